From an optimization exercise on the open Yosys and OpenROAD flow, aimed at small area, a short achievable clock period and few clock cycles; shortcuts taken in it are not production practice. At most, simulation tests tie the RTL to the original design; equivalence was not proved. Runs are listed by start time; runs that overlapped did not see each other's results, and the first one shown may already differ from the original design. Some runs may be left out. An edit can pass the tests and still lose a function that they never use. Only the layout flow was run in runs 6, 9, 10, 12 to 19 and 25; the RTL was not checked for function there. Power figures rest on the tool's default switching activity, not on a simulated workload.

===== constraint.sdc =====
create_clock -name core_clock -period 5.0 [get_ports {clk}]
set_input_delay 1.0000 -clock core_clock [delete_from_list [all_inputs] [get_ports {clk}]]
set_output_delay 1.0000 -clock core_clock [all_outputs]
set_load 0.01 [all_outputs]

===== config.mk =====
export PLATFORM = sky130hd
export DESIGN_NAME = voxel_file_stream_parser
export DESIGN_NICKNAME = voxel_file_stream_parser
export VERILOG_FILES = /design/flow/design.v
export SDC_FILE = /design/flow/constraint.sdc
export NUM_CORES = 4
export LEC_CHECK = 0
export CAP_MARGIN = 20
export CORE_MARGIN = 2
export CORE_UTILIZATION = 40
export SLEW_MARGIN = 20

===== design.v =====
package vfsp_pkg;
  localparam logic [2:0] EV_VOXEL        = 3'd0;
  localparam logic [2:0] EV_DIMENSIONS   = 3'd1;
  localparam logic [2:0] EV_HEADER_OK    = 3'd2;
  localparam logic [2:0] EV_BAD_HEADER   = 3'd3;
  localparam logic [2:0] EV_SIZE_MISSING = 3'd4;
  localparam logic [2:0] EV_XYZI_MISSING = 3'd5;
  localparam logic [2:0] EV_MAIN_MISSING = 3'd6;
  typedef struct packed {
    logic [2:0]         kind;
    logic [7:0]         voxel_x;
    logic [7:0]         voxel_y;
    logic [7:0]         voxel_z;
    logic [7:0]         material;
    logic signed [31:0] size_x;
    logic signed [31:0] size_y;
    logic signed [31:0] size_z;
    logic signed [31:0] file_version;
    logic [15:0]        model_number;
    logic               last_voxel;
  } event_t;
endpackage
module vfsp_core (
  input  logic            clk,
  input  logic            rst,
  input  logic            advance,
  input  logic [7:0]      data_byte,
  input  logic            start_of_file,
  output vfsp_pkg::event_t res,
  output logic            res_valid
);
  typedef enum logic [3:0] {
    PH_MAGIC, PH_VERSION, PH_MAIN_HDR, PH_SECOND_HDR, PH_PACK_COUNT, PH_TOP_DIMS,
    PH_SIZE_HDR, PH_DIMS, PH_XYZI_HDR, PH_VOX_COUNT, PH_VOXELS, PH_DONE
  } phase_t;
  typedef enum logic [2:0] {
    CK_MAIN = 3'd0, CK_PACK = 3'd1, CK_SIZE = 3'd2, CK_XYZI = 3'd3, CK_RGBA = 3'd4,
    CK_UNKNOWN = 3'd7
  } chunk_t;
  localparam logic [7:0] CHAR_M     = 8'h4d;
  localparam logic [7:0] CHAR_P     = 8'h50;
  localparam logic [7:0] CHAR_S     = 8'h53;
  localparam logic [7:0] CHAR_X     = 8'h58;
  localparam logic [7:0] CHAR_R     = 8'h52;
  localparam logic [7:0] CHAR_V     = 8'h56;
  localparam logic [7:0] CHAR_O     = 8'h4f;
  localparam logic [7:0] CHAR_SPACE = 8'h20;
  phase_t      phase, phase_next, ph_c;
  logic [3:0]  pos, pos_next, pos_c, pos_inc;
  logic [31:0] word, word_next, word_c;
  chunk_t      ck, ck_next, ck_c, kind_b;
  logic [31:0] d0, d0_next, d0_c;
  logic [31:0] d1, d1_next, d1_c;
  logic [30:0] ml, ml_next, ml_c, ml_dec;
  logic [15:0] mc, mc_next, mc_c, mc_inc;
  logic [30:0] vl, vl_next, vl_c;
  logic [30:0] count_w;
  logic [7:0]  ub, magic_ch;
  logic        neg;
  function automatic phase_t entry_phase(input logic [30:0] left, input chunk_t kind);
    phase_t p;
    if (left == '0) begin
      p = PH_DONE;
    end else if (kind == CK_SIZE) begin
      p = PH_XYZI_HDR;
    end else begin
      p = PH_SIZE_HDR;
    end
    entry_phase = p;
  endfunction
  always_comb begin
    ub = (data_byte >= 8'h61 && data_byte <= 8'h7a) ? data_byte - 8'd32 : data_byte;
    case (ub)
      CHAR_M:  kind_b = CK_MAIN;
      CHAR_P:  kind_b = CK_PACK;
      CHAR_S:  kind_b = CK_SIZE;
      CHAR_X:  kind_b = CK_XYZI;
      CHAR_R:  kind_b = CK_RGBA;
      default: kind_b = CK_UNKNOWN;
    endcase
  end
  always_comb begin
    ph_c   = start_of_file ? PH_MAGIC : phase;
    pos_c  = start_of_file ? 4'd0 : pos;
    word_c = start_of_file ? 32'd0 : word;
    ck_c   = start_of_file ? CK_UNKNOWN : ck;
    d0_c   = start_of_file ? 32'd0 : d0;
    d1_c   = start_of_file ? 32'd0 : d1;
    ml_c   = start_of_file ? 31'd1 : ml;
    mc_c   = start_of_file ? 16'd0 : mc;
    vl_c   = start_of_file ? 31'd0 : vl;
    case (pos_c[1:0])
      2'd0:    magic_ch = CHAR_V;
      2'd1:    magic_ch = CHAR_O;
      2'd2:    magic_ch = CHAR_X;
      default: magic_ch = CHAR_SPACE;
    endcase
    word_next = {data_byte, word_c[31:8]};
    neg       = data_byte[7];
    count_w   = neg ? 31'd0 : word_next[30:0];
    ml_dec    = ml_c - 31'd1;
    mc_inc    = mc_c + 16'd1;
    pos_inc   = pos_c + 4'd1;
    phase_next = ph_c;
    pos_next   = pos_c;
    ck_next    = ck_c;
    d0_next    = d0_c;
    d1_next    = d1_c;
    ml_next    = ml_c;
    mc_next    = mc_c;
    vl_next    = vl_c;
    res        = '0;
    res_valid  = 1'b0;
    case (ph_c)
      PH_MAGIC: begin
        if (ub != magic_ch) begin
          phase_next       = PH_DONE;
          res.kind         = vfsp_pkg::EV_BAD_HEADER;
          res.file_version = '1;
          res_valid        = 1'b1;
        end else if (pos_c >= 4'd3) begin
          phase_next = PH_VERSION;
          pos_next   = 4'd0;
        end else begin
          pos_next = pos_inc;
        end
      end
      PH_VERSION, PH_PACK_COUNT, PH_VOX_COUNT: begin
        if (pos_c < 4'd3) begin
          pos_next = pos_inc;
        end else begin
          pos_next = 4'd0;
          if (ph_c == PH_VERSION) begin
            res.kind         = neg ? vfsp_pkg::EV_BAD_HEADER : vfsp_pkg::EV_HEADER_OK;
            res.file_version = word_next;
            res_valid        = 1'b1;
            phase_next       = neg ? PH_DONE : PH_MAIN_HDR;
          end else if (ph_c == PH_PACK_COUNT) begin
            ml_next    = count_w;
            phase_next = entry_phase(count_w, ck_c);
          end else begin
            vl_next = count_w;
            if (count_w == '0) begin
              ml_next    = ml_dec;
              mc_next    = mc_inc;
              phase_next = entry_phase(ml_dec, ck_c);
            end else begin
              phase_next = PH_VOXELS;
            end
          end
        end
      end
      PH_MAIN_HDR, PH_SECOND_HDR, PH_SIZE_HDR, PH_XYZI_HDR: begin
        if (pos_c == 4'd0) begin
          ck_next = kind_b;
        end
        if (pos_c < 4'd11) begin
          pos_next = pos_inc;
        end else begin
          pos_next = 4'd0;
          if (ph_c == PH_MAIN_HDR) begin
            if (ck_c != CK_MAIN) begin
              phase_next = PH_DONE;
              res.kind   = vfsp_pkg::EV_MAIN_MISSING;
              res_valid  = 1'b1;
            end else begin
              phase_next = PH_SECOND_HDR;
            end
          end else if (ph_c == PH_SECOND_HDR) begin
            if (ck_c == CK_PACK) begin
              phase_next = PH_PACK_COUNT;
            end else if (ck_c == CK_SIZE) begin
              phase_next = PH_TOP_DIMS;
            end else begin
              phase_next = entry_phase(ml_c, ck_c);
            end
          end else if (ph_c == PH_SIZE_HDR) begin
            if (ck_c == CK_SIZE) begin
              phase_next = PH_DIMS;
            end else begin
              phase_next       = PH_XYZI_HDR;
              res.kind         = vfsp_pkg::EV_SIZE_MISSING;
              res.model_number = mc_c;
              res_valid        = 1'b1;
            end
          end else begin
            if (ck_c == CK_XYZI) begin
              phase_next = PH_VOX_COUNT;
            end else begin
              res.kind         = vfsp_pkg::EV_XYZI_MISSING;
              res.model_number = mc_c;
              res_valid        = 1'b1;
              ml_next          = ml_dec;
              mc_next          = mc_inc;
              phase_next       = entry_phase(ml_dec, ck_c);
            end
          end
        end
      end
      PH_TOP_DIMS, PH_DIMS: begin
        if (pos_c == 4'd3) begin
          d0_next = word_next;
        end else if (pos_c == 4'd7) begin
          d1_next = word_next;
        end
        if (pos_c < 4'd11) begin
          pos_next = pos_inc;
        end else begin
          pos_next         = 4'd0;
          res.kind         = vfsp_pkg::EV_DIMENSIONS;
          res.size_x       = d0_c;
          res.size_y       = d1_c;
          res.size_z       = word_next;
          res.model_number = mc_c;
          res_valid        = 1'b1;
          phase_next       = (ph_c == PH_TOP_DIMS) ? entry_phase(ml_c, ck_c) : PH_XYZI_HDR;
        end
      end
      PH_VOXELS: begin
        if (pos_c < 4'd3) begin
          pos_next = pos_inc;
        end else begin
          pos_next         = 4'd0;
          vl_next          = vl_c - 31'd1;
          res.kind         = vfsp_pkg::EV_VOXEL;
          res.voxel_x      = word_next[7:0];
          res.voxel_y      = word_next[15:8];
          res.voxel_z      = word_next[23:16];
          res.material     = data_byte;
          res.model_number = mc_c;
          res.last_voxel   = (vl_c == 31'd1);
          res_valid        = 1'b1;
          if (vl_c == 31'd1) begin
            ml_next    = ml_dec;
            mc_next    = mc_inc;
            phase_next = entry_phase(ml_dec, ck_c);
          end
        end
      end
      default: begin
        phase_next = PH_DONE;
        pos_next   = 4'd0;
      end
    endcase
  end
  always_ff @(posedge clk) begin
    if (rst) begin
      phase <= PH_MAGIC;
      pos   <= 4'd0;
      word  <= 32'd0;
      ck    <= CK_UNKNOWN;
      d0    <= 32'd0;
      d1    <= 32'd0;
      ml    <= 31'd1;
      mc    <= 16'd0;
      vl    <= 31'd0;
    end else if (advance) begin
      phase <= phase_next;
      pos   <= pos_next;
      word  <= word_next;
      ck    <= ck_next;
      d0    <= d0_next;
      d1    <= d1_next;
      ml    <= ml_next;
      mc    <= mc_next;
      vl    <= vl_next;
    end
  end
endmodule
module voxel_file_stream_parser (
  input  logic               clk,
  input  logic               rst,
  input  logic               data_valid,
  output logic               data_stall,
  input  logic [7:0]         data_byte,
  input  logic               start_of_file,
  output logic               event_valid,
  input  logic               event_stall,
  output logic [2:0]         event_kind,
  output logic [7:0]         voxel_x,
  output logic [7:0]         voxel_y,
  output logic [7:0]         voxel_z,
  output logic [7:0]         material,
  output logic signed [31:0] size_x,
  output logic signed [31:0] size_y,
  output logic signed [31:0] size_z,
  output logic signed [31:0] file_version,
  output logic [15:0]        model_number,
  output logic               last_voxel
);
  logic             in_full;
  logic [7:0]       in_byte;
  logic             in_sof;
  logic             advance;
  vfsp_pkg::event_t res;
  logic             res_valid;
  vfsp_pkg::event_t held;
  logic             skid_valid;
  vfsp_pkg::event_t skid;
  assign data_stall = in_full && skid_valid;
  assign advance    = in_full && !skid_valid;
  vfsp_core u_core (
    .clk           (clk),
    .rst           (rst),
    .advance       (advance),
    .data_byte     (in_byte),
    .start_of_file (in_sof),
    .res           (res),
    .res_valid     (res_valid)
  );
  always_ff @(posedge clk) begin
    if (rst) begin
      in_full <= 1'b0;
    end else if (data_valid && !data_stall) begin
      in_full <= 1'b1;
    end else if (advance) begin
      in_full <= 1'b0;
    end
    if (data_valid && !data_stall) begin
      in_byte <= data_byte;
      in_sof  <= start_of_file;
    end
  end
  always_ff @(posedge clk) begin
    if (rst) begin
      event_valid <= 1'b0;
      skid_valid  <= 1'b0;
    end else if (advance && res_valid) begin
      if (event_valid && event_stall) begin
        skid       <= res;
        skid_valid <= 1'b1;
      end else begin
        held        <= res;
        event_valid <= 1'b1;
      end
    end else if (event_valid && !event_stall) begin
      if (skid_valid) begin
        held       <= skid;
        skid_valid <= 1'b0;
      end else begin
        event_valid <= 1'b0;
      end
    end
  end
  assign event_kind   = held.kind;
  assign voxel_x      = held.voxel_x;
  assign voxel_y      = held.voxel_y;
  assign voxel_z      = held.voxel_z;
  assign material     = held.material;
  assign size_x       = held.size_x;
  assign size_y       = held.size_y;
  assign size_z       = held.size_z;
  assign file_version = held.file_version;
  assign model_number = held.model_number;
  assign last_voxel   = held.last_voxel;
endmodule

===== run.sh =====
#!/bin/bash
# synth_recipe.tcl (not shown) runs the flow's synth.tcl, then flattens the netlist and writes it again
# the make line also repeats each setting of config.mk as NAME=value (left out here)
make -C /OpenROAD-flow-scripts/flow DESIGN_CONFIG=/design/flow/config.mk WORK_HOME=/design/flow/orfs CLKGATE_MAP_FILE= SYNTH_SCRIPT=/design/flow/synth_recipe.tcl finish

==> results of run 1 <==
## cells in the final DEF, fill, tap and decap left out, types with 11 or more instances in the layout
cell type,netlist,final
sky130_fd_sc_hd__nor4_1,26,26
sky130_fd_sc_hd__buf_4,1,68
sky130_fd_sc_hd__o31ai_1,12,12
sky130_fd_sc_hd__clkbuf_16,0,60
sky130_fd_sc_hd__dfxtp_1,180,180
sky130_fd_sc_hd__or3_1,18,18
sky130_fd_sc_hd__a31oi_1,23,23
sky130_fd_sc_hd__nor2_1,255,253
sky130_fd_sc_hd__o22ai_1,22,22
sky130_fd_sc_hd__clkdlybuf4s50_1,0,193
sky130_fd_sc_hd__nand3_1,32,32
sky130_fd_sc_hd__nor2b_1,42,41
sky130_fd_sc_hd__mux2_2,165,165
sky130_fd_sc_hd__and2_1,22,22
sky130_fd_sc_hd__nor3_1,53,50
sky130_fd_sc_hd__edfxtp_1,369,369
sky130_fd_sc_hd__nand4_1,19,19
sky130_fd_sc_hd__a22oi_1,91,91
sky130_fd_sc_hd__o21ai_0,152,150
sky130_fd_sc_hd__a21oi_1,134,134
sky130_fd_sc_hd__clkinv_2,0,11
sky130_fd_sc_hd__xnor2_1,20,20
sky130_fd_sc_hd__o21ai_1,21,21
sky130_fd_sc_hd__nand2_1,263,262
sky130_fd_sc_hd__inv_1,23,21
sky130_fd_sc_hd__and3_1,83,83
sky130_fd_sc_hd__a211oi_1,12,12
## cell usage after synthesis (12+ instances only)
master	instances
sky130_fd_sc_hd__and3_1	83
sky130_fd_sc_hd__o22ai_1	22
sky130_fd_sc_hd__nand3_1	32
sky130_fd_sc_hd__clkbuf_1	146
sky130_fd_sc_hd__a211oi_1	12
sky130_fd_sc_hd__buf_1	14
sky130_fd_sc_hd__nor4_1	26
sky130_fd_sc_hd__o21ai_0	152
sky130_fd_sc_hd__nor2b_1	42
sky130_fd_sc_hd__edfxtp_1	369
sky130_fd_sc_hd__nand2_1	263
sky130_fd_sc_hd__or3_1	18
sky130_fd_sc_hd__a21oi_1	134
sky130_fd_sc_hd__mux2_2	165
sky130_fd_sc_hd__inv_1	23
sky130_fd_sc_hd__xnor2_1	20
sky130_fd_sc_hd__nor2_1	255
sky130_fd_sc_hd__dfxtp_1	180
sky130_fd_sc_hd__o31ai_1	12
sky130_fd_sc_hd__o21ai_1	21
sky130_fd_sc_hd__and2_1	22
sky130_fd_sc_hd__a22oi_1	91
sky130_fd_sc_hd__nor3_1	53
sky130_fd_sc_hd__buf_2	13
sky130_fd_sc_hd__a31oi_1	23
sky130_fd_sc_hd__nand4_1	19
## worst max-delay path, cell delays in order, from the launching register on
cell	delay, ns
sky130_fd_sc_hd__edfxtp_1	0.46
sky130_fd_sc_hd__buf_12	0.54
sky130_fd_sc_hd__nor2b_1	0.22
sky130_fd_sc_hd__and3_1	0.34
sky130_fd_sc_hd__a21oi_1	0.26
sky130_fd_sc_hd__o21a_1	0.19
sky130_fd_sc_hd__o21ai_1	0.17
sky130_fd_sc_hd__a41oi_4	0.71
sky130_fd_sc_hd__buf_4	0.47
sky130_fd_sc_hd__mux2_2	0.40
## power by group through the flow
stage / registers [W] / logic [W] / clock network (W)
6_report: 0.00499 / 0.000841 / 0.00447
5_1_grt: 0.00499 / 0.000895 / 0.00472
4_1_cts: 0.00499 / 0.000835 / 0.00456
3_5_place_dp: 0.00508 / 0.000831 / 0
3_3_place_gp: 0.00508 / 0.000826 / 0
2_1_floorplan: 0.00509 / 0.000487 / 0
## stage by stage
| stage | cells | power [W] | cell area [um^2] |
|---|---|---|---|
| 6_report | 3420 | 0.01030 | 30290 |
| 5_1_grt | 3420 | 0.01061 | 30290 |
| 4_1_cts | 3420 | 0.01038 | 30290 |
| 3_5_place_dp | 3314 | 0.005915 | 28320 |
| 3_3_place_gp | 3314 | 0.005910 | 28320 |
| 2_1_floorplan | 2377 | 0.005574 | 25400 |
## area by class of cell
type	count	area share, %
Multi-Input combinational cell	1628	32.81
Clock inverter	34	1.293
Timing Repair Buffer	266	8.395
Tap cell	846	3.495
Inverter	25	0.3181
Sequential cell	549	48.48
Clock buffer	72	5.205
## logic make-up (layout without fill, tap and decap cells)
| group | count (synthesis) | in the layout | share of synthesized area (%) |
|---|---|---|---|
| simple gates | 861 | 861 | 16.08 |
| flops | 549 | 549 | 58.10 |
| buf+inv | 200 | 397 | 3.079 |
| xor+xnor | 26 | 26 | 0.9010 |
| compound gates | 560 | 560 | 13.76 |
| fa+ha+maj | 10 | 10 | 0.4950 |
| mux | 171 | 171 | 7.589 |
## registers in the layout, summed over array words and instances (netlist names), 3 cells and up
signal	flops
u_core.pos	4
u_core.ml	31
u_core.phase	4
held	180
u_core.d0	32
in_byte	8
u_core.d1	32
u_core.vl	31
u_core.word	24
u_core.mc	16
u_core.ck	3
skid	180
## how the worst max path moves through the flow
stage / startpoint / end / cells after the start
global route: in_sof / u_core.phase[3] / 14
global placement: in_sof / u_core.phase[3] / 14
floorplan: in_sof / skid[0] / 16
CTS: in_sof / held[35] / 9
finish: in_sof / held[35] / 9
detailed placement: in_sof / held[43] / 9
## per-layer routing
layer	vias up	part of all wire [%]
met1	10000	43
li1	9096	-
met5	-	0.030
met4	4	3.0
met3	144	7.6
met2	853	46
==> impl_summary.txt, run 1 <==
----------------------------------------------------
[Yosys]
  Top cells by area in the synthesized netlist ... sky130_fd_sc_hd__edfxtp_1 44%, sky130_fd_sc_hd__dfxtp_1 14%, sky130_fd_sc_hd__mux2_2 7.4%, sky130_fd_sc_hd__nand2_1 3.9%, sky130_fd_sc_hd__nor2_1 3.8%
  Post-synth design cell area ... ~0.025 mm^2
  Fraction of post-synthesis cell area in the top cell type by area ... approximately 44%
  Register bit total from synthesis ... between 500 and 600
  Proportion of synthesized chip area in sequential cells ... 58.10%
  Number of enable flip-flop cells after synthesis ... about 370
  Proportion of synthesized flip-flops having asynchronous set or reset ... 0%
  Total number of yosys warnings ... 2
  Most used flip-flop cell after synthesis ... sky130_fd_sc_hd__edfxtp_1
  Post-synthesis cell type count ... 74
  Per-instance average area after synthesis ... 10.63 um^2
  Net count of the mapped netlist ... 2400
  Cell count after synthesis ... 2377
  Top cell type by total area after synthesis ... sky130_fd_sc_hd__edfxtp_1

[Floorplanning]
  Starting Density ... slightly above 40%
  Core Region ... 0.06274 mm^2
  Die area ... 0.06522 mm^2
  Number of rows in the core area ... 92
  Total I/O pin count ... 195
  Vertical die dimension ... 255.4 um
  Die Width ... around 260 um

[Drt]
  Number of optimization iterations in the first detailed-route pass ... 6
  Final antenna-violating net count ... 0
  Total number of vias ... 20100
  Routed via count divided by cell count ... 5.877
  Number of DRC violations after detailed-routing iteration 0 ... about 2000
  Count of unresolved DRC violations after routing ... 0
  Routed wire length ... 79.14 mm
  Detailed-route wire length per cell ... 23.14 um

[Global route]
  Total Routing Usage GR ... a little under a quarter
  GR Layer Usage met3 ... around 4%
  Antenna violations before repair ... 1
  Met1 Track Usage GR ... around a third
  Largest net degree at the start of global routing ... 139
  Vias in the first global route ... 19220
  GR peak layer ... met2
  First-pass GRT wire length ... 120.8 mm
  Gr ovfl total ... 0
  Met2 capacity usage during global routing ... a little under two fifths

[Power]
  PD cells ... around 340 mW/mm^2
  Leakage ... 9.818 nW
  Logic pwr share ... 8.2%
  Cell internal pwr ... 0.007854 W
  Clk network pwr share ... 43.4%
  Peak supply drop ... 0.2989 mV
  Net switching power of the design ... 0.002444 W
  Fraction of power spent switching nets ... 23.74%
  Sequential fraction of design power ... 48.4%

[Critical path]
  Critical path data required time ... 5.36 ns
  Number of cells traversed by the worst register-to-register path ... 9
  Signal arrival time at the worst endpoint ... around 4.5 ns
  Worst R2R Setup Slack ... 0.90 ns
  Critical Setup Path Class ... register to register
  Reg2Reg Capture Point ... held[35]
  Element type at the critical path start ... register
  Critical path capture point type ... register
  Reg-to-Reg Start ... in_sof
  Maximum fanout along the worst path ... 138

[Clock network]
  Number of buffers added by the clock tree synthesis step ... 56
  Buffer count from post-CTS setup fixing ... 0
  Clock-pin slew on the worst setup and hold paths ... 0.07 ns
  TritonCTS clock tree ... done
  Hold buffer count at CTS ... 0
  Sink Count ... approximately 550
  H-tree depth ... 2
  Maximum count of clock buffers along a single path ... 3
  Post-cts repair resize count ... 0
  Clock latency at the later pin of the worst-skew pair ... 0.64 ns
  Root buffer selected by CTS ... sky130_fd_sc_hd__clkbuf_16

[Timing]
  Unrepaired setup endpoints after global routing ... no
  Transition time at the pin with the least slew margin ... 1.050 ns
  Final setup fails ... 0
  Fin Clk Skew ... just under 0.03 ns
  Minimum clock period ... 4.096 ns
  Slew margin rel. ... 30.02%
  Final Worst Setup Slack ... ~0.9 ns
  Setup TNS ... 0 ns
  Final number of max-transition violations ... 0
  Final worst hold slack ... 0.4885 ns
  Number of hold violations in the final report ... 0
  Fraction of the cycle the final worst path needs ... between 80% and 90%
  Fmax ... 244.1 MHz

[Final layout]
  Flip-flop and latch area ... 0.01468 mm^2
  Fraction of final layout cells with drive strength greater than 1 ... 14.10%
  Layout Area Growth over Synthesis ... 19.83%
  Number of fill cells ... 5675
  # diodes ... 0
  Multi-input gate area in the final layout ... approximately 0.0099 mm^2
  Final core occ ... between 40% and 50%
  Layout net count ... 2549

[Worst hold path]
  Worst Hold Endpoint ... u_core.word[24]
  Number of instances on the worst hold path ... 2
  Type of the tightest min-delay check ... register to register
  Start point of the worst min-delay path ... u_core.word[24]

[Place]
  Final GP Congestion ... 0.9370
  HPWL after detailed placement ... around 52 mm
  Pre-CTS setup slack ... 1.022 ns
  Port Buffers ... 194

[Status]
  Status ... timing/DRC/antenna clean

[Run]
  Maximum Capacitance Violations ... 0

----------------------------------------------------
Testbench counts, summed over its fixed seeds: cycles 16,060.
==> inputs of run 2 (changes only) <==
==> design.v (replaced) <==
package vfsp_pkg;
  localparam logic [2:0] EV_VOXEL        = 3'd0;
  localparam logic [2:0] EV_DIMENSIONS   = 3'd1;
  localparam logic [2:0] EV_HEADER_OK    = 3'd2;
  localparam logic [2:0] EV_BAD_HEADER   = 3'd3;
  localparam logic [2:0] EV_SIZE_MISSING = 3'd4;
  localparam logic [2:0] EV_XYZI_MISSING = 3'd5;
  localparam logic [2:0] EV_MAIN_MISSING = 3'd6;
  typedef struct packed {
    logic [2:0]         kind;
    logic [7:0]         voxel_x;
    logic [7:0]         voxel_y;
    logic [7:0]         voxel_z;
    logic [7:0]         material;
    logic signed [31:0] size_x;
    logic signed [31:0] size_y;
    logic signed [31:0] size_z;
    logic signed [31:0] file_version;
    logic [15:0]        model_number;
    logic               last_voxel;
  } event_t;
endpackage
module vfsp_core (
  input  logic        clk,
  input  logic        rst,
  input  logic        data_valid,
  output logic        data_stall,
  input  logic [7:0]  data_byte,
  input  logic        start_of_file,
  output logic        event_valid,
  input  logic        event_stall,
  output logic [2:0]  event_kind,
  output logic [7:0]  voxel_x,
  output logic [7:0]  voxel_y,
  output logic [7:0]  voxel_z,
  output logic [7:0]  material,
  output logic [31:0] size_x,
  output logic [31:0] size_y,
  output logic [31:0] size_z,
  output logic [31:0] file_version,
  output logic [15:0] model_number,
  output logic        last_voxel
);
  localparam logic [3:0] PH_MAGIC   = 4'd0;
  localparam logic [3:0] PH_VERSION = 4'd1;
  localparam logic [3:0] PH_PACK    = 4'd2;    
  localparam logic [3:0] PH_VCOUNT  = 4'd3;    
  localparam logic [3:0] PH_VOXELS  = 4'd4;
  localparam logic [3:0] PH_DIMS    = 4'd5;
  localparam logic [3:0] PH_DONE    = 4'd6;
  localparam logic [3:0] PH_MAIN    = 4'd8;    
  localparam logic [3:0] PH_SECOND  = 4'd9;
  localparam logic [3:0] PH_SIZE    = 4'd10;
  localparam logic [3:0] PH_XYZI    = 4'd11;
  logic [3:0]  phase, ph;
  logic [3:0]  pos, p;
  logic        flag;       
  logic        ck_s;       
  logic        wsel;       
  logic [31:0] ra, rb, rc;
  logic [30:0] ml;         
  logic        ml_unset;   
  logic [15:0] mc;
  logic        mc_inc_p, mc_clr_p;
  logic        bad_p;      
  logic [2:0]  kind;
  logic        ones, last;
  logic        take, free, ev_take;
  logic [7:0]  b, bu;
  logic        is_hdr, p0, p3, p11, byte_zero, cnt_zero, ml_last, rc_zero;
  logic        emit, emit_next, conflict, finish;
  logic [2:0]  emit_kind;
  logic        magic_ok;
  logic [7:0]  magic_ch;
  assign emit_next = ((phase[3:2] == 2'b10 || phase == PH_DIMS) && pos == 4'd11) ||
                     ((phase == PH_VERSION || phase == PH_PACK || phase == PH_VCOUNT ||
                       phase == PH_VOXELS) && pos == 4'd3);
  assign conflict  = ((phase == PH_VERSION || phase == PH_DIMS) && !kind[2]) ||
                     ((phase == PH_VCOUNT || phase == PH_VOXELS) && !kind[2] && kind[1:0] != 2'd0);
  assign data_stall = bad_p || (event_valid && (emit_next || conflict));
  assign take    = data_valid && !data_stall;
  assign ev_take = event_valid && !event_stall;
  assign free    = !event_valid || !event_stall;
  assign b   = data_byte;
  assign bu  = data_byte & 8'hdf;
  assign ph  = start_of_file ? PH_MAGIC : phase;
  assign p   = start_of_file ? 4'd0 : pos;
  assign p0  = (p == 4'd0);
  assign p3  = (p == 4'd3);
  assign p11 = (p == 4'd11);
  assign is_hdr = (ph[3:2] == 2'b10);
  assign byte_zero = (b == 8'd0);
  assign cnt_zero  = b[7] || (flag && b[6:0] == 7'd0);
  assign ml_last   = ml_unset || (ml == 31'd1);
  assign rc_zero   = (rc[30:0] == 31'd0);
  always_comb begin
    case (p[1:0])
      2'd0:    magic_ch = 8'h56;
      2'd1:    magic_ch = 8'h4f;
      2'd2:    magic_ch = 8'h58;
      default: magic_ch = 8'h20;
    endcase
    magic_ok = (p[1:0] == 2'd3) ? (b == 8'h20) : (bu == magic_ch);
  end
  logic [3:0] ph_next, pos_next;
  logic       flag_next;
  always_comb begin
    ph_next   = ph;
    pos_next  = p + 4'd1;
    flag_next = flag;
    emit      = 1'b0;
    emit_kind = vfsp_pkg::EV_VOXEL;
    finish    = 1'b0;
    case (ph)
      PH_MAGIC: begin
        if (!magic_ok) begin
          ph_next = PH_DONE;
          emit    = 1'b1;
          emit_kind = vfsp_pkg::EV_BAD_HEADER;
        end else if (p3) begin
          ph_next  = PH_VERSION;
          pos_next = 4'd0;
        end
      end
      PH_VERSION: begin
        if (p3) begin
          emit      = 1'b1;
          emit_kind = b[7] ? vfsp_pkg::EV_BAD_HEADER : vfsp_pkg::EV_HEADER_OK;
          ph_next   = b[7] ? PH_DONE : PH_MAIN;
          pos_next  = 4'd0;
        end
      end
      PH_PACK: begin
        flag_next = (p0 || flag) && byte_zero;
        if (p3) begin
          ph_next  = cnt_zero ? PH_DONE : PH_SIZE;
          pos_next = 4'd0;
        end
      end
      PH_VCOUNT: begin
        flag_next = (p0 || flag) && byte_zero;
        if (p3) begin
          pos_next = 4'd0;
          if (cnt_zero) begin
            finish  = 1'b1;
            ph_next = ml_last ? PH_DONE : PH_SIZE;
          end else begin
            ph_next = PH_VOXELS;
          end
        end
      end
      PH_VOXELS: begin
        if (p3) begin
          pos_next  = 4'd0;
          emit      = 1'b1;
          emit_kind = vfsp_pkg::EV_VOXEL;
          if (rc_zero) begin
            finish  = 1'b1;
            ph_next = ml_last ? PH_DONE : PH_SIZE;
          end
        end
      end
      PH_DIMS: begin
        if (p11) begin
          pos_next  = 4'd0;
          emit      = 1'b1;
          emit_kind = vfsp_pkg::EV_DIMENSIONS;
          ph_next   = PH_XYZI;
        end
      end
      PH_MAIN, PH_SECOND, PH_SIZE, PH_XYZI: begin
        if (p0) begin
          case (ph[1:0])
            2'd0:    flag_next = (bu == 8'h4d);
            2'd1:    flag_next = (bu == 8'h50);
            2'd2:    flag_next = (bu == 8'h53);
            default: flag_next = (bu == 8'h58);
          endcase
        end
        if (p11) begin
          pos_next = 4'd0;
          case (ph[1:0])
            2'd0: begin
              if (flag) begin
                ph_next = PH_SECOND;
              end else begin
                ph_next   = PH_DONE;
                emit      = 1'b1;
                emit_kind = vfsp_pkg::EV_MAIN_MISSING;
              end
            end
            2'd1: ph_next = flag ? PH_PACK : (ck_s ? PH_DIMS : PH_SIZE);
            2'd2: begin
              if (flag) begin
                ph_next = PH_DIMS;
              end else begin
                ph_next   = PH_XYZI;
                emit      = 1'b1;
                emit_kind = vfsp_pkg::EV_SIZE_MISSING;
              end
            end
            default: begin
              if (flag) begin
                ph_next = PH_VCOUNT;
              end else begin
                emit      = 1'b1;
                emit_kind = vfsp_pkg::EV_XYZI_MISSING;
                finish    = 1'b1;
                ph_next   = ml_last ? PH_DONE : (ck_s ? PH_XYZI : PH_SIZE);
              end
            end
          endcase
        end
      end
      default: begin
        ph_next  = PH_DONE;
        pos_next = 4'd0;
      end
    endcase
  end
  logic [3:0] wa, wb, wc, wm;
  logic [3:0] lane;
  assign lane = 4'b0001 << p[1:0];
  always_comb begin
    wa = 4'd0; wb = 4'd0; wc = 4'd0; wm = 4'd0;
    if (take) begin
      case (ph)
        PH_VERSION: wa = lane;
        PH_PACK:    wm = lane;
        PH_VCOUNT:  wc = lane;
        PH_VOXELS:  if (wsel) wb = lane; else wa = lane;
        PH_DIMS: begin
          if (p[3:2] == 2'd0) wa = lane;
          if (p[3:2] == 2'd1) wb = lane;
          if (p[3:2] == 2'd2) wc = lane;
        end
        default: ;
      endcase
    end
  end
  always_ff @(posedge clk) begin
    for (int i = 0; i < 4; i++) begin
      if (wa[i]) ra[8*i +: 8] <= b;
      if (wb[i]) rb[8*i +: 8] <= b;
      if (wc[i]) rc[8*i +: 8] <= b;
    end
    if (wm[0]) ml[7:0]   <= b;
    if (wm[1]) ml[15:8]  <= b;
    if (wm[2]) ml[23:16] <= b;
    if (wm[3]) ml[30:24] <= b[6:0];
    if (take && ph == PH_VOXELS && p0) rc[30:0] <= rc[30:0] - 31'd1;
    if (take && finish && !ml_last) ml <= ml - 31'd1;
    if (take) begin
      flag <= flag_next;
      if (is_hdr && p0) ck_s <= (bu == 8'h53);
      if (ph == PH_VOXELS && p3) wsel <= !wsel;
    end
  end
  always_ff @(posedge clk) begin
    if (rst) begin
      phase    <= PH_MAGIC;
      pos      <= 4'd0;
      ml_unset <= 1'b1;
    end else if (take) begin
      phase <= ph_next;
      pos   <= pos_next;
      if (start_of_file) ml_unset <= 1'b1;
      else if (ph == PH_PACK && p3) ml_unset <= 1'b0;
    end
  end
  always_ff @(posedge clk) begin
    if (rst) begin
      mc       <= 16'd0;
      mc_inc_p <= 1'b0;
      mc_clr_p <= 1'b0;
    end else begin
      if (free) begin
        if (mc_clr_p || (take && start_of_file)) mc <= 16'd0;
        else if (mc_inc_p) mc <= mc + 16'd1;
      end
      mc_clr_p <= (mc_clr_p || (take && start_of_file)) && !free;
      mc_inc_p <= (take && finish) || (mc_inc_p && !free && !mc_clr_p);
      if (take && start_of_file) mc_inc_p <= 1'b0;
    end
  end
  always_ff @(posedge clk) begin
    if (rst) begin
      event_valid <= 1'b0;
      bad_p       <= 1'b0;
    end else if (bad_p && free) begin
      event_valid <= 1'b1;
      bad_p       <= 1'b0;
      kind        <= vfsp_pkg::EV_BAD_HEADER;
      ones        <= 1'b1;
      last        <= 1'b0;
    end else if (take && emit && !(ph == PH_MAGIC && !free)) begin
      event_valid <= 1'b1;
      kind        <= emit_kind;
      ones        <= (ph == PH_MAGIC);
      last        <= (ph == PH_VOXELS) && rc_zero;
    end else begin
      if (take && emit) bad_p <= 1'b1;
      if (ev_take) event_valid <= 1'b0;
    end
  end
  logic is_v, is_d, is_h;
  assign is_v = (kind == vfsp_pkg::EV_VOXEL);
  assign is_d = (kind == vfsp_pkg::EV_DIMENSIONS);
  assign is_h = (kind[2:1] == 2'b01);
  assign event_kind   = kind;
  assign {material, voxel_z, voxel_y, voxel_x} = (ra & {32{is_v && wsel}}) | (rb & {32{is_v && !wsel}});
  assign size_x       = ra & {32{is_d}};
  assign size_y       = rb & {32{is_d}};
  assign size_z       = rc & {32{is_d}};
  assign file_version = (ra | {32{ones}}) & {32{is_h}};
  assign model_number = mc;
  assign last_voxel   = last;
endmodule
module voxel_file_stream_parser (
  input  logic               clk,
  input  logic               rst,
  input  logic               data_valid,
  output logic               data_stall,
  input  logic [7:0]         data_byte,
  input  logic               start_of_file,
  output logic               event_valid,
  input  logic               event_stall,
  output logic [2:0]         event_kind,
  output logic [7:0]         voxel_x,
  output logic [7:0]         voxel_y,
  output logic [7:0]         voxel_z,
  output logic [7:0]         material,
  output logic signed [31:0] size_x,
  output logic signed [31:0] size_y,
  output logic signed [31:0] size_z,
  output logic signed [31:0] file_version,
  output logic [15:0]        model_number,
  output logic               last_voxel
);
  vfsp_core u_core (
    .clk           (clk),
    .rst           (rst),
    .data_valid    (data_valid),
    .data_stall    (data_stall),
    .data_byte     (data_byte),
    .start_of_file (start_of_file),
    .event_valid   (event_valid),
    .event_stall   (event_stall),
    .event_kind    (event_kind),
    .voxel_x       (voxel_x),
    .voxel_y       (voxel_y),
    .voxel_z       (voxel_z),
    .material      (material),
    .size_x        (size_x),
    .size_y        (size_y),
    .size_z        (size_z),
    .file_version  (file_version),
    .model_number  (model_number),
    .last_voxel    (last_voxel)
  );
endmodule
==> impl_summary.txt, run 2 <==
----------------------------------------------------
[Critical path]
  Number of cells traversed by the worst register-to-register path ... 9
  Critical path's most frequent cell ... sky130_fd_sc_hd__inv_1
  Family with the most delay on the worst path ... simple AND/OR/NAND/NOR gates
  Maximum fanout along the worst path ... 11
  Signal arrival time at the worst endpoint ... 4.19 ns
  Critical path depth in cells ... 12
  Worst R2R Setup Slack ... 1.42 ns
  Worst Setup SP ... start_of_file
  Critical Setup Path Class ... input port to register
  Termination of the worst setup path ... u_core.ml[19]
  Reg2Reg Capture Point ... u_core.ml[19]
  Element type at the critical path start ... input port
  Critical path capture point type ... register
  Reg-to-Reg Start ... u_core.rc[0]
  Worst-path cell chain ... clkdlybuf4s50_1 -> inv_1 -> nand2_1 -> inv_1 -> ha_1 -> or3b_2 -> a2111oi_4 -> nand4_2 -> a21boi_2 -> buf_4 -> a21oi_1 -> nor2_1
  Critical path data required time ... 5.06 ns
  Maximum cell stage delay along the critical path ... about 0.54 ns
  Library cell contributing the largest single delay on the critical path ... sky130_fd_sc_hd__nor2_1
  Crit path buffers/inverters ... 4

[Yosys]
  Top cells by area in the synthesized netlist ... sky130_fd_sc_hd__edfxtp_1 41%, sky130_fd_sc_hd__and2_1 6.6%, sky130_fd_sc_hd__dfxtp_1 5.8%, sky130_fd_sc_hd__nor2_1 4.3%, sky130_fd_sc_hd__a21oi_1 3.8%
  Most used flip-flop cell after synthesis ... sky130_fd_sc_hd__edfxtp_1
  Per-instance average area after synthesis ... 9.850 um^2
  Proportion of synthesized chip area in sequential cells ... 46.40%
  Net count of the mapped netlist ... roughly 1000
  Register bit total from synthesis ... 164
  Number of enable flip-flop cells after synthesis ... 135
  Proportion of synthesized flip-flops having asynchronous set or reset ... 0%
  Top cell type by total area after synthesis ... sky130_fd_sc_hd__edfxtp_1
  Fraction of post-synthesis cell area in the top cell type by area ... 40.59%
  Post-synthesis cell type count ... 87
  Most instantiated library cell after synthesis ... sky130_fd_sc_hd__edfxtp_1
  Cell count after synthesis ... a little over 1000
  Total number of yosys warnings ... 1
  Post-synth design cell area ... 0.009988 mm^2
  Most frequent cells after synthesis ... 135 x sky130_fd_sc_hd__edfxtp_1, 115 x sky130_fd_sc_hd__nor2_1, 106 x sky130_fd_sc_hd__and2_1, 75 x sky130_fd_sc_hd__a21oi_1, 52 x sky130_fd_sc_hd__nand2_1

[Power]
  PnR Total Power ... 0.003138 W
  PD cells ... 244.5 mW/mm^2
  Net switching power of the design ... about 0.0008 W
  Clk network pwr share ... about two fifths
  Fraction of power spent switching nets ... about a quarter
  Logic pwr share ... 10.6%
  Cell internal pwr ... 0.002336 W
  Sequential fraction of design power ... 48.5%
  Leakage ... roughly 4.3 nW
  Peak supply drop ... 0.2430 mV

[Place]
  Final GP Congestion ... 0.9401
  Port Buffers ... a little under 200
  HPWL after detailed placement ... 22.32 mm
  Pre-CTS setup slack ... roughly 0.50 ns

[Timing]
  Final number of max-transition violations ... 0
  Unrepaired setup endpoints after global routing ... no
  Transition time at the pin with the least slew margin ... 0.8434 ns
  Setup TNS ... 0 ns
  Slew margin rel. ... 43.77%
  Fin Clk Skew ... 0.01284 ns
  Fmax ... 242.5 MHz
  Minimum clock period ... 4.124 ns
  Final Worst Setup Slack ... ~0.88 ns
  Number of hold violations in the final report ... 0
  Fraction of the cycle the final worst path needs ... 82.48%
  Final setup fails ... 0

[Drt]
  Number of optimization iterations in the first detailed-route pass ... 5
  Count of unresolved DRC violations after routing ... 0
  Detailed-route wire length per cell ... 20.16 um
  Final antenna-violating net count ... 0
  Number of DRC violations after detailed-routing iteration 0 ... 836
  Routed wire length ... a little over 30 mm
  Total number of vias ... between 8000 and 9000
  Routed via count divided by cell count ... 5.572

[Final layout]
  Layout net count ... 1217
  Largest registers ranked by flip-flop count ... u_core.ra (32), u_core.rb (32), u_core.rc (32)
  Number of fill cells ... 2266
  Flip-flop and latch area ... approximately 0.0046 mm^2
  Layout Area Growth over Synthesis ... 28.51%
  Multi-input gate area in the final layout ... 0.004935 mm^2
  Fraction of final layout cells with drive strength greater than 1 ... 8.940%
  # diodes ... 0
  Commonest non-fill, non-tap cell in the layout ... sky130_fd_sc_hd__clkdlybuf4s50_1
  Most frequent cells in the layout ... 194 x sky130_fd_sc_hd__clkdlybuf4s50_1, 135 x sky130_fd_sc_hd__edfxtp_1, 115 x sky130_fd_sc_hd__nor2_1

[Clock network]
  Buffer count from post-CTS setup fixing ... 0
  H-tree depth ... 4
  Root buffer selected by CTS ... sky130_fd_sc_hd__clkbuf_16
  Post-cts repair resize count ... 0
  Clock-pin slew on the worst setup and hold paths ... 0.07 ns
  TritonCTS clock tree ... done
  Number of buffers added by the clock tree synthesis step ... 17
  Hold buffer count at CTS ... 0
  Sink Count ... 164
  Maximum count of clock buffers along a single path ... 2
  Clock latency at the later pin of the worst-skew pair ... roughly 0.44 ns

[Floorplanning]
  Die Width ... 162.0 um
  Vertical die dimension ... 162.0 um
  Number of rows in the core area ... 57
  Starting Density ... between 40% and 50%
  Total I/O pin count ... 195
  Die area ... 0.02625 mm^2
  Core Region ... 0.02439 mm^2

[Global route]
  Gr ovfl total ... 0
  Antenna violations before repair ... 0
  Vias in the first global route ... slightly above 8000
  Largest net degree at the start of global routing ... 53
  Total Routing Usage GR ... 23.44%
  First-pass GRT wire length ... 47.81 mm

[Worst hold path]
  Type of the tightest min-delay check ... register to register

[Status]
  Status ... timing/DRC/antenna clean

[Run]
  Maximum Capacitance Violations ... 0

----------------------------------------------------
## run 2: per-layer routing
metal  GRT usage (%)  wire length, um
met1           32.73            14030
met2           37.66            14480
met3           4.137             1810
met4           6.396              558
met5               0                0
## run 2: worst register-to-register path, delay by kind of cell, from the launching register on
kind,cells,cell delay [ns]
AOI/OAI and AO/OA,2,0.33
DFF,1,0.44
buffers and inverters,2,0.30
and+or+nand+nor,4,1.93
adders and majority gates,1,0.21
## run 2: power by group through the flow
stage	Combinational, W	Sequential (W)	Clock, W
after floorplan	0.000186	0.00154	0
after global placement	0.000326	0.00155	0
after CTS	0.000329	0.00152	0.00131
after global routing	0.000359	0.00152	0.00136
final	0.000332	0.00152	0.00128
after detailed placement	0.000328	0.00155	0
## run 2: through the flow
step	hold WS (ns)	util (%)	std cells	cell area, um^2
4_1_cts	0.4954	52.56	1531	12820
3_5_place_dp	0.4832	50.23	1499	12250
3_3_place_gp	0.4678	50.23	1499	12250
6_report	0.4943	52.63	1532	12840
5_1_grt	0.5181	52.63	1532	12840
2_1_floorplan	0.4510	-	1014	9988
## run 2: cell type report
| cell class | instances | area share (%) |
|---|---|---|
| clock buffers | 17 | 3.314 |
| clock inverters | 15 | 1.121 |
| inverters | 22 | 0.6433 |
| multi-input cells | 763 | 38.44 |
| flip-flops and latches | 164 | 36.10 |
| well taps | 324 | 3.158 |
| repair buffers | 227 | 17.21 |
## run 2: logic make-up after synthesis
group                    synth area share (%)
AND/OR/NAND/NOR                         25.27
AO/OA/AOI/OAI                           14.18
flip-flops                              46.40
buffers and inverters                   4.372
XOR/XNOR                                5.261
multiplexers                            3.395
adder cells (fa/ha/maj)                 1.127
## run 2: how the worst min path moves through the flow
stage | startpoint | end | cells after the start
2_1_floorplan | u_core.ml_unset | u_core.ml_unset | 2
3_3_place_gp | u_core.mc[15] | u_core.mc[15] | 2
3_5_place_dp | u_core.mc[15] | u_core.mc[15] | 2
4_1_cts | u_core.mc[15] | u_core.mc[15] | 2
5_1_grt | u_core.ml_unset | u_core.ml_unset | 2
6_report | u_core.mc[15] | u_core.mc[15] | 2
Testbench counts for the RTL of run 2, summed over its fixed seeds: cycles 16,095.
==> inputs of run 3 (changes only) <==
==> design.v (replaced) <==
package vfsp_pkg;
  localparam logic [2:0] EV_VOXEL        = 3'd0;
  localparam logic [2:0] EV_DIMENSIONS   = 3'd1;
  localparam logic [2:0] EV_HEADER_OK    = 3'd2;
  localparam logic [2:0] EV_BAD_HEADER   = 3'd3;
  localparam logic [2:0] EV_SIZE_MISSING = 3'd4;
  localparam logic [2:0] EV_XYZI_MISSING = 3'd5;
  localparam logic [2:0] EV_MAIN_MISSING = 3'd6;
  typedef struct packed {
    logic [2:0]         kind;
    logic [7:0]         voxel_x;
    logic [7:0]         voxel_y;
    logic [7:0]         voxel_z;
    logic [7:0]         material;
    logic signed [31:0] size_x;
    logic signed [31:0] size_y;
    logic signed [31:0] size_z;
    logic signed [31:0] file_version;
    logic [15:0]        model_number;
    logic               last_voxel;
  } event_t;
endpackage
module vfsp_core (
  input  logic        clk,
  input  logic        rst,
  input  logic        data_valid,
  output logic        data_stall,
  input  logic [7:0]  data_byte,
  input  logic        start_of_file,
  output logic        event_valid,
  input  logic        event_stall,
  output logic [2:0]  event_kind,
  output logic [7:0]  voxel_x,
  output logic [7:0]  voxel_y,
  output logic [7:0]  voxel_z,
  output logic [7:0]  material,
  output logic [31:0] size_x,
  output logic [31:0] size_y,
  output logic [31:0] size_z,
  output logic [31:0] file_version,
  output logic [15:0] model_number,
  output logic        last_voxel
);
  localparam logic [3:0] PH_MAGIC   = 4'd0;
  localparam logic [3:0] PH_VERSION = 4'd1;
  localparam logic [3:0] PH_PACK    = 4'd2;    
  localparam logic [3:0] PH_VCOUNT  = 4'd3;    
  localparam logic [3:0] PH_VOXELS  = 4'd4;
  localparam logic [3:0] PH_DIMS    = 4'd5;
  localparam logic [3:0] PH_DONE    = 4'd6;
  localparam logic [3:0] PH_MAIN    = 4'd8;    
  localparam logic [3:0] PH_SECOND  = 4'd9;
  localparam logic [3:0] PH_SIZE    = 4'd10;
  localparam logic [3:0] PH_XYZI    = 4'd11;
  logic [3:0]  phase, pos;
  logic        flag;       
  logic        ck_s;       
  logic        wsel;       
  logic        vlast;      
  logic [31:0] ra, rb, rc;
  logic [30:0] ml;         
  logic        ml_unset;   
  logic        ml_dec_p;   
  logic [15:0] mc;
  logic        mc_inc_p, mc_clr_p;
  logic        bad_p;      
  logic [2:0]  kind;
  logic        last, sel_va, sel_vb, sel_d, sel_h, sel_o;
  logic        stall_q;
  logic        take, tk, tks, free, ev_take;
  logic [7:0]  b, bu;
  logic        p0, p3, p11, byte_zero, cnt_zero, ml_last;
  logic        magic_ok, magic0_ok;
  logic [7:0]  magic_ch;
  assign data_stall = stall_q;
  assign take    = data_valid && !stall_q;
  assign tk      = take && !start_of_file;    
  assign tks     = take && start_of_file;     
  assign ev_take = event_valid && !event_stall;
  assign free    = !event_valid || !event_stall;
  assign b   = data_byte;
  assign bu  = data_byte & 8'hdf;
  assign p0  = (pos == 4'd0);
  assign p3  = (pos == 4'd3);
  assign p11 = (pos == 4'd11);
  assign byte_zero = (b == 8'd0);
  assign cnt_zero  = b[7] || (flag && b[6:0] == 7'd0);
  assign ml_last   = ml_unset || (ml == 31'd1);
  always_comb begin
    case (pos[1:0])
      2'd0:    magic_ch = 8'h56;
      2'd1:    magic_ch = 8'h4f;
      2'd2:    magic_ch = 8'h58;
      default: magic_ch = 8'h20;
    endcase
    magic_ok  = (pos[1:0] == 2'd3) ? (b == 8'h20) : (bu == magic_ch);
    magic0_ok = (bu == 8'h56);
  end
  logic [3:0] n_ph, n_pos;
  logic       n_flag, n_emit, n_finish;
  logic [2:0] n_kind;
  always_comb begin
    n_ph     = phase;
    n_pos    = pos + 4'd1;
    n_flag   = flag;
    n_emit   = 1'b0;
    n_kind   = vfsp_pkg::EV_VOXEL;
    n_finish = 1'b0;
    case (phase)
      PH_MAGIC: begin
        if (!magic_ok) begin
          n_ph   = PH_DONE;
          n_emit = 1'b1;
          n_kind = vfsp_pkg::EV_BAD_HEADER;
        end else if (p3) begin
          n_ph  = PH_VERSION;
          n_pos = 4'd0;
        end
      end
      PH_VERSION: begin
        if (p3) begin
          n_emit = 1'b1;
          n_kind = b[7] ? vfsp_pkg::EV_BAD_HEADER : vfsp_pkg::EV_HEADER_OK;
          n_ph   = b[7] ? PH_DONE : PH_MAIN;
          n_pos  = 4'd0;
        end
      end
      PH_PACK: begin
        n_flag = (p0 || flag) && byte_zero;
        if (p3) begin
          n_ph  = cnt_zero ? PH_DONE : PH_SIZE;
          n_pos = 4'd0;
        end
      end
      PH_VCOUNT: begin
        n_flag = (p0 || flag) && byte_zero;
        if (p3) begin
          n_pos = 4'd0;
          if (cnt_zero) begin
            n_finish = 1'b1;
            n_ph     = ml_last ? PH_DONE : PH_SIZE;
          end else begin
            n_ph = PH_VOXELS;
          end
        end
      end
      PH_VOXELS: begin
        if (p3) begin
          n_pos  = 4'd0;
          n_emit = 1'b1;
          n_kind = vfsp_pkg::EV_VOXEL;
          if (vlast) begin
            n_finish = 1'b1;
            n_ph     = ml_last ? PH_DONE : PH_SIZE;
          end
        end
      end
      PH_DIMS: begin
        if (p11) begin
          n_pos  = 4'd0;
          n_emit = 1'b1;
          n_kind = vfsp_pkg::EV_DIMENSIONS;
          n_ph   = PH_XYZI;
        end
      end
      PH_MAIN, PH_SECOND, PH_SIZE, PH_XYZI: begin
        if (p0) begin
          case (phase[1:0])
            2'd0:    n_flag = (bu == 8'h4d);
            2'd1:    n_flag = (bu == 8'h50);
            2'd2:    n_flag = (bu == 8'h53);
            default: n_flag = (bu == 8'h58);
          endcase
        end
        if (p11) begin
          n_pos = 4'd0;
          case (phase[1:0])
            2'd0: begin
              if (flag) begin
                n_ph = PH_SECOND;
              end else begin
                n_ph   = PH_DONE;
                n_emit = 1'b1;
                n_kind = vfsp_pkg::EV_MAIN_MISSING;
              end
            end
            2'd1: n_ph = flag ? PH_PACK : (ck_s ? PH_DIMS : PH_SIZE);
            2'd2: begin
              if (flag) begin
                n_ph = PH_DIMS;
              end else begin
                n_ph   = PH_XYZI;
                n_emit = 1'b1;
                n_kind = vfsp_pkg::EV_SIZE_MISSING;
              end
            end
            default: begin
              if (flag) begin
                n_ph = PH_VCOUNT;
              end else begin
                n_emit   = 1'b1;
                n_kind   = vfsp_pkg::EV_XYZI_MISSING;
                n_finish = 1'b1;
                n_ph     = ml_last ? PH_DONE : (ck_s ? PH_XYZI : PH_SIZE);
              end
            end
          endcase
        end
      end
      default: begin
        n_ph  = PH_DONE;
        n_pos = 4'd0;
      end
    endcase
  end
  logic [3:0] ph_next, pos_next;
  logic       emit, finish, emit_magic;
  logic [2:0] emit_kind;
  always_comb begin
    if (!take) begin
      ph_next    = phase;
      pos_next   = pos;
      emit       = 1'b0;
      finish     = 1'b0;
      emit_kind  = n_kind;
      emit_magic = 1'b0;
    end else if (start_of_file) begin
      ph_next    = magic0_ok ? PH_MAGIC : PH_DONE;
      pos_next   = magic0_ok ? 4'd1 : 4'd0;
      emit       = !magic0_ok;
      finish     = 1'b0;
      emit_kind  = vfsp_pkg::EV_BAD_HEADER;
      emit_magic = 1'b1;
    end else begin
      ph_next    = n_ph;
      pos_next   = n_pos;
      emit       = n_emit;
      finish     = n_finish;
      emit_kind  = n_kind;
      emit_magic = (phase == PH_MAGIC);
    end
  end
  logic [3:0] wa, wb, wc, wm;
  logic [3:0] lane;
  assign lane = 4'b0001 << pos[1:0];
  always_comb begin
    wa = 4'd0; wb = 4'd0; wc = 4'd0; wm = 4'd0;
    if (tk) begin
      case (phase)
        PH_VERSION: wa = lane;
        PH_PACK:    wm = lane;
        PH_VCOUNT:  wc = lane;
        PH_VOXELS:  if (wsel) wb = lane; else wa = lane;
        PH_DIMS: begin
          if (pos[3:2] == 2'd0) wa = lane;
          if (pos[3:2] == 2'd1) wb = lane;
          if (pos[3:2] == 2'd2) wc = lane;
        end
        default: ;
      endcase
    end
  end
  always_ff @(posedge clk) begin
    for (int i = 0; i < 4; i++) begin
      if (wa[i]) ra[8*i +: 8] <= b;
      if (wb[i]) rb[8*i +: 8] <= b;
      if (wc[i]) rc[8*i +: 8] <= b;
    end
    if (wm[0]) ml[7:0]   <= b;
    if (wm[1]) ml[15:8]  <= b;
    if (wm[2]) ml[23:16] <= b;
    if (wm[3]) ml[30:24] <= b[6:0];
    if (ml_dec_p) ml <= ml - 31'd1;
    if (tk && phase == PH_VOXELS && p0) begin
      rc[30:0] <= rc[30:0] - 31'd1;
      vlast    <= (rc[30:0] == 31'd1);
    end
    if (tk) begin
      flag <= n_flag;
      if (phase[3:2] == 2'b10 && p0) ck_s <= (bu == 8'h53);
      if (phase == PH_VOXELS && p3) wsel <= !wsel;
    end
  end
  always_ff @(posedge clk) begin
    if (rst) begin
      phase    <= PH_MAGIC;
      pos      <= 4'd0;
      ml_unset <= 1'b1;
      ml_dec_p <= 1'b0;
    end else begin
      phase    <= ph_next;
      pos      <= pos_next;
      ml_dec_p <= tk && n_finish && !ml_last;
      if (tks) ml_unset <= 1'b1;
      else if (tk && phase == PH_PACK && p3) ml_unset <= 1'b0;
    end
  end
  always_ff @(posedge clk) begin
    if (rst) begin
      mc       <= 16'd0;
      mc_inc_p <= 1'b0;
      mc_clr_p <= 1'b0;
    end else begin
      if (free) begin
        if (mc_clr_p || tks) mc <= 16'd0;
        else if (mc_inc_p) mc <= mc + 16'd1;
      end
      mc_clr_p <= (mc_clr_p || tks) && !free;
      mc_inc_p <= (tk && n_finish) || (mc_inc_p && !free && !mc_clr_p && !tks);
    end
  end
  logic ev_load, ev_load_bad, ev_valid_next, bad_p_next;
  assign ev_load_bad = bad_p && free;
  assign ev_load     = !bad_p && emit && !(emit_magic && !free);
  assign bad_p_next  = !rst && (bad_p ? !free : (emit && emit_magic && !free));
  assign ev_valid_next = !rst && (ev_load_bad || ev_load || (event_valid && event_stall));
  always_ff @(posedge clk) begin
    event_valid <= ev_valid_next;
    bad_p       <= bad_p_next;
    if (ev_load_bad || ev_load) begin
      kind   <= ev_load_bad ? vfsp_pkg::EV_BAD_HEADER : emit_kind;
      last   <= !ev_load_bad && emit_kind == vfsp_pkg::EV_VOXEL && vlast;
      sel_va <= !ev_load_bad && emit_kind == vfsp_pkg::EV_VOXEL && !wsel;
      sel_vb <= !ev_load_bad && emit_kind == vfsp_pkg::EV_VOXEL && wsel;
      sel_d  <= !ev_load_bad && emit_kind == vfsp_pkg::EV_DIMENSIONS;
      sel_h  <= !ev_load_bad && !emit_magic &&
                (emit_kind == vfsp_pkg::EV_HEADER_OK || emit_kind == vfsp_pkg::EV_BAD_HEADER);
      sel_o  <= ev_load_bad || emit_magic;
    end
  end
  logic emit_risk, conflict, kind_data;
  logic [2:0] kind_next;
  assign kind_next = (ev_load_bad || ev_load) ? (ev_load_bad ? vfsp_pkg::EV_BAD_HEADER : emit_kind) : kind;
  assign kind_data = !kind_next[2];
  assign emit_risk = ((ph_next[3:2] == 2'b10 || ph_next == PH_DIMS) && pos_next == 4'd11) ||
                     ((ph_next == PH_VERSION || ph_next == PH_PACK || ph_next == PH_VCOUNT ||
                       ph_next == PH_VOXELS) && pos_next == 4'd3);
  assign conflict  = ((ph_next == PH_VERSION || ph_next == PH_DIMS) && kind_data) ||
                     ((ph_next == PH_VCOUNT || ph_next == PH_VOXELS) && kind_data &&
                      kind_next[1:0] != 2'd0);
  always_ff @(posedge clk) begin
    stall_q <= bad_p_next || (ev_valid_next && (emit_risk || conflict));
  end
  assign event_kind   = kind;
  assign {material, voxel_z, voxel_y, voxel_x} = (ra & {32{sel_va}}) | (rb & {32{sel_vb}});
  assign size_x       = ra & {32{sel_d}};
  assign size_y       = rb & {32{sel_d}};
  assign size_z       = rc & {32{sel_d}};
  assign file_version = (ra & {32{sel_h}}) | {32{sel_o}};
  assign model_number = mc;
  assign last_voxel   = last;
endmodule
module voxel_file_stream_parser (
  input  logic               clk,
  input  logic               rst,
  input  logic               data_valid,
  output logic               data_stall,
  input  logic [7:0]         data_byte,
  input  logic               start_of_file,
  output logic               event_valid,
  input  logic               event_stall,
  output logic [2:0]         event_kind,
  output logic [7:0]         voxel_x,
  output logic [7:0]         voxel_y,
  output logic [7:0]         voxel_z,
  output logic [7:0]         material,
  output logic signed [31:0] size_x,
  output logic signed [31:0] size_y,
  output logic signed [31:0] size_z,
  output logic signed [31:0] file_version,
  output logic [15:0]        model_number,
  output logic               last_voxel
);
  vfsp_core u_core (
    .clk           (clk),
    .rst           (rst),
    .data_valid    (data_valid),
    .data_stall    (data_stall),
    .data_byte     (data_byte),
    .start_of_file (start_of_file),
    .event_valid   (event_valid),
    .event_stall   (event_stall),
    .event_kind    (event_kind),
    .voxel_x       (voxel_x),
    .voxel_y       (voxel_y),
    .voxel_z       (voxel_z),
    .material      (material),
    .size_x        (size_x),
    .size_y        (size_y),
    .size_z        (size_z),
    .file_version  (file_version),
    .model_number  (model_number),
    .last_voxel    (last_voxel)
  );
endmodule
==> impl_summary.txt, run 3 <==
----------------------------------------------------
[Yosys]
  Proportion of synthesized chip area in sequential cells ... 49.53%
  Post-synth design cell area ... 0.009681 mm^2
  Top cells by area in the synthesized netlist ... sky130_fd_sc_hd__edfxtp_1 42%, sky130_fd_sc_hd__dfxtp_1 7.0%, sky130_fd_sc_hd__and2_1 6.5%, sky130_fd_sc_hd__a21oi_1 4.0%, sky130_fd_sc_hd__nor2_1 3.6%
  Most instantiated library cell after synthesis ... sky130_fd_sc_hd__edfxtp_1
  Cell count after synthesis ... roughly 970
  Number of enable flip-flop cells after synthesis ... 137
  Fraction of post-synthesis cell area in the top cell type by area ... 42.50%
  Post-synthesis cell type count ... 76
  Register bit total from synthesis ... around 170
  Most used flip-flop cell after synthesis ... sky130_fd_sc_hd__edfxtp_1
  Most frequent cells after synthesis ... 137 x sky130_fd_sc_hd__edfxtp_1, 100 x sky130_fd_sc_hd__and2_1, 94 x sky130_fd_sc_hd__nor2_1, 77 x sky130_fd_sc_hd__a21oi_1, 63 x sky130_fd_sc_hd__nand2_1
  Net count of the mapped netlist ... approximately 990
  Total number of yosys warnings ... 1
  Proportion of synthesized flip-flops having asynchronous set or reset ... 0%
  Top cell type by total area after synthesis ... sky130_fd_sc_hd__edfxtp_1
  Per-instance average area after synthesis ... 9.959 um^2

[Final layout]
  Fraction of final layout cells with drive strength greater than 1 ... about 6.3%
  Number of fill cells ... 2163
  Final cell count without fillers ... about 1500
  Most frequent cells in the layout ... 194 x sky130_fd_sc_hd__clkdlybuf4s50_1, 137 x sky130_fd_sc_hd__edfxtp_1, 100 x sky130_fd_sc_hd__and2_1
  # diodes ... 0
  Largest registers ranked by flip-flop count ... u_core.ra (32), u_core.rb (32), u_core.rc (32)
  Layout Area Growth over Synthesis ... 29.65%
  Commonest non-fill, non-tap cell in the layout ... sky130_fd_sc_hd__clkdlybuf4s50_1
  Layout net count ... roughly 1200

[Worst hold path]
  Start point of the worst min-delay path ... u_core.mc[15]
  Number of instances on the worst hold path ... 2
  Type of the tightest min-delay check ... register to register
  Worst Hold Endpoint ... u_core.mc[15]

[Floorplanning]
  Die area ... about 0.025 mm^2
  Starting Density ... between 40% and 50%
  Total I/O pin count ... just under 200
  Number of rows in the core area ... 56
  Vertical die dimension ... roughly 160 um
  Core Region ... 0.02361 mm^2
  Die Width ... 159.6 um

[Power]
  Peak supply drop ... around 0.21 mV
  Leakage ... 4.334 nW
  PD cells ... 284.5 mW/mm^2

[Drt]
  Routed via count divided by cell count ... 5.498
  Final antenna-violating net count ... 0
  Total number of vias ... roughly 8100
  Number of DRC violations after detailed-routing iteration 0 ... around 710
  Detailed-route wire length per cell ... between 20 and 25 um
  Count of unresolved DRC violations after routing ... 0
  Number of optimization iterations in the first detailed-route pass ... 5
  Routed wire length ... 29.96 mm

[Timing]
  Minimum clock period ... 3.992 ns
  Fin Clk Skew ... 0.01326 ns
  Unrepaired setup endpoints after global routing ... no
  Setup TNS ... 0 ns
  Final number of max-transition violations ... 0
  Transition time at the pin with the least slew margin ... 1.082 ns
  Final setup fails ... 0
  Fmax ... 250.5 MHz
  Slew margin rel. ... 27.13%
  Number of hold violations in the final report ... 0
  Fraction of the cycle the final worst path needs ... 79.84%
  Final worst hold slack ... about 0.52 ns

[Clock network]
  Post-cts repair resize count ... 0
  Buffer count from post-CTS setup fixing ... 0
  TritonCTS clock tree ... done
  Clock latency at the later pin of the worst-skew pair ... around 0.44 ns
  Clock-pin slew on the worst setup and hold paths ... 0.06 ns
  Maximum count of clock buffers along a single path ... 2
  Sink Count ... 171
  H-tree depth ... 4
  Number of buffers added by the clock tree synthesis step ... 17
  Hold buffer count at CTS ... 0
  Root buffer selected by CTS ... sky130_fd_sc_hd__clkbuf_16

[Critical path]
  Reg-to-Reg Start ... u_core.pos[0]
  Critical path capture point type ... register
  Family with the most delay on the worst path ... compound AO/OA/AOI/OAI gates
  Library cell contributing the largest single delay on the critical path ... sky130_fd_sc_hd__clkdlybuf4s50_1
  Reg2Reg Capture Point ... u_core.stall_q
  Signal arrival time at the worst endpoint ... about 4.3 ns
  Maximum cell stage delay along the critical path ... roughly 0.8 ns
  Maximum fanout along the worst path ... 9
  Number of cells traversed by the worst register-to-register path ... 10
  Critical path data required time ... 5.31 ns
  Element type at the critical path start ... input port
  Worst-path cell chain ... clkdlybuf4s50_1 -> buf_4 -> or4bb_1 -> o31ai_2 -> a311o_1 -> mux2_2 -> o2bb2a_4 -> o31a_1 -> or3_1
  Critical Setup Path Class ... input port to register
  Crit path buffers/inverters ... 2
  Worst R2R Setup Slack ... 1.52 ns

[Place]
  Final GP Congestion ... 0.8827
  HPWL after detailed placement ... about 22 mm
  Cell count after placement ... approximately 1400
  Port Buffers ... 194

[Run]
  Maximum Capacitance Violations ... 0

[Global route]
  Total Routing Usage GR ... 23.31%
  First-pass GRT wire length ... 46.40 mm
  Gr ovfl total ... 0
  Vias in the first global route ... between 7000 and 8000
  Antenna violations before repair ... 1
  Largest net degree at the start of global routing ... 97

[Status]
  Status ... timing/DRC/antenna clean

----------------------------------------------------
run 3: changes by cell type in the layout (fill, tap and decap cells not counted), sizes merged, moves of 11 or more:
cell   previous run  this run
a21o              5        40
buf              33        21
nor2            115        95
nand2            52        63
mux2i            26         5
run 3: worst max path at each step:
stage / start / endpoint / slack [ns] / cells after the start
final: data_byte[4] / u_core.stall_q / 1.01 / 9
after global routing: data_byte[3] / u_core.stall_q / 0.93 / 10
after CTS: data_byte[4] / u_core.stall_q / 1.05 / 9
after detailed placement: data_byte[4] / u_core.stall_q / 0.63 / 9
after global placement: data_byte[4] / u_core.stall_q / 0.60 / 9
after floorplan: data_byte[3] / u_core.stall_q / 1.64 / 10
run 3: kinds of logic (layout without fill, tap and decap cells):
group / after synthesis / count (layout) / synth area share, %
buffers and inverters: 77 / 266 / 3.154
muxes: 6 / 6 / 0.6333
AOI/OAI and AO/OA: 230 / 230 / 16.36
DFF: 171 / 171 / 49.53
adders and majority gates: 9 / 9 / 1.163
and+or+nand+nor: 409 / 409 / 22.83
xor gates and xnor gates: 70 / 70 / 6.333
run 3: report_power, final:
part           switching [W]  total, W  internal, W
clock               0.000592   0.00130     0.000708
combinational       0.000330  0.000667     0.000336
sequential         0.0000399   0.00160      0.00156
run 3: metal layers:
metal  vias to the layer above  global-route usage, %  part of all wire, %
met5                         -                      0                    0
met4                         0                  6.116                  1.7
met3                        36                  4.454                  7.0
met2                       317                  39.06                   47
met1                      3891                  30.99                   44
li1                       3893                      -                    -
run 3: cell type report:
class,count,area (um^2),area share [%]
Timing Repair Buffer,215,2130,16.97
Clock inverter,12,95.09,0.7577
Clock buffer,20,479.2,3.818
Multi-Input combinational cell,724,4581,36.50
Sequential cell,171,4796,38.21
Inverter,19,71.32,0.5682
Tap cell,319,399.1,3.180
run 3: stage by stage:
| stage | total power [W] | worst slack [ns] | area [um^2] | utilization, % |
|---|---|---|---|---|
| global placement | 0.002295 | 0.6044 | 11920 | 50.47 |
| CTS | 0.003591 | 1.054 | 12510 | 52.96 |
| floorplan | 0.001955 | 1.635 | 9681 | - |
| detailed placement | 0.002296 | 0.6338 | 11930 | 50.53 |
| finish | 0.003571 | 1.008 | 12550 | 53.15 |
| global route | 0.003695 | 0.9295 | 12550 | 53.15 |
run 3: worst min-delay path: cells and delay by family (launching register included):
family / cells / cell delay (ns)
and+or+nand+nor: 1 / 0.07
DFF: 1 / 0.34
xor gates and xnor gates: 1 / 0.07
Testbench counts for the RTL of run 3, summed over its fixed seeds: cycles 16,095.
==> inputs of run 4 (changes only) <==
--- a/config.mk
+++ b/config.mk
@@ -5,7 +5,9 @@
 export SDC_FILE = /design/flow/constraint.sdc
 export NUM_CORES = 4
 export LEC_CHECK = 0
+export ABC_CLOCK_PERIOD_IN_PS = 2200
 export CAP_MARGIN = 20
 export CORE_MARGIN = 2
 export CORE_UTILIZATION = 40
+export SETUP_SLACK_MARGIN = 2.6
 export SLEW_MARGIN = 20
==> impl_summary.txt, run 4 <==
----------------------------------------------------
[Status]
  Status ... timing/DRC/antenna clean

[Clock network]
  Clock-pin slew on the worst setup and hold paths ... 0.07 ns
  TritonCTS clock tree ... done
  Sink Count ... 171
  Hold buffer count at CTS ... 0
  Root buffer selected by CTS ... sky130_fd_sc_hd__clkbuf_16
  Number of buffers added by the clock tree synthesis step ... 17
  Clock latency at the later pin of the worst-skew pair ... approximately 0.44 ns
  Maximum count of clock buffers along a single path ... 2
  H-tree depth ... 4

[Global route]
  Antenna violations before repair ... 2
  Met1 Track Usage GR ... a little under a third
  First-pass GRT wire length ... roughly 52 mm
  Vias in the first global route ... ~8600
  Gr ovfl total ... 0
  GR peak layer ... met2
  Largest net degree at the start of global routing ... 44
  Met2 capacity usage during global routing ... between 40% and 50%
  GR Layer Usage met3 ... 6.043%
  Total Routing Usage GR ... 26.16%

[Drt]
  Number of DRC violations after detailed-routing iteration 0 ... roughly 600
  Detailed-route wire length per cell ... 21.94 um
  Routed wire length ... 35.39 mm
  Count of unresolved DRC violations after routing ... 0
  Number of optimization iterations in the first detailed-route pass ... 7
  Final antenna-violating net count ... 0
  Total number of vias ... between 9000 and 10000
  Routed via count divided by cell count ... between 5 and 6

[Final layout]
  Layout Area Growth over Synthesis ... 56.25%
  Most frequent cells in the layout ... 157 x sky130_fd_sc_hd__buf_6, 137 x sky130_fd_sc_hd__edfxtp_1, 95 x sky130_fd_sc_hd__and2_4
  Flip-flop and latch area ... 0.004813 mm^2
  Largest registers ranked by flip-flop count ... u_core.ra (32), u_core.rb (32), u_core.rc (32)
  Number of fill cells ... 1900
  Layout net count ... 1302
  Fraction of final layout cells with drive strength greater than 1 ... 43.85%
  Multi-input gate area in the final layout ... between 0.005 and 0.006 mm^2
  Commonest non-fill, non-tap cell in the layout ... sky130_fd_sc_hd__buf_6

[Floorplanning]
  Starting Density ... 41.00%
  Die area ... between 0.02 and 0.03 mm^2
  Core Region ... 0.02361 mm^2
  Number of rows in the core area ... 56
  Die Width ... 159.6 um
  Vertical die dimension ... 159.6 um
  Total I/O pin count ... 195

[Critical path]
  Signal arrival time at the worst endpoint ... roughly 3.3 ns
  Element type at the critical path start ... input port
  Crit path buffers/inverters ... 2
  Critical path data required time ... 5.32 ns
  Critical path capture point type ... register
  Maximum cell stage delay along the critical path ... 0.35 ns
  Library cell contributing the largest single delay on the critical path ... sky130_fd_sc_hd__o31a_1
  Family with the most delay on the worst path ... compound AO/OA/AOI/OAI gates
  Maximum fanout along the worst path ... 5
  Critical Setup Path Class ... input port to register
  Worst-path cell chain ... buf_2 -> xnor2_2 -> o211ai_1 -> o31a_1 -> a211o_1 -> o41ai_4 -> nor2b_2 -> buf_4 -> a32oi_2 -> a211oi_1 -> or3_1

[Yosys]
  Net count of the mapped netlist ... 994
  Total number of yosys warnings ... 1
  Number of enable flip-flop cells after synthesis ... 137
  Top cells by area in the synthesized netlist ... sky130_fd_sc_hd__edfxtp_1 42%, sky130_fd_sc_hd__dfxtp_1 7.0%, sky130_fd_sc_hd__and2_1 6.5%, sky130_fd_sc_hd__a21oi_1 4.0%, sky130_fd_sc_hd__nor2_1 3.6%
  Cell count after synthesis ... 972
  Proportion of synthesized chip area in sequential cells ... 49.53%
  Register bit total from synthesis ... 171
  Most frequent cells after synthesis ... 137 x sky130_fd_sc_hd__edfxtp_1, 100 x sky130_fd_sc_hd__and2_1, 94 x sky130_fd_sc_hd__nor2_1, 77 x sky130_fd_sc_hd__a21oi_1, 63 x sky130_fd_sc_hd__nand2_1
  Most used flip-flop cell after synthesis ... sky130_fd_sc_hd__edfxtp_1
  Most instantiated library cell after synthesis ... sky130_fd_sc_hd__edfxtp_1
  Top cell type by total area after synthesis ... sky130_fd_sc_hd__edfxtp_1
  Proportion of synthesized flip-flops having asynchronous set or reset ... 0%
  Fraction of post-synthesis cell area in the top cell type by area ... 42.50%
  Per-instance average area after synthesis ... 9.959 um^2
  Post-synthesis cell type count ... 76
  Post-synth design cell area ... 0.009681 mm^2

[Worst hold path]
  Type of the tightest min-delay check ... register to register

[Power]
  Peak supply drop ... approximately 0.23 mV
  PD cells ... 263.2 mW/mm^2
  PnR Total Power ... between 0.003 and 0.004 W
  Leakage ... 5.995 nW

[Timing]
  Slew margin rel. ... 32.80%
  Unrepaired setup endpoints after global routing ... yes
  Final setup fails ... 0
  Minimum clock period ... roughly 2.9 ns
  Transition time at the pin with the least slew margin ... 1.008 ns
  Final number of max-transition violations ... 0
  Setup TNS ... 0 ns
  Number of hold violations in the final report ... 0
  Fmax ... about 340 MHz
  Fin Clk Skew ... 0.01137 ns
  Fraction of the cycle the final worst path needs ... 58.99%

[Place]
  Final GP Congestion ... 0.9384
  HPWL after detailed placement ... 21.71 mm
  Port Buffers ... 194

[Run]
  Maximum Capacitance Violations ... 0

----------------------------------------------------
[run 4: metal layers]
layer	routed length (um)	vias to the layer above
met5	13	-
met1	14150	4421
met4	1290	2
li1	-	4159
met3	2344	78
met2	17590	373
[run 4: kinds of logic after synthesis]
group	synth area share [%]
compound gates	16.36
xor+xnor	6.333
fa+ha+maj	1.163
buf+inv	3.154
flops	49.53
mux	0.6333
simple gates	22.83
[run 4: per-stage QoR]
stage / area, um^2 / setup WS, ns / cells / hold slack [ns] / util (%)
floorplan: 9881 / 1.768 / 972 / 0.4792 / -
global placement: 12080 / 0.8825 / 1444 / 0.5011 / 51.15
detailed placement: 12110 / 0.8782 / 1446 / 0.5079 / 51.28
CTS: 13690 / 1.915 / 1573 / 0.5187 / 58.00
global route: 15120 / 1.957 / 1612 / 0.5532 / 64.05
finish: 15130 / 2.051 / 1613 / 0.5187 / 64.06
[run 4: tightest hold or removal path: cells and delay by family (launching register included)]
kind / cells / cell delay (ns)
flops: 1 / 0.34
compound gates: 2 / 0.14
[run 4: cell type report]
cell class              count  share of cell area, %
inverters                  19                 0.5046
well taps                 319                  2.639
diodes                      1                0.01654
repair buffers            347                  25.58
clock inverters            13                 0.7776
multi-input cells         724                  35.80
clock buffers              19                  2.862
flip-flops and latches    171                  31.82
[run 4: final timing paths]
path / from / end / slack (ns) / depth (start not counted)
worst max-delay path: data_byte[3] / u_core.stall_q / 2.05 / 11
worst min-delay path: u_core.mc[2] / u_core.mc[2] / 0.52 / 2
worst max register to register: u_core.pos[0] / u_core.stall_q / 2.09 / 12
worst min register to register: u_core.mc[2] / u_core.mc[2] / 0.52 / 2
[run 4: what timing repair did]
action	in CTS	in global routing
endpoints found under the setup margin	376	295
setup buffers	77	35
cloned	18	4
pin swaps	53	71
resized for setup	876	264
[run 4: where the power goes]
part	internal [W]	switching, W
Clock	0.000687	0.000573
Combinational	0.000633	0.000498
Sequential	0.00156	0.0000273
==> inputs of run 5 (changes only) <==
==> flow/run.sh (new file) <==
#!/bin/bash
# Standard ORFS layout, with the port buffers made from the smallest buffer cell.
set -euo pipefail
export BUFFER_PORTS_ARGS="-buffer_cell sky130_fd_sc_hd__buf_1"
bash standard.sh finish > standard_make.log 2>&1
==> standard.sh (new file) <==
#!/bin/bash
# synth_recipe.tcl (not shown) runs the flow's synth.tcl, then flattens the netlist and writes it again
# the make line also repeats each setting of config.mk as NAME=value (left out here)
make -C /OpenROAD-flow-scripts/flow DESIGN_CONFIG=/design/flow/config.mk WORK_HOME=/design/flow/orfs CLKGATE_MAP_FILE= SYNTH_SCRIPT=/design/flow/synth_recipe.tcl "${@:-finish}"
removed: run.sh
==> impl_summary.txt, run 5 <==
----------------------------------------------------
[Timing]
  Number of hold violations in the final report ... 0
  Final number of max-transition violations ... 0
  Unrepaired setup endpoints after global routing ... yes
  Fmax ... 322.3 MHz
  Slew margin rel. ... 29.23%
  Setup TNS ... 0 ns
  Transition time at the pin with the least slew margin ... 1.057 ns
  Final setup fails ... 0
  Fraction of the cycle the final worst path needs ... about 62%
  Minimum clock period ... 3.102 ns
  Fin Clk Skew ... 0.02301 ns

[Yosys]
  Proportion of synthesized chip area in sequential cells ... 49.53%
  Cell count after synthesis ... a little under 1000
  Fraction of post-synthesis cell area in the top cell type by area ... a little over two fifths
  Per-instance average area after synthesis ... 9.959 um^2
  Net count of the mapped netlist ... 994
  Compound-gate portion of the synthesized area ... 16.36%
  Adder-cell share of the synthesized area ... 1.163%
  Total number of yosys warnings ... 1
  Simple-gate share of the synthesized area ... between 20% and 30%
  Most used flip-flop cell after synthesis ... sky130_fd_sc_hd__edfxtp_1
  Share of the synthesized netlist area taken by xor and xnor gates ... 6.333%
  Register bit total from synthesis ... 171
  Combinational family with the most area after synthesis ... simple AND/OR/NAND/NOR gates
  Most frequent cells after synthesis ... 137 x sky130_fd_sc_hd__edfxtp_1, 100 x sky130_fd_sc_hd__and2_1, 94 x sky130_fd_sc_hd__nor2_1, 77 x sky130_fd_sc_hd__a21oi_1, 63 x sky130_fd_sc_hd__nand2_1
  Most instantiated library cell after synthesis ... sky130_fd_sc_hd__edfxtp_1
  Number of enable flip-flop cells after synthesis ... 137
  Post-synth design cell area ... 0.009681 mm^2
  Proportion of synthesized area in mux cells ... 0.6333%
  Top cell type by total area after synthesis ... sky130_fd_sc_hd__edfxtp_1
  Post-synthesis cell type count ... 76
  Top cells by area in the synthesized netlist ... sky130_fd_sc_hd__edfxtp_1 42%, sky130_fd_sc_hd__dfxtp_1 7.0%, sky130_fd_sc_hd__and2_1 6.5%, sky130_fd_sc_hd__a21oi_1 4.0%, sky130_fd_sc_hd__nor2_1 3.6%
  Proportion of synthesized flip-flops having asynchronous set or reset ... 0%

[Clock network]
  Sink Count ... between 150 and 200
  Clock latency at the later pin of the worst-skew pair ... 0.44 ns
  TritonCTS clock tree ... done
  Maximum count of clock buffers along a single path ... 2
  Root buffer selected by CTS ... sky130_fd_sc_hd__clkbuf_16
  Number of buffers added by the clock tree synthesis step ... 17
  Clock-pin slew on the worst setup and hold paths ... roughly 0.07 ns
  H-tree depth ... 4

[Final layout]
  Commonest non-fill, non-tap cell in the layout ... sky130_fd_sc_hd__edfxtp_1
  Largest registers ranked by flip-flop count ... u_core.ra (32), u_core.rb (32), u_core.rc (32)
  # diodes ... 0
  Layout net count ... 1272
  Flip-flop and latch area ... 0.004816 mm^2
  Multi-input gate area in the final layout ... between 0.005 and 0.006 mm^2
  Number of fill cells ... between 1500 and 2000
  Layout Area Growth over Synthesis ... 50.17%
  Post-layout instance area ... 0.01454 mm^2
  Final cell count without fillers ... 1582
  Most frequent cells in the layout ... 137 x sky130_fd_sc_hd__edfxtp_1, 133 x sky130_fd_sc_hd__buf_6, 96 x sky130_fd_sc_hd__and2_4
  Fraction of final layout cells with drive strength greater than 1 ... 40.46%

[Floorplanning]
  Core Region ... 0.02361 mm^2
  Starting Density ... approximately 41%
  Vertical die dimension ... approximately 160 um
  Die Width ... 159.6 um
  Number of rows in the core area ... 56
  Total I/O pin count ... 195
  Die area ... 0.02546 mm^2

[Global route]
  Largest net degree at the start of global routing ... 44
  Vias in the first global route ... ~8600
  Antenna violations before repair ... 1
  Gr ovfl total ... 0
  First-pass GRT wire length ... 50.78 mm
  Total Routing Usage GR ... 25.63%

[Critical path]
  Element type at the critical path start ... input port
  Critical path capture point type ... register
  Maximum fanout along the worst path ... 3
  Worst R2R Setup Slack ... 1.94 ns
  Critical path data required time ... 5.31 ns
  Critical Setup Path Class ... input port to register
  Worst-path cell chain ... buf_8 -> nand2b_4 -> or2_1 -> o31a_1 -> a211o_1 -> o41ai_4 -> nor2b_2 -> o2bb2a_4 -> o31a_1 -> or3_1
  Maximum cell stage delay along the critical path ... 0.36 ns
  Library cell contributing the largest single delay on the critical path ... sky130_fd_sc_hd__o31a_1
  Critical path's most frequent cell ... sky130_fd_sc_hd__o31a_1
  Worst Setup SP ... data_byte[7]
  Signal arrival time at the worst endpoint ... approximately 3.4 ns
  Reg2Reg Capture Point ... u_core.stall_q
  Termination of the worst setup path ... u_core.stall_q
  Reg-to-Reg Start ... u_core.pos[1]
  Number of cells traversed by the worst register-to-register path ... 12

[Power]
  Peak supply drop ... 0.2014 mV
  PD cells ... around 270 mW/mm^2
  Leakage ... 5.513 nW

[Drt]
  Final antenna-violating net count ... 0
  Total number of vias ... 9023
  Routed via count divided by cell count ... ~5.7
  Number of optimization iterations in the first detailed-route pass ... 7
  Number of DRC violations after detailed-routing iteration 0 ... 929
  Detailed-route wire length per cell ... between 20 and 25 um
  Routed wire length ... 34.74 mm
  Count of unresolved DRC violations after routing ... 0

[Place]
  Total placed instance area ... 0.01083 mm^2
  Cell count after placement ... between 1000 and 1500
  HPWL after detailed placement ... 19.87 mm
  Port Buffers ... 194
  Final GP Congestion ... just over 0.9

[Worst hold path]
  Type of the tightest min-delay check ... register to register

[Status]
  Status ... timing/DRC/antenna clean

[Run]
  Maximum Capacitance Violations ... 0

----------------------------------------------------
run 5: cell types whose count changed in the layout (fill, tap and decap cells not counted), moves of 5 or more:
cell | previous run | this run
sky130_fd_sc_hd__buf_1 | 0 | 64
sky130_fd_sc_hd__buf_2 | 57 | 4
sky130_fd_sc_hd__buf_6 | 157 | 133
sky130_fd_sc_hd__buf_8 | 17 | 1
sky130_fd_sc_hd__clkbuf_2 | 1 | 29
sky130_fd_sc_hd__clkdlybuf4s50_1 | 13 | 0
sky130_fd_sc_hd__dlymetal6s2s_1 | 8 | 0
sky130_fd_sc_hd__nor2_4 | 10 | 15
sky130_fd_sc_hd__o21ai_4 | 0 | 6
run 5: layer usage:
metal  vias up  global-route usage (%)  wire [um]
li1       4102                       -          -
met1      4408                   33.16      13950
met2       437                   43.70      17320
met3        74                   3.907       2295
met4         2                   9.050       1159
met5         -                       0         13
run 5: area by class of cell:
cell class | instances | share of cell area (%)
Tap cell | 319 | 2.746
Multi-Input combinational cell | 724 | 38.29
Inverter | 19 | 0.5508
Timing Repair Buffer | 317 | 21.23
Clock inverter | 13 | 1.076
Sequential cell | 171 | 33.13
Clock buffer | 19 | 2.978
run 5: cell families after synthesis:
group,Yosys count
AO/OA/AOI/OAI,230
multiplexers,6
flip-flops,171
AND/OR/NAND/NOR,409
adder cells (fa/ha/maj),9
XOR/XNOR,70
buffers and inverters,77
run 5: how the worst min path moves through the flow:
stage,startpoint,depth (start not counted),slack (ns),endpoint
after CTS,u_core.mc_inc_p,2,0.51,u_core.mc_inc_p
final,u_core.mc_inc_p,2,0.51,u_core.mc_inc_p
after floorplan,u_core.mc_inc_p,2,0.48,u_core.mc_inc_p
after global placement,u_core.mc[15],2,0.50,u_core.mc[15]
after global routing,u_core.mc_inc_p,2,0.54,u_core.mc_inc_p
after detailed placement,u_core.mc_inc_p,2,0.50,u_core.mc_inc_p
run 5: per-stage QoR:
step	hold WS [ns]	utilization, %	setup slack, ns	total power, W
final	0.5070	61.57	1.898	0.003928
after floorplan	0.4792	-	1.768	0.001965
after CTS	0.5113	57.33	1.919	0.003810
after detailed placement	0.5037	45.85	1.290	0.002140
after global placement	0.4958	45.85	1.362	0.002141
after global routing	0.5402	61.57	1.829	0.004055
run 5: repair_timing:
| action | 4_1_cts | 5_1_grt |
|---|---|---|
| gates resized for setup | 331 | 198 |
| setup buffers | 63 | 31 |
| endpoints found under the setup margin | 365 | 302 |
| hold buffers | 0 | 0 |
| cloned | 15 | 2 |
| pin swaps | 62 | 46 |
run 5: power by group:
group,internal (W),switching [W],total (W),leakage (nW)
Sequential,0.00156,0.0000366,0.00160,1.52
Combinational,0.000509,0.000471,0.000980,3.71
Clock,0.000751,0.000598,0.00135,0.283
run 5: critical path: cells and delay by family:
kind | cells | cell delay (ns)
simple gates | 4 | 0.86
compound gates | 5 | 1.46
buf+inv | 1 | 0.10
==> inputs of run 6 (changes only) <==
--- a/design.v
+++ b/design.v
@@ -57,10 +57,12 @@
   logic        ck_s;       
   logic        wsel;       
   logic        vlast;      
-  logic [31:0] ra, rb, rc;
-  logic [30:0] ml;         
+  logic [31:0] ra, rb, rc;  
+  logic [31:0] ml;         
   logic        ml_unset;   
-  logic        ml_dec_p;   
+  logic        mact;       
+  logic [1:0]  mstep;
+  logic        bw;         
   logic [15:0] mc;
   logic        mc_inc_p, mc_clr_p;
   logic        bad_p;      
@@ -85,7 +87,7 @@
   assign p11 = (pos == 4'd11);
   assign byte_zero = (b == 8'd0);
   assign cnt_zero  = b[7] || (flag && b[6:0] == 7'd0);
-  assign ml_last   = ml_unset || (ml == 31'd1);
+  assign ml_last   = ml_unset || (ml[30:0] == 31'd1);
   always_comb begin
     case (pos[1:0])
       2'd0:    magic_ch = 8'h56;
@@ -240,41 +242,40 @@
       emit_magic = (phase == PH_MAGIC);
     end
   end
-  logic [3:0] wa, wb, wc, wm;
-  logic [3:0] lane;
-  assign lane = 4'b0001 << pos[1:0];
+  logic sh_a, sh_b, sh_c, sh_m, dec_c;
+  logic [7:0] dsrc, dec8, dbus;
+  logic       bin;
   always_comb begin
-    wa = 4'd0; wb = 4'd0; wc = 4'd0; wm = 4'd0;
+    sh_a = 1'b0; sh_b = 1'b0; sh_c = 1'b0; sh_m = 1'b0; dec_c = 1'b0;
     if (tk) begin
       case (phase)
-        PH_VERSION: wa = lane;
-        PH_PACK:    wm = lane;
-        PH_VCOUNT:  wc = lane;
-        PH_VOXELS:  if (wsel) wb = lane; else wa = lane;
+        PH_VERSION: sh_a = 1'b1;
+        PH_PACK:    sh_m = 1'b1;
+        PH_VCOUNT:  sh_c = 1'b1;
+        PH_VOXELS: begin
+          if (wsel) sh_b = 1'b1; else sh_a = 1'b1;
+          dec_c = 1'b1;
+        end
         PH_DIMS: begin
-          if (pos[3:2] == 2'd0) wa = lane;
-          if (pos[3:2] == 2'd1) wb = lane;
-          if (pos[3:2] == 2'd2) wc = lane;
+          if (pos[3:2] == 2'd0) sh_a = 1'b1;
+          if (pos[3:2] == 2'd1) sh_b = 1'b1;
+          if (pos[3:2] == 2'd2) sh_c = 1'b1;
         end
         default: ;
       endcase
     end
   end
+  assign dsrc = mact ? ml[7:0] : rc[7:0];
+  assign bin  = mact ? (mstep == 2'd0 || bw) : (p0 || bw);
+  assign dec8 = dsrc - {7'd0, bin};
+  assign dbus = (mact || dec_c) ? dec8 : b;
   always_ff @(posedge clk) begin
-    for (int i = 0; i < 4; i++) begin
-      if (wa[i]) ra[8*i +: 8] <= b;
-      if (wb[i]) rb[8*i +: 8] <= b;
-      if (wc[i]) rc[8*i +: 8] <= b;
-    end
-    if (wm[0]) ml[7:0]   <= b;
-    if (wm[1]) ml[15:8]  <= b;
-    if (wm[2]) ml[23:16] <= b;
-    if (wm[3]) ml[30:24] <= b[6:0];
-    if (ml_dec_p) ml <= ml - 31'd1;
-    if (tk && phase == PH_VOXELS && p0) begin
-      rc[30:0] <= rc[30:0] - 31'd1;
-      vlast    <= (rc[30:0] == 31'd1);
-    end
+    if (sh_a) ra <= {b, ra[31:8]};
+    if (sh_b) rb <= {b, rb[31:8]};
+    if (sh_c || dec_c) rc <= {dbus, rc[31:8]};
+    if (sh_m || mact) ml <= {dbus, ml[31:8]};
+    if (mact || dec_c) bw <= bin && (dsrc == 8'd0);
+    if (dec_c && p0) vlast <= (rc[30:0] == 31'd1);
     if (tk) begin
       flag <= n_flag;
       if (phase[3:2] == 2'b10 && p0) ck_s <= (bu == 8'h53);
@@ -286,11 +287,18 @@
       phase    <= PH_MAGIC;
       pos      <= 4'd0;
       ml_unset <= 1'b1;
-      ml_dec_p <= 1'b0;
+      mact     <= 1'b0;
+      mstep    <= 2'd0;
     end else begin
       phase    <= ph_next;
       pos      <= pos_next;
-      ml_dec_p <= tk && n_finish && !ml_last;
+      if (tk && n_finish && !ml_last) begin
+        mact  <= 1'b1;
+        mstep <= 2'd0;
+      end else if (mact) begin
+        mact  <= (mstep != 2'd3);
+        mstep <= mstep + 2'd1;
+      end
       if (tks) ml_unset <= 1'b1;
       else if (tk && phase == PH_PACK && p3) ml_unset <= 1'b0;
     end
==> run.sh (new file) <==
#!/bin/bash
# synth_recipe.tcl (not shown) runs the flow's synth.tcl, then flattens the netlist and writes it again
# the make line also repeats each setting of config.mk as NAME=value (left out here)
make -C /OpenROAD-flow-scripts/flow DESIGN_CONFIG=/design/flow/config.mk WORK_HOME=/design/flow/orfs CLKGATE_MAP_FILE= SYNTH_SCRIPT=/design/flow/synth_recipe.tcl finish
removed: flow/run.sh
removed: standard.sh
==> impl_summary.txt, run 6 <==
----------------------------------------------------
[Worst hold path]
  Worst Hold Endpoint ... u_core.ml[23]
  Start point of the worst min-delay path ... u_core.ml[31]
  Type of the tightest min-delay check ... register to register
  Number of instances on the worst hold path ... 0

[Clock network]
  Root buffer selected by CTS ... sky130_fd_sc_hd__clkbuf_16
  Maximum count of clock buffers along a single path ... 2
  TritonCTS clock tree ... done
  H-tree depth ... 4
  Sink Count ... 175
  Clock latency at the later pin of the worst-skew pair ... between 0.4 and 0.5 ns
  Clock-pin slew on the worst setup and hold paths ... ~0.08 ns
  Number of buffers added by the clock tree synthesis step ... 17
  Hold buffer count at CTS ... 0

[Global route]
  Vias in the first global route ... between 7000 and 8000
  Largest net degree at the start of global routing ... 33
  Antenna violations before repair ... 0
  First-pass GRT wire length ... 42.23 mm
  Total Routing Usage GR ... 23.51%
  Gr ovfl total ... 0

[Critical path]
  Reg2Reg Capture Point ... u_core.stall_q
  Number of cells traversed by the worst register-to-register path ... 9
  Maximum fanout along the worst path ... 5
  Signal arrival time at the worst endpoint ... 3.01 ns
  Critical Setup Path Class ... input port to register
  Critical path data required time ... 5.30 ns
  Element type at the critical path start ... input port
  Worst R2R Setup Slack ... around 2.3 ns
  Worst Setup SP ... data_byte[3]
  Critical path capture point type ... register
  Reg-to-Reg Start ... u_core.phase[1]

[Final layout]
  Final core occ ... roughly 62%
  Post-layout instance area ... 0.01353 mm^2
  # diodes ... 0
  Commonest non-fill, non-tap cell in the layout ... sky130_fd_sc_hd__edfxtp_1
  Most frequent cells in the layout ... 139 x sky130_fd_sc_hd__edfxtp_1, 121 x sky130_fd_sc_hd__buf_6, 94 x sky130_fd_sc_hd__and2_4
  Layout Area Growth over Synthesis ... 54.46%
  Number of fill cells ... about 1800
  Layout net count ... 1078
  Fraction of final layout cells with drive strength greater than 1 ... 46.07%

[Yosys]
  Post-synthesis cell type count ... 70
  Proportion of synthesized chip area in sequential cells ... 55.86%
  Total number of yosys warnings ... 1
  Fraction of post-synthesis cell area in the top cell type by area ... 47.64%
  Number of enable flip-flop cells after synthesis ... 139
  Register bit total from synthesis ... 175
  Most frequent cells after synthesis ... 139 x sky130_fd_sc_hd__edfxtp_1, 97 x sky130_fd_sc_hd__and2_1, 69 x sky130_fd_sc_hd__nor2_1, 40 x sky130_fd_sc_hd__clkbuf_1, 40 x sky130_fd_sc_hd__nand2_1
  Most instantiated library cell after synthesis ... sky130_fd_sc_hd__edfxtp_1
  Cell count after synthesis ... 796
  Top cells by area in the synthesized netlist ... sky130_fd_sc_hd__edfxtp_1 48%, sky130_fd_sc_hd__dfxtp_1 8.2%, sky130_fd_sc_hd__and2_1 6.9%, sky130_fd_sc_hd__a22o_1 3.2%, sky130_fd_sc_hd__a21o_1 3.2%
  Proportion of synthesized flip-flops having asynchronous set or reset ... 0%
  Net count of the mapped netlist ... 817
  Top cell type by total area after synthesis ... sky130_fd_sc_hd__edfxtp_1
  Per-instance average area after synthesis ... 11.01 um^2
  Post-synth design cell area ... between 0.008 and 0.009 mm^2
  Most used flip-flop cell after synthesis ... sky130_fd_sc_hd__edfxtp_1

[Floorplanning]
  Total I/O pin count ... 195
  Die area ... 0.02311 mm^2
  Starting Density ... 40.40%
  Core Region ... between 0.02 and 0.025 mm^2
  Die Width ... 152.0 um
  Number of rows in the core area ... 54
  Vertical die dimension ... 152.0 um

[Timing]
  Minimum clock period ... 2.710 ns
  Fin Clk Skew ... 0.01326 ns
  Fraction of the cycle the final worst path needs ... a little over half
  Number of hold violations in the final report ... 0
  Transition time at the pin with the least slew margin ... 0.7128 ns
  Slew margin rel. ... a little over half
  Final number of max-transition violations ... 0
  Unrepaired setup endpoints after global routing ... yes
  Setup TNS ... 0 ns
  Fmax ... roughly 370 MHz
  Final setup fails ... 0

[Drt]
  Number of optimization iterations in the first detailed-route pass ... 6
  Number of DRC violations after detailed-routing iteration 0 ... around 560
  Detailed-route wire length per cell ... 21.65 um
  Count of unresolved DRC violations after routing ... 0
  Final antenna-violating net count ... 0
  Routed wire length ... 29.23 mm
  Total number of vias ... 7465
  Routed via count divided by cell count ... between 5 and 6

[Place]
  HPWL after detailed placement ... 17.26 mm
  Port Buffers ... 194
  Final GP Congestion ... 0.8951
  Total placed instance area ... between 0.01 and 0.015 mm^2

[Status]
  Status ... timing/DRC/antenna clean

[Power]
  PD cells ... between 200 and 300 mW/mm^2
  Peak supply drop ... 0.2496 mV
  Leakage ... 5.408 nW

[Run]
  Maximum Capacitance Violations ... 0

----------------------------------------------------
[run 6: changes by cell type after synthesis, sizes merged, moves of 4 or more]
cell	before	now
o31a	5	0
nor2b	9	14
nor2	95	69
clkbuf	44	40
or4	7	3
nand2	63	40
xnor2	38	14
nand2b	12	8
buf	14	10
nor3	33	22
mux2i	5	10
a21oi	77	32
xor2	32	15
or3	11	5
[run 6: final cells by class]
class                           instances  area (um^2)  area share (%)
Sequential cell                       175         4922           36.37
Timing Repair Buffer                  290         3172           23.44
Clock buffer                           17        425.4           3.143
Multi-Input combinational cell        556         4397           32.49
Inverter                               17        66.31          0.4900
Tap cell                              280        350.3           2.589
Clock inverter                         15        201.4           1.488
[run 6: power breakdown]
| group | leakage (nW) | switching [W] | internal (W) |
|---|---|---|---|
| combinational | 3.54 | 0.000378 | 0.000429 |
| clock | 0.306 | 0.000645 | 0.000731 |
| sequential | 1.56 | 0.0000412 | 0.00160 |
| total | 5.41 | 0.00106 | 0.00276 |
[run 6: logic make-up (layout without fill, tap and decap cells)]
family / Yosys count / in the layout / share of synthesized area [%]
AND/OR/NAND/NOR: 328 / 330 / 20.79
flip-flops: 175 / 175 / 55.86
AO/OA/AOI/OAI: 179 / 179 / 15.11
multiplexers: 10 / 10 / 1.142
XOR/XNOR: 29 / 29 / 2.899
adder cells (fa/ha/maj): 8 / 8 / 1.142
buffers and inverters: 67 / 339 / 3.056
[run 6: metal layers]
metal  share of wire [%]  vias to the layer above  GRT usage [%]
li1                    -                     3463              -
met1                  41                     3611          31.08
met2                  50                      342          39.36
met3                 6.1                       49          4.421
met4                 2.6                        0          7.254
met5                   0                        -              0
[run 6: worst max path at each step]
stage,end,cells past startpoint
finish,u_core.stall_q,9
global route,u_core.stall_q,11
CTS,u_core.stall_q,10
detailed placement,u_core.stall_q,9
global placement,u_core.stall_q,9
floorplan,u_core.stall_q,9
[run 6: critical path: stages]
cell and delay [ns]:
sky130_fd_sc_hd__buf_12 0.10, sky130_fd_sc_hd__or4_4 0.56, sky130_fd_sc_hd__o31ai_4 0.26, sky130_fd_sc_hd__buf_4 0.17, sky130_fd_sc_hd__a21o_4 0.12, sky130_fd_sc_hd__a31oi_4 0.13, sky130_fd_sc_hd__o211a_1 0.26, sky130_fd_sc_hd__o311ai_2 0.29
sky130_fd_sc_hd__a31oi_1 0.12
[run 6: metrics by stage]
stage	hold WS [ns]	power (W)	std cells	setup slack, ns
floorplan	0.4003	0.001951	796	2.156
global placement	0.4029	0.002227	1230	1.217
detailed placement	0.4182	0.002227	1230	1.148
CTS	0.4371	0.003732	1326	2.329
global route	0.4442	0.003963	1350	2.190
finish	0.4339	0.003822	1350	2.290
[run 6: timing repair]
item                                    CTS  global route
setup buffers                            49            17
cloned                                   15             7
resized for setup                       819           272
endpoints found under the setup margin  362           238
endpoints found under the hold margin     0             0
pin swaps                                57            42
==> inputs of run 7 (changes only) <==
--- a/design.v
+++ b/design.v
@@ -67,7 +67,7 @@
   logic        mc_inc_p, mc_clr_p;
   logic        bad_p;      
   logic [2:0]  kind;
-  logic        last, sel_va, sel_vb, sel_d, sel_h, sel_o;
+  logic        last, sel_va, sel_vb, sel_dx, sel_dy, sel_dz, sel_h, sel_o;
   logic        stall_q;
   logic        take, tk, tks, free, ev_take;
   logic [7:0]  b, bu;
@@ -330,30 +330,68 @@
       last   <= !ev_load_bad && emit_kind == vfsp_pkg::EV_VOXEL && vlast;
       sel_va <= !ev_load_bad && emit_kind == vfsp_pkg::EV_VOXEL && !wsel;
       sel_vb <= !ev_load_bad && emit_kind == vfsp_pkg::EV_VOXEL && wsel;
-      sel_d  <= !ev_load_bad && emit_kind == vfsp_pkg::EV_DIMENSIONS;
+      sel_dx <= !ev_load_bad && emit_kind == vfsp_pkg::EV_DIMENSIONS;
       sel_h  <= !ev_load_bad && !emit_magic &&
                 (emit_kind == vfsp_pkg::EV_HEADER_OK || emit_kind == vfsp_pkg::EV_BAD_HEADER);
       sel_o  <= ev_load_bad || emit_magic;
     end
   end
-  logic emit_risk, conflict, kind_data;
-  logic [2:0] kind_next;
-  assign kind_next = (ev_load_bad || ev_load) ? (ev_load_bad ? vfsp_pkg::EV_BAD_HEADER : emit_kind) : kind;
-  assign kind_data = !kind_next[2];
-  assign emit_risk = ((ph_next[3:2] == 2'b10 || ph_next == PH_DIMS) && pos_next == 4'd11) ||
-                     ((ph_next == PH_VERSION || ph_next == PH_PACK || ph_next == PH_VCOUNT ||
-                       ph_next == PH_VOXELS) && pos_next == 4'd3);
-  assign conflict  = ((ph_next == PH_VERSION || ph_next == PH_DIMS) && kind_data) ||
-                     ((ph_next == PH_VCOUNT || ph_next == PH_VOXELS) && kind_data &&
-                      kind_next[1:0] != 2'd0);
   always_ff @(posedge clk) begin
-    stall_q <= bad_p_next || (ev_valid_next && (emit_risk || conflict));
+    if (rst) sel_dy <= 1'b0;
+    else if (ev_load_bad || ev_load) sel_dy <= !ev_load_bad && emit_kind == vfsp_pkg::EV_DIMENSIONS;
+  end
+  always_ff @(posedge clk) begin
+    if (ev_load_bad || ev_load) sel_dz <= !ev_load_bad && emit_kind == vfsp_pkg::EV_DIMENSIONS;
+    else if (ev_take) sel_dz <= 1'b0;
+  end
+  logic kd, k123, r_now, r_tk, risk_keep;
+  assign kd   = !kind[2];
+  assign k123 = !kind[2] && kind[1:0] != 2'd0;
+  always_comb begin
+    r_now = 1'b0;
+    r_tk  = 1'b0;
+    case (phase)
+      PH_MAGIC: r_tk = (pos == 4'd3) && kd;
+      PH_VERSION: begin
+        r_now = p3 || kd;
+        r_tk  = (pos == 4'd2) || ((pos != 4'd3) && kd);
+      end
+      PH_VCOUNT: begin
+        r_now = p3 || k123;
+        r_tk  = (pos == 4'd2) || k123;
+      end
+      PH_VOXELS: begin
+        r_now = p3 || k123;
+        r_tk  = (pos == 4'd2) || ((pos != 4'd3) && k123);
+      end
+      PH_DIMS: begin
+        r_now = p11 || kd;
+        r_tk  = (pos == 4'd10) || (!p11 && kd);
+      end
+      PH_MAIN: begin
+        r_now = p11;
+        r_tk  = (pos == 4'd10);
+      end
+      PH_SECOND, PH_SIZE: begin
+        r_now = p11;
+        r_tk  = (pos == 4'd10) || (p11 && kd);
+      end
+      PH_XYZI: begin
+        r_now = p11;
+        r_tk  = (pos == 4'd10) || (p11 && k123);
+      end
+      default: ;
+    endcase
+  end
+  assign risk_keep = take ? (!start_of_file && r_tk) : r_now;
+  always_ff @(posedge clk) begin
+    stall_q <= bad_p_next || (!rst && event_valid && event_stall && risk_keep);
   end
   assign event_kind   = kind;
   assign {material, voxel_z, voxel_y, voxel_x} = (ra & {32{sel_va}}) | (rb & {32{sel_vb}});
-  assign size_x       = ra & {32{sel_d}};
-  assign size_y       = rb & {32{sel_d}};
-  assign size_z       = rc & {32{sel_d}};
+  assign size_x       = ra & {32{sel_dx}};
+  assign size_y       = rb & {32{sel_dy}};
+  assign size_z       = rc & {32{sel_dz}};
   assign file_version = (ra & {32{sel_h}}) | {32{sel_o}};
   assign model_number = mc;
   assign last_voxel   = last;
==> impl_summary.txt, run 7 <==
----------------------------------------------------
[Global route]
  Vias in the first global route ... 7051
  Gr ovfl total ... 0
  First-pass GRT wire length ... 42.30 mm
  Antenna violations before repair ... 0
  Total Routing Usage GR ... 23.46%
  Largest net degree at the start of global routing ... 33

[Timing]
  Final setup fails ... 0
  Setup TNS ... 0 ns
  Number of hold violations in the final report ... 0
  Fin Clk Skew ... around 0.011 ns
  Unrepaired setup endpoints after global routing ... yes
  Final number of max-transition violations ... 0
  Slew margin rel. ... 55.25%
  Final Worst Setup Slack ... 2.378 ns
  Transition time at the pin with the least slew margin ... ~0.66 ns
  Minimum clock period ... between 2 and 3 ns
  Fraction of the cycle the final worst path needs ... 52.43%
  Fmax ... around 380 MHz
  Final worst hold slack ... about 0.45 ns

[Floorplanning]
  Number of rows in the core area ... 54
  Core Region ... between 0.02 and 0.025 mm^2
  Die area ... 0.02342 mm^2
  Total I/O pin count ... 195
  Starting Density ... 40.71%
  Vertical die dimension ... between 150 and 200 um
  Die Width ... ~150 um

[Drt]
  Number of optimization iterations in the first detailed-route pass ... 7
  Number of DRC violations after detailed-routing iteration 0 ... 622
  Routed via count divided by cell count ... 5.450
  Routed wire length ... 28.37 mm
  Total number of vias ... 7385
  Final antenna-violating net count ... 0
  Count of unresolved DRC violations after routing ... 0
  Detailed-route wire length per cell ... 20.94 um

[Yosys]
  Post-synth design cell area ... 0.008885 mm^2
  Most instantiated library cell after synthesis ... sky130_fd_sc_hd__edfxtp_1
  Per-instance average area after synthesis ... 11.20 um^2
  Proportion of synthesized flip-flops having asynchronous set or reset ... 0%
  Top cell type by total area after synthesis ... sky130_fd_sc_hd__edfxtp_1
  Register bit total from synthesis ... roughly 180
  Most frequent cells after synthesis ... 143 x sky130_fd_sc_hd__edfxtp_1, 97 x sky130_fd_sc_hd__and2_1, 64 x sky130_fd_sc_hd__nor2_1, 39 x sky130_fd_sc_hd__nand2_1
  Top cells by area in the synthesized netlist ... sky130_fd_sc_hd__edfxtp_1 48%, sky130_fd_sc_hd__dfxtp_1 7.7%, sky130_fd_sc_hd__and2_1 6.8%, sky130_fd_sc_hd__a22o_1 3.2%, sky130_fd_sc_hd__a21o_1 3.0%
  Cell count after synthesis ... 793
  Post-synthesis cell type count ... 77
  Number of enable flip-flop cells after synthesis ... 143
  Fraction of post-synthesis cell area in the top cell type by area ... 48.33%
  Proportion of synthesized chip area in sequential cells ... between 50% and 60%
  Total number of yosys warnings ... 1
  Most used flip-flop cell after synthesis ... sky130_fd_sc_hd__edfxtp_1
  Net count of the mapped netlist ... 816

[Clock network]
  Sink Count ... 177
  Hold buffer count at CTS ... 0
  Maximum count of clock buffers along a single path ... 2
  H-tree depth ... 4
  Clock latency at the later pin of the worst-skew pair ... 0.43 ns
  Root buffer selected by CTS ... sky130_fd_sc_hd__clkbuf_16
  Number of buffers added by the clock tree synthesis step ... 17
  TritonCTS clock tree ... done
  Clock-pin slew on the worst setup and hold paths ... 0.07 ns

[Critical path]
  Library cell contributing the largest single delay on the critical path ... sky130_fd_sc_hd__edfxtp_1
  Critical Setup Path Class ... register to output pin
  Crit path buffers/inverters ... 4
  Worst-path cell chain ... clkbuf_16 -> buf_8 -> buf_12 -> a22o_1 -> buf_2
  Maximum cell stage delay along the critical path ... 0.43 ns
  Signal arrival time at the worst endpoint ... 1.62 ns
  Element type at the critical path start ... register
  Family with the most delay on the worst path ... buffers and inverters
  Maximum fanout along the worst path ... 7
  Critical path capture point type ... output pin
  Critical path data required time ... 4.00 ns
  Worst R2R Setup Slack ... 2.58 ns

[Place]
  Total placed instance area ... about 0.011 mm^2
  Port Buffers ... 194
  Pre-CTS setup slack ... 1.463 ns
  HPWL after detailed placement ... 18.18 mm
  Final GP Congestion ... 0.9269

[Final layout]
  Flip-flop and latch area ... 0.004999 mm^2
  Post-layout instance area ... roughly 0.013 mm^2
  Most frequent cells in the layout ... 143 x sky130_fd_sc_hd__edfxtp_1, 113 x sky130_fd_sc_hd__buf_6, 63 x sky130_fd_sc_hd__and2_4
  Final core occ ... approximately three fifths
  Commonest non-fill, non-tap cell in the layout ... sky130_fd_sc_hd__edfxtp_1
  Layout net count ... 1086
  Fraction of final layout cells with drive strength greater than 1 ... 37.77%
  Number of fill cells ... 1806
  # diodes ... 0
  Layout Area Growth over Synthesis ... 46.99%
  Multi-input gate area in the final layout ... 0.004128 mm^2

[Power]
  PD cells ... between 300 and 400 mW/mm^2
  Leakage ... 5.261 nW
  Peak supply drop ... between 0.2 and 0.25 mV

[Worst hold path]
  Type of the tightest min-delay check ... register to register

[Run]
  Maximum Capacitance Violations ... 0

[Status]
  Status ... timing/DRC/antenna clean

----------------------------------------------------
[run 7: cell count changes in the layout (fill, tap and decap cells not counted), sizes merged, moves of 5 or more]
cell	delta
a22oi	+7
nand3	+5
dlygate4sd2	+19
o211ai	+6
clkdlybuf4s15	+14
nor2	-6
o31ai	-6
nor3	-8
nor2b	-9
buf	-29
[run 7: through the flow]
stage	power, W	instances
2_1_floorplan	0.002223	793
6_report	0.004114	1355
5_1_grt	0.004269	1355
3_3_place_gp	0.002602	1232
3_5_place_dp	0.002609	1234
4_1_cts	0.004006	1336
[run 7: power by group]
group          internal [W]  leakage, nW  total (W)  switching [W]
Clock              0.000660        0.276    0.00128       0.000618
Combinational      0.000544         3.40    0.00111       0.000562
Sequential          0.00167         1.58    0.00173      0.0000559
Total               0.00288         5.26    0.00411        0.00124
[run 7: per-layer routing]
layer	wire length, um	GRT usage, %	vias to the layer above
li1	-	-	3501
met1	11890	30.33	3551
met2	14130	39.14	290
met3	1664	5.103	43
met4	688	8.069	0
met5	0	0	-
[run 7: layout make-up]
type / count / area share (%)
sequential: 177 / 38.27
inverter: 15 / 0.4790
clock buffer: 17 / 3.257
multi-input combinational: 557 / 31.61
tap: 280 / 2.683
timing repair buffer: 294 / 22.57
clock inverter: 14 / 1.073
timing repair inverter: 1 / 0.05748
[run 7: worst paths after layout]
| path | startpoint | to | cells past startpoint |
|---|---|---|---|
| worst max register to register | u_core.pos[0] | u_core.rc[29] | 12 |
| worst min-delay path | u_core.ml[22] | u_core.ml[14] | 0 |
| worst max-delay path | u_core.sel_vb | voxel_z[6] | 5 |
| worst min register to register | u_core.ml[22] | u_core.ml[14] | 0 |
[run 7: cell families after synthesis]
kind of cell | after synthesis | synth area share (%)
AOI/OAI and AO/OA | 182 | 14.83
xor gates and xnor gates | 30 | 2.957
adders and majority gates | 10 | 1.408
buffers and inverters | 60 | 2.690
DFF | 177 | 55.99
muxes | 11 | 1.239
and+or+nand+nor | 323 | 20.88
[run 7: what timing repair did]
action,4_1_cts,5_1_grt
setup buffers,63,18
setup endpoints to repair,328,295
resized for setup,693,184
gates cloned,8,1
pin swaps,57,32
[run 7: worst register-to-register path: stages (launching register included)]
cell	delay [ns]
sky130_fd_sc_hd__dfxtp_4	0.38
sky130_fd_sc_hd__clkinvlp_4	0.16
sky130_fd_sc_hd__ha_4	0.22
sky130_fd_sc_hd__nand2_4	0.08
sky130_fd_sc_hd__nor2_2	0.04
sky130_fd_sc_hd__a211o_1	0.32
sky130_fd_sc_hd__ha_4	0.19
sky130_fd_sc_hd__buf_4	0.13
sky130_fd_sc_hd__o211ai_1	0.14
sky130_fd_sc_hd__nor2_1	0.09
sky130_fd_sc_hd__xor2_1	0.16
sky130_fd_sc_hd__mux2i_1	0.14
sky130_fd_sc_hd__o21ai_1	0.12
Testbench counts for the RTL of run 7, summed over its fixed seeds: cycles 16,095.
==> inputs of run 8 (changes only) <==
==> flow/run.sh (new file) <==
#!/bin/bash
# Standard ORFS layout, with the port buffers made from the smallest buffer cell.
set -euo pipefail
export BUFFER_PORTS_ARGS="-buffer_cell sky130_fd_sc_hd__buf_1"
bash standard.sh finish > standard_make.log 2>&1
==> standard.sh (new file) <==
#!/bin/bash
# synth_recipe.tcl (not shown) runs the flow's synth.tcl, then flattens the netlist and writes it again
# the make line also repeats each setting of config.mk as NAME=value (left out here)
make -C /OpenROAD-flow-scripts/flow DESIGN_CONFIG=/design/flow/config.mk WORK_HOME=/design/flow/orfs CLKGATE_MAP_FILE= SYNTH_SCRIPT=/design/flow/synth_recipe.tcl "${@:-finish}"
removed: run.sh
==> impl_summary.txt, run 8 <==
----------------------------------------------------
[Yosys]
  Top cells by area in the synthesized netlist ... sky130_fd_sc_hd__edfxtp_1 48%, sky130_fd_sc_hd__dfxtp_1 7.7%, sky130_fd_sc_hd__and2_1 6.8%, sky130_fd_sc_hd__a22o_1 3.2%, sky130_fd_sc_hd__a21o_1 3.0%
  Fraction of post-synthesis cell area in the top cell type by area ... between 40 and 50%
  Most instantiated library cell after synthesis ... sky130_fd_sc_hd__edfxtp_1
  Number of enable flip-flop cells after synthesis ... 143
  Most frequent cells after synthesis ... 143 x sky130_fd_sc_hd__edfxtp_1, 97 x sky130_fd_sc_hd__and2_1, 64 x sky130_fd_sc_hd__nor2_1, 39 x sky130_fd_sc_hd__nand2_1
  Register bit total from synthesis ... roughly 180
  Per-instance average area after synthesis ... 11.20 um^2
  Most used flip-flop cell after synthesis ... sky130_fd_sc_hd__edfxtp_1
  Top cell type by total area after synthesis ... sky130_fd_sc_hd__edfxtp_1
  Net count of the mapped netlist ... 816
  Post-synth design cell area ... 0.008885 mm^2
  Total number of yosys warnings ... 1
  Proportion of synthesized flip-flops having asynchronous set or reset ... 0%
  Cell count after synthesis ... ~790
  Post-synthesis cell type count ... 77
  Proportion of synthesized chip area in sequential cells ... 55.99%

[Clock network]
  Sink Count ... 177
  Clock latency at the later pin of the worst-skew pair ... 0.44 ns
  Number of buffers added by the clock tree synthesis step ... 17
  Hold buffer count at CTS ... 0
  H-tree depth ... 4
  TritonCTS clock tree ... done
  Root buffer selected by CTS ... sky130_fd_sc_hd__clkbuf_16
  Clock-pin slew on the worst setup and hold paths ... 0.08 ns
  Maximum count of clock buffers along a single path ... 2

[Power]
  Leakage ... 3.795 nW
  PnR Total Power ... 0.003847 W
  Cell internal pwr ... 0.002643 W
  PD cells ... 349.0 mW/mm^2
  Fraction of power spent switching nets ... 31.30%
  Clk network pwr share ... 34.8%
  Net switching power of the design ... between 0.001 and 0.0015 W
  Peak supply drop ... 0.2239 mV
  Logic pwr share ... 20.2%
  Sequential fraction of design power ... 45.0%

[Critical path]
  Crit path buffers/inverters ... 2
  Worst-path cell chain ... buf_12 -> a22o_1 -> buf_1
  Critical path capture point type ... output pin
  Worst Setup SP ... u_core.sel_va
  Element type at the critical path start ... register
  Reg-to-Reg Start ... u_core.phase[3]
  Critical Setup Path Class ... register to output pin
  Critical path data required time ... 4.00 ns
  Maximum fanout along the worst path ... 16
  Signal arrival time at the worst endpoint ... 1.47 ns
  Family with the most delay on the worst path ... flip-flops
  Library cell contributing the largest single delay on the critical path ... sky130_fd_sc_hd__edfxtp_1
  Maximum cell stage delay along the critical path ... 0.46 ns

[Timing]
  Fraction of the cycle the final worst path needs ... between 40% and 50%
  Setup TNS ... 0 ns
  Number of hold violations in the final report ... 0
  Final setup fails ... 0
  Unrepaired setup endpoints after global routing ... yes
  Fin Clk Skew ... between 0.01 and 0.015 ns
  Slew margin rel. ... 51.40%
  Minimum clock period ... 2.472 ns
  Final number of max-transition violations ... 0
  Fmax ... about 400 MHz
  Transition time at the pin with the least slew margin ... 0.7291 ns

[Global route]
  Gr ovfl total ... 0
  Vias in the first global route ... 6754
  Total Routing Usage GR ... 21.65%
  Largest net degree at the start of global routing ... 34
  First-pass GRT wire length ... 39.41 mm
  Antenna violations before repair ... 0

[Drt]
  Final antenna-violating net count ... 0
  Total number of vias ... 7154
  Number of DRC violations after detailed-routing iteration 0 ... roughly 660
  Routed wire length ... 25.97 mm
  Routed via count divided by cell count ... 5.554
  Number of optimization iterations in the first detailed-route pass ... 5
  Detailed-route wire length per cell ... 20.17 um
  Count of unresolved DRC violations after routing ... 0

[Place]
  Port Buffers ... 194
  Final GP Congestion ... a little over 0.9
  HPWL after detailed placement ... 17.37 mm

[Status]
  Status ... timing/DRC/antenna clean

[Run]
  Maximum Capacitance Violations ... 0

[Worst hold path]
  Start point of the worst min-delay path ... u_core.ml[22]
  Type of the tightest min-delay check ... register to register

[Floorplanning]
  Die Width ... 153.0 um
  Core Region ... about 0.022 mm^2
  Die area ... 0.02342 mm^2
  Number of rows in the core area ... 54
  Vertical die dimension ... 153.0 um
  Total I/O pin count ... 195
  Starting Density ... 40.71%

[Final layout]
  Final core occ ... 50.51%
  Layout Area Growth over Synthesis ... 24.07%
  # diodes ... 0
  Layout net count ... 1018
  Fraction of final layout cells with drive strength greater than 1 ... between 10% and 20%
  Commonest non-fill, non-tap cell in the layout ... sky130_fd_sc_hd__buf_1
  Most frequent cells in the layout ... 185 x sky130_fd_sc_hd__buf_1, 143 x sky130_fd_sc_hd__edfxtp_1, 97 x sky130_fd_sc_hd__and2_1

----------------------------------------------------
-- run 8: cell counts after synthesis --
Identical to the previous run, type by type.
-- run 8: routing by layer --
| metal | global-route usage (%) | up-vias | part of all wire, % | wire length [um] |
|---|---|---|---|---|
| met5 | 0 | - | 0 | 0 |
| met4 | 7.496 | 0 | 2.4 | 635 |
| met3 | 4.650 | 43 | 5.2 | 1363 |
| met2 | 35.06 | 267 | 48 | 12500 |
| met1 | 28.92 | 3498 | 44 | 11480 |
| li1 | - | 3346 | - | - |
-- run 8: stage by stage --
stage / hold slack (ns) / instances / instance area [um^2] / setup slack, ns
CTS: 0.4470 / 1279 / 10810 / 2.538
finish: 0.4475 / 1288 / 11020 / 2.528
detailed placement: 0.4288 / 1231 / 9925 / 1.828
floorplan: 0.4003 / 793 / 8961 / 2.053
global route: 0.4657 / 1288 / 11020 / 2.493
global placement: 0.4276 / 1231 / 9925 / 1.861
-- run 8: power groups by stage --
stage / clock (W) / sequential [W] / combinational (W)
after floorplan: 0 / 0.00174 / 0.000483
after global placement: 0 / 0.00181 / 0.000635
after detailed placement: 0 / 0.00181 / 0.000630
after CTS: 0.00137 / 0.00173 / 0.000755
after global routing: 0.00143 / 0.00174 / 0.000839
final: 0.00134 / 0.00173 / 0.000777
-- run 8: cells by family after synthesis --
logic type      after synthesis  synth area share (%)
fa+ha+maj                    10                 1.408
compound gates              182                 14.83
xor+xnor                     30                 2.957
buf+inv                      60                 2.690
mux                          11                 1.239
flops                       177                 55.99
simple gates                323                 20.88
-- run 8: worst register-to-register path, delay by kind of cell, from the launching register on --
kind | cells | cell delay, ns
flip-flops | 1 | 0.32
AND/OR/NAND/NOR | 2 | 0.66
buffers and inverters | 1 | 0.30
AO/OA/AOI/OAI | 4 | 0.78
-- run 8: what timing repair did --
item	CTS	global route
cloned	1	1
setup buffers	15	8
resized for setup	29	29
setup endpoints to repair	304	301
pin swaps	4	9
-- run 8: final timing paths --
path / end / slack, ns / cells after the start
min reg2reg: u_core.ml[14] / 0.45 / 0
min: u_core.ml[14] / 0.45 / 0
max reg2reg: u_core.sel_dz / 2.67 / 7
max: voxel_z[2] / 2.53 / 3
-- run 8: cell type report --
cell class | count | area, um^2
fillers | 1986 | 10800
multi-input cells | 557 | 3864
clock inverters | 15 | 180.2
inverters | 15 | 61.31
repair buffers | 226 | 1149
repair inverters | 1 | 5.005
well taps | 280 | 350.3
clock buffers | 17 | 425.4
flip-flops and latches | 177 | 4989
==> inputs of run 9 (changes only) <==
--- a/design.v
+++ b/design.v
@@ -322,27 +322,30 @@
   assign ev_load     = !bad_p && emit && !(emit_magic && !free);
   assign bad_p_next  = !rst && (bad_p ? !free : (emit && emit_magic && !free));
   assign ev_valid_next = !rst && (ev_load_bad || ev_load || (event_valid && event_stall));
+  logic ev_ld, n_va, n_vb, n_d, n_h, n_o;
+  assign ev_ld = ev_load_bad || ev_load;
+  assign n_va  = !ev_load_bad && emit_kind == vfsp_pkg::EV_VOXEL && !wsel;
+  assign n_vb  = !ev_load_bad && emit_kind == vfsp_pkg::EV_VOXEL && wsel;
+  assign n_d   = !ev_load_bad && emit_kind == vfsp_pkg::EV_DIMENSIONS;
+  assign n_h   = !ev_load_bad && !emit_magic &&
+                 (emit_kind == vfsp_pkg::EV_HEADER_OK || emit_kind == vfsp_pkg::EV_BAD_HEADER);
+  assign n_o   = ev_load_bad || emit_magic;
   always_ff @(posedge clk) begin
     event_valid <= ev_valid_next;
     bad_p       <= bad_p_next;
-    if (ev_load_bad || ev_load) begin
+    sel_va      <= (ev_ld & n_va) | (!ev_ld & !ev_take & sel_va);
+    sel_vb      <= (ev_ld & n_vb) | (!ev_ld & !ev_take & sel_vb);
+    sel_dx      <= (ev_ld & n_d) | (!ev_ld & !ev_take & sel_dx);
+    sel_h       <= (ev_ld & n_h) | (!ev_ld & !ev_take & sel_h);
+    sel_o       <= (ev_ld & n_o) | (!ev_ld & !ev_take & sel_o);
+    if (ev_ld) begin
       kind   <= ev_load_bad ? vfsp_pkg::EV_BAD_HEADER : emit_kind;
       last   <= !ev_load_bad && emit_kind == vfsp_pkg::EV_VOXEL && vlast;
-      sel_va <= !ev_load_bad && emit_kind == vfsp_pkg::EV_VOXEL && !wsel;
-      sel_vb <= !ev_load_bad && emit_kind == vfsp_pkg::EV_VOXEL && wsel;
-      sel_dx <= !ev_load_bad && emit_kind == vfsp_pkg::EV_DIMENSIONS;
-      sel_h  <= !ev_load_bad && !emit_magic &&
-                (emit_kind == vfsp_pkg::EV_HEADER_OK || emit_kind == vfsp_pkg::EV_BAD_HEADER);
-      sel_o  <= ev_load_bad || emit_magic;
     end
   end
   always_ff @(posedge clk) begin
-    if (rst) sel_dy <= 1'b0;
-    else if (ev_load_bad || ev_load) sel_dy <= !ev_load_bad && emit_kind == vfsp_pkg::EV_DIMENSIONS;
-  end
-  always_ff @(posedge clk) begin
-    if (ev_load_bad || ev_load) sel_dz <= !ev_load_bad && emit_kind == vfsp_pkg::EV_DIMENSIONS;
-    else if (ev_take) sel_dz <= 1'b0;
+    sel_dy <= !rst & ((ev_ld & n_d) | (!ev_ld & sel_dy));
+    sel_dz <= !rst & ((ev_ld & n_d) | (!ev_ld & !ev_take & sel_dz));
   end
   logic kd, k123, r_now, r_tk, risk_keep;
   assign kd   = !kind[2];
==> impl_summary.txt, run 9 <==
----------------------------------------------------
[Yosys]
  Top cells by area in the synthesized netlist ... sky130_fd_sc_hd__edfxtp_1 46%, sky130_fd_sc_hd__dfxtp_1 9.0%, sky130_fd_sc_hd__and2_1 7.1%, sky130_fd_sc_hd__a22o_1 3.2%, sky130_fd_sc_hd__a21o_1 3.0%
  Post-synthesis cell type count ... 68
  Net count of the mapped netlist ... between 800 and 900
  Most frequent cells after synthesis ... 137 x sky130_fd_sc_hd__edfxtp_1, 101 x sky130_fd_sc_hd__and2_1, 59 x sky130_fd_sc_hd__nor2_1, 53 x sky130_fd_sc_hd__clkbuf_1, 40 x sky130_fd_sc_hd__dfxtp_1
  Proportion of synthesized flip-flops having asynchronous set or reset ... 0%
  Total number of yosys warnings ... 1
  Fraction of post-synthesis cell area in the top cell type by area ... 46.25%
  Top cell type by total area after synthesis ... sky130_fd_sc_hd__edfxtp_1
  Proportion of synthesized chip area in sequential cells ... 55.25%
  Per-instance average area after synthesis ... 10.87 um^2
  Cell count after synthesis ... about 800
  Post-synth design cell area ... approximately 0.009 mm^2
  Number of enable flip-flop cells after synthesis ... ~140
  Register bit total from synthesis ... about 180
  Most used flip-flop cell after synthesis ... sky130_fd_sc_hd__edfxtp_1
  Most instantiated library cell after synthesis ... sky130_fd_sc_hd__edfxtp_1

[Final layout]
  Final cell count without fillers ... 1313
  Fraction of final layout cells with drive strength greater than 1 ... 16.10%
  Flip-flop and latch area ... 0.004962 mm^2
  Commonest non-fill, non-tap cell in the layout ... sky130_fd_sc_hd__buf_1
  Layout net count ... 1041
  Multi-input gate area in the final layout ... 0.004054 mm^2
  Most frequent cells in the layout ... 183 x sky130_fd_sc_hd__buf_1, 137 x sky130_fd_sc_hd__edfxtp_1, 101 x sky130_fd_sc_hd__and2_1
  Number of fill cells ... 1983
  Layout Area Growth over Synthesis ... 27.01%
  Final core occ ... 51.77%

[Floorplanning]
  Die Width ... 153.1 um
  Die area ... 0.02345 mm^2
  Number of rows in the core area ... 54
  Starting Density ... about two fifths
  Vertical die dimension ... 153.1 um
  Total I/O pin count ... 195
  Core Region ... roughly 0.022 mm^2

[Power]
  PD cells ... between 300 and 400 mW/mm^2
  Peak supply drop ... roughly 0.25 mV
  Net switching power of the design ... 0.001356 W
  Fraction of power spent switching nets ... 33.01%
  Clk network pwr share ... 34.0%
  Leakage ... 3.916 nW
  Sequential fraction of design power ... between 40% and 50%
  Cell internal pwr ... between 0.002 and 0.003 W
  Logic pwr share ... 23.7%

[Timing]
  Fmax ... 399.4 MHz
  Unrepaired setup endpoints after global routing ... yes
  Fin Clk Skew ... 0.01468 ns
  Slew margin rel. ... 49.07%
  Minimum clock period ... 2.503 ns
  Final worst hold slack ... ~0.42 ns
  Fraction of the cycle the final worst path needs ... between 50% and 60%
  Number of hold violations in the final report ... 0
  Final number of max-transition violations ... 0
  Final Worst Setup Slack ... 2.497 ns
  Setup TNS ... 0 ns
  Final setup fails ... 0
  Transition time at the pin with the least slew margin ... 0.7559 ns

[Drt]
  Number of DRC violations after detailed-routing iteration 0 ... ~490
  Detailed-route wire length per cell ... 20.43 um
  Routed wire length ... about 27 mm
  Routed via count divided by cell count ... 5.634
  Number of optimization iterations in the first detailed-route pass ... 10
  Count of unresolved DRC violations after routing ... 0
  Final antenna-violating net count ... 0
  Total number of vias ... 7397

[Clock network]
  Hold buffer count at CTS ... 0
  Maximum count of clock buffers along a single path ... 2
  Root buffer selected by CTS ... sky130_fd_sc_hd__clkbuf_16
  Clock-pin slew on the worst setup and hold paths ... 0.07 ns
  Number of buffers added by the clock tree synthesis step ... 17
  TritonCTS clock tree ... done
  Sink Count ... roughly 180
  H-tree depth ... 4
  Clock latency at the later pin of the worst-skew pair ... 0.43 ns

[Status]
  Status ... timing/DRC/antenna clean

[Critical path]
  Critical path data required time ... 5.36 ns
  Reg-to-Reg Start ... u_core.phase[3]
  Critical Setup Path Class ... input port to register
  Maximum fanout along the worst path ... 6
  Reg2Reg Capture Point ... u_core.sel_dz
  Element type at the critical path start ... input port
  Number of cells traversed by the worst register-to-register path ... 7
  Worst Setup SP ... start_of_file
  Worst R2R Setup Slack ... 2.53 ns
  Termination of the worst setup path ... u_core.sel_dz
  Signal arrival time at the worst endpoint ... about 2.9 ns
  Critical path capture point type ... register

[Run]
  Maximum Capacitance Violations ... 0

[Place]
  Cell count after placement ... 1246
  HPWL after detailed placement ... between 15 and 20 mm
  Pre-CTS setup slack ... 1.561 ns
  Final GP Congestion ... 0.9144
  Port Buffers ... 194

[Worst hold path]
  Type of the tightest min-delay check ... register to register

[Global route]
  Vias in the first global route ... approximately 7000
  First-pass GRT wire length ... 39.92 mm
  Largest net degree at the start of global routing ... 35
  Antenna violations before repair ... 2
  Total Routing Usage GR ... 21.63%
  Gr ovfl total ... 0

----------------------------------------------------
-- run 9: changes by cell type after synthesis, sizes merged, moves of 5 or more --
cell / before / now
and3: 7 / 2
nor4: 16 / 21
clkbuf: 35 / 53
buf: 10 / 5
nor2: 64 / 59
edfxtp: 143 / 137
nand2: 40 / 31
nor2b: 5 / 11
dfxtp: 34 / 40
a21oi: 31 / 40
-- run 9: how the worst min path moves through the flow --
stage / startpoint / endpoint / slack (ns) / cells past startpoint
6_report: u_core.ml[31] / u_core.ml[23] / 0.42 / 0
5_1_grt: u_core.ml[31] / u_core.ml[23] / 0.43 / 0
4_1_cts: u_core.ml[31] / u_core.ml[23] / 0.43 / 0
3_5_place_dp: u_core.ml[31] / u_core.ml[23] / 0.41 / 0
3_3_place_gp: u_core.ml[31] / u_core.ml[23] / 0.40 / 0
2_1_floorplan: u_core.ml[31] / u_core.ml[23] / 0.40 / 0
-- run 9: final cells by class --
| class | count | share of cell area, % |
|---|---|---|
| Antenna cell | 2 | 0.04430 |
| Clock buffer | 17 | 3.766 |
| Clock inverter | 15 | 1.883 |
| Inverter | 13 | 0.4541 |
| Multi-Input combinational cell | 571 | 35.88 |
| Sequential cell | 177 | 43.93 |
| Tap cell | 280 | 3.101 |
| Timing Repair Buffer | 238 | 10.94 |
-- run 9: cell families (layout without fill, tap and decap cells) --
| group | after synthesis | count (layout) | synth area share, % |
|---|---|---|---|
| AOI/OAI and AO/OA | 201 | 201 | 16.16 |
| other | 0 | 2 | 0 |
| adders and majority gates | 10 | 10 | 1.407 |
| and+or+nand+nor | 322 | 323 | 20.30 |
| muxes | 9 | 9 | 1.013 |
| DFF | 177 | 177 | 55.25 |
| xor gates and xnor gates | 28 | 28 | 2.757 |
| buffers and inverters | 71 | 283 | 3.109 |
-- run 9: stage by stage --
| step | area, um^2 | total power (W) |
|---|---|---|
| floorplan | 9054 | 0.002312 |
| global placement | 9942 | 0.002600 |
| detailed placement | 9943 | 0.002584 |
| CTS | 11000 | 0.004064 |
| global route | 11290 | 0.004286 |
| finish | 11300 | 0.004108 |
-- run 9: layer usage --
metal	wire length [um]	GRT usage, %	vias up
li1	-	-	3462
met2	13470	36.99	277
met1	11360	28.07	3611
met3	1428	4.083	47
met4	577	6.173	0
met5	0	0	-
-- run 9: critical path, cell delays in order --
cell,delay [ns]
sky130_fd_sc_hd__buf_1,0.15
sky130_fd_sc_hd__inv_1,0.29
sky130_fd_sc_hd__nor4_4,0.12
sky130_fd_sc_hd__a311o_1,0.38
sky130_fd_sc_hd__a311o_2,0.37
sky130_fd_sc_hd__or3_4,0.40
sky130_fd_sc_hd__a21oi_2,0.14
-- run 9: what timing repair did --
item,in CTS,in global routing
resized for setup,73,38
setup endpoints to repair,271,90
cloned,2,2
setup buffers,20,9
pin swaps,10,7
-- run 9: power by group through the flow --
stage                     logic, W  clock network, W  registers, W
final                     0.000975           0.00140       0.00174
after floorplan           0.000612                 0       0.00170
after global placement    0.000806                 0       0.00179
after CTS                 0.000894           0.00143       0.00174
after global routing       0.00106           0.00148       0.00174
after detailed placement  0.000789                 0       0.00179
==> inputs of run 10 (changes only) <==
--- a/design.v
+++ b/design.v
@@ -270,9 +270,9 @@
   assign dec8 = dsrc - {7'd0, bin};
   assign dbus = (mact || dec_c) ? dec8 : b;
   always_ff @(posedge clk) begin
-    if (sh_a) ra <= {b, ra[31:8]};
-    if (sh_b) rb <= {b, rb[31:8]};
-    if (sh_c || dec_c) rc <= {dbus, rc[31:8]};
+    ra <= {32{!rst}} & (({32{sh_a}} & {b, ra[31:8]}) | ({32{!sh_a}} & ra));
+    rb <= {32{!rst}} & (({32{sh_b}} & {b, rb[31:8]}) | ({32{!sh_b}} & rb));
+    rc <= {32{!rst}} & (({32{sh_c || dec_c}} & {dbus, rc[31:8]}) | ({32{!(sh_c || dec_c)}} & rc));
     if (sh_m || mact) ml <= {dbus, ml[31:8]};
     if (mact || dec_c) bw <= bin && (dsrc == 8'd0);
     if (dec_c && p0) vlast <= (rc[30:0] == 31'd1);
==> impl_summary.txt, run 10 <==
----------------------------------------------------
[Yosys]
  Number of enable flip-flop cells after synthesis ... 41
  Compound-gate portion of the synthesized area ... 19.51%
  Register bit total from synthesis ... about 180
  Proportion of synthesized chip area in sequential cells ... 43.05%
  Most frequent cells after synthesis ... 207 x sky130_fd_sc_hd__nand2_1, 136 x sky130_fd_sc_hd__dfxtp_1, 120 x sky130_fd_sc_hd__a21oi_1, 99 x sky130_fd_sc_hd__and2_1, 76 x sky130_fd_sc_hd__clkbuf_1
  Combinational family with the most area after synthesis ... simple AND/OR/NAND/NOR gates
  Proportion of synthesized area in mux cells ... less than 1%
  Most used flip-flop cell after synthesis ... sky130_fd_sc_hd__dfxtp_1
  Total number of yosys warnings ... 1
  Top cell type by total area after synthesis ... sky130_fd_sc_hd__dfxtp_1
  Proportion of synthesized flip-flops having asynchronous set or reset ... 0%
  Post-synthesis cell type count ... 63
  Per-instance average area after synthesis ... 8.150 um^2
  Cell count after synthesis ... 1127
  Simple-gate share of the synthesized area ... 27.83%
  Most instantiated library cell after synthesis ... sky130_fd_sc_hd__nand2_1
  Net count of the mapped netlist ... 1150
  Top cells by area in the synthesized netlist ... sky130_fd_sc_hd__dfxtp_1 30%, sky130_fd_sc_hd__edfxtp_1 13%, sky130_fd_sc_hd__nand2_1 8.5%, sky130_fd_sc_hd__and2_1 6.7%, sky130_fd_sc_hd__a21oi_1 6.5%
  Share of the synthesized netlist area taken by xor and xnor gates ... 2.861%
  Adder-cell share of the synthesized area ... 1.362%
  Post-synth design cell area ... 0.009185 mm^2
  Fraction of post-synthesis cell area in the top cell type by area ... 29.64%

[Clock network]
  Clock latency at the later pin of the worst-skew pair ... approximately 0.44 ns
  Number of buffers added by the clock tree synthesis step ... 17
  Hold buffer count at CTS ... 0
  Root buffer selected by CTS ... sky130_fd_sc_hd__clkbuf_16
  H-tree depth ... 4
  Sink Count ... around 180
  TritonCTS clock tree ... done
  Clock-pin slew on the worst setup and hold paths ... ~0.070 ns
  Maximum count of clock buffers along a single path ... 2

[Critical path]
  Number of cells traversed by the worst register-to-register path ... 12
  Critical Setup Path Class ... register to register
  Signal arrival time at the worst endpoint ... 2.79 ns
  Worst Setup SP ... u_core.pos[0]
  Maximum cell stage delay along the critical path ... 0.38 ns
  Worst R2R Setup Slack ... 2.54 ns
  Worst-path cell chain ... clkinvlp_4 -> ha_4 -> nand2_4 -> nor2_2 -> a211o_1 -> ha_4 -> o21ai_4 -> or3_4 -> xor2_1 -> nor2_1 -> a211o_1 -> o21a_1
  Reg-to-Reg Start ... u_core.pos[0]
  Element type at the critical path start ... register
  Critical path data required time ... 5.33 ns
  Critical path capture point type ... register
  Maximum fanout along the worst path ... 4
  Library cell contributing the largest single delay on the critical path ... sky130_fd_sc_hd__or3_4
  Reg2Reg Capture Point ... u_core.rc[29]

[Status]
  Status ... timing/DRC/antenna clean

[Floorplanning]
  Vertical die dimension ... 155.5 um
  Total I/O pin count ... 195
  Number of rows in the core area ... 55
  Die Width ... 155.5 um
  Starting Density ... 40.69%
  Die area ... roughly 0.024 mm^2
  Core Region ... between 0.02 and 0.025 mm^2

[Global route]
  Vias in the first global route ... 7966
  Largest net degree at the start of global routing ... between 60 and 70
  Gr ovfl total ... 0
  Antenna violations before repair ... 0
  Total Routing Usage GR ... 23.47%
  First-pass GRT wire length ... 44.47 mm

[Timing]
  Fraction of the cycle the final worst path needs ... roughly half
  Final number of max-transition violations ... 0
  Number of hold violations in the final report ... 0
  Minimum clock period ... 2.457 ns
  Transition time at the pin with the least slew margin ... 0.9741 ns
  Fin Clk Skew ... 0.008267 ns
  Unrepaired setup endpoints after global routing ... yes
  Setup TNS ... 0 ns
  Fmax ... 407.0 MHz
  Slew margin rel. ... 34.93%
  Final setup fails ... 0

[Place]
  HPWL after detailed placement ... 19.85 mm
  Final GP Congestion ... between 0.9 and 1
  Port Buffers ... 194
  Cell count after placement ... 1524
  Total placed instance area ... 0.01012 mm^2

[Worst hold path]
  Type of the tightest min-delay check ... register to register
  Start point of the worst min-delay path ... u_core.ml[31]
  Worst Hold Endpoint ... u_core.ml[23]
  Number of instances on the worst hold path ... 0

[Power]
  Leakage ... just over 4 nW
  PD cells ... 331.1 mW/mm^2
  Peak supply drop ... 0.2093 mV
  PnR Total Power ... 0.003849 W

[Drt]
  Routed via count divided by cell count ... 5.644
  Total number of vias ... a little over 9000
  Final antenna-violating net count ... 0
  Count of unresolved DRC violations after routing ... 0
  Number of optimization iterations in the first detailed-route pass ... 6
  Detailed-route wire length per cell ... 18.81 um
  Routed wire length ... 30.22 mm
  Number of DRC violations after detailed-routing iteration 0 ... 793

[Final layout]
  Layout net count ... 1331
  Most frequent cells in the layout ... 202 x sky130_fd_sc_hd__nand2_1, 184 x sky130_fd_sc_hd__buf_1, 122 x sky130_fd_sc_hd__dfxtp_1
  # diodes ... 0
  Fraction of final layout cells with drive strength greater than 1 ... 14.31%
  Layout Area Growth over Synthesis ... 26.56%
  Final cell count without fillers ... around 1600
  Commonest non-fill, non-tap cell in the layout ... sky130_fd_sc_hd__nand2_1
  Post-layout instance area ... roughly 0.012 mm^2
  Final core occ ... 51.50%

[Run]
  Maximum Capacitance Violations ... 0

----------------------------------------------------
run 10: changes by cell type after synthesis, sizes merged, moves of 8 or more:
cell    before  now
nand2       31  207
dfxtp       40  136
edfxtp     137   41
a21oi       40  120
clkbuf      53   76
nor2        59   70
nor3        16   24
run 10: routing by layer:
metal | global-route usage (%) | vias up | routed length (um)
met1 | 32.59 | 4345 | 13440
met5 | 0 | - | 0
met2 | 36.58 | 380 | 14050
met4 | 7.121 | 0 | 717
met3 | 5.250 | 57 | 2005
li1 | - | 4282 | -
run 10: how the worst max path moves through the flow:
| stage | end | slack [ns] | cells past startpoint |
|---|---|---|---|
| finish | u_core.rc[29] | 2.54 | 12 |
| detailed placement | u_core.rb[18] | 1.61 | 5 |
| floorplan | u_core.kind[0] | 2.33 | 8 |
| CTS | u_core.sel_dy | 2.55 | 8 |
| global placement | u_core.sel_dy | 1.59 | 8 |
| global route | u_core.rc[29] | 2.44 | 12 |
run 10: power breakdown:
part	switching [W]	leakage, nW	total (W)	internal [W]
Sequential	0.000118	1.48	0.00164	0.00152
Clock	0.000596	0.297	0.00137	0.000769
Combinational	0.000503	2.35	0.000843	0.000339
Total	0.00122	4.12	0.00385	0.00263
run 10: timing repair:
action / in CTS / in global routing
setup endpoints to repair: 338 / 162
resized for setup: 87 / 47
pin swaps: 26 / 28
cloned: 0 / 1
setup buffers: 27 / 22
run 10: critical path, delay by kind of cell, from the launching register on:
| family | cells | cell delay (ns) |
|---|---|---|
| compound gates | 4 | 0.75 |
| xor+xnor | 1 | 0.14 |
| fa+ha+maj | 2 | 0.37 |
| buf+inv | 1 | 0.12 |
| flops | 1 | 0.37 |
| simple gates | 4 | 0.59 |
run 10: kinds of logic after synthesis:
family | Yosys count
buf+inv | 106
mux | 9
fa+ha+maj | 10
compound gates | 279
flops | 177
simple gates | 516
xor+xnor | 30
run 10: cell type report:
type	count	area (um^2)
Inverter	18	75.07
Sequential cell	177	4001
Tap cell	285	356.6
Timing Repair Buffer	249	1280
Fill cell	2154	10950
Multi-Input combinational cell	845	5311
Clock inverter	14	171.4
Clock buffer	18	429.2
run 10: through the flow:
stage	hold WS, ns	worst slack (ns)
final	0.4342	2.543
after global routing	0.4480	2.435
after CTS	0.4366	2.553
after detailed placement	0.4104	1.610
after global placement	0.4177	1.589
after floorplan	0.4003	2.328
==> inputs of run 11 (changes only) <==
==> design.v: back to that of run 7 <==
--- a/config.mk
+++ b/config.mk
@@ -5,6 +5,7 @@
 export SDC_FILE = /design/flow/constraint.sdc
 export NUM_CORES = 4
 export LEC_CHECK = 0
+export ABC_AREA = 1
 export ABC_CLOCK_PERIOD_IN_PS = 2200
 export CAP_MARGIN = 20
 export CORE_MARGIN = 2
==> impl_summary.txt, run 11 <==
----------------------------------------------------
[Yosys]
  Top cell type by total area after synthesis ... sky130_fd_sc_hd__edfxtp_1
  Number of enable flip-flop cells after synthesis ... 143
  Most used flip-flop cell after synthesis ... sky130_fd_sc_hd__edfxtp_1
  Most frequent cells after synthesis ... 234 x sky130_fd_sc_hd__nand2_1, 227 x sky130_fd_sc_hd__inv_1, 143 x sky130_fd_sc_hd__edfxtp_1, 103 x sky130_fd_sc_hd__o21ai_0, 72 x sky130_fd_sc_hd__nor2_1
  Register bit total from synthesis ... 177
  Net count of the mapped netlist ... ~1100
  Post-synthesis cell type count ... 45
  Proportion of synthesized chip area in sequential cells ... 55.51%
  Fraction of post-synthesis cell area in the top cell type by area ... 47.91%
  Per-instance average area after synthesis ... 8.609 um^2
  Cell count after synthesis ... 1041
  Proportion of synthesized flip-flops having asynchronous set or reset ... 0%
  Top cells by area in the synthesized netlist ... sky130_fd_sc_hd__edfxtp_1 48%, sky130_fd_sc_hd__nand2_1 9.8%, sky130_fd_sc_hd__inv_1 9.5%, sky130_fd_sc_hd__dfxtp_1 7.6%, sky130_fd_sc_hd__o21ai_0 5.8%
  Most instantiated library cell after synthesis ... sky130_fd_sc_hd__nand2_1
  Post-synth design cell area ... 0.008962 mm^2
  Total number of yosys warnings ... 1

[Clock network]
  H-tree depth ... 4
  Sink Count ... about 180
  Root buffer selected by CTS ... sky130_fd_sc_hd__clkbuf_16
  Clock latency at the later pin of the worst-skew pair ... 0.44 ns
  Clock-pin slew on the worst setup and hold paths ... 0.08 ns
  Maximum count of clock buffers along a single path ... 2
  TritonCTS clock tree ... done
  Number of buffers added by the clock tree synthesis step ... 17

[Drt]
  Routed via count divided by cell count ... 5.082
  Final antenna-violating net count ... 0
  Number of DRC violations after detailed-routing iteration 0 ... 633
  Detailed-route wire length per cell ... 18.63 um
  Number of optimization iterations in the first detailed-route pass ... 5
  Routed wire length ... 29.16 mm
  Count of unresolved DRC violations after routing ... 0
  Total number of vias ... 7954

[Power]
  Clk network pwr share ... 35.7%
  Fraction of power spent switching nets ... 29.52%
  PD cells ... 308.5 mW/mm^2
  Sequential fraction of design power ... 46.7%
  Net switching power of the design ... 0.001055 W
  Logic pwr share ... 17.6%
  Cell internal pwr ... 0.002519 W
  Peak supply drop ... 0.2358 mV
  Leakage ... 5.204 nW

[Global route]
  Gr ovfl total ... 0
  Vias in the first global route ... 7372
  First-pass GRT wire length ... 43.20 mm
  Total Routing Usage GR ... between 20% and 30%
  Antenna violations before repair ... 0
  Largest net degree at the start of global routing ... 34

[Final layout]
  Layout net count ... 1295
  Layout Area Growth over Synthesis ... 29.25%
  Number of fill cells ... 2069
  Multi-input gate area in the final layout ... 0.003339 mm^2
  Most frequent cells in the layout ... 232 x sky130_fd_sc_hd__nand2_1, 216 x sky130_fd_sc_hd__inv_1, 143 x sky130_fd_sc_hd__edfxtp_1
  Commonest non-fill, non-tap cell in the layout ... sky130_fd_sc_hd__nand2_1
  # diodes ... 0
  Fraction of final layout cells with drive strength greater than 1 ... 20.62%
  Flip-flop and latch area ... ~0.0050 mm^2

[Floorplanning]
  Core Region ... 0.02189 mm^2
  Die area ... around 0.024 mm^2
  Starting Density ... 40.94%
  Number of rows in the core area ... between 50 and 60
  Die Width ... 153.7 um
  Total I/O pin count ... 195
  Vertical die dimension ... 153.7 um

[Timing]
  Fraction of the cycle the final worst path needs ... approximately half
  Number of hold violations in the final report ... 0
  Fin Clk Skew ... roughly 0.02 ns
  Final number of max-transition violations ... 0
  Minimum clock period ... 2.596 ns
  Unrepaired setup endpoints after global routing ... yes
  Final setup fails ... 0
  Fmax ... 385.2 MHz
  Transition time at the pin with the least slew margin ... 0.7963 ns
  Final worst hold slack ... 0.4294 ns
  Setup TNS ... 0 ns
  Slew margin rel. ... between 40% and 50%

[Critical path]
  Reg-to-Reg Start ... u_core.phase[0]
  Family with the most delay on the worst path ... buffers and inverters
  Element type at the critical path start ... register
  Maximum fanout along the worst path ... 16
  Critical path's most frequent cell ... sky130_fd_sc_hd__buf_12
  Critical path data required time ... 4.00 ns
  Maximum cell stage delay along the critical path ... between 0.4 and 0.5 ns
  Number of cells traversed by the worst register-to-register path ... 12
  Library cell contributing the largest single delay on the critical path ... sky130_fd_sc_hd__edfxtp_1
  Signal arrival time at the worst endpoint ... 1.60 ns
  Critical Setup Path Class ... register to output pin
  Reg2Reg Capture Point ... u_core.sel_dx
  Worst R2R Setup Slack ... 2.73 ns
  Crit path buffers/inverters ... 5
  Worst-path cell chain ... buf_12 -> buf_4 -> clkinvlp_4 -> buf_12 -> o21ai_1 -> buf_2
  Critical path capture point type ... output pin

[Worst hold path]
  Number of instances on the worst hold path ... 0
  Worst Hold Endpoint ... u_core.ml[23]
  Start point of the worst min-delay path ... u_core.ml[31]
  Type of the tightest min-delay check ... register to register

[Place]
  HPWL after detailed placement ... about 20 mm
  Port Buffers ... 194
  Final GP Congestion ... 0.9989

[Status]
  Status ... timing/DRC/antenna clean

[Run]
  Maximum Capacitance Violations ... 0

----------------------------------------------------
==> run 11: cell types whose count changed in the layout (fill, tap and decap cells not counted), sizes merged, moves of 12 or more <==
cell      change
a21o         -35
a21oi        -91
a22o         -32
and2         -98
buf          -21
clkinvlp     +12
dfxtp       -102
edfxtp      +102
inv         +219
nand2        +40
nor2         +14
o21ai        +79
xor2         -14
==> run 11: timing repair <==
action / in CTS / in global routing
hold buffers: 0 / 0
endpoints found under the setup margin: 326 / 229
pin swaps: 23 / 17
gates cloned: 11 / 1
resized for setup: 166 / 86
setup buffers: 20 / 14
==> run 11: metal layers <==
layer	up-vias	track usage [%]	part of all wire (%)
li1	3822	-	-
met1	3748	31.50	42
met2	342	40.61	49
met3	42	3.720	5.9
met4	0	9.000	2.5
met5	-	0	0
==> run 11: metrics by stage <==
| stage | power (W) | setup slack, ns | util [%] | instances | area (um^2) |
|---|---|---|---|---|---|
| 2_1_floorplan | 0.001983 | 2.265 | - | 1041 | 9006 |
| 3_3_place_gp | 0.002152 | 1.630 | 45.52 | 1487 | 9965 |
| 3_5_place_dp | 0.002150 | 1.625 | 45.52 | 1487 | 9966 |
| 4_1_cts | 0.003537 | 2.360 | 51.03 | 1550 | 11170 |
| 5_1_grt | 0.003713 | 2.327 | 52.92 | 1565 | 11580 |
| 6_report | 0.003574 | 2.404 | 52.92 | 1565 | 11580 |
==> run 11: how the worst max path moves through the flow <==
stage / start / endpoint / cells past startpoint
2_1_floorplan: data_valid / u_core.rb[0] / 8
3_3_place_gp: data_valid / u_core.rb[7] / 9
3_5_place_dp: data_valid / u_core.rb[5] / 9
4_1_cts: u_core.sel_o / file_version[20] / 5
5_1_grt: u_core.sel_h / file_version[5] / 5
6_report: u_core.sel_h / file_version[25] / 6
==> run 11: power groups by stage <==
stage | logic (W) | registers (W) | clock network (W)
CTS | 0.000575 | 0.00167 | 0.00130
finish | 0.000631 | 0.00167 | 0.00128
detailed placement | 0.000426 | 0.00172 | 0
floorplan | 0.000296 | 0.00169 | 0
global route | 0.000685 | 0.00167 | 0.00136
global placement | 0.000429 | 0.00172 | 0
==> run 11: worst reg2reg max path, delay by kind of cell, from the launching register on <==
kind / cells / cell delay (ns)
DFF: 1 / 0.45
and+or+nand+nor: 9 / 1.12
buffers and inverters: 3 / 0.39
==> run 11: cell type report <==
| type | count | area share [%] |
|---|---|---|
| well taps | 280 | 3.024 |
| inverters | 235 | 7.831 |
| multi-input cells | 603 | 28.83 |
| clock buffers | 19 | 3.737 |
| clock inverters | 13 | 1.069 |
| repair inverters | 7 | 0.4537 |
| repair buffers | 231 | 11.99 |
| flip-flops and latches | 177 | 43.07 |
==> run 11: cells by family (layout without fill, tap and decap cells) <==
logic type | count (synthesis) | in the layout | synth area share [%]
mux | 2 | 2 | 0.2234
flops | 177 | 177 | 55.51
simple gates | 422 | 422 | 21.21
xor+xnor | 9 | 9 | 0.8795
compound gates | 158 | 160 | 9.605
fa+ha+maj | 10 | 10 | 1.396
buf+inv | 263 | 505 | 11.18
Testbench counts for the RTL of run 11, summed over its fixed seeds: cycles 16,095.
==> inputs of run 12 (changes only) <==
--- a/design.v
+++ b/design.v
@@ -322,28 +322,29 @@
   assign ev_load     = !bad_p && emit && !(emit_magic && !free);
   assign bad_p_next  = !rst && (bad_p ? !free : (emit && emit_magic && !free));
   assign ev_valid_next = !rst && (ev_load_bad || ev_load || (event_valid && event_stall));
+  logic ld_dim, ld_va, ld_vb, ld_h, ld_o;
+  assign ld_dim = tk && phase == PH_DIMS && p11;
+  assign ld_va  = tk && phase == PH_VOXELS && p3 && !wsel;
+  assign ld_vb  = tk && phase == PH_VOXELS && p3 && wsel;
+  assign ld_h   = tk && phase == PH_VERSION && p3;
+  assign ld_o   = ev_load_bad || (ev_load && emit_magic);
+  always_ff @(posedge clk) begin
+    sel_va <= !rst && (ld_va  || (sel_va && !ev_take));
+    sel_vb <= !rst && (ld_vb  || (sel_vb && !ev_take));
+    sel_h  <= !rst && (ld_h   || (sel_h  && !ev_take));
+    sel_o  <= !rst && (ld_o   || (sel_o  && !ev_take));
+    sel_dx <= !rst && (ld_dim || (sel_dx && !ev_take));
+    sel_dy <= !rst && (ld_dim || (sel_dy && event_stall));
+    sel_dz <= !rst && (ld_dim || (sel_dz && event_valid && event_stall));
+  end
   always_ff @(posedge clk) begin
     event_valid <= ev_valid_next;
     bad_p       <= bad_p_next;
     if (ev_load_bad || ev_load) begin
-      kind   <= ev_load_bad ? vfsp_pkg::EV_BAD_HEADER : emit_kind;
-      last   <= !ev_load_bad && emit_kind == vfsp_pkg::EV_VOXEL && vlast;
-      sel_va <= !ev_load_bad && emit_kind == vfsp_pkg::EV_VOXEL && !wsel;
-      sel_vb <= !ev_load_bad && emit_kind == vfsp_pkg::EV_VOXEL && wsel;
-      sel_dx <= !ev_load_bad && emit_kind == vfsp_pkg::EV_DIMENSIONS;
-      sel_h  <= !ev_load_bad && !emit_magic &&
-                (emit_kind == vfsp_pkg::EV_HEADER_OK || emit_kind == vfsp_pkg::EV_BAD_HEADER);
-      sel_o  <= ev_load_bad || emit_magic;
+      kind <= ev_load_bad ? vfsp_pkg::EV_BAD_HEADER : emit_kind;
+      last <= !ev_load_bad && emit_kind == vfsp_pkg::EV_VOXEL && vlast;
     end
   end
-  always_ff @(posedge clk) begin
-    if (rst) sel_dy <= 1'b0;
-    else if (ev_load_bad || ev_load) sel_dy <= !ev_load_bad && emit_kind == vfsp_pkg::EV_DIMENSIONS;
-  end
-  always_ff @(posedge clk) begin
-    if (ev_load_bad || ev_load) sel_dz <= !ev_load_bad && emit_kind == vfsp_pkg::EV_DIMENSIONS;
-    else if (ev_take) sel_dz <= 1'b0;
-  end
   logic kd, k123, r_now, r_tk, risk_keep;
   assign kd   = !kind[2];
   assign k123 = !kind[2] && kind[1:0] != 2'd0;
--- a/config.mk
+++ b/config.mk
@@ -5,7 +5,6 @@
 export SDC_FILE = /design/flow/constraint.sdc
 export NUM_CORES = 4
 export LEC_CHECK = 0
-export ABC_AREA = 1
 export ABC_CLOCK_PERIOD_IN_PS = 2200
 export CAP_MARGIN = 20
 export CORE_MARGIN = 2
==> impl_summary.txt, run 12 <==
----------------------------------------------------
[Timing]
  Number of hold violations in the final report ... 0
  Final number of max-transition violations ... 0
  Final worst hold slack ... 0.4300 ns
  Fmax ... 423.7 MHz
  Final Worst Setup Slack ... 2.640 ns
  Fraction of the cycle the final worst path needs ... 47.20%
  Minimum clock period ... 2.360 ns
  Fin Clk Skew ... 0.01246 ns
  Setup TNS ... 0 ns
  Transition time at the pin with the least slew margin ... slightly above 0.7 ns
  Slew margin rel. ... 52.15%
  Unrepaired setup endpoints after global routing ... yes
  Final setup fails ... 0

[Status]
  Status ... timing/DRC/antenna clean

[Place]
  HPWL after detailed placement ... 17.29 mm
  Pre-CTS setup slack ... 1.850 ns
  Final GP Congestion ... 0.9049
  Port Buffers ... just under 200
  Total placed instance area ... 0.009902 mm^2

[Drt]
  Routed via count divided by cell count ... 5.526
  Detailed-route wire length per cell ... between 15 and 20 um
  Routed wire length ... 25.17 mm
  Final antenna-violating net count ... 0
  Total number of vias ... 7129
  Number of optimization iterations in the first detailed-route pass ... 5
  Number of DRC violations after detailed-routing iteration 0 ... 531
  Count of unresolved DRC violations after routing ... 0

[Critical path]
  Worst R2R Setup Slack ... 2.64 ns
  Crit path buffers/inverters ... 1
  Reg-to-Reg Start ... u_core.phase[0]
  Termination of the worst setup path ... u_core.ml[13]
  Critical path data required time ... 5.09 ns
  Element type at the critical path start ... register
  Critical Setup Path Class ... register to register
  Maximum cell stage delay along the critical path ... 0.56 ns
  Worst Setup SP ... u_core.phase[0]
  Critical path capture point type ... register
  Signal arrival time at the worst endpoint ... ~2.5 ns
  Number of cells traversed by the worst register-to-register path ... 4
  Worst-path cell chain ... buf_4 -> or2b_2 -> nor3_1 -> a21o_4
  Family with the most delay on the worst path ... simple AND/OR/NAND/NOR gates
  Maximum fanout along the worst path ... 32
  Reg2Reg Capture Point ... u_core.ml[13]
  Library cell contributing the largest single delay on the critical path ... sky130_fd_sc_hd__nor3_1
  Critical path depth in cells ... 4

[Yosys]
  Most instantiated library cell after synthesis ... sky130_fd_sc_hd__edfxtp_1
  Compound-gate portion of the synthesized area ... between 10% and 20%
  Post-synthesis cell type count ... 77
  Register bit total from synthesis ... roughly 180
  Post-synth design cell area ... 0.008875 mm^2
  Number of enable flip-flop cells after synthesis ... 137
  Most used flip-flop cell after synthesis ... sky130_fd_sc_hd__edfxtp_1
  Per-instance average area after synthesis ... 11.09 um^2
  Proportion of synthesized flip-flops having asynchronous set or reset ... 0%
  Adder-cell share of the synthesized area ... 1.410%
  Net count of the mapped netlist ... 823
  Combinational family with the most area after synthesis ... simple AND/OR/NAND/NOR gates
  Total number of yosys warnings ... 1
  Fraction of post-synthesis cell area in the top cell type by area ... 46.36%
  Top cells by area in the synthesized netlist ... sky130_fd_sc_hd__edfxtp_1 46%, sky130_fd_sc_hd__dfxtp_1 9.0%, sky130_fd_sc_hd__and2_1 6.8%, sky130_fd_sc_hd__a21o_1 3.2%, sky130_fd_sc_hd__a22o_1 3.2%
  Proportion of synthesized area in mux cells ... less than 1%
  Share of the synthesized netlist area taken by xor and xnor gates ... under 10%
  Proportion of synthesized chip area in sequential cells ... 55.38%
  Most frequent cells after synthesis ... 137 x sky130_fd_sc_hd__edfxtp_1, 96 x sky130_fd_sc_hd__and2_1, 56 x sky130_fd_sc_hd__nor2_1, 43 x sky130_fd_sc_hd__nand2_1, 40 x sky130_fd_sc_hd__dfxtp_1
  Top cell type by total area after synthesis ... sky130_fd_sc_hd__edfxtp_1
  Cell count after synthesis ... 800
  Simple-gate share of the synthesized area ... 19.96%

[Global route]
  Largest net degree at the start of global routing ... 35
  Vias in the first global route ... 6676
  Total Routing Usage GR ... 21.12%
  First-pass GRT wire length ... approximately 39 mm
  Gr ovfl total ... 0
  Antenna violations before repair ... 0

[Clock network]
  Root buffer selected by CTS ... sky130_fd_sc_hd__clkbuf_16
  Hold buffer count at CTS ... 0
  H-tree depth ... 4
  Sink Count ... 177
  TritonCTS clock tree ... done
  Clock latency at the later pin of the worst-skew pair ... about 0.44 ns
  Number of buffers added by the clock tree synthesis step ... 17
  Maximum count of clock buffers along a single path ... 2
  Clock-pin slew on the worst setup and hold paths ... 0.08 ns

[Power]
  Leakage ... 3.914 nW
  Peak supply drop ... around 0.23 mV
  PnR Total Power ... about 0.0032 W
  PD cells ... 294.8 mW/mm^2

[Final layout]
  Layout Area Growth over Synthesis ... 24.09%
  Most frequent cells in the layout ... 182 x sky130_fd_sc_hd__buf_1, 137 x sky130_fd_sc_hd__edfxtp_1, 96 x sky130_fd_sc_hd__and2_1
  # diodes ... 0
  Layout net count ... 1020
  Fraction of final layout cells with drive strength greater than 1 ... 15.54%
  Post-layout instance area ... 0.01101 mm^2
  Commonest non-fill, non-tap cell in the layout ... sky130_fd_sc_hd__buf_1

[Floorplanning]
  Total I/O pin count ... between 150 and 200
  Die area ... 0.02339 mm^2
  Number of rows in the core area ... 54
  Vertical die dimension ... 153.0 um
  Die Width ... roughly 150 um
  Starting Density ... 40.67%
  Core Region ... 0.02182 mm^2

[Worst hold path]
  Type of the tightest min-delay check ... register to register

[Run]
  Maximum Capacitance Violations ... 0

----------------------------------------------------
[run 12: cell count changes after synthesis, moves of 13 or more]
cell	previous run	this run
sky130_fd_sc_hd__a21o_1	0	38
sky130_fd_sc_hd__a22o_1	0	32
sky130_fd_sc_hd__and2_1	1	96
sky130_fd_sc_hd__clkbuf_1	23	39
sky130_fd_sc_hd__inv_1	227	10
sky130_fd_sc_hd__nand2_1	234	43
sky130_fd_sc_hd__nand3_1	36	19
sky130_fd_sc_hd__nor2_1	72	56
sky130_fd_sc_hd__o21ai_0	103	28
sky130_fd_sc_hd__xor2_1	5	18
[run 12: metal layers]
layer,wire (um),GRT usage (%),up-vias
li1,-,-,3379
met1,11270,29.31,3453
met2,12060,34.40,263
met3,1371,3.459,34
met4,473,6.129,0
met5,0,0,-
[run 12: through the flow]
stage                     utilization [%]  instances
after CTS                           49.40       1277
after global placement              45.37       1234
after global routing                50.46       1290
after detailed placement            45.37       1234
final                               50.46       1290
after floorplan                         -        800
[run 12: area by class of cell]
class	instances	area (um^2)
clock inverter	15	158.9
sequential	177	4950
inverter	10	37.54
multi-input combinational	561	3961
fill	1986	10810
clock buffer	17	425.4
tap	280	350.3
timing repair buffer	230	1130
[run 12: worst min-delay path by stage]
| stage | slack [ns] | cells after the start | end | startpoint |
|---|---|---|---|---|
| 3_5_place_dp | 0.41 | 0 | u_core.ml[23] | u_core.ml[31] |
| 2_1_floorplan | 0.40 | 0 | u_core.ml[23] | u_core.ml[31] |
| 6_report | 0.43 | 0 | u_core.ml[23] | u_core.ml[31] |
| 5_1_grt | 0.45 | 0 | u_core.ml[23] | u_core.ml[31] |
| 4_1_cts | 0.43 | 0 | u_core.ml[23] | u_core.ml[31] |
| 3_3_place_gp | 0.40 | 0 | u_core.ml[23] | u_core.ml[31] |
[run 12: where the power goes]
| group | total (W) | internal (W) | switching (W) |
|---|---|---|---|
| combinational | 0.000294 | 0.000108 | 0.000186 |
| sequential | 0.00163 | 0.00160 | 0.0000258 |
| clock | 0.00132 | 0.000671 | 0.000652 |
| total | 0.00325 | 0.00238 | 0.000864 |
[run 12: cells by family (layout without fill, tap and decap cells)]
kind of cell | after synthesis | in the layout
and+or+nand+nor | 318 | 319
AOI/OAI and AO/OA | 194 | 194
DFF | 177 | 177
buffers and inverters | 63 | 272
xor gates and xnor gates | 30 | 30
adders and majority gates | 10 | 10
muxes | 8 | 8
[run 12: timing repair]
| item | CTS | global route |
|---|---|---|
| setup buffers | 9 | 12 |
| gates resized for setup | 60 | 30 |
| pin swaps | 8 | 11 |
| endpoints found under the hold margin | 0 | 0 |
| setup endpoints to repair | 294 | 67 |
| gates cloned | 2 | 1 |
[run 12: worst register-to-register path, stage by stage, from the launching register on]
cell	delay [ns]
sky130_fd_sc_hd__dfxtp_2	0.41
sky130_fd_sc_hd__buf_4	0.24
sky130_fd_sc_hd__or2b_2	0.32
sky130_fd_sc_hd__nor3_1	0.56
sky130_fd_sc_hd__a21o_4	0.48
==> inputs of run 13 (changes only) <==
--- a/config.mk
+++ b/config.mk
@@ -9,5 +9,5 @@
 export CAP_MARGIN = 20
 export CORE_MARGIN = 2
 export CORE_UTILIZATION = 40
-export SETUP_SLACK_MARGIN = 2.6
+export SETUP_SLACK_MARGIN = 2.9
 export SLEW_MARGIN = 20
==> impl_summary.txt, run 13 <==
----------------------------------------------------
[Power]
  Logic pwr share ... between 10% and 20%
  Sequential fraction of design power ... 47.9%
  Fraction of power spent switching nets ... 28.03%
  PD cells ... 266.3 mW/mm^2
  Clk network pwr share ... 41.3%
  Cell internal pwr ... about 0.0025 W
  Net switching power of the design ... between 0.0009 and 0.001 W
  Peak supply drop ... 0.2381 mV
  Leakage ... 5.089 nW

[Worst hold path]
  Type of the tightest min-delay check ... register to register
  Number of instances on the worst hold path ... 0

[Place]
  Pre-CTS setup slack ... 1.878 ns
  Cell count after placement ... 1234
  Total placed instance area ... between 0.01 and 0.015 mm^2
  HPWL after detailed placement ... 17.68 mm
  Port Buffers ... roughly 190
  Final GP Congestion ... 0.9247

[Drt]
  Routed length on met1 ... approximately 12 mm
  Number of DRC violations after detailed-routing iteration 0 ... 477
  Max layer used ... met4
  Detailed-route wire length per cell ... 21.30 um
  Count of unresolved DRC violations after routing ... 0
  Routed via count divided by cell count ... 5.695
  Met2 routed wirelength ... 14.41 mm
  Number of optimization iterations in the first detailed-route pass ... 6
  Total number of vias ... 7699
  Final antenna-violating net count ... 0
  Detailed-routed wire length on met3 ... 1.872 mm
  Routed wire length ... between 20 and 30 mm

[Timing]
  Final number of max-transition violations ... 0
  Number of hold violations in the final report ... 0
  Setup TNS ... 0 ns
  Final Worst Setup Slack ... 2.655 ns
  Fin Clk Skew ... around 0.013 ns
  Fraction of the cycle the final worst path needs ... 46.89%
  Fmax ... between 400 and 500 MHz
  Final worst hold slack ... 0.4338 ns
  Slew margin rel. ... 67.73%
  Transition time at the pin with the least slew margin ... 0.4829 ns
  Minimum clock period ... 2.345 ns
  Final setup fails ... 0
  Unrepaired setup endpoints after global routing ... yes

[Global route]
  Antenna violations before repair ... 0
  Gr ovfl total ... 0
  First-pass GRT wire length ... between 40 and 50 mm
  Largest net degree at the start of global routing ... 35
  Vias in the first global route ... just over 7000
  Total Routing Usage GR ... 22.83%

[Clock network]
  Number of buffers added by the clock tree synthesis step ... 17
  Clock-pin slew on the worst setup and hold paths ... roughly 0.08 ns
  TritonCTS clock tree ... done
  Maximum count of clock buffers along a single path ... 2
  Root buffer selected by CTS ... sky130_fd_sc_hd__clkbuf_16
  H-tree depth ... 4
  Sink Count ... 177
  Clock latency at the later pin of the worst-skew pair ... 0.44 ns

[Yosys]
  Cell count after synthesis ... 800
  Post-synthesis cell type count ... 77
  Top cell type by total area after synthesis ... sky130_fd_sc_hd__edfxtp_1
  Proportion of synthesized chip area in sequential cells ... 55.38%
  Per-instance average area after synthesis ... around 11 um^2
  Total number of yosys warnings ... 1
  Most used flip-flop cell after synthesis ... sky130_fd_sc_hd__edfxtp_1
  Net count of the mapped netlist ... 823
  Most frequent cells after synthesis ... 137 x sky130_fd_sc_hd__edfxtp_1, 96 x sky130_fd_sc_hd__and2_1, 56 x sky130_fd_sc_hd__nor2_1, 43 x sky130_fd_sc_hd__nand2_1, 40 x sky130_fd_sc_hd__dfxtp_1
  Top cells by area in the synthesized netlist ... sky130_fd_sc_hd__edfxtp_1 46%, sky130_fd_sc_hd__dfxtp_1 9.0%, sky130_fd_sc_hd__and2_1 6.8%, sky130_fd_sc_hd__a21o_1 3.2%, sky130_fd_sc_hd__a22o_1 3.2%
  Fraction of post-synthesis cell area in the top cell type by area ... 46.36%
  Proportion of synthesized flip-flops having asynchronous set or reset ... 0%
  Post-synth design cell area ... 0.008875 mm^2
  Register bit total from synthesis ... 177
  Number of enable flip-flop cells after synthesis ... 137
  Most instantiated library cell after synthesis ... sky130_fd_sc_hd__edfxtp_1

[Floorplanning]
  Die Width ... 153.0 um
  Die area ... 0.02339 mm^2
  Total I/O pin count ... 195
  Number of rows in the core area ... 54
  Core Region ... 0.02182 mm^2
  Starting Density ... 40.67%
  Vertical die dimension ... 153.0 um

[Critical path]
  Element type at the critical path start ... register
  Signal arrival time at the worst endpoint ... 1.34 ns
  Critical path capture point type ... output pin
  Maximum fanout along the worst path ... 4
  Number of cells traversed by the worst register-to-register path ... 6
  Maximum cell stage delay along the critical path ... between 0.5 and 0.6 ns
  Library cell contributing the largest single delay on the critical path ... sky130_fd_sc_hd__edfxtp_1
  Critical Setup Path Class ... register to output pin
  Critical path data required time ... 4.00 ns
  Worst R2R Setup Slack ... 2.75 ns
  Worst-path cell chain ... a22o_1 -> buf_1

[Final layout]
  Commonest non-fill, non-tap cell in the layout ... sky130_fd_sc_hd__edfxtp_1
  Layout net count ... 1082
  Final cell count without fillers ... 1352
  Post-layout instance area ... 0.01283 mm^2
  Fraction of final layout cells with drive strength greater than 1 ... between 40% and 50%
  Most frequent cells in the layout ... 137 x sky130_fd_sc_hd__edfxtp_1, 66 x sky130_fd_sc_hd__buf_4, 64 x sky130_fd_sc_hd__buf_6
  # diodes ... 0
  Layout Area Growth over Synthesis ... 44.57%

[Run]
  Maximum Capacitance Violations ... 0

[Status]
  Status ... timing/DRC/antenna clean

----------------------------------------------------
run 13: changes by cell type in the layout (fill, tap and decap cells not counted), moves of 8 or more:
cell,before,now
sky130_fd_sc_hd__clkbuf_2,2,54
sky130_fd_sc_hd__and2_4,0,45
sky130_fd_sc_hd__and2_1,96,51
sky130_fd_sc_hd__buf_6,1,64
sky130_fd_sc_hd__buf_4,27,66
sky130_fd_sc_hd__buf_1,182,38
sky130_fd_sc_hd__buf_2,8,47
sky130_fd_sc_hd__a21oi_1,28,20
sky130_fd_sc_hd__o21ai_0,23,15
sky130_fd_sc_hd__buf_12,5,15
run 13: worst paths after layout:
kind / startpoint / to
min reg2reg: u_core.ml[31] / u_core.ml[23]
max: u_core.ra[31] / material[7]
max reg2reg: u_core.phase[0] / u_core.kind[0]
min: u_core.ml[31] / u_core.ml[23]
run 13: cell type report:
| type | instances | area [um^2] |
|---|---|---|
| flip-flops and latches | 177 | 4965 |
| multi-input cells | 562 | 4516 |
| fillers | 1736 | 8994 |
| clock buffers | 17 | 425.4 |
| repair buffers | 291 | 2322 |
| clock inverters | 15 | 209.0 |
| well taps | 280 | 350.3 |
| inverters | 10 | 42.54 |
run 13: power groups by stage:
| stage | logic (W) | registers (W) | clock network [W] |
|---|---|---|---|
| after global placement | 0.000263 | 0.00167 | 0 |
| final | 0.000370 | 0.00164 | 0.00141 |
| after global routing | 0.000395 | 0.00164 | 0.00149 |
| after floorplan | 0.000187 | 0.00166 | 0 |
| after CTS | 0.000313 | 0.00163 | 0.00143 |
| after detailed placement | 0.000261 | 0.00167 | 0 |
run 13: per-stage QoR:
| step | power, W | utilization, % |
|---|---|---|
| 6_report | 0.003417 | 58.79 |
| 5_1_grt | 0.003525 | 58.79 |
| 4_1_cts | 0.003381 | 54.29 |
| 3_5_place_dp | 0.001933 | 45.88 |
| 3_3_place_gp | 0.001933 | 45.87 |
| 2_1_floorplan | 0.001846 | - |
run 13: per-layer routing:
metal,vias up,global-route usage [%]
met1,3766,29.87
li1,3517,-
met3,56,4.139
met5,-,0
met2,360,38.22
met4,0,8.113
run 13: logic make-up after synthesis:
group,after synthesis,share of synthesized area (%)
flip-flops,177,55.38
adder cells (fa/ha/maj),10,1.410
XOR/XNOR,30,2.961
buffers and inverters,63,3.454
AND/OR/NAND/NOR,318,19.96
multiplexers,8,0.9164
AO/OA/AOI/OAI,194,15.92
run 13: critical path, delay by kind of cell, from the launching register on:
family | cells | cell delay (ns)
AO/OA/AOI/OAI | 1 | 0.27
buffers and inverters | 1 | 0.13
flip-flops | 1 | 0.52
run 13: what timing repair did:
item	CTS	global route
setup buffers	58	20
cloned	3	5
hold buffers	0	0
gates resized for setup	228	232
pin swaps	36	46
setup endpoints to repair	347	329
==> inputs of run 14 (changes only) <==
==> flow/run.sh (replaced) <==
#!/bin/bash
# Standard ORFS layout (standard.sh), with two changes: the port
# buffers are the smallest buffer cell, and clock tree synthesis adds no
# dummy loads at the clock tree leaves.
set -euo pipefail
export BUFFER_PORTS_ARGS="-buffer_cell sky130_fd_sc_hd__buf_1"
export CTS_ARGS="-sink_clustering_enable -repair_clock_nets -dont_use_dummy_load"
bash standard.sh finish > standard_make.log 2>&1
--- a/config.mk
+++ b/config.mk
@@ -9,5 +9,5 @@
 export CAP_MARGIN = 20
 export CORE_MARGIN = 2
 export CORE_UTILIZATION = 40
-export SETUP_SLACK_MARGIN = 2.9
+export SETUP_SLACK_MARGIN = 2.6
 export SLEW_MARGIN = 20
==> impl_summary.txt, run 14 <==
----------------------------------------------------
[Status]
  Status ... timing/DRC/antenna clean

[Clock network]
  Maximum count of clock buffers along a single path ... 2
  Sink Count ... 177
  Root buffer selected by CTS ... sky130_fd_sc_hd__clkbuf_16
  Number of buffers added by the clock tree synthesis step ... 17
  Clock latency at the later pin of the worst-skew pair ... about 0.44 ns
  H-tree depth ... 4
  Clock-pin slew on the worst setup and hold paths ... around 0.080 ns
  TritonCTS clock tree ... done
  Hold buffer count at CTS ... 0

[Power]
  Leakage ... 3.756 nW
  PD cells ... 278.7 mW/mm^2
  Logic pwr share ... 9.7%
  Cell internal pwr ... 0.002302 W
  Peak supply drop ... approximately 0.23 mV
  Clk network pwr share ... 36.0%
  Net switching power of the design ... 0.0007021 W
  Sequential fraction of design power ... 54.3%
  PnR Total Power ... 0.003004 W
  Fraction of power spent switching nets ... 23.37%

[Final layout]
  Multi-input gate area in the final layout ... 0.003984 mm^2
  Most frequent cells in the layout ... 185 x sky130_fd_sc_hd__buf_1, 137 x sky130_fd_sc_hd__edfxtp_1, 96 x sky130_fd_sc_hd__and2_1
  Fraction of final layout cells with drive strength greater than 1 ... 13.17%
  Number of fill cells ... 2010
  Layout net count ... 1012
  Flip-flop and latch area ... ~0.005 mm^2
  Commonest non-fill, non-tap cell in the layout ... sky130_fd_sc_hd__buf_1
  # diodes ... 0
  Layout Area Growth over Synthesis ... 21.47%

[Yosys]
  Total number of yosys warnings ... 1
  Proportion of synthesized flip-flops having asynchronous set or reset ... 0%
  Post-synthesis cell type count ... 77
  Top cells by area in the synthesized netlist ... sky130_fd_sc_hd__edfxtp_1 46%, sky130_fd_sc_hd__dfxtp_1 9.0%, sky130_fd_sc_hd__and2_1 6.8%, sky130_fd_sc_hd__a21o_1 3.2%, sky130_fd_sc_hd__a22o_1 3.2%
  Proportion of synthesized chip area in sequential cells ... between 50 and 60%
  Cell count after synthesis ... 800
  Fraction of post-synthesis cell area in the top cell type by area ... 46.36%
  Net count of the mapped netlist ... 823
  Per-instance average area after synthesis ... 11.09 um^2
  Post-synth design cell area ... 0.008875 mm^2
  Top cell type by total area after synthesis ... sky130_fd_sc_hd__edfxtp_1
  Number of enable flip-flop cells after synthesis ... 137
  Most instantiated library cell after synthesis ... sky130_fd_sc_hd__edfxtp_1
  Most used flip-flop cell after synthesis ... sky130_fd_sc_hd__edfxtp_1
  Register bit total from synthesis ... 177
  Most frequent cells after synthesis ... 137 x sky130_fd_sc_hd__edfxtp_1, 96 x sky130_fd_sc_hd__and2_1, 56 x sky130_fd_sc_hd__nor2_1, 43 x sky130_fd_sc_hd__nand2_1, 40 x sky130_fd_sc_hd__dfxtp_1

[Place]
  Final GP Congestion ... just over 0.9
  HPWL after detailed placement ... 17.29 mm
  Pre-CTS setup slack ... 1.850 ns
  Port Buffers ... 194

[Timing]
  Slew margin rel. ... 52.79%
  Unrepaired setup endpoints after global routing ... yes
  Fmax ... 418.3 MHz
  Final setup fails ... 0
  Fin Clk Skew ... 0.03091 ns
  Final number of max-transition violations ... 0
  Setup TNS ... 0 ns
  Number of hold violations in the final report ... 0
  Transition time at the pin with the least slew margin ... 0.7082 ns
  Minimum clock period ... roughly 2.4 ns
  Fraction of the cycle the final worst path needs ... a little under half
  Final Worst Setup Slack ... 2.609 ns

[Drt]
  Count of unresolved DRC violations after routing ... 0
  Number of optimization iterations in the first detailed-route pass ... 7
  Total number of vias ... 7103
  Detailed-route wire length per cell ... between 15 and 20 um
  Routed via count divided by cell count ... 5.606
  Final antenna-violating net count ... 0
  Routed wire length ... 24.92 mm
  Number of DRC violations after detailed-routing iteration 0 ... 477

[Floorplanning]
  Vertical die dimension ... about 150 um
  Number of rows in the core area ... 54
  Die area ... 0.02339 mm^2
  Total I/O pin count ... 195
  Die Width ... 153.0 um
  Starting Density ... 40.67%
  Core Region ... 0.02182 mm^2

[Critical path]
  Critical Setup Path Class ... input port to register
  Element type at the critical path start ... input port
  Worst-path cell chain ... buf_2 -> nor4_4 -> nand4_1 -> buf_4 -> o21ai_2 -> o2111ai_2 -> and3_1 -> o31a_1
  Signal arrival time at the worst endpoint ... 2.69 ns
  Critical path capture point type ... register
  Maximum cell stage delay along the critical path ... ~0.33 ns
  Worst R2R Setup Slack ... 2.66 ns
  Critical path data required time ... 5.30 ns
  Reg-to-Reg Start ... u_core.pos[1]
  Library cell contributing the largest single delay on the critical path ... sky130_fd_sc_hd__nor4_4
  Maximum fanout along the worst path ... 10
  Worst Setup SP ... data_byte[1]

[Global route]
  Vias in the first global route ... between 6000 and 7000
  Largest net degree at the start of global routing ... 35
  Antenna violations before repair ... 0
  First-pass GRT wire length ... approximately 40 mm
  Gr ovfl total ... 0
  Total Routing Usage GR ... between 20% and 30%

[Worst hold path]
  Start point of the worst min-delay path ... u_core.ml[31]
  Type of the tightest min-delay check ... register to register

[Run]
  Maximum Capacitance Violations ... 0

----------------------------------------------------
==> run 14: per-stage QoR <==
step                      util (%)  area, um^2  hold slack [ns]  instances
after floorplan                  -        9014           0.4003        800
after CTS                    48.48       10580           0.4418       1262
after global placement       45.37        9902           0.4037       1234
after global routing         49.40       10780           0.4624       1267
final                        49.40       10780           0.4432       1267
after detailed placement     45.37        9902           0.4071       1234
==> run 14: timing repair <==
item / 4_1_cts / 5_1_grt
pin swaps: 8 / 9
setup buffers: 10 / 4
resized for setup: 55 / 29
gates cloned: 1 / 1
endpoints found under the setup margin: 294 / 68
==> run 14: kinds of logic after synthesis <==
kind of cell / after synthesis / synth area share, %
flip-flops: 177 / 55.38
XOR/XNOR: 30 / 2.961
multiplexers: 8 / 0.9164
adder cells (fa/ha/maj): 10 / 1.410
buffers and inverters: 63 / 3.454
AND/OR/NAND/NOR: 318 / 19.96
AO/OA/AOI/OAI: 194 / 15.92
==> run 14: layout make-up <==
class | count | share of cell area [%]
flip-flops and latches | 177 | 45.87
multi-input cells | 561 | 36.95
repair buffers | 222 | 9.633
clock buffers | 17 | 3.946
well taps | 280 | 3.250
inverters | 10 | 0.3482
==> run 14: path summary, 6_finish.rpt <==
check,endpoint,depth (start not counted)
worst max-delay path,u_core.pos[3],8
worst min-delay path,u_core.ml[23],0
worst max register to register,u_core.last,6
worst min register to register,u_core.ml[23],0
==> run 14: per-layer routing <==
layer	routed length, um	vias to the layer above	global-route usage (%)	part of all wire, %
met5	0	-	0	0
met4	482	0	6.085	1.9
met3	1422	38	3.828	5.7
met2	11850	288	33.87	48
met1	11170	3428	29.15	45
li1	-	3349	-	-
==> run 14: power by group through the flow <==
stage	Combinational [W]	Sequential, W	Clock [W]
finish	0.000291	0.00163	0.00108
global route	0.000315	0.00164	0.00117
CTS	0.000277	0.00163	0.00111
detailed placement	0.000258	0.00167	0
global placement	0.000261	0.00167	0
floorplan	0.000181	0.00166	0
==> run 14: worst max-delay path: cells and delay by family <==
| kind | cells | cell delay [ns] |
|---|---|---|
| AOI/OAI and AO/OA | 3 | 0.53 |
| buffers and inverters | 2 | 0.40 |
| and+or+nand+nor | 3 | 0.77 |
==> inputs of run 15 (changes only) <==
--- a/design.v
+++ b/design.v
@@ -67,7 +67,7 @@
   logic        mc_inc_p, mc_clr_p;
   logic        bad_p;      
   logic [2:0]  kind;
-  logic        last, sel_va, sel_vb, sel_dx, sel_dy, sel_dz, sel_h, sel_o;
+  logic        last;
   logic        stall_q;
   logic        take, tk, tks, free, ev_take;
   logic [7:0]  b, bu;
@@ -87,7 +87,7 @@
   assign p11 = (pos == 4'd11);
   assign byte_zero = (b == 8'd0);
   assign cnt_zero  = b[7] || (flag && b[6:0] == 7'd0);
-  assign ml_last   = ml_unset || (ml[30:0] == 31'd1);
+  assign ml_last   = ml_unset || (ml[30:0] == 31'h7ffffffe);
   always_comb begin
     case (pos[1:0])
       2'd0:    magic_ch = 8'h56;
@@ -267,15 +267,15 @@
   end
   assign dsrc = mact ? ml[7:0] : rc[7:0];
   assign bin  = mact ? (mstep == 2'd0 || bw) : (p0 || bw);
-  assign dec8 = dsrc - {7'd0, bin};
-  assign dbus = (mact || dec_c) ? dec8 : b;
+  assign dec8 = dsrc + {7'd0, bin};
+  assign dbus = (mact || dec_c) ? dec8 : ~b;
   always_ff @(posedge clk) begin
-    if (sh_a) ra <= {b, ra[31:8]};
-    if (sh_b) rb <= {b, rb[31:8]};
+    if (sh_a) ra <= {~b, ra[31:8]};
+    if (sh_b) rb <= {~b, rb[31:8]};
     if (sh_c || dec_c) rc <= {dbus, rc[31:8]};
     if (sh_m || mact) ml <= {dbus, ml[31:8]};
-    if (mact || dec_c) bw <= bin && (dsrc == 8'd0);
-    if (dec_c && p0) vlast <= (rc[30:0] == 31'd1);
+    if (mact || dec_c) bw <= bin && (dsrc == 8'hff);
+    if (dec_c && p0) vlast <= (rc[30:0] == 31'h7ffffffe);
     if (tk) begin
       flag <= n_flag;
       if (phase[3:2] == 2'b10 && p0) ck_s <= (bu == 8'h53);
@@ -328,14 +328,15 @@
   assign ld_vb  = tk && phase == PH_VOXELS && p3 && wsel;
   assign ld_h   = tk && phase == PH_VERSION && p3;
   assign ld_o   = ev_load_bad || (ev_load && emit_magic);
+  logic nsel_va, nsel_vb, nsel_dx, nsel_dy, nsel_dz, nsel_h, nsel_o;
   always_ff @(posedge clk) begin
-    sel_va <= !rst && (ld_va  || (sel_va && !ev_take));
-    sel_vb <= !rst && (ld_vb  || (sel_vb && !ev_take));
-    sel_h  <= !rst && (ld_h   || (sel_h  && !ev_take));
-    sel_o  <= !rst && (ld_o   || (sel_o  && !ev_take));
-    sel_dx <= !rst && (ld_dim || (sel_dx && !ev_take));
-    sel_dy <= !rst && (ld_dim || (sel_dy && event_stall));
-    sel_dz <= !rst && (ld_dim || (sel_dz && event_valid && event_stall));
+    nsel_va <= rst || (!ld_va  && (nsel_va || ev_take));
+    nsel_vb <= rst || (!ld_vb  && (nsel_vb || ev_take));
+    nsel_h  <= rst || (!ld_h   && (nsel_h  || ev_take));
+    nsel_o  <= rst || (!ld_o   && (nsel_o  || ev_take));
+    nsel_dx <= rst || (!ld_dim && (nsel_dx || ev_take));
+    nsel_dy <= rst || (!ld_dim && (nsel_dy || !event_stall));
+    nsel_dz <= rst || (!ld_dim && (nsel_dz || !event_valid || !event_stall));
   end
   always_ff @(posedge clk) begin
     event_valid <= ev_valid_next;
@@ -389,11 +390,11 @@
     stall_q <= bad_p_next || (!rst && event_valid && event_stall && risk_keep);
   end
   assign event_kind   = kind;
-  assign {material, voxel_z, voxel_y, voxel_x} = (ra & {32{sel_va}}) | (rb & {32{sel_vb}});
-  assign size_x       = ra & {32{sel_dx}};
-  assign size_y       = rb & {32{sel_dy}};
-  assign size_z       = rc & {32{sel_dz}};
-  assign file_version = (ra & {32{sel_h}}) | {32{sel_o}};
+  assign {material, voxel_z, voxel_y, voxel_x} = ~((ra | {32{nsel_va}}) & (rb | {32{nsel_vb}}));
+  assign size_x       = ~(ra | {32{nsel_dx}});
+  assign size_y       = ~(rb | {32{nsel_dy}});
+  assign size_z       = ~(rc | {32{nsel_dz}});
+  assign file_version = ~((ra | {32{nsel_h}}) & {32{nsel_o}});
   assign model_number = mc;
   assign last_voxel   = last;
 endmodule
==> flow/run.sh (replaced) <==
#!/bin/bash
# Standard ORFS layout, with the port buffers made from the smallest buffer cell.
set -euo pipefail
export BUFFER_PORTS_ARGS="-buffer_cell sky130_fd_sc_hd__buf_1"
bash standard.sh finish > standard_make.log 2>&1
==> impl_summary.txt, run 15 <==
----------------------------------------------------
[Clock network]
  Clock-pin slew on the worst setup and hold paths ... 0.07 ns
  Hold buffer count at CTS ... 0
  Root buffer selected by CTS ... sky130_fd_sc_hd__clkbuf_16
  Number of buffers added by the clock tree synthesis step ... 17
  Clock latency at the later pin of the worst-skew pair ... 0.43 ns
  Sink Count ... 177
  TritonCTS clock tree ... done
  H-tree depth ... 4
  Maximum count of clock buffers along a single path ... 2

[Global route]
  Total Routing Usage GR ... 20.27%
  Antenna violations before repair ... 0
  First-pass GRT wire length ... 35.10 mm
  Largest net degree at the start of global routing ... 34
  Vias in the first global route ... roughly 6400
  Gr ovfl total ... 0

[Timing]
  Fraction of the cycle the final worst path needs ... about half
  Minimum clock period ... approximately 2.5 ns
  Unrepaired setup endpoints after global routing ... yes
  Final Worst Setup Slack ... 2.499 ns
  Final setup fails ... 0
  Transition time at the pin with the least slew margin ... 0.7817 ns
  Slew margin rel. ... roughly 48%
  Setup TNS ... 0 ns
  Fmax ... 399.8 MHz
  Final number of max-transition violations ... 0
  Number of hold violations in the final report ... 0
  Fin Clk Skew ... 0.01451 ns

[Worst hold path]
  Type of the tightest min-delay check ... register to register
  Number of instances on the worst hold path ... 0

[Final layout]
  Fraction of final layout cells with drive strength greater than 1 ... 13.42%
  Layout net count ... 1032
  # diodes ... 0
  Commonest non-fill, non-tap cell in the layout ... sky130_fd_sc_hd__buf_1
  Layout Area Growth over Synthesis ... 24.85%
  Most frequent cells in the layout ... 185 x sky130_fd_sc_hd__buf_1, 152 x sky130_fd_sc_hd__nor2_1, 137 x sky130_fd_sc_hd__edfxtp_1
  Final core occ ... 50.76%

[Yosys]
  Share of the synthesized netlist area taken by xor and xnor gates ... 2.673%
  Simple-gate share of the synthesized area ... ~19%
  Per-instance average area after synthesis ... a little over 10 um^2
  Proportion of synthesized chip area in sequential cells ... 57.68%
  Most instantiated library cell after synthesis ... sky130_fd_sc_hd__nor2_1
  Proportion of synthesized flip-flops having asynchronous set or reset ... 0%
  Total number of yosys warnings ... 1
  Number of enable flip-flop cells after synthesis ... 137
  Adder-cell share of the synthesized area ... under 10%
  Combinational family with the most area after synthesis ... simple AND/OR/NAND/NOR gates
  Fraction of post-synthesis cell area in the top cell type by area ... between 40% and 50%
  Most frequent cells after synthesis ... 156 x sky130_fd_sc_hd__nor2_1, 137 x sky130_fd_sc_hd__edfxtp_1, 60 x sky130_fd_sc_hd__o21ai_0, 51 x sky130_fd_sc_hd__nand2_1, 50 x sky130_fd_sc_hd__clkbuf_1
  Post-synth design cell area ... 0.008521 mm^2
  Register bit total from synthesis ... ~180
  Top cell type by total area after synthesis ... sky130_fd_sc_hd__edfxtp_1
  Net count of the mapped netlist ... 848
  Cell count after synthesis ... 825
  Proportion of synthesized area in mux cells ... 1.233%
  Top cells by area in the synthesized netlist ... sky130_fd_sc_hd__edfxtp_1 48%, sky130_fd_sc_hd__dfxtp_1 9.4%, sky130_fd_sc_hd__nor2_1 6.9%, sky130_fd_sc_hd__o21ai_0 3.5%, sky130_fd_sc_hd__o22ai_1 2.6%
  Most used flip-flop cell after synthesis ... sky130_fd_sc_hd__edfxtp_1
  Post-synthesis cell type count ... 66
  Compound-gate portion of the synthesized area ... 14.11%

[Place]
  Final GP Congestion ... 0.9507
  Pre-CTS setup slack ... 1.707 ns
  HPWL after detailed placement ... 16.53 mm
  Port Buffers ... 194

[Floorplanning]
  Die Width ... 150.0 um
  Starting Density ... 40.66%
  Vertical die dimension ... 150.0 um
  Total I/O pin count ... 195
  Die area ... 0.02249 mm^2
  Number of rows in the core area ... 53
  Core Region ... 0.02096 mm^2

[Critical path]
  Critical path data required time ... between 5 and 6 ns
  Maximum fanout along the worst path ... 4
  Critical Setup Path Class ... input port to register
  Element type at the critical path start ... input port
  Number of cells traversed by the worst register-to-register path ... 6
  Critical path capture point type ... register
  Signal arrival time at the worst endpoint ... 2.80 ns

[Drt]
  Number of DRC violations after detailed-routing iteration 0 ... 470
  Number of optimization iterations in the first detailed-route pass ... 5
  Routed wire length ... 23.67 mm
  Total number of vias ... 7167
  Routed via count divided by cell count ... between 5 and 6
  Count of unresolved DRC violations after routing ... 0
  Detailed-route wire length per cell ... 18.27 um
  Final antenna-violating net count ... 0

[Run]
  Maximum Capacitance Violations ... 0

[Power]
  PD cells ... 316.0 mW/mm^2
  Peak supply drop ... 0.2349 mV
  Leakage ... between 3 and 4 nW

[Status]
  Status ... timing/DRC/antenna clean

----------------------------------------------------
==> run 15: area by class of cell <==
cell class	instances	area [um^2]
Fill cell	1961	10320
Sequential cell	177	4954
Multi-Input combinational cell	572	3645
Timing Repair Buffer	219	1001
Clock buffer	19	432.9
Tap cell	275	344.1
Clock inverter	12	172.7
Inverter	22	88.84
==> run 15: critical path: stages <==
cell and delay (ns):
sky130_fd_sc_hd__buf_12 0.11, sky130_fd_sc_hd__or4_4 0.56, sky130_fd_sc_hd__nor4_4 0.17, sky130_fd_sc_hd__or2b_1 0.21
sky130_fd_sc_hd__o211ai_1 0.17, sky130_fd_sc_hd__a211oi_2 0.32, sky130_fd_sc_hd__buf_4 0.18, sky130_fd_sc_hd__o221ai_2 0.08
==> run 15: per-layer routing <==
metal	global-route usage (%)	share of wire (%)
met2	33.81	48
met1	25.84	43
met3	4.451	6.8
met5	0	0
met4	7.642	2.7
==> run 15: through the flow <==
step           cells  power (W)  cell area (um^2)  hold WS [ns]
2_1_floorplan    825   0.001875              8638        0.4003
3_3_place_gp    1245   0.001973              9530        0.4020
3_5_place_dp    1245   0.001973              9532        0.4268
4_1_cts         1286   0.003367             10420        0.4388
5_1_grt         1296   0.003475             10640        0.4633
6_report        1296   0.003362             10640        0.4384
==> run 15: what timing repair did <==
action,4_1_cts,5_1_grt
gates cloned,1,0
setup buffers,9,10
resized for setup,62,27
endpoints found under the setup margin,298,78
pin swaps,9,6
==> run 15: power by group <==
group	internal (W)	switching (W)
sequential	0.00161	0.0000363
clock	0.000799	0.000571
combinational	0.000126	0.000216
total	0.00254	0.000823
==> run 15: worst paths after layout <==
| kind | startpoint | to | slack [ns] |
|---|---|---|---|
| worst max-delay path | data_byte[6] | u_core.stall_q | 2.50 |
| worst min-delay path | u_core.ml[31] | u_core.ml[23] | 0.44 |
| worst max register to register | u_core.phase[3] | u_core.phase[2] | 2.59 |
| worst min register to register | u_core.ml[31] | u_core.ml[23] | 0.44 |
==> run 15: kinds of logic after synthesis <==
kind of cell / Yosys count
AND/OR/NAND/NOR: 336
AO/OA/AOI/OAI: 189
flip-flops: 177
buffers and inverters: 77
XOR/XNOR: 26
multiplexers: 10
adder cells (fa/ha/maj): 10
==> inputs of run 16 (changes only) <==
==> flow/run.sh (replaced) <==
#!/bin/bash
# Standard ORFS layout (standard.sh), with two changes: the port
# buffers are the smallest buffer cell, and clock tree synthesis adds no
# dummy loads at the clock tree leaves.
set -euo pipefail
export BUFFER_PORTS_ARGS="-buffer_cell sky130_fd_sc_hd__buf_1"
export CTS_ARGS="-sink_clustering_enable -repair_clock_nets -dont_use_dummy_load -buf_list {sky130_fd_sc_hd__clkbuf_4 sky130_fd_sc_hd__clkbuf_8}"
bash standard.sh finish > standard_make.log 2>&1
--- a/config.mk
+++ b/config.mk
@@ -9,5 +9,6 @@
 export CAP_MARGIN = 20
 export CORE_MARGIN = 2
 export CORE_UTILIZATION = 40
+export CTS_BUF_LIST = sky130_fd_sc_hd__clkbuf_4 sky130_fd_sc_hd__clkbuf_8
 export SETUP_SLACK_MARGIN = 2.6
 export SLEW_MARGIN = 20
==> impl_summary.txt, run 16 <==
----------------------------------------------------
[Clock network]
  Maximum count of clock buffers along a single path ... 2
  Number of buffers added by the clock tree synthesis step ... 17
  Hold buffer count at CTS ... 0
  TritonCTS clock tree ... done
  Clock-pin slew on the worst setup and hold paths ... approximately 0.080 ns
  Sink Count ... 177
  Clock latency at the later pin of the worst-skew pair ... about 0.45 ns
  H-tree depth ... 4
  Root buffer selected by CTS ... sky130_fd_sc_hd__clkbuf_8

[Global route]
  First-pass GRT wire length ... 34.82 mm
  Largest net degree at the start of global routing ... 34
  Antenna violations before repair ... 0
  Gr ovfl total ... 0
  Total Routing Usage GR ... 20.14%
  Vias in the first global route ... 6341

[Critical path]
  Element type at the critical path start ... input port
  Number of cells traversed by the worst register-to-register path ... 9
  Library cell contributing the largest single delay on the critical path ... sky130_fd_sc_hd__or4_4
  Critical Setup Path Class ... input port to register
  Signal arrival time at the worst endpoint ... 2.78 ns
  Family with the most delay on the worst path ... simple AND/OR/NAND/NOR gates
  Critical path data required time ... between 5 and 6 ns
  Maximum cell stage delay along the critical path ... 0.56 ns
  Termination of the worst setup path ... u_core.last
  Critical path capture point type ... register
  Worst Setup SP ... data_byte[6]
  Worst R2R Setup Slack ... around 2.6 ns
  Worst-path cell chain ... buf_12 -> or4_4 -> nor4_4 -> or2b_1 -> nor2_4 -> or4_4 -> and4bb_1
  Critical path's most frequent cell ... sky130_fd_sc_hd__or4_4
  Crit path buffers/inverters ... 1
  Maximum fanout along the worst path ... 5
  Reg2Reg Capture Point ... u_core.stall_q
  Critical path depth in cells ... 7
  Reg-to-Reg Start ... u_core.pos[0]

[Power]
  Leakage ... ~3.4 nW
  PnR Total Power ... 0.002708 W
  Peak supply drop ... 0.1553 mV
  PD cells ... 262.9 mW/mm^2

[Drt]
  Routed via count divided by cell count ... between 5 and 6
  Count of unresolved DRC violations after routing ... 0
  Number of optimization iterations in the first detailed-route pass ... 5
  Final antenna-violating net count ... 0
  Routed wire length ... ~24 mm
  Detailed-route wire length per cell ... 18.58 um
  Total number of vias ... 7161
  Number of DRC violations after detailed-routing iteration 0 ... approximately 530

[Yosys]
  Most frequent cells after synthesis ... 156 x sky130_fd_sc_hd__nor2_1, 137 x sky130_fd_sc_hd__edfxtp_1, 60 x sky130_fd_sc_hd__o21ai_0, 51 x sky130_fd_sc_hd__nand2_1, 50 x sky130_fd_sc_hd__clkbuf_1
  Post-synth design cell area ... 0.008521 mm^2
  Top cells by area in the synthesized netlist ... sky130_fd_sc_hd__edfxtp_1 48%, sky130_fd_sc_hd__dfxtp_1 9.4%, sky130_fd_sc_hd__nor2_1 6.9%, sky130_fd_sc_hd__o21ai_0 3.5%, sky130_fd_sc_hd__o22ai_1 2.6%
  Net count of the mapped netlist ... 848
  Post-synthesis cell type count ... 66
  Proportion of synthesized chip area in sequential cells ... 57.68%
  Fraction of post-synthesis cell area in the top cell type by area ... between 40% and 50%
  Top cell type by total area after synthesis ... sky130_fd_sc_hd__edfxtp_1
  Register bit total from synthesis ... 177
  Number of enable flip-flop cells after synthesis ... 137
  Most used flip-flop cell after synthesis ... sky130_fd_sc_hd__edfxtp_1
  Most instantiated library cell after synthesis ... sky130_fd_sc_hd__nor2_1
  Proportion of synthesized flip-flops having asynchronous set or reset ... 0%
  Per-instance average area after synthesis ... 10.33 um^2
  Cell count after synthesis ... 825
  Total number of yosys warnings ... 1

[Timing]
  Fraction of the cycle the final worst path needs ... 49.56%
  Setup TNS ... 0 ns
  Fmax ... approximately 400 MHz
  Slew margin rel. ... 44.54%
  Final setup fails ... 0
  Unrepaired setup endpoints after global routing ... yes
  Minimum clock period ... 2.478 ns
  Final number of max-transition violations ... 0
  Number of hold violations in the final report ... 0
  Final worst hold slack ... ~0.45 ns
  Final Worst Setup Slack ... 2.522 ns
  Fin Clk Skew ... 0.03316 ns
  Transition time at the pin with the least slew margin ... 0.8319 ns

[Place]
  Port Buffers ... 194
  HPWL after detailed placement ... 16.53 mm
  Pre-CTS setup slack ... approximately 1.7 ns
  Final GP Congestion ... 0.9507

[Floorplanning]
  Starting Density ... between 40% and 50%
  Vertical die dimension ... between 100 and 150 um
  Die Width ... 150.0 um
  Die area ... 0.02249 mm^2
  Number of rows in the core area ... between 50 and 60
  Core Region ... approximately 0.021 mm^2
  Total I/O pin count ... around 200

[Final layout]
  # diodes ... 0
  Fraction of final layout cells with drive strength greater than 1 ... 13.19%
  Layout net count ... 1033
  Most frequent cells in the layout ... 178 x sky130_fd_sc_hd__buf_1, 151 x sky130_fd_sc_hd__nor2_1, 137 x sky130_fd_sc_hd__edfxtp_1
  Commonest non-fill, non-tap cell in the layout ... sky130_fd_sc_hd__buf_1
  Layout Area Growth over Synthesis ... 20.90%

[Run]
  Maximum Capacitance Violations ... 0

[Worst hold path]
  Start point of the worst min-delay path ... u_core.ml[8]
  Type of the tightest min-delay check ... register to register

[Status]
  Status ... timing/DRC/antenna clean

----------------------------------------------------
run 16: cell types whose count changed in the layout (fill, tap and decap cells not counted), sizes merged:
cell / previous run / this run
buf: 218 / 213
clkbuf: 20 / 24
inv: 26 / 21
bufinv: 3 / 0
clkinv: 4 / 0
run 16: worst register-to-register path, cell delays in order (launching register included):
cell and delay, ns:
sky130_fd_sc_hd__dfxtp_4 0.37, sky130_fd_sc_hd__clkinvlp_4 0.11, sky130_fd_sc_hd__ha_4 0.25, sky130_fd_sc_hd__xnor2_1 0.14, sky130_fd_sc_hd__nand2_1 0.10, sky130_fd_sc_hd__a2111oi_4 0.47, sky130_fd_sc_hd__o211ai_1 0.25, sky130_fd_sc_hd__a211oi_2 0.32
sky130_fd_sc_hd__buf_4 0.18, sky130_fd_sc_hd__o221ai_2 0.08
run 16: kinds of logic after synthesis:
group | synth area share [%]
simple gates | 19.40
compound gates | 14.11
flops | 57.68
buf+inv | 3.436
xor+xnor | 2.673
mux | 1.233
fa+ha+maj | 1.468
run 16: worst min path at each step:
| stage | to | slack [ns] | cells after the start |
|---|---|---|---|
| floorplan | u_core.ml[23] | 0.40 | 0 |
| global placement | u_core.ml[23] | 0.40 | 0 |
| detailed placement | u_core.ml[23] | 0.43 | 0 |
| CTS | u_core.ml[23] | 0.45 | 0 |
| global route | u_core.ml[0] | 0.47 | 0 |
| finish | u_core.ml[0] | 0.45 | 0 |
run 16: final cells by class:
type	count	area [um^2]
Clock buffer	17	234.0
Timing Repair Buffer	220	1059
Multi-Input combinational cell	572	3622
Inverter	22	88.84
Sequential cell	177	4954
Tap cell	275	344.1
Fill cell	1980	10650
run 16: metrics by stage:
stage | cells | cell area [um^2] | util, %
2_1_floorplan | 825 | 8638 | -
3_3_place_gp | 1245 | 9530 | 45.48
3_5_place_dp | 1245 | 9532 | 45.49
4_1_cts | 1273 | 10060 | 47.99
5_1_grt | 1283 | 10300 | 49.16
6_report | 1283 | 10300 | 49.16
run 16: metal layers:
layer	vias to the layer above	GRT usage, %	wire length [um]
li1	3384	-	-
met1	3406	25.71	10220
met2	323	33.84	11480
met3	48	4.634	1597
met4	0	6.651	540
met5	-	0	0
run 16: what timing repair did:
action,CTS,global route
setup buffers,10,10
gates resized for setup,62,36
gates cloned,1,0
pin swaps,8,2
setup endpoints to repair,293,99
run 16: power by group:
| group | total [W] | internal, W | leakage (nW) | switching [W] |
|---|---|---|---|---|
| Clock | 0.000726 | 0.000301 | 0.122 | 0.000425 |
| Sequential | 0.00165 | 0.00161 | 1.57 | 0.0000363 |
| Combinational | 0.000333 | 0.000121 | 1.71 | 0.000212 |
| Total | 0.00271 | 0.00204 | 3.40 | 0.000673 |
==> inputs of run 17 (changes only) <==
--- a/design.v
+++ b/design.v
@@ -60,8 +60,8 @@
   logic [31:0] ra, rb, rc;  
   logic [31:0] ml;         
   logic        ml_unset;   
-  logic        mact;       
-  logic [1:0]  mstep;
+  logic        mpend;      
+  logic        mact;
   logic        bw;         
   logic [15:0] mc;
   logic        mc_inc_p, mc_clr_p;
@@ -74,8 +74,8 @@
   logic        p0, p3, p11, byte_zero, cnt_zero, ml_last;
   logic        magic_ok, magic0_ok;
   logic [7:0]  magic_ch;
-  assign data_stall = stall_q;
-  assign take    = data_valid && !stall_q;
+  assign data_stall = stall_q || bad_p;
+  assign take    = data_valid && !data_stall;
   assign tk      = take && !start_of_file;    
   assign tks     = take && start_of_file;     
   assign ev_take = event_valid && !event_stall;
@@ -265,8 +265,9 @@
       endcase
     end
   end
-  assign dsrc = mact ? ml[7:0] : rc[7:0];
-  assign bin  = mact ? (mstep == 2'd0 || bw) : (p0 || bw);
+  assign mact = tk && mpend && phase[3:2] == 2'b10 && pos[3:2] == 2'd0;
+  assign dsrc = mpend ? ml[7:0] : rc[7:0];
+  assign bin  = p0 || bw;
   assign dec8 = dsrc + {7'd0, bin};
   assign dbus = (mact || dec_c) ? dec8 : ~b;
   always_ff @(posedge clk) begin
@@ -287,18 +288,12 @@
       phase    <= PH_MAGIC;
       pos      <= 4'd0;
       ml_unset <= 1'b1;
-      mact     <= 1'b0;
-      mstep    <= 2'd0;
+      mpend    <= 1'b0;
     end else begin
       phase    <= ph_next;
       pos      <= pos_next;
-      if (tk && n_finish && !ml_last) begin
-        mact  <= 1'b1;
-        mstep <= 2'd0;
-      end else if (mact) begin
-        mact  <= (mstep != 2'd3);
-        mstep <= mstep + 2'd1;
-      end
+      if (tk && n_finish && !ml_last) mpend <= 1'b1;
+      else if (tks || (mact && p3)) mpend <= 1'b0;
       if (tks) ml_unset <= 1'b1;
       else if (tk && phase == PH_PACK && p3) ml_unset <= 1'b0;
     end
@@ -319,15 +314,15 @@
   end
   logic ev_load, ev_load_bad, ev_valid_next, bad_p_next;
   assign ev_load_bad = bad_p && free;
-  assign ev_load     = !bad_p && emit && !(emit_magic && !free);
-  assign bad_p_next  = !rst && (bad_p ? !free : (emit && emit_magic && !free));
+  assign ev_load     = emit && !emit_magic;
+  assign bad_p_next  = !rst && (bad_p ? !free : (emit && emit_magic));
   assign ev_valid_next = !rst && (ev_load_bad || ev_load || (event_valid && event_stall));
   logic ld_dim, ld_va, ld_vb, ld_h, ld_o;
   assign ld_dim = tk && phase == PH_DIMS && p11;
   assign ld_va  = tk && phase == PH_VOXELS && p3 && !wsel;
   assign ld_vb  = tk && phase == PH_VOXELS && p3 && wsel;
   assign ld_h   = tk && phase == PH_VERSION && p3;
-  assign ld_o   = ev_load_bad || (ev_load && emit_magic);
+  assign ld_o   = ev_load_bad;
   logic nsel_va, nsel_vb, nsel_dx, nsel_dy, nsel_dz, nsel_h, nsel_o;
   always_ff @(posedge clk) begin
     nsel_va <= rst || (!ld_va  && (nsel_va || ev_take));
@@ -387,7 +382,7 @@
   end
   assign risk_keep = take ? (!start_of_file && r_tk) : r_now;
   always_ff @(posedge clk) begin
-    stall_q <= bad_p_next || (!rst && event_valid && event_stall && risk_keep);
+    stall_q <= !rst && event_valid && event_stall && risk_keep;
   end
   assign event_kind   = kind;
   assign {material, voxel_z, voxel_y, voxel_x} = ~((ra | {32{nsel_va}}) & (rb | {32{nsel_vb}}));
==> flow/run.sh (replaced) <==
#!/bin/bash
# Standard ORFS layout (standard.sh), with two changes: the port
# buffers are the smallest buffer cell, and clock tree synthesis adds no
# dummy loads at the clock tree leaves.
set -euo pipefail
export BUFFER_PORTS_ARGS="-buffer_cell sky130_fd_sc_hd__buf_1"
export CTS_ARGS="-sink_clustering_enable -repair_clock_nets -dont_use_dummy_load"
bash standard.sh finish > standard_make.log 2>&1
--- a/config.mk
+++ b/config.mk
@@ -9,6 +9,5 @@
 export CAP_MARGIN = 20
 export CORE_MARGIN = 2
 export CORE_UTILIZATION = 40
-export CTS_BUF_LIST = sky130_fd_sc_hd__clkbuf_4 sky130_fd_sc_hd__clkbuf_8
 export SETUP_SLACK_MARGIN = 2.6
 export SLEW_MARGIN = 20
==> impl_summary.txt, run 17 <==
----------------------------------------------------
[Status]
  Status ... timing/DRC/antenna clean

[Clock network]
  H-tree depth ... 4
  Maximum count of clock buffers along a single path ... 2
  Clock latency at the later pin of the worst-skew pair ... roughly 0.43 ns
  Sink Count ... 175
  Root buffer selected by CTS ... sky130_fd_sc_hd__clkbuf_16
  TritonCTS clock tree ... done
  Clock-pin slew on the worst setup and hold paths ... 0.06 ns
  Number of buffers added by the clock tree synthesis step ... 17

[Final layout]
  Most frequent cells in the layout ... 186 x sky130_fd_sc_hd__buf_1, 139 x sky130_fd_sc_hd__nor2_1, 137 x sky130_fd_sc_hd__edfxtp_1
  Fraction of final layout cells with drive strength greater than 1 ... under 10%
  Final core occ ... between 40% and 50%
  Layout Area Growth over Synthesis ... 20.87%
  Commonest non-fill, non-tap cell in the layout ... sky130_fd_sc_hd__buf_1
  Layout net count ... 999
  # diodes ... 0

[Worst hold path]
  Type of the tightest min-delay check ... register to register
  Start point of the worst min-delay path ... u_core.ml[31]

[Yosys]
  Post-synthesis cell type count ... 69
  Post-synth design cell area ... 0.008273 mm^2
  Net count of the mapped netlist ... 812
  Most used flip-flop cell after synthesis ... sky130_fd_sc_hd__edfxtp_1
  Proportion of synthesized flip-flops having asynchronous set or reset ... 0%
  Total number of yosys warnings ... 1
  Per-instance average area after synthesis ... ~10 um^2
  Most instantiated library cell after synthesis ... sky130_fd_sc_hd__nor2_1
  Number of enable flip-flop cells after synthesis ... 137
  Top cells by area in the synthesized netlist ... sky130_fd_sc_hd__edfxtp_1 50%, sky130_fd_sc_hd__dfxtp_1 9.2%, sky130_fd_sc_hd__nor2_1 6.4%, sky130_fd_sc_hd__o21ai_0 3.7%, sky130_fd_sc_hd__o22ai_1 2.6%
  Most frequent cells after synthesis ... 142 x sky130_fd_sc_hd__nor2_1, 137 x sky130_fd_sc_hd__edfxtp_1, 61 x sky130_fd_sc_hd__o21ai_0, 54 x sky130_fd_sc_hd__nand2_1, 43 x sky130_fd_sc_hd__clkbuf_1
  Register bit total from synthesis ... 175
  Top cell type by total area after synthesis ... sky130_fd_sc_hd__edfxtp_1
  Fraction of post-synthesis cell area in the top cell type by area ... around half
  Proportion of synthesized chip area in sequential cells ... 58.92%
  Cell count after synthesis ... 791

[Timing]
  Unrepaired setup endpoints after global routing ... yes
  Final Worst Setup Slack ... 2.526 ns
  Number of hold violations in the final report ... 0
  Fmax ... 404.2 MHz
  Transition time at the pin with the least slew margin ... between 0.6 and 0.7 ns
  Final setup fails ... 0
  Slew margin rel. ... 53.90%
  Final number of max-transition violations ... 0
  Fin Clk Skew ... 0.02300 ns
  Setup TNS ... 0 ns
  Minimum clock period ... 2.474 ns
  Fraction of the cycle the final worst path needs ... 49.48%

[Global route]
  Gr ovfl total ... 0
  First-pass GRT wire length ... around 37 mm
  Antenna violations before repair ... 0
  Largest net degree at the start of global routing ... 34
  Vias in the first global route ... 6358
  Total Routing Usage GR ... 22.02%

[Power]
  Net switching power of the design ... roughly 0.00081 W
  Fraction of power spent switching nets ... 25.45%
  PD cells ... ~320 mW/mm^2
  PnR Total Power ... 0.003178 W
  Clk network pwr share ... 33.0%
  Leakage ... 3.279 nW
  Peak supply drop ... 0.2045 mV
  Sequential fraction of design power ... 52.9%
  Cell internal pwr ... about 0.0024 W
  Logic pwr share ... about 14%

[Place]
  Pre-CTS setup slack ... 1.834 ns
  Final GP Congestion ... about 0.96
  HPWL after detailed placement ... 17.67 mm
  Port Buffers ... about 190

[Floorplanning]
  Total I/O pin count ... 195
  Vertical die dimension ... 147.8 um
  Die area ... 0.02185 mm^2
  Die Width ... 147.8 um
  Starting Density ... 40.89%
  Core Region ... 0.02023 mm^2
  Number of rows in the core area ... 52

[Drt]
  Total number of vias ... 7084
  Count of unresolved DRC violations after routing ... 0
  Detailed-route wire length per cell ... 19.58 um
  Routed wire length ... 24.40 mm
  Routed via count divided by cell count ... 5.685
  Number of optimization iterations in the first detailed-route pass ... 5
  Number of DRC violations after detailed-routing iteration 0 ... between 600 and 700
  Final antenna-violating net count ... 0

[Critical path]
  Signal arrival time at the worst endpoint ... 2.73 ns
  Worst Setup SP ... data_byte[4]
  Maximum fanout along the worst path ... 7
  Critical Setup Path Class ... input port to register
  Critical path capture point type ... register
  Critical path data required time ... 5.25 ns
  Reg-to-Reg Start ... u_core.pos[1]
  Element type at the critical path start ... input port

[Run]
  Maximum Capacitance Violations ... 0

----------------------------------------------------
-- run 17: cell types whose count changed in the layout (fill, tap and decap cells not counted), sizes merged, moves of 5 or more --
cell	change
a21oi	-5
nand2b	-8
nand3	+11
nor2	-15
nor2b	-7
o311ai	+6
-- run 17: kinds of logic after synthesis --
family	count (synthesis)	share of synthesized area [%]
xor gates and xnor gates	24	2.541
AOI/OAI and AO/OA	173	13.08
muxes	14	1.770
buffers and inverters	75	3.569
adders and majority gates	8	1.210
and+or+nand+nor	322	18.91
DFF	175	58.92
-- run 17: worst max-delay path, cell delays in order --
cell	delay (ns)
sky130_fd_sc_hd__buf_2	0.16
sky130_fd_sc_hd__or3_1	0.33
sky130_fd_sc_hd__a21o_1	0.18
sky130_fd_sc_hd__o31a_1	0.28
sky130_fd_sc_hd__and2_4	0.19
sky130_fd_sc_hd__a2111o_1	0.32
sky130_fd_sc_hd__nor4bb_2	0.26
-- run 17: layer usage --
metal,track usage (%),vias up,share of wire [%]
li1,-,3288,-
met1,30.78,3417,44
met2,34.05,332,46
met3,4.660,47,7.7
met4,8.000,0,2.4
met5,0,-,0
-- run 17: final timing paths --
path,cells after the start,slack (ns),end
min,0,0.45,u_core.ml[23]
max reg2reg,8,2.55,u_core.last
max,7,2.53,u_core.last
min reg2reg,0,0.45,u_core.ml[23]
-- run 17: metrics by stage --
step | hold WS [ns] | area, um^2 | cells
2_1_floorplan | 0.4003 | 8349 | 791
3_3_place_gp | 0.4332 | 9303 | 1218
3_5_place_dp | 0.4294 | 9304 | 1218
4_1_cts | 0.4455 | 9916 | 1241
5_1_grt | 0.4500 | 10000 | 1246
6_report | 0.4454 | 10000 | 1246
-- run 17: timing repair --
| item | CTS | global route |
|---|---|---|
| setup endpoints to repair | 231 | 74 |
| pin swaps | 3 | 1 |
| hold buffers | 0 | 0 |
| gates resized for setup | 42 | 15 |
| setup buffers | 5 | 5 |
| gates cloned | 1 | 0 |
-- run 17: power groups by stage --
| stage | logic (W) | registers (W) | clock network [W] |
|---|---|---|---|
| 4_1_cts | 0.000418 | 0.00168 | 0.00108 |
| 2_1_floorplan | 0.000286 | 0.00168 | 0 |
| 5_1_grt | 0.000484 | 0.00169 | 0.00114 |
| 3_3_place_gp | 0.000405 | 0.00171 | 0 |
| 3_5_place_dp | 0.000400 | 0.00171 | 0 |
| 6_report | 0.000448 | 0.00168 | 0.00105 |
-- run 17: cell type report --
cell class                 count  area (um^2)
clock buffer                  17        425.4
multi-input combinational    542         3286
tap                          270        337.8
timing repair buffer         216        943.4
fill                        1880        10230
sequential                   175         4910
inverter                      26        97.59
==> inputs of run 18 (changes only) <==
--- a/design.v
+++ b/design.v
@@ -314,7 +314,7 @@
   end
   logic ev_load, ev_load_bad, ev_valid_next, bad_p_next;
   assign ev_load_bad = bad_p && free;
-  assign ev_load     = emit && !emit_magic;
+  assign ev_load     = tk && n_emit && phase != PH_MAGIC;
   assign bad_p_next  = !rst && (bad_p ? !free : (emit && emit_magic));
   assign ev_valid_next = !rst && (ev_load_bad || ev_load || (event_valid && event_stall));
   logic ld_dim, ld_va, ld_vb, ld_h, ld_o;
@@ -337,8 +337,8 @@
     event_valid <= ev_valid_next;
     bad_p       <= bad_p_next;
     if (ev_load_bad || ev_load) begin
-      kind <= ev_load_bad ? vfsp_pkg::EV_BAD_HEADER : emit_kind;
-      last <= !ev_load_bad && emit_kind == vfsp_pkg::EV_VOXEL && vlast;
+      kind <= ev_load_bad ? vfsp_pkg::EV_BAD_HEADER : n_kind;
+      last <= !ev_load_bad && phase == PH_VOXELS && vlast;
     end
   end
   logic kd, k123, r_now, r_tk, risk_keep;
--- a/flow/run.sh
+++ b/flow/run.sh
@@ -4,5 +4,5 @@
 # dummy loads at the clock tree leaves.
 set -euo pipefail
 export BUFFER_PORTS_ARGS="-buffer_cell sky130_fd_sc_hd__buf_1"
-export CTS_ARGS="-sink_clustering_enable -repair_clock_nets -dont_use_dummy_load"
+export CTS_ARGS="-sink_clustering_enable -repair_clock_nets -dont_use_dummy_load -buf_list {sky130_fd_sc_hd__clkbuf_4 sky130_fd_sc_hd__clkbuf_8}"
 bash standard.sh finish > standard_make.log 2>&1
--- a/config.mk
+++ b/config.mk
@@ -9,5 +9,6 @@
 export CAP_MARGIN = 20
 export CORE_MARGIN = 2
 export CORE_UTILIZATION = 40
+export CTS_BUF_LIST = sky130_fd_sc_hd__clkbuf_4 sky130_fd_sc_hd__clkbuf_8
 export SETUP_SLACK_MARGIN = 2.6
 export SLEW_MARGIN = 20
==> impl_summary.txt, run 18 <==
----------------------------------------------------
[Status]
  Status ... timing/DRC/antenna clean

[Critical path]
  Signal arrival time at the worst endpoint ... between 1 and 1.5 ns
  Critical path capture point type ... output pin
  Crit path buffers/inverters ... 1
  Library cell contributing the largest single delay on the critical path ... sky130_fd_sc_hd__edfxtp_1
  Family with the most delay on the worst path ... flip-flops
  Maximum cell stage delay along the critical path ... 0.50 ns
  Maximum fanout along the worst path ... 4
  Critical path data required time ... ~4.0 ns
  Critical path depth in cells ... 2
  Worst-path cell chain ... o22ai_2 -> buf_1
  Element type at the critical path start ... register
  Critical Setup Path Class ... register to output pin
  Number of cells traversed by the worst register-to-register path ... 6

[Place]
  Final GP Congestion ... roughly 0.93
  Total placed instance area ... approximately 0.0093 mm^2
  Port Buffers ... 194
  HPWL after detailed placement ... between 15 and 20 mm

[Yosys]
  Top cell type by total area after synthesis ... sky130_fd_sc_hd__edfxtp_1
  Net count of the mapped netlist ... just over 800
  Proportion of synthesized chip area in sequential cells ... 58.24%
  Cell count after synthesis ... about 780
  Per-instance average area after synthesis ... 10.68 um^2
  Total number of yosys warnings ... 1
  Number of enable flip-flop cells after synthesis ... 137
  Most frequent cells after synthesis ... 137 x sky130_fd_sc_hd__edfxtp_1, 131 x sky130_fd_sc_hd__nor2_1, 64 x sky130_fd_sc_hd__o21ai_0, 51 x sky130_fd_sc_hd__nand2_1, 40 x sky130_fd_sc_hd__o22ai_1
  Fraction of post-synthesis cell area in the top cell type by area ... 49.16%
  Register bit total from synthesis ... between 150 and 200
  Most used flip-flop cell after synthesis ... sky130_fd_sc_hd__edfxtp_1
  Top cells by area in the synthesized netlist ... sky130_fd_sc_hd__edfxtp_1 49%, sky130_fd_sc_hd__dfxtp_1 9.1%, sky130_fd_sc_hd__nor2_1 5.9%, sky130_fd_sc_hd__o21ai_0 3.8%, sky130_fd_sc_hd__o22ai_1 3.0%
  Most instantiated library cell after synthesis ... sky130_fd_sc_hd__edfxtp_1
  Proportion of synthesized flip-flops having asynchronous set or reset ... 0%
  Post-synthesis cell type count ... 79
  Post-synth design cell area ... between 0.008 and 0.009 mm^2

[Power]
  Sequential fraction of design power ... 59.5%
  PD cells ... 284.0 mW/mm^2
  Net switching power of the design ... 0.0007586 W
  Logic pwr share ... 14.9%
  Cell internal pwr ... 0.002074 W
  Fraction of power spent switching nets ... 26.78%
  Peak supply drop ... 0.1734 mV
  Leakage ... 3.179 nW
  Clk network pwr share ... 25.6%

[Clock network]
  Maximum count of clock buffers along a single path ... 2
  Clock-pin slew on the worst setup and hold paths ... 0.10 ns
  Sink Count ... 175
  Number of buffers added by the clock tree synthesis step ... 17
  TritonCTS clock tree ... done
  H-tree depth ... 4
  Clock latency at the later pin of the worst-skew pair ... 0.45 ns
  Hold buffer count at CTS ... 0
  Root buffer selected by CTS ... sky130_fd_sc_hd__clkbuf_8

[Final layout]
  Layout net count ... ~990
  Fraction of final layout cells with drive strength greater than 1 ... 12.05%
  Flip-flop and latch area ... 0.004903 mm^2
  Multi-input gate area in the final layout ... 0.003368 mm^2
  Post-layout instance area ... 0.009975 mm^2
  # diodes ... 0
  Commonest non-fill, non-tap cell in the layout ... sky130_fd_sc_hd__buf_1
  Most frequent cells in the layout ... 185 x sky130_fd_sc_hd__buf_1, 137 x sky130_fd_sc_hd__edfxtp_1, 127 x sky130_fd_sc_hd__nor2_1
  Layout Area Growth over Synthesis ... 19.18%
  Number of fill cells ... 1916

[Drt]
  Routed wire length ... 23.94 mm
  Number of DRC violations after detailed-routing iteration 0 ... 500
  Detailed-route wire length per cell ... 19.29 um
  Total number of vias ... 6913
  Final antenna-violating net count ... 0
  Routed via count divided by cell count ... 5.571
  Count of unresolved DRC violations after routing ... 0
  Number of optimization iterations in the first detailed-route pass ... 5

[Floorplanning]
  Total I/O pin count ... between 150 and 200
  Number of rows in the core area ... 52
  Die Width ... approximately 150 um
  Starting Density ... 41.10%
  Vertical die dimension ... 148.7 um
  Die area ... 0.02210 mm^2
  Core Region ... 0.02036 mm^2

[Global route]
  Total Routing Usage GR ... 20.96%
  Largest net degree at the start of global routing ... 34
  Antenna violations before repair ... 0
  Gr ovfl total ... 0
  First-pass GRT wire length ... 35.25 mm
  Vias in the first global route ... between 6000 and 7000

[Timing]
  Fraction of the cycle the final worst path needs ... 47.73%
  Fin Clk Skew ... 0.03447 ns
  Minimum clock period ... ~2.4 ns
  Transition time at the pin with the least slew margin ... 0.8731 ns
  Unrepaired setup endpoints after global routing ... yes
  Final setup fails ... 0
  Final number of max-transition violations ... 0
  Fmax ... 419.0 MHz
  Slew margin rel. ... between 40% and 50%
  Setup TNS ... 0 ns
  Number of hold violations in the final report ... 0

[Worst hold path]
  Type of the tightest min-delay check ... register to register
  Number of instances on the worst hold path ... 0

[Run]
  Maximum Capacitance Violations ... 0

----------------------------------------------------
==> run 18: path summary, 6_finish.rpt <==
kind	end	slack [ns]	start
max	voxel_z[1]	2.61	u_core.ra[17]
min	u_core.ml[23]	0.44	u_core.ml[31]
max reg2reg	u_core.rc[17]	2.69	u_core.phase[2]
min reg2reg	u_core.ml[23]	0.44	u_core.ml[31]
==> run 18: layer usage <==
metal / GRT usage, % / wire (um) / vias up / share of wire, %
met4: 8.000 / 585 / 0 / 2.4
met3: 3.834 / 1875 / 38 / 7.8
met5: 0 / 0 / - / 0
met2: 33.52 / 11240 / 346 / 47
met1: 28.55 / 10240 / 3267 / 43
li1: - / - / 3262 / -
==> run 18: cell type report <==
type / instances / share of cell area [%]
multi-input cells: 539 / 33.77
inverters: 23 / 0.8655
clock buffers: 17 / 2.346
repair buffers: 217 / 10.47
flip-flops and latches: 175 / 49.16
well taps: 270 / 3.387
==> run 18: through the flow <==
stage	total power (W)	hold WS, ns	instances	util, %	setup WS, ns
after floorplan	0.001964	0.4003	784	-	2.468
after global placement	0.002085	0.4222	1203	45.69	1.758
after detailed placement	0.002081	0.4182	1203	45.69	1.691
after CTS	0.002827	0.4429	1228	47.76	2.520
after global routing	0.002949	0.4489	1241	48.98	2.575
final	0.002833	0.4377	1241	48.98	2.613
==> run 18: cell families (layout without fill, tap and decap cells) <==
kind of cell	Yosys count	in the layout	share of synthesized area, %
flip-flops	175	175	58.24
buffers and inverters	74	257	3.857
AO/OA/AOI/OAI	192	193	14.86
AND/OR/NAND/NOR	301	304	17.98
adder cells (fa/ha/maj)	9	9	1.316
XOR/XNOR	20	20	2.093
multiplexers	13	13	1.644
==> run 18: repair_timing <==
action | 4_1_cts | 5_1_grt
setup endpoints to repair | 319 | 110
pin swaps | 5 | 7
gates resized for setup | 32 | 21
setup buffers | 4 | 13
cloned | 4 | 0
==> run 18: power groups by stage <==
stage                     Clock, W  Combinational (W)  Sequential [W]
final                     0.000725           0.000422         0.00169
after global routing      0.000801           0.000456         0.00169
after CTS                 0.000749           0.000394         0.00168
after detailed placement         0           0.000362         0.00172
after global placement           0           0.000366         0.00172
after floorplan                  0           0.000283         0.00168
==> inputs of run 19 (changes only) <==
--- a/design.v
+++ b/design.v
@@ -314,7 +314,7 @@
   end
   logic ev_load, ev_load_bad, ev_valid_next, bad_p_next;
   assign ev_load_bad = bad_p && free;
-  assign ev_load     = tk && n_emit && phase != PH_MAGIC;
+  assign ev_load     = emit && !emit_magic;
   assign bad_p_next  = !rst && (bad_p ? !free : (emit && emit_magic));
   assign ev_valid_next = !rst && (ev_load_bad || ev_load || (event_valid && event_stall));
   logic ld_dim, ld_va, ld_vb, ld_h, ld_o;
@@ -337,8 +337,8 @@
     event_valid <= ev_valid_next;
     bad_p       <= bad_p_next;
     if (ev_load_bad || ev_load) begin
-      kind <= ev_load_bad ? vfsp_pkg::EV_BAD_HEADER : n_kind;
-      last <= !ev_load_bad && phase == PH_VOXELS && vlast;
+      kind <= ev_load_bad ? vfsp_pkg::EV_BAD_HEADER : emit_kind;
+      last <= !ev_load_bad && emit_kind == vfsp_pkg::EV_VOXEL && vlast;
     end
   end
   logic kd, k123, r_now, r_tk, risk_keep;
==> impl_summary.txt, run 19 <==
----------------------------------------------------
[Final layout]
  Number of fill cells ... 1888
  Final core occ ... between 40% and 50%
  Fraction of final layout cells with drive strength greater than 1 ... between 10% and 20%
  Layout Area Growth over Synthesis ... 20.33%
  Most frequent cells in the layout ... 172 x sky130_fd_sc_hd__buf_1, 138 x sky130_fd_sc_hd__nor2_1, 137 x sky130_fd_sc_hd__edfxtp_1
  Commonest non-fill, non-tap cell in the layout ... sky130_fd_sc_hd__buf_1
  Final cell count without fillers ... 1254
  Layout net count ... 1007
  # diodes ... 0

[Critical path]
  Number of cells traversed by the worst register-to-register path ... 8
  Maximum cell stage delay along the critical path ... 0.33 ns
  Critical Setup Path Class ... input port to register
  Maximum fanout along the worst path ... 7
  Element type at the critical path start ... input port
  Signal arrival time at the worst endpoint ... 2.76 ns
  Reg2Reg Capture Point ... u_core.last
  Reg-to-Reg Start ... u_core.pos[1]
  Termination of the worst setup path ... u_core.last
  Library cell contributing the largest single delay on the critical path ... sky130_fd_sc_hd__or3_1
  Worst Setup SP ... data_byte[4]
  Critical path data required time ... 5.27 ns
  Worst-path cell chain ... buf_2 -> or3_1 -> a21o_1 -> o31a_1 -> and2_4 -> a2111o_1 -> nor4bb_2
  Worst R2R Setup Slack ... 2.55 ns
  Critical path capture point type ... register

[Floorplanning]
  Starting Density ... about two fifths
  Total I/O pin count ... between 150 and 200
  Vertical die dimension ... 147.8 um
  Core Region ... 0.02023 mm^2
  Die area ... about 0.022 mm^2
  Number of rows in the core area ... 52
  Die Width ... 147.8 um

[Power]
  Peak supply drop ... around 0.15 mV
  Leakage ... 3.302 nW
  PD cells ... approximately 290 mW/mm^2

[Yosys]
  Number of enable flip-flop cells after synthesis ... 137
  Proportion of synthesized flip-flops having asynchronous set or reset ... 0%
  Register bit total from synthesis ... 175
  Total number of yosys warnings ... 1
  Net count of the mapped netlist ... ~810
  Most used flip-flop cell after synthesis ... sky130_fd_sc_hd__edfxtp_1
  Top cells by area in the synthesized netlist ... sky130_fd_sc_hd__edfxtp_1 50%, sky130_fd_sc_hd__dfxtp_1 9.2%, sky130_fd_sc_hd__nor2_1 6.4%, sky130_fd_sc_hd__o21ai_0 3.7%, sky130_fd_sc_hd__o22ai_1 2.6%
  Fraction of post-synthesis cell area in the top cell type by area ... 49.73%
  Most frequent cells after synthesis ... 142 x sky130_fd_sc_hd__nor2_1, 137 x sky130_fd_sc_hd__edfxtp_1, 61 x sky130_fd_sc_hd__o21ai_0, 54 x sky130_fd_sc_hd__nand2_1, 43 x sky130_fd_sc_hd__clkbuf_1
  Proportion of synthesized chip area in sequential cells ... 58.92%
  Top cell type by total area after synthesis ... sky130_fd_sc_hd__edfxtp_1
  Post-synthesis cell type count ... 69
  Post-synth design cell area ... slightly above 0.008 mm^2
  Most instantiated library cell after synthesis ... sky130_fd_sc_hd__nor2_1
  Per-instance average area after synthesis ... 10.46 um^2
  Cell count after synthesis ... a little under 800

[Timing]
  Transition time at the pin with the least slew margin ... 0.6867 ns
  Fraction of the cycle the final worst path needs ... approximately half
  Fmax ... 400.7 MHz
  Setup TNS ... 0 ns
  Final worst hold slack ... 0.4485 ns
  Fin Clk Skew ... about 0.037 ns
  Unrepaired setup endpoints after global routing ... yes
  Minimum clock period ... 2.495 ns
  Number of hold violations in the final report ... 0
  Final number of max-transition violations ... 0
  Slew margin rel. ... a little over half
  Final setup fails ... 0

[Clock network]
  Root buffer selected by CTS ... sky130_fd_sc_hd__clkbuf_8
  Sink Count ... around 180
  Clock-pin slew on the worst setup and hold paths ... 0.09 ns
  TritonCTS clock tree ... done
  Clock latency at the later pin of the worst-skew pair ... 0.45 ns
  Hold buffer count at CTS ... 0
  Number of buffers added by the clock tree synthesis step ... 17
  Maximum count of clock buffers along a single path ... 2
  H-tree depth ... 4

[Drt]
  Total number of vias ... 7092
  Number of optimization iterations in the first detailed-route pass ... 5
  Met2 routed wirelength ... 11.35 mm
  Routed via count divided by cell count ... about 5.7
  Routed wire length ... 24.67 mm
  Detailed-routed wire length on met3 ... 1.988 mm
  Detailed-route wire length per cell ... 19.67 um
  Count of unresolved DRC violations after routing ... 0
  Number of DRC violations after detailed-routing iteration 0 ... between 600 and 700
  Max layer used ... met4
  Routed length on met1 ... 10.76 mm
  Final antenna-violating net count ... 0

[Place]
  Cell count after placement ... 1218
  HPWL after detailed placement ... 17.67 mm
  Port Buffers ... 194
  Final GP Congestion ... 0.9555

[Global route]
  Antenna violations before repair ... 0
  First-pass GRT wire length ... approximately 37 mm
  Vias in the first global route ... 6364
  Total Routing Usage GR ... 21.93%
  Gr ovfl total ... 0
  Largest net degree at the start of global routing ... 34

[Worst hold path]
  Type of the tightest min-delay check ... register to register

[Run]
  Maximum Capacitance Violations ... 0

[Status]
  Status ... timing/DRC/antenna clean

----------------------------------------------------
-- run 19: changes by cell type after synthesis, moves of 6 or more --
cell                       delta
sky130_fd_sc_hd__nor2b_1      -6
sky130_fd_sc_hd__or3_1        -6
sky130_fd_sc_hd__o311ai_0     +6
sky130_fd_sc_hd__buf_2        -7
sky130_fd_sc_hd__nor2_1      +11
sky130_fd_sc_hd__clkbuf_1     +9
-- run 19: timing repair --
| action | 4_1_cts | 5_1_grt |
|---|---|---|
| cloned | 1 | 0 |
| endpoints found under the setup margin | 225 | 135 |
| pin swaps | 3 | 2 |
| resized for setup | 41 | 43 |
| setup buffers | 5 | 13 |
-- run 19: layout make-up --
type / instances / area (um^2) / area share (%)
multi-input cells: 542 / 3312 / 33.27
clock buffers: 17 / 234.0 / 2.350
flip-flops and latches: 175 / 4912 / 49.35
inverters: 26 / 105.1 / 1.056
well taps: 270 / 337.8 / 3.394
repair buffers: 224 / 1054 / 10.58
-- run 19: power breakdown --
group	internal, W	switching [W]	leakage, nW
combinational	0.000163	0.000294	1.63
sequential	0.00162	0.0000579	1.55
clock	0.000301	0.000415	0.122
total	0.00208	0.000767	3.30
-- run 19: kinds of logic (layout without fill, tap and decap cells) --
group | after synthesis | in the layout | synth area share [%]
xor gates and xnor gates | 24 | 24 | 2.541
buffers and inverters | 75 | 267 | 3.569
muxes | 14 | 14 | 1.770
and+or+nand+nor | 322 | 323 | 18.91
AOI/OAI and AO/OA | 173 | 173 | 13.08
adders and majority gates | 8 | 8 | 1.210
DFF | 175 | 175 | 58.92
-- run 19: worst min path at each step --
stage / startpoint / to / slack (ns) / cells past startpoint
CTS: u_core.ml[18] / u_core.ml[10] / 0.45 / 0
detailed placement: u_core.ml[31] / u_core.ml[23] / 0.43 / 0
floorplan: u_core.ml[31] / u_core.ml[23] / 0.40 / 0
finish: u_core.ml[31] / u_core.ml[23] / 0.45 / 0
global route: u_core.ml[31] / u_core.ml[23] / 0.46 / 0
global placement: u_core.ml[12] / u_core.ml[4] / 0.43 / 0
-- run 19: worst max-delay path: cells and delay by family --
kind / cells / cell delay [ns]
and+or+nand+nor: 3 / 0.81
AOI/OAI and AO/OA: 3 / 0.79
buffers and inverters: 1 / 0.16
-- run 19: through the flow --
stage          total power, W  setup slack (ns)  instance area, um^2
3_5_place_dp         0.002114             1.834                 9304
4_1_cts              0.002839             2.530                 9717
3_3_place_gp         0.002118             1.912                 9303
5_1_grt              0.002986             2.404                 9955
6_report             0.002852             2.505                 9955
2_1_floorplan        0.001966             2.048                 8349
-- run 19: layer usage --
layer  up-vias  track usage, %
li1       3307               -
met1      3390           30.86
met2       353           34.00
met3        42           4.568
met4         0           7.381
met5         -               0
==> inputs of run 20 (changes only) <==
--- a/design.v
+++ b/design.v
@@ -110,11 +110,9 @@
     n_finish = 1'b0;
     case (phase)
       PH_MAGIC: begin
-        if (!magic_ok) begin
-          n_ph   = PH_DONE;
-          n_emit = 1'b1;
-          n_kind = vfsp_pkg::EV_BAD_HEADER;
-        end else if (p3) begin
+        n_emit = !magic_ok;
+        n_kind = vfsp_pkg::EV_BAD_HEADER;
+        if (p3) begin
           n_ph  = PH_VERSION;
           n_pos = 4'd0;
         end
@@ -227,8 +225,8 @@
       emit_kind  = n_kind;
       emit_magic = 1'b0;
     end else if (start_of_file) begin
-      ph_next    = magic0_ok ? PH_MAGIC : PH_DONE;
-      pos_next   = magic0_ok ? 4'd1 : 4'd0;
+      ph_next    = PH_MAGIC;
+      pos_next   = 4'd1;
       emit       = !magic0_ok;
       finish     = 1'b0;
       emit_kind  = vfsp_pkg::EV_BAD_HEADER;
@@ -290,8 +288,8 @@
       ml_unset <= 1'b1;
       mpend    <= 1'b0;
     end else begin
-      phase    <= ph_next;
-      pos      <= pos_next;
+      phase    <= bad_p ? PH_DONE : ph_next;
+      pos      <= bad_p ? 4'd0 : pos_next;
       if (tk && n_finish && !ml_last) mpend <= 1'b1;
       else if (tks || (mact && p3)) mpend <= 1'b0;
       if (tks) ml_unset <= 1'b1;
@@ -314,7 +312,7 @@
   end
   logic ev_load, ev_load_bad, ev_valid_next, bad_p_next;
   assign ev_load_bad = bad_p && free;
-  assign ev_load     = emit && !emit_magic;
+  assign ev_load     = tk && n_emit && phase != PH_MAGIC;
   assign bad_p_next  = !rst && (bad_p ? !free : (emit && emit_magic));
   assign ev_valid_next = !rst && (ev_load_bad || ev_load || (event_valid && event_stall));
   logic ld_dim, ld_va, ld_vb, ld_h, ld_o;
@@ -337,8 +335,8 @@
     event_valid <= ev_valid_next;
     bad_p       <= bad_p_next;
     if (ev_load_bad || ev_load) begin
-      kind <= ev_load_bad ? vfsp_pkg::EV_BAD_HEADER : emit_kind;
-      last <= !ev_load_bad && emit_kind == vfsp_pkg::EV_VOXEL && vlast;
+      kind <= ev_load_bad ? vfsp_pkg::EV_BAD_HEADER : n_kind;
+      last <= !ev_load_bad && phase == PH_VOXELS && vlast;
     end
   end
   logic kd, k123, r_now, r_tk, risk_keep;
--- a/config.mk
+++ b/config.mk
@@ -10,5 +10,5 @@
 export CORE_MARGIN = 2
 export CORE_UTILIZATION = 40
 export CTS_BUF_LIST = sky130_fd_sc_hd__clkbuf_4 sky130_fd_sc_hd__clkbuf_8
-export SETUP_SLACK_MARGIN = 2.6
+export SETUP_SLACK_MARGIN = 2.5
 export SLEW_MARGIN = 20
==> impl_summary.txt, run 20 <==
----------------------------------------------------
[Status]
  Status ... timing/DRC/antenna clean

[Power]
  Fraction of power spent switching nets ... a little under a quarter
  Sequential fraction of design power ... 63.9%
  Clk network pwr share ... 29.3%
  Logic pwr share ... 6.8%
  Cell internal pwr ... 0.001920 W
  Leakage ... 3.012 nW
  Peak supply drop ... ~0.15 mV
  PD cells ... 260.7 mW/mm^2
  Net switching power of the design ... 0.0005638 W

[Drt]
  Number of DRC violations after detailed-routing iteration 0 ... 646
  Routed wire length ... ~23 mm
  Count of unresolved DRC violations after routing ... 0
  Final antenna-violating net count ... 0
  Detailed-route wire length per cell ... 19.33 um
  Number of optimization iterations in the first detailed-route pass ... 6
  Routed via count divided by cell count ... 5.562
  Total number of vias ... 6713

[Final layout]
  # diodes ... 0
  Post-layout instance area ... around 0.0095 mm^2
  Final core occ ... 47.39%
  Commonest non-fill, non-tap cell in the layout ... sky130_fd_sc_hd__buf_1
  Layout Area Growth over Synthesis ... 16.71%
  Layout net count ... ~960
  Most frequent cells in the layout ... 194 x sky130_fd_sc_hd__buf_1, 137 x sky130_fd_sc_hd__edfxtp_1, 135 x sky130_fd_sc_hd__nor2_1
  Fraction of final layout cells with drive strength greater than 1 ... 8.111%

[Timing]
  Fin Clk Skew ... 0.02950 ns
  Fmax ... 403.9 MHz
  Fraction of the cycle the final worst path needs ... 49.52%
  Setup TNS ... 0 ns
  Transition time at the pin with the least slew margin ... 1.097 ns
  Final number of max-transition violations ... 0
  Unrepaired setup endpoints after global routing ... no
  Minimum clock period ... 2.476 ns
  Slew margin rel. ... a little over a quarter
  Number of hold violations in the final report ... 0
  Final setup fails ... 0

[Place]
  Port Buffers ... 194
  HPWL after detailed placement ... 16.39 mm
  Total placed instance area ... roughly 0.0091 mm^2
  Final GP Congestion ... 0.9533

[Run]
  Maximum Capacitance Violations ... 0

[Yosys]
  Post-synthesis cell type count ... 75
  Register bit total from synthesis ... approximately 180
  Most frequent cells after synthesis ... 138 x sky130_fd_sc_hd__nor2_1, 137 x sky130_fd_sc_hd__edfxtp_1, 52 x sky130_fd_sc_hd__o21ai_0, 39 x sky130_fd_sc_hd__o22ai_1, 38 x sky130_fd_sc_hd__dfxtp_1
  Most used flip-flop cell after synthesis ... sky130_fd_sc_hd__edfxtp_1
  Cell count after synthesis ... 762
  Total number of yosys warnings ... 1
  Post-synth design cell area ... 0.008163 mm^2
  Per-instance average area after synthesis ... 10.71 um^2
  Top cells by area in the synthesized netlist ... sky130_fd_sc_hd__edfxtp_1 50%, sky130_fd_sc_hd__dfxtp_1 9.3%, sky130_fd_sc_hd__nor2_1 6.3%, sky130_fd_sc_hd__o21ai_0 3.2%, sky130_fd_sc_hd__o22ai_1 3.0%
  Most instantiated library cell after synthesis ... sky130_fd_sc_hd__nor2_1
  Proportion of synthesized chip area in sequential cells ... approximately three fifths
  Fraction of post-synthesis cell area in the top cell type by area ... 50.40%
  Top cell type by total area after synthesis ... sky130_fd_sc_hd__edfxtp_1
  Number of enable flip-flop cells after synthesis ... 137
  Net count of the mapped netlist ... a little under 800
  Proportion of synthesized flip-flops having asynchronous set or reset ... 0%

[Critical path]
  Family with the most delay on the worst path ... compound AO/OA/AOI/OAI gates
  Maximum cell stage delay along the critical path ... ~0.62 ns
  Worst-path cell chain ... buf_1 -> nor4_2 -> nand2_1 -> o311ai_0 -> a21oi_1 -> o31a_1
  Signal arrival time at the worst endpoint ... 2.80 ns
  Library cell contributing the largest single delay on the critical path ... sky130_fd_sc_hd__o311ai_0
  Critical path capture point type ... register
  Crit path buffers/inverters ... 1
  Critical path data required time ... 5.33 ns
  Maximum fanout along the worst path ... 7
  Element type at the critical path start ... input port
  Critical Setup Path Class ... input port to register

[Floorplanning]
  Number of rows in the core area ... 52
  Core Region ... 0.02010 mm^2
  Vertical die dimension ... 146.9 um
  Starting Density ... 40.60%
  Die Width ... 146.9 um
  Die area ... roughly 0.022 mm^2
  Total I/O pin count ... just under 200

[Global route]
  Total Routing Usage GR ... 21.27%
  First-pass GRT wire length ... 35.40 mm
  Gr ovfl total ... 0
  Antenna violations before repair ... 0
  Vias in the first global route ... 6075
  Largest net degree at the start of global routing ... 35

[Clock network]
  H-tree depth ... 4
  Clock-pin slew on the worst setup and hold paths ... 0.08 ns
  TritonCTS clock tree ... done
  Root buffer selected by CTS ... sky130_fd_sc_hd__clkbuf_8
  Clock latency at the later pin of the worst-skew pair ... 0.46 ns
  Number of buffers added by the clock tree synthesis step ... 17
  Sink Count ... 175
  Maximum count of clock buffers along a single path ... 2

[Worst hold path]
  Type of the tightest min-delay check ... register to register

----------------------------------------------------
==> run 20: path summary, 6_finish.rpt <==
path	depth (start not counted)	slack [ns]	to	start
worst max-delay path	6	2.52	u_core.bad_p	data_byte[3]
worst min-delay path	0	0.43	u_core.ml[23]	u_core.ml[31]
worst min register to register	0	0.43	u_core.ml[23]	u_core.ml[31]
worst max register to register	4	2.56	u_core.rc[2]	u_core.phase[2]
==> run 20: stage by stage <==
step,power (W),hold WS [ns],worst slack (ns),cells
after detailed placement,0.001776,0.4093,1.611,1181
final,0.002483,0.4272,2.524,1207
after CTS,0.002498,0.4287,2.459,1205
after global routing,0.002574,0.4464,2.507,1207
after floorplan,0.001719,0.4003,2.486,762
after global placement,0.001776,0.4257,1.671,1181
==> run 20: cell families (layout without fill, tap and decap cells) <==
family / count (synthesis) / in the layout / share of synthesized area (%)
buffers and inverters: 74 / 245 / 3.817
flip-flops: 175 / 175 / 59.72
AO/OA/AOI/OAI: 182 / 183 / 14.06
AND/OR/NAND/NOR: 291 / 294 / 17.54
XOR/XNOR: 22 / 22 / 2.360
multiplexers: 11 / 11 / 1.441
adder cells (fa/ha/maj): 7 / 7 / 1.073
==> run 20: final cells by class <==
type,instances,area (um^2)
clock buffer,17,234.0
fill,1912,10580
inverter,22,82.58
multi-input combinational,517,3122
sequential,175,4896
tap,270,337.8
timing repair buffer,206,854.6
==> run 20: power groups by stage <==
stage | registers (W) | logic [W] | clock network [W]
after floorplan | 0.00161 | 0.000111 | 0
after global placement | 0.00162 | 0.000155 | 0
after detailed placement | 0.00162 | 0.000155 | 0
after CTS | 0.00159 | 0.000163 | 0.000748
after global routing | 0.00159 | 0.000182 | 0.000802
final | 0.00159 | 0.000168 | 0.000728
==> run 20: what timing repair did <==
item	in CTS	in global routing
hold buffers	0	0
gates cloned	4	0
setup endpoints to repair	247	145
gates resized for setup	19	11
pin swaps	4	2
setup buffers	3	2
==> run 20: per-layer routing <==
metal	vias up	GRT usage, %	share of wire [%]
li1	3166	-	-
met1	3205	29.16	44
met2	307	33.22	47
met3	35	4.969	7.2
met4	0	7.718	2.3
met5	-	0	0
Testbench counts for the RTL of run 20, summed over its fixed seeds: cycles 16,095.
==> inputs of run 21 (changes only) <==
--- a/config.mk
+++ b/config.mk
@@ -10,5 +10,5 @@
 export CORE_MARGIN = 2
 export CORE_UTILIZATION = 40
 export CTS_BUF_LIST = sky130_fd_sc_hd__clkbuf_4 sky130_fd_sc_hd__clkbuf_8
-export SETUP_SLACK_MARGIN = 2.5
+export SETUP_SLACK_MARGIN = 2.6
 export SLEW_MARGIN = 20
==> impl_summary.txt, run 21 <==
----------------------------------------------------
[Status]
  Status ... timing/DRC/antenna clean

[Global route]
  Largest net degree at the start of global routing ... 35
  Vias in the first global route ... 6150
  First-pass GRT wire length ... 34.91 mm
  Antenna violations before repair ... 0
  Gr ovfl total ... 0
  Total Routing Usage GR ... 20.93%

[Yosys]
  Fraction of post-synthesis cell area in the top cell type by area ... around 50%
  Post-synth design cell area ... about 0.008 mm^2
  Register bit total from synthesis ... approximately 180
  Proportion of synthesized chip area in sequential cells ... 59.72%
  Most used flip-flop cell after synthesis ... sky130_fd_sc_hd__edfxtp_1
  Most instantiated library cell after synthesis ... sky130_fd_sc_hd__nor2_1
  Most frequent cells after synthesis ... 138 x sky130_fd_sc_hd__nor2_1, 137 x sky130_fd_sc_hd__edfxtp_1, 52 x sky130_fd_sc_hd__o21ai_0, 39 x sky130_fd_sc_hd__o22ai_1, 38 x sky130_fd_sc_hd__dfxtp_1
  Cell count after synthesis ... 762
  Post-synthesis cell type count ... 75
  Number of enable flip-flop cells after synthesis ... ~140
  Top cells by area in the synthesized netlist ... sky130_fd_sc_hd__edfxtp_1 50%, sky130_fd_sc_hd__dfxtp_1 9.3%, sky130_fd_sc_hd__nor2_1 6.3%, sky130_fd_sc_hd__o21ai_0 3.2%, sky130_fd_sc_hd__o22ai_1 3.0%
  Per-instance average area after synthesis ... 10.71 um^2
  Total number of yosys warnings ... 1
  Net count of the mapped netlist ... roughly 780
  Proportion of synthesized flip-flops having asynchronous set or reset ... 0%
  Top cell type by total area after synthesis ... sky130_fd_sc_hd__edfxtp_1

[Run]
  Maximum Capacitance Violations ... 0

[Floorplanning]
  Core Region ... 0.02010 mm^2
  Number of rows in the core area ... 52
  Total I/O pin count ... 195
  Die Width ... 146.9 um
  Starting Density ... 40.60%
  Vertical die dimension ... 146.9 um
  Die area ... 0.02157 mm^2

[Timing]
  Fin Clk Skew ... 0.03133 ns
  Slew margin rel. ... 31.83%
  Transition time at the pin with the least slew margin ... between 1 and 1.5 ns
  Fraction of the cycle the final worst path needs ... 48.15%
  Number of hold violations in the final report ... 0
  Final number of max-transition violations ... 0
  Minimum clock period ... 2.407 ns
  Final setup fails ... 0
  Unrepaired setup endpoints after global routing ... yes
  Final worst hold slack ... approximately 0.43 ns
  Setup TNS ... 0 ns
  Fmax ... 415.4 MHz

[Critical path]
  Critical path capture point type ... output pin
  Reg-to-Reg Start ... u_core.mpend
  Maximum fanout along the worst path ... 18
  Worst R2R Setup Slack ... 2.68 ns
  Worst-path cell chain ... buf_6 -> o21ai_0 -> buf_1
  Family with the most delay on the worst path ... flip-flops
  Critical path data required time ... 4.00 ns
  Crit path buffers/inverters ... 2
  Signal arrival time at the worst endpoint ... 1.41 ns
  Reg2Reg Capture Point ... u_core.rc[26]
  Library cell contributing the largest single delay on the critical path ... sky130_fd_sc_hd__dfxtp_4
  Maximum cell stage delay along the critical path ... approximately 0.5 ns
  Element type at the critical path start ... register
  Number of cells traversed by the worst register-to-register path ... 6
  Critical Setup Path Class ... register to output pin

[Clock network]
  TritonCTS clock tree ... done
  Root buffer selected by CTS ... sky130_fd_sc_hd__clkbuf_8
  H-tree depth ... 4
  Maximum count of clock buffers along a single path ... 2
  Number of buffers added by the clock tree synthesis step ... 17
  Clock latency at the later pin of the worst-skew pair ... ~0.46 ns
  Hold buffer count at CTS ... 0
  Clock-pin slew on the worst setup and hold paths ... 0.07 ns
  Sink Count ... around 180

[Worst hold path]
  Type of the tightest min-delay check ... register to register
  Start point of the worst min-delay path ... u_core.ml[31]
  Number of instances on the worst hold path ... 0
  Worst Hold Endpoint ... u_core.ml[23]

[Final layout]
  Layout Area Growth over Synthesis ... 19.42%
  # diodes ... 0
  Fraction of final layout cells with drive strength greater than 1 ... roughly 11%
  Number of fill cells ... 1918
  Commonest non-fill, non-tap cell in the layout ... sky130_fd_sc_hd__buf_1
  Layout net count ... 973
  Post-layout instance area ... 0.009748 mm^2
  Multi-input gate area in the final layout ... 0.003148 mm^2
  Flip-flop and latch area ... 0.004910 mm^2
  Most frequent cells in the layout ... 183 x sky130_fd_sc_hd__buf_1, 137 x sky130_fd_sc_hd__edfxtp_1, 132 x sky130_fd_sc_hd__nor2_1

[Power]
  Leakage ... 3.165 nW
  Peak supply drop ... 0.1415 mV
  PD cells ... about 260 mW/mm^2
  PnR Total Power ... 0.002492 W

[Place]
  HPWL after detailed placement ... 16.35 mm
  Port Buffers ... roughly 190
  Total placed instance area ... 0.009099 mm^2
  Final GP Congestion ... around 0.93

[Drt]
  Routed wire length ... 23.55 mm
  Routed via count divided by cell count ... roughly 5.6
  Count of unresolved DRC violations after routing ... 0
  Number of DRC violations after detailed-routing iteration 0 ... 615
  Final antenna-violating net count ... 0
  Number of optimization iterations in the first detailed-route pass ... 7
  Detailed-route wire length per cell ... 19.29 um
  Total number of vias ... 6890

----------------------------------------------------
run 21: cell counts after synthesis:
Identical to the previous run, type by type.
run 21: how the worst max path moves through the flow:
stage	start	end	slack [ns]	depth (start not counted)
2_1_floorplan	data_valid	u_core.ra[0]	2.49	4
3_3_place_gp	data_valid	u_core.ra[21]	1.65	4
3_5_place_dp	data_valid	u_core.ra[28]	1.60	4
4_1_cts	u_core.nsel_h	file_version[1]	2.56	2
5_1_grt	u_core.nsel_o	file_version[16]	2.53	3
6_report	u_core.nsel_o	file_version[10]	2.59	3
run 21: power breakdown:
group          leakage, nW  internal, W  switching (W)
clock                0.122     0.000301       0.000431
combinational         1.50    0.0000582       0.000118
sequential            1.54      0.00156      0.0000196
run 21: final cells by class:
cell class | instances | area share [%]
Tap cell | 270 | 3.466
Timing Repair Buffer | 220 | 10.63
Multi-Input combinational cell | 517 | 32.29
Sequential cell | 175 | 50.37
Clock buffer | 17 | 2.400
Inverter | 22 | 0.8471
run 21: metrics by stage:
step | worst slack (ns) | utilization [%] | cells
after floorplan | 2.487 | - | 762
final | 2.593 | 48.49 | 1221
after global routing | 2.525 | 48.49 | 1221
after CTS | 2.565 | 47.08 | 1205
after global placement | 1.651 | 45.26 | 1180
after detailed placement | 1.604 | 45.26 | 1180
run 21: repair_timing:
| item | in CTS | in global routing |
|---|---|---|
| setup buffers | 4 | 16 |
| setup endpoints to repair | 286 | 182 |
| cloned | 4 | 0 |
| resized for setup | 27 | 35 |
| pin swaps | 3 | 7 |
run 21: logic make-up (layout without fill, tap and decap cells):
family / after synthesis / after routing / synth area share, %
AND/OR/NAND/NOR: 291 / 294 / 17.54
buffers and inverters: 74 / 259 / 3.817
XOR/XNOR: 22 / 22 / 2.360
adder cells (fa/ha/maj): 7 / 7 / 1.073
AO/OA/AOI/OAI: 182 / 183 / 14.06
flip-flops: 175 / 175 / 59.72
multiplexers: 11 / 11 / 1.441
run 21: metal layers:
| metal | GRT usage (%) | routed length [um] |
|---|---|---|
| met1 | 27.86 | 10090 |
| met5 | 0 | 0 |
| met2 | 33.50 | 11080 |
| met4 | 7.330 | 550 |
| met3 | 5.248 | 1832 |
==> inputs of run 22 (changes only) <==
--- a/config.mk
+++ b/config.mk
@@ -10,5 +10,5 @@
 export CORE_MARGIN = 2
 export CORE_UTILIZATION = 40
 export CTS_BUF_LIST = sky130_fd_sc_hd__clkbuf_4 sky130_fd_sc_hd__clkbuf_8
-export SETUP_SLACK_MARGIN = 2.6
+export SETUP_SLACK_MARGIN = 2.7
 export SLEW_MARGIN = 20
==> impl_summary.txt, run 22 <==
----------------------------------------------------
[Timing]
  Number of hold violations in the final report ... 0
  Setup TNS ... 0 ns
  Minimum clock period ... 2.395 ns
  Final worst hold slack ... 0.4317 ns
  Transition time at the pin with the least slew margin ... 0.9840 ns
  Slew margin rel. ... 34.40%
  Fin Clk Skew ... between 0.03 and 0.04 ns
  Unrepaired setup endpoints after global routing ... yes
  Fmax ... 417.5 MHz
  Final setup fails ... 0
  Final Worst Setup Slack ... 2.605 ns
  Fraction of the cycle the final worst path needs ... 47.90%
  Final number of max-transition violations ... 0

[Clock network]
  Number of buffers added by the clock tree synthesis step ... 17
  Clock-pin slew on the worst setup and hold paths ... 0.07 ns
  Hold buffer count at CTS ... 0
  H-tree depth ... 4
  Clock latency at the later pin of the worst-skew pair ... approximately 0.47 ns
  Root buffer selected by CTS ... sky130_fd_sc_hd__clkbuf_8
  Sink Count ... 175
  Maximum count of clock buffers along a single path ... 2
  TritonCTS clock tree ... done

[Yosys]
  Per-instance average area after synthesis ... between 10 and 15 um^2
  Post-synth design cell area ... 0.008163 mm^2
  Total number of yosys warnings ... 1
  Most frequent cells after synthesis ... 138 x sky130_fd_sc_hd__nor2_1, 137 x sky130_fd_sc_hd__edfxtp_1, 52 x sky130_fd_sc_hd__o21ai_0, 39 x sky130_fd_sc_hd__o22ai_1, 38 x sky130_fd_sc_hd__dfxtp_1
  Post-synthesis cell type count ... 75
  Fraction of post-synthesis cell area in the top cell type by area ... 50.40%
  Cell count after synthesis ... 762
  Proportion of synthesized chip area in sequential cells ... between 50% and 60%
  Number of enable flip-flop cells after synthesis ... 137
  Proportion of synthesized flip-flops having asynchronous set or reset ... 0%
  Top cells by area in the synthesized netlist ... sky130_fd_sc_hd__edfxtp_1 50%, sky130_fd_sc_hd__dfxtp_1 9.3%, sky130_fd_sc_hd__nor2_1 6.3%, sky130_fd_sc_hd__o21ai_0 3.2%, sky130_fd_sc_hd__o22ai_1 3.0%
  Most instantiated library cell after synthesis ... sky130_fd_sc_hd__nor2_1
  Top cell type by total area after synthesis ... sky130_fd_sc_hd__edfxtp_1
  Register bit total from synthesis ... around 180
  Most used flip-flop cell after synthesis ... sky130_fd_sc_hd__edfxtp_1
  Net count of the mapped netlist ... 782

[Place]
  Final GP Congestion ... 0.9513
  Total placed instance area ... between 0.009 and 0.01 mm^2
  HPWL after detailed placement ... approximately 17 mm
  Cell count after placement ... between 1000 and 1500
  Pre-CTS setup slack ... 1.576 ns
  Port Buffers ... 194

[Worst hold path]
  Number of instances on the worst hold path ... 0
  Type of the tightest min-delay check ... register to register

[Final layout]
  Most frequent cells in the layout ... 137 x sky130_fd_sc_hd__edfxtp_1, 129 x sky130_fd_sc_hd__nor2_1, 106 x sky130_fd_sc_hd__buf_1
  Fraction of final layout cells with drive strength greater than 1 ... 26.04%
  # diodes ... 0
  Layout Area Growth over Synthesis ... 30.20%
  Layout net count ... between 1000 and 1500
  Number of fill cells ... 1765
  Final cell count without fillers ... 1257
  Post-layout instance area ... about 0.011 mm^2
  Commonest non-fill, non-tap cell in the layout ... sky130_fd_sc_hd__edfxtp_1

[Floorplanning]
  Core Region ... 0.02010 mm^2
  Vertical die dimension ... 146.9 um
  Die Width ... 146.9 um
  Total I/O pin count ... 195
  Die area ... 0.02157 mm^2
  Number of rows in the core area ... 52
  Starting Density ... between 40 and 50%

[Global route]
  First-pass GRT wire length ... between 30 and 40 mm
  Met1 Track Usage GR ... around 29%
  Total Routing Usage GR ... 22.07%
  GR peak layer ... met2
  GR Layer Usage met3 ... 4.783%
  Antenna violations before repair ... 0
  Met2 capacity usage during global routing ... 36.24%
  Largest net degree at the start of global routing ... 34
  Vias in the first global route ... 6394
  Gr ovfl total ... 0

[Power]
  Peak supply drop ... about 0.12 mV
  Leakage ... 3.802 nW
  PD cells ... ~240 mW/mm^2

[Drt]
  Count of unresolved DRC violations after routing ... 0
  Routed via count divided by cell count ... 5.699
  Routed wire length ... between 20 and 30 mm
  Final antenna-violating net count ... 0
  Detailed-route wire length per cell ... 20.43 um
  Number of optimization iterations in the first detailed-route pass ... 7
  Total number of vias ... ~7200
  Number of DRC violations after detailed-routing iteration 0 ... 583

[Critical path]
  Library cell contributing the largest single delay on the critical path ... sky130_fd_sc_hd__dfxtp_4
  Number of cells traversed by the worst register-to-register path ... 8
  Signal arrival time at the worst endpoint ... about 1.4 ns
  Critical path capture point type ... output pin
  Family with the most delay on the worst path ... flip-flops
  Maximum fanout along the worst path ... 8
  Element type at the critical path start ... register
  Crit path buffers/inverters ... 2
  Critical path data required time ... 4.00 ns
  Worst-path cell chain ... buf_12 -> o22ai_4 -> buf_6
  Critical path depth in cells ... 3
  Maximum cell stage delay along the critical path ... 0.43 ns
  Critical Setup Path Class ... register to output pin

[Status]
  Status ... timing/DRC/antenna clean

[Run]
  Maximum Capacitance Violations ... 0

----------------------------------------------------
==> run 22: cell families (layout without fill, tap and decap cells) <==
| family | count (synthesis) | in the layout | share of synthesized area [%] |
|---|---|---|---|
| and+or+nand+nor | 291 | 294 | 17.54 |
| DFF | 175 | 175 | 59.72 |
| adders and majority gates | 7 | 7 | 1.073 |
| AOI/OAI and AO/OA | 182 | 183 | 14.06 |
| xor gates and xnor gates | 22 | 22 | 2.360 |
| muxes | 11 | 11 | 1.441 |
| buffers and inverters | 74 | 295 | 3.817 |
==> run 22: path summary, 6_finish.rpt <==
kind                        from        endpoint  slack, ns
hold reg to reg    u_core.ml[31]   u_core.ml[23]       0.43
setup / recovery  u_core.nsel_va     material[1]       2.60
hold / removal     u_core.ml[31]   u_core.ml[23]       0.43
setup reg to reg   u_core.pos[0]  u_core.stall_q       2.74
==> run 22: metal layers <==
metal / up-vias / wire length, um
met5: - / 0
met4: 0 / 762
met3: 70 / 1778
met2: 376 / 12420
met1: 3445 / 10720
li1: 3273 / -
==> run 22: through the flow <==
stage	util [%]	power (W)
after floorplan	-	0.001721
after global placement	45.36	0.001777
after detailed placement	45.36	0.001778
after CTS	50.06	0.002515
after global routing	52.86	0.002598
final	52.86	0.002509
==> run 22: area by class of cell <==
type	instances	area [um^2]	share of cell area (%)
multi-input cells	517	3390	31.89
repair buffers	256	1669	15.71
inverters	22	82.58	0.7770
flip-flops and latches	175	4915	46.24
clock buffers	17	234.0	2.202
well taps	270	337.8	3.179
==> run 22: timing repair <==
action / 4_1_cts / 5_1_grt
setup endpoints to repair: 333 / 234
setup buffers: 26 / 26
cloned: 7 / 1
pin swaps: 21 / 24
endpoints found under the hold margin: 0 / 0
resized for setup: 113 / 126
==> run 22: power by group <==
part	leakage [nW]	switching, W	internal, W
Clock	0.122	0.000429	0.000300
Combinational	2.14	0.000127	0.0000723
Sequential	1.54	0.0000168	0.00156
==> inputs of run 23 (changes only) <==
==> flow/run.sh (replaced) <==
#!/bin/bash
# Standard ORFS layout (standard.sh), with two changes: the port
# buffers are the smallest buffer cell, and clock tree synthesis adds no
# dummy loads at the clock tree leaves.
set -euo pipefail
export BUFFER_PORTS_ARGS="-buffer_cell sky130_fd_sc_hd__buf_1"
export CTS_ARGS="-sink_clustering_enable -repair_clock_nets -dont_use_dummy_load -buf_list {sky130_fd_sc_hd__clkbuf_4 sky130_fd_sc_hd__clkbuf_8} -sink_clustering_size 40"
bash standard.sh finish > standard_make.log 2>&1
--- a/config.mk
+++ b/config.mk
@@ -6,9 +6,9 @@
 export NUM_CORES = 4
 export LEC_CHECK = 0
 export ABC_CLOCK_PERIOD_IN_PS = 2200
-export CAP_MARGIN = 20
+export CAP_MARGIN = 10
 export CORE_MARGIN = 2
 export CORE_UTILIZATION = 40
 export CTS_BUF_LIST = sky130_fd_sc_hd__clkbuf_4 sky130_fd_sc_hd__clkbuf_8
-export SETUP_SLACK_MARGIN = 2.7
-export SLEW_MARGIN = 20
+export SETUP_SLACK_MARGIN = 2.6
+export SLEW_MARGIN = 10
==> impl_summary.txt, run 23 <==
----------------------------------------------------
[Yosys]
  Post-synthesis cell type count ... 75
  Most instantiated library cell after synthesis ... sky130_fd_sc_hd__nor2_1
  Post-synth design cell area ... between 0.008 and 0.009 mm^2
  Most frequent cells after synthesis ... 138 x sky130_fd_sc_hd__nor2_1, 137 x sky130_fd_sc_hd__edfxtp_1, 52 x sky130_fd_sc_hd__o21ai_0, 39 x sky130_fd_sc_hd__o22ai_1, 38 x sky130_fd_sc_hd__dfxtp_1
  Per-instance average area after synthesis ... 10.71 um^2
  Number of enable flip-flop cells after synthesis ... 137
  Cell count after synthesis ... 762
  Proportion of synthesized chip area in sequential cells ... 59.72%
  Top cell type by total area after synthesis ... sky130_fd_sc_hd__edfxtp_1
  Top cells by area in the synthesized netlist ... sky130_fd_sc_hd__edfxtp_1 50%, sky130_fd_sc_hd__dfxtp_1 9.3%, sky130_fd_sc_hd__nor2_1 6.3%, sky130_fd_sc_hd__o21ai_0 3.2%, sky130_fd_sc_hd__o22ai_1 3.0%
  Register bit total from synthesis ... 175
  Total number of yosys warnings ... 1
  Most used flip-flop cell after synthesis ... sky130_fd_sc_hd__edfxtp_1
  Net count of the mapped netlist ... 782
  Proportion of synthesized flip-flops having asynchronous set or reset ... 0%
  Fraction of post-synthesis cell area in the top cell type by area ... 50.40%

[Place]
  Final GP Congestion ... roughly 0.93
  Port Buffers ... about 190
  Total placed instance area ... 0.009099 mm^2
  HPWL after detailed placement ... 16.35 mm

[Timing]
  Number of hold violations in the final report ... 0
  Fraction of the cycle the final worst path needs ... 48.15%
  Fin Clk Skew ... between 0.03 and 0.04 ns
  Slew margin rel. ... 31.83%
  Setup TNS ... 0 ns
  Minimum clock period ... 2.407 ns
  Transition time at the pin with the least slew margin ... 1.012 ns
  Unrepaired setup endpoints after global routing ... yes
  Final number of max-transition violations ... 0
  Fmax ... a little over 400 MHz
  Final setup fails ... 0

[Final layout]
  Commonest non-fill, non-tap cell in the layout ... sky130_fd_sc_hd__buf_1
  Layout net count ... 973
  Final core occ ... 48.49%
  Number of fill cells ... 1918
  Fraction of final layout cells with drive strength greater than 1 ... 11.46%
  # diodes ... 0
  Layout Area Growth over Synthesis ... 19.42%
  Post-layout instance area ... 0.009748 mm^2
  Most frequent cells in the layout ... 183 x sky130_fd_sc_hd__buf_1, 137 x sky130_fd_sc_hd__edfxtp_1, 132 x sky130_fd_sc_hd__nor2_1

[Clock network]
  Clock latency at the later pin of the worst-skew pair ... 0.46 ns
  H-tree depth ... 4
  Number of buffers added by the clock tree synthesis step ... 17
  Sink Count ... 175
  Clock-pin slew on the worst setup and hold paths ... ~0.07 ns
  Hold buffer count at CTS ... 0
  Maximum count of clock buffers along a single path ... 2
  TritonCTS clock tree ... done
  Root buffer selected by CTS ... sky130_fd_sc_hd__clkbuf_8

[Floorplanning]
  Total I/O pin count ... 195
  Starting Density ... 40.60%
  Core Region ... slightly above 0.02 mm^2
  Vertical die dimension ... approximately 150 um
  Die area ... 0.02157 mm^2
  Die Width ... 146.9 um
  Number of rows in the core area ... 52

[Critical path]
  Critical Setup Path Class ... register to output pin
  Critical path capture point type ... output pin
  Element type at the critical path start ... register
  Critical path data required time ... 4.00 ns
  Maximum fanout along the worst path ... 18
  Signal arrival time at the worst endpoint ... 1.41 ns

[Power]
  Peak supply drop ... 0.1415 mV
  Leakage ... approximately 3.2 nW
  PD cells ... 255.6 mW/mm^2

[Status]
  Status ... timing/DRC/antenna clean

[Global route]
  Gr ovfl total ... 0
  Largest net degree at the start of global routing ... 35
  Total Routing Usage GR ... 20.93%
  Vias in the first global route ... around 6200
  Antenna violations before repair ... 0
  First-pass GRT wire length ... ~35 mm

[Drt]
  Number of optimization iterations in the first detailed-route pass ... 7
  Detailed-route wire length per cell ... between 15 and 20 um
  Routed wire length ... approximately 24 mm
  Number of DRC violations after detailed-routing iteration 0 ... 615
  Final antenna-violating net count ... 0
  Total number of vias ... 6890
  Count of unresolved DRC violations after routing ... 0
  Routed via count divided by cell count ... 5.643

[Worst hold path]
  Type of the tightest min-delay check ... register to register

[Run]
  Maximum Capacitance Violations ... 0

----------------------------------------------------
## run 23: cell types whose count changed in the layout (fill, tap and decap cells not counted), sizes merged
cell    delta
buf       -15
clkbuf    -21
## run 23: layout make-up
type	count	area, um^2	area share, %
flip-flops and latches	175	4910	50.37
multi-input cells	517	3148	32.29
inverters	22	82.58	0.8471
repair buffers	220	1036	10.63
clock buffers	17	234.0	2.400
well taps	270	337.8	3.466
## run 23: per-stage QoR
stage | power [W] | std cells | setup slack [ns] | hold slack, ns
after floorplan | 0.001720 | 762 | 2.487 | 0.4003
after global placement | 0.001778 | 1180 | 1.651 | 0.4036
after detailed placement | 0.001778 | 1180 | 1.604 | 0.4126
after CTS | 0.002508 | 1205 | 2.565 | 0.4294
after global routing | 0.002585 | 1221 | 2.525 | 0.4406
final | 0.002492 | 1221 | 2.593 | 0.4315
## run 23: critical path, stage by stage, from the launching register on
cell and delay, ns:
sky130_fd_sc_hd__dfxtp_4 0.49, sky130_fd_sc_hd__buf_6 0.22, sky130_fd_sc_hd__o21ai_0 0.12, sky130_fd_sc_hd__buf_1 0.14
## run 23: timing repair
action / 4_1_cts / 5_1_grt
setup buffers: 4 / 16
gates cloned: 4 / 0
endpoints found under the setup margin: 286 / 182
resized for setup: 27 / 35
pin swaps: 3 / 7
## run 23: kinds of logic after synthesis
family	synth area share, %
and+or+nand+nor	17.54
AOI/OAI and AO/OA	14.06
DFF	59.72
buffers and inverters	3.817
xor gates and xnor gates	2.360
muxes	1.441
adders and majority gates	1.073
## run 23: per-layer routing
layer  wire length, um  part of all wire (%)  GRT usage [%]
met1             10090                    43          27.86
met3              1832                   7.8          5.248
met2             11080                    47          33.50
met4               550                   2.3          7.330
met5                 0                     0              0
## run 23: final timing paths
kind / startpoint / endpoint / slack, ns / cells past startpoint
hold / removal: u_core.ml[31] / u_core.ml[23] / 0.43 / 0
setup reg to reg: u_core.mpend / u_core.rc[26] / 2.68 / 6
setup / recovery: u_core.nsel_o / file_version[10] / 2.59 / 3
hold reg to reg: u_core.ml[31] / u_core.ml[23] / 0.43 / 0
## run 23: power breakdown
group	leakage [nW]	switching, W	internal [W]
sequential	1.54	0.0000196	0.00156
clock	0.122	0.000431	0.000301
combinational	1.50	0.000118	0.0000582
total	3.16	0.000569	0.00192
==> inputs of run 24 (changes only) <==
==> flow/run.sh (replaced) <==
#!/bin/bash
# Standard ORFS layout (standard.sh), with two changes: the port
# buffers are the smallest buffer cell, and clock tree synthesis adds no
# dummy loads at the clock tree leaves.
set -euo pipefail
export BUFFER_PORTS_ARGS="-buffer_cell sky130_fd_sc_hd__buf_1"
export CTS_ARGS="-sink_clustering_enable -repair_clock_nets -dont_use_dummy_load -buf_list {sky130_fd_sc_hd__clkbuf_4 sky130_fd_sc_hd__clkbuf_8}"
bash standard.sh finish > standard_make.log 2>&1
--- a/config.mk
+++ b/config.mk
@@ -5,10 +5,10 @@
 export SDC_FILE = /design/flow/constraint.sdc
 export NUM_CORES = 4
 export LEC_CHECK = 0
-export ABC_CLOCK_PERIOD_IN_PS = 2200
-export CAP_MARGIN = 10
+export ABC_CLOCK_PERIOD_IN_PS = 3500
+export CAP_MARGIN = 20
 export CORE_MARGIN = 2
 export CORE_UTILIZATION = 40
 export CTS_BUF_LIST = sky130_fd_sc_hd__clkbuf_4 sky130_fd_sc_hd__clkbuf_8
 export SETUP_SLACK_MARGIN = 2.6
-export SLEW_MARGIN = 10
+export SLEW_MARGIN = 20
==> impl_summary.txt, run 24 <==
----------------------------------------------------
[Global route]
  Antenna violations before repair ... 0
  First-pass GRT wire length ... 34.91 mm
  Vias in the first global route ... 6150
  Gr ovfl total ... 0
  Total Routing Usage GR ... about a fifth
  Largest net degree at the start of global routing ... 35

[Place]
  Port Buffers ... 194
  Pre-CTS setup slack ... 1.604 ns
  HPWL after detailed placement ... 16.35 mm
  Total placed instance area ... 0.009099 mm^2
  Final GP Congestion ... 0.9272

[Floorplanning]
  Die Width ... 146.9 um
  Vertical die dimension ... between 100 and 150 um
  Starting Density ... roughly 40%
  Die area ... 0.02157 mm^2
  Number of rows in the core area ... 52
  Total I/O pin count ... 195
  Core Region ... around 0.02 mm^2

[Clock network]
  H-tree depth ... 4
  Maximum count of clock buffers along a single path ... 2
  TritonCTS clock tree ... done
  Hold buffer count at CTS ... 0
  Clock-pin slew on the worst setup and hold paths ... 0.07 ns
  Sink Count ... 175
  Root buffer selected by CTS ... sky130_fd_sc_hd__clkbuf_8
  Clock latency at the later pin of the worst-skew pair ... 0.46 ns
  Number of buffers added by the clock tree synthesis step ... 17

[Power]
  PD cells ... 255.6 mW/mm^2
  Logic pwr share ... 7.1%
  Clk network pwr share ... 29.4%
  Net switching power of the design ... approximately 0.00057 W
  Sequential fraction of design power ... roughly 64%
  Cell internal pwr ... 0.001923 W
  Leakage ... 3.165 nW
  Peak supply drop ... 0.1415 mV
  Fraction of power spent switching nets ... 22.83%

[Final layout]
  Fraction of final layout cells with drive strength greater than 1 ... between 10% and 20%
  # diodes ... 0
  Post-layout instance area ... roughly 0.0097 mm^2
  Final core occ ... about 48%
  Commonest non-fill, non-tap cell in the layout ... sky130_fd_sc_hd__buf_1
  Layout Area Growth over Synthesis ... 19.42%
  Most frequent cells in the layout ... 183 x sky130_fd_sc_hd__buf_1, 137 x sky130_fd_sc_hd__edfxtp_1, 132 x sky130_fd_sc_hd__nor2_1
  Layout net count ... 973

[Timing]
  Final Worst Setup Slack ... 2.593 ns
  Transition time at the pin with the least slew margin ... between 1 and 1.5 ns
  Number of hold violations in the final report ... 0
  Fraction of the cycle the final worst path needs ... 48.15%
  Final setup fails ... 0
  Minimum clock period ... 2.407 ns
  Fmax ... 415.4 MHz
  Setup TNS ... 0 ns
  Final number of max-transition violations ... 0
  Final worst hold slack ... 0.4315 ns
  Slew margin rel. ... 31.83%
  Fin Clk Skew ... approximately 0.031 ns
  Unrepaired setup endpoints after global routing ... yes

[Yosys]
  Most used flip-flop cell after synthesis ... sky130_fd_sc_hd__edfxtp_1
  Number of enable flip-flop cells after synthesis ... 137
  Proportion of synthesized flip-flops having asynchronous set or reset ... 0%
  Register bit total from synthesis ... 175
  Fraction of post-synthesis cell area in the top cell type by area ... about half
  Proportion of synthesized chip area in sequential cells ... ~60%
  Cell count after synthesis ... 762
  Most instantiated library cell after synthesis ... sky130_fd_sc_hd__nor2_1
  Per-instance average area after synthesis ... between 10 and 15 um^2
  Top cell type by total area after synthesis ... sky130_fd_sc_hd__edfxtp_1
  Top cells by area in the synthesized netlist ... sky130_fd_sc_hd__edfxtp_1 50%, sky130_fd_sc_hd__dfxtp_1 9.3%, sky130_fd_sc_hd__nor2_1 6.3%, sky130_fd_sc_hd__o21ai_0 3.2%, sky130_fd_sc_hd__o22ai_1 3.0%
  Most frequent cells after synthesis ... 138 x sky130_fd_sc_hd__nor2_1, 137 x sky130_fd_sc_hd__edfxtp_1, 52 x sky130_fd_sc_hd__o21ai_0, 39 x sky130_fd_sc_hd__o22ai_1, 38 x sky130_fd_sc_hd__dfxtp_1
  Post-synth design cell area ... 0.008163 mm^2
  Post-synthesis cell type count ... 75
  Net count of the mapped netlist ... 782
  Total number of yosys warnings ... 1

[Critical path]
  Critical path capture point type ... output pin
  Critical Setup Path Class ... register to output pin
  Element type at the critical path start ... register
  Critical path data required time ... 4.00 ns
  Maximum fanout along the worst path ... 18
  Signal arrival time at the worst endpoint ... 1.41 ns

[Drt]
  Routed via count divided by cell count ... 5.643
  Detailed-route wire length per cell ... 19.29 um
  Count of unresolved DRC violations after routing ... 0
  Number of DRC violations after detailed-routing iteration 0 ... 615
  Routed wire length ... 23.55 mm
  Number of optimization iterations in the first detailed-route pass ... 7
  Total number of vias ... 6890
  Final antenna-violating net count ... 0

[Worst hold path]
  Type of the tightest min-delay check ... register to register

[Status]
  Status ... timing/DRC/antenna clean

[Run]
  Maximum Capacitance Violations ... 0

----------------------------------------------------
[run 24: cell counts after synthesis]
No cell type changed its count.
[run 24: cells by family (layout without fill, tap and decap cells)]
logic type | after synthesis | after routing | synth area share (%)
xor+xnor | 22 | 22 | 2.360
fa+ha+maj | 7 | 7 | 1.073
mux | 11 | 11 | 1.441
buf+inv | 74 | 259 | 3.817
flops | 175 | 175 | 59.72
compound gates | 182 | 183 | 14.06
simple gates | 291 | 294 | 17.54
[run 24: final cells by class]
class	count	area [um^2]
clock buffers	17	234.0
fillers	1918	10360
inverters	22	82.58
multi-input cells	517	3148
flip-flops and latches	175	4910
well taps	270	337.8
repair buffers	220	1036
[run 24: metal layers]
| layer | part of all wire [%] | vias up | track usage (%) |
|---|---|---|---|
| met5 | 0 | - | 0 |
| met3 | 7.8 | 49 | 5.248 |
| met4 | 2.3 | 0 | 7.330 |
| li1 | - | 3202 | - |
| met1 | 43 | 3290 | 27.86 |
| met2 | 47 | 349 | 33.50 |
[run 24: worst paths after layout]
path,startpoint,slack (ns),to,cells past startpoint
worst min register to register,u_core.ml[31],0.43,u_core.ml[23],0
worst max register to register,u_core.mpend,2.68,u_core.rc[26],6
worst min-delay path,u_core.ml[31],0.43,u_core.ml[23],0
worst max-delay path,u_core.nsel_o,2.59,file_version[10],3
[run 24: per-stage QoR]
step	instances	total power (W)
finish	1221	0.002492
global route	1221	0.002585
CTS	1205	0.002508
detailed placement	1180	0.001778
global placement	1180	0.001778
floorplan	762	0.001720
[run 24: worst max-delay path: stages, from the launching register on]
cell	delay, ns
sky130_fd_sc_hd__dfxtp_4	0.49
sky130_fd_sc_hd__buf_6	0.22
sky130_fd_sc_hd__o21ai_0	0.12
sky130_fd_sc_hd__buf_1	0.14
[run 24: power groups by stage]
stage | Combinational, W | Sequential (W) | Clock [W]
3_3_place_gp | 0.000159 | 0.00162 | 0
5_1_grt | 0.000193 | 0.00158 | 0.000808
4_1_cts | 0.000166 | 0.00158 | 0.000758
6_report | 0.000177 | 0.00158 | 0.000732
3_5_place_dp | 0.000158 | 0.00162 | 0
2_1_floorplan | 0.000112 | 0.00161 | 0
[run 24: timing repair]
item,4_1_cts,5_1_grt
endpoints found under the setup margin,286,182
setup buffers,4,16
cloned,4,0
pin swaps,3,7
resized for setup,27,35
==> inputs of run 25 (changes only) <==
--- a/design.v
+++ b/design.v
@@ -321,15 +321,13 @@
   assign ld_vb  = tk && phase == PH_VOXELS && p3 && wsel;
   assign ld_h   = tk && phase == PH_VERSION && p3;
   assign ld_o   = ev_load_bad;
-  logic nsel_va, nsel_vb, nsel_dx, nsel_dy, nsel_dz, nsel_h, nsel_o;
+  logic nsel_va, nsel_vb, nsel_dx, nsel_h, nsel_o;
   always_ff @(posedge clk) begin
     nsel_va <= rst || (!ld_va  && (nsel_va || ev_take));
     nsel_vb <= rst || (!ld_vb  && (nsel_vb || ev_take));
     nsel_h  <= rst || (!ld_h   && (nsel_h  || ev_take));
     nsel_o  <= rst || (!ld_o   && (nsel_o  || ev_take));
     nsel_dx <= rst || (!ld_dim && (nsel_dx || ev_take));
-    nsel_dy <= rst || (!ld_dim && (nsel_dy || !event_stall));
-    nsel_dz <= rst || (!ld_dim && (nsel_dz || !event_valid || !event_stall));
   end
   always_ff @(posedge clk) begin
     event_valid <= ev_valid_next;
@@ -385,8 +383,8 @@
   assign event_kind   = kind;
   assign {material, voxel_z, voxel_y, voxel_x} = ~((ra | {32{nsel_va}}) & (rb | {32{nsel_vb}}));
   assign size_x       = ~(ra | {32{nsel_dx}});
-  assign size_y       = ~(rb | {32{nsel_dy}});
-  assign size_z       = ~(rc | {32{nsel_dz}});
+  assign size_y       = ~(rb | {32{nsel_dx}});
+  assign size_z       = ~(rc | {32{nsel_dx}});
   assign file_version = ~((ra | {32{nsel_h}}) & {32{nsel_o}});
   assign model_number = mc;
   assign last_voxel   = last;
--- a/config.mk
+++ b/config.mk
@@ -5,7 +5,7 @@
 export SDC_FILE = /design/flow/constraint.sdc
 export NUM_CORES = 4
 export LEC_CHECK = 0
-export ABC_CLOCK_PERIOD_IN_PS = 3500
+export ABC_CLOCK_PERIOD_IN_PS = 2200
 export CAP_MARGIN = 20
 export CORE_MARGIN = 2
 export CORE_UTILIZATION = 40
==> impl_summary.txt, run 25 <==
----------------------------------------------------
[Floorplanning]
  Total I/O pin count ... roughly 200
  Vertical die dimension ... approximately 150 um
  Number of rows in the core area ... between 50 and 60
  Die area ... 0.02179 mm^2
  Core Region ... 0.02023 mm^2
  Die Width ... 147.6 um
  Starting Density ... 40.78%

[Critical path]
  Critical path capture point type ... output pin
  Worst-path cell chain ... buf_12 -> buf_16 -> nor2_1 -> clkbuf_2
  Worst Setup SP ... u_core.nsel_dx
  Library cell contributing the largest single delay on the critical path ... sky130_fd_sc_hd__dfxtp_4
  Critical Setup Path Class ... register to output pin
  Element type at the critical path start ... register
  Maximum fanout along the worst path ... 25
  Maximum cell stage delay along the critical path ... 0.36 ns
  Signal arrival time at the worst endpoint ... 1.39 ns
  Critical path data required time ... 4.00 ns
  Crit path buffers/inverters ... 3
  Reg-to-Reg Start ... u_core.pos[0]
  Family with the most delay on the worst path ... buffers and inverters

[Yosys]
  Total number of yosys warnings ... 1
  Proportion of synthesized chip area in sequential cells ... 58.59%
  Per-instance average area after synthesis ... 10.61 um^2
  Register bit total from synthesis ... 173
  Most instantiated library cell after synthesis ... sky130_fd_sc_hd__nor2_1
  Top cells by area in the synthesized netlist ... sky130_fd_sc_hd__edfxtp_1 50%, sky130_fd_sc_hd__dfxtp_1 8.7%, sky130_fd_sc_hd__nor2_1 6.4%, sky130_fd_sc_hd__o21ai_0 3.9%, sky130_fd_sc_hd__o22ai_1 2.9%
  Cell count after synthesis ... approximately 780
  Fraction of post-synthesis cell area in the top cell type by area ... 49.86%
  Post-synth design cell area ... 0.008252 mm^2
  Proportion of synthesized flip-flops having asynchronous set or reset ... 0%
  Most used flip-flop cell after synthesis ... sky130_fd_sc_hd__edfxtp_1
  Net count of the mapped netlist ... 798
  Most frequent cells after synthesis ... 140 x sky130_fd_sc_hd__nor2_1, 137 x sky130_fd_sc_hd__edfxtp_1, 65 x sky130_fd_sc_hd__o21ai_0, 51 x sky130_fd_sc_hd__nand2_1, 38 x sky130_fd_sc_hd__o22ai_1
  Top cell type by total area after synthesis ... sky130_fd_sc_hd__edfxtp_1
  Post-synthesis cell type count ... 82
  Number of enable flip-flop cells after synthesis ... roughly 140

[Power]
  PD cells ... between 200 and 300 mW/mm^2
  PnR Total Power ... between 0.002 and 0.003 W
  Leakage ... between 3 and 4 nW
  Peak supply drop ... 0.1489 mV

[Place]
  Final GP Congestion ... 0.9355
  Port Buffers ... 194
  Total placed instance area ... between 0.009 and 0.01 mm^2
  Pre-CTS setup slack ... 1.774 ns
  HPWL after detailed placement ... 16.57 mm

[Final layout]
  Final core occ ... 49.20%
  # diodes ... 0
  Layout net count ... 990
  Fraction of final layout cells with drive strength greater than 1 ... 20.35%
  Commonest non-fill, non-tap cell in the layout ... sky130_fd_sc_hd__edfxtp_1
  Post-layout instance area ... 0.009956 mm^2
  Layout Area Growth over Synthesis ... 20.65%
  Most frequent cells in the layout ... 137 x sky130_fd_sc_hd__edfxtp_1, 126 x sky130_fd_sc_hd__nor2_1, 109 x sky130_fd_sc_hd__buf_1
  Number of fill cells ... 1910

[Global route]
  Antenna violations before repair ... 0
  Total Routing Usage GR ... a little over a fifth
  Gr ovfl total ... 0
  Largest net degree at the start of global routing ... 35
  First-pass GRT wire length ... 36.23 mm
  Vias in the first global route ... 6280

[Drt]
  Routed via count divided by cell count ... 5.603
  Final antenna-violating net count ... 0
  Detailed-route wire length per cell ... 19.68 um
  Number of optimization iterations in the first detailed-route pass ... 5
  Number of DRC violations after detailed-routing iteration 0 ... 630
  Total number of vias ... 6936
  Count of unresolved DRC violations after routing ... 0
  Routed wire length ... 24.37 mm

[Status]
  Status ... timing/DRC/antenna clean

[Clock network]
  Hold buffer count at CTS ... 0
  Root buffer selected by CTS ... sky130_fd_sc_hd__clkbuf_8
  Number of buffers added by the clock tree synthesis step ... 17
  TritonCTS clock tree ... done
  Clock-pin slew on the worst setup and hold paths ... 0.08 ns
  Maximum count of clock buffers along a single path ... 2
  Sink Count ... 173
  Clock latency at the later pin of the worst-skew pair ... 0.46 ns
  H-tree depth ... 4

[Timing]
  Slew margin rel. ... 49.69%
  Minimum clock period ... 2.392 ns
  Unrepaired setup endpoints after global routing ... yes
  Transition time at the pin with the least slew margin ... roughly 0.75 ns
  Number of hold violations in the final report ... 0
  Fin Clk Skew ... about 0.038 ns
  Fmax ... 418.0 MHz
  Setup TNS ... 0 ns
  Final number of max-transition violations ... 0
  Fraction of the cycle the final worst path needs ... 47.85%
  Final Worst Setup Slack ... 2.608 ns
  Final setup fails ... 0

[Worst hold path]
  Start point of the worst min-delay path ... u_core.ml[10]
  Type of the tightest min-delay check ... register to register

[Run]
  Maximum Capacitance Violations ... 0

----------------------------------------------------
run 25: cell count changes in the layout (fill, tap and decap cells not counted), sizes merged, moves of 9 or more:
cell	change
buf	-48
clkbuf	+45
nand2	+14
o21ai	+10
or3	+9
run 25: cell families (layout without fill, tap and decap cells):
| logic type | Yosys count | count (layout) | share of synthesized area (%) |
|---|---|---|---|
| and+or+nand+nor | 310 | 312 | 18.70 |
| AOI/OAI and AO/OA | 192 | 192 | 14.91 |
| DFF | 173 | 173 | 58.59 |
| buffers and inverters | 67 | 255 | 3.366 |
| xor gates and xnor gates | 15 | 15 | 1.592 |
| muxes | 14 | 14 | 1.789 |
| adders and majority gates | 7 | 7 | 1.061 |
run 25: worst paths after layout:
kind,end,slack [ns],cells after the start
worst min register to register,u_core.ml[2],0.46,0
worst max-delay path,size_y[9],2.61,4
worst max register to register,u_core.rc[30],2.74,9
worst min-delay path,u_core.ml[2],0.46,0
run 25: timing repair:
action / CTS / global route
cloned: 2 / 1
pin swaps: 1 / 3
resized for setup: 22 / 143
setup buffers: 6 / 9
endpoints found under the setup margin: 274 / 219
run 25: area by class of cell:
| cell class | instances | area [um^2] | share of cell area (%) |
|---|---|---|---|
| repair buffers | 218 | 1146 | 11.51 |
| well taps | 270 | 337.8 | 3.393 |
| multi-input cells | 540 | 3311 | 33.25 |
| clock buffers | 17 | 234.0 | 2.350 |
| flip-flops and latches | 173 | 4852 | 48.74 |
| inverters | 20 | 75.07 | 0.7541 |
run 25: worst register-to-register path, cell delays in order, from the launching register on:
cell	delay (ns)
sky130_fd_sc_hd__dfxtp_2	0.38
sky130_fd_sc_hd__inv_1	0.12
sky130_fd_sc_hd__ha_2	0.24
sky130_fd_sc_hd__a21o_1	0.17
sky130_fd_sc_hd__ha_1	0.19
sky130_fd_sc_hd__ha_1	0.19
sky130_fd_sc_hd__nand2_1	0.11
sky130_fd_sc_hd__or3_1	0.38
sky130_fd_sc_hd__nand3_1	0.08
sky130_fd_sc_hd__o21ai_0	0.11
run 25: stage by stage:
| stage | cells | hold slack [ns] |
|---|---|---|
| detailed placement | 1203 | 0.4368 |
| global route | 1238 | 0.4662 |
| finish | 1238 | 0.4582 |
| floorplan | 778 | 0.4003 |
| CTS | 1228 | 0.4571 |
| global placement | 1203 | 0.4286 |
run 25: layer usage:
metal | global-route usage, % | routed length, um | part of all wire (%)
met1 | 29.50 | 10750 | 44
met2 | 36.05 | 11860 | 49
met3 | 3.765 | 1503 | 6.2
met4 | 4.952 | 256 | 1.1
met5 | 0 | 0 | 0
run 25: power by group:
group          leakage (nW)  switching, W  internal, W
clock                 0.122      0.000423     0.000300
combinational          1.81      0.000189    0.0000947
sequential             1.52     0.0000465      0.00157
total                  3.45      0.000659      0.00197
==> inputs of run 26 (changes only) <==
--- a/design.v
+++ b/design.v
@@ -321,13 +321,15 @@
   assign ld_vb  = tk && phase == PH_VOXELS && p3 && wsel;
   assign ld_h   = tk && phase == PH_VERSION && p3;
   assign ld_o   = ev_load_bad;
-  logic nsel_va, nsel_vb, nsel_dx, nsel_h, nsel_o;
+  logic nsel_va, nsel_vb, nsel_dx, nsel_dy, nsel_dz, nsel_h, nsel_o;
   always_ff @(posedge clk) begin
     nsel_va <= rst || (!ld_va  && (nsel_va || ev_take));
     nsel_vb <= rst || (!ld_vb  && (nsel_vb || ev_take));
     nsel_h  <= rst || (!ld_h   && (nsel_h  || ev_take));
     nsel_o  <= rst || (!ld_o   && (nsel_o  || ev_take));
     nsel_dx <= rst || (!ld_dim && (nsel_dx || ev_take));
+    nsel_dy <= rst || (!ld_dim && (nsel_dy || !event_stall));
+    nsel_dz <= rst || (!ld_dim && (nsel_dz || !event_valid || !event_stall));
   end
   always_ff @(posedge clk) begin
     event_valid <= ev_valid_next;
@@ -383,8 +385,8 @@
   assign event_kind   = kind;
   assign {material, voxel_z, voxel_y, voxel_x} = ~((ra | {32{nsel_va}}) & (rb | {32{nsel_vb}}));
   assign size_x       = ~(ra | {32{nsel_dx}});
-  assign size_y       = ~(rb | {32{nsel_dx}});
-  assign size_z       = ~(rc | {32{nsel_dx}});
+  assign size_y       = ~(rb | {32{nsel_dy}});
+  assign size_z       = ~(rc | {32{nsel_dz}});
   assign file_version = ~((ra | {32{nsel_h}}) & {32{nsel_o}});
   assign model_number = mc;
   assign last_voxel   = last;
--- a/config.mk
+++ b/config.mk
@@ -8,7 +8,7 @@
 export ABC_CLOCK_PERIOD_IN_PS = 2200
 export CAP_MARGIN = 20
 export CORE_MARGIN = 2
-export CORE_UTILIZATION = 40
+export CORE_UTILIZATION = 50
 export CTS_BUF_LIST = sky130_fd_sc_hd__clkbuf_4 sky130_fd_sc_hd__clkbuf_8
 export SETUP_SLACK_MARGIN = 2.6
 export SLEW_MARGIN = 20
==> impl_summary.txt, run 26 <==
----------------------------------------------------
[Status]
  Status ... timing/DRC/antenna clean

[Run]
  Maximum Capacitance Violations ... 0

[Yosys]
  Post-synth design cell area ... around 0.008 mm^2
  Total number of yosys warnings ... 1
  Most used flip-flop cell after synthesis ... sky130_fd_sc_hd__edfxtp_1
  Proportion of synthesized chip area in sequential cells ... between 50% and 60%
  Per-instance average area after synthesis ... approximately 11 um^2
  Number of enable flip-flop cells after synthesis ... 137
  Register bit total from synthesis ... 175
  Net count of the mapped netlist ... 782
  Fraction of post-synthesis cell area in the top cell type by area ... 50.40%
  Post-synthesis cell type count ... 75
  Proportion of synthesized flip-flops having asynchronous set or reset ... 0%
  Most instantiated library cell after synthesis ... sky130_fd_sc_hd__nor2_1
  Top cell type by total area after synthesis ... sky130_fd_sc_hd__edfxtp_1
  Most frequent cells after synthesis ... 138 x sky130_fd_sc_hd__nor2_1, 137 x sky130_fd_sc_hd__edfxtp_1, 52 x sky130_fd_sc_hd__o21ai_0, 39 x sky130_fd_sc_hd__o22ai_1, 38 x sky130_fd_sc_hd__dfxtp_1
  Cell count after synthesis ... 762
  Top cells by area in the synthesized netlist ... sky130_fd_sc_hd__edfxtp_1 50%, sky130_fd_sc_hd__dfxtp_1 9.3%, sky130_fd_sc_hd__nor2_1 6.3%, sky130_fd_sc_hd__o21ai_0 3.2%, sky130_fd_sc_hd__o22ai_1 3.0%

[Clock network]
  Clock latency at the later pin of the worst-skew pair ... between 0.4 and 0.5 ns
  Number of buffers added by the clock tree synthesis step ... 17
  Sink Count ... 175
  Root buffer selected by CTS ... sky130_fd_sc_hd__clkbuf_8
  H-tree depth ... 4
  Clock-pin slew on the worst setup and hold paths ... about 0.090 ns
  Maximum count of clock buffers along a single path ... 2
  TritonCTS clock tree ... done
  Hold buffer count at CTS ... 0

[Final layout]
  Most frequent cells in the layout ... 194 x sky130_fd_sc_hd__buf_1, 137 x sky130_fd_sc_hd__edfxtp_1, 134 x sky130_fd_sc_hd__nor2_1
  Layout net count ... 968
  Commonest non-fill, non-tap cell in the layout ... sky130_fd_sc_hd__buf_1
  Layout Area Growth over Synthesis ... 17.96%
  Post-layout instance area ... 0.009629 mm^2
  # diodes ... 0
  Fraction of final layout cells with drive strength greater than 1 ... around 10%

[Floorplanning]
  Total I/O pin count ... 195
  Vertical die dimension ... roughly 130 um
  Core Region ... 0.01594 mm^2
  Die area ... 0.01736 mm^2
  Starting Density ... 51.20%
  Number of rows in the core area ... 46
  Die Width ... 131.8 um

[Critical path]
  Reg2Reg Capture Point ... u_core.stall_q
  Worst R2R Setup Slack ... 2.65 ns
  Maximum fanout along the worst path ... 34
  Worst Setup SP ... u_core.nsel_o
  Termination of the worst setup path ... file_version[26]
  Number of cells traversed by the worst register-to-register path ... 9
  Critical Setup Path Class ... register to output pin
  Critical path data required time ... ~4.0 ns
  Element type at the critical path start ... register
  Reg-to-Reg Start ... u_core.pos[0]
  Critical path capture point type ... output pin
  Signal arrival time at the worst endpoint ... 1.38 ns

[Timing]
  Fin Clk Skew ... 0.02408 ns
  Fmax ... 420.7 MHz
  Setup TNS ... 0 ns
  Transition time at the pin with the least slew margin ... between 0.9 and 1 ns
  Unrepaired setup endpoints after global routing ... yes
  Minimum clock period ... between 2 and 2.5 ns
  Slew margin rel. ... 36.76%
  Final setup fails ... 0
  Number of hold violations in the final report ... 0
  Final number of max-transition violations ... 0
  Fraction of the cycle the final worst path needs ... 47.54%

[Global route]
  Gr ovfl total ... 0
  Total Routing Usage GR ... 26.65%
  Largest net degree at the start of global routing ... 35
  Vias in the first global route ... about 6400
  Antenna violations before repair ... 0
  First-pass GRT wire length ... roughly 36 mm

[Place]
  Final GP Congestion ... just over 0.9
  HPWL after detailed placement ... 16.43 mm
  Total placed instance area ... 0.009001 mm^2
  Port Buffers ... 194

[Power]
  Peak supply drop ... 0.1710 mV
  Leakage ... 3.104 nW
  PD cells ... 258.7 mW/mm^2
  PnR Total Power ... 0.002491 W

[Drt]
  Routed via count divided by cell count ... 5.991
  Number of optimization iterations in the first detailed-route pass ... 6
  Count of unresolved DRC violations after routing ... 0
  Detailed-route wire length per cell ... 20.25 um
  Number of DRC violations after detailed-routing iteration 0 ... roughly 780
  Routed wire length ... approximately 24 mm
  Total number of vias ... 6961
  Final antenna-violating net count ... 0

[Worst hold path]
  Type of the tightest min-delay check ... register to register

----------------------------------------------------
run 26: changes by cell type in the layout (fill, tap and decap cells not counted), moves of 6 or more:
cell / delta
sky130_fd_sc_hd__buf_1: +85
sky130_fd_sc_hd__clkbuf_2: -49
sky130_fd_sc_hd__buf_2: -36
sky130_fd_sc_hd__nand2_1: -14
sky130_fd_sc_hd__nor2_2: -12
sky130_fd_sc_hd__o21ai_0: -10
sky130_fd_sc_hd__or3_1: -9
sky130_fd_sc_hd__nor2_1: +8
sky130_fd_sc_hd__dfxtp_1: -6
sky130_fd_sc_hd__dfxtp_4: +6
sky130_fd_sc_hd__nor2b_1: +6
run 26: critical path, cell delays in order (launching register included):
cell	delay, ns
sky130_fd_sc_hd__dfxtp_4	0.54
sky130_fd_sc_hd__o21ai_0	0.19
sky130_fd_sc_hd__buf_1	0.18
run 26: how the worst min path moves through the flow:
stage,start,to,slack (ns),cells past startpoint
final,u_core.ml[31],u_core.ml[23],0.44,0
after global routing,u_core.ml[31],u_core.ml[23],0.44,0
after CTS,u_core.ml[26],u_core.ml[18],0.45,0
after detailed placement,u_core.ml[31],u_core.ml[23],0.42,0
after global placement,u_core.ml[31],u_core.ml[23],0.42,0
after floorplan,u_core.ml[31],u_core.ml[23],0.40,0
run 26: repair_timing:
| item | in CTS | in global routing |
|---|---|---|
| resized for setup | 35 | 16 |
| gates cloned | 4 | 0 |
| endpoints found under the setup margin | 323 | 105 |
| pin swaps | 5 | 3 |
| setup buffers | 6 | 13 |
run 26: per-stage QoR:
step	hold WS [ns]	worst slack (ns)	utilization, %	instances
2_1_floorplan	0.4003	2.487	-	762
3_3_place_gp	0.4178	1.696	56.46	1122
3_5_place_dp	0.4165	1.657	56.46	1122
4_1_cts	0.4453	2.591	59.14	1149
5_1_grt	0.4413	2.566	60.40	1162
6_report	0.4412	2.623	60.40	1162
run 26: cells by family (layout without fill, tap and decap cells):
logic type / after synthesis / count (layout) / synth area share, %
AND/OR/NAND/NOR: 291 / 294 / 17.54
AO/OA/AOI/OAI: 182 / 183 / 14.06
flip-flops: 175 / 175 / 59.72
buffers and inverters: 74 / 254 / 3.817
XOR/XNOR: 22 / 22 / 2.360
multiplexers: 11 / 11 / 1.441
adder cells (fa/ha/maj): 7 / 7 / 1.073
run 26: area by class of cell:
type / instances / area (um^2)
repair buffers: 215 / 935.9
clock buffers: 17 / 234.0
inverters: 22 / 82.58
well taps: 216 / 270.3
multi-input cells: 517 / 3189
fillers: 1399 / 6314
flip-flops and latches: 175 / 4917
run 26: layer usage:
layer	global-route usage, %	wire [um]	vias up
li1	-	-	3193
met1	35.50	9987	3304
met2	43.28	11100	414
met3	5.998	1838	50
met4	9.481	602	0
met5	0	0	-
run 26: report_power, final:
group	switching [W]	internal, W	total [W]	leakage [nW]
Sequential	0.0000216	0.00156	0.00159	1.54
Clock	0.000430	0.000301	0.000731	0.122
Combinational	0.000116	0.0000583	0.000175	1.44
Testbench counts for the RTL of run 26, summed over its fixed seeds: cycles 16,095.
==> inputs of run 27 (changes only) <==
--- a/config.mk
+++ b/config.mk
@@ -8,7 +8,7 @@
 export ABC_CLOCK_PERIOD_IN_PS = 2200
 export CAP_MARGIN = 20
 export CORE_MARGIN = 2
-export CORE_UTILIZATION = 50
+export CORE_UTILIZATION = 45
 export CTS_BUF_LIST = sky130_fd_sc_hd__clkbuf_4 sky130_fd_sc_hd__clkbuf_8
 export SETUP_SLACK_MARGIN = 2.6
 export SLEW_MARGIN = 20
==> impl_summary.txt, run 27 <==
----------------------------------------------------
[Timing]
  Final setup fails ... 0
  Unrepaired setup endpoints after global routing ... yes
  Minimum clock period ... 2.374 ns
  Slew margin rel. ... approximately 39%
  Fraction of the cycle the final worst path needs ... 47.48%
  Setup TNS ... 0 ns
  Fin Clk Skew ... 0.03464 ns
  Number of hold violations in the final report ... 0
  Fmax ... 421.2 MHz
  Final number of max-transition violations ... 0
  Transition time at the pin with the least slew margin ... 0.9009 ns

[Critical path]
  Critical path data required time ... approximately 4.0 ns
  Maximum fanout along the worst path ... 18
  Worst Setup SP ... u_core.nsel_o
  Critical Setup Path Class ... register to output pin
  Element type at the critical path start ... register
  Critical path capture point type ... output pin
  Reg-to-Reg Start ... u_core.phase[2]
  Signal arrival time at the worst endpoint ... around 1.4 ns

[Yosys]
  Post-synth design cell area ... approximately 0.0082 mm^2
  Fraction of post-synthesis cell area in the top cell type by area ... 50.40%
  Top cells by area in the synthesized netlist ... sky130_fd_sc_hd__edfxtp_1 50%, sky130_fd_sc_hd__dfxtp_1 9.3%, sky130_fd_sc_hd__nor2_1 6.3%, sky130_fd_sc_hd__o21ai_0 3.2%, sky130_fd_sc_hd__o22ai_1 3.0%
  Proportion of synthesized chip area in sequential cells ... 59.72%
  Cell count after synthesis ... 762
  Register bit total from synthesis ... 175
  Net count of the mapped netlist ... just under 800
  Top cell type by total area after synthesis ... sky130_fd_sc_hd__edfxtp_1
  Proportion of synthesized flip-flops having asynchronous set or reset ... 0%
  Per-instance average area after synthesis ... 10.71 um^2
  Most instantiated library cell after synthesis ... sky130_fd_sc_hd__nor2_1
  Most frequent cells after synthesis ... 138 x sky130_fd_sc_hd__nor2_1, 137 x sky130_fd_sc_hd__edfxtp_1, 52 x sky130_fd_sc_hd__o21ai_0, 39 x sky130_fd_sc_hd__o22ai_1, 38 x sky130_fd_sc_hd__dfxtp_1
  Most used flip-flop cell after synthesis ... sky130_fd_sc_hd__edfxtp_1
  Total number of yosys warnings ... 1
  Number of enable flip-flop cells after synthesis ... 137
  Post-synthesis cell type count ... between 70 and 80

[Final layout]
  Final cell count without fillers ... 1169
  Final core occ ... 53.68%
  Most frequent cells in the layout ... 193 x sky130_fd_sc_hd__buf_1, 137 x sky130_fd_sc_hd__edfxtp_1, 133 x sky130_fd_sc_hd__nor2_1
  Layout Area Growth over Synthesis ... 17.73%
  # diodes ... 0
  Post-layout instance area ... 0.009610 mm^2
  Layout net count ... 962
  Commonest non-fill, non-tap cell in the layout ... sky130_fd_sc_hd__buf_1
  Fraction of final layout cells with drive strength greater than 1 ... 9.574%

[Floorplanning]
  Total I/O pin count ... just under 200
  Vertical die dimension ... 138.7 um
  Starting Density ... 45.60%
  Core Region ... 0.01790 mm^2
  Number of rows in the core area ... 49
  Die area ... 0.01923 mm^2
  Die Width ... 138.7 um

[Clock network]
  Maximum count of clock buffers along a single path ... 2
  Root buffer selected by CTS ... sky130_fd_sc_hd__clkbuf_8
  Sink Count ... 175
  Number of buffers added by the clock tree synthesis step ... 17
  Hold buffer count at CTS ... 0
  Clock-pin slew on the worst setup and hold paths ... 0.08 ns
  H-tree depth ... 4
  Clock latency at the later pin of the worst-skew pair ... 0.45 ns
  TritonCTS clock tree ... done

[Place]
  Total placed instance area ... ~0.009 mm^2
  Cell count after placement ... 1137
  Port Buffers ... 194
  HPWL after detailed placement ... 15.89 mm
  Final GP Congestion ... around 1.0

[Drt]
  Routed via count divided by cell count ... 5.780
  Number of optimization iterations in the first detailed-route pass ... 6
  Number of DRC violations after detailed-routing iteration 0 ... 546
  Count of unresolved DRC violations after routing ... 0
  Detailed-route wire length per cell ... just under 20 um
  Total number of vias ... 6757
  Final antenna-violating net count ... 0
  Routed wire length ... 22.86 mm

[Power]
  PD cells ... 258.6 mW/mm^2
  Leakage ... 3.079 nW
  Peak supply drop ... 0.1823 mV

[Global route]
  Vias in the first global route ... 6077
  Largest net degree at the start of global routing ... 35
  Total Routing Usage GR ... 22.90%
  Antenna violations before repair ... 0
  Gr ovfl total ... 0
  First-pass GRT wire length ... 34.78 mm

[Status]
  Status ... timing/DRC/antenna clean

[Worst hold path]
  Type of the tightest min-delay check ... register to register
  Start point of the worst min-delay path ... u_core.ml[31]

[Run]
  Maximum Capacitance Violations ... 0

----------------------------------------------------
==> run 27: cell counts after synthesis <==
No cell type changed its count.
==> run 27: stage by stage <==
stage          setup WS (ns)  hold slack, ns  power, W
2_1_floorplan          2.487          0.4003  0.001720
3_3_place_gp           1.686          0.4262  0.001778
3_5_place_dp           1.623          0.4286  0.001778
4_1_cts                2.579          0.4327  0.002497
5_1_grt                2.554          0.4282  0.002577
6_report               2.626          0.4321  0.002485
==> run 27: cell type report <==
class | instances | area, um^2
clock buffers | 17 | 234.0
fillers | 1631 | 8292
inverters | 22 | 82.58
multi-input cells | 517 | 3171
flip-flops and latches | 175 | 4912
well taps | 229 | 286.5
repair buffers | 209 | 924.6
==> run 27: final timing paths <==
kind / endpoint / depth (start not counted) / slack, ns
max: file_version[20] / 3 / 2.63
min: u_core.ml[23] / 0 / 0.43
max reg2reg: u_core.ra[24] / 3 / 2.69
min reg2reg: u_core.ml[23] / 0 / 0.43
==> run 27: critical path, stage by stage, from the launching register on <==
cell and delay, ns:
sky130_fd_sc_hd__dfxtp_4 0.47, sky130_fd_sc_hd__buf_6 0.21, sky130_fd_sc_hd__o21ai_0 0.11, sky130_fd_sc_hd__buf_1 0.14
==> run 27: layer usage <==
metal | track usage [%] | up-vias | wire [um]
met5 | 0 | - | 0
met3 | 4.903 | 37 | 1878
met1 | 31.37 | 3194 | 9831
li1 | - | 3179 | -
met2 | 37.36 | 347 | 10690
met4 | 6.220 | 0 | 458
==> run 27: kinds of logic after synthesis <==
family	after synthesis	synth area share, %
buffers and inverters	74	3.817
XOR/XNOR	22	2.360
AND/OR/NAND/NOR	291	17.54
AO/OA/AOI/OAI	182	14.06
multiplexers	11	1.441
flip-flops	175	59.72
adder cells (fa/ha/maj)	7	1.073
==> run 27: what timing repair did <==
item | CTS | global route
endpoints found under the setup margin | 320 | 153
setup buffers | 5 | 6
gates resized for setup | 26 | 23
gates cloned | 4 | 0
pin swaps | 3 | 4
==> run 27: report_power, final <==
group / switching [W] / total, W / internal [W] / leakage (nW)
registers: 0.0000202 / 0.00158 / 0.00156 / 1.54
clock network: 0.000422 / 0.000723 / 0.000301 / 0.122
logic: 0.000118 / 0.000178 / 0.0000591 / 1.41
==> inputs of run 28 (changes only) <==
==> flow/run.sh (replaced) <==
#!/bin/bash
# The standard layout (standard.sh: ORFS synthesis to finish), with the
# following changes passed to ORFS through its environment:
#  - the port buffers ORFS inserts on every input and output are the
#    smallest buffer cell (buf_1) rather than the cell ORFS picks;
#  - clock tree synthesis adds no dummy loads at the clock tree leaves and
#    builds the tree from clkbuf_4 and clkbuf_8 (the same list as
#    CTS_BUF_LIST in config.mk, which CTS_ARGS overrides).
# make's full output goes to standard_make.log here; ORFS keeps each step's
# log under orfs/logs.
set -euo pipefail
export BUFFER_PORTS_ARGS="-buffer_cell sky130_fd_sc_hd__buf_1"
export CTS_ARGS="-sink_clustering_enable -repair_clock_nets -dont_use_dummy_load -buf_list {sky130_fd_sc_hd__clkbuf_4 sky130_fd_sc_hd__clkbuf_8}"
bash standard.sh finish > standard_make.log 2>&1
==> impl_summary.txt, run 28 <==
----------------------------------------------------
[Status]
  Status ... timing/DRC/antenna clean

[Critical path]
  Worst-path cell chain ... buf_6 -> o21ai_0 -> buf_1
  Element type at the critical path start ... register
  Signal arrival time at the worst endpoint ... 1.37 ns
  Reg-to-Reg Start ... u_core.phase[2]
  Library cell contributing the largest single delay on the critical path ... sky130_fd_sc_hd__dfxtp_4
  Critical Setup Path Class ... register to output pin
  Critical path data required time ... 4.00 ns
  Maximum cell stage delay along the critical path ... 0.47 ns
  Worst Setup SP ... u_core.nsel_o
  Maximum fanout along the worst path ... 18
  Critical path capture point type ... output pin

[Timing]
  Final worst hold slack ... ~0.43 ns
  Final setup fails ... 0
  Minimum clock period ... 2.374 ns
  Transition time at the pin with the least slew margin ... approximately 0.90 ns
  Slew margin rel. ... 39.30%
  Fraction of the cycle the final worst path needs ... 47.48%
  Number of hold violations in the final report ... 0
  Fin Clk Skew ... ~0.035 ns
  Setup TNS ... 0 ns
  Final Worst Setup Slack ... between 2 and 3 ns
  Unrepaired setup endpoints after global routing ... yes
  Final number of max-transition violations ... 0
  Fmax ... 421.2 MHz

[Floorplanning]
  Total I/O pin count ... 195
  Starting Density ... 45.60%
  Core Region ... 0.01790 mm^2
  Vertical die dimension ... 138.7 um
  Die Width ... 138.7 um
  Die area ... 0.01923 mm^2
  Number of rows in the core area ... 49

[Yosys]
  Register bit total from synthesis ... 175
  Post-synth design cell area ... 0.008163 mm^2
  Total number of yosys warnings ... 1
  Most used flip-flop cell after synthesis ... sky130_fd_sc_hd__edfxtp_1
  Simple-gate share of the synthesized area ... between 10% and 20%
  Cell count after synthesis ... 762
  Fraction of post-synthesis cell area in the top cell type by area ... approximately half
  Per-instance average area after synthesis ... roughly 11 um^2
  Proportion of synthesized chip area in sequential cells ... 59.72%
  Proportion of synthesized flip-flops having asynchronous set or reset ... 0%
  Compound-gate portion of the synthesized area ... ~14%
  Share of the synthesized netlist area taken by xor and xnor gates ... 2.361%
  Adder-cell share of the synthesized area ... between 1 and 1.5%
  Most frequent cells after synthesis ... 138 x sky130_fd_sc_hd__nor2_1, 137 x sky130_fd_sc_hd__edfxtp_1, 52 x sky130_fd_sc_hd__o21ai_0, 39 x sky130_fd_sc_hd__o22ai_1, 38 x sky130_fd_sc_hd__dfxtp_1
  Top cell type by total area after synthesis ... sky130_fd_sc_hd__edfxtp_1
  Proportion of synthesized area in mux cells ... 1.441%
  Net count of the mapped netlist ... approximately 780
  Combinational family with the most area after synthesis ... simple AND/OR/NAND/NOR gates
  Top cells by area in the synthesized netlist ... sky130_fd_sc_hd__edfxtp_1 50%, sky130_fd_sc_hd__dfxtp_1 9.3%, sky130_fd_sc_hd__nor2_1 6.3%, sky130_fd_sc_hd__o21ai_0 3.2%, sky130_fd_sc_hd__o22ai_1 3.0%
  Number of enable flip-flop cells after synthesis ... 137
  Post-synthesis cell type count ... 75
  Most instantiated library cell after synthesis ... sky130_fd_sc_hd__nor2_1

[Global route]
  First-pass GRT wire length ... approximately 35 mm
  Largest net degree at the start of global routing ... 35
  Gr ovfl total ... 0
  Total Routing Usage GR ... 22.90%
  Antenna violations before repair ... 0
  Vias in the first global route ... just over 6000

[Place]
  Port Buffers ... 194
  HPWL after detailed placement ... 15.89 mm
  Pre-CTS setup slack ... around 1.6 ns
  Final GP Congestion ... around 1.0

[Clock network]
  Maximum count of clock buffers along a single path ... 2
  Root buffer selected by CTS ... sky130_fd_sc_hd__clkbuf_8
  Clock-pin slew on the worst setup and hold paths ... ~0.08 ns
  TritonCTS clock tree ... done
  Number of buffers added by the clock tree synthesis step ... 17
  Clock latency at the later pin of the worst-skew pair ... between 0.4 and 0.5 ns
  Hold buffer count at CTS ... 0
  Sink Count ... 175
  H-tree depth ... 4

[Final layout]
  Most frequent cells in the layout ... 193 x sky130_fd_sc_hd__buf_1, 137 x sky130_fd_sc_hd__edfxtp_1, 133 x sky130_fd_sc_hd__nor2_1
  Layout net count ... 962
  # diodes ... 0
  Commonest non-fill, non-tap cell in the layout ... sky130_fd_sc_hd__buf_1
  Layout Area Growth over Synthesis ... 17.73%
  Number of fill cells ... 1631
  Fraction of final layout cells with drive strength greater than 1 ... under 10%
  Final core occ ... 53.68%

[Power]
  Leakage ... 3.079 nW
  PnR Total Power ... 0.002485 W
  Peak supply drop ... 0.1823 mV
  PD cells ... 258.6 mW/mm^2

[Drt]
  Detailed-route wire length per cell ... 19.56 um
  Number of DRC violations after detailed-routing iteration 0 ... 546
  Routed wire length ... ~23 mm
  Number of optimization iterations in the first detailed-route pass ... 6
  Final antenna-violating net count ... 0
  Routed via count divided by cell count ... 5.780
  Count of unresolved DRC violations after routing ... 0
  Total number of vias ... a little under 7000

[Run]
  Maximum Capacitance Violations ... 0

[Worst hold path]
  Type of the tightest min-delay check ... register to register
  Start point of the worst min-delay path ... u_core.ml[31]

----------------------------------------------------
run 28: cell counts after synthesis:
Identical to the previous run, type by type.
run 28: worst max-delay path, delay by kind of cell, from the launching register on:
family / cells / cell delay [ns]
DFF: 1 / 0.47
AOI/OAI and AO/OA: 1 / 0.11
buffers and inverters: 2 / 0.35
run 28: cells by family after synthesis:
kind of cell               Yosys count
xor gates and xnor gates            22
buffers and inverters               74
and+or+nand+nor                    291
adders and majority gates            7
muxes                               11
AOI/OAI and AO/OA                  182
DFF                                175
run 28: stage by stage:
stage	instance area, um^2	cells
6_report	9610	1169
5_1_grt	9610	1169
4_1_cts	9443	1163
3_5_place_dp	9035	1137
3_3_place_gp	9032	1137
2_1_floorplan	8223	762
run 28: repair_timing:
item | 4_1_cts | 5_1_grt
setup buffers | 5 | 6
gates cloned | 4 | 0
resized for setup | 26 | 23
pin swaps | 3 | 4
setup endpoints to repair | 320 | 153
run 28: layout make-up:
| type | instances | area, um^2 | area share (%) |
|---|---|---|---|
| clock buffers | 17 | 234.0 | 2.435 |
| flip-flops and latches | 175 | 4912 | 51.11 |
| multi-input cells | 517 | 3171 | 32.99 |
| well taps | 229 | 286.5 | 2.981 |
| repair buffers | 209 | 924.6 | 9.621 |
| inverters | 22 | 82.58 | 0.8593 |
run 28: final timing paths:
kind / end / slack (ns) / cells past startpoint
worst max register to register: u_core.ra[24] / 2.69 / 3
worst min-delay path: u_core.ml[23] / 0.43 / 0
worst min register to register: u_core.ml[23] / 0.43 / 0
worst max-delay path: file_version[20] / 2.63 / 3
run 28: report_power, final:
group	internal, W	leakage, nW	switching, W
sequential	0.00156	1.54	0.0000202
clock	0.000301	0.122	0.000422
combinational	0.0000591	1.41	0.000118
total	0.00192	3.08	0.000561
run 28: per-layer routing:
metal  global-route usage (%)  vias up  share of wire [%]
met5                        0        -                  0
met1                    31.37     3194                 43
met2                    37.36      347                 47
met4                    6.220        0                2.0
met3                    4.903       37                8.2
li1                         -     3179                  -
==> inputs of run 29 (changes only) <==
--- a/config.mk
+++ b/config.mk
@@ -10,5 +10,5 @@
 export CORE_MARGIN = 2
 export CORE_UTILIZATION = 45
 export CTS_BUF_LIST = sky130_fd_sc_hd__clkbuf_4 sky130_fd_sc_hd__clkbuf_8
-export SETUP_SLACK_MARGIN = 2.6
+export SETUP_SLACK_MARGIN = 2.2
 export SLEW_MARGIN = 20
==> impl_summary.txt, run 29 <==
----------------------------------------------------
[Critical path]
  Number of cells traversed by the worst register-to-register path ... 3
  Critical path capture point type ... output pin
  Maximum fanout along the worst path ... 34
  Signal arrival time at the worst endpoint ... 1.65 ns
  Element type at the critical path start ... register
  Critical path data required time ... 4.00 ns
  Critical Setup Path Class ... register to output pin

[Clock network]
  Clock-pin slew on the worst setup and hold paths ... 0.09 ns
  H-tree depth ... 4
  Root buffer selected by CTS ... sky130_fd_sc_hd__clkbuf_8
  TritonCTS clock tree ... done
  Hold buffer count at CTS ... 0
  Sink Count ... 175
  Clock latency at the later pin of the worst-skew pair ... roughly 0.45 ns
  Number of buffers added by the clock tree synthesis step ... 17
  Maximum count of clock buffers along a single path ... 2

[Final layout]
  Post-layout instance area ... ~0.0093 mm^2
  Layout Area Growth over Synthesis ... 14.22%
  Fraction of final layout cells with drive strength greater than 1 ... 6.566%
  Commonest non-fill, non-tap cell in the layout ... sky130_fd_sc_hd__buf_1
  Layout net count ... 951
  # diodes ... 0
  Most frequent cells in the layout ... 194 x sky130_fd_sc_hd__buf_1, 137 x sky130_fd_sc_hd__edfxtp_1, 135 x sky130_fd_sc_hd__nor2_1

[Global route]
  Gr ovfl total ... 0
  Vias in the first global route ... around 5900
  Antenna violations before repair ... 0
  Total Routing Usage GR ... 22.78%
  First-pass GRT wire length ... 34.18 mm
  Largest net degree at the start of global routing ... 35

[Status]
  Status ... timing/DRC/antenna clean

[Yosys]
  Top cell type by total area after synthesis ... sky130_fd_sc_hd__edfxtp_1
  Proportion of synthesized flip-flops having asynchronous set or reset ... 0%
  Register bit total from synthesis ... 175
  Post-synth design cell area ... between 0.008 and 0.009 mm^2
  Most frequent cells after synthesis ... 138 x sky130_fd_sc_hd__nor2_1, 137 x sky130_fd_sc_hd__edfxtp_1, 52 x sky130_fd_sc_hd__o21ai_0, 39 x sky130_fd_sc_hd__o22ai_1, 38 x sky130_fd_sc_hd__dfxtp_1
  Fraction of post-synthesis cell area in the top cell type by area ... 50.40%
  Top cells by area in the synthesized netlist ... sky130_fd_sc_hd__edfxtp_1 50%, sky130_fd_sc_hd__dfxtp_1 9.3%, sky130_fd_sc_hd__nor2_1 6.3%, sky130_fd_sc_hd__o21ai_0 3.2%, sky130_fd_sc_hd__o22ai_1 3.0%
  Number of enable flip-flop cells after synthesis ... about 140
  Most used flip-flop cell after synthesis ... sky130_fd_sc_hd__edfxtp_1
  Per-instance average area after synthesis ... 10.71 um^2
  Net count of the mapped netlist ... 782
  Post-synthesis cell type count ... 75
  Total number of yosys warnings ... 1
  Most instantiated library cell after synthesis ... sky130_fd_sc_hd__nor2_1
  Cell count after synthesis ... 762
  Proportion of synthesized chip area in sequential cells ... 59.72%

[Timing]
  Minimum clock period ... 2.651 ns
  Final setup fails ... 0
  Fin Clk Skew ... 0.03350 ns
  Fraction of the cycle the final worst path needs ... between 50% and 60%
  Setup TNS ... 0 ns
  Slew margin rel. ... 35.02%
  Final number of max-transition violations ... 0
  Fmax ... 377.2 MHz
  Number of hold violations in the final report ... 0
  Transition time at the pin with the least slew margin ... 0.9724 ns
  Unrepaired setup endpoints after global routing ... no
  Final worst hold slack ... between 0.4 and 0.5 ns

[Floorplanning]
  Total I/O pin count ... 195
  Number of rows in the core area ... slightly below 50
  Core Region ... ~0.018 mm^2
  Starting Density ... around 46%
  Die Width ... 138.7 um
  Die area ... approximately 0.019 mm^2
  Vertical die dimension ... ~140 um

[Drt]
  Count of unresolved DRC violations after routing ... 0
  Detailed-route wire length per cell ... 19.35 um
  Routed via count divided by cell count ... just under 6
  Number of DRC violations after detailed-routing iteration 0 ... 782
  Number of optimization iterations in the first detailed-route pass ... 6
  Routed wire length ... roughly 22 mm
  Final antenna-violating net count ... 0
  Total number of vias ... 6759

[Place]
  Total placed instance area ... around 0.009 mm^2
  HPWL after detailed placement ... 16.22 mm
  Final GP Congestion ... 1.033
  Port Buffers ... 194

[Power]
  PD cells ... 265.7 mW/mm^2
  Peak supply drop ... ~0.21 mV
  Leakage ... 2.966 nW

[Run]
  Maximum Capacitance Violations ... 0

[Worst hold path]
  Type of the tightest min-delay check ... register to register
  Number of instances on the worst hold path ... 0

----------------------------------------------------
run 29: cell counts after synthesis:
No cell type changed its count.
run 29: final cells by class:
type | instances | area [um^2]
fillers | 1627 | 8578
flip-flops and latches | 175 | 4885
multi-input cells | 513 | 3028
repair buffers | 202 | 808.3
well taps | 229 | 286.5
clock buffers | 17 | 234.0
inverters | 22 | 82.58
run 29: final timing paths:
kind                   startpoint               end  slack [ns]
setup reg to reg  u_core.phase[3]     u_core.rb[26]        2.35
setup / recovery    u_core.nsel_o  file_version[18]        2.35
hold / removal       u_core.ml[8]      u_core.ml[0]        0.43
hold reg to reg      u_core.ml[8]      u_core.ml[0]        0.43
run 29: metrics by stage:
step           total power, W  std cells  setup WS, ns  util (%)
6_report             0.002478       1158         2.349     52.08
3_5_place_dp         0.001776       1140         1.481     50.42
4_1_cts              0.002493       1157         2.211     51.80
3_3_place_gp         0.001778       1140         1.548     50.41
5_1_grt              0.002569       1158         2.229     52.08
2_1_floorplan        0.001716        762         2.096         -
run 29: what timing repair did:
| action | 4_1_cts | 5_1_grt |
|---|---|---|
| setup endpoints to repair | 115 | 90 |
| setup buffers | 0 | 0 |
| pin swaps | 0 | 1 |
| resized for setup | 6 | 6 |
run 29: cell families after synthesis:
group / synth area share (%)
AND/OR/NAND/NOR: 17.54
AO/OA/AOI/OAI: 14.06
flip-flops: 59.72
buffers and inverters: 3.817
XOR/XNOR: 2.360
multiplexers: 1.441
adder cells (fa/ha/maj): 1.073
run 29: power breakdown:
| part | internal (W) | leakage, nW | switching (W) |
|---|---|---|---|
| Sequential | 0.00157 | 1.54 | 0.0000178 |
| Combinational | 0.0000517 | 1.31 | 0.000112 |
| Clock | 0.000301 | 0.122 | 0.000428 |
run 29: per-layer routing:
layer | global-route usage, % | share of wire (%)
met2 | 34.26 | 44
met4 | 8.666 | 3.2
met3 | 5.732 | 9.7
met1 | 32.16 | 43
met5 | 0 | 0
run 29: critical path, cell delays in order, from the launching register on:
cell and delay (ns):
sky130_fd_sc_hd__dfxtp_2 0.65, sky130_fd_sc_hd__o21ai_0 0.34, sky130_fd_sc_hd__buf_1 0.21

-- separate check: timing with driven ports --
Ports are ideal in the flow. The routed layouts listed here were re-timed in OpenROAD.
Step 1, drivers: a clkbuf_16 drives clk and a buf_2 each remaining input, both assumed.
Step 2 times the ports against the registers' clock, not the clock port: input delays grow and output delays shrink by t, the midpoint of the rising clock arrivals with the driver on.
Three values: no drivers, after step 1, after step 2; two values: the first two.
| run | shift t [ns] | slack for setup (ns) | worst hold slack (ns) | clock arrival spread, ns | worst data-port slew with drivers (ns) |
|---|---|---|---|---|---|
| run 1 | 0.681 | 0.904 / 0.904 / 0.904 | 0.489 / 0.489 / 0.489 | 0.030 / 0.029 | 0.04 |
| run 2 | 0.479 | 0.876 / 0.904 / 0.425 | 0.494 / 0.494 / 0.494 | 0.014 / 0.014 | 0.08 |
| run 3 | 0.475 | 1.008 / 1.020 / 0.545 | 0.516 / 0.516 / 0.516 | 0.013 / 0.014 | 0.10 |
| run 4 | 0.475 | 2.051 / 2.029 / 1.555 | 0.519 / 0.519 / 0.519 | 0.013 / 0.013 | 0.11 |
| run 5 | 0.476 | 1.898 / 1.896 / 1.420 | 0.507 / 0.507 / 0.507 | 0.023 / 0.023 | 0.07 |
| run 6 | 0.471 | 2.290 / 2.260 / 1.789 | 0.434 / 0.434 / 0.434 | 0.014 / 0.014 | 0.10 |
| run 7 | 0.472 | 2.378 / 2.332 / 2.175 | 0.450 / 0.450 / 0.450 | 0.015 / 0.015 | 0.06 |
| run 8 | 0.477 | 2.528 / 2.483 / 2.188 | 0.447 / 0.447 / 0.447 | 0.015 / 0.015 | 0.04 |
| run 9 | 0.469 | 2.497 / 2.521 / 2.052 | 0.423 / 0.423 / 0.423 | 0.016 / 0.016 | 0.06 |
| run 10 | 0.482 | 2.543 / 2.510 / 2.122 | 0.434 / 0.434 / 0.434 | 0.009 / 0.009 | 0.09 |
| run 11 | 0.479 | 2.404 / 2.357 / 2.202 | 0.429 / 0.429 / 0.429 | 0.019 / 0.020 | 0.03 |
| run 12 | 0.476 | 2.640 / 2.614 / 2.178 | 0.430 / 0.430 / 0.430 | 0.013 / 0.012 | 0.05 |
| run 13 | 0.485 | 2.655 / 2.606 / 2.246 | 0.434 / 0.434 / 0.434 | 0.013 / 0.013 | 0.08 |
| run 14 | 0.472 | 2.609 / 2.608 / 2.157 | 0.443 / 0.443 / 0.443 | 0.032 / 0.032 | 0.05 |
| run 15 | 0.465 | 2.499 / 2.497 / 2.032 | 0.438 / 0.438 / 0.438 | 0.015 / 0.015 | 0.07 |
| run 16 | 0.476 | 2.522 / 2.517 / 2.041 | 0.446 / 0.446 / 0.446 | 0.039 / 0.039 | 0.07 |
| run 17 | 0.465 | 2.526 / 2.543 / 2.078 | 0.445 / 0.445 / 0.445 | 0.025 / 0.025 | 0.06 |
| run 18 | 0.476 | 2.613 / 2.571 / 2.212 | 0.438 / 0.438 / 0.438 | 0.037 / 0.037 | 0.04 |
| run 19 | 0.474 | 2.505 / 2.514 / 2.040 | 0.449 / 0.449 / 0.449 | 0.037 / 0.037 | 0.06 |
| run 20 | 0.489 | 2.524 / 2.531 / 2.050 | 0.427 / 0.427 / 0.427 | 0.030 / 0.029 | 0.03 |
| run 21 | 0.485 | 2.593 / 2.552 / 2.237 | 0.431 / 0.431 / 0.431 | 0.031 / 0.031 | 0.04 |
| run 22 | 0.491 | 2.605 / 2.562 / 2.251 | 0.432 / 0.432 / 0.432 | 0.041 / 0.041 | 0.04 |
| run 23 | 0.485 | 2.593 / 2.552 / 2.237 | 0.431 / 0.431 / 0.431 | 0.031 / 0.031 | 0.04 |
| run 24 | 0.485 | 2.593 / 2.552 / 2.237 | 0.431 / 0.431 / 0.431 | 0.031 / 0.031 | 0.04 |
| run 25 | 0.476 | 2.608 / 2.568 / 2.185 | 0.458 / 0.458 / 0.458 | 0.038 / 0.038 | 0.06 |
| run 26 | 0.475 | 2.623 / 2.586 / 2.248 | 0.441 / 0.441 / 0.441 | 0.025 / 0.025 | 0.06 |
| run 27 | 0.479 | 2.626 / 2.585 / 2.186 | 0.432 / 0.432 / 0.432 | 0.035 / 0.035 | 0.04 |
| run 28 | 0.479 | 2.626 / 2.585 / 2.186 | 0.432 / 0.432 / 0.432 | 0.035 / 0.035 | 0.04 |
| run 29 | 0.475 | 2.349 / 2.309 / 1.924 | 0.433 / 0.433 / 0.433 | 0.034 / 0.034 | 0.06 |
After both steps every run listed still meets setup and hold. For run 6, which loses most, drivers alone change the setup slack by -0.030 ns; drivers and shift together by -0.501 ns.
